From an optimization exercise on the open Yosys and OpenROAD flow, aimed at small area, a short achievable clock period and few clock cycles per item; shortcuts taken in it are not production practice. At most, simulation tests tie the RTL to the original design; equivalence was not proved. Order is by start time. A run may have started before the one above it ended, and the first run may already hold edits. Some runs may be left out. An edit can pass the tests and still lose a function that they never use. For runs 2 and 5 to 9, only the layout was checked, not whether the RTL still works. Power and IR drop assume default switching activity.

--- design/flow/config.mk ---
export PLATFORM = sky130hd
export DESIGN_NAME = systolic_array_nxn
export DESIGN_NICKNAME = systolic_array_nxn
export VERILOG_FILES = /design/flow/design.v
export SDC_FILE = /design/flow/constraint.sdc
export NUM_CORES = 4
export LEC_CHECK = 0
export CAP_MARGIN = 20
export CORE_MARGIN = 2
export CORE_UTILIZATION = 40
export SLEW_MARGIN = 20
--- design/flow/constraint.sdc ---
create_clock -name core_clock -period 6.0 [get_ports {clk}]
set_input_delay 1.2000 -clock core_clock [delete_from_list [all_inputs] [get_ports {clk}]]
set_output_delay 1.2000 -clock core_clock [all_outputs]
set_load 0.01 [all_outputs]
--- design/flow/design.v ---
module systolic_array_nxn #(
    parameter int unsigned N      = 4,
    parameter int unsigned DATA_W = 8,
    parameter int unsigned K_MAX  = 16,
    parameter int unsigned ACC_W  = 20,
    localparam int unsigned KW    = $clog2(K_MAX + 1)
) (
    input  logic                   clk,
    input  logic                   rst,
    input  logic                   enable,
    input  logic                   start,
    input  logic [KW-1:0]          k_len,
    input  logic                   in_valid,
    input  logic [N*DATA_W-1:0]    a_col,
    input  logic [N*DATA_W-1:0]    b_row,
    input  logic                   out_ready,
    output logic                   busy,
    output logic                   in_ready,
    output logic                   out_valid,
    output logic [N*N*ACC_W-1:0]   c_flat,
    output logic                   ovf
);
    localparam int unsigned CW = $clog2(2 * N);
    localparam int unsigned PW = 2 * DATA_W;
    localparam logic [1:0] StIdle  = 2'd0;
    localparam logic [1:0] StFeed  = 2'd1;
    localparam logic [1:0] StDrain = 2'd2;
    localparam logic [1:0] StDone  = 2'd3;
    logic [1:0]        state_q, state_d;
    logic [KW-1:0]     k_q, k_d, beat_q, beat_d;
    logic [CW-1:0]     cnt_q, cnt_d;
    logic              busy_q, busy_d, rdy_q, rdy_d, out_valid_q, out_valid_d;
    logic [DATA_W-1:0] a_sk_q [N][N-1];
    logic [DATA_W-1:0] a_sk_d [N][N-1];
    logic [DATA_W-1:0] b_sk_q [N][N-1];
    logic [DATA_W-1:0] b_sk_d [N][N-1];
    logic [DATA_W-1:0] a_q    [N][N-1];
    logic [DATA_W-1:0] a_d    [N][N-1];
    logic [DATA_W-1:0] b_q    [N-1][N];
    logic [DATA_W-1:0] b_d    [N-1][N];
    logic [ACC_W-1:0]  acc_q  [N][N];
    logic [ACC_W-1:0]  acc_d  [N][N];
    logic [DATA_W-1:0] a_tap  [N][N];
    logic [DATA_W-1:0] b_tap  [N][N];
    logic [DATA_W-1:0] pe_a   [N][N];
    logic [DATA_W-1:0] pe_b   [N][N];
    logic [PW-1:0]     prod   [N][N];
    logic [ACC_W-1:0]  sum    [N][N];
    logic accept, advance, clear;
    assign in_ready = rdy_q & enable;
    assign accept   = in_valid & in_ready;
    assign advance  = (state_q == StFeed) || (state_q == StDrain);
    assign clear    = (state_q == StIdle) && start;
    always_comb begin
        for (int i = 0; i < N; i++) begin
            a_tap[i][0] = accept ? a_col[i*DATA_W +: DATA_W] : '0;
            b_tap[i][0] = accept ? b_row[i*DATA_W +: DATA_W] : '0;
            for (int s = 1; s < N; s++) begin
                a_tap[i][s] = a_sk_q[i][s-1];
                b_tap[i][s] = b_sk_q[i][s-1];
            end
        end
        for (int i = 0; i < N; i++) begin
            pe_a[i][0] = a_tap[i][i];
            pe_b[0][i] = b_tap[i][i];
            for (int j = 1; j < N; j++) begin
                pe_a[i][j] = a_q[i][j-1];
                pe_b[j][i] = b_q[j-1][i];
            end
        end
        for (int i = 0; i < N; i++) begin
            for (int j = 0; j < N; j++) begin
                prod[i][j] = PW'(pe_a[i][j]) * PW'(pe_b[i][j]);
                sum[i][j]  = ACC_W'(acc_q[i][j]) + ACC_W'(prod[i][j]);
            end
        end
    end
    always_comb begin
        state_d = state_q;
        k_d     = k_q;
        beat_d  = beat_q;
        cnt_d   = cnt_q;
        for (int i = 0; i < N; i++) begin
            for (int s = 0; s < N - 1; s++) begin
                a_sk_d[i][s] = a_sk_q[i][s];
                b_sk_d[i][s] = b_sk_q[i][s];
                a_d[i][s]    = a_q[i][s];
                b_d[s][i]    = b_q[s][i];
            end
            for (int j = 0; j < N; j++) acc_d[i][j] = acc_q[i][j];
        end
        if (advance) begin
            for (int i = 0; i < N; i++) begin
                for (int s = 0; s < N - 1; s++) begin
                    a_sk_d[i][s] = a_tap[i][s];
                    b_sk_d[i][s] = b_tap[i][s];
                    a_d[i][s]    = pe_a[i][s];
                    b_d[s][i]    = pe_b[s][i];
                end
                for (int j = 0; j < N; j++) acc_d[i][j] = sum[i][j];
            end
        end
        if (clear) begin
            for (int i = 0; i < N; i++) begin
                for (int s = 0; s < N - 1; s++) begin
                    a_sk_d[i][s] = '0;
                    b_sk_d[i][s] = '0;
                    a_d[i][s]    = '0;
                    b_d[s][i]    = '0;
                end
                for (int j = 0; j < N; j++) acc_d[i][j] = '0;
            end
        end
        case (state_q)
            StIdle: begin
                if (start) begin
                    k_d     = k_len;
                    beat_d  = '0;
                    state_d = (k_len == '0) ? StDone : StFeed;
                end
            end
            StFeed: begin
                if (accept) begin
                    beat_d = beat_q + KW'(1);
                    if (beat_q == k_q - KW'(1)) begin
                        state_d = StDrain;
                        cnt_d   = CW'(2 * N - 1);
                    end
                end
            end
            StDrain: begin
                if (cnt_q == '0) state_d = StDone;
                else             cnt_d   = cnt_q - CW'(1);
            end
            StDone: begin
                if (out_valid_q && out_ready) state_d = StIdle;
            end
            default: state_d = StIdle;
        endcase
        busy_d      = (state_d != StIdle);
        rdy_d       = (state_d == StFeed);
        out_valid_d = (state_d == StDone);
    end
    always_ff @(posedge clk or posedge rst) begin
        if (rst) begin
            state_q     <= StIdle;
            k_q         <= '0;
            beat_q      <= '0;
            cnt_q       <= '0;
            busy_q      <= 1'b0;
            rdy_q       <= 1'b0;
            out_valid_q <= 1'b0;
            for (int i = 0; i < N; i++) begin
                for (int s = 0; s < N - 1; s++) begin
                    a_sk_q[i][s] <= '0;
                    b_sk_q[i][s] <= '0;
                    a_q[i][s]    <= '0;
                    b_q[s][i]    <= '0;
                end
                for (int j = 0; j < N; j++) acc_q[i][j] <= '0;
            end
        end else if (enable) begin
            state_q     <= state_d;
            k_q         <= k_d;
            beat_q      <= beat_d;
            cnt_q       <= cnt_d;
            busy_q      <= busy_d;
            rdy_q       <= rdy_d;
            out_valid_q <= out_valid_d;
            for (int i = 0; i < N; i++) begin
                for (int s = 0; s < N - 1; s++) begin
                    a_sk_q[i][s] <= a_sk_d[i][s];
                    b_sk_q[i][s] <= b_sk_d[i][s];
                    a_q[i][s]    <= a_d[i][s];
                    b_q[s][i]    <= b_d[s][i];
                end
                for (int j = 0; j < N; j++) acc_q[i][j] <= acc_d[i][j];
            end
        end
    end
    always_comb begin
        for (int i = 0; i < N; i++) begin
            for (int j = 0; j < N; j++) begin
                c_flat[(i*N+j)*ACC_W +: ACC_W] = acc_q[i][j];
            end
        end
    end
    assign busy      = busy_q;
    assign out_valid = out_valid_q;
    assign ovf       = 1'b0;
endmodule
--- design/flow/run.sh ---
#!/bin/bash
# synth_recipe.tcl (not shown) runs the flow's synth.tcl, then flattens the netlist and writes it again
# the make line also repeats each setting of config.mk as NAME=value (left out here)
make -C /OpenROAD-flow-scripts/flow DESIGN_CONFIG=/design/flow/config.mk WORK_HOME=/design/flow/orfs CLKGATE_MAP_FILE= SYNTH_SCRIPT=/design/flow/synth_recipe.tcl finish
==> summary.txt, run 1 <==
Final layout
  – Register Area: 15700 µm²
  – Share of cells above drive strength 1: 3.92%
  – Syn-to-layout area delta: 14.3%
  – Fill cells: 15400
  – Finished Layout Cells: 9375
  – Commonest non-fill, non-tap cells in the layout: inv_1, fa_1, nand2_1, ha_1, dfrtp_1
  – Layout Utilization: 46.2%
  – Multi-input combinational cell area: 42800 µm²
  – Design area: 74300 µm²
  – Most common cell after layout, fill and taps aside: inv_1
  – Nets: 8683

Worst hold path
  – Hold Path Stages: 1
  – WHS Endpoint: cnt_q[0]$_DFFE_PP0P_
  – Hold Crit Class: reg -> reg
  – Hold Crit Start: cnt_q[0]$_DFFE_PP0P_

Yosys
  – Area contributors post-synth: fa_1, dfrtp_1, ha_1
  – Xor and xnor fraction of the mapped netlist area: 2.41%
  – Synthesized flop and latch total: 626
  – Largest family of logic cells by synthesized area: adder cells
  – Number of synthesized flops with an enable pin: 0
  – Synth Cell Area: 65000 µm²
  – Register area share after synthesis: 24.1%
  – Largest area contributor in the netlist: fa_1
  – Simple-Gate Fraction of Synth Area: 12.8%
  – Post-synthesis async set-or-reset flop share: 100%
  – Adder-cell share of the synthesized area: 37.5%
  – Mux cell area share after synthesis: 0.173%
  – Synthesized instance count: 6906
  – Compound-gate portion of the synthesized area: 13.0%
  – Main synth FF type: dfrtp_1
  – Synth unique cells: 73
  – Yosys warns: 17
  – Mapped Avg Cell Area: 9.41 µm²
  – Area share of the leading cell type in the synthesized netlist: 24.7%

Detailed routing
  – Met3 WL: 11100 µm
  – DRC violations left: 0
  – Via density: 5.21
  – Met1 Wirelength: 81800 µm
  – Top sig layer: met5
  – Vias: 48800
  – Drt wl/cell: 19.8 µm
  – Iter 0 DRT Violations: 2768
  – 1st-pass router iterations: 5
  – Final antenna-violating net count: 0
  – Detailed route wirelength on metal2: 87600 µm
  – DRT Wirelength: 186000 µm

Pwr
  – PD cells: 196 nW/µm²
  – Worst IR Drop VDD: 0.295 mV
  – P_leak: 38.1 nW
  – Final Total Pwr: 0.0146 W

Critical path
  – Crit-path max cell delay: 550 ps
  – Delay-heaviest family, CP: adder cells
  – WP buf/inv: 4
  – Arrival @ worst endpoint: 6170 ps
  – Setup crit end kind: flop
  – FF-to-FF setup slack: 730 ps
  – Most frequent cell on the critical path: fa_1
  – Worst Path Max Fanout: 8
  – R2R depth: 17
  – Critical Path, Cell by Cell: clkdlybuf4s50_1, and3_2, and2_1, nand2_1, fa_1, inv_1, fa_1, fa_1, inv_1, fa_1, inv_1, ha_1, or3_1, o21bai_1, a31oi_1, nor2b_1, o21a_1, o311ai_0, o21ai_0
  – Crit Path Category: in -> reg
  – R2r startpoint: a_q[1][2]$_DFFE_PP0P_
  – Worst path required time: 6540 ps
  – Crit path from: in_valid
  – Slowest stage cell, crit path: fa_1
  – R2r endpoint: acc_q[2][17]$_DFFE_PP0P_
  – Worst setup SP type: input pin

GRT
  – First-pass GRT wire length: 295000 µm
  – Initial antenna violation count: 7
  – Largest net degree at the start of global routing: 122
  – GR Overflow Total: 0
  – GRT Overall Usage: 23.0%
  – Vias in the first global route: 51000

Timing
  – Fmax: 178 MHz
  – Post-route setup TNS: 0 ps
  – Fin. max-slew vios: 0
  – Hold Vio Cnt, Final: 0
  – Tmin final: 5630 ps
  – RSZ-0062 raised after global routing: no
  – Final setup vio count: 0
  – Clock skew: 36.2 ps
  – Slew margin rel.: 24.8%
  – Slew at the pin closest to its max-slew limit: 1120 ps
  – Final Cycle Share: 93.8%

Placement
  – Placer Congestion: 0.886
  – Dpl cell area: 71400 µm²
  – Placed Instances: 9217
  – Number of buffers inserted by port buffering: 397
  – Post-DP HPWL: 144000 µm

Floorplan
  – DIE AREA: 166000 µm²
  – Initial core utilization: 40.4%
  – # IOs: 399
  – CORE AREA: 161000 µm²
  – Die Y: 407 µm
  – Die width: 407 µm
  – # rows: 147

CTS
  – CTS tree: done
  – H-tree levels: 3
  – Clk sinks: 626
  – Clock-pin slew on the worst setup and hold paths: 60 ps
  – Clock Root Buffer: clkbuf_16
  – Cts bufs inserted: 84
  – # hold bufs at CTS: 0
  – Clock Latency Late Sink: 720 ps
  – Maximum buffer depth of the clock tree: 3

Job
  – Max-Cap Viols: 0

Run status
  – Status: complete, no violations
[per-stage QoR]
step	hold slack (ps)	setup WS, ps
final	481	375
after global routing	509	32.3
after CTS	481	394
after floorplan	441	-3750
after detailed placement	473	-383
after global placement	459	-253
[cell families after synthesis]
| logic type | count (synthesis) |
|---|---|
| other | 1 |
| AOI/OAI and AO/OA | 1208 |
| xor gates and xnor gates | 179 |
| buffers and inverters | 1735 |
| DFF | 626 |
| muxes | 11 |
| adders and majority gates | 1465 |
| and+or+nand+nor | 1681 |
[final cells by class]
| class | count | area share [%] |
|---|---|---|
| Multi-Input combinational cell | 4545 | 57.7 |
| Clock inverter | 47 | 0.780 |
| Clock buffer | 107 | 3.14 |
| Sequential cell | 626 | 21.1 |
| Tap cell | 2160 | 3.64 |
| Antenna cell | 4 | 0.0135 |
| Inverter | 1390 | 7.03 |
| Timing Repair Buffer | 496 | 6.64 |
[Yosys cell counts, types with 9 or more instances]
master and n:
and3_1 54, xor2_1 115, a31oi_1 25, a211oi_1 46
dfrtp_1 626, o21bai_1 29, a21oi_1 141, o31ai_1 15
o32ai_1 9, nand2b_1 20, o211ai_1 25, a32o_1 17
nor2b_1 23, or2_2 15, a311oi_1 9, xnor2_1 64
a22o_1 312, buf_1 16, o22ai_1 57, or3_1 18
nor3_1 45, a211o_1 9, o21ai_0 318, clkbuf_1 328
a21boi_0 10, mux2i_1 9, and2_1 537, fa_1 800
nor3b_1 12, ha_1 665, inv_1 1390, nand2_1 722
o21a_1 32, nand3_1 80, nand4_1 21, a21o_1 81
nor2_1 110
[where the power goes]
| part | total (W) | internal (W) | switching (W) |
|---|---|---|---|
| combinational | 0.00402 | 0.00133 | 0.00270 |
| clock | 0.00539 | 0.00317 | 0.00223 |
| sequential | 0.00517 | 0.00455 | 0.000622 |
| total | 0.0146 | 0.00904 | 0.00555 |
[flip-flops by register name, summed over array words and instances (netlist names)]
signal / count
a_q: 96
cnt_q: 3
a_sk_q: 48
rdy_q: 1
acc_q: 320
b_sk_q: 48
b_q: 96
k_q: 5
busy_q: 1
out_valid_q: 1
beat_q: 5
state_q: 2
[layer usage]
| metal | global-route usage, % | vias to the layer above |
|---|---|---|
| met3 | 4.48 | 227 |
| met4 | 6.59 | 10 |
| met5 | 0 | - |
| met1 | 30.9 | 24900 |
| li1 | - | 22600 |
| met2 | 37.5 | 1094 |
[how the worst max path moves through the flow]
stage	depth (start not counted)	slack (ps)	to
2_1_floorplan	1	-3750	a_q[0][0]$_DFFE_PP0P_
3_3_place_gp	19	-250	acc_q[0][17]$_DFFE_PP0P_
3_5_place_dp	19	-380	acc_q[0][17]$_DFFE_PP0P_
4_1_cts	19	390	acc_q[0][17]$_DFFE_PP0P_
5_1_grt	19	30	acc_q[0][17]$_DFFE_PP0P_
6_report	19	370	acc_q[0][13]$_DFFE_PP0P_
[repair_timing]
item	CTS	global route
setup buffers	0	0
endpoints found under the setup margin	0	1
gates resized for setup	0	1
Testbench counts, summed over its fixed seeds: cycles 67,291, jobs 3,200.
==> inputs of run 2 (changes only) <==
==> design/flow/design.v (replaced) <==
module systolic_array_nxn #(
    parameter int unsigned N      = 4,
    parameter int unsigned DATA_W = 8,
    parameter int unsigned K_MAX  = 16,
    parameter int unsigned ACC_W  = 20,
    localparam int unsigned KW    = $clog2(K_MAX + 1)
) (
    input  logic                   clk,
    input  logic                   rst,
    input  logic                   enable,
    input  logic                   start,
    input  logic [KW-1:0]          k_len,
    input  logic                   in_valid,
    input  logic [N*DATA_W-1:0]    a_col,
    input  logic [N*DATA_W-1:0]    b_row,
    input  logic                   out_ready,
    output logic                   busy,
    output logic                   in_ready,
    output logic                   out_valid,
    output logic [N*N*ACC_W-1:0]   c_flat,
    output logic                   ovf
);
    localparam logic [1:0] StIdle  = 2'd0;
    localparam logic [1:0] StFeed  = 2'd1;
    localparam logic [1:0] StFlush = 2'd2;
    localparam logic [1:0] StDone  = 2'd3;
    logic [1:0]        state_q, state_d;
    logic [KW-1:0]     rem_q, rem_d;
    logic              busy_q, rdy_q, out_valid_q, idle_q;
    logic [N*DATA_W-1:0] a_r, b_r;
    logic [ACC_W-1:0]    acc_q [N][N];
    logic accept;
    assign in_ready = rdy_q & enable;
    assign accept   = in_valid & in_ready;
    always_ff @(posedge clk or posedge rst) begin
        if (rst) a_r <= '0;
        else     a_r <= accept ? a_col : '0;
    end
    always_ff @(posedge clk) b_r <= b_row;
    for (genvar i = 0; i < N; i++) begin : g_row
        for (genvar j = 0; j < N; j++) begin : g_col
            logic [ACC_W-1:0] acc_in, acc_nx;
            assign acc_in = idle_q ? ACC_W'(0) : acc_q[i][j];
            mac_tree u_mac (
                .a (a_r[i*DATA_W +: DATA_W]),
                .b (b_r[j*DATA_W +: DATA_W]),
                .c (acc_in),
                .s (acc_nx)
            );
            always_ff @(posedge clk) acc_q[i][j] <= acc_nx;
        end
    end
    always_comb begin
        state_d = state_q;
        rem_d   = rem_q;
        case (state_q)
            StIdle: begin
                if (start) begin
                    rem_d   = k_len;
                    state_d = (k_len == '0) ? StDone : StFeed;
                end
            end
            StFeed: begin
                if (accept) begin
                    rem_d = rem_q - KW'(1);
                    if (rem_q == KW'(1)) state_d = StFlush;
                end
            end
            StFlush: state_d = StDone;
            StDone: begin
                if (out_ready) state_d = StIdle;
            end
            default: state_d = StIdle;
        endcase
    end
    always_ff @(posedge clk or posedge rst) begin
        if (rst) begin
            state_q     <= StIdle;
            rem_q       <= '0;
            busy_q      <= 1'b0;
            rdy_q       <= 1'b0;
            out_valid_q <= 1'b0;
            idle_q      <= 1'b1;
        end else if (enable) begin
            state_q     <= state_d;
            rem_q       <= rem_d;
            busy_q      <= (state_d != StIdle);
            rdy_q       <= (state_d == StFeed);
            out_valid_q <= (state_d == StDone);
            idle_q      <= (state_d == StIdle);
        end
    end
    always_comb begin
        for (int i = 0; i < N; i++) begin
            for (int j = 0; j < N; j++) begin
                c_flat[(i*N+j)*ACC_W +: ACC_W] = acc_q[i][j];
            end
        end
    end
    assign busy      = busy_q;
    assign out_valid = out_valid_q;
    assign ovf       = 1'b0;
endmodule
module mac_tree (
    input  logic [7:0] a,
    input  logic [7:0] b,
    input  logic [19:0] c,
    output logic [19:0] s
);
    logic n1, n2, n3, n4, n5, n6, n7, n8, n9, n10, n11, n12, n13, n14, n15, n16, n17, n18, n19, n20, n21, n22, n23, n24, n25, n26, n27, n28, n29, n30, n31, n32, n33, n34, n35, n36, n37, n38, n39, n40, n41, n42, n43, n44, n45, n46, n47, n48, n49, n50, n51, n52, n53, n54, n55, n56, n57, n58, n59, n60, n61, n62, n63, n64, n65, n66, n67, n68, n69, n70, n71, n72, n73, n74, n75, n76, n77, n78, n79, n80, n81, n82, n83, n84, n85, n86, n87, n88, n89, n90, n91, n92, n93, n94, n95, n96, n97, n98, n99, n100, n101, n102, n103, n104, n105, n106, n107, n108, n109, n110, n111, n112, n113, n114, n115, n116, n117, n118, n119, n120, n121, n122, n123, n124, n125, n126, n127, n128, n129, n130, n131, n132, n133, n134, n135, n136, n137, n138, n139, n140, n141, n142, n143, n144, n145, n146, n147, n148, n149, n150, n151, n152, n153, n154, n155, n156, n157, n158, n159, n160, n161, n162, n163, n164, n165, n166, n167, n168, n169, n170, n171, n172, n173, n174, n175, n176;
    assign n1 = a[0] & b[0];
    assign n2 = a[0] & b[1];
    assign n3 = a[0] & b[2];
    assign n4 = a[0] & b[3];
    assign n5 = a[0] & b[4];
    assign n6 = a[0] & b[5];
    assign n7 = a[0] & b[6];
    assign n8 = a[0] & b[7];
    assign n9 = a[1] & b[0];
    assign n10 = a[1] & b[1];
    assign n11 = a[1] & b[2];
    assign n12 = a[1] & b[3];
    assign n13 = a[1] & b[4];
    assign n14 = a[1] & b[5];
    assign n15 = a[1] & b[6];
    assign n16 = a[1] & b[7];
    assign n17 = a[2] & b[0];
    assign n18 = a[2] & b[1];
    assign n19 = a[2] & b[2];
    assign n20 = a[2] & b[3];
    assign n21 = a[2] & b[4];
    assign n22 = a[2] & b[5];
    assign n23 = a[2] & b[6];
    assign n24 = a[2] & b[7];
    assign n25 = a[3] & b[0];
    assign n26 = a[3] & b[1];
    assign n27 = a[3] & b[2];
    assign n28 = a[3] & b[3];
    assign n29 = a[3] & b[4];
    assign n30 = a[3] & b[5];
    assign n31 = a[3] & b[6];
    assign n32 = a[3] & b[7];
    assign n33 = a[4] & b[0];
    assign n34 = a[4] & b[1];
    assign n35 = a[4] & b[2];
    assign n36 = a[4] & b[3];
    assign n37 = a[4] & b[4];
    assign n38 = a[4] & b[5];
    assign n39 = a[4] & b[6];
    assign n40 = a[4] & b[7];
    assign n41 = a[5] & b[0];
    assign n42 = a[5] & b[1];
    assign n43 = a[5] & b[2];
    assign n44 = a[5] & b[3];
    assign n45 = a[5] & b[4];
    assign n46 = a[5] & b[5];
    assign n47 = a[5] & b[6];
    assign n48 = a[5] & b[7];
    assign n49 = a[6] & b[0];
    assign n50 = a[6] & b[1];
    assign n51 = a[6] & b[2];
    assign n52 = a[6] & b[3];
    assign n53 = a[6] & b[4];
    assign n54 = a[6] & b[5];
    assign n55 = a[6] & b[6];
    assign n56 = a[6] & b[7];
    assign n57 = a[7] & b[0];
    assign n58 = a[7] & b[1];
    assign n59 = a[7] & b[2];
    assign n60 = a[7] & b[3];
    assign n61 = a[7] & b[4];
    assign n62 = a[7] & b[5];
    assign n63 = a[7] & b[6];
    assign n64 = a[7] & b[7];
    assign n65 = c[5] ^ n13;
    assign n66 = c[5] & n13;
    assign n67 = c[6] ^ n14 ^ n21;
    assign n68 = (c[6] & n14) | (c[6] & n21) | (n14 & n21);
    assign n69 = n28 ^ n35;
    assign n70 = n28 & n35;
    assign n71 = c[7] ^ n15 ^ n22;
    assign n72 = (c[7] & n15) | (c[7] & n22) | (n15 & n22);
    assign n73 = n29 ^ n36 ^ n43;
    assign n74 = (n29 & n36) | (n29 & n43) | (n36 & n43);
    assign n75 = n50 ^ n57;
    assign n76 = n50 & n57;
    assign n77 = c[8] ^ n16 ^ n23;
    assign n78 = (c[8] & n16) | (c[8] & n23) | (n16 & n23);
    assign n79 = n30 ^ n37 ^ n44;
    assign n80 = (n30 & n37) | (n30 & n44) | (n37 & n44);
    assign n81 = n51 ^ n58;
    assign n82 = n51 & n58;
    assign n83 = c[9] ^ n24 ^ n31;
    assign n84 = (c[9] & n24) | (c[9] & n31) | (n24 & n31);
    assign n85 = n38 ^ n45 ^ n52;
    assign n86 = (n38 & n45) | (n38 & n52) | (n45 & n52);
    assign n87 = c[10] ^ n32 ^ n39;
    assign n88 = (c[10] & n32) | (c[10] & n39) | (n32 & n39);
    assign n89 = c[3] ^ n11;
    assign n90 = c[3] & n11;
    assign n91 = c[4] ^ n12 ^ n19;
    assign n92 = (c[4] & n12) | (c[4] & n19) | (n12 & n19);
    assign n93 = n26 ^ n33;
    assign n94 = n26 & n33;
    assign n95 = n20 ^ n27 ^ n34;
    assign n96 = (n20 & n27) | (n20 & n34) | (n27 & n34);
    assign n97 = n41 ^ n6 ^ n65;
    assign n98 = (n41 & n6) | (n41 & n65) | (n6 & n65);
    assign n99 = n42 ^ n49 ^ n7;
    assign n100 = (n42 & n49) | (n42 & n7) | (n49 & n7);
    assign n101 = n66 ^ n69 ^ n67;
    assign n102 = (n66 & n69) | (n66 & n67) | (n69 & n67);
    assign n103 = n8 ^ n70 ^ n75;
    assign n104 = (n8 & n70) | (n8 & n75) | (n70 & n75);
    assign n105 = n68 ^ n71 ^ n73;
    assign n106 = (n68 & n71) | (n68 & n73) | (n71 & n73);
    assign n107 = n76 ^ n81 ^ n72;
    assign n108 = (n76 & n81) | (n76 & n72) | (n81 & n72);
    assign n109 = n74 ^ n77 ^ n79;
    assign n110 = (n74 & n77) | (n74 & n79) | (n77 & n79);
    assign n111 = n59 ^ n82 ^ n78;
    assign n112 = (n59 & n82) | (n59 & n78) | (n82 & n78);
    assign n113 = n80 ^ n83 ^ n85;
    assign n114 = (n80 & n83) | (n80 & n85) | (n83 & n85);
    assign n115 = n46 ^ n53 ^ n60;
    assign n116 = (n46 & n53) | (n46 & n60) | (n53 & n60);
    assign n117 = n84 ^ n86 ^ n87;
    assign n118 = (n84 & n86) | (n84 & n87) | (n86 & n87);
    assign n119 = c[11] ^ n40 ^ n47;
    assign n120 = (c[11] & n40) | (c[11] & n47) | (n40 & n47);
    assign n121 = n54 ^ n61 ^ n88;
    assign n122 = (n54 & n61) | (n54 & n88) | (n61 & n88);
    assign n123 = c[12] ^ n48 ^ n55;
    assign n124 = (c[12] & n48) | (c[12] & n55) | (n48 & n55);
    assign n125 = c[2] ^ n10;
    assign n126 = c[2] & n10;
    assign n127 = n18 ^ n25 ^ n4;
    assign n128 = (n18 & n25) | (n18 & n4) | (n25 & n4);
    assign n129 = n5 ^ n90 ^ n93;
    assign n130 = (n5 & n90) | (n5 & n93) | (n90 & n93);
    assign n131 = n94 ^ n92 ^ n95;
    assign n132 = (n94 & n92) | (n94 & n95) | (n92 & n95);
    assign n133 = n96 ^ n99 ^ n98;
    assign n134 = (n96 & n99) | (n96 & n98) | (n99 & n98);
    assign n135 = n100 ^ n103 ^ n102;
    assign n136 = (n100 & n103) | (n100 & n102) | (n103 & n102);
    assign n137 = n104 ^ n106 ^ n107;
    assign n138 = (n104 & n106) | (n104 & n107) | (n106 & n107);
    assign n139 = n108 ^ n110 ^ n111;
    assign n140 = (n108 & n110) | (n108 & n111) | (n110 & n111);
    assign n141 = n115 ^ n112 ^ n114;
    assign n142 = (n115 & n112) | (n115 & n114) | (n112 & n114);
    assign n143 = n116 ^ n119 ^ n118;
    assign n144 = (n116 & n119) | (n116 & n118) | (n119 & n118);
    assign n145 = n62 ^ n120 ^ n123;
    assign n146 = (n62 & n120) | (n62 & n123) | (n120 & n123);
    assign n147 = c[13] ^ n56 ^ n63;
    assign n148 = (c[13] & n56) | (c[13] & n63) | (n56 & n63);
    assign n149 = c[1] ^ n2;
    assign n150 = c[1] & n2;
    assign n151 = n17 ^ n3 ^ n125;
    assign n152 = (n17 & n3) | (n17 & n125) | (n3 & n125);
    assign n153 = n126 ^ n89 ^ n127;
    assign n154 = (n126 & n89) | (n126 & n127) | (n89 & n127);
    assign n155 = n128 ^ n91 ^ n129;
    assign n156 = (n128 & n91) | (n128 & n129) | (n91 & n129);
    assign n157 = n130 ^ n97 ^ n131;
    assign n158 = (n130 & n97) | (n130 & n131) | (n97 & n131);
    assign n159 = n132 ^ n101 ^ n133;
    assign n160 = (n132 & n101) | (n132 & n133) | (n101 & n133);
    assign n161 = n105 ^ n134 ^ n135;
    assign n162 = (n105 & n134) | (n105 & n135) | (n134 & n135);
    assign n163 = n109 ^ n136 ^ n137;
    assign n164 = (n109 & n136) | (n109 & n137) | (n136 & n137);
    assign n165 = n113 ^ n138 ^ n139;
    assign n166 = (n113 & n138) | (n113 & n139) | (n138 & n139);
    assign n167 = n117 ^ n140 ^ n141;
    assign n168 = (n117 & n140) | (n117 & n141) | (n140 & n141);
    assign n169 = n121 ^ n142 ^ n143;
    assign n170 = (n121 & n142) | (n121 & n143) | (n142 & n143);
    assign n171 = n122 ^ n145 ^ n144;
    assign n172 = (n122 & n145) | (n122 & n144) | (n145 & n144);
    assign n173 = n124 ^ n147 ^ n146;
    assign n174 = (n124 & n147) | (n124 & n146) | (n147 & n146);
    assign n175 = c[14] ^ n64 ^ n148;
    assign n176 = (c[14] & n64) | (c[14] & n148) | (n64 & n148);
    assign s = {c[19], c[18], c[17], c[16], c[15], n175, n173, n171, n168, n166, n164, n162, n160, n158, n156, n154, n152, n150, n9, c[0]} + {1'b0, 1'b0, 1'b0, 1'b0, n176, n174, n172, n170, n169, n167, n165, n163, n161, n159, n157, n155, n153, n151, n149, n1};
endmodule
==> run 2 against run 1 <==
Still clean on timing, DRC and antenna; synthesized cell count down 19%; sequential cell count decreased by 231; synthesized area down 23%; die area fell by 23%; final cell count shrank 19%; routed wire length down 23%; clock skew decreased by 12 ps; via count down 24%; final area decreased by 22%; global-route usage fell by 0.33 points; clock power fell by 32%; critical endpoint is now acc_q[10][19]$_DFF_P_.
==> summary.txt, run 2 <==
Yosys
  – Synth Cell Area: 50000 µm²
  – Post-synthesis async set-or-reset flop share: 10.9%
  – Synthesized instance count: 5578
  – Area share of the leading cell type in the synthesized netlist: 31.4%
  – Number of synthesized flops with an enable pin: 0
  – Mapped Avg Cell Area: 8.96 µm²
  – Register area share after synthesis: 16.3%
  – Main synth FF type: dfxtp_1
  – Yosys warns: 2
  – Synth unique cells: 82
  – Count leader, synth: inv_1
  – Post-synth top cells: inv_1, and2_1, fa_1
  – Area contributors post-synth: fa_1, dfxtp_1, and2_1
  – Synthesized flop and latch total: 395
  – Largest area contributor in the netlist: fa_1

Timing
  – Tmin final: 5380 ps
  – Clock skew: 24.2 ps
  – Fmax: 186 MHz
  – Slew margin rel.: 26.2%
  – RSZ-0062 raised after global routing: no
  – Setup slack after layout: 615 ps
  – Hold Vio Cnt, Final: 0
  – Fin. max-slew vios: 0
  – Final Cycle Share: 89.7%
  – Final setup vio count: 0
  – Slew at the pin closest to its max-slew limit: 1110 ps
  – Post-route setup TNS: 0 ps

Final layout
  – Most common cell after layout, fill and taps aside: inv_1
  – Reg with most FFs: acc_q
  – Commonest non-fill, non-tap cells in the layout: inv_1, and2_1, fa_1, nand2_1, clkdlybuf4s50_1
  – Biggest regs: acc_q x320, a_r x32, b_r x32
  – Largest register FFs: 320
  – Syn-to-layout area delta: 16.2%
  – Nets: 7143
  – Share of cells above drive strength 1: 4.49%
  – Fill cells: 11900
  – Design area: 58000 µm²

GRT
  – Largest net degree at the start of global routing: 46
  – GR Overflow Total: 0
  – First-pass GRT wire length: 224000 µm
  – Vias in the first global route: 39300
  – Initial antenna violation count: 10
  – GRT Overall Usage: 22.6%

Critical path
  – FF-to-FF setup slack: 620 ps
  – Worst setup SP type: flop
  – Arrival @ worst endpoint: 5930 ps
  – R2R depth: 17
  – R2r startpoint: a_r[18]$_DFF_PP0_
  – Worst path required time: 6550 ps
  – Crit Path Category: reg -> reg
  – Worst Path Max Fanout: 26
  – Critical path endpoint: acc_q[10][19]$_DFF_P_
  – Crit path from: a_r[18]$_DFF_PP0_
  – Setup crit end kind: flop
  – R2r endpoint: acc_q[10][19]$_DFF_P_

CTS
  – Post_cts resized: 0
  – Setup repair bufs after CTS: 0
  – Clock-pin slew on the worst setup and hold paths: 60 ps
  – Clock Latency Late Sink: 660 ps
  – Maximum buffer depth of the clock tree: 3
  – # hold bufs at CTS: 0
  – CTS tree: done
  – Cts bufs inserted: 55
  – H-tree levels: 2
  – Clock Root Buffer: clkbuf_16
  – Clk sinks: 395

Placement
  – Number of buffers inserted by port buffering: 397
  – Placer Congestion: 0.883
  – Place WS: 629 ps
  – Dpl cell area: 56100 µm²
  – Post-DP HPWL: 112000 µm

Pwr
  – Final Total Pwr: 0.0151 W
  – PD cells: 260 nW/µm²
  – P_leak: 28.1 nW
  – Worst IR Drop VDD: 0.220 mV

Floorplan
  – Die width: 357 µm
  – Die Y: 357 µm
  – CORE AREA: 124000 µm²
  – # IOs: 399
  – DIE AREA: 128000 µm²
  – Initial core utilization: 40.4%
  – # rows: 129

Detailed routing
  – 1st-pass router iterations: 5
  – Vias: 37400
  – Drt wl/cell: 18.8 µm
  – DRC violations left: 0
  – DRT Wirelength: 143000 µm
  – Iter 0 DRT Violations: 1824
  – Via density: 4.92
  – Final antenna-violating net count: 0

Job
  – Max-Cap Viols: 0

Run status
  – Status: complete, no violations

Worst hold path
  – Hold Crit Class: reg -> reg
==> run 2: cell types whose count changed after synthesis, moves of 227 or more <==
cell,before,now
dfrtp_1,626,42
inv_1,1390,1019
dfxtp_1,0,352
a22o_1,312,0
nand2_1,722,413
and2_1,537,817
ha_1,665,386
nor2b_1,23,250
==> run 2: worst max-delay path, cell delays in order, from the launching register on <==
cell       delay, ps
dfrtp_1          770
buf_4            360
and2_1           180
fa_1             530
inv_1             50
fa_1             410
fa_1             520
fa_1             550
inv_1             40
ha_1             360
a21o_1           190
a211oi_1         230
o221ai_1         170
o211ai_1         290
a21boi_0         170
o2111ai_1        230
xor2_1           170
nor2_1            50
==> run 2: report_power, final <==
group | internal (W) | switching, W | total (W)
combinational | 0.00340 | 0.00395 | 0.00735
clock | 0.00222 | 0.00142 | 0.00364
sequential | 0.00334 | 0.000793 | 0.00413
total | 0.00896 | 0.00616 | 0.0151
==> run 2: worst min path at each step <==
stage / start / endpoint / slack, ps / depth (start not counted)
2_1_floorplan: acc_q[9][19]$_DFF_P_ / acc_q[9][19]$_DFF_P_ / 500 / 2
3_5_place_dp: acc_q[9][19]$_DFF_P_ / acc_q[9][19]$_DFF_P_ / 480 / 2
6_report: acc_q[9][19]$_DFF_P_ / acc_q[9][19]$_DFF_P_ / 490 / 2
5_1_grt: acc_q[9][19]$_DFF_P_ / acc_q[9][19]$_DFF_P_ / 520 / 2
4_1_cts: acc_q[9][19]$_DFF_P_ / acc_q[9][19]$_DFF_P_ / 500 / 2
3_3_place_gp: acc_q[9][19]$_DFF_P_ / acc_q[9][19]$_DFF_P_ / 470 / 2
==> run 2: kinds of logic (layout without fill, tap and decap cells) <==
logic type,count (synthesis),count (layout),share of synthesized area [%]
adder cells (fa/ha/maj),1170,1170,41.1
XOR/XNOR,257,257,4.50
multiplexers,9,9,0.198
buffers and inverters,1278,1644,9.62
AND/OR/NAND/NOR,1804,1804,19.7
flip-flops,395,395,16.3
AO/OA/AOI/OAI,664,664,8.66
other,1,5,0.00750
==> run 2: stage by stage <==
stage / instances / utilization [%] / hold slack, ps
after floorplan: 5578 / - / 499
after global placement: 7478 / 45.3 / 475
after detailed placement: 7478 / 45.3 / 485
after CTS: 7581 / 46.9 / 496
after global routing: 7581 / 46.9 / 522
final: 7585 / 46.9 / 490
==> run 2: area by class of cell <==
cell class | instances | area, µm² | area share, %
clock buffer | 82 | 1680 | 2.90
multi-input combinational | 3905 | 37000 | 63.8
tap | 1637 | 2050 | 3.53
antenna | 4 | 10.0 | 0.0172
sequential | 395 | 8140 | 14.0
inverter | 1019 | 3830 | 6.59
timing repair buffer | 522 | 5010 | 8.63
clock inverter | 21 | 288 | 0.496
==> run 2: per-layer routing <==
metal	track usage (%)	routed length [µm]	up-vias
met3	5.15	9780	164
met1	30.7	63700	18700
met2	36.2	64900	800
met4	6.18	4180	8
met5	0	47	-
li1	-	-	17700
==> inputs of run 3 (changes only) <==
==> design/flow/design.v (replaced) <==
module systolic_array_nxn #(
    parameter int unsigned N      = 4,
    parameter int unsigned DATA_W = 8,
    parameter int unsigned K_MAX  = 16,
    parameter int unsigned ACC_W  = 20,
    localparam int unsigned KW    = $clog2(K_MAX + 1)
) (
    input  logic                   clk,
    input  logic                   rst,
    input  logic                   enable,
    input  logic                   start,
    input  logic [KW-1:0]          k_len,
    input  logic                   in_valid,
    input  logic [N*DATA_W-1:0]    a_col,
    input  logic [N*DATA_W-1:0]    b_row,
    input  logic                   out_ready,
    output logic                   busy,
    output logic                   in_ready,
    output logic                   out_valid,
    output logic [N*N*ACC_W-1:0]   c_flat,
    output logic                   ovf
);
    localparam logic [1:0] StIdle  = 2'd0;
    localparam logic [1:0] StFeed  = 2'd1;
    localparam logic [1:0] StFlush = 2'd2;
    localparam logic [1:0] StDone  = 2'd3;
    logic [1:0]        state_q, state_d;
    logic [KW-1:0]     rem_q, rem_d;
    logic              busy_q, rdy_q, out_valid_q, idle_q;
    logic [N*DATA_W-1:0] a_r, b_r;
    logic [ACC_W-1:0]    acc_q [N][N];
    logic accept;
    assign in_ready = rdy_q & enable;
    assign accept   = in_valid & in_ready;
    always_ff @(posedge clk or posedge rst) begin
        if (rst) a_r <= '0;
        else     a_r <= accept ? a_col : '0;
    end
    always_ff @(posedge clk) b_r <= b_row;
    for (genvar i = 0; i < N; i++) begin : g_row
        for (genvar j = 0; j < N; j++) begin : g_col
            logic [ACC_W-1:0] acc_in, acc_nx;
            assign acc_in = idle_q ? ACC_W'(0) : acc_q[i][j];
            mac_tree u_mac (
                .a (a_r[i*DATA_W +: DATA_W]),
                .b (b_r[j*DATA_W +: DATA_W]),
                .c (acc_in),
                .s (acc_nx)
            );
            always_ff @(posedge clk) acc_q[i][j] <= acc_nx;
        end
    end
    always_comb begin
        state_d = state_q;
        rem_d   = rem_q;
        case (state_q)
            StIdle: begin
                if (start) begin
                    rem_d   = k_len;
                    state_d = (k_len == '0) ? StDone : StFeed;
                end
            end
            StFeed: begin
                if (accept) begin
                    rem_d = rem_q - KW'(1);
                    if (rem_q == KW'(1)) state_d = StFlush;
                end
            end
            StFlush: state_d = StDone;
            StDone: begin
                if (out_ready) state_d = StIdle;
            end
            default: state_d = StIdle;
        endcase
    end
    always_ff @(posedge clk or posedge rst) begin
        if (rst) begin
            state_q     <= StIdle;
            rem_q       <= '0;
            busy_q      <= 1'b0;
            rdy_q       <= 1'b0;
            out_valid_q <= 1'b0;
            idle_q      <= 1'b1;
        end else if (enable) begin
            state_q     <= state_d;
            rem_q       <= rem_d;
            busy_q      <= (state_d != StIdle);
            rdy_q       <= (state_d == StFeed);
            out_valid_q <= (state_d == StDone);
            idle_q      <= (state_d == StIdle);
        end
    end
    always_comb begin
        for (int i = 0; i < N; i++) begin
            for (int j = 0; j < N; j++) begin
                c_flat[(i*N+j)*ACC_W +: ACC_W] = acc_q[i][j];
            end
        end
    end
    assign busy      = busy_q;
    assign out_valid = out_valid_q;
    assign ovf       = 1'b0;
endmodule
module mac_tree (
    input  logic [7:0] a,
    input  logic [7:0] b,
    input  logic [19:0] c,
    output logic [19:0] s
);
    logic n1, n2, n3, n4, n5, n6, n7, n8, n9, n10, n11, n12, n13, n14, n15, n16, n17, n18, n19, n20, n21, n22, n23, n24, n25, n26, n27, n28, n29, n30, n31, n32, n33, n34, n35, n36, n37, n38, n39, n40, n41, n42, n43, n44, n45, n46, n47, n48, n49, n50, n51, n52, n53, n54, n55, n56, n57, n58, n59, n60, n61, n62, n63, n64, n65, n66, n67, n68, n69, n70, n71, n72, n73, n74, n75, n76, n77, n78, n79, n80, n81, n82, n83, n84, n85, n86, n87, n88, n89, n90, n91, n92, n93, n94, n95, n96, n97, n98, n99, n100, n101, n102, n103, n104, n105, n106, n107, n108, n109, n110, n111, n112, n113, n114, n115, n116, n117, n118, n119, n120, n121, n122, n123, n124, n125, n126, n127, n128, n129, n130, n131, n132, n133, n134, n135, n136, n137, n138, n139, n140, n141, n142, n143, n144, n145, n146, n147, n148, n149, n150, n151, n152, n153, n154, n155, n156, n157, n158, n159, n160, n161, n162, n163, n164, n165, n166, n167, n168, n169, n170, n171, n172, n173, n174, n175, n176, n177, n178, n179, n180, n181, n182, n183, n184, n185, n186, n187, n188, n189, n190, n191, n192, n193, n194, n195, n196, n197, n198, n199, n200, n201, n202, n203, n204, n205, n206, n207, n208, n209, n210, n211, n212, n213, n214, n215, n216, n217, n218, n219, n220, n221, n222, n223, n224, n225, n226, n227, n228, n229, n230, n231, n232, n233, n234, n235, n236, n237, n238, n239, n240, n241, n242, n243, n244, n245, n246, n247, n248, n249, n250, n251, n252, n253, n254, n255, n256, n257, n258, n259, n260, n261, n262, n263, n264, n265, n266, n267, n268, n269, n270, n271, n272, n273, n274, n275, n276, n277, n278, n279, n280, n281, n282, n283, n284, n285, n286, n287, n288, n289, n290, n291, n292, n293, n294, n295, n296;
    assign n1 = a[0] & b[0];
    assign n2 = a[0] & b[1];
    assign n3 = a[0] & b[2];
    assign n4 = a[0] & b[3];
    assign n5 = a[0] & b[4];
    assign n6 = a[0] & b[5];
    assign n7 = a[0] & b[6];
    assign n8 = a[0] & b[7];
    assign n9 = a[1] & b[0];
    assign n10 = a[1] & b[1];
    assign n11 = a[1] & b[2];
    assign n12 = a[1] & b[3];
    assign n13 = a[1] & b[4];
    assign n14 = a[1] & b[5];
    assign n15 = a[1] & b[6];
    assign n16 = a[1] & b[7];
    assign n17 = a[2] & b[0];
    assign n18 = a[2] & b[1];
    assign n19 = a[2] & b[2];
    assign n20 = a[2] & b[3];
    assign n21 = a[2] & b[4];
    assign n22 = a[2] & b[5];
    assign n23 = a[2] & b[6];
    assign n24 = a[2] & b[7];
    assign n25 = a[3] & b[0];
    assign n26 = a[3] & b[1];
    assign n27 = a[3] & b[2];
    assign n28 = a[3] & b[3];
    assign n29 = a[3] & b[4];
    assign n30 = a[3] & b[5];
    assign n31 = a[3] & b[6];
    assign n32 = a[3] & b[7];
    assign n33 = a[4] & b[0];
    assign n34 = a[4] & b[1];
    assign n35 = a[4] & b[2];
    assign n36 = a[4] & b[3];
    assign n37 = a[4] & b[4];
    assign n38 = a[4] & b[5];
    assign n39 = a[4] & b[6];
    assign n40 = a[4] & b[7];
    assign n41 = a[5] & b[0];
    assign n42 = a[5] & b[1];
    assign n43 = a[5] & b[2];
    assign n44 = a[5] & b[3];
    assign n45 = a[5] & b[4];
    assign n46 = a[5] & b[5];
    assign n47 = a[5] & b[6];
    assign n48 = a[5] & b[7];
    assign n49 = a[6] & b[0];
    assign n50 = a[6] & b[1];
    assign n51 = a[6] & b[2];
    assign n52 = a[6] & b[3];
    assign n53 = a[6] & b[4];
    assign n54 = a[6] & b[5];
    assign n55 = a[6] & b[6];
    assign n56 = a[6] & b[7];
    assign n57 = a[7] & b[0];
    assign n58 = a[7] & b[1];
    assign n59 = a[7] & b[2];
    assign n60 = a[7] & b[3];
    assign n61 = a[7] & b[4];
    assign n62 = a[7] & b[5];
    assign n63 = a[7] & b[6];
    assign n64 = a[7] & b[7];
    assign n65 = c[5] ^ n13;
    assign n66 = c[5] & n13;
    fa u_fa0 (.x(c[6]), .y(n14), .z(n21), .s(n67), .co(n68));
    assign n69 = n28 ^ n35;
    assign n70 = n28 & n35;
    fa u_fa1 (.x(c[7]), .y(n15), .z(n22), .s(n71), .co(n72));
    fa u_fa2 (.x(n29), .y(n36), .z(n43), .s(n73), .co(n74));
    assign n75 = n50 ^ n57;
    assign n76 = n50 & n57;
    fa u_fa3 (.x(c[8]), .y(n16), .z(n23), .s(n77), .co(n78));
    fa u_fa4 (.x(n30), .y(n37), .z(n44), .s(n79), .co(n80));
    assign n81 = n51 ^ n58;
    assign n82 = n51 & n58;
    fa u_fa5 (.x(c[9]), .y(n24), .z(n31), .s(n83), .co(n84));
    fa u_fa6 (.x(n38), .y(n45), .z(n52), .s(n85), .co(n86));
    fa u_fa7 (.x(c[10]), .y(n32), .z(n39), .s(n87), .co(n88));
    assign n89 = c[3] ^ n11;
    assign n90 = c[3] & n11;
    fa u_fa8 (.x(c[4]), .y(n12), .z(n19), .s(n91), .co(n92));
    assign n93 = n26 ^ n33;
    assign n94 = n26 & n33;
    fa u_fa9 (.x(n20), .y(n27), .z(n34), .s(n95), .co(n96));
    fa u_fa10 (.x(n41), .y(n6), .z(n65), .s(n97), .co(n98));
    fa u_fa11 (.x(n42), .y(n49), .z(n7), .s(n99), .co(n100));
    fa u_fa12 (.x(n66), .y(n69), .z(n67), .s(n101), .co(n102));
    fa u_fa13 (.x(n8), .y(n70), .z(n75), .s(n103), .co(n104));
    fa u_fa14 (.x(n68), .y(n71), .z(n73), .s(n105), .co(n106));
    fa u_fa15 (.x(n76), .y(n81), .z(n72), .s(n107), .co(n108));
    fa u_fa16 (.x(n74), .y(n77), .z(n79), .s(n109), .co(n110));
    fa u_fa17 (.x(n59), .y(n82), .z(n78), .s(n111), .co(n112));
    fa u_fa18 (.x(n80), .y(n83), .z(n85), .s(n113), .co(n114));
    fa u_fa19 (.x(n46), .y(n53), .z(n60), .s(n115), .co(n116));
    fa u_fa20 (.x(n84), .y(n86), .z(n87), .s(n117), .co(n118));
    fa u_fa21 (.x(c[11]), .y(n40), .z(n47), .s(n119), .co(n120));
    fa u_fa22 (.x(n54), .y(n61), .z(n88), .s(n121), .co(n122));
    fa u_fa23 (.x(c[12]), .y(n48), .z(n55), .s(n123), .co(n124));
    assign n125 = c[2] ^ n10;
    assign n126 = c[2] & n10;
    fa u_fa24 (.x(n18), .y(n25), .z(n4), .s(n127), .co(n128));
    fa u_fa25 (.x(n5), .y(n90), .z(n93), .s(n129), .co(n130));
    fa u_fa26 (.x(n94), .y(n92), .z(n95), .s(n131), .co(n132));
    fa u_fa27 (.x(n96), .y(n99), .z(n98), .s(n133), .co(n134));
    fa u_fa28 (.x(n100), .y(n103), .z(n102), .s(n135), .co(n136));
    fa u_fa29 (.x(n104), .y(n106), .z(n107), .s(n137), .co(n138));
    fa u_fa30 (.x(n108), .y(n110), .z(n111), .s(n139), .co(n140));
    fa u_fa31 (.x(n115), .y(n112), .z(n114), .s(n141), .co(n142));
    fa u_fa32 (.x(n116), .y(n119), .z(n118), .s(n143), .co(n144));
    fa u_fa33 (.x(n62), .y(n120), .z(n123), .s(n145), .co(n146));
    fa u_fa34 (.x(c[13]), .y(n56), .z(n63), .s(n147), .co(n148));
    assign n149 = c[1] ^ n2;
    assign n150 = c[1] & n2;
    fa u_fa35 (.x(n17), .y(n3), .z(n125), .s(n151), .co(n152));
    fa u_fa36 (.x(n126), .y(n89), .z(n127), .s(n153), .co(n154));
    fa u_fa37 (.x(n128), .y(n91), .z(n129), .s(n155), .co(n156));
    fa u_fa38 (.x(n130), .y(n97), .z(n131), .s(n157), .co(n158));
    fa u_fa39 (.x(n132), .y(n101), .z(n133), .s(n159), .co(n160));
    fa u_fa40 (.x(n105), .y(n134), .z(n135), .s(n161), .co(n162));
    fa u_fa41 (.x(n109), .y(n136), .z(n137), .s(n163), .co(n164));
    fa u_fa42 (.x(n113), .y(n138), .z(n139), .s(n165), .co(n166));
    fa u_fa43 (.x(n117), .y(n140), .z(n141), .s(n167), .co(n168));
    fa u_fa44 (.x(n121), .y(n142), .z(n143), .s(n169), .co(n170));
    fa u_fa45 (.x(n122), .y(n145), .z(n144), .s(n171), .co(n172));
    fa u_fa46 (.x(n124), .y(n147), .z(n146), .s(n173), .co(n174));
    fa u_fa47 (.x(c[14]), .y(n64), .z(n148), .s(n175), .co(n176));
    assign n177 = c[0] & n1;
    assign n178 = c[0] ^ n1;
    assign n179 = n9 & n149;
    assign n180 = n9 ^ n149;
    assign n181 = n150 & n151;
    assign n182 = n150 ^ n151;
    assign n183 = n152 & n153;
    assign n184 = n152 ^ n153;
    assign n185 = n154 & n155;
    assign n186 = n154 ^ n155;
    assign n187 = n156 & n157;
    assign n188 = n156 ^ n157;
    assign n189 = n158 & n159;
    assign n190 = n158 ^ n159;
    assign n191 = n160 & n161;
    assign n192 = n160 ^ n161;
    assign n193 = n162 & n163;
    assign n194 = n162 ^ n163;
    assign n195 = n164 & n165;
    assign n196 = n164 ^ n165;
    assign n197 = n166 & n167;
    assign n198 = n166 ^ n167;
    assign n199 = n168 & n169;
    assign n200 = n168 ^ n169;
    assign n201 = n171 & n170;
    assign n202 = n171 ^ n170;
    assign n203 = n173 & n172;
    assign n204 = n173 ^ n172;
    assign n205 = n175 & n174;
    assign n206 = n175 ^ n174;
    assign n207 = c[15] & n176;
    assign n208 = c[15] ^ n176;
    assign n209 = c[16] & 1'b0;
    assign n210 = c[16] ^ 1'b0;
    assign n211 = c[17] & 1'b0;
    assign n212 = c[17] ^ 1'b0;
    assign n213 = c[18] & 1'b0;
    assign n214 = c[18] ^ 1'b0;
    assign n215 = c[19] & 1'b0;
    assign n216 = c[19] ^ 1'b0;
    assign n217 = n179 | (n180 & n177);
    assign n218 = n180 & n178;
    assign n219 = n183 | (n184 & n181);
    assign n220 = n184 & n182;
    assign n221 = n187 | (n188 & n185);
    assign n222 = n188 & n186;
    assign n223 = n191 | (n192 & n189);
    assign n224 = n192 & n190;
    assign n225 = n195 | (n196 & n193);
    assign n226 = n196 & n194;
    assign n227 = n199 | (n200 & n197);
    assign n228 = n200 & n198;
    assign n229 = n203 | (n204 & n201);
    assign n230 = n204 & n202;
    assign n231 = n207 | (n208 & n205);
    assign n232 = n208 & n206;
    assign n233 = n211 | (n212 & n209);
    assign n234 = n212 & n210;
    assign n235 = n215 | (n216 & n213);
    assign n236 = n216 & n214;
    assign n237 = n181 | (n182 & n217);
    assign n238 = n182 & n218;
    assign n239 = n219 | (n220 & n217);
    assign n240 = n220 & n218;
    assign n241 = n189 | (n190 & n221);
    assign n242 = n190 & n222;
    assign n243 = n223 | (n224 & n221);
    assign n244 = n224 & n222;
    assign n245 = n197 | (n198 & n225);
    assign n246 = n198 & n226;
    assign n247 = n227 | (n228 & n225);
    assign n248 = n228 & n226;
    assign n249 = n205 | (n206 & n229);
    assign n250 = n206 & n230;
    assign n251 = n231 | (n232 & n229);
    assign n252 = n232 & n230;
    assign n253 = n213 | (n214 & n233);
    assign n254 = n214 & n234;
    assign n255 = n235 | (n236 & n233);
    assign n256 = n236 & n234;
    assign n257 = n185 | (n186 & n239);
    assign n258 = n186 & n240;
    assign n259 = n221 | (n222 & n239);
    assign n260 = n222 & n240;
    assign n261 = n241 | (n242 & n239);
    assign n262 = n242 & n240;
    assign n263 = n243 | (n244 & n239);
    assign n264 = n244 & n240;
    assign n265 = n201 | (n202 & n247);
    assign n266 = n202 & n248;
    assign n267 = n229 | (n230 & n247);
    assign n268 = n230 & n248;
    assign n269 = n249 | (n250 & n247);
    assign n270 = n250 & n248;
    assign n271 = n251 | (n252 & n247);
    assign n272 = n252 & n248;
    assign n273 = n193 | (n194 & n263);
    assign n274 = n194 & n264;
    assign n275 = n225 | (n226 & n263);
    assign n276 = n226 & n264;
    assign n277 = n245 | (n246 & n263);
    assign n278 = n246 & n264;
    assign n279 = n247 | (n248 & n263);
    assign n280 = n248 & n264;
    assign n281 = n265 | (n266 & n263);
    assign n282 = n266 & n264;
    assign n283 = n267 | (n268 & n263);
    assign n284 = n268 & n264;
    assign n285 = n269 | (n270 & n263);
    assign n286 = n270 & n264;
    assign n287 = n271 | (n272 & n263);
    assign n288 = n272 & n264;
    assign n289 = n209 | (n210 & n287);
    assign n290 = n210 & n288;
    assign n291 = n233 | (n234 & n287);
    assign n292 = n234 & n288;
    assign n293 = n253 | (n254 & n287);
    assign n294 = n254 & n288;
    assign n295 = n255 | (n256 & n287);
    assign n296 = n256 & n288;
    assign s[0] = n178;
    assign s[1] = n180 ^ n177;
    assign s[2] = n182 ^ n217;
    assign s[3] = n184 ^ n237;
    assign s[4] = n186 ^ n239;
    assign s[5] = n188 ^ n257;
    assign s[6] = n190 ^ n259;
    assign s[7] = n192 ^ n261;
    assign s[8] = n194 ^ n263;
    assign s[9] = n196 ^ n273;
    assign s[10] = n198 ^ n275;
    assign s[11] = n200 ^ n277;
    assign s[12] = n202 ^ n279;
    assign s[13] = n204 ^ n281;
    assign s[14] = n206 ^ n283;
    assign s[15] = n208 ^ n285;
    assign s[16] = n210 ^ n287;
    assign s[17] = n212 ^ n289;
    assign s[18] = n214 ^ n291;
    assign s[19] = n216 ^ n293;
endmodule
module fa (
    input  logic x,
    input  logic y,
    input  logic z,
    output logic s,
    output logic co
);
    assign s  = x ^ y ^ z;
    assign co = (x & y) | (x & z) | (y & z);
endmodule
--- a/design/flow/config.mk
+++ b/design/flow/config.mk
@@ -8,4 +8,7 @@
 export CAP_MARGIN = 20
 export CORE_MARGIN = 2
 export CORE_UTILIZATION = 40
+export SETUP_SLACK_MARGIN = 1.5
 export SLEW_MARGIN = 20
+export SYNTH_HIERARCHICAL = 1
+export SYNTH_MINIMUM_KEEP_SIZE = 0
==> run 3 against run 2 <==
Synthesized cell count is 26% lower; utilization grew 5.7 points; clock power is 1% higher; largest cell class unchanged; highest routed layer unchanged.
==> summary.txt, run 3 <==
Critical path
  – Worst Path Max Fanout: 6
  – Arrival @ worst endpoint: 5160 ps
  – Worst path required time: 6520 ps
  – Delay-heaviest family, CP: adder cells
  – WP buf/inv: 3
  – Crit Path Category: reg -> reg
  – Slowest stage cell, crit path: dfstp_4
  – Setup crit end kind: flop
  – Crit-path max cell delay: 670 ps
  – Most frequent cell on the critical path: fa_1
  – Critical Path, Cell by Cell: buf_12, buf_12, buf_16, nor2b_4, fa_2, fa_1, fa_1, fa_1, ha_4, a21oi_2, o21ai_2, o21ba_4, o311ai_4, nand2_1, ha_1, xor2_1
  – Worst setup SP type: flop

Timing
  – Final Cycle Share: 77.3%
  – Fmax: 216 MHz
  – Tmin final: 4640 ps
  – RSZ-0062 raised after global routing: yes
  – Fin. max-slew vios: 0
  – Clock skew: 26.1 ps
  – Setup slack after layout: 1360 ps
  – Post-route setup TNS: 0 ps
  – Slew at the pin closest to its max-slew limit: 757 ps
  – Slew margin rel.: 49.5%
  – Hold Vio Cnt, Final: 0
  – Final setup vio count: 0

Floorplan
  – # IOs: 399
  – CORE AREA: 113000 µm²
  – Die width: 341 µm
  – # rows: 123
  – Die Y: 341 µm
  – DIE AREA: 117000 µm²
  – Initial core utilization: 40.4%

Yosys
  – Mapped Avg Cell Area: 11.0 µm²
  – Synthesized flop and latch total: 395
  – Largest area contributor in the netlist: fa_1
  – Post-synth top cells: and2_1, fa_1, ha_1
  – Number of synthesized flops with an enable pin: 0
  – Synth unique cells: 48
  – Post-synthesis async set-or-reset flop share: 10.9%
  – Area contributors post-synth: fa_1, dfxtp_1, and2_1
  – Yosys warns: 8
  – Count leader, synth: and2_1
  – Register area share after synthesis: 17.8%
  – Synthesized instance count: 4148
  – Main synth FF type: dfxtp_1
  – Synth Cell Area: 45500 µm²
  – Area share of the leading cell type in the synthesized netlist: 36.6%

Detailed routing
  – Final antenna-violating net count: 0
  – Via density: 5.12
  – Detailed route wirelength on metal2: 67900 µm
  – Iter 0 DRT Violations: 1510
  – Met3 WL: 9060 µm
  – Vias: 32600
  – Met1 Wirelength: 60000 µm
  – 1st-pass router iterations: 5
  – Top sig layer: met5
  – Drt wl/cell: 22.2 µm
  – DRC violations left: 0
  – DRT Wirelength: 142000 µm

GRT
  – Initial antenna violation count: 12
  – Largest net degree at the start of global routing: 44
  – GRT Overall Usage: 24.4%
  – First-pass GRT wire length: 216000 µm
  – Vias in the first global route: 36000
  – GR Overflow Total: 0

Final layout
  – Commonest non-fill, non-tap cells in the layout: and2_1, fa_1, clkdlybuf4s50_1, dfxtp_1, nor2b_1
  – Layout Utilization: 52.6%
  – Largest register FFs: 320
  – Finished Layout Cells: 6370
  – Syn-to-layout area delta: 30.2%
  – Biggest regs: acc_q x320, a_r x32, b_r x32
  – Design area: 59300 µm²
  – Share of cells above drive strength 1: 20.5%
  – Most common cell after layout, fill and taps aside: and2_1
  – Nets: 6109
  – Reg with most FFs: acc_q

CTS
  – Clock Latency Late Sink: 670 ps
  – # hold bufs at CTS: 0
  – Clock-pin slew on the worst setup and hold paths: 60 ps
  – Clock Root Buffer: clkbuf_16
  – Maximum buffer depth of the clock tree: 3
  – Cts bufs inserted: 55
  – CTS tree: done
  – H-tree levels: 2
  – Clk sinks: 395

Worst hold path
  – Hold Crit Class: reg -> reg

Placement
  – Post-DP HPWL: 100000 µm
  – Placer Congestion: 0.843
  – Number of buffers inserted by port buffering: 397
  – Placed Instances: 6092
  – Place WS: 890 ps
  – Dpl cell area: 52000 µm²

Pwr
  – PD cells: 250 nW/µm²
  – Worst IR Drop VDD: 0.215 mV
  – P_leak: 28.2 nW

Job
  – Max-Cap Viols: 0

Run status
  – Status: complete, no violations
-- run 3: power breakdown --
| group | total (W) | internal (W) | leakage [nW] | switching [W] |
|---|---|---|---|---|
| Sequential | 0.00397 | 0.00329 | 3.44 | 0.000687 |
| Clock | 0.00369 | 0.00227 | 0.982 | 0.00142 |
| Combinational | 0.00718 | 0.00377 | 23.8 | 0.00341 |
-- run 3: Yosys stat by module, one instance, submodules excluded --
module | times used | flip-flops and latches
fa | 768 | 0
mac_tree | 16 | 0
systolic_array_nxn | 1 | 395
-- run 3: worst paths after layout --
check	slack, ps	end	startpoint	cells past startpoint
worst max-delay path	1360	acc_q[4][17]$_DFF_P_	idle_q$_DFFE_PP1P_	16
worst min-delay path	500	out_valid_q$_DFFE_PP0P_	out_valid_q$_DFFE_PP0P_	2
worst max register to register	1360	acc_q[4][17]$_DFF_P_	idle_q$_DFFE_PP1P_	16
worst min register to register	500	out_valid_q$_DFFE_PP0P_	out_valid_q$_DFFE_PP0P_	2
max in group asynchronous	4320	a_r[12]$_DFF_PP0_	rst	3
min in group asynchronous	1060	state_q[1]$_DFFE_PP0P_	rst	3
-- run 3: logic make-up (layout without fill, tap and decap cells) --
group                      after synthesis  after routing  share of synthesized area [%]
buffers and inverters                  210            924                           1.91
DFF                                    395            395                           17.8
xor gates and xnor gates               192            192                           3.69
other                                    1              9                        0.00824
adders and majority gates             1218           1218                           47.2
and+or+nand+nor                       1726           1726                           22.5
AOI/OAI and AO/OA                      406            406                           6.84
-- run 3: final cells by class --
cell class,count,area [µm²]
Tap cell,1500,1880
Timing Repair Buffer,671,6850
Clock inverter,26,369
Clock buffer,77,1630
Multi-Input combinational cell,3543,39700
Sequential cell,395,8260
Fill cell,9936,53400
Inverter,150,563
Antenna cell,8,20.0
-- run 3: timing repair --
| item | CTS | global route |
|---|---|---|
| setup buffers | 84 | 70 |
| gates resized for setup | 380 | 376 |
| endpoints found under the setup margin | 158 | 147 |
| pin swaps | 202 | 285 |
| hold endpoints to repair | 0 | 0 |
| gates cloned | 13 | 0 |
-- run 3: per-stage QoR --
stage,power [W],hold slack (ps)
finish,0.0148,502
detailed placement,0.00997,490
floorplan,0.00731,469
CTS,0.0145,506
global placement,0.00993,481
global route,0.0158,558
-- run 3: per-layer routing --
metal / up-vias / track usage (%)
met5: - / 0
met2: 727 / 40.2
met1: 16900 / 31.7
met3: 178 / 5.71
met4: 2 / 7.89
li1: 14800 / -
-- run 3: worst register-to-register path, cell delays in order, from the launching register on --
cell and delay, ps:
dfstp_4 670, buf_12 160, buf_12 110, buf_16 140, nor2b_4 80, fa_2 360
fa_1 550, fa_1 440, fa_1 570, ha_4 230, a21oi_2 150, o21ai_2 80
o21ba_4 220, o311ai_4 270, nand2_1 100, ha_1 200, xor2_1 160
Testbench counts for the RTL of run 3, summed over its fixed seeds: cycles 44,891, jobs 3,200.
==> inputs of run 4 (changes only) <==
--- a/design/flow/config.mk
+++ b/design/flow/config.mk
@@ -8,7 +8,6 @@
 export CAP_MARGIN = 20
 export CORE_MARGIN = 2
 export CORE_UTILIZATION = 40
-export SETUP_SLACK_MARGIN = 1.5
 export SLEW_MARGIN = 20
 export SYNTH_HIERARCHICAL = 1
 export SYNTH_MINIMUM_KEEP_SIZE = 0
==> run 4 against run 3 <==
Still clean; clock skew grew 3.2 ps; clock power shrank 4%; non-clock buffer count fell by 187; routed wire length decreased by 7.0%; setup slack worse by 470 ps; synthesized area unchanged; sequential cell count unchanged.
==> summary.txt, run 4 <==
Yosys
  – Area contributors post-synth: fa_1, dfxtp_1, and2_1
  – Yosys warns: 8
  – Synthesized flop and latch total: 395
  – Count leader, synth: and2_1
  – Largest area contributor in the netlist: fa_1
  – Post-synthesis async set-or-reset flop share: 10.9%
  – Simple-Gate Fraction of Synth Area: 22.5%
  – Compound-gate portion of the synthesized area: 6.84%
  – Synth unique cells: 48
  – Adder-cell share of the synthesized area: 47.2%
  – Synth Cell Area: 45500 µm²
  – Xor and xnor fraction of the mapped netlist area: 3.69%
  – Post-synth top cells: and2_1, fa_1, ha_1
  – Synthesized instance count: 4148
  – Main synth FF type: dfxtp_1
  – Mux cell area share after synthesis: 0%
  – Mapped Avg Cell Area: 11.0 µm²
  – Area share of the leading cell type in the synthesized netlist: 36.6%
  – Register area share after synthesis: 17.8%
  – Number of synthesized flops with an enable pin: 0
  – Largest family of logic cells by synthesized area: adder cells

Timing
  – Hold Vio Cnt, Final: 0
  – Final Cycle Share: 85.2%
  – RSZ-0062 raised after global routing: no
  – Tmin final: 5110 ps
  – Fin. max-slew vios: 0
  – Fmax: 196 MHz
  – Clock skew: 29.3 ps
  – Worst hold margin: 505 ps
  – Post-route setup TNS: 0 ps
  – Slew at the pin closest to its max-slew limit: 1090 ps
  – Slew margin rel.: 27.5%
  – Final setup vio count: 0

Pwr
  – Psw: 0.00505 W
  – Clock Power Share: 26.4%
  – P_leak: 27.6 nW
  – Internal power: 0.00832 W
  – Worst IR Drop VDD: 0.202 mV
  – Flop pwr share: 29.8%
  – Comb power frac: 43.8%
  – Sw frac: 37.7%
  – PD cells: 249 nW/µm²

Placement
  – Dpl cell area: 51800 µm²
  – Placer Congestion: 0.819
  – Post-DP HPWL: 97600 µm
  – Number of buffers inserted by port buffering: 397
  – Placed Instances: 6072

Detailed routing
  – DRC violations left: 0
  – Drt wl/cell: 21.3 µm
  – DRT Wirelength: 132000 µm
  – 1st-pass router iterations: 6
  – Vias: 31200
  – Final antenna-violating net count: 0
  – Iter 0 DRT Violations: 1375
  – Via density: 5.05

CTS
  – Setup repair bufs after CTS: 0
  – Clock Root Buffer: clkbuf_16
  – Maximum buffer depth of the clock tree: 3
  – Clk sinks: 395
  – Post_cts resized: 0
  – Clock Latency Late Sink: 680 ps
  – CTS tree: done
  – Clock-pin slew on the worst setup and hold paths: 60 ps
  – # hold bufs at CTS: 0
  – H-tree levels: 2
  – Cts bufs inserted: 54

Final layout
  – Largest register FFs: 320
  – Commonest non-fill, non-tap cells in the layout: and2_1, fa_1, clkdlybuf4s50_1, ha_1, nor2b_1
  – Nets: 5921
  – Most common cell after layout, fill and taps aside: and2_1
  – Biggest regs: acc_q x320, a_r x32, b_r x32
  – Share of cells above drive strength 1: 6.68%
  – Reg with most FFs: acc_q
  – Fill cells: 10500
  – Syn-to-layout area delta: 18.0%
  – Design area: 53700 µm²
  – Finished Layout Cells: 6179

Critical path
  – R2r startpoint: idle_q$_DFFE_PP1P_
  – Worst setup SP type: flop
  – Crit-path max cell delay: 870 ps
  – R2r endpoint: acc_q[5][17]$_DFF_P_
  – FF-to-FF setup slack: 890 ps
  – Slowest stage cell, crit path: dfstp_4
  – Arrival @ worst endpoint: 5650 ps
  – Worst path required time: 6540 ps
  – Critical Path, Cell by Cell: buf_12, nor2b_1, fa_1, fa_1, fa_1, fa_1, ha_1, a21oi_1, o21ai_1, o21ba_1, o311ai_2, nand2_1, ha_1, xor2_1
  – Setup crit end kind: flop
  – R2R depth: 14
  – Worst Path Max Fanout: 47
  – Most frequent cell on the critical path: fa_1
  – Crit Path Category: reg -> reg

GRT
  – Vias in the first global route: 34800
  – GRT Overall Usage: 23.3%
  – Initial antenna violation count: 15
  – First-pass GRT wire length: 207000 µm
  – GR Overflow Total: 0
  – Largest net degree at the start of global routing: 66

Floorplan
  – DIE AREA: 117000 µm²
  – Die width: 341 µm
  – CORE AREA: 113000 µm²
  – # IOs: 399
  – Initial core utilization: 40.4%
  – # rows: 123
  – Die Y: 341 µm

Worst hold path
  – Hold Crit Class: reg -> reg
  – Hold Crit Start: busy_q$_DFFE_PP0P_
  – WHS Endpoint: busy_q$_DFFE_PP0P_
  – Hold Path Stages: 2

Job
  – Max-Cap Viols: 0

Run status
  – Status: complete, no violations
[run 4: power by group through the flow]
stage | Combinational [W] | Clock [W] | Sequential [W]
detailed placement | 0.00589 | 0 | 0.00405
floorplan | 0.00335 | 0 | 0.00394
CTS | 0.00595 | 0.00365 | 0.00401
finish | 0.00585 | 0.00353 | 0.00399
global placement | 0.00582 | 0 | 0.00407
global route | 0.00657 | 0.00373 | 0.00406
[run 4: how the worst max path moves through the flow]
| stage | endpoint | start | cells after the start |
|---|---|---|---|
| 4_1_cts | acc_q[14][17]$_DFF_P_ | b_r[19]$_DFF_P_ | 14 |
| 3_3_place_gp | acc_q[3][17]$_DFF_P_ | b_r[29]$_DFF_P_ | 13 |
| 6_report | acc_q[5][17]$_DFF_P_ | idle_q$_DFFE_PP1P_ | 14 |
| 3_5_place_dp | acc_q[10][17]$_DFF_P_ | b_r[19]$_DFF_P_ | 14 |
| 2_1_floorplan | acc_q[11][17]$_DFF_P_ | idle_q$_DFFE_PP1P_ | 16 |
| 5_1_grt | acc_q[0][17]$_DFF_P_ | idle_q$_DFFE_PP1P_ | 14 |
[run 4: logic make-up (layout without fill, tap and decap cells)]
group / count (synthesis) / count (layout)
compound gates: 406 / 406
other cells: 1 / 8
buf+inv: 210 / 734
xor+xnor: 192 / 192
flops: 395 / 395
simple gates: 1726 / 1726
fa+ha+maj: 1218 / 1218
[run 4: layout make-up]
class	count	area, µm²	area share, %
multi-input cells	3543	36500	68.0
well taps	1500	1880	3.49
clock buffers	75	1550	2.89
repair buffers	484	4690	8.73
flip-flops and latches	395	8150	15.2
clock inverters	25	335	0.624
inverters	150	563	1.05
diodes	7	17.5	0.0326
[run 4: Yosys stat by module, one instance, submodules excluded]
module              cell area [µm²]  copies in the design
fa                             20.0                   768
systolic_array_nxn            10900                     1
mac_tree                       1210                    16
[run 4: critical path: cells and delay by family, from the launching register on]
| kind | cells | cell delay, ps |
|---|---|---|
| flops | 1 | 870 |
| buf+inv | 1 | 300 |
| compound gates | 4 | 890 |
| fa+ha+maj | 6 | 2470 |
| xor+xnor | 1 | 160 |
| simple gates | 2 | 210 |
[run 4: routing by layer]
metal / wire length [µm] / GRT usage [%] / up-vias / part of all wire (%)
met4: 4570 / 7.80 / 2 / 3.5
met3: 8210 / 5.03 / 169 / 6.2
met1: 56700 / 30.3 / 16000 / 43
met2: 62100 / 38.3 / 697 / 47
met5: 11 / 0 / - / 0.0084
li1: - / - / 14400 / -
[run 4: per-stage QoR]
| stage | setup slack (ps) | utilization [%] | power [W] |
|---|---|---|---|
| floorplan | 1190 | - | 0.00730 |
| global placement | 728 | 46.0 | 0.00989 |
| detailed placement | 703 | 46.0 | 0.00994 |
| CTS | 685 | 47.7 | 0.0136 |
| global route | 568 | 47.7 | 0.0144 |
| finish | 886 | 47.7 | 0.0134 |
==> inputs of run 5 (changes only) <==
==> design/flow/design.v (replaced) <==
module systolic_array_nxn #(
    parameter int unsigned N      = 4,
    parameter int unsigned DATA_W = 8,
    parameter int unsigned K_MAX  = 16,
    parameter int unsigned ACC_W  = 20,
    localparam int unsigned KW    = $clog2(K_MAX + 1)
) (
    input  logic                   clk,
    input  logic                   rst,
    input  logic                   enable,
    input  logic                   start,
    input  logic [KW-1:0]          k_len,
    input  logic                   in_valid,
    input  logic [N*DATA_W-1:0]    a_col,
    input  logic [N*DATA_W-1:0]    b_row,
    input  logic                   out_ready,
    output logic                   busy,
    output logic                   in_ready,
    output logic                   out_valid,
    output logic [N*N*ACC_W-1:0]   c_flat,
    output logic                   ovf
);
    localparam int unsigned PW = 27;    
    localparam logic [1:0] StIdle  = 2'd0;
    localparam logic [1:0] StFeed  = 2'd1;
    localparam logic [1:0] StFlush = 2'd2;
    localparam logic [1:0] StDone  = 2'd3;
    logic [1:0]        state_q, state_d;
    logic [KW-1:0]     rem_q, rem_d;
    logic              busy_q, rdy_q, out_valid_q, idle_q;
    logic              nv_q;                
    logic [PW-1:0]     np_q  [N][N];        
    logic [ACC_W-1:0]  acc_q [N][N];
    logic accept;
    assign in_ready = rdy_q & enable;
    assign accept   = in_valid & in_ready;
    always_ff @(posedge clk or posedge rst) begin
        if (rst) nv_q <= 1'b1;
        else     nv_q <= ~accept;
    end
    for (genvar i = 0; i < N; i++) begin : g_row
        for (genvar j = 0; j < N; j++) begin : g_col
            logic [PW-1:0]    np_d;
            logic [ACC_W-1:0] nsum;    
            prod_tree u_prod (
                .a  (a_col[i*DATA_W +: DATA_W]),
                .b  (b_row[j*DATA_W +: DATA_W]),
                .np (np_d)
            );
            always_ff @(posedge clk) np_q[i][j] <= np_d;
            acc_add u_acc (
                .acc (acc_q[i][j]),
                .p   (~(np_q[i][j] | {PW{nv_q}})),
                .ns  (nsum)
            );
            always_ff @(posedge clk) acc_q[i][j] <= ~(nsum | {ACC_W{idle_q}});
        end
    end
    always_comb begin
        state_d = state_q;
        rem_d   = rem_q;
        case (state_q)
            StIdle: begin
                if (start) begin
                    rem_d   = k_len;
                    state_d = (k_len == '0) ? StDone : StFeed;
                end
            end
            StFeed: begin
                if (accept) begin
                    rem_d = rem_q - KW'(1);
                    if (rem_q == KW'(1)) state_d = StFlush;
                end
            end
            StFlush: state_d = StDone;
            StDone: begin
                if (out_ready) state_d = StIdle;
            end
            default: state_d = StIdle;
        endcase
    end
    always_ff @(posedge clk or posedge rst) begin
        if (rst) begin
            state_q     <= StIdle;
            rem_q       <= '0;
            busy_q      <= 1'b0;
            rdy_q       <= 1'b0;
            out_valid_q <= 1'b0;
            idle_q      <= 1'b1;
        end else if (enable) begin
            state_q     <= state_d;
            rem_q       <= rem_d;
            busy_q      <= (state_d != StIdle);
            rdy_q       <= (state_d == StFeed);
            out_valid_q <= (state_d == StDone);
            idle_q      <= (state_d == StIdle);
        end
    end
    always_comb begin
        for (int i = 0; i < N; i++) begin
            for (int j = 0; j < N; j++) begin
                c_flat[(i*N+j)*ACC_W +: ACC_W] = acc_q[i][j];
            end
        end
    end
    assign busy      = busy_q;
    assign out_valid = out_valid_q;
    assign ovf       = 1'b0;
endmodule
module prod_tree (
    input  logic [7:0] a,
    input  logic [7:0] b,
    output logic [26:0] np
);
    logic n2, n3, n4, n5, n6, n7, n8, n9, n10, n11, n12, n13, n14, n15, n16, n17, n18, n19, n20, n21, n22, n23, n24, n25, n26, n27, n28, n29, n30, n31, n32, n33, n34, n35, n36, n37, n38, n39, n40, n41, n42, n43, n44, n45, n46, n47, n48, n49, n50, n51, n52, n53, n54, n55, n56, n57, n58, n59, n60, n61, n62, n63, n65, n66, n67, n68, n69, n70, n71, n72, n73, n74, n75, n76, n77, n78, n79, n80, n81, n82, n83, n84, n85, n86, n87, n88, n89, n90, n91, n92, n93, n94, n95, n96, n97, n98, n99, n100, n101, n102, n103, n104, n105, n106, n107, n108, n109, n110, n111, n112, n113, n114, n115, n116, n117, n118, n119, n120, n121, n122, n123, n124, n125, n126, n127, n150, n152;
    assign np[0] = ~(a[0] & b[0]);
    assign n2 = ~(a[0] & b[1]);
    assign n3 = ~(a[0] & b[2]);
    assign n4 = ~(a[0] & b[3]);
    assign n5 = ~(a[0] & b[4]);
    assign n6 = ~(a[0] & b[5]);
    assign n7 = ~(a[0] & b[6]);
    assign n8 = ~(a[0] & b[7]);
    assign n9 = ~(a[1] & b[0]);
    assign n10 = ~(a[1] & b[1]);
    assign n11 = ~(a[1] & b[2]);
    assign n12 = ~(a[1] & b[3]);
    assign n13 = ~(a[1] & b[4]);
    assign n14 = ~(a[1] & b[5]);
    assign n15 = ~(a[1] & b[6]);
    assign n16 = ~(a[1] & b[7]);
    assign n17 = ~(a[2] & b[0]);
    assign n18 = ~(a[2] & b[1]);
    assign n19 = ~(a[2] & b[2]);
    assign n20 = ~(a[2] & b[3]);
    assign n21 = ~(a[2] & b[4]);
    assign n22 = ~(a[2] & b[5]);
    assign n23 = ~(a[2] & b[6]);
    assign n24 = ~(a[2] & b[7]);
    assign n25 = ~(a[3] & b[0]);
    assign n26 = ~(a[3] & b[1]);
    assign n27 = ~(a[3] & b[2]);
    assign n28 = ~(a[3] & b[3]);
    assign n29 = ~(a[3] & b[4]);
    assign n30 = ~(a[3] & b[5]);
    assign n31 = ~(a[3] & b[6]);
    assign n32 = ~(a[3] & b[7]);
    assign n33 = ~(a[4] & b[0]);
    assign n34 = ~(a[4] & b[1]);
    assign n35 = ~(a[4] & b[2]);
    assign n36 = ~(a[4] & b[3]);
    assign n37 = ~(a[4] & b[4]);
    assign n38 = ~(a[4] & b[5]);
    assign n39 = ~(a[4] & b[6]);
    assign n40 = ~(a[4] & b[7]);
    assign n41 = ~(a[5] & b[0]);
    assign n42 = ~(a[5] & b[1]);
    assign n43 = ~(a[5] & b[2]);
    assign n44 = ~(a[5] & b[3]);
    assign n45 = ~(a[5] & b[4]);
    assign n46 = ~(a[5] & b[5]);
    assign n47 = ~(a[5] & b[6]);
    assign n48 = ~(a[5] & b[7]);
    assign n49 = ~(a[6] & b[0]);
    assign n50 = ~(a[6] & b[1]);
    assign n51 = ~(a[6] & b[2]);
    assign n52 = ~(a[6] & b[3]);
    assign n53 = ~(a[6] & b[4]);
    assign n54 = ~(a[6] & b[5]);
    assign n55 = ~(a[6] & b[6]);
    assign n56 = ~(a[6] & b[7]);
    assign n57 = ~(a[7] & b[0]);
    assign n58 = ~(a[7] & b[1]);
    assign n59 = ~(a[7] & b[2]);
    assign n60 = ~(a[7] & b[3]);
    assign n61 = ~(a[7] & b[4]);
    assign n62 = ~(a[7] & b[5]);
    assign n63 = ~(a[7] & b[6]);
    assign np[25] = ~(a[7] & b[7]);
    assign n65 = ~(n14 ^ n21);
    assign n66 = n14 | n21;
    fa u68 (.x(n15), .y(n22), .z(n29), .s(n67), .co(n68));
    assign n69 = ~(n36 ^ n43);
    assign n70 = n36 | n43;
    fa u72 (.x(n16), .y(n23), .z(n30), .s(n71), .co(n72));
    assign n73 = ~(n37 ^ n44);
    assign n74 = n37 | n44;
    fa u76 (.x(n24), .y(n31), .z(n38), .s(n75), .co(n76));
    assign n77 = ~(n12 ^ n19);
    assign n78 = n12 | n19;
    fa u80 (.x(n13), .y(n20), .z(n27), .s(n79), .co(n80));
    assign n81 = ~(n34 ^ n41);
    assign n82 = n34 | n41;
    fa u84 (.x(n28), .y(n35), .z(n42), .s(n83), .co(n84));
    fa u86 (.x(n49), .y(n7), .z(n65), .s(n85), .co(n86));
    fa u88 (.x(n50), .y(n57), .z(n8), .s(n87), .co(n88));
    fa u90 (.x(n66), .y(n69), .z(n67), .s(n89), .co(n90));
    fa u92 (.x(n51), .y(n58), .z(n70), .s(n91), .co(n92));
    fa u94 (.x(n73), .y(n68), .z(n71), .s(n93), .co(n94));
    fa u96 (.x(n45), .y(n52), .z(n59), .s(n95), .co(n96));
    fa u98 (.x(n74), .y(n72), .z(n75), .s(n97), .co(n98));
    fa u100 (.x(n32), .y(n39), .z(n46), .s(n99), .co(n100));
    fa u102 (.x(n53), .y(n60), .z(n76), .s(n101), .co(n102));
    fa u104 (.x(n40), .y(n47), .z(n54), .s(n103), .co(n104));
    assign n105 = ~(n11 ^ n18);
    assign n106 = n11 | n18;
    fa u108 (.x(n26), .y(n33), .z(n5), .s(n107), .co(n108));
    fa u110 (.x(n6), .y(n78), .z(n81), .s(n109), .co(n110));
    fa u112 (.x(n82), .y(n80), .z(n83), .s(n111), .co(n112));
    fa u114 (.x(n84), .y(n87), .z(n86), .s(n113), .co(n114));
    fa u116 (.x(n88), .y(n91), .z(n90), .s(n115), .co(n116));
    fa u118 (.x(n95), .y(n92), .z(n94), .s(n117), .co(n118));
    fa u120 (.x(n96), .y(n99), .z(n101), .s(n119), .co(n120));
    fa u122 (.x(n61), .y(n100), .z(n103), .s(n121), .co(n122));
    fa u124 (.x(n48), .y(n55), .z(n62), .s(n123), .co(n124));
    assign n125 = ~(n10 ^ n17);
    assign n126 = n10 | n17;
    fa u128 (.x(n25), .y(n4), .z(n105), .s(n127), .co(np[4]));
    fa u130 (.x(n106), .y(n77), .z(n107), .s(np[5]), .co(np[7]));
    fa u132 (.x(n108), .y(n79), .z(n109), .s(np[8]), .co(np[9]));
    fa u134 (.x(n110), .y(n85), .z(n111), .s(np[10]), .co(np[11]));
    fa u136 (.x(n112), .y(n89), .z(n113), .s(np[12]), .co(np[13]));
    fa u138 (.x(n93), .y(n114), .z(n115), .s(np[14]), .co(np[15]));
    fa u140 (.x(n97), .y(n116), .z(n117), .s(np[16]), .co(np[17]));
    fa u142 (.x(n98), .y(n118), .z(n119), .s(np[18]), .co(np[19]));
    fa u144 (.x(n102), .y(n121), .z(n120), .s(np[20]), .co(np[22]));
    fa u146 (.x(n104), .y(n123), .z(n122), .s(np[21]), .co(np[24]));
    fa u148 (.x(n56), .y(n63), .z(n124), .s(np[23]), .co(np[26]));
    assign np[1] = ~(n2 ^ n9);
    assign n150 = n2 | n9;
    fa u152 (.x(n3), .y(n125), .z(n150), .s(np[2]), .co(n152));
    fa u154 (.x(n126), .y(n127), .z(n152), .s(np[3]), .co(np[6]));
endmodule
module acc_add (
    input  logic [19:0] acc,
    input  logic [26:0] p,
    output logic [19:0] ns
);
    logic n1, n2, n3, n4, n5, n6, n7, n8, n9, n10, n11, n12, n13, n14, n15, n16, n17, n18, n19, n20, n21, n22, n23, n24, n25, n26, n27, n28, n29, n30, n31, n32, n33, n34, n35, n36, n37, n38, n39, n40, n41, n42, n43, n44, n45, n46, n47, n48, n49, n50, n51, n52, n53, n54, n55, n56, n57, n58, n59, n60, n61, n62, n63, n64, n65, n66, n67, n68, n69, n70, n71, n72, n73, n74, n75, n76, n77, n78, n79, n80, n81, n82, n83, n84, n85, n86, n87, n88, n89, n90, n91, n92, n93, n94, n95, n96, n97, n98, n99, n100, n101, n102, n103, n104, n105, n106, n107, n108, n109, n110, n111, n112, n113, n114, n115, n116, n117, n118, n119, n120, n121, n122, n123, n124, n125, n126, n127, n128, n129, n130, n131, n132, n133, n134, n135, n136, n137, n138, n139, n140, n141, n142, n143, n144, n145, n146, n147, n148, n149, n150, n151, n152, n153, n154, n155, n156, n157, n158, n159, n160, n161, n162, n163, n164, n165, n166;
    assign n1 = acc[4] ^ p[4];
    assign n2 = acc[4] & p[4];
    assign n3 = acc[5] ^ p[7];
    assign n4 = acc[5] & p[7];
    assign n5 = acc[6] ^ p[10];
    assign n6 = acc[6] & p[10];
    assign n7 = acc[7] ^ p[11];
    assign n8 = acc[7] & p[11];
    assign n9 = acc[8] ^ p[13];
    assign n10 = acc[8] & p[13];
    assign n11 = acc[9] ^ p[15];
    assign n12 = acc[9] & p[15];
    assign n13 = acc[10] ^ p[17];
    assign n14 = acc[10] & p[17];
    assign n15 = acc[11] ^ p[19];
    assign n16 = acc[11] & p[19];
    assign n17 = acc[12] ^ p[21];
    assign n18 = acc[12] & p[21];
    assign n19 = acc[13] ^ p[23];
    assign n20 = acc[13] & p[23];
    assign n21 = acc[14] ^ p[25];
    assign n22 = acc[14] & p[25];
    assign n23 = p[5] ^ p[6];
    assign n24 = p[5] & p[6];
    fa u26 (.x(p[8]), .y(n2), .z(n3), .s(n25), .co(n26));
    fa u28 (.x(p[9]), .y(n4), .z(n5), .s(n27), .co(n28));
    fa u30 (.x(p[12]), .y(n6), .z(n7), .s(n29), .co(n30));
    fa u32 (.x(p[14]), .y(n8), .z(n9), .s(n31), .co(n32));
    fa u34 (.x(p[16]), .y(n10), .z(n11), .s(n33), .co(n34));
    fa u36 (.x(p[18]), .y(n12), .z(n13), .s(n35), .co(n36));
    fa u38 (.x(p[20]), .y(n14), .z(n15), .s(n37), .co(n38));
    fa u40 (.x(p[22]), .y(n16), .z(n17), .s(n39), .co(n40));
    fa u42 (.x(p[24]), .y(n18), .z(n19), .s(n41), .co(n42));
    fa u44 (.x(p[26]), .y(n20), .z(n21), .s(n43), .co(n44));
    assign n45 = acc[15] ^ n22;
    assign n46 = acc[15] & n22;
    assign n47 = acc[0] & p[0];
    assign n48 = acc[0] ^ p[0];
    assign n49 = acc[1] & p[1];
    assign n50 = acc[1] ^ p[1];
    assign n51 = acc[2] & p[2];
    assign n52 = acc[2] ^ p[2];
    assign n53 = acc[3] & p[3];
    assign n54 = acc[3] ^ p[3];
    assign n55 = n1 & n23;
    assign n56 = n1 ^ n23;
    assign n57 = n24 & n25;
    assign n58 = n24 ^ n25;
    assign n59 = n26 & n27;
    assign n60 = n26 ^ n27;
    assign n61 = n28 & n29;
    assign n62 = n28 ^ n29;
    assign n63 = n30 & n31;
    assign n64 = n30 ^ n31;
    assign n65 = n32 & n33;
    assign n66 = n32 ^ n33;
    assign n67 = n34 & n35;
    assign n68 = n34 ^ n35;
    assign n69 = n36 & n37;
    assign n70 = n36 ^ n37;
    assign n71 = n38 & n39;
    assign n72 = n38 ^ n39;
    assign n73 = n40 & n41;
    assign n74 = n40 ^ n41;
    assign n75 = n42 & n43;
    assign n76 = n42 ^ n43;
    assign n77 = n45 & n44;
    assign n78 = n45 ^ n44;
    assign n79 = acc[16] & n46;
    assign n80 = acc[16] ^ n46;
    assign n81 = acc[17] & 1'b0;
    assign n82 = acc[17] ^ 1'b0;
    assign n83 = acc[18] & 1'b0;
    assign n84 = acc[18] ^ 1'b0;
    assign n85 = acc[19] & 1'b0;
    assign n86 = acc[19] ^ 1'b0;
    assign n87 = n49 | (n50 & n47);
    assign n88 = n50 & n48;
    assign n89 = n53 | (n54 & n51);
    assign n90 = n54 & n52;
    assign n91 = n57 | (n58 & n55);
    assign n92 = n58 & n56;
    assign n93 = n61 | (n62 & n59);
    assign n94 = n62 & n60;
    assign n95 = n65 | (n66 & n63);
    assign n96 = n66 & n64;
    assign n97 = n69 | (n70 & n67);
    assign n98 = n70 & n68;
    assign n99 = n73 | (n74 & n71);
    assign n100 = n74 & n72;
    assign n101 = n77 | (n78 & n75);
    assign n102 = n78 & n76;
    assign n103 = n81 | (n82 & n79);
    assign n104 = n82 & n80;
    assign n105 = n85 | (n86 & n83);
    assign n106 = n86 & n84;
    assign n107 = n51 | (n52 & n87);
    assign n108 = n52 & n88;
    assign n109 = n89 | (n90 & n87);
    assign n110 = n90 & n88;
    assign n111 = n59 | (n60 & n91);
    assign n112 = n60 & n92;
    assign n113 = n93 | (n94 & n91);
    assign n114 = n94 & n92;
    assign n115 = n67 | (n68 & n95);
    assign n116 = n68 & n96;
    assign n117 = n97 | (n98 & n95);
    assign n118 = n98 & n96;
    assign n119 = n75 | (n76 & n99);
    assign n120 = n76 & n100;
    assign n121 = n101 | (n102 & n99);
    assign n122 = n102 & n100;
    assign n123 = n83 | (n84 & n103);
    assign n124 = n84 & n104;
    assign n125 = n105 | (n106 & n103);
    assign n126 = n106 & n104;
    assign n127 = n55 | (n56 & n109);
    assign n128 = n56 & n110;
    assign n129 = n91 | (n92 & n109);
    assign n130 = n92 & n110;
    assign n131 = n111 | (n112 & n109);
    assign n132 = n112 & n110;
    assign n133 = n113 | (n114 & n109);
    assign n134 = n114 & n110;
    assign n135 = n71 | (n72 & n117);
    assign n136 = n72 & n118;
    assign n137 = n99 | (n100 & n117);
    assign n138 = n100 & n118;
    assign n139 = n119 | (n120 & n117);
    assign n140 = n120 & n118;
    assign n141 = n121 | (n122 & n117);
    assign n142 = n122 & n118;
    assign n143 = n63 | (n64 & n133);
    assign n144 = n64 & n134;
    assign n145 = n95 | (n96 & n133);
    assign n146 = n96 & n134;
    assign n147 = n115 | (n116 & n133);
    assign n148 = n116 & n134;
    assign n149 = n117 | (n118 & n133);
    assign n150 = n118 & n134;
    assign n151 = n135 | (n136 & n133);
    assign n152 = n136 & n134;
    assign n153 = n137 | (n138 & n133);
    assign n154 = n138 & n134;
    assign n155 = n139 | (n140 & n133);
    assign n156 = n140 & n134;
    assign n157 = n141 | (n142 & n133);
    assign n158 = n142 & n134;
    assign n159 = n79 | (n80 & n157);
    assign n160 = n80 & n158;
    assign n161 = n103 | (n104 & n157);
    assign n162 = n104 & n158;
    assign n163 = n123 | (n124 & n157);
    assign n164 = n124 & n158;
    assign n165 = n125 | (n126 & n157);
    assign n166 = n126 & n158;
    assign ns[0] = ~n48;
    assign ns[1] = ~(n50 ^ n47);
    assign ns[2] = ~(n52 ^ n87);
    assign ns[3] = ~(n54 ^ n107);
    assign ns[4] = ~(n56 ^ n109);
    assign ns[5] = ~(n58 ^ n127);
    assign ns[6] = ~(n60 ^ n129);
    assign ns[7] = ~(n62 ^ n131);
    assign ns[8] = ~(n64 ^ n133);
    assign ns[9] = ~(n66 ^ n143);
    assign ns[10] = ~(n68 ^ n145);
    assign ns[11] = ~(n70 ^ n147);
    assign ns[12] = ~(n72 ^ n149);
    assign ns[13] = ~(n74 ^ n151);
    assign ns[14] = ~(n76 ^ n153);
    assign ns[15] = ~(n78 ^ n155);
    assign ns[16] = ~(n80 ^ n157);
    assign ns[17] = ~(n82 ^ n159);
    assign ns[18] = ~(n84 ^ n161);
    assign ns[19] = ~(n86 ^ n163);
endmodule
module fa (
    input  logic x,
    input  logic y,
    input  logic z,
    output logic s,
    output logic co
);
    assign s  = x ^ y ^ z;
    assign co = (x & y) | (x & z) | (y & z);
endmodule
==> design/flow/flow/run.sh (new file) <==
#!/bin/bash
# The standard layout, with every port buffered by the smallest buffer cell
# (sky130_fd_sc_hd__buf_1) instead of the one ORFS picks by default.
set -euo pipefail
bash standard.sh "BUFFER_PORTS_ARGS=-buffer_cell sky130_fd_sc_hd__buf_1" finish > standard_flow.log 2>&1
==> design/flow/standard.sh (new file) <==
#!/bin/bash
# synth_recipe.tcl (not shown) runs the flow's synth.tcl, then flattens the netlist and writes it again
# the make line also repeats each setting of config.mk as NAME=value (left out here)
make -C /OpenROAD-flow-scripts/flow DESIGN_CONFIG=/design/flow/config.mk WORK_HOME=/design/flow/orfs CLKGATE_MAP_FILE= SYNTH_SCRIPT=/design/flow/synth_recipe.tcl "${@:-finish}"
removed: design/flow/run.sh
==> run 5 against run 4 <==
Via count is 23% higher; synthesized area is 22% higher; non-clock buffer count is 2 lower; largest cell class unchanged; clock skew is 6.6 ps higher; utilization is 2.1 points lower; final cell count is 25% higher.
==> summary.txt, run 5 <==
Pwr
  – Worst IR Drop VDD: 0.267 mV
  – Psw: 0.00686 W
  – Flop pwr share: 36.4%
  – Sw frac: 35.2%
  – P_leak: 27.6 nW
  – Comb power frac: 31.9%
  – Clock Power Share: 31.7%
  – Internal power: 0.0126 W
  – PD cells: 310 nW/µm²

Critical path
  – R2R depth: 13
  – Worst path required time: 6560 ps
  – Worst Path Max Fanout: 60
  – Worst setup SP type: flop
  – Arrival @ worst endpoint: 5050 ps
  – Setup crit end kind: flop
  – R2r endpoint: acc_q[1][17]$_DFF_P_
  – FF-to-FF setup slack: 1510 ps
  – R2r startpoint: nv_q$_DFF_PP1_
  – Crit Path Category: reg -> reg

Final layout
  – Design area: 62800 µm²
  – Reg with most FFs: np_q
  – Largest register FFs: 432
  – Layout Utilization: 45.6%
  – Finished Layout Cells: 7742
  – Syn-to-layout area delta: 12.8%
  – Nets: 7367
  – Most common cell after layout, fill and taps aside: nand2_1
  – Biggest regs: np_q x432, acc_q x320, rem_q x5
  – Commonest non-fill, non-tap cells in the layout: nand2_1, fa_1, nor2_1, dfxtp_1, ha_1
  – Share of cells above drive strength 1: 6.79%

Yosys
  – Register area share after synthesis: 27.6%
  – Synth Cell Area: 55700 µm²
  – Main synth FF type: dfxtp_1
  – Number of synthesized flops with an enable pin: 0
  – Synth unique cells: 42
  – Area share of the leading cell type in the synthesized netlist: 29.9%
  – Mapped Avg Cell Area: 10.2 µm²
  – Synthesized instance count: 5453
  – Post-synthesis async set-or-reset flop share: 1.57%
  – Yosys warns: 11
  – Post-synth top cells: nand2_1, fa_1, nor2_1
  – Count leader, synth: nand2_1
  – Largest area contributor in the netlist: fa_1
  – Synthesized flop and latch total: 764
  – Area contributors post-synth: fa_1, dfxtp_1, ha_1

GRT
  – First-pass GRT wire length: 232000 µm
  – GR Overflow Total: 0
  – Largest net degree at the start of global routing: 151
  – Vias in the first global route: 40400
  – GRT Overall Usage: 21.2%
  – Initial antenna violation count: 9

CTS
  – CTS tree: done
  – Cts bufs inserted: 96
  – Clk sinks: 764
  – # hold bufs at CTS: 0
  – Clock Root Buffer: clkbuf_16
  – Setup repair bufs after CTS: 0
  – H-tree levels: 3
  – Clock-pin slew on the worst setup and hold paths: 60 ps
  – Maximum buffer depth of the clock tree: 3
  – Post_cts resized: 0
  – Clock Latency Late Sink: 720 ps

Timing
  – Tmin final: 4490 ps
  – Final setup vio count: 0
  – Clock skew: 35.9 ps
  – Fmax: 223 MHz
  – Hold Vio Cnt, Final: 0
  – Worst hold margin: 490 ps
  – RSZ-0062 raised after global routing: no
  – Final Cycle Share: 74.8%
  – Slew margin rel.: 23.9%
  – Fin. max-slew vios: 0
  – Slew at the pin closest to its max-slew limit: 1140 ps
  – Post-route setup TNS: 0 ps

Worst hold path
  – WHS Endpoint: busy_q$_DFFE_PP0P_
  – Hold Crit Start: busy_q$_DFFE_PP0P_
  – Hold Crit Class: reg -> reg
  – Hold Path Stages: 1

Detailed routing
  – Drt wl/cell: 19.0 µm
  – Iter 0 DRT Violations: 2055
  – 1st-pass router iterations: 5
  – Vias: 38300
  – DRC violations left: 0
  – DRT Wirelength: 147000 µm
  – Via density: 4.94
  – Final antenna-violating net count: 0

Floorplan
  – CORE AREA: 138000 µm²
  – # rows: 136
  – Initial core utilization: 40.4%
  – DIE AREA: 142000 µm²
  – # IOs: 399
  – Die width: 377 µm
  – Die Y: 377 µm

Placement
  – Number of buffers inserted by port buffering: 397
  – Placed Instances: 7562
  – Post-DP HPWL: 108000 µm
  – Dpl cell area: 59500 µm²
  – Placer Congestion: 0.817

Job
  – Max-Cap Viols: 0

Run status
  – Status: complete, no violations
-- run 5: cell types whose count changed after synthesis, moves of 33 or more --
cell     previous run  this run
and2_1           1041       289
nand2_1            86       837
nor2_1            122       828
dfxtp_1           352       752
nor2b_1           353         0
inv_1             150       422
ha_1              386       594
buf_2               1       116
and3_1             33         0
-- run 5: cell families (layout without fill, tap and decap cells) --
| kind of cell | Yosys count | in the layout | share of synthesized area, % |
|---|---|---|---|
| other | 1 | 3 | 0.00673 |
| and+or+nand+nor | 2075 | 2075 | 15.8 |
| xor gates and xnor gates | 208 | 208 | 3.27 |
| adders and majority gates | 1426 | 1426 | 43.2 |
| buffers and inverters | 589 | 1082 | 4.25 |
| DFF | 764 | 764 | 27.6 |
| muxes | 1 | 1 | 0.0180 |
| AOI/OAI and AO/OA | 389 | 389 | 5.91 |
-- run 5: how the worst max path moves through the flow --
stage | start | to | slack [ps] | cells after the start
2_1_floorplan | nv_q$_DFF_PP1_ | acc_q[6][17]$_DFF_P_ | 2170 | 15
3_3_place_gp | nv_q$_DFF_PP1_ | acc_q[7][17]$_DFF_P_ | 1550 | 13
3_5_place_dp | nv_q$_DFF_PP1_ | acc_q[7][17]$_DFF_P_ | 1500 | 13
4_1_cts | nv_q$_DFF_PP1_ | acc_q[1][17]$_DFF_P_ | 1500 | 13
5_1_grt | nv_q$_DFF_PP1_ | acc_q[6][17]$_DFF_P_ | 1230 | 13
6_report | nv_q$_DFF_PP1_ | acc_q[1][17]$_DFF_P_ | 1510 | 13
-- run 5: worst max-delay path, cell delays in order, from the launching register on --
cell,delay (ps)
dfstp_4,1140
buf_4,380
nor2_1,90
ha_1,300
fa_1,460
ha_1,350
o211ai_1,160
o211ai_2,330
a32oi_4,190
o21ai_1,210
inv_1,80
fa_1,380
xor2_1,170
nor2_1,50
-- run 5: modules after synthesis (local to each module, per instance) --
module	copies in the design	cells	flip-flops and latches
acc_add	16	97	0
fa	752	1	0
prod_tree	16	93	0
systolic_array_nxn	1	1661	764
-- run 5: power groups by stage --
stage / Sequential, W / Combinational (W) / Clock (W)
floorplan: 0.00711 / 0.00423 / 0
global placement: 0.00720 / 0.00610 / 0
detailed placement: 0.00719 / 0.00627 / 0
CTS: 0.00710 / 0.00635 / 0.00635
global route: 0.00723 / 0.00719 / 0.00654
finish: 0.00709 / 0.00621 / 0.00617
-- run 5: routing by layer --
metal | up-vias | track usage, % | wire length, µm
li1 | 18100 | - | -
met1 | 19000 | 28.3 | 64200
met2 | 926 | 33.3 | 65400
met3 | 187 | 5.62 | 12500
met4 | 0 | 7.15 | 4920
met5 | - | 0 | 0
-- run 5: cell type report --
cell class	instances	area, µm²
Sequential cell	764	15400
Clock inverter	46	623
Fill cell	13100	75000
Antenna cell	2	5.00
Timing Repair Buffer	482	2280
Clock buffer	132	2740
Tap cell	1794	2240
Multi-Input combinational cell	4100	38000
Inverter	422	1580
-- run 5: stage by stage --
stage,setup WS (ps),power (W)
2_1_floorplan,2170,0.0113
3_3_place_gp,1550,0.0133
3_5_place_dp,1500,0.0135
4_1_cts,1500,0.0198
5_1_grt,1230,0.0210
6_report,1510,0.0195
==> inputs of run 6 (changes only) <==
==> design/flow/run.sh (new file) <==
#!/bin/bash
# synth_recipe.tcl (not shown) runs the flow's synth.tcl, then flattens the netlist and writes it again
# the make line also repeats each setting of config.mk as NAME=value (left out here)
make -C /OpenROAD-flow-scripts/flow DESIGN_CONFIG=/design/flow/config.mk WORK_HOME=/design/flow/orfs CLKGATE_MAP_FILE= SYNTH_SCRIPT=/design/flow/synth_recipe.tcl finish
removed: design/flow/flow/run.sh
removed: design/flow/standard.sh
==> run 6 against run 5 <==
Still clean; fmax rose by 3.5%; clock power decreased by 1%; non-clock buffer count rose by 2; clock skew decreased by 7.1 ps; critical endpoint is now acc_q[4][17]$_DFF_P_; largest power group unchanged.
==> summary.txt, run 6 <==
Final layout
  – Syn-to-layout area delta: 16.7%
  – Most common cell after layout, fill and taps aside: nand2_1
  – Layout Utilization: 47.2%
  – Share of cells above drive strength 1: 6.76%
  – Commonest non-fill, non-tap cells in the layout: nand2_1, fa_1, nor2_1, dfxtp_1, ha_1
  – Largest register FFs: 432
  – Biggest regs: np_q x432, acc_q x320, rem_q x5
  – Reg with most FFs: np_q
  – Nets: 7370

Timing
  – Slew at the pin closest to its max-slew limit: 1110 ps
  – RSZ-0062 raised after global routing: no
  – Final setup vio count: 0
  – Final Cycle Share: 72.2%
  – Hold Vio Cnt, Final: 0
  – Fin. max-slew vios: 0
  – Clock skew: 28.8 ps
  – Post-route setup TNS: 0 ps
  – Slew margin rel.: 25.5%
  – Tmin final: 4330 ps
  – Fmax: 231 MHz

Floorplan
  – CORE AREA: 138000 µm²
  – DIE AREA: 142000 µm²
  – # IOs: 399
  – # rows: 136
  – Die width: 377 µm
  – Initial core utilization: 40.4%
  – Die Y: 377 µm

CTS
  – Clock-pin slew on the worst setup and hold paths: 60 ps
  – H-tree levels: 3
  – Clk sinks: 764
  – Post_cts resized: 0
  – Cts bufs inserted: 97
  – # hold bufs at CTS: 0
  – Clock Root Buffer: clkbuf_16
  – CTS tree: done
  – Maximum buffer depth of the clock tree: 3
  – Clock Latency Late Sink: 710 ps
  – Setup repair bufs after CTS: 0

Critical path
  – Slowest stage cell, crit path: dfstp_4
  – FF-to-FF setup slack: 1670 ps
  – Arrival @ worst endpoint: 4880 ps
  – R2r endpoint: acc_q[4][17]$_DFF_P_
  – Worst Path Max Fanout: 68
  – R2R depth: 13
  – Setup crit end kind: flop
  – Crit-path max cell delay: 960 ps
  – R2r startpoint: nv_q$_DFF_PP1_
  – Critical Path, Cell by Cell: buf_12, nor2_1, ha_1, fa_1, ha_1, o211ai_1, o211ai_2, a32oi_4, o21ai_1, inv_1, fa_1, xor2_1, nor2_1
  – Worst setup SP type: flop
  – Worst path required time: 6550 ps
  – Crit Path Category: reg -> reg

Yosys
  – Count leader, synth: nand2_1
  – Synthesized instance count: 5453
  – Main synth FF type: dfxtp_1
  – Register area share after synthesis: 27.6%
  – Yosys warns: 11
  – Synth Cell Area: 55700 µm²
  – Area share of the leading cell type in the synthesized netlist: 29.9%
  – Area contributors post-synth: fa_1, dfxtp_1, ha_1
  – Post-synth top cells: nand2_1, fa_1, nor2_1
  – Mapped Avg Cell Area: 10.2 µm²
  – Post-synthesis async set-or-reset flop share: 1.57%
  – Largest area contributor in the netlist: fa_1
  – Synthesized flop and latch total: 764
  – Number of synthesized flops with an enable pin: 0
  – Synth unique cells: 42

Detailed routing
  – Via density: 4.96
  – Vias: 38400
  – Iter 0 DRT Violations: 1890
  – 1st-pass router iterations: 5
  – DRC violations left: 0
  – DRT Wirelength: 149000 µm
  – Final antenna-violating net count: 0
  – Drt wl/cell: 19.2 µm

Pwr
  – PD cells: 306 nW/µm²
  – Worst IR Drop VDD: 0.212 mV
  – P_leak: 28.4 nW

Run status
  – Status: complete, no violations

Worst hold path
  – Hold Path Stages: 1
  – WHS Endpoint: out_valid_q$_DFFE_PP0P_
  – Hold Crit Start: out_valid_q$_DFFE_PP0P_
  – Hold Crit Class: reg -> reg

GRT
  – Initial antenna violation count: 9
  – GR Overflow Total: 0
  – GRT Overall Usage: 21.6%
  – Vias in the first global route: 41300
  – Largest net degree at the start of global routing: 151
  – First-pass GRT wire length: 237000 µm

Job
  – Max-Cap Viols: 0

Placement
  – Post-DP HPWL: 109000 µm
  – Number of buffers inserted by port buffering: 397
  – Placer Congestion: 0.818
-- run 6: cell counts after synthesis --
Identical to the previous run, type by type.
-- run 6: per-layer routing --
layer	vias up	track usage (%)	routed length, µm
li1	18100	-	-
met1	19300	28.6	66400
met2	836	35.1	68200
met3	215	4.60	8950
met4	0	6.87	5050
met5	-	0	0
-- run 6: where the power goes --
part,leakage (nW),switching (W),internal (W)
combinational,20.4,0.00364,0.00305
sequential,6.37,0.000758,0.00638
clock,1.63,0.00242,0.00368
-- run 6: how the worst max path moves through the flow --
| stage | slack (ps) | start | end | cells after the start |
|---|---|---|---|---|
| after detailed placement | 1190 | a_col[10] | np_q[7][14]$_DFF_P_ | 6 |
| after global routing | 1400 | nv_q$_DFF_PP1_ | acc_q[11][17]$_DFF_P_ | 13 |
| after global placement | 1250 | a_col[18] | np_q[10][14]$_DFF_P_ | 6 |
| final | 1670 | nv_q$_DFF_PP1_ | acc_q[4][17]$_DFF_P_ | 13 |
| after floorplan | 2170 | nv_q$_DFF_PP1_ | acc_q[6][17]$_DFF_P_ | 15 |
| after CTS | 1620 | nv_q$_DFF_PP1_ | acc_q[4][17]$_DFF_P_ | 13 |
-- run 6: worst max-delay path: cells and delay by family, from the launching register on --
kind	cells	cell delay, ps
flip-flops	1	960
AND/OR/NAND/NOR	2	140
adder cells (fa/ha/maj)	4	1510
AO/OA/AOI/OAI	4	930
buffers and inverters	2	410
XOR/XNOR	1	170
-- run 6: area by class of cell --
| type | instances | area, µm² |
|---|---|---|
| repair buffers | 484 | 4510 |
| fillers | 13000 | 72800 |
| inverters | 422 | 1580 |
| diodes | 3 | 7.51 |
| flip-flops and latches | 764 | 15400 |
| clock inverters | 28 | 292 |
| multi-input cells | 4100 | 38000 |
| clock buffers | 151 | 3040 |
| well taps | 1794 | 2240 |
-- run 6: cells by family after synthesis --
kind of cell / after synthesis / synth area share [%]
compound gates: 389 / 5.91
xor+xnor: 208 / 3.27
other cells: 1 / 0.00673
mux: 1 / 0.0180
flops: 764 / 27.6
simple gates: 2075 / 15.8
buf+inv: 589 / 4.25
fa+ha+maj: 1426 / 43.2
-- run 6: per-module statistics from Yosys, one instance, submodules excluded --
module	times used	flip-flops and latches
systolic_array_nxn	1	764
acc_add	16	0
prod_tree	16	0
fa	752	0
-- run 6: metrics by stage --
step                      worst slack (ps)  hold WS, ps  cell area (µm²)  total power, W  cells
final                                 1670          492            65000          0.0199   7746
after global routing                  1400          519            65000          0.0214   7744
after CTS                             1620          498            65100          0.0203   7743
after detailed placement              1190          481            61700          0.0140   7564
after global placement                1250          480            61700          0.0138   7564
after floorplan                       2170          466            55700          0.0113   5453
==> inputs of run 7 (changes only) <==
==> design/flow/design.v (replaced) <==
module systolic_array_nxn #(
    parameter int unsigned N      = 4,
    parameter int unsigned DATA_W = 8,
    parameter int unsigned K_MAX  = 16,
    parameter int unsigned ACC_W  = 20,
    localparam int unsigned KW    = $clog2(K_MAX + 1)
) (
    input  logic                   clk,
    input  logic                   rst,
    input  logic                   enable,
    input  logic                   start,
    input  logic [KW-1:0]          k_len,
    input  logic                   in_valid,
    input  logic [N*DATA_W-1:0]    a_col,
    input  logic [N*DATA_W-1:0]    b_row,
    input  logic                   out_ready,
    output logic                   busy,
    output logic                   in_ready,
    output logic                   out_valid,
    output logic [N*N*ACC_W-1:0]   c_flat,
    output logic                   ovf
);
    localparam int unsigned PW = 29;    
    localparam logic [1:0] StIdle  = 2'd0;
    localparam logic [1:0] StFeed  = 2'd1;
    localparam logic [1:0] StFlush = 2'd2;
    localparam logic [1:0] StDone  = 2'd3;
    logic [1:0]        state_q, state_d;
    logic [KW-1:0]     rem_q, rem_d;
    logic              busy_q, rdy_q, out_valid_q, idle_q;
    logic [PW-1:0]     p_q   [N][N];        
    logic [ACC_W-1:0]  acc_q [N][N];
    logic accept;
    assign in_ready = rdy_q & enable;
    assign accept   = in_valid & in_ready;
    for (genvar i = 0; i < N; i++) begin : g_row
        for (genvar j = 0; j < N; j++) begin : g_col
            logic [PW-1:0]    np_d;
            logic [ACC_W-1:0] nsum;    
            prod_tree u_prod (
                .a  (a_col[i*DATA_W +: DATA_W]),
                .b  (b_row[j*DATA_W +: DATA_W]),
                .np (np_d)
            );
            always_ff @(posedge clk) p_q[i][j] <= ~(np_d | {PW{~accept}});
            acc_add u_acc (
                .acc (acc_q[i][j]),
                .p   (p_q[i][j]),
                .ns  (nsum)
            );
            always_ff @(posedge clk) acc_q[i][j] <= ~(nsum | {ACC_W{idle_q}});
        end
    end
    always_comb begin
        state_d = state_q;
        rem_d   = rem_q;
        case (state_q)
            StIdle: begin
                if (start) begin
                    rem_d   = k_len;
                    state_d = (k_len == '0) ? StDone : StFeed;
                end
            end
            StFeed: begin
                if (accept) begin
                    rem_d = rem_q - KW'(1);
                    if (rem_q == KW'(1)) state_d = StFlush;
                end
            end
            StFlush: state_d = StDone;
            StDone: begin
                if (out_ready) state_d = StIdle;
            end
            default: state_d = StIdle;
        endcase
    end
    always_ff @(posedge clk or posedge rst) begin
        if (rst) begin
            state_q     <= StIdle;
            rem_q       <= '0;
            busy_q      <= 1'b0;
            rdy_q       <= 1'b0;
            out_valid_q <= 1'b0;
            idle_q      <= 1'b1;
        end else if (enable) begin
            state_q     <= state_d;
            rem_q       <= rem_d;
            busy_q      <= (state_d != StIdle);
            rdy_q       <= (state_d == StFeed);
            out_valid_q <= (state_d == StDone);
            idle_q      <= (state_d == StIdle);
        end
    end
    always_comb begin
        for (int i = 0; i < N; i++) begin
            for (int j = 0; j < N; j++) begin
                c_flat[(i*N+j)*ACC_W +: ACC_W] = acc_q[i][j];
            end
        end
    end
    assign busy      = busy_q;
    assign out_valid = out_valid_q;
    assign ovf       = 1'b0;
endmodule
module prod_tree (
    input  logic [7:0] a,
    input  logic [7:0] b,
    output logic [28:0] np
);
    logic n4, n5, n6, n7, n8, n10, n11, n12, n13, n14, n15, n16, n17, n18, n19, n20, n21, n22, n23, n24, n25, n26, n27, n28, n29, n30, n31, n32, n33, n34, n35, n36, n37, n38, n39, n40, n41, n42, n43, n44, n45, n46, n47, n48, n49, n50, n51, n52, n53, n54, n55, n56, n57, n58, n59, n60, n61, n62, n63, n65, n66, n67, n68, n69, n70, n71, n72, n73, n74, n75, n76, n77, n78, n79, n80, n81, n82, n83, n84, n85, n86, n87, n88, n89, n90, n91, n92, n93, n94, n95, n96, n97, n98, n99, n100, n101, n102, n103, n104, n105, n106, n107, n108, n109, n110, n111, n112, n113, n114, n115, n116, n117, n118, n119, n120, n121, n122, n123, n124;
    assign np[0] = ~(a[0] & b[0]);
    assign np[1] = ~(a[0] & b[1]);
    assign np[3] = ~(a[0] & b[2]);
    assign n4 = ~(a[0] & b[3]);
    assign n5 = ~(a[0] & b[4]);
    assign n6 = ~(a[0] & b[5]);
    assign n7 = ~(a[0] & b[6]);
    assign n8 = ~(a[0] & b[7]);
    assign np[2] = ~(a[1] & b[0]);
    assign n10 = ~(a[1] & b[1]);
    assign n11 = ~(a[1] & b[2]);
    assign n12 = ~(a[1] & b[3]);
    assign n13 = ~(a[1] & b[4]);
    assign n14 = ~(a[1] & b[5]);
    assign n15 = ~(a[1] & b[6]);
    assign n16 = ~(a[1] & b[7]);
    assign n17 = ~(a[2] & b[0]);
    assign n18 = ~(a[2] & b[1]);
    assign n19 = ~(a[2] & b[2]);
    assign n20 = ~(a[2] & b[3]);
    assign n21 = ~(a[2] & b[4]);
    assign n22 = ~(a[2] & b[5]);
    assign n23 = ~(a[2] & b[6]);
    assign n24 = ~(a[2] & b[7]);
    assign n25 = ~(a[3] & b[0]);
    assign n26 = ~(a[3] & b[1]);
    assign n27 = ~(a[3] & b[2]);
    assign n28 = ~(a[3] & b[3]);
    assign n29 = ~(a[3] & b[4]);
    assign n30 = ~(a[3] & b[5]);
    assign n31 = ~(a[3] & b[6]);
    assign n32 = ~(a[3] & b[7]);
    assign n33 = ~(a[4] & b[0]);
    assign n34 = ~(a[4] & b[1]);
    assign n35 = ~(a[4] & b[2]);
    assign n36 = ~(a[4] & b[3]);
    assign n37 = ~(a[4] & b[4]);
    assign n38 = ~(a[4] & b[5]);
    assign n39 = ~(a[4] & b[6]);
    assign n40 = ~(a[4] & b[7]);
    assign n41 = ~(a[5] & b[0]);
    assign n42 = ~(a[5] & b[1]);
    assign n43 = ~(a[5] & b[2]);
    assign n44 = ~(a[5] & b[3]);
    assign n45 = ~(a[5] & b[4]);
    assign n46 = ~(a[5] & b[5]);
    assign n47 = ~(a[5] & b[6]);
    assign n48 = ~(a[5] & b[7]);
    assign n49 = ~(a[6] & b[0]);
    assign n50 = ~(a[6] & b[1]);
    assign n51 = ~(a[6] & b[2]);
    assign n52 = ~(a[6] & b[3]);
    assign n53 = ~(a[6] & b[4]);
    assign n54 = ~(a[6] & b[5]);
    assign n55 = ~(a[6] & b[6]);
    assign n56 = ~(a[6] & b[7]);
    assign n57 = ~(a[7] & b[0]);
    assign n58 = ~(a[7] & b[1]);
    assign n59 = ~(a[7] & b[2]);
    assign n60 = ~(a[7] & b[3]);
    assign n61 = ~(a[7] & b[4]);
    assign n62 = ~(a[7] & b[5]);
    assign n63 = ~(a[7] & b[6]);
    assign np[27] = ~(a[7] & b[7]);
    assign n65 = ~(n14 ^ n21);
    assign n66 = n14 | n21;
    fa u68 (.x(n15), .y(n22), .z(n29), .s(n67), .co(n68));
    assign n69 = ~(n36 ^ n43);
    assign n70 = n36 | n43;
    fa u72 (.x(n16), .y(n23), .z(n30), .s(n71), .co(n72));
    assign n73 = ~(n37 ^ n44);
    assign n74 = n37 | n44;
    fa u76 (.x(n24), .y(n31), .z(n38), .s(n75), .co(n76));
    assign n77 = ~(n12 ^ n19);
    assign n78 = n12 | n19;
    fa u80 (.x(n13), .y(n20), .z(n27), .s(n79), .co(n80));
    assign n81 = ~(n34 ^ n41);
    assign n82 = n34 | n41;
    fa u84 (.x(n28), .y(n35), .z(n42), .s(n83), .co(n84));
    fa u86 (.x(n49), .y(n7), .z(n65), .s(n85), .co(n86));
    fa u88 (.x(n50), .y(n57), .z(n8), .s(n87), .co(n88));
    fa u90 (.x(n66), .y(n69), .z(n67), .s(n89), .co(n90));
    fa u92 (.x(n51), .y(n58), .z(n70), .s(n91), .co(n92));
    fa u94 (.x(n73), .y(n68), .z(n71), .s(n93), .co(n94));
    fa u96 (.x(n45), .y(n52), .z(n59), .s(n95), .co(n96));
    fa u98 (.x(n74), .y(n72), .z(n75), .s(n97), .co(n98));
    fa u100 (.x(n32), .y(n39), .z(n46), .s(n99), .co(n100));
    fa u102 (.x(n53), .y(n60), .z(n76), .s(n101), .co(n102));
    fa u104 (.x(n40), .y(n47), .z(n54), .s(n103), .co(n104));
    assign n105 = ~(n11 ^ n18);
    assign n106 = n11 | n18;
    fa u108 (.x(n26), .y(n33), .z(n5), .s(n107), .co(n108));
    fa u110 (.x(n6), .y(n78), .z(n81), .s(n109), .co(n110));
    fa u112 (.x(n82), .y(n80), .z(n83), .s(n111), .co(n112));
    fa u114 (.x(n84), .y(n87), .z(n86), .s(n113), .co(n114));
    fa u116 (.x(n88), .y(n91), .z(n90), .s(n115), .co(n116));
    fa u118 (.x(n95), .y(n92), .z(n94), .s(n117), .co(n118));
    fa u120 (.x(n96), .y(n99), .z(n101), .s(n119), .co(n120));
    fa u122 (.x(n61), .y(n100), .z(n103), .s(n121), .co(n122));
    fa u124 (.x(n48), .y(n55), .z(n62), .s(n123), .co(n124));
    assign np[4] = ~(n10 ^ n17);
    assign np[5] = n10 | n17;
    fa u128 (.x(n25), .y(n4), .z(n105), .s(np[6]), .co(np[7]));
    fa u130 (.x(n106), .y(n77), .z(n107), .s(np[8]), .co(np[9]));
    fa u132 (.x(n108), .y(n79), .z(n109), .s(np[10]), .co(np[11]));
    fa u134 (.x(n110), .y(n85), .z(n111), .s(np[12]), .co(np[13]));
    fa u136 (.x(n112), .y(n89), .z(n113), .s(np[14]), .co(np[15]));
    fa u138 (.x(n93), .y(n114), .z(n115), .s(np[16]), .co(np[17]));
    fa u140 (.x(n97), .y(n116), .z(n117), .s(np[18]), .co(np[19]));
    fa u142 (.x(n98), .y(n118), .z(n119), .s(np[20]), .co(np[21]));
    fa u144 (.x(n102), .y(n121), .z(n120), .s(np[22]), .co(np[24]));
    fa u146 (.x(n104), .y(n123), .z(n122), .s(np[23]), .co(np[26]));
    fa u148 (.x(n56), .y(n63), .z(n124), .s(np[25]), .co(np[28]));
endmodule
module acc_add (
    input  logic [19:0] acc,
    input  logic [28:0] p,
    output logic [19:0] ns
);
    logic n1, n2, n3, n4, n5, n6, n7, n8, n9, n10, n11, n12, n13, n14, n15, n16, n17, n18, n19, n20, n21, n22, n23, n24, n25, n26, n27, n28, n29, n30, n31, n32, n33, n34, n35, n36, n37, n38, n39, n40, n41, n42, n43, n44, n45, n46, n47, n48, n49, n50, n51, n52, n53, n54, n55, n56, n57, n58, n59, n60, n61, n62, n63, n64, n65, n66, n67, n68, n69, n70, n71, n72, n73, n74, n75, n76, n77, n78, n79, n80, n81, n82, n83, n84, n85, n86, n87, n88, n89, n90, n91, n92, n93, n94, n95, n96, n97, n98, n99, n100, n101, n102, n103, n104, n105, n106, n107, n108, n109, n110, n111, n112, n113, n114, n115, n116, n117, n118, n119, n120, n121, n122, n123, n124, n125, n126, n127, n128, n129, n130, n131, n132, n133, n134, n135, n136, n137, n138, n139, n140, n141, n142, n143, n144, n145, n146, n147, n148, n149, n150, n151, n152, n153, n154, n155, n156, n157, n158, n159, n160, n161, n162, n163, n164, n165, n166, n167, n168, n169, n170, n171, n172, n173, n174, n175, n176, n177, n178, n179, n180, n181, n182, n183, n184, n185, n186, n187, n188, n189, n190, n191, n192, n193, n194, n195, n196, n197, n198, n199, n200, n201, n202, n203, n204, n205, n206;
    assign n1 = acc[1] ^ p[1];
    assign n2 = acc[1] & p[1];
    fa u4 (.x(acc[2]), .y(p[3]), .z(p[4]), .s(n3), .co(n4));
    fa u6 (.x(acc[3]), .y(p[5]), .z(p[6]), .s(n5), .co(n6));
    fa u8 (.x(acc[4]), .y(p[7]), .z(p[8]), .s(n7), .co(n8));
    fa u10 (.x(acc[5]), .y(p[10]), .z(p[9]), .s(n9), .co(n10));
    fa u12 (.x(acc[6]), .y(p[11]), .z(p[12]), .s(n11), .co(n12));
    fa u14 (.x(acc[7]), .y(p[13]), .z(p[14]), .s(n13), .co(n14));
    fa u16 (.x(acc[8]), .y(p[15]), .z(p[16]), .s(n15), .co(n16));
    fa u18 (.x(acc[9]), .y(p[17]), .z(p[18]), .s(n17), .co(n18));
    fa u20 (.x(acc[10]), .y(p[19]), .z(p[20]), .s(n19), .co(n20));
    fa u22 (.x(acc[11]), .y(p[21]), .z(p[22]), .s(n21), .co(n22));
    fa u24 (.x(acc[12]), .y(p[23]), .z(p[24]), .s(n23), .co(n24));
    fa u26 (.x(acc[13]), .y(p[25]), .z(p[26]), .s(n25), .co(n26));
    fa u28 (.x(acc[14]), .y(p[27]), .z(p[28]), .s(n27), .co(n28));
    assign n29 = acc[0] & p[0];
    assign n30 = acc[0] ^ p[0];
    assign n31 = p[2] & n1;
    assign n32 = p[2] ^ n1;
    assign n33 = n2 & n3;
    assign n34 = n2 ^ n3;
    assign n35 = n4 & n5;
    assign n36 = n4 ^ n5;
    assign n37 = n6 & n7;
    assign n38 = n6 ^ n7;
    assign n39 = n8 & n9;
    assign n40 = n8 ^ n9;
    assign n41 = n10 & n11;
    assign n42 = n10 ^ n11;
    assign n43 = n12 & n13;
    assign n44 = n12 ^ n13;
    assign n45 = n14 & n15;
    assign n46 = n14 ^ n15;
    assign n47 = n16 & n17;
    assign n48 = n16 ^ n17;
    assign n49 = n18 & n19;
    assign n50 = n18 ^ n19;
    assign n51 = n20 & n21;
    assign n52 = n20 ^ n21;
    assign n53 = n22 & n23;
    assign n54 = n22 ^ n23;
    assign n55 = n24 & n25;
    assign n56 = n24 ^ n25;
    assign n57 = n26 & n27;
    assign n58 = n26 ^ n27;
    assign n59 = acc[15] & n28;
    assign n60 = acc[15] ^ n28;
    assign n61 = acc[16] & 1'b0;
    assign n62 = acc[16] ^ 1'b0;
    assign n63 = acc[17] & 1'b0;
    assign n64 = acc[17] ^ 1'b0;
    assign n65 = acc[18] & 1'b0;
    assign n66 = acc[18] ^ 1'b0;
    assign n67 = acc[19] & 1'b0;
    assign n68 = acc[19] ^ 1'b0;
    assign n69 = n31 | (n32 & n29);
    assign n70 = n32 & n30;
    assign n71 = n33 | (n34 & n31);
    assign n72 = n34 & n32;
    assign n73 = n35 | (n36 & n33);
    assign n74 = n36 & n34;
    assign n75 = n37 | (n38 & n35);
    assign n76 = n38 & n36;
    assign n77 = n39 | (n40 & n37);
    assign n78 = n40 & n38;
    assign n79 = n41 | (n42 & n39);
    assign n80 = n42 & n40;
    assign n81 = n43 | (n44 & n41);
    assign n82 = n44 & n42;
    assign n83 = n45 | (n46 & n43);
    assign n84 = n46 & n44;
    assign n85 = n47 | (n48 & n45);
    assign n86 = n48 & n46;
    assign n87 = n49 | (n50 & n47);
    assign n88 = n50 & n48;
    assign n89 = n51 | (n52 & n49);
    assign n90 = n52 & n50;
    assign n91 = n53 | (n54 & n51);
    assign n92 = n54 & n52;
    assign n93 = n55 | (n56 & n53);
    assign n94 = n56 & n54;
    assign n95 = n57 | (n58 & n55);
    assign n96 = n58 & n56;
    assign n97 = n59 | (n60 & n57);
    assign n98 = n60 & n58;
    assign n99 = n61 | (n62 & n59);
    assign n100 = n62 & n60;
    assign n101 = n63 | (n64 & n61);
    assign n102 = n64 & n62;
    assign n103 = n65 | (n66 & n63);
    assign n104 = n66 & n64;
    assign n105 = n67 | (n68 & n65);
    assign n106 = n68 & n66;
    assign n107 = n71 | (n72 & n29);
    assign n108 = n72 & n30;
    assign n109 = n73 | (n74 & n69);
    assign n110 = n74 & n70;
    assign n111 = n75 | (n76 & n71);
    assign n112 = n76 & n72;
    assign n113 = n77 | (n78 & n73);
    assign n114 = n78 & n74;
    assign n115 = n79 | (n80 & n75);
    assign n116 = n80 & n76;
    assign n117 = n81 | (n82 & n77);
    assign n118 = n82 & n78;
    assign n119 = n83 | (n84 & n79);
    assign n120 = n84 & n80;
    assign n121 = n85 | (n86 & n81);
    assign n122 = n86 & n82;
    assign n123 = n87 | (n88 & n83);
    assign n124 = n88 & n84;
    assign n125 = n89 | (n90 & n85);
    assign n126 = n90 & n86;
    assign n127 = n91 | (n92 & n87);
    assign n128 = n92 & n88;
    assign n129 = n93 | (n94 & n89);
    assign n130 = n94 & n90;
    assign n131 = n95 | (n96 & n91);
    assign n132 = n96 & n92;
    assign n133 = n97 | (n98 & n93);
    assign n134 = n98 & n94;
    assign n135 = n99 | (n100 & n95);
    assign n136 = n100 & n96;
    assign n137 = n101 | (n102 & n97);
    assign n138 = n102 & n98;
    assign n139 = n103 | (n104 & n99);
    assign n140 = n104 & n100;
    assign n141 = n105 | (n106 & n101);
    assign n142 = n106 & n102;
    assign n143 = n111 | (n112 & n29);
    assign n144 = n112 & n30;
    assign n145 = n113 | (n114 & n69);
    assign n146 = n114 & n70;
    assign n147 = n115 | (n116 & n107);
    assign n148 = n116 & n108;
    assign n149 = n117 | (n118 & n109);
    assign n150 = n118 & n110;
    assign n151 = n119 | (n120 & n111);
    assign n152 = n120 & n112;
    assign n153 = n121 | (n122 & n113);
    assign n154 = n122 & n114;
    assign n155 = n123 | (n124 & n115);
    assign n156 = n124 & n116;
    assign n157 = n125 | (n126 & n117);
    assign n158 = n126 & n118;
    assign n159 = n127 | (n128 & n119);
    assign n160 = n128 & n120;
    assign n161 = n129 | (n130 & n121);
    assign n162 = n130 & n122;
    assign n163 = n131 | (n132 & n123);
    assign n164 = n132 & n124;
    assign n165 = n133 | (n134 & n125);
    assign n166 = n134 & n126;
    assign n167 = n135 | (n136 & n127);
    assign n168 = n136 & n128;
    assign n169 = n137 | (n138 & n129);
    assign n170 = n138 & n130;
    assign n171 = n139 | (n140 & n131);
    assign n172 = n140 & n132;
    assign n173 = n141 | (n142 & n133);
    assign n174 = n142 & n134;
    assign n175 = n151 | (n152 & n29);
    assign n176 = n152 & n30;
    assign n177 = n153 | (n154 & n69);
    assign n178 = n154 & n70;
    assign n179 = n155 | (n156 & n107);
    assign n180 = n156 & n108;
    assign n181 = n157 | (n158 & n109);
    assign n182 = n158 & n110;
    assign n183 = n159 | (n160 & n143);
    assign n184 = n160 & n144;
    assign n185 = n161 | (n162 & n145);
    assign n186 = n162 & n146;
    assign n187 = n163 | (n164 & n147);
    assign n188 = n164 & n148;
    assign n189 = n165 | (n166 & n149);
    assign n190 = n166 & n150;
    assign n191 = n167 | (n168 & n151);
    assign n192 = n168 & n152;
    assign n193 = n169 | (n170 & n153);
    assign n194 = n170 & n154;
    assign n195 = n171 | (n172 & n155);
    assign n196 = n172 & n156;
    assign n197 = n173 | (n174 & n157);
    assign n198 = n174 & n158;
    assign n199 = n191 | (n192 & n29);
    assign n200 = n192 & n30;
    assign n201 = n193 | (n194 & n69);
    assign n202 = n194 & n70;
    assign n203 = n195 | (n196 & n107);
    assign n204 = n196 & n108;
    assign n205 = n197 | (n198 & n109);
    assign n206 = n198 & n110;
    assign ns[0] = ~n30;
    assign ns[1] = ~(n32 ^ n29);
    assign ns[2] = ~(n34 ^ n69);
    assign ns[3] = ~(n36 ^ n107);
    assign ns[4] = ~(n38 ^ n109);
    assign ns[5] = ~(n40 ^ n143);
    assign ns[6] = ~(n42 ^ n145);
    assign ns[7] = ~(n44 ^ n147);
    assign ns[8] = ~(n46 ^ n149);
    assign ns[9] = ~(n48 ^ n175);
    assign ns[10] = ~(n50 ^ n177);
    assign ns[11] = ~(n52 ^ n179);
    assign ns[12] = ~(n54 ^ n181);
    assign ns[13] = ~(n56 ^ n183);
    assign ns[14] = ~(n58 ^ n185);
    assign ns[15] = ~(n60 ^ n187);
    assign ns[16] = ~(n62 ^ n189);
    assign ns[17] = ~(n64 ^ n199);
    assign ns[18] = ~(n66 ^ n201);
    assign ns[19] = ~(n68 ^ n203);
endmodule
module fa (
    input  logic x,
    input  logic y,
    input  logic z,
    output logic s,
    output logic co
);
    assign s  = x ^ y ^ z;
    assign co = (x & y) | (x & z) | (y & z);
endmodule
==> design/flow/flow/run.sh (new file) <==
#!/bin/bash
# The standard layout (standard.sh), except for the port buffers: every input
# port gets a sky130_fd_sc_hd__buf_4 (inputs fan out to many gates) and every
# output port a sky130_fd_sc_hd__buf_1 (outputs drive only the 0.01 pF load),
# instead of the one cell ORFS picks for all ports. flow/ports.tcl does the
# buffering just before global placement, where ORFS would do it.
set -euo pipefail
here=$(pwd)
bash standard.sh DONT_BUFFER_PORTS=1 "PRE_GLOBAL_PLACE_TCL=$here/flow/ports.tcl" finish > standard_flow.log 2>&1
==> design/flow/flow/ports.tcl (new file) <==
# Buffer every port (run by ORFS before global placement, DONT_BUFFER_PORTS=1).
puts "Perform port buffering (inputs buf_4, outputs buf_1)..."
buffer_ports -inputs -buffer_cell sky130_fd_sc_hd__buf_4
buffer_ports -outputs -buffer_cell sky130_fd_sc_hd__buf_1
==> design/flow/standard.sh (new file) <==
#!/bin/bash
# synth_recipe.tcl (not shown) runs the flow's synth.tcl, then flattens the netlist and writes it again
# the make line also repeats each setting of config.mk as NAME=value (left out here)
make -C /OpenROAD-flow-scripts/flow DESIGN_CONFIG=/design/flow/config.mk WORK_HOME=/design/flow/orfs CLKGATE_MAP_FILE= SYNTH_SCRIPT=/design/flow/synth_recipe.tcl "${@:-finish}"
removed: design/flow/run.sh
==> run 7 against run 6 <==
Power grew 0.81%; global-route usage grew 0.87 points; sequential share of layout area grew 0.92 points; fmax grew 43%; clock power grew 11%; sequential power grew 5.6%; count of clock-buffer cells in the layout shrank 22; final area is essentially flat; synthesized cell count grew 19%; setup slack gained 1300 ps.
==> summary.txt, run 7 <==
Timing
  – Fmax: 330 MHz
  – RSZ-0062 raised after global routing: no
  – Clock skew: 28.6 ps
  – Tmin final: 3030 ps
  – Slew margin rel.: 32.4%
  – Post-route setup TNS: 0 ps
  – Hold Vio Cnt, Final: 0
  – Slew at the pin closest to its max-slew limit: 1010 ps
  – Fin. max-slew vios: 0
  – Final setup vio count: 0
  – Worst hold margin: 375 ps
  – Final Cycle Share: 50.5%

Yosys
  – Count leader, synth: nand2_1
  – Synthesized instance count: 6514
  – Area share of the leading cell type in the synthesized netlist: 26.1%
  – Number of synthesized flops with an enable pin: 0
  – Mapped Avg Cell Area: 9.24 µm²
  – Synth unique cells: 63
  – Area contributors post-synth: dfxtp_1, fa_1, ha_1
  – Largest area contributor in the netlist: dfxtp_1
  – Post-synth top cells: nand2_1, nor2_1, dfxtp_1, fa_1, ha_1
  – Post-synthesis async set-or-reset flop share: 1.38%
  – Synth Cell Area: 60200 µm²
  – Register area share after synthesis: 26.5%
  – Synthesized flop and latch total: 795
  – Main synth FF type: dfxtp_1
  – Yosys warns: 11

CTS
  – Post_cts resized: 0
  – CTS tree: done
  – # hold bufs at CTS: 0
  – Clock Root Buffer: clkbuf_16
  – Maximum buffer depth of the clock tree: 3
  – Setup repair bufs after CTS: 0
  – Cts bufs inserted: 100
  – Clock-pin slew on the worst setup and hold paths: 60 ps
  – Clock Latency Late Sink: 730 ps
  – Clk sinks: 795
  – H-tree levels: 3

Critical path
  – Worst Path Max Fanout: 7
  – Crit-path max cell delay: 620 ps
  – Most frequent cell on the critical path: a2111oi_2
  – Arrival @ worst endpoint: 3620 ps
  – Worst path required time: 6590 ps
  – Slowest stage cell, crit path: dfxtp_1
  – Crit Path Category: reg -> reg
  – Setup crit end kind: flop
  – Critical Path, Cell by Cell: fa_1, ha_1, a2111oi_2, o21ai_2, a41oi_2, nor4_1, a2111oi_2, nor2_1
  – Delay-heaviest family, CP: compound AO/OA/AOI/OAI gates
  – Worst setup SP type: flop
  – WP buf/inv: 0

Floorplan
  – # IOs: 399
  – Initial core utilization: 40.2%
  – CORE AREA: 150000 µm²
  – Die Y: 392 µm
  – DIE AREA: 154000 µm²
  – # rows: 142
  – Die width: 392 µm

Detailed routing
  – Drt wl/cell: 20.3 µm
  – Iter 0 DRT Violations: 2714
  – DRC violations left: 0
  – Via density: 5.45
  – Final antenna-violating net count: 0
  – 1st-pass router iterations: 5
  – DRT Wirelength: 172000 µm
  – Vias: 46000

Pwr
  – Worst IR Drop VDD: 0.240 mV
  – P_leak: 27.4 nW
  – PD cells: 309 nW/µm²

Job
  – Max-Cap Viols: 0

GRT
  – GRT Overall Usage: 22.4%
  – GR Overflow Total: 0
  – Initial antenna violation count: 2
  – Largest net degree at the start of global routing: 188
  – First-pass GRT wire length: 270000 µm
  – Vias in the first global route: 46800

Final layout
  – Most common cell after layout, fill and taps aside: nand2_1
  – Register Area: 16000 µm²
  – Design area: 65100 µm²
  – Largest register FFs: 464
  – Syn-to-layout area delta: 8.14%
  – Biggest regs: p_q x464, acc_q x320, rem_q x5
  – Layout Utilization: 43.5%
  – Antenna cells: 0
  – Fill cells: 14700
  – Reg with most FFs: p_q
  – Commonest non-fill, non-tap cells in the layout: nand2_1, nor2_1, fa_1, dfxtp_1, ha_1
  – Nets: 7586
  – Multi-input combinational cell area: 41600 µm²
  – Share of cells above drive strength 1: 4.50%

Run status
  – Status: complete, no violations

Placement
  – Number of buffers inserted by port buffering: 372
  – Post-DP HPWL: 124000 µm
  – Placer Congestion: 0.905
  – Dpl cell area: 61400 µm²

Worst hold path
  – Hold Crit Class: in -> async
run 7: path summary, 6_finish.rpt:
check / from / slack, ps / endpoint / cells after the start
hold / removal: rst / 380 / rem_q[0]$_DFFE_PP0P_ / 1
max in group asynchronous: rst / 5290 / idle_q$_DFFE_PP1P_ / 1
hold reg to reg: rem_q[1]$_DFFE_PP0P_ / 520 / rem_q[1]$_DFFE_PP0P_ / 2
setup reg to reg: acc_q[8][6]$_DFF_P_ / 2970 / acc_q[8][19]$_DFF_P_ / 8
min in group core_clock: rem_q[1]$_DFFE_PP0P_ / 520 / rem_q[1]$_DFFE_PP0P_ / 2
setup / recovery: acc_q[8][6]$_DFF_P_ / 2970 / acc_q[8][19]$_DFF_P_ / 8
run 7: metrics by stage:
stage / cells / total power, W / setup slack [ps]
2_1_floorplan: 6514 / 0.0117 / 2510
3_3_place_gp: 8255 / 0.0133 / 2530
3_5_place_dp: 8255 / 0.0135 / 2510
4_1_cts: 8445 / 0.0203 / 3020
5_1_grt: 8445 / 0.0215 / 2790
6_report: 8445 / 0.0201 / 2970
run 7: cells by family after synthesis:
group	share of synthesized area [%]
flip-flops	26.5
buffers and inverters	4.34
adder cells (fa/ha/maj)	34.1
AO/OA/AOI/OAI	12.8
other	0.00623
AND/OR/NAND/NOR	19.1
multiplexers	0.266
XOR/XNOR	2.79
run 7: where the power goes:
part,switching (W),internal [W]
combinational,0.00337,0.00243
sequential,0.00147,0.00607
clock,0.00258,0.00417
total,0.00742,0.0127
run 7: per-module statistics from Yosys (local to each module, per instance):
module              area [µm²]  times used  cells inside  flops+latches
systolic_array_nxn       19800           1          1730            795
fa                        20.0         768             1              0
prod_tree                  445          16            91              0
acc_add                   1120          16           160              0
run 7: routing by layer:
metal	part of all wire, %	global-route usage (%)	up-vias
met5	0	0	-
met4	2.8	6.48	0
met2	46	36.5	1246
met1	42	28.2	23100
li1	-	-	21400
met3	9.0	7.51	239
run 7: area by class of cell:
cell class	instances	share of cell area, %
Multi-Input combinational cell	5124	63.9
Tap cell	2016	3.87
Timing Repair Buffer	9	0.161
Clock buffer	129	4.29
Sequential cell	795	24.5
Inverter	311	1.79
Clock inverter	61	1.41
==> inputs of run 8 (changes only) <==
==> design/flow/run.sh (new file) <==
#!/bin/bash
# synth_recipe.tcl (not shown) runs the flow's synth.tcl, then flattens the netlist and writes it again
# the make line also repeats each setting of config.mk as NAME=value (left out here)
make -C /OpenROAD-flow-scripts/flow DESIGN_CONFIG=/design/flow/config.mk WORK_HOME=/design/flow/orfs CLKGATE_MAP_FILE= SYNTH_SCRIPT=/design/flow/synth_recipe.tcl finish
removed: design/flow/flow/run.sh
removed: design/flow/flow/ports.tcl
removed: design/flow/standard.sh
==> run 8 against run 7 <==
Still clean on timing, DRC and antenna; routed wire length rose by 2.1%; final cell count grew 5.4%; non-clock buffer count increased by 469; via count rose by 4.4%; power rose by 6.2%; synthesized area unchanged; sequential share of layout area decreased by 1.5 points; first-iteration DRC count is 11% higher; utilization grew 2.8 points; critical path type is now in -> reg; critical endpoint is now p_q[14][16]$_DFF_P_; largest cell class unchanged.
==> summary.txt, run 8 <==
Run status
  – Status: complete, no violations

GRT
  – Initial antenna violation count: 12
  – Grt met3 use: 4.38%
  – Vias in the first global route: 48600
  – GR Overflow Total: 0
  – GRT Overall Usage: 23.0%
  – Met1 Resource Use GR: 31.3%
  – GRT busiest layer: met2
  – Largest net degree at the start of global routing: 127
  – Met2 Use GR: 37.5%
  – First-pass GRT wire length: 278000 µm

Critical path
  – Crit-path max cell delay: 1210 ps
  – Crit Path Category: in -> reg
  – Slowest stage cell, crit path: clkdlybuf4s50_1
  – Delay-heaviest family, CP: adder cells
  – Setup crit end kind: flop
  – Arrival @ worst endpoint: 4840 ps
  – Most frequent cell on the critical path: fa_1
  – Worst setup SP type: input pin
  – Worst Path Max Fanout: 20
  – Worst path required time: 6590 ps
  – WP buf/inv: 2
  – Critical Path, Cell by Cell: clkdlybuf4s50_1, buf_4, nand2_1, fa_1, fa_1, fa_1, fa_1, nor2_1

Detailed routing
  – Via density: 5.39
  – 1st-pass router iterations: 5
  – Drt wl/cell: 19.7 µm
  – DRC violations left: 0
  – Final antenna-violating net count: 0
  – Vias: 48000
  – Iter 0 DRT Violations: 3010
  – DRT Wirelength: 175000 µm

Placement
  – Place WS: 1040 ps
  – Placer Congestion: 0.911
  – Post-DP HPWL: 129000 µm
  – Number of buffers inserted by port buffering: 397

Timing
  – Hold Vio Cnt, Final: 0
  – Final Cycle Share: 70.8%
  – Final setup vio count: 0
  – RSZ-0062 raised after global routing: no
  – Tmin final: 4250 ps
  – Slew margin rel.: 25.2%
  – Fin. max-slew vios: 0
  – Clock skew: 28.6 ps
  – Setup slack after layout: 1750 ps
  – Fmax: 235 MHz
  – Post-route setup TNS: 0 ps
  – Slew at the pin closest to its max-slew limit: 1120 ps

Final layout
  – Share of cells above drive strength 1: 5.59%
  – Commonest non-fill, non-tap cells in the layout: nand2_1, nor2_1, fa_1, dfxtp_1, ha_1
  – Largest register FFs: 464
  – Most common cell after layout, fill and taps aside: nand2_1
  – Reg with most FFs: p_q
  – Syn-to-layout area delta: 15.1%
  – Layout Utilization: 46.3%
  – Nets: 8054
  – Biggest regs: p_q x464, acc_q x320, rem_q x5

Floorplan
  – # rows: 142
  – DIE AREA: 154000 µm²
  – Initial core utilization: 40.2%
  – # IOs: 399
  – Die Y: 392 µm
  – CORE AREA: 150000 µm²
  – Die width: 392 µm

Yosys
  – Largest area contributor in the netlist: dfxtp_1
  – Synthesized flop and latch total: 795
  – Number of synthesized flops with an enable pin: 0
  – Register area share after synthesis: 26.5%
  – Count leader, synth: nand2_1
  – Area contributors post-synth: dfxtp_1, fa_1, ha_1
  – Main synth FF type: dfxtp_1
  – Area share of the leading cell type in the synthesized netlist: 26.1%
  – Post-synth top cells: nand2_1, nor2_1, dfxtp_1, fa_1, ha_1
  – Mapped Avg Cell Area: 9.24 µm²
  – Synthesized instance count: 6514
  – Synth unique cells: 63
  – Post-synthesis async set-or-reset flop share: 1.38%
  – Synth Cell Area: 60200 µm²
  – Yosys warns: 11

CTS
  – CTS tree: done
  – Maximum buffer depth of the clock tree: 3
  – H-tree levels: 3
  – Setup repair bufs after CTS: 0
  – Clock-pin slew on the worst setup and hold paths: 60 ps
  – Clock Root Buffer: clkbuf_16
  – # hold bufs at CTS: 0
  – Cts bufs inserted: 99
  – Post_cts resized: 0
  – Clk sinks: 795
  – Clock Latency Late Sink: 720 ps

Pwr
  – Sw frac: 36.5%
  – Final Total Pwr: 0.0213 W
  – Comb power frac: 36.7%
  – Clock Power Share: 30.5%
  – PD cells: 308 nW/µm²
  – Worst IR Drop VDD: 0.208 mV
  – Psw: 0.00778 W
  – P_leak: 29.1 nW
  – Internal power: 0.0136 W
  – Flop pwr share: 32.7%

Job
  – Max-Cap Viols: 0

Worst hold path
  – Hold Crit Class: reg -> reg
==> run 8: cell count changes in the layout (fill, tap and decap cells not counted), moves of 3 or more <==
cell / before / now
clkdlybuf4s50_1: 0 / 362
buf_4: 6 / 76
buf_2: 0 / 35
clkinvlp_4: 7 / 2
bufinv_16: 20 / 16
clkbuf_8: 16 / 19
clkinv_1: 3 / 0
diode_2: 0 / 3
==> run 8: logic make-up after synthesis <==
kind of cell / share of synthesized area, %
flops: 26.5
simple gates: 19.1
fa+ha+maj: 34.1
other cells: 0.00623
xor+xnor: 2.79
buf+inv: 4.34
mux: 0.266
compound gates: 12.8
==> run 8: worst register-to-register path, delay by kind of cell, from the launching register on <==
family	cells	cell delay [ps]
fa+ha+maj	2	830
compound gates	2	760
simple gates	3	560
flops	1	320
xor+xnor	1	160
==> run 8: worst paths after layout <==
| kind | cells past startpoint | start | slack [ps] | to |
|---|---|---|---|---|
| max in group asynchronous | 2 | rst | 4850 | idle_q$_DFFE_PP1P_ |
| hold / removal | 1 | busy_q$_DFFE_PP0P_ | 500 | busy_q$_DFFE_PP0P_ |
| setup / recovery | 8 | a_col[25] | 1750 | p_q[14][16]$_DFF_P_ |
| setup reg to reg | 8 | p_q[3][7]$_DFF_P_ | 3220 | acc_q[3][12]$_DFF_P_ |
| min in group asynchronous | 2 | rst | 800 | rem_q[3]$_DFFE_PP0P_ |
| hold reg to reg | 1 | busy_q$_DFFE_PP0P_ | 500 | busy_q$_DFFE_PP0P_ |
==> run 8: power groups by stage <==
stage / Sequential, W / Combinational (W) / Clock (W)
global placement: 0.00712 / 0.00772 / 0
detailed placement: 0.00711 / 0.00784 / 0
finish: 0.00699 / 0.00784 / 0.00651
global route: 0.00708 / 0.00883 / 0.00689
CTS: 0.00701 / 0.00790 / 0.00670
floorplan: 0.00698 / 0.00473 / 0
==> run 8: cell type report <==
type	instances	area, µm²
inverters	311	1170
flip-flops and latches	795	16000
multi-input cells	5124	41600
clock inverters	43	677
fillers	14500	80300
repair buffers	478	4470
well taps	2016	2520
diodes	3	7.51
clock buffers	135	2870
==> run 8: per-layer routing <==
layer  routed length (µm)  vias to the layer above  part of all wire (%)
li1                     -                    22300                     -
met5                   71                        -                 0.040
met4                 4800                       10                   2.7
met3                11800                      263                   6.7
met2                81200                     1391                    46
met1                77500                    24000                    44
==> run 8: through the flow <==
stage / hold WS (ps) / instances / cell area [µm²]
2_1_floorplan: 473 / 6514 / 60200
3_3_place_gp: 491 / 8724 / 65800
3_5_place_dp: 497 / 8724 / 65800
4_1_cts: 509 / 8902 / 69300
5_1_grt: 532 / 8903 / 69300
6_report: 501 / 8905 / 69300
==> run 8: per-module statistics from Yosys, one instance, submodules excluded <==
module / times used / cells / flip-flops and latches / area, µm²
systolic_array_nxn: 1 / 1730 / 795 / 19800
acc_add: 16 / 160 / 0 / 1120
prod_tree: 16 / 91 / 0 / 445
fa: 768 / 1 / 0 / 20.0
==> inputs of run 9 (changes only) <==
==> design/flow/flow/run.sh (new file) <==
#!/bin/bash
# The standard layout (standard.sh), except for the port buffers: every port
# is buffered with sky130_fd_sc_hd__buf_1 (outputs drive only the 0.01 pF
# load) instead of the cell ORFS picks, and flow/ports.tcl then makes the
# input ports' buffers sky130_fd_sc_hd__buf_4 (inputs fan out to many gates).
set -euo pipefail
here=$(pwd)
bash standard.sh "BUFFER_PORTS_ARGS=-buffer_cell sky130_fd_sc_hd__buf_1" "PRE_RESIZE_TCL=$here/flow/ports.tcl" finish > standard_flow.log 2>&1
==> design/flow/flow/ports.tcl (new file) <==
# Run by ORFS just before the resize step (PRE_RESIZE_TCL): the ports were
# buffered with sky130_fd_sc_hd__buf_1 (BUFFER_PORTS_ARGS); each input port's
# buffer drives many gates, so make those sky130_fd_sc_hd__buf_4.
set n 0
set block [ord::get_db_block]
foreach bt [$block getBTerms] {
  if {[$bt getIoType] != "INPUT"} { continue }
  set net [$bt getNet]
  if {$net eq "NULL"} { continue }
  foreach it [$net getITerms] {
    set inst [$it getInst]
    if {[[$inst getMaster] getName] eq "sky130_fd_sc_hd__buf_1"} {
      replace_cell [$inst getName] sky130_fd_sc_hd__buf_4
      incr n
    }
  }
}
puts "Upsized $n input port buffers to sky130_fd_sc_hd__buf_4"
==> design/flow/standard.sh (new file) <==
#!/bin/bash
# synth_recipe.tcl (not shown) runs the flow's synth.tcl, then flattens the netlist and writes it again
# the make line also repeats each setting of config.mk as NAME=value (left out here)
make -C /OpenROAD-flow-scripts/flow DESIGN_CONFIG=/design/flow/config.mk WORK_HOME=/design/flow/orfs CLKGATE_MAP_FILE= SYNTH_SCRIPT=/design/flow/synth_recipe.tcl "${@:-finish}"
removed: design/flow/run.sh
==> run 9 against run 8 <==
Utilization shrank 1.6 points; sequential share of layout area up 0.81 points; synthesized cell count is the same; combinational power fell by 9.9%; count of clock-buffer cells in the layout fell by 4; die area is the same; hold slack worse by 20 ps; global-route usage is 0.073 points lower; critical endpoint is now p_q[0][16]$_DFF_P_; largest cell class unchanged.
==> summary.txt, run 9 <==
Run status
  – Status: complete, no violations

Placement
  – Place WS: 1600 ps
  – Number of buffers inserted by port buffering: 397
  – Post-DP HPWL: 129000 µm
  – Placer Congestion: 0.902
  – Dpl cell area: 63400 µm²

Yosys
  – Main synth FF type: dfxtp_1
  – Synth Cell Area: 60200 µm²
  – Mapped Avg Cell Area: 9.24 µm²
  – Yosys warns: 11
  – Area share of the leading cell type in the synthesized netlist: 26.1%
  – Post-synthesis async set-or-reset flop share: 1.38%
  – Synthesized flop and latch total: 795
  – Largest area contributor in the netlist: dfxtp_1
  – Post-synth top cells: nand2_1, nor2_1, dfxtp_1, fa_1, ha_1
  – Synthesized instance count: 6514
  – Synth unique cells: 63
  – Register area share after synthesis: 26.5%
  – Area contributors post-synth: dfxtp_1, fa_1, ha_1
  – Number of synthesized flops with an enable pin: 0
  – Count leader, synth: nand2_1

CTS
  – Cts bufs inserted: 97
  – Post_cts resized: 0
  – CTS tree: done
  – # hold bufs at CTS: 0
  – Clk sinks: 795
  – Maximum buffer depth of the clock tree: 3
  – Clock Root Buffer: clkbuf_16
  – Setup repair bufs after CTS: 0
  – Clock Latency Late Sink: 730 ps
  – Clock-pin slew on the worst setup and hold paths: 60 ps
  – H-tree levels: 3

GRT
  – Initial antenna violation count: 9
  – GRT Overall Usage: 22.9%
  – Vias in the first global route: 48300
  – First-pass GRT wire length: 277000 µm
  – GR Overflow Total: 0
  – Largest net degree at the start of global routing: 177

Timing
  – Clock skew: 36.6 ps
  – Slew margin rel.: 22.1%
  – Tmin final: 3670 ps
  – Hold Vio Cnt, Final: 0
  – Fin. max-slew vios: 0
  – Fmax: 273 MHz
  – Slew at the pin closest to its max-slew limit: 1170 ps
  – Post-route setup TNS: 0 ps
  – RSZ-0062 raised after global routing: no
  – Final setup vio count: 0
  – Final Cycle Share: 61.1%
  – Setup slack after layout: 2330 ps

Critical path
  – Crit Path Category: in -> reg
  – R2R depth: 7
  – Setup crit end kind: flop
  – WP buf/inv: 1
  – Critical Path, Cell by Cell: clkbuf_2, nand2_1, fa_1, fa_1, fa_1, fa_1, nor2_1
  – Arrival @ worst endpoint: 4230 ps
  – Delay-heaviest family, CP: adder cells
  – FF-to-FF setup slack: 3080 ps
  – Critical path endpoint: p_q[0][16]$_DFF_P_
  – Worst setup SP type: input pin
  – R2r endpoint: acc_q[8][18]$_DFF_P_
  – Most frequent cell on the critical path: fa_1
  – Crit-path max cell delay: 730 ps
  – Worst Path Max Fanout: 29
  – Stages on worst setup path: 7
  – Worst path required time: 6570 ps
  – Crit path from: b_row[5]
  – Slowest stage cell, crit path: clkbuf_2
  – R2r startpoint: acc_q[8][13]$_DFF_P_

Final layout
  – Biggest regs: p_q x464, acc_q x320, rem_q x5
  – Syn-to-layout area delta: 11.2%
  – Layout Utilization: 44.8%
  – Reg with most FFs: p_q
  – Nets: 8030
  – Most common cell after layout, fill and taps aside: nand2_1
  – Design area: 67000 µm²
  – Commonest non-fill, non-tap cells in the layout: nand2_1, nor2_1, fa_1, dfxtp_1, ha_1
  – Share of cells above drive strength 1: 5.94%
  – Largest register FFs: 464

Detailed routing
  – Drt wl/cell: 19.7 µm
  – DRC violations left: 0
  – Vias: 48000
  – Iter 0 DRT Violations: 3313
  – Final antenna-violating net count: 0
  – Via density: 5.40
  – 1st-pass router iterations: 6
  – DRT Wirelength: 175000 µm

Floorplan
  – DIE AREA: 154000 µm²
  – Die Y: 392 µm
  – CORE AREA: 150000 µm²
  – # IOs: 399
  – # rows: 142
  – Die width: 392 µm
  – Initial core utilization: 40.2%

Pwr
  – Worst IR Drop VDD: 0.283 mV
  – P_leak: 28.2 nW
  – PD cells: 306 nW/µm²

Job
  – Max-Cap Viols: 0

Worst hold path
  – Hold Crit Class: in -> async
run 9: cell counts after synthesis:
No cell type changed its count.
run 9: logic make-up after synthesis:
logic type	synth area share, %
and+or+nand+nor	19.1
adders and majority gates	34.1
AOI/OAI and AO/OA	12.8
DFF	26.5
buffers and inverters	4.34
xor gates and xnor gates	2.79
muxes	0.266
other	0.00623
run 9: worst min-delay path by stage:
stage,cells past startpoint,end,start,slack [ps]
floorplan,2,rem_q[1]$_DFFE_PP0P_,rem_q[1]$_DFFE_PP0P_,470
detailed placement,1,busy_q$_DFFE_PP0P_,busy_q$_DFFE_PP0P_,490
finish,2,rem_q[2]$_DFFE_PP0P_,rst,480
global placement,1,busy_q$_DFFE_PP0P_,busy_q$_DFFE_PP0P_,490
global route,2,rem_q[2]$_DFFE_PP0P_,rst,470
CTS,2,rem_q[2]$_DFFE_PP0P_,rst,440
run 9: area by class of cell:
cell class	instances	area, µm²
inverters	311	1170
multi-input cells	5124	41600
well taps	2016	2520
repair buffers	456	2140
diodes	1	2.50
fillers	14700	82600
clock buffers	131	2790
flip-flops and latches	795	16000
clock inverters	51	748
run 9: power by group:
group,switching [W],internal [W]
Clock,0.00253,0.00392
Sequential,0.000927,0.00607
Combinational,0.00436,0.00270
run 9: through the flow:
stage / total power, W / hold slack, ps / std cells
6_report: 0.0205 / 482 / 8885
5_1_grt: 0.0220 / 475 / 8884
4_1_cts: 0.0208 / 438 / 8884
3_5_place_dp: 0.0142 / 491 / 8702
3_3_place_gp: 0.0141 / 487 / 8702
2_1_floorplan: 0.0117 / 473 / 6514
run 9: per-layer routing:
layer,global-route usage [%],up-vias,wire [µm]
met5,0,-,42
met1,31.7,24000,78200
li1,-,22300,-
met4,6.11,6,4520
met3,4.51,251,12400
met2,36.6,1451,79500
run 9: Yosys stat by module, one instance, submodules excluded:
module	cell area [µm²]	flip-flops and latches
systolic_array_nxn	19800	795
acc_add	1120	0
prod_tree	445	0
fa	20.0	0
==> inputs of run 10 (changes only) <==
--- a/design/flow/design.v
+++ b/design/flow/design.v
@@ -227,7 +227,7 @@
     input  logic [28:0] p,
     output logic [19:0] ns
 );
-    logic n1, n2, n3, n4, n5, n6, n7, n8, n9, n10, n11, n12, n13, n14, n15, n16, n17, n18, n19, n20, n21, n22, n23, n24, n25, n26, n27, n28, n29, n30, n31, n32, n33, n34, n35, n36, n37, n38, n39, n40, n41, n42, n43, n44, n45, n46, n47, n48, n49, n50, n51, n52, n53, n54, n55, n56, n57, n58, n59, n60, n61, n62, n63, n64, n65, n66, n67, n68, n69, n70, n71, n72, n73, n74, n75, n76, n77, n78, n79, n80, n81, n82, n83, n84, n85, n86, n87, n88, n89, n90, n91, n92, n93, n94, n95, n96, n97, n98, n99, n100, n101, n102, n103, n104, n105, n106, n107, n108, n109, n110, n111, n112, n113, n114, n115, n116, n117, n118, n119, n120, n121, n122, n123, n124, n125, n126, n127, n128, n129, n130, n131, n132, n133, n134, n135, n136, n137, n138, n139, n140, n141, n142, n143, n144, n145, n146, n147, n148, n149, n150, n151, n152, n153, n154, n155, n156, n157, n158, n159, n160, n161, n162, n163, n164, n165, n166, n167, n168, n169, n170, n171, n172, n173, n174, n175, n176, n177, n178, n179, n180, n181, n182, n183, n184, n185, n186, n187, n188, n189, n190, n191, n192, n193, n194, n195, n196, n197, n198, n199, n200, n201, n202, n203, n204, n205, n206;
+    logic n1, n2, n3, n4, n5, n6, n7, n8, n9, n10, n11, n12, n13, n14, n15, n16, n17, n18, n19, n20, n21, n22, n23, n24, n25, n26, n27, n28, n29, n30, n31, n32, n33, n34, n35, n36, n37, n38, n39, n40, n41, n42, n43, n44, n45, n46, n47, n48, n49, n50, n51, n52, n53, n54, n55, n56, n57, n58, n59, n60, n61, n62, n63, n64, n65, n66, n67, n68, n69, n70, n71, n72, n73, n74, n75, n76, n77, n78, n79, n80, n81, n82, n83, n84, n85, n86, n87, n88, n89, n90, n91, n92, n93, n94, n95, n96, n97, n98, n99, n100, n101, n102, n103, n104, n105, n106, n107, n108, n109, n110, n111, n112, n113, n114, n115, n116, n117, n118, n119, n120, n121, n122, n123, n124, n125, n126, n127, n128, n129, n130, n131, n132, n133, n134;
     assign n1 = acc[1] ^ p[1];
     assign n2 = acc[1] & p[1];
     fa u4 (.x(acc[2]), .y(p[3]), .z(p[4]), .s(n3), .co(n4));
@@ -285,162 +285,90 @@
     assign n68 = acc[19] ^ 1'b0;
     assign n69 = n31 | (n32 & n29);
     assign n70 = n32 & n30;
-    assign n71 = n33 | (n34 & n31);
-    assign n72 = n34 & n32;
-    assign n73 = n35 | (n36 & n33);
-    assign n74 = n36 & n34;
-    assign n75 = n37 | (n38 & n35);
-    assign n76 = n38 & n36;
-    assign n77 = n39 | (n40 & n37);
-    assign n78 = n40 & n38;
-    assign n79 = n41 | (n42 & n39);
-    assign n80 = n42 & n40;
-    assign n81 = n43 | (n44 & n41);
-    assign n82 = n44 & n42;
-    assign n83 = n45 | (n46 & n43);
-    assign n84 = n46 & n44;
-    assign n85 = n47 | (n48 & n45);
-    assign n86 = n48 & n46;
-    assign n87 = n49 | (n50 & n47);
-    assign n88 = n50 & n48;
-    assign n89 = n51 | (n52 & n49);
-    assign n90 = n52 & n50;
-    assign n91 = n53 | (n54 & n51);
-    assign n92 = n54 & n52;
-    assign n93 = n55 | (n56 & n53);
-    assign n94 = n56 & n54;
-    assign n95 = n57 | (n58 & n55);
-    assign n96 = n58 & n56;
-    assign n97 = n59 | (n60 & n57);
-    assign n98 = n60 & n58;
-    assign n99 = n61 | (n62 & n59);
-    assign n100 = n62 & n60;
-    assign n101 = n63 | (n64 & n61);
-    assign n102 = n64 & n62;
-    assign n103 = n65 | (n66 & n63);
-    assign n104 = n66 & n64;
-    assign n105 = n67 | (n68 & n65);
-    assign n106 = n68 & n66;
-    assign n107 = n71 | (n72 & n29);
-    assign n108 = n72 & n30;
-    assign n109 = n73 | (n74 & n69);
-    assign n110 = n74 & n70;
-    assign n111 = n75 | (n76 & n71);
-    assign n112 = n76 & n72;
-    assign n113 = n77 | (n78 & n73);
-    assign n114 = n78 & n74;
-    assign n115 = n79 | (n80 & n75);
-    assign n116 = n80 & n76;
-    assign n117 = n81 | (n82 & n77);
-    assign n118 = n82 & n78;
-    assign n119 = n83 | (n84 & n79);
-    assign n120 = n84 & n80;
-    assign n121 = n85 | (n86 & n81);
-    assign n122 = n86 & n82;
-    assign n123 = n87 | (n88 & n83);
-    assign n124 = n88 & n84;
-    assign n125 = n89 | (n90 & n85);
-    assign n126 = n90 & n86;
-    assign n127 = n91 | (n92 & n87);
-    assign n128 = n92 & n88;
-    assign n129 = n93 | (n94 & n89);
-    assign n130 = n94 & n90;
-    assign n131 = n95 | (n96 & n91);
-    assign n132 = n96 & n92;
-    assign n133 = n97 | (n98 & n93);
-    assign n134 = n98 & n94;
-    assign n135 = n99 | (n100 & n95);
-    assign n136 = n100 & n96;
-    assign n137 = n101 | (n102 & n97);
-    assign n138 = n102 & n98;
-    assign n139 = n103 | (n104 & n99);
-    assign n140 = n104 & n100;
-    assign n141 = n105 | (n106 & n101);
-    assign n142 = n106 & n102;
-    assign n143 = n111 | (n112 & n29);
-    assign n144 = n112 & n30;
-    assign n145 = n113 | (n114 & n69);
-    assign n146 = n114 & n70;
-    assign n147 = n115 | (n116 & n107);
-    assign n148 = n116 & n108;
-    assign n149 = n117 | (n118 & n109);
-    assign n150 = n118 & n110;
-    assign n151 = n119 | (n120 & n111);
-    assign n152 = n120 & n112;
-    assign n153 = n121 | (n122 & n113);
-    assign n154 = n122 & n114;
-    assign n155 = n123 | (n124 & n115);
-    assign n156 = n124 & n116;
-    assign n157 = n125 | (n126 & n117);
-    assign n158 = n126 & n118;
-    assign n159 = n127 | (n128 & n119);
-    assign n160 = n128 & n120;
-    assign n161 = n129 | (n130 & n121);
-    assign n162 = n130 & n122;
-    assign n163 = n131 | (n132 & n123);
-    assign n164 = n132 & n124;
-    assign n165 = n133 | (n134 & n125);
-    assign n166 = n134 & n126;
-    assign n167 = n135 | (n136 & n127);
-    assign n168 = n136 & n128;
-    assign n169 = n137 | (n138 & n129);
-    assign n170 = n138 & n130;
-    assign n171 = n139 | (n140 & n131);
-    assign n172 = n140 & n132;
-    assign n173 = n141 | (n142 & n133);
-    assign n174 = n142 & n134;
-    assign n175 = n151 | (n152 & n29);
-    assign n176 = n152 & n30;
-    assign n177 = n153 | (n154 & n69);
-    assign n178 = n154 & n70;
-    assign n179 = n155 | (n156 & n107);
-    assign n180 = n156 & n108;
-    assign n181 = n157 | (n158 & n109);
-    assign n182 = n158 & n110;
-    assign n183 = n159 | (n160 & n143);
-    assign n184 = n160 & n144;
-    assign n185 = n161 | (n162 & n145);
-    assign n186 = n162 & n146;
-    assign n187 = n163 | (n164 & n147);
-    assign n188 = n164 & n148;
-    assign n189 = n165 | (n166 & n149);
-    assign n190 = n166 & n150;
-    assign n191 = n167 | (n168 & n151);
-    assign n192 = n168 & n152;
-    assign n193 = n169 | (n170 & n153);
-    assign n194 = n170 & n154;
-    assign n195 = n171 | (n172 & n155);
-    assign n196 = n172 & n156;
-    assign n197 = n173 | (n174 & n157);
-    assign n198 = n174 & n158;
-    assign n199 = n191 | (n192 & n29);
-    assign n200 = n192 & n30;
-    assign n201 = n193 | (n194 & n69);
-    assign n202 = n194 & n70;
-    assign n203 = n195 | (n196 & n107);
-    assign n204 = n196 & n108;
-    assign n205 = n197 | (n198 & n109);
-    assign n206 = n198 & n110;
+    assign n71 = n35 | (n36 & n33);
+    assign n72 = n36 & n34;
+    assign n73 = n39 | (n40 & n37);
+    assign n74 = n40 & n38;
+    assign n75 = n43 | (n44 & n41);
+    assign n76 = n44 & n42;
+    assign n77 = n47 | (n48 & n45);
+    assign n78 = n48 & n46;
+    assign n79 = n51 | (n52 & n49);
+    assign n80 = n52 & n50;
+    assign n81 = n55 | (n56 & n53);
+    assign n82 = n56 & n54;
+    assign n83 = n59 | (n60 & n57);
+    assign n84 = n60 & n58;
+    assign n85 = n63 | (n64 & n61);
+    assign n86 = n64 & n62;
+    assign n87 = n67 | (n68 & n65);
+    assign n88 = n68 & n66;
+    assign n89 = n71 | (n72 & n69);
+    assign n90 = n72 & n70;
+    assign n91 = n75 | (n76 & n73);
+    assign n92 = n76 & n74;
+    assign n93 = n79 | (n80 & n77);
+    assign n94 = n80 & n78;
+    assign n95 = n83 | (n84 & n81);
+    assign n96 = n84 & n82;
+    assign n97 = n87 | (n88 & n85);
+    assign n98 = n88 & n86;
+    assign n99 = n91 | (n92 & n89);
+    assign n100 = n92 & n90;
+    assign n101 = n95 | (n96 & n93);
+    assign n102 = n96 & n94;
+    assign n103 = n101 | (n102 & n99);
+    assign n104 = n102 & n100;
+    assign n105 = n93 | (n94 & n99);
+    assign n106 = n94 & n100;
+    assign n107 = n97 | (n98 & n103);
+    assign n108 = n98 & n104;
+    assign n109 = n73 | (n74 & n89);
+    assign n110 = n74 & n90;
+    assign n111 = n77 | (n78 & n99);
+    assign n112 = n78 & n100;
+    assign n113 = n81 | (n82 & n105);
+    assign n114 = n82 & n106;
+    assign n115 = n85 | (n86 & n103);
+    assign n116 = n86 & n104;
+    assign n117 = n33 | (n34 & n69);
+    assign n118 = n34 & n70;
+    assign n119 = n37 | (n38 & n89);
+    assign n120 = n38 & n90;
+    assign n121 = n41 | (n42 & n109);
+    assign n122 = n42 & n110;
+    assign n123 = n45 | (n46 & n99);
+    assign n124 = n46 & n100;
+    assign n125 = n49 | (n50 & n111);
+    assign n126 = n50 & n112;
+    assign n127 = n53 | (n54 & n105);
+    assign n128 = n54 & n106;
+    assign n129 = n57 | (n58 & n113);
+    assign n130 = n58 & n114;
+    assign n131 = n61 | (n62 & n103);
+    assign n132 = n62 & n104;
+    assign n133 = n65 | (n66 & n115);
+    assign n134 = n66 & n116;
     assign ns[0] = ~n30;
     assign ns[1] = ~(n32 ^ n29);
     assign ns[2] = ~(n34 ^ n69);
-    assign ns[3] = ~(n36 ^ n107);
-    assign ns[4] = ~(n38 ^ n109);
-    assign ns[5] = ~(n40 ^ n143);
-    assign ns[6] = ~(n42 ^ n145);
-    assign ns[7] = ~(n44 ^ n147);
-    assign ns[8] = ~(n46 ^ n149);
-    assign ns[9] = ~(n48 ^ n175);
-    assign ns[10] = ~(n50 ^ n177);
-    assign ns[11] = ~(n52 ^ n179);
-    assign ns[12] = ~(n54 ^ n181);
-    assign ns[13] = ~(n56 ^ n183);
-    assign ns[14] = ~(n58 ^ n185);
-    assign ns[15] = ~(n60 ^ n187);
-    assign ns[16] = ~(n62 ^ n189);
-    assign ns[17] = ~(n64 ^ n199);
-    assign ns[18] = ~(n66 ^ n201);
-    assign ns[19] = ~(n68 ^ n203);
+    assign ns[3] = ~(n36 ^ n117);
+    assign ns[4] = ~(n38 ^ n89);
+    assign ns[5] = ~(n40 ^ n119);
+    assign ns[6] = ~(n42 ^ n109);
+    assign ns[7] = ~(n44 ^ n121);
+    assign ns[8] = ~(n46 ^ n99);
+    assign ns[9] = ~(n48 ^ n123);
+    assign ns[10] = ~(n50 ^ n111);
+    assign ns[11] = ~(n52 ^ n125);
+    assign ns[12] = ~(n54 ^ n105);
+    assign ns[13] = ~(n56 ^ n127);
+    assign ns[14] = ~(n58 ^ n113);
+    assign ns[15] = ~(n60 ^ n129);
+    assign ns[16] = ~(n62 ^ n103);
+    assign ns[17] = ~(n64 ^ n131);
+    assign ns[18] = ~(n66 ^ n115);
+    assign ns[19] = ~(n68 ^ n133);
 endmodule
 module fa (
     input  logic x,
==> run 10 against run 9 <==
Routed wire length fell by 18%; clock skew decreased by 16 ps; critical path depth unchanged; sequential power shrank 3.6%; via count is 23% lower; first-iteration DRC count fell by 46%; synthesized area shrank 10%; combinational power shrank 16%.
==> summary.txt, run 10 <==
CTS
  – Clock Latency Late Sink: 700 ps
  – H-tree levels: 3
  – Post_cts resized: 0
  – # hold bufs at CTS: 0
  – Setup repair bufs after CTS: 0
  – CTS tree: done
  – Clock-pin slew on the worst setup and hold paths: 60 ps
  – Clk sinks: 795
  – Clock Root Buffer: clkbuf_16
  – Cts bufs inserted: 98
  – Maximum buffer depth of the clock tree: 3

Detailed routing
  – Final antenna-violating net count: 0
  – DRT Wirelength: 142000 µm
  – Vias: 37100
  – 1st-pass router iterations: 6
  – Iter 0 DRT Violations: 1773
  – Via density: 4.89
  – DRC violations left: 0
  – Drt wl/cell: 18.8 µm

Timing
  – Clock skew: 20.4 ps
  – Fmax: 267 MHz
  – RSZ-0062 raised after global routing: no
  – Final setup vio count: 0
  – Slew margin rel.: 25.1%
  – Post-route setup TNS: 0 ps
  – Hold Vio Cnt, Final: 0
  – Fin. max-slew vios: 0
  – Slew at the pin closest to its max-slew limit: 1120 ps
  – Setup slack after layout: 2250 ps
  – Tmin final: 3750 ps
  – Final Cycle Share: 62.5%

Critical path
  – R2r endpoint: acc_q[7][19]$_DFF_P_
  – Worst Path Max Fanout: 28
  – Arrival @ worst endpoint: 4300 ps
  – FF-to-FF setup slack: 2850 ps
  – Stages on worst setup path: 7
  – R2r startpoint: acc_q[7][5]$_DFF_P_
  – Delay-heaviest family, CP: adder cells
  – Slowest stage cell, crit path: clkbuf_2
  – Worst path required time: 6550 ps
  – Crit-path max cell delay: 810 ps
  – Most frequent cell on the critical path: fa_1
  – R2R depth: 9
  – Critical Path, Cell by Cell: clkbuf_2, nand2_1, fa_1, fa_1, fa_1, fa_1, nor2_1
  – Worst setup SP type: input pin
  – Crit Path Category: in -> reg
  – WP buf/inv: 1
  – Setup crit end kind: flop

Yosys
  – Largest area contributor in the netlist: fa_1
  – Synthesized instance count: 5362
  – Post-synth top cells: nand2_1, fa_1, nor2_1
  – Number of synthesized flops with an enable pin: 0
  – Count leader, synth: nand2_1
  – Post-synthesis async set-or-reset flop share: 1.38%
  – Synth Cell Area: 54100 µm²
  – Area share of the leading cell type in the synthesized netlist: 33.1%
  – Mux cell area share after synthesis: 0%
  – Synthesized flop and latch total: 795
  – Main synth FF type: dfxtp_1
  – Mapped Avg Cell Area: 10.1 µm²
  – Simple-Gate Fraction of Synth Area: 15.8%
  – Adder-cell share of the synthesized area: 42.4%
  – Largest family of logic cells by synthesized area: adder cells
  – Synth unique cells: 46
  – Xor and xnor fraction of the mapped netlist area: 2.33%
  – Yosys warns: 11
  – Area contributors post-synth: fa_1, dfxtp_1, ha_1
  – Compound-gate portion of the synthesized area: 4.63%
  – Register area share after synthesis: 29.5%

Final layout
  – Commonest non-fill, non-tap cells in the layout: nand2_1, fa_1, nor2_1, dfxtp_1, inv_1
  – Most common cell after layout, fill and taps aside: nand2_1
  – Nets: 7118
  – Largest register FFs: 464
  – Syn-to-layout area delta: 12.6%
  – Share of cells above drive strength 1: 6.87%
  – Biggest regs: p_q x464, acc_q x320, rem_q x5
  – Reg with most FFs: p_q

GRT
  – Vias in the first global route: 39700
  – First-pass GRT wire length: 227000 µm
  – GR Overflow Total: 0
  – Grt met3 use: 6.16%
  – Met2 Use GR: 34.4%
  – GRT busiest layer: met2
  – Met1 Resource Use GR: 28.4%
  – Initial antenna violation count: 7
  – GRT Overall Usage: 21.4%
  – Largest net degree at the start of global routing: 144

Pwr
  – Sw frac: 35.7%
  – Comb power frac: 31.6%
  – Internal power: 0.0121 W
  – Psw: 0.00672 W
  – PD cells: 309 nW/µm²
  – P_leak: 26.2 nW
  – Flop pwr share: 35.8%
  – Worst IR Drop VDD: 0.232 mV
  – Clock Power Share: 32.6%

Floorplan
  – # rows: 134
  – DIE AREA: 138000 µm²
  – Die Y: 372 µm
  – CORE AREA: 134000 µm²
  – # IOs: 399
  – Initial core utilization: 40.4%
  – Die width: 372 µm

Run status
  – Status: complete, no violations

Placement
  – Post-DP HPWL: 105000 µm
  – Place WS: 1540 ps
  – Number of buffers inserted by port buffering: 397
  – Placer Congestion: 0.818

Job
  – Max-Cap Viols: 0

Worst hold path
  – Hold Crit Class: in -> async
## run 10: cell types whose count changed in the layout (fill, tap and decap cells not counted), sizes merged, moves of 112 or more
cell	previous run	this run
a21oi	276	164
fa	784	896
inv	315	492
nand2	1094	918
nor2	984	840
## run 10: final cells by class
type	instances	area [µm²]
Multi-Input combinational cell	3892	35300
Clock inverter	39	447
Timing Repair Buffer	471	2270
Inverter	487	1830
Clock buffer	141	2900
Sequential cell	795	16000
Fill cell	12800	73000
Antenna cell	5	12.5
Tap cell	1768	2210
## run 10: per-module statistics from Yosys (local to each module, per instance)
module	cells inside	copies in the design	area (µm²)
acc_add	88	16	738
fa	1	768	20.0
prod_tree	91	16	445
systolic_array_nxn	1730	1	19800
## run 10: power groups by stage
stage,Combinational [W],Clock (W),Sequential (W)
2_1_floorplan,0.00391,0,0.00690
3_3_place_gp,0.00586,0,0.00688
3_5_place_dp,0.00603,0,0.00688
4_1_cts,0.00607,0.00633,0.00678
5_1_grt,0.00695,0.00654,0.00685
6_report,0.00595,0.00613,0.00675
## run 10: how the worst max path moves through the flow
stage	from	end	slack (ps)
finish	b_row[14]	p_q[13][18]$_DFF_P_	2250
global route	b_row[22]	p_q[6][18]$_DFF_P_	2170
detailed placement	b_row[13]	p_q[1][20]$_DFF_P_	1540
global placement	b_row[13]	p_q[1][20]$_DFF_P_	1530
CTS	b_row[13]	p_q[1][20]$_DFF_P_	2300
floorplan	a_col[27]	p_q[14][20]$_DFF_P_	2510
## run 10: through the flow
step,area (µm²),power (W),std cells,util [%],hold slack (ps)
after detailed placement,57600,0.0129,7413,43.0,498
after global routing,60900,0.0203,7593,45.5,503
after floorplan,54100,0.0108,5362,-,473
final,60900,0.0188,7598,45.5,508
after global placement,57500,0.0127,7413,42.9,486
after CTS,60900,0.0192,7593,45.5,458
## run 10: cells by family (layout without fill, tap and decap cells)
family,count (synthesis),count (layout)
compound gates,375,375
xor+xnor,144,144
fa+ha+maj,1298,1298
buf+inv,675,1138
flops,795,795
other cells,1,6
simple gates,2074,2074
## run 10: per-layer routing
layer | vias up | share of wire [%]
met5 | - | 0.025
met4 | 6 | 2.3
met3 | 189 | 8.4
met2 | 963 | 46
met1 | 18700 | 44
li1 | 17300 | -
Testbench counts for the RTL of run 10, summed over its fixed seeds: cycles 44,891, jobs 3,200.
==> inputs of run 11 (changes only) <==
==> design/flow/flow/run.sh (replaced) <==
#!/bin/bash
# The standard layout (standard.sh), except for the port buffers: every port
# is buffered with sky130_fd_sc_hd__buf_1 (outputs drive only the 0.01 pF
# load) instead of the cell ORFS picks, and flow/ports.tcl then makes the
# buffers of input ports that fan out to many gates sky130_fd_sc_hd__buf_6.
set -euo pipefail
here=$(pwd)
bash standard.sh "BUFFER_PORTS_ARGS=-buffer_cell sky130_fd_sc_hd__buf_1" "PRE_RESIZE_TCL=$here/flow/ports.tcl" "POST_RESIZE_TCL=$here/flow/ports.tcl" finish > standard_flow.log 2>&1
==> design/flow/flow/ports.tcl (replaced) <==
# Run by ORFS just before and just after the resize step (PRE_RESIZE_TCL,
# POST_RESIZE_TCL). The ports were buffered with sky130_fd_sc_hd__buf_1
# (BUFFER_PORTS_ARGS), which global placement may have resized. An input
# port's buffer that drives many gates becomes sky130_fd_sc_hd__buf_6.
set n 0
set block [ord::get_db_block]
foreach bt [$block getBTerms] {
  if {[$bt getIoType] != "INPUT"} { continue }
  set net [$bt getNet]
  if {$net eq "NULL"} { continue }
  foreach it [$net getITerms] {
    set inst [$it getInst]
    set master [[$inst getMaster] getName]
    if {![regexp {^sky130_fd_sc_hd__(clk)?buf_[0-9]+$} $master]} { continue }
    set fanout 0
    foreach out [$inst getITerms] {
      if {[$out isOutputSignal] && [$out getNet] ne "NULL"} {
        set fanout [expr {[llength [[$out getNet] getITerms]] - 1}]
      }
    }
    if {$fanout > 8 && $master ne "sky130_fd_sc_hd__buf_6"} {
      replace_cell [$inst getName] sky130_fd_sc_hd__buf_6
      incr n
    }
  }
}
puts "Made $n input port buffers sky130_fd_sc_hd__buf_6"
==> run 11 against run 10 <==
Global-route usage is 0.065 points lower; fmax increased by 5.1%; utilization rose by 0.14 points; clock power is essentially flat; via count shrank 0.44%; final cell count hardly changed; final area up 0.30%; sequential power about the same; largest cell class unchanged; highest routed layer is now met4.
==> summary.txt, run 11 <==
Detailed routing
  – DRT Wirelength: 142000 µm
  – Drt wl/cell: 18.8 µm
  – Final antenna-violating net count: 0
  – 1st-pass router iterations: 7
  – DRC violations left: 0
  – Vias: 37000
  – Iter 0 DRT Violations: 1808
  – Via density: 4.87

Yosys
  – Count leader, synth: nand2_1
  – Number of synthesized flops with an enable pin: 0
  – Largest area contributor in the netlist: fa_1
  – Synth Cell Area: 54100 µm²
  – Area share of the leading cell type in the synthesized netlist: 33.1%
  – Area contributors post-synth: fa_1, dfxtp_1, ha_1
  – Mapped Avg Cell Area: 10.1 µm²
  – Yosys warns: 11
  – Synth unique cells: 46
  – Main synth FF type: dfxtp_1
  – Post-synthesis async set-or-reset flop share: 1.38%
  – Synthesized flop and latch total: 795
  – Post-synth top cells: nand2_1, fa_1, nor2_1
  – Synthesized instance count: 5362
  – Register area share after synthesis: 29.5%

Timing
  – Slew margin rel.: 31.7%
  – Fin. max-slew vios: 0
  – Worst hold margin: 473 ps
  – Clock skew: 21.5 ps
  – Fmax: 280 MHz
  – Final setup vio count: 0
  – RSZ-0062 raised after global routing: no
  – Tmin final: 3570 ps
  – Post-route setup TNS: 0 ps
  – Hold Vio Cnt, Final: 0
  – Final Cycle Share: 59.5%
  – Slew at the pin closest to its max-slew limit: 1020 ps

GRT
  – Initial antenna violation count: 1
  – Vias in the first global route: 39500
  – GRT busiest layer: met2
  – First-pass GRT wire length: 226000 µm
  – Met1 Resource Use GR: 28.4%
  – Largest net degree at the start of global routing: 144
  – Grt met3 use: 6.08%
  – GRT Overall Usage: 21.3%
  – Met2 Use GR: 33.8%
  – GR Overflow Total: 0

Floorplan
  – CORE AREA: 134000 µm²
  – DIE AREA: 138000 µm²
  – # IOs: 399
  – Die Y: 372 µm
  – Die width: 372 µm
  – # rows: 134
  – Initial core utilization: 40.4%

Final layout
  – Most common cell after layout, fill and taps aside: nand2_1
  – Biggest regs: p_q x464, acc_q x320, rem_q x5
  – Syn-to-layout area delta: 12.9%
  – Fill cells: 12800
  – Share of cells above drive strength 1: 6.41%
  – Commonest non-fill, non-tap cells in the layout: nand2_1, fa_1, nor2_1, dfxtp_1, inv_1
  – Reg with most FFs: p_q
  – Finished Layout Cells: 7592
  – Largest register FFs: 464
  – Nets: 7116

Placement
  – Placed Instances: 7413
  – Placer Congestion: 0.818
  – Post-DP HPWL: 105000 µm
  – Number of buffers inserted by port buffering: 397

CTS
  – Clock Root Buffer: clkbuf_16
  – Post_cts resized: 0
  – Clk sinks: 795
  – H-tree levels: 3
  – Maximum buffer depth of the clock tree: 3
  – CTS tree: done
  – # hold bufs at CTS: 0
  – Cts bufs inserted: 96
  – Setup repair bufs after CTS: 0
  – Clock Latency Late Sink: 710 ps
  – Clock-pin slew on the worst setup and hold paths: 70 ps

Critical path
  – Arrival @ worst endpoint: 4130 ps
  – Crit Path Category: in -> reg
  – Worst Path Max Fanout: 15
  – R2R depth: 9
  – Worst setup SP type: input pin
  – Setup crit end kind: flop
  – Worst path required time: 6570 ps

Pwr
  – PD cells: 308 nW/µm²
  – Worst IR Drop VDD: 0.259 mV
  – P_leak: 26.1 nW

Worst hold path
  – Hold Crit Class: in -> async

Job
  – Max-Cap Viols: 0

Run status
  – Status: complete, no violations
## run 11: cells by family (layout without fill, tap and decap cells)
kind of cell             after synthesis  after routing  synth area share, %
AO/OA/AOI/OAI                        375            375                 4.63
adder cells (fa/ha/maj)             1298           1298                 42.4
AND/OR/NAND/NOR                     2074           2074                 15.8
other                                  1              3              0.00693
XOR/XNOR                             144            144                 2.33
buffers and inverters                675           1135                 5.27
flip-flops                           795            795                 29.5
## run 11: cell type report
| class | count | area, µm² | share of cell area [%] |
|---|---|---|---|
| diodes | 2 | 5.00 | 0.00819 |
| flip-flops and latches | 795 | 16000 | 26.1 |
| clock inverters | 42 | 543 | 0.888 |
| clock buffers | 135 | 2770 | 4.53 |
| multi-input cells | 3892 | 35300 | 57.8 |
| well taps | 1768 | 2210 | 3.62 |
| inverters | 487 | 1830 | 2.99 |
| repair buffers | 471 | 2480 | 4.06 |
## run 11: final timing paths
path	end	from	slack, ps
worst max-delay path	p_q[13][18]$_DFF_P_	b_row[12]	2430
worst min-delay path	state_q[1]$_DFFE_PP0P_	rst	470
worst max register to register	acc_q[7][19]$_DFF_P_	acc_q[7][5]$_DFF_P_	2730
worst min register to register	acc_q[0][19]$_DFF_P_	acc_q[0][19]$_DFF_P_	510
max in group asynchronous	idle_q$_DFFE_PP1P_	rst	5180
min in group core_clock	acc_q[0][19]$_DFF_P_	acc_q[0][19]$_DFF_P_	510
## run 11: routing by layer
layer	wire length [µm]	share of wire [%]
met4	4340	3.0
met5	0	0
met3	11400	8.0
met1	62600	44
met2	64100	45
## run 11: critical path, cell delays in order
cell,delay [ps]
clkbuf_2,470
buf_4,350
nand2_1,100
fa_1,510
fa_1,430
fa_1,450
fa_1,560
nor2_1,50
## run 11: metrics by stage
| stage | area (µm²) | utilization, % | total power (W) | worst slack [ps] |
|---|---|---|---|---|
| floorplan | 54100 | - | 0.0108 | 2510 |
| global placement | 57500 | 42.9 | 0.0127 | 1530 |
| detailed placement | 57800 | 43.2 | 0.0129 | 1730 |
| CTS | 61100 | 45.6 | 0.0192 | 2510 |
| global route | 61100 | 45.6 | 0.0203 | 2380 |
| finish | 61100 | 45.6 | 0.0188 | 2430 |
## run 11: power by group
part	switching, W	internal [W]	total (W)
logic	0.00358	0.00238	0.00596
clock network	0.00245	0.00366	0.00611
registers	0.000696	0.00605	0.00675
total	0.00672	0.0121	0.0188
## run 11: per-module statistics from Yosys (local to each module, per instance)
| module | cells inside | copies in the design | cell area, µm² |
|---|---|---|---|
| systolic_array_nxn | 1730 | 1 | 19800 |
| acc_add | 88 | 16 | 738 |
| prod_tree | 91 | 16 | 445 |
| fa | 1 | 768 | 20.0 |
==> inputs of run 12 (changes only) <==
--- a/design/flow/design.v
+++ b/design/flow/design.v
@@ -172,20 +172,15 @@
     assign n62 = ~(a[7] & b[5]);
     assign n63 = ~(a[7] & b[6]);
     assign np[27] = ~(a[7] & b[7]);
-    assign n65 = ~(n14 ^ n21);
-    assign n66 = n14 | n21;
+    fa u66 (.x(n14), .y(n21), .z(1'b1), .s(n65), .co(n66));
     fa u68 (.x(n15), .y(n22), .z(n29), .s(n67), .co(n68));
-    assign n69 = ~(n36 ^ n43);
-    assign n70 = n36 | n43;
+    fa u70 (.x(n36), .y(n43), .z(1'b1), .s(n69), .co(n70));
     fa u72 (.x(n16), .y(n23), .z(n30), .s(n71), .co(n72));
-    assign n73 = ~(n37 ^ n44);
-    assign n74 = n37 | n44;
+    fa u74 (.x(n37), .y(n44), .z(1'b1), .s(n73), .co(n74));
     fa u76 (.x(n24), .y(n31), .z(n38), .s(n75), .co(n76));
-    assign n77 = ~(n12 ^ n19);
-    assign n78 = n12 | n19;
+    fa u78 (.x(n12), .y(n19), .z(1'b1), .s(n77), .co(n78));
     fa u80 (.x(n13), .y(n20), .z(n27), .s(n79), .co(n80));
-    assign n81 = ~(n34 ^ n41);
-    assign n82 = n34 | n41;
+    fa u82 (.x(n34), .y(n41), .z(1'b1), .s(n81), .co(n82));
     fa u84 (.x(n28), .y(n35), .z(n42), .s(n83), .co(n84));
     fa u86 (.x(n49), .y(n7), .z(n65), .s(n85), .co(n86));
     fa u88 (.x(n50), .y(n57), .z(n8), .s(n87), .co(n88));
@@ -197,8 +192,7 @@
     fa u100 (.x(n32), .y(n39), .z(n46), .s(n99), .co(n100));
     fa u102 (.x(n53), .y(n60), .z(n76), .s(n101), .co(n102));
     fa u104 (.x(n40), .y(n47), .z(n54), .s(n103), .co(n104));
-    assign n105 = ~(n11 ^ n18);
-    assign n106 = n11 | n18;
+    fa u106 (.x(n11), .y(n18), .z(1'b1), .s(n105), .co(n106));
     fa u108 (.x(n26), .y(n33), .z(n5), .s(n107), .co(n108));
     fa u110 (.x(n6), .y(n78), .z(n81), .s(n109), .co(n110));
     fa u112 (.x(n82), .y(n80), .z(n83), .s(n111), .co(n112));
@@ -208,8 +202,7 @@
     fa u120 (.x(n96), .y(n99), .z(n101), .s(n119), .co(n120));
     fa u122 (.x(n61), .y(n100), .z(n103), .s(n121), .co(n122));
     fa u124 (.x(n48), .y(n55), .z(n62), .s(n123), .co(n124));
-    assign np[4] = ~(n10 ^ n17);
-    assign np[5] = n10 | n17;
+    fa u126 (.x(n10), .y(n17), .z(1'b1), .s(np[4]), .co(np[5]));
     fa u128 (.x(n25), .y(n4), .z(n105), .s(np[6]), .co(np[7]));
     fa u130 (.x(n106), .y(n77), .z(n107), .s(np[8]), .co(np[9]));
     fa u132 (.x(n108), .y(n79), .z(n109), .s(np[10]), .co(np[11]));
==> run 12 against run 11 <==
Still clean on timing, DRC and antenna; critical path depth unchanged; register-to-register slack better by 150 ps; setup slack better by 240 ps; utilization down 1.6 points; sequential power up 2%; critical endpoint is now p_q[0][20]$_DFF_P_.
==> summary.txt, run 12 <==
Run status
  – Status: complete, no violations

Floorplan
  – CORE AREA: 140000 µm²
  – # IOs: 399
  – Die width: 380 µm
  – DIE AREA: 144000 µm²
  – # rows: 137
  – Die Y: 380 µm
  – Initial core utilization: 40.4%

Critical path
  – FF-to-FF setup slack: 2880 ps
  – R2r endpoint: acc_q[6][19]$_DFF_P_
  – Crit path from: b_row[6]
  – Arrival @ worst endpoint: 3890 ps
  – R2R depth: 9
  – Worst setup SP type: input pin
  – R2r startpoint: acc_q[6][5]$_DFF_P_
  – Worst Path Max Fanout: 21
  – Worst path required time: 6560 ps
  – Critical path endpoint: p_q[0][20]$_DFF_P_
  – Crit Path Category: in -> reg
  – Setup crit end kind: flop

Timing
  – Hold Vio Cnt, Final: 0
  – Slew margin rel.: 39.0%
  – Slew at the pin closest to its max-slew limit: 916 ps
  – Tmin final: 3330 ps
  – Fmax: 300 MHz
  – RSZ-0062 raised after global routing: no
  – Fin. max-slew vios: 0
  – Clock skew: 32.6 ps
  – Final setup vio count: 0
  – Post-route setup TNS: 0 ps
  – Final Cycle Share: 55.5%
  – Setup slack after layout: 2670 ps

Yosys
  – Number of synthesized flops with an enable pin: 0
  – Area contributors post-synth: fa_1, dfxtp_1, nand2_1
  – Area share of the leading cell type in the synthesized netlist: 35.7%
  – Synthesized flop and latch total: 795
  – Synth unique cells: 48
  – Largest area contributor in the netlist: fa_1
  – Mapped Avg Cell Area: 10.6 µm²
  – Synthesized instance count: 5314
  – Post-synthesis async set-or-reset flop share: 1.38%
  – Register area share after synthesis: 28.2%
  – Main synth FF type: dfxtp_1
  – Post-synth top cells: nand2_1, fa_1, nor2_1
  – Count leader, synth: nand2_1
  – Synth Cell Area: 56600 µm²
  – Yosys warns: 11

GRT
  – GRT Overall Usage: 20.3%
  – GR Overflow Total: 0
  – Largest net degree at the start of global routing: 158
  – First-pass GRT wire length: 228000 µm
  – Vias in the first global route: 39800
  – Initial antenna violation count: 1

Detailed routing
  – DRT Wirelength: 143000 µm
  – Drt wl/cell: 18.9 µm
  – DRC violations left: 0
  – Final antenna-violating net count: 0
  – Iter 0 DRT Violations: 1894
  – Via density: 4.89
  – Vias: 37000
  – 1st-pass router iterations: 6

Final layout
  – Antenna cells: 0
  – Largest register FFs: 464
  – Commonest non-fill, non-tap cells in the layout: nand2_1, fa_1, nor2_1, dfxtp_1, buf_1
  – Most common cell after layout, fill and taps aside: nand2_1
  – Nets: 6972
  – Fill cells: 13400
  – Biggest regs: p_q x464, acc_q x320, rem_q x5
  – Share of cells above drive strength 1: 7.78%
  – Reg with most FFs: p_q
  – Syn-to-layout area delta: 8.94%

Pwr
  – Worst IR Drop VDD: 0.227 mV
  – PD cells: 322 nW/µm²
  – Psw: 0.00729 W
  – Clock Power Share: 31.5%
  – Flop pwr share: 34.6%
  – P_leak: 25.7 nW
  – Sw frac: 36.8%
  – Comb power frac: 33.9%
  – Internal power: 0.0125 W

Job
  – Max-Cap Viols: 0

Worst hold path
  – Hold Crit Class: in -> async

CTS
  – Clock Root Buffer: clkbuf_16
  – Clk sinks: 795
  – Post_cts resized: 0
  – CTS tree: done
  – H-tree levels: 3
  – Cts bufs inserted: 98
  – Clock-pin slew on the worst setup and hold paths: 60 ps
  – # hold bufs at CTS: 0
  – Clock Latency Late Sink: 720 ps
  – Setup repair bufs after CTS: 0
  – Maximum buffer depth of the clock tree: 3

Placement
  – Number of buffers inserted by port buffering: 397
  – Post-DP HPWL: 106000 µm
  – Place WS: 1990 ps
  – Placer Congestion: 0.826
==> run 12: cell types whose count changed in the layout (fill, tap and decap cells not counted), sizes merged, moves of 32 or more <==
cell   before   now
a21oi     164   132
and2      224     0
buf       470   437
conb        1   113
fa        896  1008
ha        402   290
inv       492   268
nand2     918  1158
==> run 12: per-module statistics from Yosys (local to each module, per instance) <==
module / cells inside / times used / flops+latches / cell area, µm²
prod_tree: 81 / 16 / 0 / 427
acc_add: 88 / 16 / 0 / 769
fa: 1 / 880 / 0 / 20.0
systolic_array_nxn: 1730 / 1 / 795 / 19800
==> run 12: area by class of cell <==
cell class	count	area (µm²)	share of cell area (%)
Multi-Input combinational cell	4004	36600	59.3
Sequential cell	795	16000	25.9
Clock buffer	136	2880	4.67
Tap cell	1876	2350	3.81
Timing Repair Buffer	437	2330	3.79
Inverter	263	987	1.60
Clock inverter	46	556	0.901
==> run 12: critical path, cell delays in order <==
cell and delay, ps:
buf_6 150, buf_4 340, nand2_1 150, fa_1 460, fa_1 550, fa_1 450, fa_1 530, nor2_1 50
==> run 12: worst min-delay path by stage <==
stage | startpoint | to | slack [ps] | cells after the start
floorplan | rem_q[1]$_DFFE_PP0P_ | rem_q[1]$_DFFE_PP0P_ | 470 | 2
global placement | busy_q$_DFFE_PP0P_ | busy_q$_DFFE_PP0P_ | 480 | 1
detailed placement | acc_q[11][19]$_DFF_P_ | acc_q[11][19]$_DFF_P_ | 490 | 2
CTS | rst | out_valid_q$_DFFE_PP0P_ | 390 | 2
global route | rst | busy_q$_DFFE_PP0P_ | 450 | 2
finish | rst | busy_q$_DFFE_PP0P_ | 450 | 2
==> run 12: power by group through the flow <==
stage	registers (W)	logic, W	clock network (W)
global placement	0.00700	0.00660	0
global route	0.00696	0.00778	0.00662
detailed placement	0.00700	0.00683	0
CTS	0.00689	0.00688	0.00645
floorplan	0.00700	0.00471	0
finish	0.00686	0.00672	0.00625
==> run 12: cells by family (layout without fill, tap and decap cells) <==
kind of cell / count (synthesis) / in the layout / synth area share (%)
simple gates: 2074 / 2074 / 14.3
fa+ha+maj: 1298 / 1298 / 42.1
flops: 795 / 795 / 28.2
buf+inv: 611 / 882 / 7.80
compound gates: 375 / 375 / 5.28
xor+xnor: 144 / 144 / 2.23
other cells: 17 / 113 / 0.113
==> run 12: metrics by stage <==
stage          power [W]  util (%)  cells  instance area, µm²  hold slack (ps)
5_1_grt           0.0214      44.1   7557               61600              448
4_1_cts           0.0202      44.1   7557               61600              391
2_1_floorplan     0.0117         -   5410               56900              473
3_3_place_gp      0.0136      41.3   7375               57800              483
3_5_place_dp      0.0138      41.6   7375               58200              494
6_report          0.0198      44.1   7557               61600              448
==> run 12: layer usage <==
metal	wire length, µm	vias up	track usage [%]
met5	0	-	0
met4	3640	0	5.45
met3	10800	196	5.59
met2	66000	998	32.8
met1	62300	19000	26.7
li1	-	16800	-
Testbench counts for the RTL of run 12, summed over its fixed seeds: cycles 44,891, jobs 3,200.
==> inputs of run 13 (changes only) <==
==> design/flow/flow/run.sh (replaced) <==
#!/bin/bash
# The standard layout (standard.sh), except for the port buffers: every port
# is buffered with sky130_fd_sc_hd__buf_1 (outputs drive only the 0.01 pF
# load) instead of the cell ORFS picks, and flow/ports.tcl then makes the
# buffers of input ports that fan out to several pins sky130_fd_sc_hd__buf_8.
set -euo pipefail
here=$(pwd)
bash standard.sh "BUFFER_PORTS_ARGS=-buffer_cell sky130_fd_sc_hd__buf_1" "PRE_RESIZE_TCL=$here/flow/ports.tcl" "POST_RESIZE_TCL=$here/flow/ports.tcl" finish > standard_flow.log 2>&1
--- a/design/flow/flow/ports.tcl
+++ b/design/flow/flow/ports.tcl
@@ -1,7 +1,7 @@
 # Run by ORFS just before and just after the resize step (PRE_RESIZE_TCL,
 # POST_RESIZE_TCL). The ports were buffered with sky130_fd_sc_hd__buf_1
 # (BUFFER_PORTS_ARGS), which global placement may have resized. An input
-# port's buffer that drives many gates becomes sky130_fd_sc_hd__buf_6.
+# port's buffer that drives more than 3 pins becomes sky130_fd_sc_hd__buf_8.
 set n 0
 set block [ord::get_db_block]
 foreach bt [$block getBTerms] {
@@ -18,10 +18,10 @@
         set fanout [expr {[llength [[$out getNet] getITerms]] - 1}]
       }
     }
-    if {$fanout > 8 && $master ne "sky130_fd_sc_hd__buf_6"} {
-      replace_cell [$inst getName] sky130_fd_sc_hd__buf_6
+    if {$fanout > 3 && $master ne "sky130_fd_sc_hd__buf_8"} {
+      replace_cell [$inst getName] sky130_fd_sc_hd__buf_8
       incr n
     }
   }
 }
-puts "Made $n input port buffers sky130_fd_sc_hd__buf_6"
+puts "Made $n input port buffers sky130_fd_sc_hd__buf_8"
==> run 13 against run 12 <==
Still clean; fmax is 1.1% higher; power is 0.23% higher; routed wire length up 0.48%; setup slack improved by 37 ps; register-to-register slack improved by 70 ps; utilization is 0.15 points higher; sequential cell count stayed put; sequential power about the same; hold slack gained 2.1 ps; critical path type unchanged; highest routed layer unchanged.
==> summary.txt, run 13 <==
Pwr
  – Worst IR Drop VDD: 0.242 mV
  – Internal power: 0.0126 W
  – PD cells: 321 nW/µm²
  – Comb power frac: 34.0%
  – Clock Power Share: 31.5%
  – Sw frac: 36.8%
  – P_leak: 25.8 nW
  – Psw: 0.00731 W
  – Flop pwr share: 34.5%

CTS
  – Clk sinks: 795
  – Cts bufs inserted: 97
  – Clock Root Buffer: clkbuf_16
  – Setup repair bufs after CTS: 0
  – Maximum buffer depth of the clock tree: 3
  – Clock Latency Late Sink: 710 ps
  – H-tree levels: 3
  – Post_cts resized: 0
  – CTS tree: done
  – Clock-pin slew on the worst setup and hold paths: 60 ps
  – # hold bufs at CTS: 0

Critical path
  – Most frequent cell on the critical path: fa_1
  – Worst Path Max Fanout: 21
  – Arrival @ worst endpoint: 3870 ps
  – Worst path required time: 6580 ps
  – Setup crit end kind: flop
  – Crit Path Category: in -> reg
  – Crit-path max cell delay: 550 ps
  – Slowest stage cell, crit path: fa_1
  – Worst setup SP type: input pin
  – Critical Path, Cell by Cell: buf_8, buf_4, nand2_1, fa_1, fa_1, fa_1, fa_1, nor2_1

Yosys
  – Area contributors post-synth: fa_1, dfxtp_1, nand2_1
  – Synthesized flop and latch total: 795
  – Synth unique cells: 48
  – Synth Cell Area: 56600 µm²
  – Main synth FF type: dfxtp_1
  – Post-synthesis async set-or-reset flop share: 1.38%
  – Area share of the leading cell type in the synthesized netlist: 35.7%
  – Register area share after synthesis: 28.2%
  – Largest area contributor in the netlist: fa_1
  – Mapped Avg Cell Area: 10.6 µm²
  – Synthesized instance count: 5314
  – Number of synthesized flops with an enable pin: 0
  – Count leader, synth: nand2_1
  – Yosys warns: 11
  – Post-synth top cells: nand2_1, fa_1, nor2_1

GRT
  – Largest net degree at the start of global routing: 158
  – Vias in the first global route: 39700
  – GRT Overall Usage: 20.4%
  – First-pass GRT wire length: 229000 µm
  – GR Overflow Total: 0
  – Initial antenna violation count: 1

Floorplan
  – Die width: 380 µm
  – DIE AREA: 144000 µm²
  – Die Y: 380 µm
  – # rows: 137
  – CORE AREA: 140000 µm²
  – # IOs: 399
  – Initial core utilization: 40.4%

Placement
  – Placer Congestion: 0.826
  – Number of buffers inserted by port buffering: 397
  – Post-DP HPWL: 106000 µm
  – Place WS: 2010 ps

Run status
  – Status: complete, no violations

Timing
  – Fin. max-slew vios: 0
  – Setup slack after layout: 2710 ps
  – Clock skew: 26.9 ps
  – Tmin final: 3290 ps
  – Post-route setup TNS: 0 ps
  – Slew at the pin closest to its max-slew limit: 923 ps
  – Fmax: 304 MHz
  – Final setup vio count: 0
  – Slew margin rel.: 38.5%
  – Hold Vio Cnt, Final: 0
  – RSZ-0062 raised after global routing: no
  – Final Cycle Share: 54.8%

Final layout
  – Syn-to-layout area delta: 9.32%
  – Antenna cells: 0
  – Reg with most FFs: p_q
  – Most common cell after layout, fill and taps aside: nand2_1
  – Commonest non-fill, non-tap cells in the layout: nand2_1, fa_1, nor2_1, dfxtp_1, buf_1
  – Register Area: 16000 µm²
  – Multi-input combinational cell area: 36600 µm²
  – Nets: 6971
  – Share of cells above drive strength 1: 7.76%
  – Biggest regs: p_q x464, acc_q x320, rem_q x5
  – Fill cells: 13400
  – Largest register FFs: 464

Detailed routing
  – 1st-pass router iterations: 7
  – DRC violations left: 0
  – Via density: 4.87
  – DRT Wirelength: 143000 µm
  – Drt wl/cell: 19.0 µm
  – Final antenna-violating net count: 0
  – Vias: 36800
  – Iter 0 DRT Violations: 2021

Worst hold path
  – Hold Crit Class: in -> async

Job
  – Max-Cap Viols: 0
[run 13: cell families after synthesis]
| group | Yosys count | share of synthesized area [%] |
|---|---|---|
| simple gates | 2074 | 14.3 |
| other cells | 17 | 0.113 |
| compound gates | 375 | 5.28 |
| flops | 795 | 28.2 |
| fa+ha+maj | 1298 | 42.1 |
| buf+inv | 611 | 7.80 |
| xor+xnor | 144 | 2.23 |
[run 13: layout make-up]
type                            instances  share of cell area, %
Multi-Input combinational cell       4004                   59.1
Tap cell                             1876                   3.80
Inverter                              263                   1.60
Clock buffer                          126                   4.36
Timing Repair Buffer                  437                   4.18
Clock inverter                         56                   1.13
Sequential cell                       795                   25.8
[run 13: metrics by stage]
step | hold slack [ps] | power (W) | std cells | instance area, µm² | util, %
6_report | 450 | 0.0199 | 7557 | 61800 | 44.2
5_1_grt | 436 | 0.0214 | 7557 | 61800 | 44.2
4_1_cts | 390 | 0.0203 | 7557 | 61800 | 44.2
3_5_place_dp | 495 | 0.0139 | 7375 | 58400 | 41.8
3_3_place_gp | 483 | 0.0136 | 7375 | 57800 | 41.3
2_1_floorplan | 473 | 0.0117 | 5410 | 56900 | -
[run 13: path summary, 6_finish.rpt]
kind / slack [ps] / start / end / cells after the start
worst min-delay path: 450 / rst / busy_q$_DFFE_PP0P_ / 2
min in group core_clock: 510 / acc_q[1][19]$_DFF_P_ / acc_q[1][19]$_DFF_P_ / 2
worst min register to register: 510 / acc_q[1][19]$_DFF_P_ / acc_q[1][19]$_DFF_P_ / 2
max in group asynchronous: 5210 / rst / idle_q$_DFFE_PP1P_ / 2
worst max register to register: 2950 / acc_q[6][5]$_DFF_P_ / acc_q[6][19]$_DFF_P_ / 9
worst max-delay path: 2710 / b_row[6] / p_q[0][20]$_DFF_P_ / 8
[run 13: metal layers]
metal | wire length, µm | vias to the layer above | track usage, %
li1 | - | 16800 | -
met1 | 62600 | 18800 | 27.2
met2 | 66400 | 1036 | 33.0
met3 | 10900 | 164 | 5.36
met4 | 3470 | 0 | 5.28
met5 | 0 | - | 0
[run 13: critical path, delay by kind of cell]
family	cells	cell delay [ps]
simple gates	2	210
buf+inv	2	470
fa+ha+maj	4	1980
[run 13: modules after synthesis, one instance, submodules excluded]
module,flops+latches,area (µm²),copies in the design,cells inside
prod_tree,0,427,16,81
acc_add,0,769,16,88
systolic_array_nxn,795,19800,1,1730
fa,0,20.0,880,1
[run 13: power groups by stage]
stage / Clock, W / Sequential, W / Combinational [W]
after floorplan: 0 / 0.00700 / 0.00471
after global placement: 0 / 0.00700 / 0.00660
after detailed placement: 0 / 0.00701 / 0.00685
after CTS: 0.00647 / 0.00690 / 0.00690
after global routing: 0.00664 / 0.00696 / 0.00781
final: 0.00626 / 0.00686 / 0.00675
==> inputs of run 14 (changes only) <==
--- a/design/flow/design.v
+++ b/design/flow/design.v
@@ -172,48 +172,48 @@
     assign n62 = ~(a[7] & b[5]);
     assign n63 = ~(a[7] & b[6]);
     assign np[27] = ~(a[7] & b[7]);
-    fa u66 (.x(n14), .y(n21), .z(1'b1), .s(n65), .co(n66));
-    fa u68 (.x(n15), .y(n22), .z(n29), .s(n67), .co(n68));
-    fa u70 (.x(n36), .y(n43), .z(1'b1), .s(n69), .co(n70));
-    fa u72 (.x(n16), .y(n23), .z(n30), .s(n71), .co(n72));
-    fa u74 (.x(n37), .y(n44), .z(1'b1), .s(n73), .co(n74));
-    fa u76 (.x(n24), .y(n31), .z(n38), .s(n75), .co(n76));
-    fa u78 (.x(n12), .y(n19), .z(1'b1), .s(n77), .co(n78));
-    fa u80 (.x(n13), .y(n20), .z(n27), .s(n79), .co(n80));
-    fa u82 (.x(n34), .y(n41), .z(1'b1), .s(n81), .co(n82));
-    fa u84 (.x(n28), .y(n35), .z(n42), .s(n83), .co(n84));
-    fa u86 (.x(n49), .y(n7), .z(n65), .s(n85), .co(n86));
-    fa u88 (.x(n50), .y(n57), .z(n8), .s(n87), .co(n88));
-    fa u90 (.x(n66), .y(n69), .z(n67), .s(n89), .co(n90));
-    fa u92 (.x(n51), .y(n58), .z(n70), .s(n91), .co(n92));
-    fa u94 (.x(n73), .y(n68), .z(n71), .s(n93), .co(n94));
-    fa u96 (.x(n45), .y(n52), .z(n59), .s(n95), .co(n96));
-    fa u98 (.x(n74), .y(n72), .z(n75), .s(n97), .co(n98));
-    fa u100 (.x(n32), .y(n39), .z(n46), .s(n99), .co(n100));
-    fa u102 (.x(n53), .y(n60), .z(n76), .s(n101), .co(n102));
-    fa u104 (.x(n40), .y(n47), .z(n54), .s(n103), .co(n104));
-    fa u106 (.x(n11), .y(n18), .z(1'b1), .s(n105), .co(n106));
-    fa u108 (.x(n26), .y(n33), .z(n5), .s(n107), .co(n108));
-    fa u110 (.x(n6), .y(n78), .z(n81), .s(n109), .co(n110));
-    fa u112 (.x(n82), .y(n80), .z(n83), .s(n111), .co(n112));
-    fa u114 (.x(n84), .y(n87), .z(n86), .s(n113), .co(n114));
-    fa u116 (.x(n88), .y(n91), .z(n90), .s(n115), .co(n116));
-    fa u118 (.x(n95), .y(n92), .z(n94), .s(n117), .co(n118));
-    fa u120 (.x(n96), .y(n99), .z(n101), .s(n119), .co(n120));
-    fa u122 (.x(n61), .y(n100), .z(n103), .s(n121), .co(n122));
-    fa u124 (.x(n48), .y(n55), .z(n62), .s(n123), .co(n124));
-    fa u126 (.x(n10), .y(n17), .z(1'b1), .s(np[4]), .co(np[5]));
-    fa u128 (.x(n25), .y(n4), .z(n105), .s(np[6]), .co(np[7]));
-    fa u130 (.x(n106), .y(n77), .z(n107), .s(np[8]), .co(np[9]));
-    fa u132 (.x(n108), .y(n79), .z(n109), .s(np[10]), .co(np[11]));
-    fa u134 (.x(n110), .y(n85), .z(n111), .s(np[12]), .co(np[13]));
-    fa u136 (.x(n112), .y(n89), .z(n113), .s(np[14]), .co(np[15]));
-    fa u138 (.x(n93), .y(n114), .z(n115), .s(np[16]), .co(np[17]));
-    fa u140 (.x(n97), .y(n116), .z(n117), .s(np[18]), .co(np[19]));
-    fa u142 (.x(n98), .y(n118), .z(n119), .s(np[20]), .co(np[21]));
-    fa u144 (.x(n102), .y(n121), .z(n120), .s(np[22]), .co(np[24]));
-    fa u146 (.x(n104), .y(n123), .z(n122), .s(np[23]), .co(np[26]));
-    fa u148 (.x(n56), .y(n63), .z(n124), .s(np[25]), .co(np[28]));
+    fa u66 (.x(n21), .y(n14), .z(1'b1), .s(n65), .co(n66));
+    fa u68 (.x(n29), .y(n15), .z(n22), .s(n67), .co(n68));
+    fa u70 (.x(n43), .y(n36), .z(1'b1), .s(n69), .co(n70));
+    fa u72 (.x(n30), .y(n16), .z(n23), .s(n71), .co(n72));
+    fa u74 (.x(n44), .y(n37), .z(1'b1), .s(n73), .co(n74));
+    fa u76 (.x(n38), .y(n24), .z(n31), .s(n75), .co(n76));
+    fa u78 (.x(n19), .y(n12), .z(1'b1), .s(n77), .co(n78));
+    fa u80 (.x(n27), .y(n13), .z(n20), .s(n79), .co(n80));
+    fa u82 (.x(n41), .y(n34), .z(1'b1), .s(n81), .co(n82));
+    fa u84 (.x(n42), .y(n28), .z(n35), .s(n83), .co(n84));
+    fa u86 (.x(n65), .y(n49), .z(n7), .s(n85), .co(n86));
+    fa u88 (.x(n8), .y(n50), .z(n57), .s(n87), .co(n88));
+    fa u90 (.x(n67), .y(n66), .z(n69), .s(n89), .co(n90));
+    fa u92 (.x(n70), .y(n51), .z(n58), .s(n91), .co(n92));
+    fa u94 (.x(n71), .y(n73), .z(n68), .s(n93), .co(n94));
+    fa u96 (.x(n59), .y(n45), .z(n52), .s(n95), .co(n96));
+    fa u98 (.x(n75), .y(n74), .z(n72), .s(n97), .co(n98));
+    fa u100 (.x(n46), .y(n32), .z(n39), .s(n99), .co(n100));
+    fa u102 (.x(n76), .y(n53), .z(n60), .s(n101), .co(n102));
+    fa u104 (.x(n54), .y(n40), .z(n47), .s(n103), .co(n104));
+    fa u106 (.x(n18), .y(n11), .z(1'b1), .s(n105), .co(n106));
+    fa u108 (.x(n5), .y(n26), .z(n33), .s(n107), .co(n108));
+    fa u110 (.x(n81), .y(n6), .z(n78), .s(n109), .co(n110));
+    fa u112 (.x(n83), .y(n82), .z(n80), .s(n111), .co(n112));
+    fa u114 (.x(n86), .y(n84), .z(n87), .s(n113), .co(n114));
+    fa u116 (.x(n90), .y(n88), .z(n91), .s(n115), .co(n116));
+    fa u118 (.x(n94), .y(n95), .z(n92), .s(n117), .co(n118));
+    fa u120 (.x(n101), .y(n96), .z(n99), .s(n119), .co(n120));
+    fa u122 (.x(n103), .y(n61), .z(n100), .s(n121), .co(n122));
+    fa u124 (.x(n62), .y(n48), .z(n55), .s(n123), .co(n124));
+    fa u126 (.x(n17), .y(n10), .z(1'b1), .s(np[4]), .co(np[5]));
+    fa u128 (.x(n105), .y(n25), .z(n4), .s(np[6]), .co(np[7]));
+    fa u130 (.x(n107), .y(n106), .z(n77), .s(np[8]), .co(np[9]));
+    fa u132 (.x(n109), .y(n108), .z(n79), .s(np[10]), .co(np[11]));
+    fa u134 (.x(n111), .y(n110), .z(n85), .s(np[12]), .co(np[13]));
+    fa u136 (.x(n113), .y(n112), .z(n89), .s(np[14]), .co(np[15]));
+    fa u138 (.x(n115), .y(n93), .z(n114), .s(np[16]), .co(np[17]));
+    fa u140 (.x(n117), .y(n97), .z(n116), .s(np[18]), .co(np[19]));
+    fa u142 (.x(n119), .y(n98), .z(n118), .s(np[20]), .co(np[21]));
+    fa u144 (.x(n120), .y(n102), .z(n121), .s(np[22]), .co(np[24]));
+    fa u146 (.x(n122), .y(n104), .z(n123), .s(np[23]), .co(np[26]));
+    fa u148 (.x(n124), .y(n56), .z(n63), .s(np[25]), .co(np[28]));
 endmodule
 module acc_add (
     input  logic [19:0] acc,
@@ -223,19 +223,19 @@
     logic n1, n2, n3, n4, n5, n6, n7, n8, n9, n10, n11, n12, n13, n14, n15, n16, n17, n18, n19, n20, n21, n22, n23, n24, n25, n26, n27, n28, n29, n30, n31, n32, n33, n34, n35, n36, n37, n38, n39, n40, n41, n42, n43, n44, n45, n46, n47, n48, n49, n50, n51, n52, n53, n54, n55, n56, n57, n58, n59, n60, n61, n62, n63, n64, n65, n66, n67, n68, n69, n70, n71, n72, n73, n74, n75, n76, n77, n78, n79, n80, n81, n82, n83, n84, n85, n86, n87, n88, n89, n90, n91, n92, n93, n94, n95, n96, n97, n98, n99, n100, n101, n102, n103, n104, n105, n106, n107, n108, n109, n110, n111, n112, n113, n114, n115, n116, n117, n118, n119, n120, n121, n122, n123, n124, n125, n126, n127, n128, n129, n130, n131, n132, n133, n134;
     assign n1 = acc[1] ^ p[1];
     assign n2 = acc[1] & p[1];
-    fa u4 (.x(acc[2]), .y(p[3]), .z(p[4]), .s(n3), .co(n4));
-    fa u6 (.x(acc[3]), .y(p[5]), .z(p[6]), .s(n5), .co(n6));
-    fa u8 (.x(acc[4]), .y(p[7]), .z(p[8]), .s(n7), .co(n8));
-    fa u10 (.x(acc[5]), .y(p[10]), .z(p[9]), .s(n9), .co(n10));
-    fa u12 (.x(acc[6]), .y(p[11]), .z(p[12]), .s(n11), .co(n12));
-    fa u14 (.x(acc[7]), .y(p[13]), .z(p[14]), .s(n13), .co(n14));
-    fa u16 (.x(acc[8]), .y(p[15]), .z(p[16]), .s(n15), .co(n16));
-    fa u18 (.x(acc[9]), .y(p[17]), .z(p[18]), .s(n17), .co(n18));
-    fa u20 (.x(acc[10]), .y(p[19]), .z(p[20]), .s(n19), .co(n20));
-    fa u22 (.x(acc[11]), .y(p[21]), .z(p[22]), .s(n21), .co(n22));
-    fa u24 (.x(acc[12]), .y(p[23]), .z(p[24]), .s(n23), .co(n24));
-    fa u26 (.x(acc[13]), .y(p[25]), .z(p[26]), .s(n25), .co(n26));
-    fa u28 (.x(acc[14]), .y(p[27]), .z(p[28]), .s(n27), .co(n28));
+    fa u4 (.x(p[4]), .y(acc[2]), .z(p[3]), .s(n3), .co(n4));
+    fa u6 (.x(p[6]), .y(acc[3]), .z(p[5]), .s(n5), .co(n6));
+    fa u8 (.x(p[8]), .y(acc[4]), .z(p[7]), .s(n7), .co(n8));
+    fa u10 (.x(p[9]), .y(acc[5]), .z(p[10]), .s(n9), .co(n10));
+    fa u12 (.x(p[12]), .y(acc[6]), .z(p[11]), .s(n11), .co(n12));
+    fa u14 (.x(p[14]), .y(acc[7]), .z(p[13]), .s(n13), .co(n14));
+    fa u16 (.x(p[16]), .y(acc[8]), .z(p[15]), .s(n15), .co(n16));
+    fa u18 (.x(p[18]), .y(acc[9]), .z(p[17]), .s(n17), .co(n18));
+    fa u20 (.x(p[20]), .y(acc[10]), .z(p[19]), .s(n19), .co(n20));
+    fa u22 (.x(p[22]), .y(acc[11]), .z(p[21]), .s(n21), .co(n22));
+    fa u24 (.x(p[24]), .y(acc[12]), .z(p[23]), .s(n23), .co(n24));
+    fa u26 (.x(p[26]), .y(acc[13]), .z(p[25]), .s(n25), .co(n26));
+    fa u28 (.x(p[28]), .y(acc[14]), .z(p[27]), .s(n27), .co(n28));
     assign n29 = acc[0] & p[0];
     assign n30 = acc[0] ^ p[0];
     assign n31 = p[2] & n1;
==> run 14 against run 13 <==
Register-to-register slack improved by 170 ps; die area did not move; still clean on timing, DRC and antenna; non-clock buffer count rose by 9; synthesized cell count did not move; synthesized area did not move; first-iteration DRC count fell by 8.4%; count of clock-buffer cells in the layout rose by 13; via count fell by 0.36%; critical path type unchanged; final cell count barely moved; combinational power fell by 2%; hold slack improved by 5.6 ps; routed wire length fell by 3.7%.
==> summary.txt, run 14 <==
Pwr
  – Sw frac: 36.7%
  – Worst IR Drop VDD: 0.219 mV
  – PD cells: 320 nW/µm²
  – Comb power frac: 33.6%
  – Clock Power Share: 31.0%
  – Final Total Pwr: 0.0197 W
  – Psw: 0.00724 W
  – P_leak: 25.8 nW
  – Flop pwr share: 35.4%
  – Internal power: 0.0125 W

Worst hold path
  – Hold Crit Class: in -> async

CTS
  – Clk sinks: 795
  – Clock Latency Late Sink: 710 ps
  – Cts bufs inserted: 96
  – Post_cts resized: 0
  – CTS tree: done
  – H-tree levels: 3
  – # hold bufs at CTS: 0
  – Setup repair bufs after CTS: 0
  – Clock Root Buffer: clkbuf_16
  – Clock-pin slew on the worst setup and hold paths: 60 ps
  – Maximum buffer depth of the clock tree: 3

Final layout
  – Syn-to-layout area delta: 9.14%
  – Reg with most FFs: p_q
  – Finished Layout Cells: 7560
  – Most common cell after layout, fill and taps aside: nand2_1
  – Commonest non-fill, non-tap cells in the layout: nand2_1, fa_1, nor2_1, dfxtp_1, buf_1
  – Nets: 6979
  – Biggest regs: p_q x464, acc_q x320, rem_q x5
  – Share of cells above drive strength 1: 7.67%
  – Design area: 61700 µm²
  – Largest register FFs: 464

GRT
  – Vias in the first global route: 40100
  – GRT Overall Usage: 19.8%
  – GR Overflow Total: 0
  – First-pass GRT wire length: 225000 µm
  – Largest net degree at the start of global routing: 178
  – Initial antenna violation count: 3

Yosys
  – Simple-Gate Fraction of Synth Area: 14.3%
  – Synthesized instance count: 5314
  – Xor and xnor fraction of the mapped netlist area: 2.23%
  – Largest family of logic cells by synthesized area: adder cells
  – Synth Cell Area: 56600 µm²
  – Area share of the leading cell type in the synthesized netlist: 35.7%
  – Mux cell area share after synthesis: 0%
  – Mapped Avg Cell Area: 10.6 µm²
  – Main synth FF type: dfxtp_1
  – Largest area contributor in the netlist: fa_1
  – Synth unique cells: 48
  – Yosys warns: 11
  – Adder-cell share of the synthesized area: 42.1%
  – Synthesized flop and latch total: 795
  – Post-synth top cells: nand2_1, fa_1, nor2_1
  – Post-synthesis async set-or-reset flop share: 1.38%
  – Number of synthesized flops with an enable pin: 0
  – Area contributors post-synth: fa_1, dfxtp_1, nand2_1
  – Count leader, synth: nand2_1
  – Compound-gate portion of the synthesized area: 5.28%
  – Register area share after synthesis: 28.2%

Critical path
  – WP buf/inv: 2
  – Setup crit end kind: flop
  – Slowest stage cell, crit path: fa_1
  – Crit-path max cell delay: 520 ps
  – Critical Path, Cell by Cell: buf_1, buf_4, nand2_1, fa_1, fa_1, fa_1, fa_1, nor2_1
  – Arrival @ worst endpoint: 3880 ps
  – Most frequent cell on the critical path: fa_1
  – Worst path required time: 6560 ps
  – Delay-heaviest family, CP: adder cells
  – Crit Path Category: in -> reg
  – Worst setup SP type: input pin
  – Worst Path Max Fanout: 32

Floorplan
  – Initial core utilization: 40.4%
  – DIE AREA: 144000 µm²
  – # rows: 137
  – Die width: 380 µm
  – CORE AREA: 140000 µm²
  – # IOs: 399
  – Die Y: 380 µm

Detailed routing
  – 1st-pass router iterations: 5
  – DRT Wirelength: 138000 µm
  – DRC violations left: 0
  – Final antenna-violating net count: 0
  – Via density: 4.85
  – Vias: 36700
  – Iter 0 DRT Violations: 1851
  – Drt wl/cell: 18.3 µm

Timing
  – Tmin final: 3320 ps
  – Hold Vio Cnt, Final: 0
  – Fmax: 301 MHz
  – Fin. max-slew vios: 0
  – Final setup vio count: 0
  – Slew margin rel.: 38.4%
  – Post-route setup TNS: 0 ps
  – Slew at the pin closest to its max-slew limit: 924 ps
  – RSZ-0062 raised after global routing: no
  – Final Cycle Share: 55.4%
  – Clock skew: 31.4 ps

Run status
  – Status: complete, no violations

Job
  – Max-Cap Viols: 0

Placement
  – Post-DP HPWL: 104000 µm
  – Dpl cell area: 58400 µm²
  – Placed Instances: 7384
  – Number of buffers inserted by port buffering: 397
  – Placer Congestion: 0.826
==> run 14: logic make-up (layout without fill, tap and decap cells) <==
kind of cell	after synthesis	after routing
and+or+nand+nor	2074	2074
adders and majority gates	1298	1298
DFF	795	795
buffers and inverters	611	884
AOI/OAI and AO/OA	375	375
xor gates and xnor gates	144	144
other	17	114
==> run 14: modules after synthesis, one instance, submodules excluded <==
module	cell area [µm²]	flip-flops and latches
fa	20.0	0
prod_tree	427	0
acc_add	769	0
systolic_array_nxn	19800	795
==> run 14: power by group through the flow <==
stage	logic [W]	registers, W	clock network (W)
after floorplan	0.00465	0.00708	0
after global placement	0.00649	0.00712	0
after detailed placement	0.00669	0.00712	0
after CTS	0.00677	0.00701	0.00632
after global routing	0.00766	0.00712	0.00653
final	0.00664	0.00698	0.00612
==> run 14: worst reg2reg max path: stages, from the launching register on <==
cell and delay (ps):
dfxtp_1 520, fa_1 450, ha_1 330, a21oi_1 260, nand2_1 130, o21ai_2 260, a31oi_1 160, fa_1 410
xnor2_1 150, nor2_1 60
==> run 14: layer usage <==
metal | wire (µm) | track usage [%]
met5 | 0 | 0
met4 | 4130 | 6.58
met2 | 64500 | 32.3
met1 | 60300 | 25.9
met3 | 9130 | 4.55
==> run 14: final cells by class <==
cell class                      count  area, µm²
Sequential cell                   795      16000
Tap cell                         1876       2350
Timing Repair Buffer              446       2540
Clock buffer                      139       2870
Clock inverter                     36        472
Multi-Input combinational cell   4004      36600
Inverter                          263        987
Antenna cell                        1       2.50
Fill cell                       13300      78100
==> run 14: final timing paths <==
check,start,endpoint,slack [ps],depth (start not counted)
hold reg to reg,acc_q[9][19]$_DFF_P_,acc_q[9][19]$_DFF_P_,510,2
setup reg to reg,acc_q[7][5]$_DFF_P_,acc_q[7][15]$_DFF_P_,3120,9
setup / recovery,a_col[4],p_q[1][18]$_DFF_P_,2680,8
max in group asynchronous,rst,idle_q$_DFFE_PP1P_,5210,2
hold / removal,rst,rem_q[1]$_DFFE_PP0P_,460,2
min in group core_clock,acc_q[9][19]$_DFF_P_,acc_q[9][19]$_DFF_P_,510,2
==> run 14: metrics by stage <==
stage	util [%]	hold WS, ps	setup WS [ps]
3_5_place_dp	41.8	494	1970
4_1_cts	44.1	407	2750
6_report	44.1	456	2680
3_3_place_gp	41.3	488	1780
5_1_grt	44.1	469	2630
2_1_floorplan	-	473	2620
Testbench counts for the RTL of run 14, summed over its fixed seeds: cycles 44,891, jobs 3,200.
==> inputs of run 15 (changes only) <==
==> design/flow/design.v: back to that of run 12 <==
--- a/design/flow/config.mk
+++ b/design/flow/config.mk
@@ -8,6 +8,7 @@
 export CAP_MARGIN = 20
 export CORE_MARGIN = 2
 export CORE_UTILIZATION = 40
+export SETUP_SLACK_MARGIN = 2.6
 export SLEW_MARGIN = 20
 export SYNTH_HIERARCHICAL = 1
 export SYNTH_MINIMUM_KEEP_SIZE = 0
==> run 15 against run 14 <==
Via count up 0.71%; count of clock-buffer cells in the layout down 1; utilization up 0.21 points.
==> summary.txt, run 15 <==
Final layout
  – Largest register FFs: 464
  – Register Area: 16000 µm²
  – Nets: 6977
  – Most common cell after layout, fill and taps aside: nand2_1
  – Commonest non-fill, non-tap cells in the layout: nand2_1, fa_1, nor2_1, dfxtp_1, buf_1
  – Fill cells: 13400
  – Share of cells above drive strength 1: 8.25%
  – Reg with most FFs: p_q
  – Syn-to-layout area delta: 9.66%
  – Multi-input combinational cell area: 36600 µm²
  – Biggest regs: p_q x464, acc_q x320, rem_q x5
  – Layout Utilization: 44.4%

CTS
  – Post_cts resized: 0
  – Clk sinks: 795
  – Maximum buffer depth of the clock tree: 3
  – Clock Latency Late Sink: 730 ps
  – CTS tree: done
  – Clock-pin slew on the worst setup and hold paths: 60 ps
  – # hold bufs at CTS: 0
  – Clock Root Buffer: clkbuf_16
  – Setup repair bufs after CTS: 0
  – Cts bufs inserted: 99
  – H-tree levels: 3

Yosys
  – Number of synthesized flops with an enable pin: 0
  – Main synth FF type: dfxtp_1
  – Area contributors post-synth: fa_1, dfxtp_1, nand2_1
  – Synth Cell Area: 56600 µm²
  – Synthesized flop and latch total: 795
  – Largest area contributor in the netlist: fa_1
  – Post-synthesis async set-or-reset flop share: 1.38%
  – Post-synth top cells: nand2_1, fa_1, nor2_1
  – Synth unique cells: 48
  – Area share of the leading cell type in the synthesized netlist: 35.7%
  – Synthesized instance count: 5314
  – Count leader, synth: nand2_1
  – Mapped Avg Cell Area: 10.6 µm²
  – Yosys warns: 11
  – Register area share after synthesis: 28.2%

Detailed routing
  – DRC violations left: 0
  – Vias: 36900
  – Final antenna-violating net count: 0
  – Drt wl/cell: 19.2 µm
  – Iter 0 DRT Violations: 2013
  – Via density: 4.89
  – DRT Wirelength: 145000 µm
  – 1st-pass router iterations: 5

Timing
  – Clock skew: 31.3 ps
  – Slew at the pin closest to its max-slew limit: 981 ps
  – Fin. max-slew vios: 0
  – Fmax: 314 MHz
  – RSZ-0062 raised after global routing: no
  – Final Cycle Share: 53.1%
  – Slew margin rel.: 34.6%
  – Final setup vio count: 0
  – Tmin final: 3190 ps
  – Hold Vio Cnt, Final: 0
  – Post-route setup TNS: 0 ps
  – Worst hold margin: 460 ps

Pwr
  – Comb power frac: 33.5%
  – Internal power: 0.0127 W
  – Sw frac: 36.6%
  – P_leak: 25.9 nW
  – Worst IR Drop VDD: 0.212 mV
  – Flop pwr share: 34.6%
  – Clock Power Share: 31.9%
  – PD cells: 323 nW/µm²
  – Psw: 0.00734 W

Job
  – Max-Cap Viols: 0

Floorplan
  – # IOs: 399
  – Die Y: 380 µm
  – CORE AREA: 140000 µm²
  – DIE AREA: 144000 µm²
  – Die width: 380 µm
  – Initial core utilization: 40.4%
  – # rows: 137

GRT
  – Vias in the first global route: 39800
  – First-pass GRT wire length: 231000 µm
  – Largest net degree at the start of global routing: 150
  – Initial antenna violation count: 3
  – GRT Overall Usage: 20.6%
  – GR Overflow Total: 0

Critical path
  – Worst path required time: 6590 ps
  – Worst setup SP type: input pin
  – Arrival @ worst endpoint: 3770 ps
  – Setup crit end kind: flop
  – Crit Path Category: in -> reg
  – Worst Path Max Fanout: 15
  – FF-to-FF setup slack: 2920 ps

Placement
  – Post-DP HPWL: 108000 µm
  – Placer Congestion: 0.825
  – Number of buffers inserted by port buffering: 397

Worst hold path
  – Hold Crit Class: in -> async

Run status
  – Status: complete, no violations
## run 15: modules after synthesis, one instance, submodules excluded
module	area, µm²	flops+latches	times used
fa	20.0	0	880
prod_tree	427	0	16
systolic_array_nxn	19800	795	1
acc_add	769	0	16
## run 15: cells by family after synthesis
family                     share of synthesized area [%]
DFF                                                 28.2
xor gates and xnor gates                            2.23
adders and majority gates                           42.1
other                                              0.113
buffers and inverters                               7.80
and+or+nand+nor                                     14.3
AOI/OAI and AO/OA                                   5.28
## run 15: routing by layer
layer  track usage (%)  wire [µm]  vias up
li1                  -          -    16800
met5                 0          0        -
met3              4.97      10200      190
met1              26.8      62200    19000
met4              5.97       3730        0
met2              34.2      69200      920
## run 15: power by group through the flow
stage | logic, W | clock network [W] | registers [W]
floorplan | 0.00471 | 0 | 0.00700
global placement | 0.00659 | 0 | 0.00707
detailed placement | 0.00681 | 0 | 0.00708
CTS | 0.00687 | 0.00659 | 0.00697
global route | 0.00778 | 0.00681 | 0.00704
finish | 0.00672 | 0.00640 | 0.00694
## run 15: worst paths after layout
kind | start | endpoint | depth (start not counted)
worst max-delay path | b_row[27] | p_q[3][18]$_DFF_P_ | 8
worst min-delay path | rst | out_valid_q$_DFFE_PP0P_ | 2
worst max register to register | acc_q[6][5]$_DFF_P_ | acc_q[6][15]$_DFF_P_ | 9
worst min register to register | acc_q[14][19]$_DFF_P_ | acc_q[14][19]$_DFF_P_ | 2
max in group asynchronous | rst | idle_q$_DFFE_PP1P_ | 2
min in group core_clock | acc_q[14][19]$_DFF_P_ | acc_q[14][19]$_DFF_P_ | 2
## run 15: worst max-delay path: stages
cell and delay [ps]:
buf_8 170, buf_4 290, nand2_1 110, fa_1 510, fa_1 410, fa_1 480
fa_1 530, nor2_1 50
## run 15: metrics by stage
step	worst slack [ps]	total power [W]	std cells	area, µm²
floorplan	2580	0.0117	5410	57000
global placement	1630	0.0137	7379	57900
detailed placement	2090	0.0139	7379	58600
CTS	2900	0.0204	7558	62000
global route	2720	0.0216	7558	62000
finish	2810	0.0201	7559	62000
## run 15: layout make-up
| type | count | area share (%) |
|---|---|---|
| flip-flops and latches | 795 | 25.8 |
| inverters | 263 | 1.59 |
| diodes | 1 | 0.00403 |
| clock inverters | 41 | 0.998 |
| clock buffers | 138 | 4.61 |
| repair buffers | 441 | 4.22 |
| well taps | 1876 | 3.78 |
| multi-input cells | 4004 | 59.0 |
Testbench counts for the RTL of run 15, summed over its fixed seeds: cycles 44,891, jobs 3,200.
==> inputs of run 16 (changes only) <==
==> design/flow/design.v: back to that of run 14 <==
==> design/flow/flow/run.sh (replaced) <==
#!/bin/bash
# The standard layout (standard.sh), except for the port buffers: every port
# is buffered with sky130_fd_sc_hd__buf_1 (outputs drive only the 0.01 pF
# load) instead of the cell ORFS picks, and flow/ports.tcl then makes the
# buffers of input ports that fan out to several pins sky130_fd_sc_hd__buf_12,
# without the buffers placement put behind them.
set -euo pipefail
here=$(pwd)
bash standard.sh "BUFFER_PORTS_ARGS=-buffer_cell sky130_fd_sc_hd__buf_1" "PRE_RESIZE_TCL=$here/flow/ports.tcl" "POST_RESIZE_TCL=$here/flow/ports.tcl" finish > standard_flow.log 2>&1
==> design/flow/flow/ports.tcl (replaced) <==
# Run by ORFS just before and just after the resize step (PRE_RESIZE_TCL,
# POST_RESIZE_TCL). The ports were buffered with sky130_fd_sc_hd__buf_1
# (BUFFER_PORTS_ARGS). An input port's operand bit fans out to many gates:
# drop the buffers placement put behind the port's buffer and make the
# port's buffer a sky130_fd_sc_hd__buf_12 that drives them all itself.
proc my_is_buf {inst} {
  return [regexp {^sky130_fd_sc_hd__(clk)?buf_[0-9]+$} [[$inst getMaster] getName]]
}
proc my_out_net {inst} {
  foreach it [$inst getITerms] {
    if {[$it isOutputSignal]} { return [$it getNet] }
  }
  return "NULL"
}
set nrm 0
set nup 0
set block [ord::get_db_block]
foreach bt [$block getBTerms] {
  if {[$bt getIoType] != "INPUT"} { continue }
  set net [$bt getNet]
  if {$net eq "NULL"} { continue }
  set iterms [$net getITerms]
  if {[llength $iterms] != 1} { continue }
  set pbuf [[lindex $iterms 0] getInst]
  if {![my_is_buf $pbuf]} { continue }
  set onet [my_out_net $pbuf]
  if {$onet eq "NULL"} { continue }
  # buffers behind the port's buffer (one level, as placement leaves them)
  set behind {}
  foreach it [$onet getITerms] {
    set inst [$it getInst]
    if {$inst ne $pbuf && ![$it isOutputSignal] && [my_is_buf $inst]} {
      lappend behind [$inst getName]
    }
  }
  if {[llength $behind] > 0} {
    remove_buffers {*}$behind
    incr nrm [llength $behind]
  }
  set fanout [expr {[llength [[my_out_net $pbuf] getITerms]] - 1}]
  if {$fanout > 3 && [[$pbuf getMaster] getName] ne "sky130_fd_sc_hd__buf_12"} {
    replace_cell [$pbuf getName] sky130_fd_sc_hd__buf_12
    incr nup
  }
}
puts "Removed $nrm buffers behind input port buffers; made $nup input port buffers sky130_fd_sc_hd__buf_12"
==> run 16 against run 15 <==
Combinational power fell by 1%; clock power fell by 6.6%; clock skew fell by 4.4 ps; setup slack improved by 200 ps; synthesized area did not move; utilization fell by 0.23 points; still clean on timing, DRC and antenna; final cell count fell by 0.60%; critical endpoint is now p_q[4][18]$_DFF_P_; final area fell by 0.51%; power fell by 2.3%.
==> summary.txt, run 16 <==
Run status
  – Status: complete, no violations

Yosys
  – Synth Cell Area: 56600 µm²
  – Area share of the leading cell type in the synthesized netlist: 35.7%
  – Post-synth top cells: nand2_1, fa_1, nor2_1
  – Synth unique cells: 48
  – Largest area contributor in the netlist: fa_1
  – Yosys warns: 11
  – Area contributors post-synth: fa_1, dfxtp_1, nand2_1
  – Synthesized instance count: 5314
  – Count leader, synth: nand2_1
  – Number of synthesized flops with an enable pin: 0
  – Main synth FF type: dfxtp_1
  – Post-synthesis async set-or-reset flop share: 1.38%
  – Register area share after synthesis: 28.2%
  – Synthesized flop and latch total: 795
  – Mapped Avg Cell Area: 10.6 µm²

Placement
  – Post-DP HPWL: 101000 µm
  – Placed Instances: 7343
  – Number of buffers inserted by port buffering: 397
  – Place WS: 2290 ps
  – Placer Congestion: 0.826

Timing
  – Clock skew: 26.8 ps
  – Fmax: 335 MHz
  – RSZ-0062 raised after global routing: no
  – Post-route setup TNS: 0 ps
  – Tmin final: 2990 ps
  – Final setup vio count: 0
  – Hold Vio Cnt, Final: 0
  – Worst hold margin: 455 ps
  – Slew margin rel.: 39.7%
  – Fin. max-slew vios: 0
  – Setup slack after layout: 3010 ps
  – Final Cycle Share: 49.8%
  – Slew at the pin closest to its max-slew limit: 905 ps

Critical path
  – R2r endpoint: acc_q[7][15]$_DFF_P_
  – Crit Path Category: in -> reg
  – Crit path from: a_col[12]
  – R2R depth: 9
  – FF-to-FF setup slack: 3110 ps
  – Arrival @ worst endpoint: 3550 ps
  – Worst setup SP type: input pin
  – R2r startpoint: acc_q[7][5]$_DFF_P_
  – Worst Path Max Fanout: 32
  – Setup crit end kind: flop
  – Worst path required time: 6560 ps

Floorplan
  – Die width: 380 µm
  – # IOs: 399
  – Initial core utilization: 40.4%
  – DIE AREA: 144000 µm²
  – Die Y: 380 µm
  – CORE AREA: 140000 µm²
  – # rows: 137

CTS
  – Clock Latency Late Sink: 720 ps
  – Maximum buffer depth of the clock tree: 3
  – H-tree levels: 3
  – # hold bufs at CTS: 0
  – CTS tree: done
  – Clock Root Buffer: clkbuf_16
  – Cts bufs inserted: 96
  – Setup repair bufs after CTS: 0
  – Post_cts resized: 0
  – Clock-pin slew on the worst setup and hold paths: 60 ps
  – Clk sinks: 795

GRT
  – Met2 Use GR: 31.9%
  – Vias in the first global route: 40100
  – Initial antenna violation count: 0
  – GRT busiest layer: met2
  – GR Overflow Total: 0
  – GRT Overall Usage: 19.6%
  – Largest net degree at the start of global routing: 178
  – First-pass GRT wire length: 224000 µm
  – Grt met3 use: 5.02%
  – Met1 Resource Use GR: 25.5%

Detailed routing
  – Via density: 4.87
  – DRT Wirelength: 137000 µm
  – Iter 0 DRT Violations: 1919
  – Final antenna-violating net count: 0
  – Drt wl/cell: 18.2 µm
  – DRC violations left: 0
  – 1st-pass router iterations: 5
  – Vias: 36600

Pwr
  – PD cells: 318 nW/µm²
  – P_leak: 25.7 nW
  – Worst IR Drop VDD: 0.220 mV

Final layout
  – Reg with most FFs: p_q
  – Finished Layout Cells: 7514
  – Most common cell after layout, fill and taps aside: nand2_1
  – Nets: 6938
  – Antenna cells: 0
  – Largest register FFs: 464
  – Commonest non-fill, non-tap cells in the layout: nand2_1, fa_1, nor2_1, dfxtp_1, buf_1
  – Biggest regs: p_q x464, acc_q x320, rem_q x5
  – Fill cells: 13400
  – Syn-to-layout area delta: 9.10%
  – Share of cells above drive strength 1: 7.01%

Worst hold path
  – Hold Crit Class: in -> async

Job
  – Max-Cap Viols: 0
==> run 16: changes by cell type in the layout (fill, tap and decap cells not counted) <==
| cell | delta |
|---|---|
| fa_2 | -31 |
| buf_12 | +63 |
| fa_1 | +31 |
| clkbuf_8 | +2 |
| clkbuf_16 | -5 |
| clkinv_8 | -1 |
| clkinv_4 | +1 |
| inv_6 | +5 |
| buf_8 | -65 |
| diode_2 | -1 |
| buf_4 | -34 |
| bufinv_16 | -6 |
| clkinvlp_4 | -3 |
| clkbuf_1 | -1 |
==> run 16: layer usage <==
layer | wire length (µm) | part of all wire [%] | vias up
li1 | - | - | 16700
met1 | 58700 | 43 | 18700
met2 | 63800 | 47 | 983
met3 | 9540 | 7.0 | 230
met4 | 4670 | 3.4 | 0
met5 | 0 | 0 | -
==> run 16: power breakdown <==
| part | total, W | internal (W) | switching, W |
|---|---|---|---|
| clock | 0.00598 | 0.00355 | 0.00243 |
| combinational | 0.00665 | 0.00270 | 0.00394 |
| sequential | 0.00698 | 0.00611 | 0.000871 |
| total | 0.0196 | 0.0124 | 0.00724 |
==> run 16: layout make-up <==
| class | instances | area [µm²] | area share [%] |
|---|---|---|---|
| repair buffers | 405 | 2650 | 4.29 |
| flip-flops and latches | 795 | 16000 | 25.9 |
| inverters | 263 | 987 | 1.60 |
| clock inverters | 37 | 453 | 0.734 |
| clock buffers | 134 | 2760 | 4.47 |
| well taps | 1876 | 2350 | 3.80 |
| multi-input cells | 4004 | 36600 | 59.2 |
==> run 16: cell families (layout without fill, tap and decap cells) <==
logic type      Yosys count  in the layout  share of synthesized area (%)
compound gates          375            375                           5.28
flops                   795            795                           28.2
buf+inv                 611            839                           7.80
simple gates           2074           2074                           14.3
xor+xnor                144            144                           2.23
fa+ha+maj              1298           1298                           42.1
other cells              17            113                          0.113
==> run 16: worst max path at each step <==
| stage | end | depth (start not counted) |
|---|---|---|
| 2_1_floorplan | p_q[14][18]$_DFF_P_ | 7 |
| 3_3_place_gp | p_q[5][16]$_DFF_P_ | 7 |
| 3_5_place_dp | p_q[4][18]$_DFF_P_ | 7 |
| 4_1_cts | p_q[9][18]$_DFF_P_ | 7 |
| 5_1_grt | acc_q[4][19]$_DFF_P_ | 9 |
| 6_report | p_q[4][18]$_DFF_P_ | 7 |
==> run 16: critical path: stages <==
cell     delay [ps]
buf_12          180
nand2_1         130
fa_1            520
fa_1            450
fa_1            470
fa_1            510
nor2_1           50
==> run 16: Yosys stat by module (local to each module, per instance) <==
module	times used	flops+latches	cell area, µm²	cells
prod_tree	16	0	427	81
acc_add	16	0	769	88
systolic_array_nxn	1	795	19800	1730
fa	880	0	20.0	1
==> run 16: through the flow <==
| step | util [%] | power (W) | instance area [µm²] |
|---|---|---|---|
| 2_1_floorplan | - | 0.0117 | 56900 |
| 3_3_place_gp | 41.3 | 0.0136 | 57800 |
| 4_1_cts | 44.1 | 0.0200 | 61700 |
| 3_5_place_dp | 41.8 | 0.0138 | 58500 |
| 6_report | 44.1 | 0.0196 | 61700 |
| 5_1_grt | 44.1 | 0.0212 | 61700 |
Testbench counts for the RTL of run 16, summed over its fixed seeds: cycles 44,891, jobs 3,200.
==> inputs of run 17 (changes only) <==
--- a/design/flow/config.mk
+++ b/design/flow/config.mk
@@ -8,7 +8,7 @@
 export CAP_MARGIN = 20
 export CORE_MARGIN = 2
 export CORE_UTILIZATION = 40
-export SETUP_SLACK_MARGIN = 2.6
+export SETUP_SLACK_MARGIN = 3.1
 export SLEW_MARGIN = 20
 export SYNTH_HIERARCHICAL = 1
 export SYNTH_MINIMUM_KEEP_SIZE = 0
==> run 17 against run 16 <==
Register-to-register slack better by 80 ps; still clean on timing, DRC and antenna; global-route usage up 0.42 points; hold slack worse by 16 ps; clock power up 4.3%; utilization up 1.6 points; power up 2.9%; die area unchanged; highest routed layer unchanged; non-clock buffer count up 25; synthesized cell count unchanged; first-iteration DRC count up 6.7%.
==> summary.txt, run 17 <==
Detailed routing
  – DRT Wirelength: 155000 µm
  – Met1 Wirelength: 65800 µm
  – DRC violations left: 0
  – Met3 WL: 12400 µm
  – Drt wl/cell: 20.6 µm
  – Detailed route wirelength on metal2: 74100 µm
  – 1st-pass router iterations: 5
  – Vias: 37300
  – Final antenna-violating net count: 0
  – Via density: 4.94
  – Top sig layer: met4
  – Iter 0 DRT Violations: 2047

Worst hold path
  – Hold Crit Class: in -> async

Final layout
  – Syn-to-layout area delta: 13.0%
  – Most common cell after layout, fill and taps aside: nand2_1
  – Fill cells: 13200
  – Finished Layout Cells: 7549
  – Multi-input combinational cell area: 37600 µm²
  – Share of cells above drive strength 1: 13.1%
  – Largest register FFs: 464
  – Register Area: 16000 µm²
  – Biggest regs: p_q x464, acc_q x320, rem_q x5
  – Nets: 6966
  – Commonest non-fill, non-tap cells in the layout: nand2_1, nor2_1, fa_1, dfxtp_1, buf_1
  – Antenna cells: 0
  – Reg with most FFs: p_q

Placement
  – Placed Instances: 7341
  – Placer Congestion: 0.826
  – Place WS: 2290 ps
  – Post-DP HPWL: 102000 µm
  – Number of buffers inserted by port buffering: 397

GRT
  – GRT Overall Usage: 20.1%
  – GR Overflow Total: 0
  – Initial antenna violation count: 3
  – Largest net degree at the start of global routing: 159
  – Vias in the first global route: 39600
  – First-pass GRT wire length: 226000 µm

Critical path
  – Worst setup SP type: input pin
  – Arrival @ worst endpoint: 3500 ps
  – Critical path endpoint: p_q[2][18]$_DFF_P_
  – Setup crit end kind: flop
  – Crit path from: b_row[23]
  – R2r startpoint: acc_q[10][11]$_DFF_P_
  – FF-to-FF setup slack: 3190 ps
  – Crit Path Category: in -> reg
  – Worst Path Max Fanout: 32
  – Worst path required time: 6580 ps
  – R2r endpoint: acc_q[10][17]$_DFF_P_
  – R2R depth: 9

Pwr
  – Sw frac: 36.9%
  – Clock Power Share: 31.0%
  – PD cells: 315 nW/µm²
  – P_leak: 26.5 nW
  – Comb power frac: 34.3%
  – Worst IR Drop VDD: 0.256 mV
  – Flop pwr share: 34.8%
  – Internal power: 0.0127 W
  – Final Total Pwr: 0.0202 W
  – Psw: 0.00743 W

Yosys
  – Main synth FF type: dfxtp_1
  – Synth unique cells: 48
  – Synthesized instance count: 5314
  – Number of synthesized flops with an enable pin: 0
  – Register area share after synthesis: 28.2%
  – Count leader, synth: nand2_1
  – Mapped Avg Cell Area: 10.6 µm²
  – Synth Cell Area: 56600 µm²
  – Post-synthesis async set-or-reset flop share: 1.38%
  – Yosys warns: 11
  – Area contributors post-synth: fa_1, dfxtp_1, nand2_1
  – Area share of the leading cell type in the synthesized netlist: 35.7%
  – Synthesized flop and latch total: 795
  – Largest area contributor in the netlist: fa_1
  – Post-synth top cells: nand2_1, fa_1, nor2_1

Timing
  – Clock skew: 29.1 ps
  – Setup slack after layout: 3090 ps
  – Post-route setup TNS: 0 ps
  – RSZ-0062 raised after global routing: yes
  – Final setup vio count: 0
  – Slew margin rel.: 42.3%
  – Slew at the pin closest to its max-slew limit: 866 ps
  – Fin. max-slew vios: 0
  – Fmax: 343 MHz
  – Hold Vio Cnt, Final: 0
  – Final Cycle Share: 48.6%
  – Tmin final: 2910 ps

CTS
  – H-tree levels: 3
  – Clock Root Buffer: clkbuf_16
  – Maximum buffer depth of the clock tree: 3
  – Cts bufs inserted: 99
  – Clk sinks: 795
  – Clock-pin slew on the worst setup and hold paths: 60 ps
  – CTS tree: done
  – Clock Latency Late Sink: 730 ps

Run status
  – Status: complete, no violations

Job
  – Max-Cap Viols: 0

Floorplan
  – Die width: 380 µm
  – # IOs: 399
  – Die Y: 380 µm
  – CORE AREA: 140000 µm²
  – Initial core utilization: 40.4%
  – DIE AREA: 144000 µm²
  – # rows: 137
run 17: power by group through the flow:
stage / clock network (W) / registers (W) / logic [W]
after floorplan: 0 / 0.00708 / 0.00483
after global placement: 0 / 0.00718 / 0.00663
after detailed placement: 0 / 0.00718 / 0.00682
after CTS: 0.00643 / 0.00707 / 0.00689
after global routing: 0.00663 / 0.00716 / 0.00794
final: 0.00624 / 0.00701 / 0.00691
run 17: area by class of cell:
| class | instances | area share, % |
|---|---|---|
| multi-input combinational | 4004 | 58.8 |
| sequential | 795 | 25.0 |
| timing repair buffer | 430 | 5.56 |
| clock buffer | 134 | 4.52 |
| tap | 1876 | 3.67 |
| inverter | 263 | 1.54 |
| clock inverter | 47 | 0.859 |
run 17: cell families (layout without fill, tap and decap cells):
logic type                 after synthesis  after routing  share of synthesized area (%)
and+or+nand+nor                       2074           2074                           14.3
buffers and inverters                  611            874                           7.80
adders and majority gates             1298           1298                           42.1
xor gates and xnor gates               144            144                           2.23
AOI/OAI and AO/OA                      375            375                           5.28
other                                   17            113                          0.113
DFF                                    795            795                           28.2
run 17: worst min-delay path by stage:
stage / start / end / slack (ps)
final: rst / rem_q[3]$_DFFE_PP0P_ / 440
after global placement: acc_q[7][19]$_DFF_P_ / acc_q[7][19]$_DFF_P_ / 490
after global routing: rst / rem_q[3]$_DFFE_PP0P_ / 420
after CTS: rst / busy_q$_DFFE_PP0P_ / 380
after floorplan: rem_q[1]$_DFFE_PP0P_ / rem_q[1]$_DFFE_PP0P_ / 470
after detailed placement: busy_q$_DFFE_PP0P_ / busy_q$_DFFE_PP0P_ / 490
run 17: worst max-delay path, stage by stage:
cell,delay [ps]
buf_16,180
nand2_1,130
fa_1,510
fa_2,360
fa_1,470
fa_2,530
nor2_1,40
run 17: per-stage QoR:
stage | hold slack, ps | instance area (µm²) | util [%]
3_5_place_dp | 495 | 59500 | 42.5
6_report | 440 | 63900 | 45.7
2_1_floorplan | 473 | 58500 | -
5_1_grt | 423 | 63900 | 45.7
3_3_place_gp | 487 | 59000 | 42.2
4_1_cts | 375 | 63000 | 45.0
run 17: repair_timing:
item,CTS,global route
resized for setup,4,46
hold buffers,0,0
endpoints found under the setup margin,7,54
cloned,0,25
setup buffers,0,1
pin swaps,0,3
run 17: per-module statistics from Yosys, one instance, submodules excluded:
module              flip-flops and latches  cells
fa                                       0      1
prod_tree                                0     81
systolic_array_nxn                     795   1730
acc_add                                  0     88
run 17: per-layer routing:
layer  global-route usage (%)  vias to the layer above
li1                         -                    16800
met1                     26.2                    19200
met2                     33.2                     1094
met3                     5.12                      170
met4                     5.17                        0
met5                        0                        -
==> inputs of run 18 (changes only) <==
--- a/design/flow/config.mk
+++ b/design/flow/config.mk
@@ -7,8 +7,8 @@
 export LEC_CHECK = 0
 export CAP_MARGIN = 20
 export CORE_MARGIN = 2
-export CORE_UTILIZATION = 40
-export SETUP_SLACK_MARGIN = 3.1
+export CORE_UTILIZATION = 55
+export SETUP_SLACK_MARGIN = 2.6
 export SLEW_MARGIN = 20
 export SYNTH_HIERARCHICAL = 1
 export SYNTH_MINIMUM_KEEP_SIZE = 0
==> run 18 against run 17 <==
Sequential cell count unchanged; synthesized cell count unchanged; via count fell by 2.9%; final area decreased by 4.6%.
==> summary.txt, run 18 <==
Final layout
  – Nets: 6935
  – Biggest regs: p_q x464, acc_q x320, rem_q x5
  – Share of cells above drive strength 1: 6.89%
  – Finished Layout Cells: 7004
  – Commonest non-fill, non-tap cells in the layout: nand2_1, fa_1, nor2_1, dfxtp_1, buf_1
  – Largest register FFs: 464
  – Fill cells: 8804
  – Most common cell after layout, fill and taps aside: nand2_1
  – Reg with most FFs: p_q
  – Syn-to-layout area delta: 7.84%

Critical path
  – Crit-path max cell delay: 520 ps
  – Setup crit end kind: flop
  – Worst path required time: 6520 ps
  – Worst Path Max Fanout: 32
  – Most frequent cell on the critical path: fa_1
  – Arrival @ worst endpoint: 3560 ps
  – R2r startpoint: acc_q[10][2]$_DFF_P_
  – R2r endpoint: acc_q[10][14]$_DFF_P_
  – FF-to-FF setup slack: 3230 ps
  – Critical Path, Cell by Cell: buf_12, nand2_1, fa_1, fa_1, fa_1, fa_1, nor2_1
  – WP buf/inv: 1
  – Delay-heaviest family, CP: adder cells
  – R2R depth: 9
  – Worst setup SP type: input pin
  – Slowest stage cell, crit path: fa_1
  – Crit Path Category: in -> reg

Timing
  – Slew margin rel.: 38.3%
  – Final setup vio count: 0
  – Worst hold margin: 493 ps
  – RSZ-0062 raised after global routing: no
  – Setup slack after layout: 2950 ps
  – Fin. max-slew vios: 0
  – Slew at the pin closest to its max-slew limit: 925 ps
  – Clock skew: 18.6 ps
  – Fmax: 328 MHz
  – Hold Vio Cnt, Final: 0
  – Final Cycle Share: 50.8%
  – Tmin final: 3050 ps
  – Post-route setup TNS: 0 ps

Floorplan
  – Initial core utilization: 55.5%
  – # IOs: 399
  – DIE AREA: 105000 µm²
  – Die width: 325 µm
  – # rows: 117
  – Die Y: 325 µm
  – CORE AREA: 102000 µm²

Detailed routing
  – Drt wl/cell: 18.4 µm
  – Final antenna-violating net count: 0
  – Via density: 5.16
  – DRT Wirelength: 129000 µm
  – DRC violations left: 0
  – Iter 0 DRT Violations: 1575
  – Vias: 36200
  – 1st-pass router iterations: 5

Pwr
  – Final Total Pwr: 0.0193 W
  – Internal power: 0.0123 W
  – P_leak: 25.7 nW
  – Psw: 0.00699 W
  – Sw frac: 36.3%
  – PD cells: 316 nW/µm²
  – Comb power frac: 34.3%
  – Clock Power Share: 30.0%
  – Worst IR Drop VDD: 0.257 mV
  – Flop pwr share: 35.8%

CTS
  – CTS tree: done
  – Clk sinks: 795
  – Cts bufs inserted: 94
  – # hold bufs at CTS: 0
  – Clock-pin slew on the worst setup and hold paths: 60 ps
  – Post_cts resized: 0
  – Clock Root Buffer: clkbuf_16
  – Maximum buffer depth of the clock tree: 3
  – H-tree levels: 3
  – Setup repair bufs after CTS: 0
  – Clock Latency Late Sink: 670 ps

Run status
  – Status: complete, no violations

Yosys
  – Largest area contributor in the netlist: fa_1
  – Synth Cell Area: 56600 µm²
  – Number of synthesized flops with an enable pin: 0
  – Synthesized flop and latch total: 795
  – Synthesized instance count: 5314
  – Area share of the leading cell type in the synthesized netlist: 35.7%
  – Yosys warns: 11
  – Main synth FF type: dfxtp_1
  – Area contributors post-synth: fa_1, dfxtp_1, nand2_1
  – Count leader, synth: nand2_1
  – Post-synth top cells: nand2_1, fa_1, nor2_1
  – Synth unique cells: 48
  – Post-synthesis async set-or-reset flop share: 1.38%
  – Register area share after synthesis: 28.2%
  – Mapped Avg Cell Area: 10.6 µm²

Job
  – Max-Cap Viols: 0

GRT
  – Vias in the first global route: 39200
  – Initial antenna violation count: 1
  – GRT Overall Usage: 25.6%
  – First-pass GRT wire length: 213000 µm
  – GR Overflow Total: 0
  – Largest net degree at the start of global routing: 170

Worst hold path
  – Hold Crit Class: in -> async

Placement
  – Placed Instances: 6834
  – Post-DP HPWL: 94100 µm
  – Number of buffers inserted by port buffering: 397
  – Place WS: 2300 ps
  – Placer Congestion: 0.819
run 18: cell counts after synthesis:
No cell type changed its count.
run 18: cell type report:
class	instances	area, µm²	share of cell area [%]
timing repair buffer	404	2680	4.38
inverter	263	987	1.62
tap	1368	1710	2.81
multi-input combinational	4004	36600	59.9
sequential	795	16000	26.2
antenna	1	2.50	0.00410
clock buffer	140	2800	4.59
clock inverter	29	304	0.498
run 18: kinds of logic (layout without fill, tap and decap cells):
kind of cell / Yosys count / after routing / share of synthesized area, %
compound gates: 375 / 375 / 5.28
xor+xnor: 144 / 144 / 2.23
fa+ha+maj: 1298 / 1298 / 42.1
buf+inv: 611 / 836 / 7.80
flops: 795 / 795 / 28.2
other cells: 17 / 114 / 0.113
simple gates: 2074 / 2074 / 14.3
run 18: power by group through the flow:
stage	clock network (W)	logic (W)	registers, W
2_1_floorplan	0	0.00465	0.00708
3_3_place_gp	0	0.00647	0.00703
3_5_place_dp	0	0.00665	0.00703
5_1_grt	0.00614	0.00763	0.00703
6_report	0.00577	0.00660	0.00689
4_1_cts	0.00592	0.00672	0.00692
run 18: Yosys stat by module, one instance, submodules excluded:
module / cell area, µm² / cells / times used / flops+latches
acc_add: 769 / 88 / 16 / 0
fa: 20.0 / 1 / 880 / 0
prod_tree: 427 / 81 / 16 / 0
systolic_array_nxn: 19800 / 1730 / 1 / 795
run 18: through the flow:
stage,util [%],area [µm²]
floorplan,-,56900
global placement,56.2,57200
detailed placement,56.8,57900
CTS,59.9,61000
global route,59.9,61000
finish,59.9,61000
run 18: worst max path at each step:
| stage | depth (start not counted) | slack [ps] | start | end |
|---|---|---|---|---|
| floorplan | 7 | 2620 | a_col[28] | p_q[14][18]$_DFF_P_ |
| global placement | 8 | 1590 | b_row[23] | p_q[10][20]$_DFF_P_ |
| detailed placement | 7 | 2300 | b_row[12] | p_q[1][18]$_DFF_P_ |
| CTS | 7 | 3020 | b_row[12] | p_q[1][18]$_DFF_P_ |
| global route | 7 | 2950 | b_row[28] | p_q[11][18]$_DFF_P_ |
| finish | 7 | 2950 | b_row[12] | p_q[1][18]$_DFF_P_ |
run 18: per-layer routing:
| layer | global-route usage (%) | vias up | wire (µm) |
|---|---|---|---|
| li1 | - | 16700 | - |
| met1 | 33.6 | 18400 | 54700 |
| met2 | 42.3 | 868 | 61700 |
| met3 | 5.95 | 200 | 8470 |
| met4 | 8.21 | 0 | 4290 |
| met5 | 0 | - | 0 |
==> inputs of run 19 (changes only) <==
--- a/design/flow/config.mk
+++ b/design/flow/config.mk
@@ -8,6 +8,9 @@
 export CAP_MARGIN = 20
 export CORE_MARGIN = 2
 export CORE_UTILIZATION = 55
+export CTS_BUF_LIST = sky130_fd_sc_hd__clkbuf_8
+export CTS_CLUSTER_DIAMETER = 80
+export CTS_CLUSTER_SIZE = 14
 export SETUP_SLACK_MARGIN = 2.6
 export SLEW_MARGIN = 20
 export SYNTH_HIERARCHICAL = 1
==> run 19 against run 18 <==
Utilization fell by 2.0 points; largest power group unchanged; clock power fell by 48%; hold slack got worse by 50 ps; clock skew rose by 16 ps.
==> summary.txt, run 19 <==
Yosys
  – Main synth FF type: dfxtp_1
  – Number of synthesized flops with an enable pin: 0
  – Count leader, synth: nand2_1
  – Synthesized instance count: 5314
  – Synth unique cells: 48
  – Post-synthesis async set-or-reset flop share: 1.38%
  – Post-synth top cells: nand2_1, fa_1, nor2_1
  – Largest area contributor in the netlist: fa_1
  – Register area share after synthesis: 28.2%
  – Yosys warns: 11
  – Area share of the leading cell type in the synthesized netlist: 35.7%
  – Area contributors post-synth: fa_1, dfxtp_1, nand2_1
  – Synth Cell Area: 56600 µm²
  – Synthesized flop and latch total: 795
  – Mapped Avg Cell Area: 10.6 µm²

Final layout
  – Syn-to-layout area delta: 4.26%
  – Register Area: 16000 µm²
  – Nets: 6908
  – Biggest regs: p_q x464, acc_q x320, rem_q x5
  – Largest register FFs: 464
  – Finished Layout Cells: 6920
  – Design area: 59000 µm²
  – Share of cells above drive strength 1: 5.73%
  – Fill cells: 9015
  – Multi-input combinational cell area: 36600 µm²
  – Reg with most FFs: p_q
  – Commonest non-fill, non-tap cells in the layout: nand2_1, fa_1, nor2_1, dfxtp_1, buf_1
  – Most common cell after layout, fill and taps aside: nand2_1

Pwr
  – Psw: 0.00654 W
  – Internal power: 0.00991 W
  – Worst IR Drop VDD: 0.201 mV
  – P_leak: 24.7 nW
  – Final Total Pwr: 0.0164 W
  – Flop pwr share: 41.8%
  – Sw frac: 39.8%
  – Comb power frac: 40.0%
  – Clock Power Share: 18.2%
  – PD cells: 279 nW/µm²

Detailed routing
  – DRT Wirelength: 128000 µm
  – Drt wl/cell: 18.5 µm
  – DRC violations left: 0
  – Via density: 5.18
  – 1st-pass router iterations: 5
  – Iter 0 DRT Violations: 1721
  – Vias: 35900
  – Final antenna-violating net count: 0

Placement
  – Number of buffers inserted by port buffering: 397
  – Placer Congestion: 0.819
  – Placed Instances: 6834
  – Post-DP HPWL: 94100 µm
  – Dpl cell area: 57900 µm²

GRT
  – Largest net degree at the start of global routing: 170
  – First-pass GRT wire length: 212000 µm
  – Vias in the first global route: 38800
  – GRT Overall Usage: 25.4%
  – Initial antenna violation count: 3
  – GR Overflow Total: 0

Timing
  – Final setup vio count: 0
  – Fin. max-slew vios: 0
  – Final Cycle Share: 49.6%
  – Post-route setup TNS: 0 ps
  – Fmax: 336 MHz
  – Clock skew: 34.7 ps
  – Tmin final: 2980 ps
  – Hold Vio Cnt, Final: 0
  – Slew at the pin closest to its max-slew limit: 946 ps
  – RSZ-0062 raised after global routing: no
  – Slew margin rel.: 36.9%

Critical path
  – Critical Path, Cell by Cell: buf_12, nand2_1, fa_1, fa_1, fa_1, fa_1, nor2_1
  – Slowest stage cell, crit path: fa_1
  – R2r endpoint: acc_q[4][15]$_DFF_P_
  – Worst Path Max Fanout: 32
  – Arrival @ worst endpoint: 3550 ps
  – Setup crit end kind: flop
  – Crit path from: b_row[12]
  – R2R depth: 9
  – Most frequent cell on the critical path: fa_1
  – Delay-heaviest family, CP: adder cells
  – Worst path required time: 6580 ps
  – Worst setup SP type: input pin
  – R2r startpoint: acc_q[4][11]$_DFF_P_
  – Crit Path Category: in -> reg
  – Crit-path max cell delay: 510 ps
  – Stages on worst setup path: 7
  – FF-to-FF setup slack: 3220 ps
  – WP buf/inv: 1

CTS
  – Clk sinks: 795
  – # hold bufs at CTS: 0
  – Setup repair bufs after CTS: 0
  – Post_cts resized: 0
  – H-tree levels: 3
  – Cts bufs inserted: 67
  – Clock-pin slew on the worst setup and hold paths: 100 ps
  – Clock Root Buffer: clkbuf_8
  – Clock Latency Late Sink: 740 ps
  – CTS tree: done
  – Maximum buffer depth of the clock tree: 3

Floorplan
  – # rows: 117
  – Die width: 325 µm
  – Die Y: 325 µm
  – # IOs: 399
  – CORE AREA: 102000 µm²
  – Initial core utilization: 55.5%
  – DIE AREA: 105000 µm²

Run status
  – Status: complete, no violations

Worst hold path
  – Hold Crit Class: in -> async

Job
  – Max-Cap Viols: 0
[run 19: modules after synthesis, one instance, submodules excluded]
| module | area (µm²) | cells | flops+latches |
|---|---|---|---|
| fa | 20.0 | 1 | 0 |
| prod_tree | 427 | 81 | 0 |
| systolic_array_nxn | 19800 | 1730 | 795 |
| acc_add | 769 | 88 | 0 |
[run 19: cells by family (layout without fill, tap and decap cells)]
| logic type | after synthesis | after routing | synth area share, % |
|---|---|---|---|
| flip-flops | 795 | 795 | 28.2 |
| XOR/XNOR | 144 | 144 | 2.23 |
| other | 17 | 115 | 0.113 |
| AND/OR/NAND/NOR | 2074 | 2074 | 14.3 |
| buffers and inverters | 611 | 751 | 7.80 |
| adder cells (fa/ha/maj) | 1298 | 1298 | 42.1 |
| AO/OA/AOI/OAI | 375 | 375 | 5.28 |
[run 19: stage by stage]
stage	util (%)	setup WS [ps]	hold slack (ps)
after floorplan	-	2620	473
after global placement	56.2	1590	487
after detailed placement	56.8	2300	493
after CTS	57.9	3100	380
after global routing	57.9	3020	440
final	57.9	3020	443
[run 19: cell type report]
type,count,share of cell area (%)
Clock buffer,75,1.75
Sequential cell,795,27.1
Antenna cell,2,0.00849
Timing Repair Buffer,404,4.54
Tap cell,1368,2.90
Multi-Input combinational cell,4004,62.0
Inverter,263,1.67
Clock inverter,9,0.0658
[run 19: power by group through the flow]
| stage | clock network [W] | logic, W | registers, W |
|---|---|---|---|
| 2_1_floorplan | 0 | 0.00465 | 0.00708 |
| 3_3_place_gp | 0 | 0.00647 | 0.00703 |
| 3_5_place_dp | 0 | 0.00665 | 0.00703 |
| 4_1_cts | 0.00315 | 0.00671 | 0.00691 |
| 5_1_grt | 0.00333 | 0.00762 | 0.00702 |
| 6_report | 0.00299 | 0.00658 | 0.00688 |
[run 19: layer usage]
metal  track usage (%)  up-vias  wire length, µm
li1                  -    16500                -
met1              33.7    18300            55200
met2              42.1      825            61500
met3              5.31      169             7940
met4              7.59        0             3490
met5                 0        -                0
[run 19: how the worst max path moves through the flow]
stage / slack, ps / endpoint
5_1_grt: 3020 / p_q[1][18]$_DFF_P_
6_report: 3020 / p_q[1][18]$_DFF_P_
3_3_place_gp: 1590 / p_q[10][20]$_DFF_P_
2_1_floorplan: 2620 / p_q[14][18]$_DFF_P_
4_1_cts: 3100 / p_q[1][18]$_DFF_P_
3_5_place_dp: 2300 / p_q[1][18]$_DFF_P_
==> inputs of run 20 (changes only) <==
--- a/design/flow/config.mk
+++ b/design/flow/config.mk
@@ -7,7 +7,7 @@
 export LEC_CHECK = 0
 export CAP_MARGIN = 20
 export CORE_MARGIN = 2
-export CORE_UTILIZATION = 55
+export CORE_UTILIZATION = 40
 export CTS_BUF_LIST = sky130_fd_sc_hd__clkbuf_8
 export CTS_CLUSTER_DIAMETER = 80
 export CTS_CLUSTER_SIZE = 14
==> run 20 against run 19 <==
Power is 3.5% higher; largest cell class unchanged; sequential cell count stayed put; non-clock buffer count is 1 higher; still clean.
==> summary.txt, run 20 <==
Critical path
  – Arrival @ worst endpoint: 3560 ps
  – Most frequent cell on the critical path: fa_1
  – Delay-heaviest family, CP: adder cells
  – Crit Path Category: in -> reg
  – Slowest stage cell, crit path: fa_1
  – Worst path required time: 6630 ps
  – WP buf/inv: 1
  – Crit-path max cell delay: 530 ps
  – Critical Path, Cell by Cell: buf_12, nand2_1, fa_1, fa_1, fa_1, fa_1, nor2_1
  – Worst Path Max Fanout: 32
  – Setup crit end kind: flop
  – Worst setup SP type: input pin

Placement
  – Placed Instances: 7343
  – Number of buffers inserted by port buffering: 397
  – Dpl cell area: 58500 µm²
  – Post-DP HPWL: 101000 µm
  – Placer Congestion: 0.826

Final layout
  – Most common cell after layout, fill and taps aside: nand2_1
  – Layout Utilization: 42.8%
  – Finished Layout Cells: 7455
  – Biggest regs: p_q x464, acc_q x320, rem_q x5
  – Fill cells: 13600
  – Syn-to-layout area delta: 5.90%
  – Largest register FFs: 464
  – Reg with most FFs: p_q
  – Commonest non-fill, non-tap cells in the layout: nand2_1, fa_1, nor2_1, dfxtp_1, buf_1
  – Share of cells above drive strength 1: 6.21%
  – Nets: 6916
  – Design area: 59900 µm²

Yosys
  – Yosys warns: 11
  – Largest area contributor in the netlist: fa_1
  – Synth Cell Area: 56600 µm²
  – Post-synthesis async set-or-reset flop share: 1.38%
  – Synthesized flop and latch total: 795
  – Synth unique cells: 48
  – Mapped Avg Cell Area: 10.6 µm²
  – Number of synthesized flops with an enable pin: 0
  – Count leader, synth: nand2_1
  – Synthesized instance count: 5314
  – Area share of the leading cell type in the synthesized netlist: 35.7%
  – Post-synth top cells: nand2_1, fa_1, nor2_1
  – Area contributors post-synth: fa_1, dfxtp_1, nand2_1
  – Main synth FF type: dfxtp_1
  – Register area share after synthesis: 28.2%

GRT
  – GRT Overall Usage: 19.4%
  – Largest net degree at the start of global routing: 178
  – GR Overflow Total: 0
  – Initial antenna violation count: 2
  – Vias in the first global route: 39700
  – First-pass GRT wire length: 221000 µm

Pwr
  – Worst IR Drop VDD: 0.191 mV
  – PD cells: 284 nW/µm²
  – P_leak: 24.9 nW

Detailed routing
  – Drt wl/cell: 18.2 µm
  – DRT Wirelength: 135000 µm
  – Vias: 36300
  – Detailed route wirelength on metal2: 63300 µm
  – Via density: 4.87
  – 1st-pass router iterations: 6
  – Met1 Wirelength: 58200 µm
  – Final antenna-violating net count: 0
  – Top sig layer: met4
  – Met3 WL: 9370 µm
  – Iter 0 DRT Violations: 1889
  – DRC violations left: 0

Timing
  – RSZ-0062 raised after global routing: no
  – Final Cycle Share: 48.9%
  – Post-route setup TNS: 0 ps
  – Fmax: 341 MHz
  – Worst hold margin: 360 ps
  – Clock skew: 55.8 ps
  – Slew margin rel.: 37.8%
  – Hold Vio Cnt, Final: 0
  – Fin. max-slew vios: 0
  – Final setup vio count: 0
  – Slew at the pin closest to its max-slew limit: 933 ps
  – Tmin final: 2940 ps

Floorplan
  – Die Y: 380 µm
  – Die width: 380 µm
  – # IOs: 399
  – CORE AREA: 140000 µm²
  – DIE AREA: 144000 µm²
  – # rows: 137
  – Initial core utilization: 40.4%

CTS
  – Setup repair bufs after CTS: 0
  – H-tree levels: 3
  – CTS tree: done
  – Clock Root Buffer: clkbuf_8
  – Maximum buffer depth of the clock tree: 3
  – Cts bufs inserted: 74
  – Clk sinks: 795
  – # hold bufs at CTS: 0
  – Clock-pin slew on the worst setup and hold paths: 100 ps
  – Post_cts resized: 0
  – Clock Latency Late Sink: 820 ps

Run status
  – Status: complete, no violations

Worst hold path
  – Hold Crit Class: in -> async

Job
  – Max-Cap Viols: 0
[run 20: per-module statistics from Yosys (local to each module, per instance)]
module	cells inside	copies in the design
fa	1	880
acc_add	88	16
prod_tree	81	16
systolic_array_nxn	1730	1
[run 20: metrics by stage]
stage          setup slack [ps]  total power, W
6_report                   3060          0.0170
5_1_grt                    2980          0.0186
4_1_cts                    3100          0.0174
3_5_place_dp               2290          0.0138
3_3_place_gp               1780          0.0136
2_1_floorplan              2620          0.0117
[run 20: kinds of logic after synthesis]
logic type | count (synthesis) | share of synthesized area, %
AO/OA/AOI/OAI | 375 | 5.28
XOR/XNOR | 144 | 2.23
adder cells (fa/ha/maj) | 1298 | 42.1
buffers and inverters | 611 | 7.80
flip-flops | 795 | 28.2
other | 17 | 0.113
AND/OR/NAND/NOR | 2074 | 14.3
[run 20: final timing paths]
kind,slack (ps),start,depth (start not counted),to
min in group core_clock,520,acc_q[9][19]$_DFF_P_,2,acc_q[9][19]$_DFF_P_
max,3060,b_row[12],7,p_q[9][18]$_DFF_P_
max reg2reg,3110,acc_q[7][5]$_DFF_P_,9,acc_q[7][15]$_DFF_P_
min,360,rst,2,out_valid_q$_DFFE_PP0P_
max in group asynchronous,5300,rst,2,idle_q$_DFFE_PP1P_
min reg2reg,520,acc_q[9][19]$_DFF_P_,2,acc_q[9][19]$_DFF_P_
[run 20: report_power, final]
part           switching (W)  internal (W)  leakage [nW]
Combinational        0.00394       0.00270          17.6
Clock                0.00202       0.00140         0.719
Sequential          0.000871       0.00610          6.51
[run 20: area by class of cell]
type | instances | area (µm²) | share of cell area (%)
multi-input combinational | 4004 | 36600 | 61.0
sequential | 795 | 16000 | 26.7
timing repair buffer | 405 | 2650 | 4.42
tap | 1876 | 2350 | 3.92
clock buffer | 82 | 1130 | 1.88
inverter | 263 | 987 | 1.65
clock inverter | 25 | 258 | 0.430
antenna | 5 | 12.5 | 0.0209
[run 20: routing by layer]
layer / global-route usage, % / up-vias
met5: 0 / -
met1: 25.3 / 18600
met2: 31.7 / 940
met3: 4.81 / 189
li1: - / 16600
met4: 6.29 / 0
==> inputs of run 21 (changes only) <==
--- a/design/flow/config.mk
+++ b/design/flow/config.mk
@@ -11,7 +11,6 @@
 export CTS_BUF_LIST = sky130_fd_sc_hd__clkbuf_8
 export CTS_CLUSTER_DIAMETER = 80
 export CTS_CLUSTER_SIZE = 14
-export SETUP_SLACK_MARGIN = 2.6
 export SLEW_MARGIN = 20
 export SYNTH_HIERARCHICAL = 1
 export SYNTH_MINIMUM_KEEP_SIZE = 0
==> run 21 against run 20 <==
Still clean on timing, DRC and antenna; register-to-register slack about the same; setup slack did not move; power stayed put; final cell count is the same; non-clock buffer count did not move; hold slack is the same; clock power is essentially flat; combinational power about the same; count of clock-buffer cells in the layout did not move; clock skew is the same; first-iteration DRC count unchanged; sequential cell count stayed put; largest cell class unchanged; largest power group unchanged.
==> summary.txt, run 21 <==
Run status
  – Status: complete, no violations

Pwr
  – Comb power frac: 39.0%
  – Clock Power Share: 20.1%
  – Final Total Pwr: 0.0170 W
  – Sw frac: 40.1%
  – Internal power: 0.0102 W
  – PD cells: 284 nW/µm²
  – Psw: 0.00683 W
  – Flop pwr share: 40.9%
  – Worst IR Drop VDD: 0.191 mV
  – P_leak: 24.9 nW

Yosys
  – Area share of the leading cell type in the synthesized netlist: 35.7%
  – Main synth FF type: dfxtp_1
  – Yosys warns: 11
  – Count leader, synth: nand2_1
  – Post-synthesis async set-or-reset flop share: 1.38%
  – Largest area contributor in the netlist: fa_1
  – Post-synth top cells: nand2_1, fa_1, nor2_1
  – Synth unique cells: 48
  – Synthesized flop and latch total: 795
  – Area contributors post-synth: fa_1, dfxtp_1, nand2_1
  – Register area share after synthesis: 28.2%
  – Mapped Avg Cell Area: 10.6 µm²
  – Synth Cell Area: 56600 µm²
  – Number of synthesized flops with an enable pin: 0
  – Synthesized instance count: 5314

Critical path
  – R2r endpoint: acc_q[7][15]$_DFF_P_
  – FF-to-FF setup slack: 3110 ps
  – Most frequent cell on the critical path: fa_1
  – Stages on worst setup path: 7
  – Crit path from: b_row[12]
  – Crit-path max cell delay: 530 ps
  – Worst path required time: 6630 ps
  – Crit Path Category: in -> reg
  – WP buf/inv: 1
  – Arrival @ worst endpoint: 3560 ps
  – R2r startpoint: acc_q[7][5]$_DFF_P_
  – Critical Path, Cell by Cell: buf_12, nand2_1, fa_1, fa_1, fa_1, fa_1, nor2_1
  – Worst Path Max Fanout: 32
  – Worst setup SP type: input pin
  – Slowest stage cell, crit path: fa_1
  – R2R depth: 9
  – Delay-heaviest family, CP: adder cells
  – Critical path endpoint: p_q[9][18]$_DFF_P_
  – Setup crit end kind: flop

Detailed routing
  – DRT Wirelength: 135000 µm
  – DRC violations left: 0
  – Drt wl/cell: 18.2 µm
  – Vias: 36300
  – Iter 0 DRT Violations: 1889
  – 1st-pass router iterations: 6
  – Via density: 4.87
  – Final antenna-violating net count: 0

GRT
  – Initial antenna violation count: 2
  – Vias in the first global route: 39700
  – First-pass GRT wire length: 221000 µm
  – GR Overflow Total: 0
  – GRT Overall Usage: 19.4%
  – Largest net degree at the start of global routing: 178

CTS
  – H-tree levels: 3
  – CTS tree: done
  – Clk sinks: 795
  – Clock-pin slew on the worst setup and hold paths: 100 ps
  – Setup repair bufs after CTS: 0
  – Clock Latency Late Sink: 820 ps
  – # hold bufs at CTS: 0
  – Clock Root Buffer: clkbuf_8
  – Cts bufs inserted: 74
  – Post_cts resized: 0
  – Maximum buffer depth of the clock tree: 3

Final layout
  – Layout Utilization: 42.8%
  – Most common cell after layout, fill and taps aside: nand2_1
  – Reg with most FFs: p_q
  – Syn-to-layout area delta: 5.90%
  – Nets: 6916
  – Largest register FFs: 464
  – Fill cells: 13600
  – Finished Layout Cells: 7455
  – Register Area: 16000 µm²
  – Biggest regs: p_q x464, acc_q x320, rem_q x5
  – Share of cells above drive strength 1: 6.21%
  – Multi-input combinational cell area: 36600 µm²
  – Design area: 59900 µm²
  – Commonest non-fill, non-tap cells in the layout: nand2_1, fa_1, nor2_1, dfxtp_1, buf_1

Timing
  – Slew margin rel.: 37.8%
  – Slew at the pin closest to its max-slew limit: 933 ps
  – Post-route setup TNS: 0 ps
  – Tmin final: 2940 ps
  – Fin. max-slew vios: 0
  – Final Cycle Share: 48.9%
  – RSZ-0062 raised after global routing: no
  – Clock skew: 55.8 ps
  – Fmax: 341 MHz
  – Hold Vio Cnt, Final: 0
  – Final setup vio count: 0

Placement
  – Dpl cell area: 58500 µm²
  – Placer Congestion: 0.826
  – Post-DP HPWL: 101000 µm
  – Placed Instances: 7343
  – Number of buffers inserted by port buffering: 397

Job
  – Max-Cap Viols: 0

Floorplan
  – # IOs: 399
  – Initial core utilization: 40.4%
  – CORE AREA: 140000 µm²
  – Die width: 380 µm
  – # rows: 137
  – Die Y: 380 µm
  – DIE AREA: 144000 µm²

Worst hold path
  – Hold Crit Class: in -> async
[run 21: cell counts after synthesis]
Identical to the previous run, type by type.
[run 21: per-module statistics from Yosys, one instance, submodules excluded]
module,flip-flops and latches,times used
systolic_array_nxn,795,1
acc_add,0,16
fa,0,880
prod_tree,0,16
[run 21: final cells by class]
cell class,instances,share of cell area [%]
diodes,5,0.0209
flip-flops and latches,795,26.7
clock buffers,82,1.88
well taps,1876,3.92
multi-input cells,4004,61.0
inverters,263,1.65
clock inverters,25,0.430
repair buffers,405,4.42
[run 21: worst min-delay path by stage]
stage                         endpoint  slack, ps  cells past startpoint
3_3_place_gp      acc_q[7][19]$_DFF_P_        490                      2
4_1_cts        out_valid_q$_DFFE_PP0P_        260                      2
3_5_place_dp        busy_q$_DFFE_PP0P_        490                      1
6_report       out_valid_q$_DFFE_PP0P_        360                      2
2_1_floorplan     rem_q[1]$_DFFE_PP0P_        470                      2
5_1_grt        out_valid_q$_DFFE_PP0P_        330                      2
[run 21: logic make-up (layout without fill, tap and decap cells)]
family          Yosys count  in the layout  share of synthesized area, %
flops                   795            795                          28.2
buf+inv                 611            775                          7.80
fa+ha+maj              1298           1298                          42.1
other cells              17            118                         0.113
simple gates           2074           2074                          14.3
xor+xnor                144            144                          2.23
compound gates          375            375                          5.28
[run 21: power by group through the flow]
| stage | registers (W) | clock network (W) | logic [W] |
|---|---|---|---|
| detailed placement | 0.00712 | 0 | 0.00670 |
| CTS | 0.00700 | 0.00360 | 0.00677 |
| global route | 0.00712 | 0.00376 | 0.00768 |
| global placement | 0.00712 | 0 | 0.00649 |
| finish | 0.00697 | 0.00342 | 0.00663 |
| floorplan | 0.00708 | 0 | 0.00465 |
[run 21: through the flow]
step / worst slack (ps) / hold slack, ps
CTS: 3100 / 259
finish: 3060 / 360
global placement: 1780 / 488
detailed placement: 2290 / 487
global route: 2980 / 331
floorplan: 2620 / 473
[run 21: layer usage]
| layer | share of wire [%] | wire length (µm) | GRT usage, % |
|---|---|---|---|
| met3 | 6.9 | 9370 | 4.81 |
| met4 | 3.4 | 4590 | 6.29 |
| met1 | 43 | 58200 | 25.3 |
| met2 | 47 | 63300 | 31.7 |
| met5 | 0 | 0 | 0 |
==> inputs of run 22 (changes only) <==
--- a/design/flow/config.mk
+++ b/design/flow/config.mk
@@ -5,6 +5,7 @@
 export SDC_FILE = /design/flow/constraint.sdc
 export NUM_CORES = 4
 export LEC_CHECK = 0
+export ABC_AREA = 1
 export CAP_MARGIN = 20
 export CORE_MARGIN = 2
 export CORE_UTILIZATION = 40
==> run 22 against run 21 <==
Routed wire length down 2.3%; critical path depth unchanged; die area up 0.11%; synthesized area grew 0.11%; register-to-register slack improved by 60 ps; non-clock buffer count is 2 lower; via count up 0.54%; final cell count grew 3.2%; synthesized cell count is 3.9% higher; sequential cell count stayed put; sequential share of layout area is essentially flat; clock power grew 3%; largest cell class unchanged; highest routed layer unchanged.
==> summary.txt, run 22 <==
Timing
  – Hold Vio Cnt, Final: 0
  – Fmax: 344 MHz
  – Setup slack after layout: 3090 ps
  – Post-route setup TNS: 0 ps
  – Fin. max-slew vios: 0
  – Worst hold margin: 380 ps
  – Slew at the pin closest to its max-slew limit: 798 ps
  – Final setup vio count: 0
  – Tmin final: 2910 ps
  – Slew margin rel.: 46.8%
  – Final Cycle Share: 48.5%
  – Clock skew: 49.3 ps
  – RSZ-0062 raised after global routing: no

Floorplan
  – Die Y: 380 µm
  – # rows: 138
  – Die width: 380 µm
  – # IOs: 399
  – Initial core utilization: 40.1%
  – CORE AREA: 141000 µm²
  – DIE AREA: 145000 µm²

CTS
  – Post_cts resized: 0
  – Clock Root Buffer: clkbuf_8
  – H-tree levels: 3
  – # hold bufs at CTS: 0
  – CTS tree: done
  – Maximum buffer depth of the clock tree: 3
  – Clock Latency Late Sink: 800 ps
  – Cts bufs inserted: 80
  – Setup repair bufs after CTS: 0
  – Clock-pin slew on the worst setup and hold paths: 110 ps
  – Clk sinks: 795

Critical path
  – Crit path from: b_row[12]
  – Worst path required time: 6660 ps
  – R2R depth: 11
  – Setup crit end kind: flop
  – Arrival @ worst endpoint: 3560 ps
  – Crit Path Category: in -> reg
  – FF-to-FF setup slack: 3170 ps
  – Worst Path Max Fanout: 32
  – R2r endpoint: acc_q[7][17]$_DFF_P_
  – Worst setup SP type: input pin
  – R2r startpoint: acc_q[7][9]$_DFF_P_

Yosys
  – Synthesized instance count: 5521
  – Synth unique cells: 34
  – Main synth FF type: dfxtp_1
  – Count leader, synth: nand2_1
  – Largest area contributor in the netlist: fa_1
  – Synthesized flop and latch total: 795
  – Mapped Avg Cell Area: 10.3 µm²
  – Area contributors post-synth: fa_1, dfxtp_1, nand2_1
  – Register area share after synthesis: 28.2%
  – Post-synth top cells: nand2_1, fa_1, nor2_1
  – Number of synthesized flops with an enable pin: 0
  – Synth Cell Area: 56600 µm²
  – Area share of the leading cell type in the synthesized netlist: 35.6%
  – Post-synthesis async set-or-reset flop share: 1.38%
  – Yosys warns: 11

Final layout
  – Commonest non-fill, non-tap cells in the layout: nand2_1, fa_1, nor2_1, dfxtp_1, inv_1
  – Biggest regs: p_q x464, acc_q x320, rem_q x5
  – Share of cells above drive strength 1: 6.28%
  – Finished Layout Cells: 7690
  – Syn-to-layout area delta: 5.72%
  – Nets: 7130
  – Reg with most FFs: p_q
  – Most common cell after layout, fill and taps aside: nand2_1
  – Largest register FFs: 464

Pwr
  – P_leak: 25.8 nW
  – Worst IR Drop VDD: 0.208 mV
  – PD cells: 292 nW/µm²

Detailed routing
  – DRC violations left: 0
  – Via density: 4.75
  – Final antenna-violating net count: 0
  – DRT Wirelength: 132000 µm
  – Iter 0 DRT Violations: 1682
  – Vias: 36500
  – 1st-pass router iterations: 5
  – Drt wl/cell: 17.2 µm

Placement
  – Placed Instances: 7565
  – Number of buffers inserted by port buffering: 397
  – Placer Congestion: 0.812
  – Place WS: 2320 ps
  – Post-DP HPWL: 98300 µm

GRT
  – GRT Overall Usage: 19.1%
  – First-pass GRT wire length: 218000 µm
  – GR Overflow Total: 0
  – Initial antenna violation count: 1
  – Vias in the first global route: 39500
  – Largest net degree at the start of global routing: 157

Worst hold path
  – Hold Crit Class: in -> async

Job
  – Max-Cap Viols: 0

Run status
  – Status: complete, no violations
## run 22: changes by cell type after synthesis, moves of 31 or more
cell / before / now
buf_6: 258 / 308
o21ai_1: 32 / 1
inv_1: 262 / 383
nand2b_1: 33 / 0
nand2_2: 32 / 80
a21oi_1: 100 / 67
o21a_1: 32 / 1
o21ai_2: 34 / 0
a211oi_2: 32 / 0
buf_4: 42 / 1
nand3_1: 2 / 74
nand2_1: 1126 / 1358
## run 22: cell families (layout without fill, tap and decap cells)
| kind of cell | count (synthesis) | after routing | synth area share (%) |
|---|---|---|---|
| AND/OR/NAND/NOR | 2397 | 2397 | 16.9 |
| AO/OA/AOI/OAI | 138 | 138 | 1.47 |
| buffers and inverters | 732 | 913 | 9.01 |
| other | 17 | 115 | 0.113 |
| flip-flops | 795 | 795 | 28.2 |
| adder cells (fa/ha/maj) | 1298 | 1298 | 42.0 |
| XOR/XNOR | 144 | 144 | 2.23 |
## run 22: through the flow
stage / total power [W] / instance area, µm² / utilization [%]
5_1_grt: 0.0192 / 59900 / 42.4
3_5_place_dp: 0.0142 / 58400 / 41.4
6_report: 0.0175 / 59900 / 42.4
3_3_place_gp: 0.0140 / 57700 / 40.9
4_1_cts: 0.0179 / 59900 / 42.4
2_1_floorplan: 0.0121 / 57000 / -
## run 22: layout make-up
| type | instances | area (µm²) |
|---|---|---|
| Fill cell | 13800 | 81200 |
| Multi-Input combinational cell | 4090 | 35900 |
| Sequential cell | 795 | 16000 |
| Timing Repair Buffer | 403 | 2640 |
| Tap cell | 1890 | 2360 |
| Inverter | 387 | 1460 |
| Clock buffer | 84 | 1160 |
| Clock inverter | 39 | 347 |
| Antenna cell | 2 | 5.00 |
## run 22: per-module statistics from Yosys (local to each module, per instance)
module | times used | cells | cell area [µm²]
systolic_array_nxn | 1 | 1761 | 20100
acc_add | 16 | 99 | 753
prod_tree | 16 | 81 | 427
fa | 880 | 1 | 20.0
## run 22: per-layer routing
metal  vias to the layer above  track usage (%)  routed length, µm
met5                         -                0                  0
met4                         0             5.39               3150
met3                       166             4.96               9620
met2                       864             31.7              63000
met1                     18700             24.6              56600
li1                      16800                -                  -
## run 22: worst max path at each step
stage,endpoint,slack [ps],depth (start not counted)
finish,p_q[13][18]$_DFF_P_,3090,7
detailed placement,p_q[13][18]$_DFF_P_,2320,7
global route,acc_q[7][17]$_DFF_P_,3000,11
floorplan,p_q[0][18]$_DFF_P_,2620,7
CTS,c_flat[151],3090,1
global placement,p_q[13][18]$_DFF_P_,1790,7
## run 22: critical path, stage by stage
cell,delay (ps)
buf_12,180
nand2_1,130
fa_1,530
fa_1,460
fa_1,460
fa_1,500
nor2_1,50
## run 22: power breakdown
group / internal, W / switching [W] / total [W]
combinational: 0.00281 / 0.00416 / 0.00697
clock: 0.00139 / 0.00214 / 0.00353
sequential: 0.00616 / 0.000810 / 0.00697
total: 0.0104 / 0.00711 / 0.0175
==> inputs of run 23 (changes only) <==
--- a/design/flow/config.mk
+++ b/design/flow/config.mk
@@ -11,7 +11,7 @@
 export CORE_UTILIZATION = 40
 export CTS_BUF_LIST = sky130_fd_sc_hd__clkbuf_8
 export CTS_CLUSTER_DIAMETER = 80
-export CTS_CLUSTER_SIZE = 14
+export CTS_CLUSTER_SIZE = 16
 export SLEW_MARGIN = 20
 export SYNTH_HIERARCHICAL = 1
 export SYNTH_MINIMUM_KEEP_SIZE = 0
==> run 23 against run 22 <==
Global-route usage is essentially flat; final cell count is essentially flat; register-to-register slack gained 40 ps; first-iteration DRC count shrank 4.5%; hold slack lost 12 ps.
==> summary.txt, run 23 <==
Run status
  – Status: complete, no violations

Detailed routing
  – Iter 0 DRT Violations: 1607
  – Drt wl/cell: 17.2 µm
  – Vias: 36400
  – 1st-pass router iterations: 7
  – Met3 WL: 10300 µm
  – Final antenna-violating net count: 0
  – DRC violations left: 0
  – Via density: 4.74
  – Detailed route wirelength on metal2: 62100 µm
  – DRT Wirelength: 132000 µm
  – Top sig layer: met4
  – Met1 Wirelength: 55700 µm

Critical path
  – WP buf/inv: 1
  – Stages on worst setup path: 7
  – Slowest stage cell, crit path: fa_1
  – Most frequent cell on the critical path: fa_1
  – Critical Path, Cell by Cell: buf_12, nand2_1, fa_1, fa_1, fa_1, fa_1, nor2_1
  – Worst path required time: 6670 ps
  – Crit-path max cell delay: 530 ps
  – Worst Path Max Fanout: 32
  – Setup crit end kind: flop
  – Worst setup SP type: input pin
  – Crit Path Category: in -> reg
  – Arrival @ worst endpoint: 3560 ps
  – R2R depth: 9
  – Delay-heaviest family, CP: adder cells

Floorplan
  – # IOs: 399
  – # rows: 138
  – Die width: 380 µm
  – DIE AREA: 145000 µm²
  – Initial core utilization: 40.1%
  – CORE AREA: 141000 µm²
  – Die Y: 380 µm

Yosys
  – Count leader, synth: nand2_1
  – Xor and xnor fraction of the mapped netlist area: 2.23%
  – Adder-cell share of the synthesized area: 42.0%
  – Simple-Gate Fraction of Synth Area: 16.9%
  – Synthesized flop and latch total: 795
  – Number of synthesized flops with an enable pin: 0
  – Post-synthesis async set-or-reset flop share: 1.38%
  – Register area share after synthesis: 28.2%
  – Area contributors post-synth: fa_1, dfxtp_1, nand2_1
  – Yosys warns: 11
  – Compound-gate portion of the synthesized area: 1.47%
  – Post-synth top cells: nand2_1, fa_1, nor2_1
  – Area share of the leading cell type in the synthesized netlist: 35.6%
  – Synthesized instance count: 5521
  – Largest area contributor in the netlist: fa_1
  – Mux cell area share after synthesis: 0%
  – Synth unique cells: 34
  – Main synth FF type: dfxtp_1
  – Largest family of logic cells by synthesized area: adder cells
  – Synth Cell Area: 56600 µm²
  – Mapped Avg Cell Area: 10.3 µm²

CTS
  – Clock Latency Late Sink: 810 ps
  – Cts bufs inserted: 74
  – Setup repair bufs after CTS: 0
  – Maximum buffer depth of the clock tree: 3
  – Clock Root Buffer: clkbuf_8
  – Clock-pin slew on the worst setup and hold paths: 110 ps
  – CTS tree: done
  – H-tree levels: 3
  – # hold bufs at CTS: 0
  – Post_cts resized: 0
  – Clk sinks: 795

Timing
  – Slew margin rel.: 44.3%
  – Hold Vio Cnt, Final: 0
  – Final setup vio count: 0
  – Post-route setup TNS: 0 ps
  – Fin. max-slew vios: 0
  – Fmax: 346 MHz
  – Slew at the pin closest to its max-slew limit: 835 ps
  – RSZ-0062 raised after global routing: no
  – Final Cycle Share: 48.2%
  – Tmin final: 2890 ps
  – Clock skew: 64.2 ps
  – Setup slack after layout: 3110 ps

Pwr
  – Final Total Pwr: 0.0176 W
  – P_leak: 25.9 nW
  – PD cells: 293 nW/µm²
  – Worst IR Drop VDD: 0.200 mV

Placement
  – Placed Instances: 7565
  – Number of buffers inserted by port buffering: 397
  – Place WS: 2320 ps
  – Post-DP HPWL: 98300 µm
  – Placer Congestion: 0.812

Worst hold path
  – Hold Crit Class: in -> async

Final layout
  – Biggest regs: p_q x464, acc_q x320, rem_q x5
  – Finished Layout Cells: 7688
  – Share of cells above drive strength 1: 6.25%
  – Most common cell after layout, fill and taps aside: nand2_1
  – Syn-to-layout area delta: 5.78%
  – Fill cells: 13800
  – Largest register FFs: 464
  – Commonest non-fill, non-tap cells in the layout: nand2_1, fa_1, nor2_1, dfxtp_1, inv_1
  – Nets: 7124
  – Layout Utilization: 42.5%
  – Reg with most FFs: p_q

Job
  – Max-Cap Viols: 0

GRT
  – Largest net degree at the start of global routing: 157
  – First-pass GRT wire length: 217000 µm
  – GR Overflow Total: 0
  – Initial antenna violation count: 2
  – Vias in the first global route: 39300
  – GRT Overall Usage: 19.1%
run 23: worst paths after layout:
check / from / endpoint / slack, ps
max in group asynchronous: rst / idle_q$_DFFE_PP1P_ / 5300
max: b_row[12] / p_q[13][18]$_DFF_P_ / 3110
min: rst / out_valid_q$_DFFE_PP0P_ / 370
min in group core_clock: busy_q$_DFFE_PP0P_ / busy_q$_DFFE_PP0P_ / 500
max reg2reg: acc_q[11][11]$_DFF_P_ / acc_q[11][17]$_DFF_P_ / 3210
min reg2reg: busy_q$_DFFE_PP0P_ / busy_q$_DFFE_PP0P_ / 500
run 23: Yosys stat by module, one instance, submodules excluded:
| module | copies in the design | cell area, µm² |
|---|---|---|
| acc_add | 16 | 753 |
| fa | 880 | 20.0 |
| prod_tree | 16 | 427 |
| systolic_array_nxn | 1 | 20100 |
run 23: logic make-up after synthesis:
kind of cell | after synthesis
simple gates | 2397
fa+ha+maj | 1298
flops | 795
buf+inv | 732
xor+xnor | 144
compound gates | 138
other cells | 17
run 23: per-layer routing:
metal	vias to the layer above	track usage [%]
met1	18500	24.5
met3	190	5.55
li1	16800	-
met2	883	31.3
met5	-	0
met4	0	5.83
run 23: report_power, final:
part           total [W]  internal, W  switching [W]
logic            0.00697      0.00281        0.00416
registers        0.00697      0.00616       0.000812
clock network    0.00362      0.00145        0.00217
run 23: area by class of cell:
cell class                 instances  area (µm²)  share of cell area, %
timing repair buffer             403        2640                   4.41
tap                             1890        2360                   3.95
sequential                       795       16000                   26.7
inverter                         387        1460                   2.44
antenna                            3        7.51                 0.0125
multi-input combinational       4090       35900                   60.0
clock inverter                    40         430                  0.719
clock buffer                      80        1100                   1.84
run 23: through the flow:
step	hold slack, ps	instance area, µm²
CTS	289	59900
detailed placement	475	58400
finish	368	59900
global route	327	59900
floorplan	469	57000
global placement	470	57700

port drivers added, routing unchanged:
No port has a modelled driver above. Below, the same layouts with a new extraction and two added sets of constraints. Step 1, drivers: a clkbuf_16 drives clk and a buf_2 each remaining input, both assumed. Step 2 times the ports against the registers' clock, not the clock port: input delays grow and output delays shrink by t, the midpoint of the rising clock arrivals with the driver on. Three values: ideal, step 1, step 2; two values: the first two.
| run | t (ns) | slack for setup (ns) | hold slack, ns | clock arrival spread, ns | pins driven straight from the clock port |
|---|---|---|---|---|---|
| run 1 | 0.778 | 0.375 / 0.433 / -0.345 | 0.481 / 0.481 / 0.481 | 0.040 / 0.040 | 1 |
| run 2 | 0.728 | 0.615 / 0.615 / 0.615 | 0.490 / 0.490 / 0.490 | 0.030 / 0.030 | 1 |
| run 3 | 0.724 | 1.360 / 1.360 / 1.360 | 0.502 / 0.502 / 0.502 | 0.028 / 0.027 | 1 |
| run 4 | 0.736 | 0.886 / 0.886 / 0.886 | 0.505 / 0.505 / 0.505 | 0.032 / 0.032 | 1 |
| run 5 | 0.776 | 1.514 / 1.514 / 1.514 | 0.490 / 0.446 / 0.490 | 0.038 / 0.038 | 1 |
| run 6 | 0.769 | 1.666 / 1.666 / 1.280 | 0.492 / 0.492 / 0.492 | 0.037 / 0.036 | 1 |
| run 7 | 0.806 | 2.970 / 2.500 / 1.694 | 0.375 / 0.310 / 0.524 | 0.032 / 0.032 | 1 |
| run 8 | 0.788 | 1.750 / 1.809 / 1.020 | 0.501 / 0.501 / 0.501 | 0.034 / 0.033 | 1 |
| run 9 | 0.786 | 2.334 / 2.387 / 1.601 | 0.482 / 0.426 / 0.502 | 0.037 / 0.037 | 1 |
| run 10 | 0.760 | 2.249 / 2.278 / 1.518 | 0.508 / 0.463 / 0.508 | 0.021 / 0.021 | 1 |
| run 11 | 0.772 | 2.432 / 2.478 / 1.707 | 0.473 / 0.418 / 0.506 | 0.029 / 0.029 | 1 |
| run 12 | 0.781 | 2.672 / 2.670 / 1.889 | 0.448 / 0.394 / 0.510 | 0.033 / 0.032 | 1 |
| run 13 | 0.776 | 2.709 / 2.701 / 1.926 | 0.450 / 0.397 / 0.507 | 0.031 / 0.031 | 1 |
| run 14 | 0.770 | 2.679 / 2.724 / 1.953 | 0.456 / 0.403 / 0.509 | 0.033 / 0.033 | 1 |
| run 15 | 0.786 | 2.813 / 2.817 / 2.031 | 0.460 / 0.405 / 0.502 | 0.037 / 0.037 | 1 |
| run 16 | 0.782 | 3.014 / 3.002 / 2.220 | 0.455 / 0.405 / 0.509 | 0.029 / 0.029 | 1 |
| run 17 | 0.789 | 3.086 / 2.907 / 2.118 | 0.440 / 0.387 / 0.508 | 0.033 / 0.032 | 1 |
| run 18 | 0.734 | 2.952 / 2.933 / 2.199 | 0.493 / 0.441 / 0.505 | 0.023 / 0.022 | 1 |
| run 19 | 0.792 | 3.022 / 3.002 / 2.210 | 0.443 / 0.394 / 0.514 | 0.036 / 0.037 | 1 |
| run 20 | 0.855 | 3.064 / 3.049 / 2.197 | 0.360 / 0.310 / 0.515 | 0.065 / 0.066 | 1 |
| run 21 | 0.855 | 3.064 / 3.049 / 2.197 | 0.360 / 0.310 / 0.515 | 0.065 / 0.066 | 1 |
| run 22 | 0.843 | 3.092 / 3.059 / 2.216 | 0.380 / 0.330 / 0.497 | 0.050 / 0.050 | 1 |
| run 23 | 0.850 | 3.107 / 3.074 / 2.225 | 0.368 / 0.315 / 0.498 | 0.069 / 0.070 | 1 |
With both steps, setup timing fails in run 1, where it was met with ideal ports. The setup slack of run 7, which loses most, moves by -0.470 ns with the drivers and by -1.276 ns with both steps.
